Source: an optimization exercise on an open RTL-to-GDS flow (aim: small area, a short achievable clock period and few clock cycles). Production flows keep margins and buffers that such runs may drop. RTL that was checked went through simulation tests only; none was proved equivalent to the original. The runs stand in the order in which they began. Some may have run side by side, so a run need not build on the results above it, and the first need not be the original design. Not every run is shown, and edits may drop behaviour that the tests do not exercise. No functional check of the RTL was part of runs 1 to 8, 12 to 25, 27, 28, 30, 34 and 35. Power figures rest on the tool's default switching activity, not on a simulated workload.

**flow/run.sh**
```bash
#!/bin/bash
# synth_recipe.tcl (not shown) runs the flow's synth.tcl, then flattens the netlist and writes it again
# the make line also repeats each setting of config.mk as NAME=value (left out here)
make -C /OpenROAD-flow-scripts/flow DESIGN_CONFIG=/design/flow/config.mk WORK_HOME=/design/flow/orfs CLKGATE_MAP_FILE= SYNTH_SCRIPT=/design/flow/synth_recipe.tcl finish
```
**flow/constraint.sdc**
```tcl
create_clock -name core_clock -period 5.0 [get_ports {clk}]
set_input_delay 1.0000 -clock core_clock [delete_from_list [all_inputs] [get_ports {clk}]]
set_output_delay 1.0000 -clock core_clock [all_outputs]
set_load 0.01 [all_outputs]
```
**flow/design.v**
```verilog
package sgd_pkg;
    localparam int NUM_BANKS     = 2;    
    localparam int BITS_PER_BANK = 8;    
    localparam int X_WIDTH       = 32;
    localparam int A_WORD_W      = NUM_BANKS * BITS_PER_BANK;
    localparam int X_WORD_W      = BITS_PER_BANK * X_WIDTH;
    localparam int CFG_W         = 32;
    localparam int DOT_W         = 32;
    localparam int X_ADDR_W      = 6;
    localparam int BIT_IDX_W     = 5;
    localparam int EPOCH_W       = 10;
    localparam int GROUP_W       = CFG_W - 1;   
    localparam int CREDIT_W      = 8;
    localparam int FRAC_BITS     = 4;
    localparam int ACC_WIDTH     = X_WIDTH + FRAC_BITS;
    localparam bit PIPE_CSA      = 1'b0;   
    localparam bit PIPE_SUM      = 1'b1;   
    localparam bit PIPE_TERM     = 1'b0;   
endpackage
import sgd_pkg::*;
module sample_fifo (
    input  logic                         clk,
    input  logic                         accept,
    input  logic [sgd_pkg::A_WORD_W-1:0] wr_data,
    output logic [sgd_pkg::A_WORD_W-1:0] rd_data
);
    always_ff @(posedge clk)
        rd_data <= accept ? wr_data : '0;
endmodule
import sgd_pkg::*;
module dot_control (
    input  logic                          clk,
    input  logic                          rst_n,
    input  logic                          started,
    input  logic [sgd_pkg::CFG_W-1:0]     number_of_epochs,
    input  logic [sgd_pkg::CFG_W-1:0]     number_of_samples,
    input  logic [sgd_pkg::CFG_W-1:0]     dimension,
    input  logic [sgd_pkg::CFG_W-1:0]     number_of_bits,
    input  logic [sgd_pkg::CREDIT_W-1:0]  x_wr_credit_counter,
    input  logic                          wr_en,
    output logic                          almost_full,
    output logic                          accept,
    output logic [sgd_pkg::X_ADDR_W-1:0]  x_rd_addr,
    output logic [sgd_pkg::BIT_IDX_W-1:0] word_bit,     
    output logic                          word_first,   
    output logic                          word_last     
);
    logic                  running;
    logic                  busy;        
    logic [BIT_IDX_W-1:0]  bit_idx;
    logic [X_ADDR_W-1:0]   chunk_idx;
    logic [GROUP_W-1:0]    group_idx;   
    logic [EPOCH_W-1:0]    epoch_idx;
    logic [CREDIT_W-1:0]   credit_idx;  
    logic [BIT_IDX_W-1:0]  bits_last;
    logic [X_ADDR_W-1:0]   chunks_last;
    logic [8:0]            dim_m1;
    logic                  last_bit;
    logic                  last_chunk;
    logic                  last_group;
    logic                  last_epoch;
    logic                  end_group;
    logic                  end_job;
    logic                  empty_job;
    logic [CREDIT_W-1:0]   credit_next;
    assign bits_last   = number_of_bits[BIT_IDX_W-1:0] - 1'b1;   
    assign dim_m1      = dimension[8:0] - 1'b1;
    assign chunks_last = dim_m1[8:3];
    assign empty_job   = (number_of_epochs[EPOCH_W-1:0] == '0) || (number_of_samples == '0);
    assign last_bit   = (bit_idx == bits_last);
    assign last_chunk = (chunk_idx == chunks_last);
    assign last_group = (group_idx + 1'b1 == number_of_samples[CFG_W-1:1]);
    assign last_epoch = (epoch_idx + 1'b1 == number_of_epochs[EPOCH_W-1:0]);
    assign accept    = wr_en && !almost_full;
    assign end_group = accept && last_bit && last_chunk;
    assign end_job   = end_group && last_group && last_epoch;
    assign credit_next = end_group ? credit_idx + 1'b1 : credit_idx;
    assign x_rd_addr  = chunk_idx;   
    assign word_bit   = bit_idx;
    assign word_first = (bit_idx == '0) && (chunk_idx == '0);
    assign word_last  = last_bit && last_chunk;
    always_ff @(posedge clk)
    begin
        if (!rst_n)
        begin
            busy        <= 1'b0;
            running     <= 1'b0;
            almost_full <= 1'b1;
            bit_idx     <= '0;
            chunk_idx   <= '0;
            group_idx   <= '0;
            epoch_idx   <= '0;
            credit_idx  <= '0;
        end
        else
        begin
            if (!busy)
            begin
                if (started)
                begin
                    busy        <= 1'b1;
                    running     <= !empty_job;
                    almost_full <= empty_job || (x_wr_credit_counter == '0);
                end
            end
            else
            begin
                almost_full <= !running || end_job || (x_wr_credit_counter == credit_next);
                if (end_job)
                    running <= 1'b0;
            end
            credit_idx <= credit_next;
            if (accept)
            begin
                bit_idx <= last_bit ? '0 : bit_idx + 1'b1;
                if (last_bit)
                begin
                    chunk_idx <= last_chunk ? '0 : chunk_idx + 1'b1;
                    if (last_chunk)
                    begin
                        group_idx <= last_group ? '0 : group_idx + 1'b1;
                        if (last_group)
                            epoch_idx <= epoch_idx + 1'b1;
                    end
                end
            end
        end
    end
endmodule
import sgd_pkg::*;
module adder_tree (
    input  logic                               clk,
    input  logic [sgd_pkg::BITS_PER_BANK-1:0]  a_bits,
    input  logic [sgd_pkg::X_WORD_W-1:0]       x_data,   
    output logic [sgd_pkg::X_WIDTH-1:0]        sum
);
    logic [X_WIDTH-1:0] m [BITS_PER_BANK];
    logic [X_WIDTH-1:0] s1, c1, s2, c2, s3, c3, s4, c4, s5, c5, u, v;
    logic [X_WIDTH-1:0] u_q, v_q;
    always_comb
        for (int j = 0; j < BITS_PER_BANK; j++)
            m[j] = a_bits[j] ? x_data[j*X_WIDTH +: X_WIDTH] : '0;
    function automatic logic [2*X_WIDTH-1:0] csa(input logic [X_WIDTH-1:0] a, b, c);
        logic [X_WIDTH-1:0] s, k;
        s = a ^ b ^ c;
        k = (a & b) | (a & c) | (b & c);
        csa = {s, k[X_WIDTH-2:0], 1'b0};
    endfunction
    assign {s1, c1} = csa(m[0], m[1], m[2]);
    assign {s2, c2} = csa(m[3], m[4], m[5]);
    assign {s3, c3} = csa(s1, c1, s2);
    assign {s4, c4} = csa(c2, m[6], m[7]);
    assign {s5, c5} = csa(s3, c3, s4);
    assign {u, v}   = csa(s5, c5, c4);
    generate
        if (PIPE_CSA)
        begin : g_reg
            always_ff @(posedge clk)
            begin
                u_q <= u;
                v_q <= v;
            end
        end
        else
        begin : g_wire
            assign u_q = u;
            assign v_q = v;
        end
    endgenerate
    assign sum = u_q + v_q;
endmodule
import sgd_pkg::*;
module bank_accumulator (
    input  logic                              clk,
    input  logic [sgd_pkg::X_WIDTH-1:0]       sum,        
    input  logic [sgd_pkg::BIT_IDX_W-1:0]     sum_bit,    
    input  logic                              term_first,
    output logic [sgd_pkg::DOT_W-1:0]         dot_product
);
    logic signed [ACC_WIDTH-1:0] widened;
    logic signed [ACC_WIDTH-1:0] shifted;
    logic signed [ACC_WIDTH-1:0] term;
    logic signed [ACC_WIDTH-1:0] acc;
    assign widened = {sum, {FRAC_BITS{1'b0}}};              
    assign shifted = widened >>> ({1'b0, sum_bit} + 6'd1);   
    generate
        if (PIPE_TERM)
        begin : g_reg
            always_ff @(posedge clk)
                term <= shifted;
        end
        else
        begin : g_wire
            assign term = shifted;
        end
    endgenerate
    always_ff @(posedge clk)
        acc <= (term_first ? '0 : acc) + term;
    assign dot_product = acc[ACC_WIDTH-1 -: DOT_W];   
endmodule
import sgd_pkg::*;
module sgd_dot_product (
    input  logic                             clk,
    input  logic                             rst_n,
    input  logic                             started,
    input  logic [sgd_pkg::CFG_W-1:0]        number_of_epochs,
    input  logic [sgd_pkg::CFG_W-1:0]        number_of_samples,
    input  logic [sgd_pkg::CFG_W-1:0]        dimension,
    input  logic [sgd_pkg::CFG_W-1:0]        number_of_bits,
    input  logic [sgd_pkg::A_WORD_W-1:0]     dispatch_axb_a_data,
    input  logic                             dispatch_axb_a_wr_en,
    output logic                             dispatch_axb_a_almost_full,
    input  logic [sgd_pkg::CREDIT_W-1:0]     x_wr_credit_counter,
    output logic [sgd_pkg::X_ADDR_W-1:0]     x_rd_addr,
    input  logic [sgd_pkg::X_WORD_W-1:0]     x_rd_data,
    output logic [sgd_pkg::NUM_BANKS*sgd_pkg::DOT_W-1:0] dot_product,   
    output logic [sgd_pkg::NUM_BANKS-1:0]    dot_product_valid
);
    localparam int PRE_SHIFT = int'(PIPE_CSA) + int'(PIPE_SUM);   
    localparam int STAGES    = PRE_SHIFT + int'(PIPE_TERM);        
    logic                  accept;
    logic [BIT_IDX_W-1:0]  word_bit;
    logic                  word_first;
    logic                  word_last;
    logic [A_WORD_W-1:0]   a_word;
    logic [BIT_IDX_W-1:0]  bit_q   [STAGES+1];
    logic                  first_q [STAGES+1];
    logic                  last_q  [STAGES+1];
    logic                  out_valid;
    dot_control u_ctrl (
        .clk                 (clk),
        .rst_n               (rst_n),
        .started             (started),
        .number_of_epochs    (number_of_epochs),
        .number_of_samples   (number_of_samples),
        .dimension           (dimension),
        .number_of_bits      (number_of_bits),
        .x_wr_credit_counter (x_wr_credit_counter),
        .wr_en               (dispatch_axb_a_wr_en),
        .almost_full         (dispatch_axb_a_almost_full),
        .accept              (accept),
        .x_rd_addr           (x_rd_addr),
        .word_bit            (word_bit),
        .word_first          (word_first),
        .word_last           (word_last)
    );
    sample_fifo u_fifo (
        .clk     (clk),
        .accept  (accept),
        .wr_data (dispatch_axb_a_data),
        .rd_data (a_word)
    );
    always_ff @(posedge clk)
    begin
        bit_q[0] <= word_bit;
        for (int i = 1; i <= STAGES; i++)
            bit_q[i] <= bit_q[i-1];
        if (!rst_n)
        begin
            for (int i = 0; i <= STAGES; i++)
            begin
                first_q[i] <= 1'b0;
                last_q[i]  <= 1'b0;
            end
            out_valid <= 1'b0;
        end
        else
        begin
            first_q[0] <= accept && word_first;
            last_q[0]  <= accept && word_last;
            for (int i = 1; i <= STAGES; i++)
            begin
                first_q[i] <= first_q[i-1];
                last_q[i]  <= last_q[i-1];
            end
            out_valid <= last_q[STAGES];   
        end
    end
    genvar b;
    generate
        for (b = 0; b < NUM_BANKS; b++)
        begin : g_bank
            logic [X_WIDTH-1:0] sum;
            logic [X_WIDTH-1:0] sum_q;
            adder_tree u_tree (
                .clk    (clk),
                .a_bits (a_word[b*BITS_PER_BANK +: BITS_PER_BANK]),
                .x_data (x_rd_data),
                .sum    (sum)
            );
            if (PIPE_SUM)
            begin : g_sum_reg
                always_ff @(posedge clk)
                    sum_q <= sum;
            end
            else
            begin : g_sum_wire
                assign sum_q = sum;
            end
            bank_accumulator u_bank (
                .clk         (clk),
                .sum         (sum_q),
                .sum_bit     (bit_q[PRE_SHIFT]),
                .term_first  (first_q[STAGES]),
                .dot_product (dot_product[b*DOT_W +: DOT_W])
            );
            assign dot_product_valid[b] = out_valid;
        end
    endgenerate
endmodule
```
**flow/config.mk**
```make
export PLATFORM = sky130hd
export DESIGN_NAME = sgd_dot_product
export DESIGN_NICKNAME = sgd_dot_product
export VERILOG_FILES = /design/flow/design.v
export SDC_FILE = /design/flow/constraint.sdc
export NUM_CORES = 4
export LEC_CHECK = 0
export CAP_MARGIN = 20
export CORE_MARGIN = 2
export CORE_UTILIZATION = 40
export SLEW_MARGIN = 20
```
==> flow_summary.yaml, run 1 <==
clock_network:
  numCtsBuffers: 34
  cts.clk_slew.worst_paths_ns: 0.05
  cts.path.max_buffers: 3
  cts_sinks: 230
  cts_tree: "done"
  htreeDepth: 2
  clockRootBuffer: "clkbuf_16"
  hold_buffers: 0
  clk_latency_ns: 0.57
timing:
  worst_pin_slew_ns: 0.968
  fin_crit_sh_pct: 106
  fin_setup_tns_ns: -1.54
  finalWorstSetupSlack_ns: -0.294
  finalMaxSlewViolations: 0
  setup_violations: 13
  finalCriticalPeriod_ns: 5.29
  worst_hold_slack_ns: 0.322
  fin_worst_skew_ns: 0.0308
  rsz0062_at_grt: "yes"
  max_freq_mhz: 189
  relSlewSlack_pct: 35.0
  hold_viol: 0
synthesis:
  synth-seq-cells: 230
  synth_flop_cell: "dfxtp_1"
  yosys_warnings: 12
  synth.most_common_cell: "nand2_1"
  yosys.area.top_type: "fa_1"
  synthDistinctLibCells: 80
  synth-edff-count: 0
  synth_top_cell_area_share_pct: 24.1
  syn_area_sq_um: 30600
  synthCells: 3642
  yosysSeqAreaShare_pct: 15.1
  syn_area_per_cell_sq_um: 8.39
  synth_area_leaders: "fa_1 24%, dfxtp_1 15%, and2_1 7.2%, ha_1 5.9%, nand2_1 5.6%"
  async_reset_ff_share_pct: 0
  synthTopCellsByCount: "454 x nand2_1, 368 x fa_1, 352 x and2_1"
critical_path:
  path_max_fanout: 3
  end_kind: "register"
  required_ns: 5.49
  arrival_ns: 5.78
  r2r_setup_slack_ns: -0.26
  setup.worst_path.class: "in -> reg"
  max_stage_delay_ns: 0.59
  critPathLaunch: "x_rd_data[163]"
  start_kind: "primary input"
  reg2reg_depth: 19
  cp_cell_sequence: "buf_6 -> and2_4 -> fa_1 -> inv_2 -> fa_1 -> fa_1 -> inv_1 -> fa_1 -> ha_1 -> a21o_1 -> nand4_1 -> a21oi_4 -> o311a_4 -> a41o_1 -> a21o_1 -> a21o_1 -> a21o_1 -> or4b_4 -> nand3_2"
  worstReg2RegStart: "u_fifo.rd_data[13]"
  crit_slowest_cell: "fa_1"
  r2r-end: "g_bank[1].sum_q[23]"
power:
  p_per_area_nw_per_um2: 301
  power.leakage_nw: 17.9
  total_power_mw: 12.4
  max-vdd-ir-drop_v: 0.000266
job:
  max-cap-violations: 0
die:
  die_x_um: 280
  start_util_pct: 40.3
  fp.dieH_um: 280
  rows: 101
  io_pins: 485
  die_area_sq_um: 78600
  coreArea_sq_um: 75800
routing:
  drt_iter0_drc: 2035
  routedWlPerCell_um: 19.4
  postRouteWirelength_mm: 103
  vias: 27878
  drtPass1Iterations: 5
  post-route-drc-count: 0
  antenna_left: 0
  via_per_inst: 5.24
finish:
  fin_cells: 5321
  nets: 5239
  area_growth_pct: 34.7
  layout-drive-gt1-share_pct: 21.8
min_path:
  whs_path_depth: 0
  holdCritPathClass: "reg -> reg"
  holdCritStartpoint: "bit_q[0][1]"
  hold_end: "bit_q[1][1]"
global_routing:
  grt.total_usage_pct: 25.9
  grt_pass1_wl_mm: 159
  grt_pass1_vias: 28125
  antenna_found_initial: 7
  gr-total-overflow: 0
  grt_start_max_net_pins: 46
run_status:
  failed_checks: "setup timing"
  status: "complete, but fails checks"
place:
  port_buffers: 412
  dp_slack_ns: -1.30
  dp.cells: 5203
  place.gp.congestion: 0.983
  hpwlAfterDp_mm: 85.1
## cell type report
class / instances / area, sq um
fillers: 6978 / 34600
multi-input cells: 2862 / 25200
repair buffers: 850 / 7720
flip-flops and latches: 230 / 4630
inverters: 338 / 1270
well taps: 978 / 1220
clock buffers: 41 / 938
clock inverters: 15 / 194
diodes: 7 / 17.5
## critical path: cells and delay by family
| kind | cells | cell delay, ns |
|---|---|---|
| AO/OA/AOI/OAI | 7 | 1.40 |
| adder cells (fa/ha/maj) | 5 | 2.34 |
| buffers and inverters | 3 | 0.21 |
| AND/OR/NAND/NOR | 4 | 0.84 |
## power breakdown
part           leakage [nW]  switching (mW)  internal, mW
clock network         0.544           0.973          1.50
registers              1.91           0.296          2.33
logic                  15.5            3.57          3.72
## registers in the layout, indices dropped and copies added, names as in the netlist
register,count
u_ctrl.busy,1
u_ctrl.epoch_idx,10
u_ctrl.credit_idx,8
bit_q,10
out_valid,1
u_ctrl.almost_full,1
u_fifo.rd_data,16
g_bank.u_bank.acc,72
u_ctrl.bit_idx,5
u_ctrl.group_idx,31
g_bank.sum_q,64
last_q,2
first_q,2
u_ctrl.running,1
u_ctrl.chunk_idx,6
## metrics by stage
stage                     util, %  cell area [sq um]
after floorplan                 -              30800
after global placement       50.5              38300
after detailed placement     50.5              38300
after CTS                    53.3              40400
after global routing         54.3              41200
final                        54.3              41200
## per-layer routing
layer  GRT usage, %  up-vias  wire length (um)
li1               -    13321                 -
met1           34.7    13519             45400
met2           44.1      868             49400
met3           2.93      170              5430
met4           7.31        0              3150
met5              0        -                 0
## worst max-delay path by stage
| stage | end | depth (start not counted) |
|---|---|---|
| 2_1_floorplan | g_bank[1].sum_q[23] | 18 |
| 3_3_place_gp | g_bank[1].sum_q[31] | 20 |
| 3_5_place_dp | g_bank[1].sum_q[31] | 20 |
| 4_1_cts | g_bank[1].sum_q[23] | 19 |
| 5_1_grt | g_bank[1].sum_q[30] | 21 |
| 6_report | g_bank[1].sum_q[23] | 19 |
## placed cells by master, fill, tap and decap left out, types with 19 or more instances in the layout
cell type	instances
dfxtp_1	220
buf_2	19
mux4_2	30
dlygate4sd2_1	53
o21ai_0	140
fa_2	51
clkdlybuf4s50_1	299
a31oi_1	19
and2_1	283
xor2_1	64
nor4_1	21
nand2b_1	23
mux2i_1	44
a21o_1	62
a21oi_1	192
buf_4	379
nand3_1	52
nand2_1	441
clkbuf_16	36
and2_4	69
fa_1	317
o21ai_1	33
a21oi_2	28
and3_1	34
xnor2_1	169
buf_6	29
nor2b_1	105
o21a_1	20
buf_12	27
inv_1	304
inv_2	33
nor2_1	159
ha_1	109
nor3_1	25
ha_4	30
nand4_1	31
## what timing repair did
item | CTS | global route
pin swaps | 161 | 107
cloned | 0 | 1
setup endpoints to repair | 39 | 44
gates resized for setup | 443 | 183
setup buffers | 36 | 29
## logic make-up after synthesis
group / share of synthesized area (%)
AOI/OAI and AO/OA: 13.5
xor gates and xnor gates: 7.13
adders and majority gates: 30.0
buffers and inverters: 7.70
DFF: 15.1
muxes: 4.35
and+or+nand+nor: 22.3
==> run 2: changes to the inputs <==
--- a/flow/design.v
+++ b/flow/design.v
@@ -14,7 +14,7 @@
     localparam int FRAC_BITS     = 4;
     localparam int ACC_WIDTH     = X_WIDTH + FRAC_BITS;
-    localparam bit PIPE_CSA      = 1'b0;   
+    localparam bit PIPE_CSA      = 1'b1;   
     localparam bit PIPE_SUM      = 1'b1;   
-    localparam bit PIPE_TERM     = 1'b0;   
+    localparam bit PIPE_TERM     = 1'b1;   
 endpackage
 import sgd_pkg::*;
==> flow_summary.yaml, run 2 <==
run_status:
  status: "finished clean"
global_routing:
  grt_pass1_vias: 28309
  grt_pass1_wl_mm: 154
  met3_usage_pct: 3.59
  gr-total-overflow: 0
  use_met1_pct: 28.6
  grt.total_usage_pct: 21.4
  grt_start_max_net_pins: 82
  top_usage_layer: "met2"
  antenna_found_initial: 21
  gr-usage-met2_pct: 35.7
power:
  p_per_area_nw_per_um2: 356
  power.leakage_nw: 18.1
  total_power_mw: 15.0
  max-vdd-ir-drop_v: 0.000327
timing:
  finalCriticalPeriod_ns: 3.97
  finalMaxSlewViolations: 0
  rsz0062_at_grt: "no"
  relSlewSlack_pct: 35.7
  max_freq_mhz: 252
  fin_setup_tns_ns: 0
  worst_pin_slew_ns: 0.965
  setup_violations: 0
  fin_crit_sh_pct: 79.4
  hold_viol: 0
  fin_worst_skew_ns: 0.0229
clock_network:
  numCtsBuffers: 52
  htreeDepth: 2
  cts.clk_slew.worst_paths_ns: 0.06
  clockRootBuffer: "clkbuf_16"
  cts_resized: 0
  hold_buffers: 0
  cts.path.max_buffers: 3
  clk_latency_ns: 0.62
  cts_setup_buffers: 0
  cts_sinks: 435
  cts_tree: "done"
routing:
  antenna_left: 0
  drt_iter0_drc: 1716
  via_per_inst: 5.06
  post-route-drc-count: 0
  postRouteWirelength_mm: 98.5
  vias: 27850
  routedWlPerCell_um: 17.9
  drtPass1Iterations: 5
die:
  fp.dieH_um: 302
  start_util_pct: 40.3
  die_x_um: 302
  rows: 109
  io_pins: 485
  coreArea_sq_um: 88100
  die_area_sq_um: 91100
place:
  place.gp.congestion: 0.914
  dpl_cell_area_sq_um: 40300
  hpwlAfterDp_mm: 78.0
  port_buffers: 412
synthesis:
  async_reset_ff_share_pct: 0
  synth.most_common_cell: "inv_1"
  yosysSeqAreaShare_pct: 24.5
  yosys.area.top_type: "dfxtp_1"
  synth_area_leaders: "dfxtp_1 25%, fa_1 21%, and2_1 7.4%, ha_1 5.0%, inv_1 5.0%"
  synthTopCellsByCount: "471 x inv_1, 435 x dfxtp_1, 420 x and2_1"
  syn_area_sq_um: 35500
  synth-seq-cells: 435
  synth-edff-count: 0
  synthDistinctLibCells: 75
  synth_top_cell_area_share_pct: 24.5
  syn_area_per_cell_sq_um: 8.87
  yosys_warnings: 12
  synth_flop_cell: "dfxtp_1"
  synthCells: 4002
min_path:
  hold_end: "bit_q[1][3]"
  holdCritStartpoint: "bit_q[0][3]"
  whs_path_depth: 0
  holdCritPathClass: "reg -> reg"
finish:
  layout-drive-gt1-share_pct: 5.11
  layout_common_cells: "471 x inv_1, 424 x dfxtp_1, 420 x and2_1"
  final_area_sq_um: 42200
  final_common_cell: "inv_1"
  fillers: 8541
  nets: 5207
  reg_top3: "g_bank.u_bank.acc: 72 flops, g_bank.u_bank.term: 72 flops"
  area_growth_pct: 18.8
critical_path:
  r2r_setup_slack_ns: 1.03
  path_max_fanout: 34
  reg2reg_depth: 12
  arrival_ns: 4.48
  required_ns: 5.51
  r2r-end: "g_bank[1].u_bank.acc[35]"
  worstReg2RegStart: "first_q[3]"
  setup.worst_path.class: "reg -> reg"
  start_kind: "register"
  end_kind: "register"
job:
  max-cap-violations: 0
## run 2: changes by cell type in the layout (fill, tap and decap cells not counted), sizes merged, moves of 49 or more
| cell | delta |
|---|---|
| inv | +141 |
| buf | -425 |
| dlygate4sd2 | -53 |
| dfxtp | +205 |
| nand2 | -49 |
| clkdlybuf4s50 | +113 |
| and2 | +68 |
## run 2: worst max path at each step
stage,startpoint,to,slack [ns],cells past startpoint
finish,first_q[3],g_bank[1].u_bank.acc[35],1.03,12
global placement,dimension[3],u_ctrl.almost_full,0.49,11
detailed placement,dimension[3],u_ctrl.almost_full,0.45,12
CTS,first_q[3],g_bank[1].u_bank.acc[35],1.00,12
global route,first_q[3],g_bank[1].u_bank.acc[35],0.73,12
floorplan,dimension[3],u_ctrl.almost_full,1.31,11
## run 2: cell type report
type	count	area, sq um	share of cell area (%)
clock buffer	66	1440	3.42
inverter	471	1770	4.19
clock inverter	32	362	0.858
tap	1165	1460	3.46
multi-input combinational	2877	24000	56.9
antenna	7	17.5	0.0415
sequential	435	8720	20.7
timing repair buffer	447	4390	10.4
## run 2: where the power goes
part | internal [mW] | total [mW] | switching (mW)
sequential | 4.30 | 4.81 | 0.510
combinational | 3.05 | 6.31 | 3.26
clock | 2.26 | 3.90 | 1.65
## run 2: critical path, cell delays in order (launching register included)
cell and delay (ns):
dfxtp_2 0.81, nor2b_1 0.11, ha_1 0.38, o211ai_1 0.12
o211ai_1 0.21, or4b_1 0.46, o211a_1 0.21, a221o_1 0.41
a21o_1 0.23, o211a_1 0.24, o311ai_0 0.40, a21oi_1 0.14
xnor2_1 0.13
## run 2: metal layers
layer  wire length (um)  vias up
met5                123        -
met4               2660       20
met3               5540      162
met2              46400      767
met1              43700    13343
li1                   -    13558
## run 2: stage by stage
| step | hold WS [ns] | std cells | setup WS, ns | utilization (%) |
|---|---|---|---|---|
| 2_1_floorplan | 0.310 | 4002 | 1.31 | - |
| 3_3_place_gp | 0.311 | 5395 | 0.486 | 45.8 |
| 3_5_place_dp | 0.312 | 5395 | 0.453 | 45.8 |
| 4_1_cts | 0.319 | 5493 | 1.00 | 47.8 |
| 5_1_grt | 0.326 | 5498 | 0.734 | 47.8 |
| 6_report | 0.323 | 5500 | 1.03 | 47.9 |
## run 2: logic make-up (layout without fill, tap and decap cells)
logic type,count (synthesis),in the layout,share of synthesized area [%]
other,0,7,0
buffers and inverters,690,1016,8.04
DFF,435,435,24.5
AOI/OAI and AO/OA,642,642,11.2
and+or+nand+nor,1384,1384,20.3
adders and majority gates,511,511,25.8
muxes,98,98,4.09
xor gates and xnor gates,242,242,6.01
==> run 3: changes to the inputs <==
--- a/flow/design.v
+++ b/flow/design.v
@@ -14,19 +14,7 @@
     localparam int FRAC_BITS     = 4;
     localparam int ACC_WIDTH     = X_WIDTH + FRAC_BITS;
-    localparam bit PIPE_CSA      = 1'b1;   
-    localparam bit PIPE_SUM      = 1'b1;   
-    localparam bit PIPE_TERM     = 1'b1;   
+    localparam int STAGES        = 3;
 endpackage
 import sgd_pkg::*;
-module sample_fifo (
-    input  logic                         clk,
-    input  logic                         accept,
-    input  logic [sgd_pkg::A_WORD_W-1:0] wr_data,
-    output logic [sgd_pkg::A_WORD_W-1:0] rd_data
-);
-    always_ff @(posedge clk)
-        rd_data <= accept ? wr_data : '0;
-endmodule
-import sgd_pkg::*;
 module dot_control (
     input  logic                          clk,
@@ -128,73 +116,96 @@
     end
 endmodule
-import sgd_pkg::*;
-module adder_tree (
-    input  logic                               clk,
-    input  logic [sgd_pkg::BITS_PER_BANK-1:0]  a_bits,
-    input  logic [sgd_pkg::X_WORD_W-1:0]       x_data,   
-    output logic [sgd_pkg::X_WIDTH-1:0]        sum
+module full_adder (
+    input  logic a,
+    input  logic b,
+    input  logic c,
+    output logic s,
+    output logic co
 );
-    logic [X_WIDTH-1:0] m [BITS_PER_BANK];
-    logic [X_WIDTH-1:0] s1, c1, s2, c2, s3, c3, s4, c4, s5, c5, u, v;
-    logic [X_WIDTH-1:0] u_q, v_q;
-    always_comb
-        for (int j = 0; j < BITS_PER_BANK; j++)
-            m[j] = a_bits[j] ? x_data[j*X_WIDTH +: X_WIDTH] : '0;
-    function automatic logic [2*X_WIDTH-1:0] csa(input logic [X_WIDTH-1:0] a, b, c);
-        logic [X_WIDTH-1:0] s, k;
-        s = a ^ b ^ c;
-        k = (a & b) | (a & c) | (b & c);
-        csa = {s, k[X_WIDTH-2:0], 1'b0};
-    endfunction
-    assign {s1, c1} = csa(m[0], m[1], m[2]);
-    assign {s2, c2} = csa(m[3], m[4], m[5]);
-    assign {s3, c3} = csa(s1, c1, s2);
-    assign {s4, c4} = csa(c2, m[6], m[7]);
-    assign {s5, c5} = csa(s3, c3, s4);
-    assign {u, v}   = csa(s5, c5, c4);
-    generate
-        if (PIPE_CSA)
-        begin : g_reg
-            always_ff @(posedge clk)
-            begin
-                u_q <= u;
-                v_q <= v;
-            end
-        end
-        else
-        begin : g_wire
-            assign u_q = u;
-            assign v_q = v;
-        end
-    endgenerate
-    assign sum = u_q + v_q;
+    assign s  = a ^ b ^ c;
+    assign co = (a & b) | (a & c) | (b & c);
 endmodule
 import sgd_pkg::*;
 module bank_accumulator (
     input  logic                              clk,
-    input  logic [sgd_pkg::X_WIDTH-1:0]       sum,        
+    input  logic [sgd_pkg::BITS_PER_BANK-1:0] a_bits,     
+    input  logic [sgd_pkg::X_WORD_W-1:0]      x_data,     
     input  logic [sgd_pkg::BIT_IDX_W-1:0]     sum_bit,    
     input  logic                              term_first,
     output logic [sgd_pkg::DOT_W-1:0]         dot_product
 );
+    localparam int W = X_WIDTH;
+    logic [W-1:0] m_n [BITS_PER_BANK];
+    logic [W-1:0] s1, k1, s2, k2, s3, k3, s4, k4, s5, k5, u, v;
+    logic [W-1:0] u_q, v_q;
+    logic [W-1:0] sum_n;
+    logic [W-1:0] sum_n_q;
     logic signed [ACC_WIDTH-1:0] widened;
     logic signed [ACC_WIDTH-1:0] shifted;
-    logic signed [ACC_WIDTH-1:0] term;
+    logic signed [ACC_WIDTH-1:0] term_q;
     logic signed [ACC_WIDTH-1:0] acc;
-    assign widened = {sum, {FRAC_BITS{1'b0}}};              
-    assign shifted = widened >>> ({1'b0, sum_bit} + 6'd1);   
+    always_comb
+        for (int j = 0; j < BITS_PER_BANK; j++)
+            m_n[j] = ~({W{a_bits[j]}} & x_data[j*W +: W]);
     generate
-        if (PIPE_TERM)
-        begin : g_reg
-            always_ff @(posedge clk)
-                term <= shifted;
-        end
-        else
-        begin : g_wire
-            assign term = shifted;
-        end
+        for (genvar i = 0; i < W - 1; i++)                                     
+        begin : g_r1                                                            
+            full_adder u_fa (.a(m_n[0][i]), .b(m_n[1][i]), .c(m_n[2][i]), .s(s1[i]), .co(k1[i+1])); 
+        end                                                                     
+        assign s1[W-1] = m_n[0][W-1] ^ m_n[1][W-1] ^ m_n[2][W-1];
+        for (genvar i = 0; i < W - 1; i++)                                     
+        begin : g_r2                                                            
+            full_adder u_fa (.a(m_n[3][i]), .b(m_n[4][i]), .c(m_n[5][i]), .s(s2[i]), .co(k2[i+1])); 
+        end                                                                     
+        assign s2[W-1] = m_n[3][W-1] ^ m_n[4][W-1] ^ m_n[5][W-1];
+        assign k1[0] = 1'b1;
+        assign k2[0] = 1'b1;
+        for (genvar i = 1; i < W - 1; i++)                                     
+        begin : g_r3                                                            
+            full_adder u_fa (.a(s1[i]), .b(k1[i]), .c(s2[i]), .s(s3[i]), .co(k3[i+1])); 
+        end                                                                     
+        assign s3[W-1] = s1[W-1] ^ k1[W-1] ^ s2[W-1];
+        assign s3[0] = ~(s1[0] ^ s2[0]);
+        assign k3[1] = s1[0] | s2[0];
+        assign k3[0] = 1'b1;
+        for (genvar i = 1; i < W - 1; i++)                                     
+        begin : g_r4                                                            
+            full_adder u_fa (.a(k2[i]), .b(m_n[6][i]), .c(m_n[7][i]), .s(s4[i]), .co(k4[i+1])); 
+        end                                                                     
+        assign s4[W-1] = k2[W-1] ^ m_n[6][W-1] ^ m_n[7][W-1];
+        assign s4[0] = ~(m_n[6][0] ^ m_n[7][0]);
+        assign k4[1] = m_n[6][0] | m_n[7][0];
+        assign k4[0] = 1'b1;
+        for (genvar i = 1; i < W - 1; i++)                                     
+        begin : g_r5                                                            
+            full_adder u_fa (.a(s3[i]), .b(k3[i]), .c(s4[i]), .s(s5[i]), .co(k5[i+1])); 
+        end                                                                     
+        assign s5[W-1] = s3[W-1] ^ k3[W-1] ^ s4[W-1];
+        assign s5[0] = ~(s3[0] ^ s4[0]);
+        assign k5[1] = s3[0] | s4[0];
+        assign k5[0] = 1'b1;
+        for (genvar i = 1; i < W - 1; i++)                                     
+        begin : g_r6                                                            
+            full_adder u_fa (.a(s5[i]), .b(k5[i]), .c(k4[i]), .s(u[i]), .co(v[i+1])); 
+        end                                                                     
+        assign u[W-1] = s5[W-1] ^ k5[W-1] ^ k4[W-1];
+        assign u[0] = s5[0];
+        assign v[1] = 1'b1;
+        assign v[0] = 1'b1;
     endgenerate
     always_ff @(posedge clk)
-        acc <= (term_first ? '0 : acc) + term;
+    begin
+        u_q <= u;
+        v_q <= v;
+    end
+    assign sum_n = W'(({u_q, 1'b1} + {v_q, 1'b1}) >> 1);
+    always_ff @(posedge clk)
+        sum_n_q <= sum_n;
+    assign widened = {~sum_n_q, {FRAC_BITS{1'b0}}};            
+    assign shifted = widened >>> ({1'b0, sum_bit} + 6'd1);     
+    always_ff @(posedge clk)
+        term_q <= shifted;
+    always_ff @(posedge clk)
+        acc <= (term_first ? '0 : acc) + term_q;
     assign dot_product = acc[ACC_WIDTH-1 -: DOT_W];   
 endmodule
@@ -217,6 +228,4 @@
     output logic [sgd_pkg::NUM_BANKS-1:0]    dot_product_valid
 );
-    localparam int PRE_SHIFT = int'(PIPE_CSA) + int'(PIPE_SUM);   
-    localparam int STAGES    = PRE_SHIFT + int'(PIPE_TERM);        
     logic                  accept;
     logic [BIT_IDX_W-1:0]  word_bit;
@@ -224,5 +233,5 @@
     logic                  word_last;
     logic [A_WORD_W-1:0]   a_word;
-    logic [BIT_IDX_W-1:0]  bit_q   [STAGES+1];
+    logic [BIT_IDX_W-1:0]  bit_q   [STAGES];
     logic                  first_q [STAGES+1];
     logic                  last_q  [STAGES+1];
@@ -245,14 +254,10 @@
         .word_last           (word_last)
     );
-    sample_fifo u_fifo (
-        .clk     (clk),
-        .accept  (accept),
-        .wr_data (dispatch_axb_a_data),
-        .rd_data (a_word)
-    );
+    always_ff @(posedge clk)
+        a_word <= accept ? dispatch_axb_a_data : '0;
     always_ff @(posedge clk)
     begin
         bit_q[0] <= word_bit;
-        for (int i = 1; i <= STAGES; i++)
+        for (int i = 1; i < STAGES; i++)
             bit_q[i] <= bit_q[i-1];
         if (!rst_n)
@@ -281,25 +286,9 @@
         for (b = 0; b < NUM_BANKS; b++)
         begin : g_bank
-            logic [X_WIDTH-1:0] sum;
-            logic [X_WIDTH-1:0] sum_q;
-            adder_tree u_tree (
-                .clk    (clk),
-                .a_bits (a_word[b*BITS_PER_BANK +: BITS_PER_BANK]),
-                .x_data (x_rd_data),
-                .sum    (sum)
-            );
-            if (PIPE_SUM)
-            begin : g_sum_reg
-                always_ff @(posedge clk)
-                    sum_q <= sum;
-            end
-            else
-            begin : g_sum_wire
-                assign sum_q = sum;
-            end
             bank_accumulator u_bank (
                 .clk         (clk),
-                .sum         (sum_q),
-                .sum_bit     (bit_q[PRE_SHIFT]),
+                .a_bits      (a_word[b*BITS_PER_BANK +: BITS_PER_BANK]),
+                .x_data      (x_rd_data),
+                .sum_bit     (bit_q[STAGES-1]),
                 .term_first  (first_q[STAGES]),
                 .dot_product (dot_product[b*DOT_W +: DOT_W])
--- a/flow/config.mk
+++ b/flow/config.mk
@@ -6,6 +6,10 @@
 export NUM_CORES = 4
 export LEC_CHECK = 0
+export ABC_CLOCK_PERIOD_IN_PS = 2500
 export CAP_MARGIN = 20
 export CORE_MARGIN = 2
 export CORE_UTILIZATION = 40
+export SETUP_SLACK_MARGIN = 2.0
 export SLEW_MARGIN = 20
+export SYNTH_HIERARCHICAL = 1
+export SYNTH_MINIMUM_KEEP_SIZE = 0
==> flow_summary.yaml, run 3 <==
finish:
  area_growth_pct: 28.7
  final_common_cell: "nand2_1"
  fin_cells: 5437
  fin_util_pct: 52.1
  reg_top3: "g_bank.u_bank.acc: 72 flops, g_bank.u_bank.term_q: 72 flops"
  layout_common_cells: "638 x nand2_1, 397 x dfxtp_1, 299 x fa_1"
  nets: 5174
  layout-drive-gt1-share_pct: 18.0
clock_network:
  hold_buffers: 0
  cts.clk_slew.worst_paths_ns: 0.07
  numCtsBuffers: 51
  cts_tree: "done"
  cts_sinks: 435
  htreeDepth: 2
  clk_latency_ns: 0.62
  cts.path.max_buffers: 3
  clockRootBuffer: "clkbuf_16"
critical_path:
  reg2reg_depth: 9
  required_ns: 5.52
  setup.worst_path.class: "in -> reg"
  worstReg2RegStart: "u_ctrl.group_idx[14]"
  path_max_fanout: 3
  arrival_ns: 3.72
  r2r-end: "u_ctrl.epoch_idx[9]"
  critPathLaunch: "number_of_samples[27]"
  endpoint: "u_ctrl.epoch_idx[9]"
  r2r_setup_slack_ns: 1.82
  end_kind: "register"
  start_kind: "primary input"
timing:
  fin_crit_sh_pct: 63.9
  fin_worst_skew_ns: 0.0422
  finalCriticalPeriod_ns: 3.19
  worst_pin_slew_ns: 0.857
  relSlewSlack_pct: 41.4
  max_freq_mhz: 313
  rsz0062_at_grt: "yes"
  worst_hold_slack_ns: 0.325
  hold_viol: 0
  finalMaxSlewViolations: 0
  setup_violations: 0
  fin_setup_tns_ns: 0
die:
  rows: 107
  fp.dieH_um: 298
  io_pins: 485
  die_x_um: 298
  die_area_sq_um: 88700
  coreArea_sq_um: 85400
  start_util_pct: 40.4
routing:
  routedWlPerCell_um: 19.8
  drtPass1Iterations: 5
  antenna_left: 0
  post-route-drc-count: 0
  vias: 29340
  via_per_inst: 5.40
  postRouteWirelength_mm: 108
  drt_iter0_drc: 2023
power:
  p_per_area_nw_per_um2: 409
  max-vdd-ir-drop_v: 0.000371
  power.leakage_nw: 15.4
global_routing:
  antenna_found_initial: 11
  gr-total-overflow: 0
  grt.total_usage_pct: 23.1
  grt_pass1_wl_mm: 163
  grt_start_max_net_pins: 51
  grt_pass1_vias: 29282
synthesis:
  syn_area_sq_um: 34500
  synthDistinctLibCells: 91
  yosys_warnings: 17
  synth_flop_cell: "dfxtp_1"
  synth.most_common_cell: "nand2_1"
  async_reset_ff_share_pct: 0
  synth-seq-cells: 435
  synth-edff-count: 0
  synth_top_cell_area_share_pct: 25.2
  synthTopCellsByCount: "774 x nand2_1, 435 x dfxtp_1, 368 x fa_1"
  yosysSeqAreaShare_pct: 25.2
  synthCells: 3884
  yosys.area.top_type: "dfxtp_1"
  synth_area_leaders: "dfxtp_1 25%, fa_1 21%, nand2_1 8.4%, ha_1 5.2%, xnor2_1 3.7%"
  syn_area_per_cell_sq_um: 8.90
job:
  max-cap-violations: 0
place:
  dp.cells: 5220
  hpwlAfterDp_mm: 81.2
  place.gp.congestion: 0.905
  port_buffers: 412
min_path:
  holdCritPathClass: "reg -> reg"
  holdCritStartpoint: "g_bank[1].u_bank.u_q[0]"
run_status:
  status: "finished clean"
run 3: cell types whose count changed in the layout (fill, tap and decap cells not counted), sizes merged, moves of 36 or more:
cell / change
o21ai: +81
buf: +132
dlygate4sd2: +174
inv: -396
nor4: +36
and2: -379
mux2i: +39
clkdlybuf4s50: -201
nand2: +369
nor2: +58
run 3: layout make-up:
cell class | count | area (sq um)
Fill cell | 7975 | 40900
Tap cell | 1144 | 1430
Sequential cell | 435 | 8810
Inverter | 84 | 323
Clock buffer | 67 | 1460
Timing Repair inverter | 2 | 15.0
Timing Repair Buffer | 580 | 5700
Clock inverter | 26 | 374
Antenna cell | 3 | 7.51
Multi-Input combinational cell | 3096 | 26400
run 3: kinds of logic after synthesis:
logic type	count (synthesis)	share of synthesized area, %
multiplexers	124	4.32
AO/OA/AOI/OAI	744	13.5
adder cells (fa/ha/maj)	512	26.5
buffers and inverters	353	4.72
XOR/XNOR	224	5.76
AND/OR/NAND/NOR	1492	20.0
flip-flops	435	25.2
run 3: critical path: stages:
cell and delay (ns):
clkdlybuf4s50_1 0.51, xnor2_1 0.18, or4_4 0.43, a221o_1 0.34
nor4_2 0.22, nand4_1 0.11, or2_4 0.29, or4_1 0.47
a21oi_1 0.16
run 3: worst min path at each step:
stage / cells past startpoint / endpoint / slack [ns]
after floorplan: 0 / bit_q[1][0] / 0.31
after global placement: 0 / g_bank[1].u_bank.sum_n_q[1] / 0.31
after detailed placement: 0 / g_bank[1].u_bank.sum_n_q[0] / 0.31
after CTS: 0 / g_bank[1].u_bank.sum_n_q[0] / 0.33
after global routing: 0 / g_bank[1].u_bank.sum_n_q[1] / 0.34
final: 0 / g_bank[1].u_bank.sum_n_q[0] / 0.33
run 3: per-stage QoR:
| step | setup WS, ns | instance area [sq um] | power [mW] |
|---|---|---|---|
| 3_5_place_dp | 0.695 | 40300 | 13.2 |
| 2_1_floorplan | 1.44 | 35600 | 11.0 |
| 4_1_cts | 1.81 | 43200 | 17.5 |
| 3_3_place_gp | 0.739 | 40300 | 13.2 |
| 6_report | 1.81 | 44500 | 18.2 |
| 5_1_grt | 1.74 | 44500 | 19.4 |
run 3: metal layers:
layer  vias to the layer above  global-route usage, %  wire, um
met5                         -                      0        27
met4                         4                   7.04      3500
met3                       191                   3.88      7230
met2                      1001                   37.6     49800
met1                     14154                   31.5     47100
li1                      13990                      -         -
run 3: power by group:
group	switching (mW)	total (mW)	leakage (nW)	internal, mW
registers	0.578	5.01	3.62	4.43
logic	4.92	9.17	10.9	4.25
clock network	1.58	4.01	0.885	2.43
run 3: what timing repair did:
action | in CTS | in global routing
pin swaps | 168 | 98
setup endpoints to repair | 277 | 158
setup buffers | 60 | 51
cloned | 3 | 7
gates resized for setup | 416 | 193
run 3: per-module statistics from Yosys, one instance, submodules excluded:
module	flops+latches	copies in the design	cells inside	area, sq um
full_adder	0	364	1	20.0
sgd_dot_product	40	1	68	1000
dot_control	63	1	778	5590
bank_accumulator	166	2	1337	10300
==> run 4: changes to the inputs <==
--- a/flow/config.mk
+++ b/flow/config.mk
@@ -6,9 +6,7 @@
 export NUM_CORES = 4
 export LEC_CHECK = 0
-export ABC_CLOCK_PERIOD_IN_PS = 2500
 export CAP_MARGIN = 20
 export CORE_MARGIN = 2
 export CORE_UTILIZATION = 40
-export SETUP_SLACK_MARGIN = 2.0
 export SLEW_MARGIN = 20
 export SYNTH_HIERARCHICAL = 1
==> flow_summary.yaml, run 4 <==
power:
  p_switching_mw: 6.59
  comb_power_share_pct: 47.3
  max-vdd-ir-drop_v: 0.000353
  clock_power_share_pct: 23.9
  p_sw_share_pct: 38.2
  seqPwrFrac_pct: 28.8
  power.leakage_nw: 13.3
  p_int_mw: 10.7
  p_per_area_nw_per_um2: 420
critical_path:
  required_ns: 5.53
  path_delay_family: "simple AND/OR/NAND/NOR gates"
  path_max_fanout: 9
  r2r_setup_slack_ns: 0.95
  max_stage_delay_ns: 0.74
  start_kind: "register"
  cp.buffers_inverters: 0
  setup.worst_path.class: "reg -> reg"
  cp_cell_sequence: "ha_1 -> nand4_1 -> or4_1 -> o41ai_1 -> o211ai_1 -> nor4_1 -> nand4_1 -> or2_1 -> or4_1 -> a21oi_1"
  arrival_ns: 4.58
  crit_slowest_cell: "or4_1"
  end_kind: "register"
finish:
  final_area_sq_um: 41200
  nets: 5055
  layout-drive-gt1-share_pct: 6.32
  reg_top3: "g_bank.u_bank.acc: 72 flops, g_bank.u_bank.term_q: 72 flops"
  fillers: 8188
  area_growth_pct: 19.2
  layout_common_cells: "774 x nand2_1, 433 x dfxtp_1, 412 x clkdlybuf4s50_1"
  final_common_cell: "nand2_1"
die:
  rows: 107
  die_area_sq_um: 88700
  coreArea_sq_um: 85400
  start_util_pct: 40.4
  fp.dieH_um: 298
  die_x_um: 298
  io_pins: 485
synthesis:
  synth.most_common_cell: "nand2_1"
  yosysSeqAreaShare_pct: 25.2
  async_reset_ff_share_pct: 0
  synth-seq-cells: 435
  syn_area_per_cell_sq_um: 8.90
  syn_area_sq_um: 34500
  synthCells: 3884
  synthTopCellsByCount: "774 x nand2_1, 435 x dfxtp_1, 368 x fa_1"
  synthDistinctLibCells: 91
  yosys_warnings: 17
  synth_flop_cell: "dfxtp_1"
  yosys.area.top_type: "dfxtp_1"
  synth-edff-count: 0
  synth_top_cell_area_share_pct: 25.2
  synth_area_leaders: "dfxtp_1 25%, fa_1 21%, nand2_1 8.4%, ha_1 5.2%, xnor2_1 3.7%"
global_routing:
  grt_start_max_net_pins: 68
  grt.total_usage_pct: 22.3
  grt_pass1_wl_mm: 158
  antenna_found_initial: 6
  grt_pass1_vias: 28832
  gr-total-overflow: 0
timing:
  rsz0062_at_grt: "no"
  finalCriticalPeriod_ns: 4.05
  worst_pin_slew_ns: 0.997
  fin_worst_skew_ns: 0.0332
  relSlewSlack_pct: 33.5
  max_freq_mhz: 247
  hold_viol: 0
  worst_hold_slack_ns: 0.323
  fin_crit_sh_pct: 81.0
  setup_violations: 0
  finalMaxSlewViolations: 0
  fin_setup_tns_ns: 0
clock_network:
  clk_latency_ns: 0.61
  hold_buffers: 0
  cts_sinks: 435
  cts_tree: "done"
  cts.path.max_buffers: 3
  cts.clk_slew.worst_paths_ns: 0.06
  cts_setup_buffers: 0
  numCtsBuffers: 52
  htreeDepth: 2
  cts_resized: 0
  clockRootBuffer: "clkbuf_16"
min_path:
  holdCritPathClass: "reg -> reg"
place:
  dpl_cell_area_sq_um: 39300
  hpwlAfterDp_mm: 79.9
  port_buffers: 412
  place.gp.congestion: 0.928
routing:
  postRouteWirelength_mm: 101
  drt_iter0_drc: 1914
  vias: 28678
  antenna_left: 0
  post-route-drc-count: 0
  drtPass1Iterations: 5
  routedWlPerCell_um: 18.9
  via_per_inst: 5.39
job:
  max-cap-violations: 0
run_status:
  status: "finished clean"
[run 4: changes by cell type in the layout (fill, tap and decap cells not counted), sizes merged]
cell	before	now
clkinv	10	14
clkinvlp	10	8
dlygate4sd2	174	0
bufbuf	1	0
clkdlybuf4s15	7	0
bufinv	7	9
buf	167	50
dlymetal6s2s	11	0
clkbuf	76	63
clkdlybuf4s50	211	412
inv	85	88
[run 4: final cells by class]
class	count	area, sq um	share of cell area (%)
inverters	84	315	0.766
clock buffers	63	1420	3.46
well taps	1144	1430	3.48
diodes	3	7.51	0.0182
clock inverters	35	472	1.15
multi-input cells	3096	24300	59.0
repair buffers	462	4520	11.0
flip-flops and latches	435	8710	21.2
[run 4: worst register-to-register path: stages, from the launching register on]
cell and delay (ns):
dfxtp_1 0.47, ha_1 0.45, nand4_1 0.46, or4_1 0.74
o41ai_1 0.27, o211ai_1 0.16, nor4_1 0.26, nand4_1 0.13
or2_1 0.34, or4_1 0.52, a21oi_1 0.18
[run 4: metrics by stage]
step	cells	power, mW	utilization, %	setup slack (ns)
after floorplan	3884	11.0	-	1.35
after global routing	5320	18.5	48.2	0.694
after detailed placement	5220	13.2	46.0	0.776
after global placement	5220	13.1	46.0	0.809
final	5322	17.3	48.2	0.949
after CTS	5318	17.4	48.2	1.01
[run 4: power groups by stage]
stage	Clock (mW)	Sequential, mW	Combinational, mW
2_1_floorplan	0	4.78	6.20
3_3_place_gp	0	5.03	8.09
3_5_place_dp	0	5.04	8.13
4_1_cts	4.24	4.97	8.18
5_1_grt	4.37	5.07	9.11
6_report	4.13	4.97	8.18
[run 4: modules after synthesis, one instance, submodules excluded]
module	flip-flops and latches	times used	cells	area, sq um
bank_accumulator	166	2	1337	10300
dot_control	63	1	778	5590
full_adder	0	364	1	20.0
sgd_dot_product	40	1	68	1000
[run 4: kinds of logic after synthesis]
| logic type | share of synthesized area (%) |
|---|---|
| compound gates | 13.5 |
| fa+ha+maj | 26.5 |
| buf+inv | 4.72 |
| flops | 25.2 |
| simple gates | 20.0 |
| xor+xnor | 5.76 |
| mux | 4.32 |
[run 4: path summary, 6_finish.rpt]
path,from,to,depth (start not counted)
worst min-delay path,bit_q[0][1],bit_q[1][1],0
worst min register to register,bit_q[0][1],bit_q[1][1],0
worst max-delay path,u_ctrl.group_idx[1],u_ctrl.epoch_idx[9],10
worst max register to register,u_ctrl.group_idx[1],u_ctrl.epoch_idx[9],10
[run 4: layer usage]
layer / part of all wire, % / vias to the layer above / track usage, %
met5: 0.056 / - / 0
met4: 2.8 / 8 / 6.82
met3: 6.5 / 174 / 2.92
met2: 46 / 1007 / 36.5
met1: 45 / 13739 / 30.7
li1: - / 13750 / -
==> run 5: changes to the inputs <==
--- a/flow/design.v
+++ b/flow/design.v
@@ -38,6 +38,6 @@
     logic [BIT_IDX_W-1:0]  bit_idx;
     logic [X_ADDR_W-1:0]   chunk_idx;
-    logic [GROUP_W-1:0]    group_idx;   
-    logic [EPOCH_W-1:0]    epoch_idx;
+    logic [GROUP_W-1:0]    group_left;  
+    logic [EPOCH_W-1:0]    epoch_left;  
     logic [CREDIT_W-1:0]   credit_idx;  
     logic [BIT_IDX_W-1:0]  bits_last;
@@ -58,6 +58,14 @@
     assign last_bit   = (bit_idx == bits_last);
     assign last_chunk = (chunk_idx == chunks_last);
-    assign last_group = (group_idx + 1'b1 == number_of_samples[CFG_W-1:1]);
-    assign last_epoch = (epoch_idx + 1'b1 == number_of_epochs[EPOCH_W-1:0]);
+    assign last_group = (group_left == GROUP_W'(1));
+    logic [GROUP_W-1:0] group_dec;
+    logic [GROUP_W:0]   group_borrow;
+    assign group_borrow[0] = 1'b1;
+    for (genvar i = 0; i < GROUP_W; i++)
+    begin : g_dec
+        assign group_dec[i]      = group_left[i] ^ group_borrow[i];
+        assign group_borrow[i+1] = group_borrow[i] & !group_left[i];
+    end
+    assign last_epoch = (epoch_left == EPOCH_W'(1));
     assign accept    = wr_en && !almost_full;
     assign end_group = accept && last_bit && last_chunk;
@@ -77,6 +85,6 @@
             bit_idx     <= '0;
             chunk_idx   <= '0;
-            group_idx   <= '0;
-            epoch_idx   <= '0;
+            group_left  <= '0;
+            epoch_left  <= '0;
             credit_idx  <= '0;
         end
@@ -88,4 +96,6 @@
                 begin
                     busy        <= 1'b1;
+                    group_left  <= number_of_samples[CFG_W-1:1];
+                    epoch_left  <= number_of_epochs[EPOCH_W-1:0];
                     running     <= !empty_job;
                     almost_full <= empty_job || (x_wr_credit_counter == '0);
@@ -107,7 +117,7 @@
                     if (last_chunk)
                     begin
-                        group_idx <= last_group ? '0 : group_idx + 1'b1;
+                        group_left <= last_group ? number_of_samples[CFG_W-1:1] : group_dec;
                         if (last_group)
-                            epoch_idx <= epoch_idx + 1'b1;
+                            epoch_left <= epoch_left - 1'b1;
                     end
                 end
--- a/flow/config.mk
+++ b/flow/config.mk
@@ -8,5 +8,6 @@
 export CAP_MARGIN = 20
 export CORE_MARGIN = 2
-export CORE_UTILIZATION = 40
+export CORE_UTILIZATION = 65
+export SETUP_SLACK_MARGIN = 2.5
 export SLEW_MARGIN = 20
 export SYNTH_HIERARCHICAL = 1
==> flow_summary.yaml, run 5 <==
clock_network:
  clockRootBuffer: "clkbuf_16"
  cts.path.max_buffers: 3
  numCtsBuffers: 47
  hold_buffers: 0
  cts_sinks: 435
  htreeDepth: 2
synthesis:
  synth_top_cell_area_share_pct: 26.1
  syn_area_sq_um: 33400
  synth_flop_cell: "dfxtp_1"
  synth_area_leaders: "dfxtp_1 26%, fa_1 22%, nand2_1 8.5%, ha_1 6.5%, a21oi_1 3.1%"
  synthCells: 3621
  synth.most_common_cell: "nand2_1"
  synthTopCellsByCount: "753 x nand2_1, 435 x dfxtp_1, 368 x fa_1"
  syn_area_per_cell_sq_um: 9.23
  yosys_warnings: 17
  synthDistinctLibCells: 96
  yosysSeqAreaShare_pct: 26.1
  synth-edff-count: 0
  yosys.area.top_type: "dfxtp_1"
  synth-seq-cells: 435
  async_reset_ff_share_pct: 0
global_routing:
  gr-total-overflow: 741
  grt.total_usage_pct: 90.9
  grt_start_max_net_pins: 71
run_status:
  lastStage: "global routing"
  error: "[ERROR GRT-0232] Routing congestion too high. Check the congestion heatmap in the GUI."
  status: "aborted with a tool error"
timing:
  worstEpCategory: "register input"
  grt_worst_setup_endpoint: "u_ctrl.group_left[30]$_SDFF_PN0_/D"
place:
  port_buffers: 412
  hpwlAfterDp_mm: 79.9
  dp.cells: 4515
  dp_slack_ns: -0.569
  dpl_cell_area_sq_um: 39300
  place.gp.congestion: 0.978
die:
  rows: 83
  io_pins: 485
  start_util_pct: 65.4
  fp.dieH_um: 231
  die_x_um: 231
-- run 5: cell types whose count changed after synthesis, sizes merged, moves of 31 or more --
| cell | previous run | this run |
|---|---|---|
| clkbuf | 171 | 120 |
| nand3 | 100 | 55 |
| a211oi | 27 | 61 |
| xnor2 | 145 | 114 |
| o21ai | 253 | 181 |
| mux2i | 86 | 51 |
-- run 5: routing by layer --
layer | overflow | global-route usage, %
met1 | 61 | 88.4
met4 | 239 | 91.0
met2 | 344 | 99.9
met5 | 14 | 69.9
met3 | 83 | 85.5
-- run 5: stage by stage --
stage | setup TNS, ns | total power [mW]
after CTS | -0.742 | 18.1
after detailed placement | -1.14 | 14.0
after global placement | -0.818 | 13.6
after floorplan | -0.527 | 11.5
-- run 5: power groups by stage --
| stage | Clock (mW) | Sequential [mW] | Combinational [mW] |
|---|---|---|---|
| after global placement | 0 | 5.16 | 8.48 |
| after CTS | 3.86 | 5.14 | 9.08 |
| after floorplan | 0 | 4.86 | 6.64 |
| after detailed placement | 0 | 5.21 | 8.76 |
-- run 5: per-module statistics from Yosys (local to each module, per instance) --
module            cells  times used  flip-flops and latches  area [sq um]
dot_control         509           1                      63          4170
sgd_dot_product      68           1                      40          1000
bank_accumulator   1340           2                     166         10500
full_adder            1         364                       0          20.0
-- run 5: how the worst max path moves through the flow --
stage / slack [ns] / to
after floorplan: -0.35 / u_ctrl.group_left[30]
after global placement: -0.47 / u_ctrl.group_left[30]
after detailed placement: -0.57 / u_ctrl.group_left[30]
after CTS: -0.42 / u_ctrl.group_left[30]
-- run 5: cell families after synthesis --
kind of cell	after synthesis	synth area share, %
simple gates	1358	18.5
compound gates	679	13.0
fa+ha+maj	542	28.6
flops	435	26.1
buf+inv	324	4.60
xor+xnor	188	4.93
mux	95	4.29
-- run 5: timing repair --
| action | 4_1_cts |
|---|---|
| endpoints found under the setup margin | 358 |
| cloned | 21 |
| resized for setup | 595 |
| setup buffers | 105 |
| pin swaps | 264 |
==> run 6: changes to the inputs <==
--- a/flow/config.mk
+++ b/flow/config.mk
@@ -9,4 +9,7 @@
 export CORE_MARGIN = 2
 export CORE_UTILIZATION = 65
+export CTS_BUF_LIST = sky130_fd_sc_hd__clkbuf_4 sky130_fd_sc_hd__clkbuf_8
+export CTS_CLUSTER_DIAMETER = 100
+export CTS_CLUSTER_SIZE = 30
 export SETUP_SLACK_MARGIN = 2.5
 export SLEW_MARGIN = 20
==> flow_summary.yaml, run 6 <==
run_status:
  status: "aborted with a tool error"
  lastStage: "global routing"
  error: "[ERROR GRT-0232] Routing congestion too high. Check the congestion heatmap in the GUI."
synthesis:
  synthCells: 3621
  synth.most_common_cell: "nand2_1"
  synthSimpleGateAreaFrac_pct: 18.5
  synthTopCellsByCount: "753 x nand2_1, 435 x dfxtp_1, 368 x fa_1"
  syn_area_per_cell_sq_um: 9.23
  syn_area_sq_um: 33400
  yosys_warnings: 17
  yosys.area.top_type: "dfxtp_1"
  synth_fa_ha_area_share_pct: 28.6
  synth_top_cell_area_share_pct: 26.1
  synth_area_leaders: "dfxtp_1 26%, fa_1 22%, nand2_1 8.5%, ha_1 6.5%, a21oi_1 3.1%"
  synth-edff-count: 0
  synth_compound_gate_area_share_pct: 13.0
  synth_flop_cell: "dfxtp_1"
  synthXorXnorAreaFrac_pct: 4.93
  synth_comb_area_leader: "adder cells"
  synth_mux_area_share_pct: 4.29
  synth-seq-cells: 435
  yosysSeqAreaShare_pct: 26.1
  async_reset_ff_share_pct: 0
  synthDistinctLibCells: 96
timing:
  worstEpCategory: "register input"
  grt_worst_setup_endpoint: "u_ctrl.group_left[30]$_SDFF_PN0_/D"
clock_network:
  cts_sinks: 435
  htreeDepth: 1
  clockRootBuffer: "clkbuf_8"
  cts.path.max_buffers: 3
  numCtsBuffers: 20
place:
  dp_slack_ns: -0.569
  port_buffers: 412
  hpwlAfterDp_mm: 79.9
  dpl_cell_area_sq_um: 39300
  place.gp.congestion: 0.978
die:
  die_x_um: 231
  start_util_pct: 65.4
  io_pins: 485
  fp.dieH_um: 231
  rows: 83
global_routing:
  gr-total-overflow: 135
  grt.total_usage_pct: 80.8
  grt_start_max_net_pins: 71
-- run 6: cell counts after synthesis --
No cell type changed its count.
-- run 6: worst min-delay path by stage --
stage / depth (start not counted) / end / from / slack, ns
2_1_floorplan: 0 / bit_q[1][0] / bit_q[0][0] / 0.31
3_3_place_gp: 0 / bit_q[1][2] / bit_q[0][2] / 0.31
3_5_place_dp: 0 / g_bank[1].u_bank.sum_n_q[1] / g_bank[1].u_bank.u_q[1] / 0.31
4_1_cts: 0 / g_bank[1].u_bank.sum_n_q[1] / g_bank[1].u_bank.u_q[1] / 0.35
-- run 6: cells by family after synthesis --
| group | Yosys count |
|---|---|
| xor+xnor | 188 |
| mux | 95 |
| buf+inv | 324 |
| compound gates | 679 |
| fa+ha+maj | 542 |
| flops | 435 |
| simple gates | 1358 |
-- run 6: metal layers --
metal / GRT overflow / global-route usage [%]
met5: 1 / 60.9
met4: 58 / 76.8
met3: 6 / 70.7
met2: 67 / 93.3
met1: 3 / 79.9
-- run 6: stage by stage --
stage | utilization (%) | cells
CTS | 83.0 | 4663
detailed placement | 77.0 | 4515
global placement | 77.0 | 4515
floorplan | - | 3621
-- run 6: what timing repair did --
item,in CTS
resized for setup,647
hold buffers,0
setup buffers,99
endpoints found under the setup margin,392
cloned,20
pin swaps,299
-- run 6: Yosys stat by module (local to each module, per instance) --
module	flip-flops and latches	times used	area, sq um	cells inside
sgd_dot_product	40	1	1000	68
dot_control	63	1	4170	509
full_adder	0	364	20.0	1
bank_accumulator	166	2	10500	1340
-- run 6: power by group through the flow --
| stage | logic (mW) | clock network, mW | registers [mW] |
|---|---|---|---|
| after CTS | 9.40 | 1.62 | 5.13 |
| after floorplan | 6.64 | 0 | 4.86 |
| after detailed placement | 8.76 | 0 | 5.21 |
| after global placement | 8.48 | 0 | 5.16 |
==> run 7: changes to the inputs <==
--- a/flow/design.v
+++ b/flow/design.v
@@ -151,5 +151,4 @@
     logic [W-1:0] sum_n;
     logic [W-1:0] sum_n_q;
-    logic signed [ACC_WIDTH-1:0] widened;
     logic signed [ACC_WIDTH-1:0] shifted;
     logic signed [ACC_WIDTH-1:0] term_q;
@@ -212,6 +211,17 @@
     always_ff @(posedge clk)
         sum_n_q <= sum_n;
-    assign widened = {~sum_n_q, {FRAC_BITS{1'b0}}};            
-    assign shifted = widened >>> ({1'b0, sum_bit} + 6'd1);     
+    logic [ACC_WIDTH-1:0] sh [6];
+    assign sh[0] = {~sum_n_q[W-1], ~sum_n_q, {(FRAC_BITS-1){1'b0}}};
+    for (genvar k = 0; k < BIT_IDX_W; k++)
+    begin : g_shift
+        for (genvar i = 0; i < ACC_WIDTH; i++)
+        begin : g_bit
+            if (i + (1 << k) < ACC_WIDTH)
+                assign sh[k+1][i] = sum_bit[k] ? sh[k][i + (1 << k)] : sh[k][i];
+            else
+                assign sh[k+1][i] = sum_bit[k] ? sh[k][ACC_WIDTH-1] : sh[k][i];
+        end
+    end
+    assign shifted = sh[BIT_IDX_W];
     always_ff @(posedge clk)
         term_q <= shifted;
==> flow/flow/run.sh (new file) <==
#!/bin/bash
# The standard layout (standard.sh, the standard flow's own ORFS flow), except that
# the port buffers are the plain sky130_fd_sc_hd__buf_1 rather than the
# buffer_ports default (a delay buffer); every port still gets one.
set -euo pipefail
echo 'export BUFFER_PORTS_ARGS = -buffer_cell sky130_fd_sc_hd__buf_1' >> config.mk
export BUFFER_PORTS_ARGS="-buffer_cell sky130_fd_sc_hd__buf_1"
cp standard.sh standard_sh.txt
bash standard.sh > standard.log 2>&1
==> flow/standard.sh (new file) <==
#!/bin/bash
# synth_recipe.tcl (not shown) runs the flow's synth.tcl, then flattens the netlist and writes it again
# the make line also repeats each setting of config.mk as NAME=value (left out here)
make -C /OpenROAD-flow-scripts/flow DESIGN_CONFIG=/design/flow/config.mk WORK_HOME=/design/flow/orfs CLKGATE_MAP_FILE= SYNTH_SCRIPT=/design/flow/synth_recipe.tcl "${@:-finish}"
--- a/flow/config.mk
+++ b/flow/config.mk
@@ -8,10 +8,8 @@
 export CAP_MARGIN = 20
 export CORE_MARGIN = 2
-export CORE_UTILIZATION = 65
-export CTS_BUF_LIST = sky130_fd_sc_hd__clkbuf_4 sky130_fd_sc_hd__clkbuf_8
-export CTS_CLUSTER_DIAMETER = 100
-export CTS_CLUSTER_SIZE = 30
+export CORE_UTILIZATION = 50
 export SETUP_SLACK_MARGIN = 2.5
 export SLEW_MARGIN = 20
 export SYNTH_HIERARCHICAL = 1
 export SYNTH_MINIMUM_KEEP_SIZE = 0
+export BUFFER_PORTS_ARGS = -buffer_cell sky130_fd_sc_hd__buf_1
removed: flow/run.sh
==> flow_summary.yaml, run 7 <==
timing:
  finalWorstSetupSlack_ns: -0.378
  rsz0062_at_grt: "yes"
  hold_viol: 0
  relSlewSlack_pct: 46.0
  worst_pin_slew_ns: 0.804
  fin_worst_skew_ns: 0.0329
  finalCriticalPeriod_ns: 5.38
  setup_violations: 3
  max_freq_mhz: 186
  finalMaxSlewViolations: 0
  fin_crit_sh_pct: 108
place:
  port_buffers: 412
  place.gp.congestion: 0.963
  dp.cells: 4660
  hpwlAfterDp_mm: 76.8
  dp_slack_ns: -0.557
  dpl_cell_area_sq_um: 36700
critical_path:
  cp.buffers_inverters: 1
  end_kind: "register"
  path_max_fanout: 2
  start_kind: "register"
  max_stage_delay_ns: 0.33
  crit_slowest_cell: "dfxtp_2"
  setup.worst_path.class: "reg -> reg"
  arrival_ns: 5.87
  required_ns: 5.49
  cpMostUsedCell: "ha_4"
  path_delay_family: "adder cells"
routing:
  routedWlPerCell_um: 22.0
  post-route-drc-count: 0
  via_per_inst: 5.70
  vias: 28106
  drtPass1Iterations: 5
  drt_iter0_drc: 1703
  postRouteWirelength_mm: 108
  antenna_left: 0
run_status:
  failed_checks: "setup timing"
  status: "complete, but fails checks"
clock_network:
  htreeDepth: 2
  clk_latency_ns: 0.62
  cts.path.max_buffers: 3
  cts_sinks: 435
  cts_tree: "done"
  cts.clk_slew.worst_paths_ns: 0.07
  numCtsBuffers: 49
  clockRootBuffer: "clkbuf_16"
  hold_buffers: 0
die:
  rows: 94
  start_util_pct: 50.4
  die_x_um: 261
  coreArea_sq_um: 65600
  io_pins: 485
  fp.dieH_um: 261
  die_area_sq_um: 68200
synthesis:
  yosysSeqAreaShare_pct: 26.3
  synth.most_common_cell: "nand2_1"
  synth_top_cell_area_share_pct: 26.3
  async_reset_ff_share_pct: 0
  yosys.area.top_type: "dfxtp_1"
  synth_area_leaders: "dfxtp_1 26%, fa_1 22%, nand2_1 8.6%, ha_1 6.5%, mux4_2 3.0%"
  synthTopCellsByCount: "761 x nand2_1, 435 x dfxtp_1, 368 x fa_1"
  yosys_warnings: 19
  synth-edff-count: 0
  synthCells: 3581
  synth_flop_cell: "dfxtp_1"
  syn_area_per_cell_sq_um: 9.24
  synthDistinctLibCells: 90
  syn_area_sq_um: 33100
  synth-seq-cells: 435
finish:
  layout_common_cells: "583 x nand2_1, 409 x dfxtp_1, 381 x buf_1"
  area_growth_pct: 30.7
  layout-drive-gt1-share_pct: 26.8
  reg_top3: "g_bank.u_bank.acc: 72 flops, g_bank.u_bank.term_q: 72 flops"
  fillers: 5279
  seqCellArea_sq_um: 8790
  final_area_sq_um: 43200
  fin_cells: 4930
  multi_input_area_sq_um: 26800
  final_common_cell: "nand2_1"
  nets: 4977
power:
  comb_power_share_pct: 53.6
  power.leakage_nw: 14.6
  clock_power_share_pct: 19.4
  p_switching_mw: 8.05
  p_sw_share_pct: 41.4
  p_per_area_nw_per_um2: 450
  p_int_mw: 11.4
  seqPwrFrac_pct: 26.9
  max-vdd-ir-drop_v: 0.000303
global_routing:
  gr-total-overflow: 0
  gr-usage-met2_pct: 50.4
  met3_usage_pct: 5.48
  grt_pass1_wl_mm: 158
  grt_start_max_net_pins: 64
  use_met1_pct: 39.0
  grt.total_usage_pct: 29.8
  grt_pass1_vias: 28485
  antenna_found_initial: 4
  top_usage_layer: "met2"
job:
  max-cap-violations: 0
min_path:
  holdCritPathClass: "reg -> reg"
run 7: cell types whose count changed after synthesis, moves of 12 or more:
cell | before | now
inv_1 | 87 | 123
a21oi_1 | 207 | 183
o21ai_1 | 31 | 13
o21ai_0 | 148 | 164
buf_2 | 34 | 20
nor2b_1 | 108 | 96
run 7: worst paths after layout:
path / start / to / slack, ns / cells after the start
worst max-delay path: u_ctrl.group_left[0] / u_ctrl.group_left[30] / -0.38 / 34
worst min-delay path: bit_q[0][3] / bit_q[1][3] / 0.32 / 0
worst max register to register: u_ctrl.group_left[0] / u_ctrl.group_left[30] / -0.38 / 34
worst min register to register: bit_q[0][3] / bit_q[1][3] / 0.32 / 0
run 7: per-module statistics from Yosys, one instance, submodules excluded:
module	flip-flops and latches	cell area (sq um)	copies in the design
bank_accumulator	166	10300	2
dot_control	63	4170	1
sgd_dot_product	40	1000	1
full_adder	0	20.0	364
run 7: per-layer routing:
| metal | vias to the layer above | part of all wire (%) |
|---|---|---|
| li1 | 12923 | - |
| met1 | 13896 | 41 |
| met2 | 1029 | 48 |
| met3 | 254 | 7.0 |
| met4 | 4 | 4.2 |
| met5 | - | 0.024 |
run 7: layout make-up:
| class | count | area share, % |
|---|---|---|
| Tap cell | 864 | 2.50 |
| Multi-Input combinational cell | 2790 | 62.0 |
| Timing Repair Buffer | 619 | 10.1 |
| Clock inverter | 33 | 0.851 |
| Antenna cell | 2 | 0.0116 |
| Sequential cell | 435 | 20.3 |
| Inverter | 130 | 1.16 |
| Clock buffer | 57 | 3.07 |
run 7: repair_timing:
item,in CTS,in global routing
setup endpoints to repair,263,285
gates cloned,12,10
pin swaps,246,246
resized for setup,328,353
setup buffers,77,79
run 7: cell families after synthesis:
family | share of synthesized area (%)
AOI/OAI and AO/OA | 12.6
xor gates and xnor gates | 4.61
adders and majority gates | 28.8
buffers and inverters | 4.98
DFF | 26.3
muxes | 4.51
and+or+nand+nor | 18.2
run 7: power groups by stage:
stage	Sequential (mW)	Combinational (mW)	Clock [mW]
CTS	5.18	9.00	3.84
global placement	5.23	7.92	0
detailed placement	5.25	8.03	0
finish	5.23	10.4	3.78
floorplan	4.86	6.51	0
global route	5.33	11.3	3.99
run 7: per-stage QoR:
stage / hold WS, ns / util, % / TNS [ns] / total power [mW]
floorplan: 0.310 / - / -0.527 / 11.4
global placement: 0.314 / 55.9 / -0.891 / 13.2
detailed placement: 0.312 / 55.9 / -1.11 / 13.3
CTS: 0.309 / 62.0 / -0.680 / 18.0
global route: 0.325 / 65.8 / -0.971 / 20.6
finish: 0.315 / 65.9 / -0.566 / 19.4
==> run 8: changes to the inputs <==
--- a/flow/design.v
+++ b/flow/design.v
@@ -151,4 +151,5 @@
     logic [W-1:0] sum_n;
     logic [W-1:0] sum_n_q;
+    logic signed [ACC_WIDTH-1:0] widened;
     logic signed [ACC_WIDTH-1:0] shifted;
     logic signed [ACC_WIDTH-1:0] term_q;
@@ -211,17 +212,6 @@
     always_ff @(posedge clk)
         sum_n_q <= sum_n;
-    logic [ACC_WIDTH-1:0] sh [6];
-    assign sh[0] = {~sum_n_q[W-1], ~sum_n_q, {(FRAC_BITS-1){1'b0}}};
-    for (genvar k = 0; k < BIT_IDX_W; k++)
-    begin : g_shift
-        for (genvar i = 0; i < ACC_WIDTH; i++)
-        begin : g_bit
-            if (i + (1 << k) < ACC_WIDTH)
-                assign sh[k+1][i] = sum_bit[k] ? sh[k][i + (1 << k)] : sh[k][i];
-            else
-                assign sh[k+1][i] = sum_bit[k] ? sh[k][ACC_WIDTH-1] : sh[k][i];
-        end
-    end
-    assign shifted = sh[BIT_IDX_W];
+    assign widened = {~sum_n_q, {FRAC_BITS{1'b0}}};            
+    assign shifted = widened >>> ({1'b0, sum_bit} + 6'd1);     
     always_ff @(posedge clk)
         term_q <= shifted;
==> flow/run.sh (new file) <==
#!/bin/bash
# synth_recipe.tcl (not shown) runs the flow's synth.tcl, then flattens the netlist and writes it again
# the make line also repeats each setting of config.mk as NAME=value (left out here)
make -C /OpenROAD-flow-scripts/flow DESIGN_CONFIG=/design/flow/config.mk WORK_HOME=/design/flow/orfs CLKGATE_MAP_FILE= SYNTH_SCRIPT=/design/flow/synth_recipe.tcl finish
--- a/flow/config.mk
+++ b/flow/config.mk
@@ -13,3 +13,2 @@
 export SYNTH_HIERARCHICAL = 1
 export SYNTH_MINIMUM_KEEP_SIZE = 0
-export BUFFER_PORTS_ARGS = -buffer_cell sky130_fd_sc_hd__buf_1
removed: flow/flow/run.sh
removed: flow/standard.sh
==> flow_summary.yaml, run 8 <==
clock_network:
  clk_latency_ns: 0.61
  cts_sinks: 435
  cts_tree: "done"
  clockRootBuffer: "clkbuf_16"
  cts.clk_slew.worst_paths_ns: 0.06
  hold_buffers: 0
  numCtsBuffers: 50
  cts.path.max_buffers: 3
  htreeDepth: 2
die:
  io_pins: 485
  fp.dieH_um: 262
  coreArea_sq_um: 66000
  die_area_sq_um: 68900
  die_x_um: 262
  start_util_pct: 50.6
  rows: 94
routing:
  routedWlPerCell_um: 22.9
  via_per_inst: 5.85
  vias: 29246
  post-route-drc-count: 0
  drt_iter0_drc: 2314
  drtPass1Iterations: 8
  postRouteWirelength_mm: 115
  antenna_left: 0
finish:
  layout-drive-gt1-share_pct: 28.0
  layout_common_cells: "559 x nand2_1, 412 x dfxtp_1, 212 x clkdlybuf4s50_1"
  fin_cells: 5003
  multi_input_area_sq_um: 27100
  area_growth_pct: 38.1
  fin_util_pct: 69.9
  fillers: 4870
  seqCellArea_sq_um: 8780
  reg_top3: "g_bank.u_bank.acc: 72 flops, g_bank.u_bank.term_q: 72 flops"
  final_common_cell: "nand2_1"
  nets: 5050
critical_path:
  worstReg2RegStart: "u_ctrl.group_left[1]"
  arrival_ns: 5.86
  crit_slowest_cell: "dfxtp_2"
  reg2reg_depth: 34
  start_kind: "register"
  cpMostUsedCell: "ha_4"
  setup.worst_path.class: "reg -> reg"
  required_ns: 5.49
  path_max_fanout: 2
  r2r-end: "u_ctrl.group_left[30]"
  r2r_setup_slack_ns: -0.37
  max_stage_delay_ns: 0.34
  end_kind: "register"
min_path:
  whs_path_depth: 0
  holdCritPathClass: "reg -> reg"
  holdCritStartpoint: "bit_q[0][4]"
  hold_end: "bit_q[1][4]"
power:
  max-vdd-ir-drop_v: 0.000295
  p_per_area_nw_per_um2: 426
  power.leakage_nw: 16.3
synthesis:
  synth-seq-cells: 435
  synth_flop_cell: "dfxtp_1"
  synth_top_cell_area_share_pct: 26.1
  synthCells: 3621
  synth.most_common_cell: "nand2_1"
  yosysSeqAreaShare_pct: 26.1
  yosys_warnings: 17
  synthTopCellsByCount: "753 x nand2_1, 435 x dfxtp_1, 368 x fa_1"
  synthDistinctLibCells: 96
  syn_area_sq_um: 33400
  async_reset_ff_share_pct: 0
  syn_area_per_cell_sq_um: 9.23
  synth-edff-count: 0
  yosys.area.top_type: "dfxtp_1"
  synth_area_leaders: "dfxtp_1 26%, fa_1 22%, nand2_1 8.5%, ha_1 6.5%, a21oi_1 3.1%"
run_status:
  failed_checks: "setup timing"
  status: "complete, but fails checks"
global_routing:
  top_usage_layer: "met2"
  grt.total_usage_pct: 31.3
  use_met1_pct: 38.6
  grt_pass1_wl_mm: 169
  gr-usage-met2_pct: 53.8
  grt_start_max_net_pins: 47
  grt_pass1_vias: 30512
  antenna_found_initial: 5
  met3_usage_pct: 5.56
  gr-total-overflow: 0
timing:
  max_freq_mhz: 186
  worst_pin_slew_ns: 1.19
  fin_worst_skew_ns: 0.0176
  finalWorstSetupSlack_ns: -0.365
  worst_hold_slack_ns: 0.319
  hold_viol: 0
  setup_violations: 3
  fin_crit_sh_pct: 107
  finalCriticalPeriod_ns: 5.37
  relSlewSlack_pct: 20.4
  finalMaxSlewViolations: 0
  rsz0062_at_grt: "yes"
place:
  dp.cells: 4702
  hpwlAfterDp_mm: 79.9
  port_buffers: 412
  place.gp.congestion: 0.929
job:
  max-cap-violations: 0
[run 8: worst max path at each step]
stage	slack, ns	end	cells after the start	from
3_5_place_dp	-0.56	u_ctrl.group_left[30]	34	u_ctrl.group_left[1]
5_1_grt	-0.49	u_ctrl.group_left[30]	34	u_ctrl.group_left[1]
2_1_floorplan	-0.35	u_ctrl.group_left[30]	34	u_ctrl.group_left[1]
4_1_cts	-0.39	u_ctrl.group_left[30]	34	u_ctrl.group_left[1]
3_3_place_gp	-0.47	u_ctrl.group_left[30]	34	u_ctrl.group_left[1]
6_report	-0.37	u_ctrl.group_left[30]	34	u_ctrl.group_left[1]
[run 8: layer usage]
layer  wire length (um)  share of wire [%]
met1              44800                 39
met3               7850                6.8
met5                 12              0.010
met2              56200                 49
met4               5880                5.1
[run 8: logic make-up after synthesis]
logic type | after synthesis | share of synthesized area (%)
and+or+nand+nor | 1358 | 18.5
AOI/OAI and AO/OA | 679 | 13.0
adders and majority gates | 542 | 28.6
DFF | 435 | 26.1
buffers and inverters | 324 | 4.60
xor gates and xnor gates | 188 | 4.93
muxes | 95 | 4.29
[run 8: final cells by class]
| cell class | instances | area share (%) |
|---|---|---|
| well taps | 864 | 2.34 |
| clock inverters | 22 | 0.624 |
| flip-flops and latches | 435 | 19.0 |
| inverters | 90 | 0.776 |
| repair buffers | 652 | 15.3 |
| clock buffers | 67 | 3.14 |
| multi-input cells | 2866 | 58.7 |
| repair inverters | 1 | 0.0163 |
| diodes | 6 | 0.0325 |
[run 8: per-module statistics from Yosys (local to each module, per instance)]
module	flops+latches	copies in the design	area, sq um	cells
sgd_dot_product	40	1	1000	68
full_adder	0	364	20.0	1
bank_accumulator	166	2	10500	1340
dot_control	63	1	4170	509
[run 8: power breakdown]
group | switching (mW) | total (mW) | internal (mW) | leakage, nW
Sequential | 0.740 | 5.22 | 4.48 | 3.62
Combinational | 5.57 | 10.6 | 5.04 | 11.8
Clock | 1.53 | 3.82 | 2.29 | 0.848
Total | 7.84 | 19.7 | 11.8 | 16.3
[run 8: timing repair]
| item | 4_1_cts | 5_1_grt |
|---|---|---|
| setup endpoints to repair | 381 | 387 |
| hold endpoints to repair | 0 | 0 |
| gates cloned | 16 | 9 |
| gates resized for setup | 517 | 503 |
| pin swaps | 229 | 281 |
| setup buffers | 93 | 88 |
[run 8: stage by stage]
step | total power [mW] | setup TNS (ns) | worst slack [ns] | area (sq um)
4_1_cts | 18.1 | -0.625 | -0.393 | 43400
6_report | 19.7 | -0.579 | -0.365 | 46100
3_3_place_gp | 13.8 | -0.823 | -0.471 | 39600
2_1_floorplan | 11.5 | -0.527 | -0.352 | 35200
5_1_grt | 20.9 | -0.892 | -0.485 | 46100
3_5_place_dp | 14.0 | -1.09 | -0.555 | 39600
[run 8: worst max-delay path, delay by kind of cell, from the launching register on]
family                   cells  cell delay [ns]
adder cells (fa/ha/maj)     29             4.47
AND/OR/NAND/NOR              1             0.09
AO/OA/AOI/OAI                3             0.27
buffers and inverters        1             0.05
flip-flops                   1             0.34
==> run 9: changes to the inputs <==
--- a/flow/design.v
+++ b/flow/design.v
@@ -59,12 +59,4 @@
     assign last_chunk = (chunk_idx == chunks_last);
     assign last_group = (group_left == GROUP_W'(1));
-    logic [GROUP_W-1:0] group_dec;
-    logic [GROUP_W:0]   group_borrow;
-    assign group_borrow[0] = 1'b1;
-    for (genvar i = 0; i < GROUP_W; i++)
-    begin : g_dec
-        assign group_dec[i]      = group_left[i] ^ group_borrow[i];
-        assign group_borrow[i+1] = group_borrow[i] & !group_left[i];
-    end
     assign last_epoch = (epoch_left == EPOCH_W'(1));
     assign accept    = wr_en && !almost_full;
@@ -117,5 +109,5 @@
                     if (last_chunk)
                     begin
-                        group_left <= last_group ? number_of_samples[CFG_W-1:1] : group_dec;
+                        group_left <= last_group ? number_of_samples[CFG_W-1:1] : group_left - 1'b1;
                         if (last_group)
                             epoch_left <= epoch_left - 1'b1;
@@ -151,5 +143,4 @@
     logic [W-1:0] sum_n;
     logic [W-1:0] sum_n_q;
-    logic signed [ACC_WIDTH-1:0] widened;
     logic signed [ACC_WIDTH-1:0] shifted;
     logic signed [ACC_WIDTH-1:0] term_q;
@@ -212,6 +203,17 @@
     always_ff @(posedge clk)
         sum_n_q <= sum_n;
-    assign widened = {~sum_n_q, {FRAC_BITS{1'b0}}};            
-    assign shifted = widened >>> ({1'b0, sum_bit} + 6'd1);     
+    logic [ACC_WIDTH-1:0] sh [6];
+    assign sh[0] = {~sum_n_q[W-1], ~sum_n_q, {(FRAC_BITS-1){1'b0}}};
+    for (genvar k = 0; k < BIT_IDX_W; k++)
+    begin : g_shift
+        for (genvar i = 0; i < ACC_WIDTH; i++)
+        begin : g_bit
+            if (i + (1 << k) < ACC_WIDTH)
+                assign sh[k+1][i] = sum_bit[k] ? sh[k][i + (1 << k)] : sh[k][i];
+            else
+                assign sh[k+1][i] = sum_bit[k] ? sh[k][ACC_WIDTH-1] : sh[k][i];
+        end
+    end
+    assign shifted = sh[BIT_IDX_W];
     always_ff @(posedge clk)
         term_q <= shifted;
==> flow/flow/run.sh (new file) <==
#!/bin/bash
# The standard layout (standard.sh, the standard flow's own ORFS flow), except that
# the port buffers are the plain sky130_fd_sc_hd__buf_1 rather than the
# buffer_ports default (a delay buffer); every port still gets one.
set -euo pipefail
echo 'export BUFFER_PORTS_ARGS = -buffer_cell sky130_fd_sc_hd__buf_1' >> config.mk
export BUFFER_PORTS_ARGS="-buffer_cell sky130_fd_sc_hd__buf_1"
cp standard.sh standard_sh.txt
bash standard.sh > standard.log 2>&1
==> flow/standard.sh (new file) <==
#!/bin/bash
# synth_recipe.tcl (not shown) runs the flow's synth.tcl, then flattens the netlist and writes it again
# the make line also repeats each setting of config.mk as NAME=value (left out here)
make -C /OpenROAD-flow-scripts/flow DESIGN_CONFIG=/design/flow/config.mk WORK_HOME=/design/flow/orfs CLKGATE_MAP_FILE= SYNTH_SCRIPT=/design/flow/synth_recipe.tcl "${@:-finish}"
--- a/flow/config.mk
+++ b/flow/config.mk
@@ -13,2 +13,3 @@
 export SYNTH_HIERARCHICAL = 1
 export SYNTH_MINIMUM_KEEP_SIZE = 0
+export BUFFER_PORTS_ARGS = -buffer_cell sky130_fd_sc_hd__buf_1
removed: flow/run.sh
==> flow_summary.yaml, run 9 <==
run_status:
  status: "finished clean"
synthesis:
  synthDistinctLibCells: 87
  syn_area_sq_um: 32700
  synth_flop_cell: "dfxtp_1"
  synth-edff-count: 0
  synth_mux_area_share_pct: 4.43
  yosysSeqAreaShare_pct: 26.6
  synth-seq-cells: 435
  synthTopCellsByCount: "758 x nand2_1, 435 x dfxtp_1, 368 x fa_1"
  synthCells: 3555
  syn_area_per_cell_sq_um: 9.21
  yosys_warnings: 19
  synthXorXnorAreaFrac_pct: 4.36
  synth_compound_gate_area_share_pct: 13.5
  synth_top_cell_area_share_pct: 26.6
  synth.most_common_cell: "nand2_1"
  synth_comb_area_leader: "adder cells"
  synth_area_leaders: "dfxtp_1 27%, fa_1 23%, nand2_1 8.7%, ha_1 5.5%, xnor2_1 3.2%"
  yosys.area.top_type: "dfxtp_1"
  synth_fa_ha_area_share_pct: 28.0
  synthSimpleGateAreaFrac_pct: 18.5
  async_reset_ff_share_pct: 0
finish:
  nets: 5085
  final_common_cell: "nand2_1"
  fin_cells: 5066
  final_area_sq_um: 45000
  reg_top3: "g_bank.u_bank.acc: 72 flops, g_bank.u_bank.term_q: 72 flops"
  layout-drive-gt1-share_pct: 31.7
  area_growth_pct: 37.4
  layout_common_cells: "544 x nand2_1, 398 x dfxtp_1, 393 x buf_1"
place:
  dp_slack_ns: 0.813
  place.gp.congestion: 0.900
  hpwlAfterDp_mm: 77.1
  dpl_cell_area_sq_um: 36200
  port_buffers: 412
  dp.cells: 4633
global_routing:
  gr-total-overflow: 0
  grt_pass1_wl_mm: 177
  antenna_found_initial: 13
  grt_start_max_net_pins: 59
  grt.total_usage_pct: 34.4
  grt_pass1_vias: 30442
timing:
  setup_violations: 0
  finalCriticalPeriod_ns: 3.03
  finalMaxSlewViolations: 0
  max_freq_mhz: 330
  hold_viol: 0
  finalWorstSetupSlack_ns: 1.97
  relSlewSlack_pct: 42.6
  worst_pin_slew_ns: 0.839
  fin_worst_skew_ns: 0.0540
  fin_crit_sh_pct: 60.7
  rsz0062_at_grt: "yes"
  fin_setup_tns_ns: 0
job:
  max-cap-violations: 0
routing:
  routedWlPerCell_um: 23.5
  via_per_inst: 5.85
  postRouteWirelength_mm: 119
  drtPass1Iterations: 6
  drt_iter0_drc: 2395
  vias: 29625
  antenna_left: 0
  post-route-drc-count: 0
clock_network:
  cts.path.max_buffers: 3
  cts.clk_slew.worst_paths_ns: 0.06
  clk_latency_ns: 0.62
  htreeDepth: 2
  cts_tree: "done"
  cts_sinks: 435
  clockRootBuffer: "clkbuf_16"
  numCtsBuffers: 51
  hold_buffers: 0
power:
  clock_power_share_pct: 21.9
  p_sw_share_pct: 39.1
  power.leakage_nw: 15.4
  p_switching_mw: 7.20
  comb_power_share_pct: 51.3
  p_int_mw: 11.2
  total_power_mw: 18.4
  max-vdd-ir-drop_v: 0.000319
  p_per_area_nw_per_um2: 409
  seqPwrFrac_pct: 26.8
critical_path:
  setup.worst_path.class: "reg -> reg"
  end_kind: "register"
  arrival_ns: 3.49
  path_max_fanout: 8
  required_ns: 5.45
  start_kind: "register"
die:
  rows: 93
  coreArea_sq_um: 64600
  start_util_pct: 50.7
  io_pins: 485
  die_area_sq_um: 67500
  die_x_um: 260
  fp.dieH_um: 260
min_path:
  holdCritPathClass: "reg -> reg"
## run 9: cell count changes in the layout (fill, tap and decap cells not counted), sizes merged, moves of 17 or more
cell	previous run	this run
a31oi	16	33
buf	251	770
clkbuf	87	70
clkdlybuf4s15	34	0
clkdlybuf4s50	212	0
dlygate4sd2	91	0
dlymetal6s2s	44	0
ha	174	144
nand4	44	25
xor2	75	45
## run 9: logic make-up after synthesis
kind of cell | after synthesis
simple gates | 1356
flops | 435
buf+inv | 322
compound gates | 676
xor+xnor | 163
mux | 91
fa+ha+maj | 512
## run 9: path summary, 6_finish.rpt
path / startpoint / endpoint / slack [ns] / depth (start not counted)
max reg2reg: a_word[13] / g_bank[1].u_bank.u_q[22] / 1.97 / 7
min: bit_q[0][1] / bit_q[1][1] / 0.33 / 0
max: a_word[13] / g_bank[1].u_bank.u_q[22] / 1.97 / 7
min reg2reg: bit_q[0][1] / bit_q[1][1] / 0.33 / 0
## run 9: area by class of cell
type                    count  area [sq um]
multi-input cells        2800         26600
fillers                  4858         19600
flip-flops and latches    435          8800
repair buffers            775          6240
clock buffers              67          1450
well taps                 855          1070
clock inverters            27           390
inverters                  98           370
diodes                      9          22.5
## run 9: metal layers
| layer | track usage, % | up-vias | share of wire, % |
|---|---|---|---|
| met2 | 56.6 | 1389 | 47 |
| met3 | 6.85 | 347 | 8.3 |
| met4 | 14.1 | 8 | 4.7 |
| met5 | 0 | - | 0.045 |
| li1 | - | 13283 | - |
| met1 | 44.3 | 14598 | 40 |
## run 9: worst max-delay path, stage by stage (launching register included)
cell,delay (ns)
dfxtp_4,0.45
buf_12,0.15
buf_16,0.19
nand2_8,0.06
fa_2,0.56
fa_2,0.44
fa_2,0.55
fa_2,0.43
## run 9: per-stage QoR
| stage | utilization (%) | hold WS [ns] |
|---|---|---|
| finish | 69.7 | 0.325 |
| global route | 69.6 | 0.327 |
| CTS | 66.7 | 0.323 |
| detailed placement | 56.0 | 0.313 |
| global placement | 56.0 | 0.312 |
| floorplan | - | 0.310 |
## run 9: power groups by stage
stage / combinational (mW) / sequential, mW / clock [mW]
6_report: 9.44 / 4.94 / 4.04
3_3_place_gp: 6.96 / 4.95 / 0
4_1_cts: 8.38 / 4.91 / 4.10
2_1_floorplan: 5.88 / 4.69 / 0
3_5_place_dp: 7.10 / 4.97 / 0
5_1_grt: 10.2 / 5.02 / 4.25
## run 9: modules after synthesis, one instance, submodules excluded
| module | cells inside | copies in the design |
|---|---|---|
| dot_control | 547 | 1 |
| sgd_dot_product | 68 | 1 |
| full_adder | 1 | 364 |
| bank_accumulator | 1288 | 2 |
## run 9: repair_timing
item / in CTS / in global routing
resized for setup: 552 / 302
setup buffers: 222 / 75
pin swaps: 269 / 215
gates cloned: 32 / 1
endpoints found under the setup margin: 280 / 265
Testbench counts for the RTL of run 9, summed over its fixed seeds: cycles 30,616.
==> run 10: changes to the inputs <==
--- a/flow/config.mk
+++ b/flow/config.mk
@@ -9,4 +9,6 @@
 export CORE_MARGIN = 2
 export CORE_UTILIZATION = 50
+export CTS_BUF_LIST = sky130_fd_sc_hd__clkbuf_8
+export CTS_CLUSTER_SIZE = 30
 export SETUP_SLACK_MARGIN = 2.5
 export SLEW_MARGIN = 20
==> flow_summary.yaml, run 10 <==
place:
  port_buffers: 412
  dpl_cell_area_sq_um: 36200
  place.gp.congestion: 0.900
  hpwlAfterDp_mm: 77.1
power:
  p_int_mw: 10.7
  power.leakage_nw: 15.0
  p_per_area_nw_per_um2: 404
  seqPwrFrac_pct: 27.7
  p_switching_mw: 7.08
  p_sw_share_pct: 39.8
  clock_power_share_pct: 21.7
  comb_power_share_pct: 50.5
  max-vdd-ir-drop_v: 0.000264
clock_network:
  numCtsBuffers: 80
  cts_tree: "done"
  cts.clk_slew.worst_paths_ns: 0.07
  clockRootBuffer: "clkbuf_8"
  clk_latency_ns: 0.69
  hold_buffers: 0
  htreeDepth: 3
  cts_sinks: 435
  cts.path.max_buffers: 3
global_routing:
  grt_pass1_vias: 29596
  grt_pass1_wl_mm: 169
  grt.total_usage_pct: 32.7
  gr-total-overflow: 0
  grt_start_max_net_pins: 59
  antenna_found_initial: 14
run_status:
  status: "finished clean"
synthesis:
  synth.most_common_cell: "nand2_1"
  synth_fa_ha_area_share_pct: 28.0
  synth_area_leaders: "dfxtp_1 27%, fa_1 23%, nand2_1 8.7%, ha_1 5.5%, xnor2_1 3.2%"
  synth_mux_area_share_pct: 4.43
  syn_area_sq_um: 32700
  synth_flop_cell: "dfxtp_1"
  yosysSeqAreaShare_pct: 26.6
  synthCells: 3555
  synth_compound_gate_area_share_pct: 13.5
  synthSimpleGateAreaFrac_pct: 18.5
  syn_area_per_cell_sq_um: 9.21
  synth-edff-count: 0
  synth-seq-cells: 435
  synth_comb_area_leader: "adder cells"
  synth_top_cell_area_share_pct: 26.6
  yosys.area.top_type: "dfxtp_1"
  synthDistinctLibCells: 87
  synthTopCellsByCount: "758 x nand2_1, 435 x dfxtp_1, 368 x fa_1"
  synthXorXnorAreaFrac_pct: 4.36
  yosys_warnings: 19
  async_reset_ff_share_pct: 0
timing:
  worst_pin_slew_ns: 1.03
  max_freq_mhz: 327
  fin_worst_skew_ns: 0.0559
  worst_hold_slack_ns: 0.324
  setup_violations: 0
  finalMaxSlewViolations: 0
  fin_crit_sh_pct: 61.1
  finalCriticalPeriod_ns: 3.05
  fin_setup_tns_ns: 0
  hold_viol: 0
  rsz0062_at_grt: "yes"
  relSlewSlack_pct: 29.6
die:
  die_x_um: 260
  coreArea_sq_um: 64600
  start_util_pct: 50.7
  fp.dieH_um: 260
  rows: 93
  io_pins: 485
  die_area_sq_um: 67500
finish:
  nets: 5063
  layout_common_cells: "562 x nand2_1, 402 x buf_1, 401 x dfxtp_1"
  layout-drive-gt1-share_pct: 29.9
  reg_top3: "g_bank.u_bank.acc: 72 flops, g_bank.u_bank.term_q: 72 flops"
  area_growth_pct: 34.4
  fin_util_pct: 68.1
  final_common_cell: "nand2_1"
  final_area_sq_um: 44000
routing:
  drtPass1Iterations: 5
  antenna_left: 0
  via_per_inst: 5.82
  post-route-drc-count: 0
  drt_iter0_drc: 2574
  routedWlPerCell_um: 23.2
  postRouteWirelength_mm: 118
  vias: 29505
critical_path:
  end_kind: "register"
  reg2reg_depth: 7
  max_stage_delay_ns: 0.57
  cpMostUsedCell: "fa_1"
  r2r_setup_slack_ns: 1.95
  start_kind: "register"
  cp_cell_sequence: "buf_12 -> buf_16 -> nand2_1 -> fa_1 -> fa_1 -> fa_1 -> fa_2"
  required_ns: 5.52
  arrival_ns: 3.57
  setup.worst_path.class: "reg -> reg"
  path_max_fanout: 8
  crit_slowest_cell: "fa_1"
job:
  max-cap-violations: 0
min_path:
  whs_path_depth: 0
  holdCritPathClass: "reg -> reg"
-- run 10: changes by cell type in the layout (fill, tap and decap cells not counted), moves of 17 or more --
cell,change
fa_1,+28
nand2_1,+18
clkbuf_16,-43
clkbuf_8,+88
buf_4,-17
buf_6,-17
fa_2,-28
-- run 10: final cells by class --
type | count | area [sq um]
inverters | 98 | 368
clock inverters | 43 | 439
fillers | 5003 | 20600
well taps | 855 | 1070
flip-flops and latches | 435 | 8800
multi-input cells | 2801 | 26400
clock buffers | 99 | 1360
repair buffers | 723 | 5500
diodes | 13 | 32.5
-- run 10: cells by family (layout without fill, tap and decap cells) --
| group | count (synthesis) | count (layout) |
|---|---|---|
| AND/OR/NAND/NOR | 1356 | 1359 |
| AO/OA/AOI/OAI | 676 | 676 |
| adder cells (fa/ha/maj) | 512 | 512 |
| flip-flops | 435 | 435 |
| buffers and inverters | 322 | 963 |
| XOR/XNOR | 163 | 163 |
| multiplexers | 91 | 91 |
| other | 0 | 13 |
-- run 10: through the flow --
stage | power, mW | setup slack (ns) | std cells
2_1_floorplan | 10.6 | 1.62 | 3555
3_3_place_gp | 11.9 | 0.934 | 4633
3_5_place_dp | 12.1 | 0.813 | 4633
4_1_cts | 16.8 | 2.02 | 4953
5_1_grt | 18.8 | 1.91 | 5057
6_report | 17.8 | 1.95 | 5067
-- run 10: power groups by stage --
stage / registers (mW) / clock network (mW) / logic [mW]
global placement: 4.95 / 0 / 6.96
global route: 5.02 / 4.10 / 9.73
CTS: 4.90 / 3.91 / 7.98
floorplan: 4.69 / 0 / 5.88
finish: 4.93 / 3.87 / 8.98
detailed placement: 4.97 / 0 / 7.10
-- run 10: worst max-delay path, delay by kind of cell, from the launching register on --
family                   cells  cell delay [ns]
flip-flops                   1             0.45
buffers and inverters        2             0.29
AND/OR/NAND/NOR              1             0.09
adder cells (fa/ha/maj)      4             2.05
-- run 10: modules after synthesis (local to each module, per instance) --
module	area (sq um)	times used	flops+latches	cells
dot_control	4090	1	63	547
sgd_dot_product	1000	1	40	68
full_adder	20.0	364	0	1
bank_accumulator	10200	2	166	1288
-- run 10: layer usage --
metal  wire [um]  global-route usage [%]  share of wire (%)
met1       46800                    43.2                 40
met2       56200                    54.2                 48
met3        9740                    6.25                8.3
met4        4740                    10.7                4.0
met5          28                       0              0.024
-- run 10: worst paths after layout --
path,endpoint,startpoint
worst max-delay path,g_bank[1].u_bank.u_q[23],a_word[9]
worst min-delay path,bit_q[1][4],bit_q[0][4]
worst max register to register,g_bank[1].u_bank.u_q[23],a_word[9]
worst min register to register,bit_q[1][4],bit_q[0][4]
-- run 10: timing repair --
action	4_1_cts	5_1_grt
pin swaps	208	231
endpoints found under the setup margin	276	257
setup buffers	155	91
endpoints found under the hold margin	0	0
gates resized for setup	383	351
gates cloned	23	10
==> run 11: changes to the inputs <==
--- a/flow/config.mk
+++ b/flow/config.mk
@@ -11,5 +11,5 @@
 export CTS_BUF_LIST = sky130_fd_sc_hd__clkbuf_8
 export CTS_CLUSTER_SIZE = 30
-export SETUP_SLACK_MARGIN = 2.5
+export SETUP_SLACK_MARGIN = 1.5
 export SLEW_MARGIN = 20
 export SYNTH_HIERARCHICAL = 1
==> flow_summary.yaml, run 11 <==
die:
  rows: 93
  die_area_sq_um: 67500
  start_util_pct: 50.7
  fp.dieH_um: 260
  io_pins: 485
  die_x_um: 260
  coreArea_sq_um: 64600
place:
  dp_slack_ns: 0.800
  hpwlAfterDp_mm: 71.7
  place.gp.congestion: 0.919
  port_buffers: 412
  dpl_cell_area_sq_um: 34500
  dp.cells: 4631
power:
  p_int_mw: 9.49
  p_sw_share_pct: 38.4
  p_switching_mw: 5.91
  power.leakage_nw: 11.8
  comb_power_share_pct: 44.0
  max-vdd-ir-drop_v: 0.000193
  p_per_area_nw_per_um2: 423
  seqPwrFrac_pct: 31.7
  clock_power_share_pct: 24.3
global_routing:
  grt_pass1_wl_mm: 143
  grt_start_max_net_pins: 59
  grt.total_usage_pct: 26.9
  gr-total-overflow: 0
  antenna_found_initial: 2
  grt_pass1_vias: 26724
critical_path:
  required_ns: 5.52
  end_kind: "register"
  crit_slowest_cell: "dfxtp_1"
  cpMostUsedCell: "fa_1"
  path_max_fanout: 24
  start_kind: "register"
  max_stage_delay_ns: 0.60
  setup.worst_path.class: "reg -> reg"
  cp_cell_sequence: "buf_4 -> nand2_1 -> fa_1 -> fa_1 -> fa_1 -> fa_1"
  arrival_ns: 3.92
timing:
  relSlewSlack_pct: 44.9
  finalWorstSetupSlack_ns: 1.60
  fin_setup_tns_ns: 0
  rsz0062_at_grt: "no"
  finalMaxSlewViolations: 0
  max_freq_mhz: 294
  worst_pin_slew_ns: 0.825
  fin_crit_sh_pct: 68.0
  fin_worst_skew_ns: 0.0314
  finalCriticalPeriod_ns: 3.40
  hold_viol: 0
  setup_violations: 0
  worst_hold_slack_ns: 0.320
min_path:
  holdCritPathClass: "reg -> reg"
routing:
  antenna_left: 0
  drtPass1Iterations: 5
  postRouteWirelength_mm: 90.7
  via_per_inst: 5.55
  routedWlPerCell_um: 19.0
  vias: 26548
  post-route-drc-count: 0
  drt_iter0_drc: 1850
job:
  max-cap-violations: 0
finish:
  layout-drive-gt1-share_pct: 7.89
  final_area_sq_um: 36400
  area_growth_pct: 11.2
  reg_top3: "g_bank.u_bank.acc: 72 flops, g_bank.u_bank.term_q: 72 flops"
  fin_cells: 4785
  nets: 4787
  final_common_cell: "nand2_1"
  layout_common_cells: "756 x nand2_1, 424 x dfxtp_1, 412 x buf_1"
synthesis:
  yosys_warnings: 19
  synth-edff-count: 0
  synth.most_common_cell: "nand2_1"
  syn_area_per_cell_sq_um: 9.21
  synthDistinctLibCells: 87
  synth_flop_cell: "dfxtp_1"
  synthCells: 3555
  synth_area_leaders: "dfxtp_1 27%, fa_1 23%, nand2_1 8.7%, ha_1 5.5%, xnor2_1 3.2%"
  async_reset_ff_share_pct: 0
  synth-seq-cells: 435
  synth_top_cell_area_share_pct: 26.6
  yosysSeqAreaShare_pct: 26.6
  synthTopCellsByCount: "758 x nand2_1, 435 x dfxtp_1, 368 x fa_1"
  syn_area_sq_um: 32700
  yosys.area.top_type: "dfxtp_1"
clock_network:
  clockRootBuffer: "clkbuf_8"
  clk_latency_ns: 0.66
  cts.clk_slew.worst_paths_ns: 0.07
  htreeDepth: 3
  cts.path.max_buffers: 3
  cts_sinks: 435
  cts_tree: "done"
  numCtsBuffers: 80
run_status:
  status: "finished clean"
-- run 11: logic make-up after synthesis --
family	count (synthesis)	synth area share, %
flip-flops	435	26.6
XOR/XNOR	163	4.36
adder cells (fa/ha/maj)	512	28.0
multiplexers	91	4.43
AND/OR/NAND/NOR	1356	18.5
AO/OA/AOI/OAI	676	13.5
buffers and inverters	322	4.64
-- run 11: worst paths after layout --
path | start | end | slack (ns) | depth (start not counted)
worst max-delay path | a_word[5] | g_bank[0].u_bank.u_q[7] | 1.60 | 6
worst max register to register | a_word[5] | g_bank[0].u_bank.u_q[7] | 1.60 | 6
worst min register to register | g_bank[0].u_bank.u_q[0] | g_bank[0].u_bank.sum_n_q[0] | 0.32 | 0
worst min-delay path | g_bank[0].u_bank.u_q[0] | g_bank[0].u_bank.sum_n_q[0] | 0.32 | 0
-- run 11: repair_timing --
item | CTS | global route
pin swaps | 0 | 3
gates cloned | 0 | 0
gates resized for setup | 4 | 11
setup buffers | 0 | 5
hold buffers | 0 | 0
endpoints found under the setup margin | 14 | 62
-- run 11: power groups by stage --
stage,Sequential (mW),Clock [mW],Combinational (mW)
3_5_place_dp,4.95,0,6.74
6_report,4.88,3.75,6.77
5_1_grt,4.97,4.03,7.59
3_3_place_gp,4.94,0,6.74
2_1_floorplan,4.69,0,5.61
4_1_cts,4.88,3.87,6.78
-- run 11: Yosys stat by module (local to each module, per instance) --
module,flip-flops and latches,cell area [sq um],copies in the design
sgd_dot_product,40,1000,1
bank_accumulator,166,10200,2
dot_control,63,4090,1
full_adder,0,20.0,364
-- run 11: worst max-delay path, delay by kind of cell, from the launching register on --
| family | cells | cell delay (ns) |
|---|---|---|
| adder cells (fa/ha/maj) | 4 | 2.00 |
| buffers and inverters | 1 | 0.51 |
| flip-flops | 1 | 0.60 |
| AND/OR/NAND/NOR | 1 | 0.15 |
-- run 11: area by class of cell --
class / count / area [sq um]
Clock buffer: 99 / 1360
Antenna cell: 3 / 7.51
Tap cell: 855 / 1070
Sequential cell: 435 / 8730
Multi-Input combinational cell: 2798 / 22500
Inverter: 98 / 368
Timing Repair Buffer: 450 / 1900
Clock inverter: 47 / 429
Fill cell: 6056 / 28200
-- run 11: per-layer routing --
layer / vias to the layer above / global-route usage, % / wire length, um
met4: 0 / 7.55 / 2290
li1: 12659 / - / -
met1: 12842 / 37.1 / 40800
met3: 174 / 4.37 / 5480
met5: - / 0 / 0
met2: 873 / 43.9 / 42100
-- run 11: stage by stage --
stage | power [mW] | util, %
floorplan | 10.3 | -
global placement | 11.7 | 53.4
detailed placement | 11.7 | 53.4
CTS | 15.5 | 56.2
global route | 16.6 | 56.4
finish | 15.4 | 56.4
==> run 12: changes to the inputs <==
--- a/flow/design.v
+++ b/flow/design.v
@@ -17,4 +17,14 @@
 endpackage
 import sgd_pkg::*;
+module word_reg (
+    input  logic                              clk,
+    input  logic                              accept,
+    input  logic [sgd_pkg::BITS_PER_BANK-1:0] d,
+    output logic [sgd_pkg::BITS_PER_BANK-1:0] q
+);
+    always_ff @(posedge clk)
+        q <= accept ? d : '0;
+endmodule
+import sgd_pkg::*;
 module dot_control (
     input  logic                          clk,
@@ -131,11 +141,17 @@
 module bank_accumulator (
     input  logic                              clk,
-    input  logic [sgd_pkg::BITS_PER_BANK-1:0] a_bits,     
+    input  logic                              accept,     
+    input  logic [sgd_pkg::BITS_PER_BANK-1:0] a_data,     
     input  logic [sgd_pkg::X_WORD_W-1:0]      x_data,     
-    input  logic [sgd_pkg::BIT_IDX_W-1:0]     sum_bit,    
-    input  logic                              term_first,
+    input  logic [sgd_pkg::BIT_IDX_W-1:0]     bit_d,      
+    input  logic                              first_d,    
     output logic [sgd_pkg::DOT_W-1:0]         dot_product
 );
     localparam int W = X_WIDTH;
+    localparam int SLICES = 4;            
+    localparam int SLICE_W = W / SLICES;   
+    logic [BITS_PER_BANK-1:0] a_bits [SLICES];
+    logic [BIT_IDX_W-1:0]     sum_bit;     
+    logic                     term_first;  
     logic [W-1:0] m_n [BITS_PER_BANK];
     logic [W-1:0] s1, k1, s2, k2, s3, k3, s4, k4, s5, k5, u, v;
@@ -146,7 +162,17 @@
     logic signed [ACC_WIDTH-1:0] term_q;
     logic signed [ACC_WIDTH-1:0] acc;
+    for (genvar c = 0; c < SLICES; c++)
+    begin : g_word
+        word_reg u_word (
+            .clk    (clk),
+            .accept (accept),
+            .d      (a_data),
+            .q      (a_bits[c])
+        );
+    end
     always_comb
         for (int j = 0; j < BITS_PER_BANK; j++)
-            m_n[j] = ~({W{a_bits[j]}} & x_data[j*W +: W]);
+            for (int i = 0; i < W; i++)
+                m_n[j][i] = ~(a_bits[i / SLICE_W][j] & x_data[j*W + i]);
     generate
         for (genvar i = 0; i < W - 1; i++)                                     
@@ -202,5 +228,8 @@
     assign sum_n = W'(({u_q, 1'b1} + {v_q, 1'b1}) >> 1);
     always_ff @(posedge clk)
+    begin
         sum_n_q <= sum_n;
+        sum_bit <= bit_d;
+    end
     logic [ACC_WIDTH-1:0] sh [6];
     assign sh[0] = {~sum_n_q[W-1], ~sum_n_q, {(FRAC_BITS-1){1'b0}}};
@@ -217,5 +246,8 @@
     assign shifted = sh[BIT_IDX_W];
     always_ff @(posedge clk)
-        term_q <= shifted;
+    begin
+        term_q     <= shifted;
+        term_first <= first_d;
+    end
     always_ff @(posedge clk)
         acc <= (term_first ? '0 : acc) + term_q;
@@ -244,7 +276,6 @@
     logic                  word_first;
     logic                  word_last;
-    logic [A_WORD_W-1:0]   a_word;
-    logic [BIT_IDX_W-1:0]  bit_q   [STAGES];
-    logic                  first_q [STAGES+1];
+    logic [BIT_IDX_W-1:0]  bit_q   [2];
+    logic                  first_q [3];
     logic                  last_q  [STAGES+1];
     logic                  out_valid;
@@ -267,17 +298,13 @@
     );
     always_ff @(posedge clk)
-        a_word <= accept ? dispatch_axb_a_data : '0;
-    always_ff @(posedge clk)
     begin
         bit_q[0] <= word_bit;
-        for (int i = 1; i < STAGES; i++)
-            bit_q[i] <= bit_q[i-1];
+        bit_q[1] <= bit_q[0];
         if (!rst_n)
         begin
-            for (int i = 0; i <= STAGES; i++)
-            begin
+            for (int i = 0; i < 3; i++)
                 first_q[i] <= 1'b0;
-                last_q[i]  <= 1'b0;
-            end
+            for (int i = 0; i <= STAGES; i++)
+                last_q[i] <= 1'b0;
             out_valid <= 1'b0;
         end
@@ -286,9 +313,8 @@
             first_q[0] <= accept && word_first;
             last_q[0]  <= accept && word_last;
-            for (int i = 1; i <= STAGES; i++)
-            begin
+            for (int i = 1; i < 3; i++)
                 first_q[i] <= first_q[i-1];
-                last_q[i]  <= last_q[i-1];
-            end
+            for (int i = 1; i <= STAGES; i++)
+                last_q[i] <= last_q[i-1];
             out_valid <= last_q[STAGES];   
         end
@@ -300,8 +326,9 @@
             bank_accumulator u_bank (
                 .clk         (clk),
-                .a_bits      (a_word[b*BITS_PER_BANK +: BITS_PER_BANK]),
+                .accept      (accept),
+                .a_data      (dispatch_axb_a_data[b*BITS_PER_BANK +: BITS_PER_BANK]),
                 .x_data      (x_rd_data),
-                .sum_bit     (bit_q[STAGES-1]),
-                .term_first  (first_q[STAGES]),
+                .bit_d       (bit_q[1]),
+                .first_d     (first_q[2]),
                 .dot_product (dot_product[b*DOT_W +: DOT_W])
             );
==> flow_summary.yaml, run 12 <==
die:
  rows: 95
  coreArea_sq_um: 67400
  die_x_um: 265
  die_area_sq_um: 70400
  fp.dieH_um: 265
  io_pins: 485
  start_util_pct: 50.7
synthesis:
  yosys_warnings: 21
  yosys.area.top_type: "dfxtp_1"
  synth_top_cell_area_share_pct: 28.7
  yosysSeqAreaShare_pct: 28.7
  syn_area_per_cell_sq_um: 9.37
  synth-edff-count: 0
  synth_flop_cell: "dfxtp_1"
  synthCells: 3643
  async_reset_ff_share_pct: 0
  synth_area_leaders: "dfxtp_1 29%, fa_1 22%, nand2_1 8.2%, ha_1 5.3%, mux4_2 2.8%"
  synthTopCellsByCount: "746 x nand2_1, 489 x dfxtp_1, 368 x fa_1"
  synth-seq-cells: 489
  synth.most_common_cell: "nand2_1"
  synthDistinctLibCells: 87
  syn_area_sq_um: 34100
critical_path:
  crit_slowest_cell: "fa_1"
  cp_cell_sequence: "buf_6 -> nor2b_1 -> ha_1 -> fa_1 -> a21o_1 -> nand4_1 -> a21boi_1 -> a22o_2 -> a31oi_4 -> o21ai_2 -> a21oi_2 -> nor3_1 -> or3b_1"
  start_kind: "register"
  end_kind: "register"
  max_stage_delay_ns: 0.42
  setup.worst_path.class: "reg -> reg"
  arrival_ns: 3.85
  required_ns: 5.56
  path_max_fanout: 36
place:
  dp.cells: 4712
  dpl_cell_area_sq_um: 35800
  hpwlAfterDp_mm: 76.7
  dp_slack_ns: 0.848
  port_buffers: 412
  place.gp.congestion: 0.966
clock_network:
  cts_setup_buffers: 0
  cts_sinks: 489
  cts.clk_slew.worst_paths_ns: 0.06
  cts_tree: "done"
  clockRootBuffer: "clkbuf_8"
  numCtsBuffers: 85
  clk_latency_ns: 0.68
  htreeDepth: 3
  cts.path.max_buffers: 3
timing:
  rsz0062_at_grt: "no"
  max_freq_mhz: 303
  relSlewSlack_pct: 30.5
  worst_pin_slew_ns: 1.04
  finalMaxSlewViolations: 0
  fin_crit_sh_pct: 65.9
  fin_worst_skew_ns: 0.0328
  finalWorstSetupSlack_ns: 1.70
  finalCriticalPeriod_ns: 3.30
  fin_setup_tns_ns: 0
  worst_hold_slack_ns: 0.314
  setup_violations: 0
  hold_viol: 0
routing:
  met2_wirelength_mm: 43.1
  routedWlPerCell_um: 19.4
  drtPass1Iterations: 5
  postRouteWirelength_mm: 94.5
  via_per_inst: 5.51
  drt-met1-wl_mm: 41.6
  met3_length_mm: 6.64
  topRoutingLayerUsed: "met5"
  antenna_left: 0
  drt_iter0_drc: 1993
  post-route-drc-count: 0
  vias: 26843
global_routing:
  grt_pass1_wl_mm: 147
  antenna_found_initial: 15
  grt_start_max_net_pins: 73
  gr-total-overflow: 0
  grt.total_usage_pct: 26.8
  grt_pass1_vias: 26835
finish:
  nets: 4850
  reg_top3: "g_bank.u_bank.acc: 72 flops, g_bank.u_bank.term_q: 72 flops"
  fin_util_pct: 55.8
  final_area_sq_um: 37600
  layout-drive-gt1-share_pct: 6.79
  final_common_cell: "nand2_1"
  area_growth_pct: 10.2
  layout_common_cells: "744 x nand2_1, 486 x dfxtp_1, 412 x buf_1"
  fin_cells: 4870
job:
  max-cap-violations: 0
run_status:
  status: "finished clean"
power:
  max-vdd-ir-drop_v: 0.000212
  power.leakage_nw: 12.5
  p_per_area_nw_per_um2: 422
  total_power_mw: 15.9
min_path:
  holdCritPathClass: "reg -> reg"
## run 12: changes by cell type after synthesis, sizes merged, moves of 10 or more
| cell | change |
|---|---|
| nand3 | -18 |
| a21o | +18 |
| clkbuf | +20 |
| a21oi | -36 |
| nand2 | -12 |
| and2 | +47 |
| xor2 | +16 |
| inv | -14 |
| dfxtp | +54 |
| o21ai | +12 |
| buf | -11 |
| xnor2 | -20 |
| a211o | +10 |
| and3 | +14 |
## run 12: area by class of cell
type | instances | area (sq um)
Multi-Input combinational cell | 2839 | 22900
Timing Repair Buffer | 427 | 1670
Tap cell | 873 | 1090
Inverter | 84 | 315
Sequential cell | 489 | 9790
Clock inverter | 46 | 358
Clock buffer | 106 | 1460
Fill cell | 6292 | 29800
Antenna cell | 6 | 15.0
## run 12: Yosys stat by module, one instance, submodules excluded
module / area, sq um / cells
word_reg: 210 / 16
sgd_dot_product: 433 / 28
full_adder: 20.0 / 1
bank_accumulator: 10300 / 1288
dot_control: 4090 / 547
## run 12: critical path: cells and delay by family (launching register included)
family                   cells  cell delay [ns]
AND/OR/NAND/NOR              4             0.63
flip-flops                   1             0.32
buffers and inverters        1             0.30
AO/OA/AOI/OAI                6             1.28
adder cells (fa/ha/maj)      2             0.64
## run 12: cells by family (layout without fill, tap and decap cells)
group	after synthesis	after routing	share of synthesized area [%]
AND/OR/NAND/NOR	1401	1401	18.7
AO/OA/AOI/OAI	680	680	13.3
adder cells (fa/ha/maj)	512	512	26.9
flip-flops	489	489	28.7
buffers and inverters	315	663	4.24
XOR/XNOR	159	159	4.08
multiplexers	87	87	4.13
other	0	6	0
## run 12: final timing paths
check / startpoint / to / slack [ns] / cells after the start
max reg2reg: g_bank[1].u_bank.term_first / g_bank[1].u_bank.acc[32] / 1.70 / 13
max: g_bank[1].u_bank.term_first / g_bank[1].u_bank.acc[32] / 1.70 / 13
min: g_bank[1].u_bank.u_q[0] / g_bank[1].u_bank.sum_n_q[0] / 0.31 / 0
min reg2reg: g_bank[1].u_bank.u_q[0] / g_bank[1].u_bank.sum_n_q[0] / 0.31 / 0
## run 12: timing repair
item,in CTS,in global routing
gates resized for setup,0,6
hold buffers,0,0
endpoints found under the setup margin,0,13
## run 12: metal layers
metal | vias up | global-route usage (%)
li1 | 12936 | -
met1 | 12851 | 35.6
met2 | 842 | 43.3
met3 | 194 | 6.26
met4 | 20 | 8.66
met5 | - | 0
## run 12: report_power, final
| group | internal, mW | switching, mW | total [mW] |
|---|---|---|---|
| Clock | 2.14 | 1.70 | 3.84 |
| Combinational | 2.92 | 3.82 | 6.74 |
| Sequential | 4.79 | 0.526 | 5.32 |
==> run 13: changes to the inputs <==
--- a/flow/design.v
+++ b/flow/design.v
@@ -62,8 +62,6 @@
     logic                  empty_job;
     logic [CREDIT_W-1:0]   credit_next;
-    assign bits_last   = number_of_bits[BIT_IDX_W-1:0] - 1'b1;   
-    assign dim_m1      = dimension[8:0] - 1'b1;
-    assign chunks_last = dim_m1[8:3];
-    assign empty_job   = (number_of_epochs[EPOCH_W-1:0] == '0) || (number_of_samples == '0);
+    assign dim_m1    = dimension[8:0] - 1'b1;
+    assign empty_job = (number_of_epochs[EPOCH_W-1:0] == '0) || (number_of_samples == '0);
     assign last_bit   = (bit_idx == bits_last);
     assign last_chunk = (chunk_idx == chunks_last);
@@ -98,4 +96,6 @@
                 begin
                     busy        <= 1'b1;
+                    bits_last   <= number_of_bits[BIT_IDX_W-1:0] - 1'b1;   
+                    chunks_last <= dim_m1[8:3];
                     group_left  <= number_of_samples[CFG_W-1:1];
                     epoch_left  <= number_of_epochs[EPOCH_W-1:0];
--- a/flow/config.mk
+++ b/flow/config.mk
@@ -11,5 +11,5 @@
 export CTS_BUF_LIST = sky130_fd_sc_hd__clkbuf_8
 export CTS_CLUSTER_SIZE = 30
-export SETUP_SLACK_MARGIN = 1.5
+export SETUP_SLACK_MARGIN = 1.0
 export SLEW_MARGIN = 20
 export SYNTH_HIERARCHICAL = 1
==> flow_summary.yaml, run 13 <==
routing:
  drt_iter0_drc: 1891
  vias: 26955
  postRouteWirelength_mm: 94.2
  post-route-drc-count: 0
  routedWlPerCell_um: 19.2
  drtPass1Iterations: 6
  antenna_left: 0
  via_per_inst: 5.51
synthesis:
  synth_flop_cell: "dfxtp_1"
  synthDistinctLibCells: 92
  yosys.area.top_type: "dfxtp_1"
  yosys_warnings: 21
  synth-seq-cells: 500
  synth.most_common_cell: "nand2_1"
  synthCells: 3646
  synth_top_cell_area_share_pct: 28.4
  yosysSeqAreaShare_pct: 29.4
  synth_area_leaders: "dfxtp_1 28%, fa_1 21%, nand2_1 8.3%, ha_1 5.2%, xnor2_1 2.8%"
  synth-edff-count: 11
  syn_area_sq_um: 34400
  async_reset_ff_share_pct: 0
  synthTopCellsByCount: "758 x nand2_1, 489 x dfxtp_1, 368 x fa_1"
  syn_area_per_cell_sq_um: 9.45
clock_network:
  cts_resized: 0
  clockRootBuffer: "clkbuf_8"
  numCtsBuffers: 87
  cts_tree: "done"
  cts_sinks: 500
  htreeDepth: 3
  cts.path.max_buffers: 3
  hold_buffers: 0
  clk_latency_ns: 0.69
  cts_setup_buffers: 0
  cts.clk_slew.worst_paths_ns: 0.06
critical_path:
  worstReg2RegStart: "g_bank[1].u_bank.term_first"
  end_kind: "register"
  cp_cell_sequence: "buf_4 -> nor2b_1 -> ha_1 -> a21oi_1 -> o21a_1 -> o21ai_0 -> nor3b_1 -> a211o_1 -> o211ai_2 -> nand2_1 -> a311oi_1"
  arrival_ns: 4.22
  required_ns: 5.58
  crit_slowest_cell: "dfxtp_1"
  r2r-end: "g_bank[1].u_bank.acc[31]"
  path_delay_family: "compound AO/OA/AOI/OAI gates"
  r2r_setup_slack_ns: 1.37
  start_kind: "register"
  max_stage_delay_ns: 0.87
  critPathLaunch: "g_bank[1].u_bank.term_first"
  reg2reg_depth: 11
  setup.worst_path.class: "reg -> reg"
  worst-path-stages: 11
  endpoint: "g_bank[1].u_bank.acc[31]"
  path_max_fanout: 22
  cp.buffers_inverters: 1
die:
  fp.dieH_um: 266
  die_area_sq_um: 71000
  coreArea_sq_um: 68300
  io_pins: 485
  start_util_pct: 50.4
  die_x_um: 266
  rows: 96
global_routing:
  grt_pass1_wl_mm: 147
  grt.total_usage_pct: 26.6
  grt_pass1_vias: 26980
  antenna_found_initial: 14
  gr-total-overflow: 0
  grt_start_max_net_pins: 74
timing:
  setup_violations: 0
  fin_crit_sh_pct: 72.7
  rsz0062_at_grt: "no"
  hold_viol: 0
  worst_pin_slew_ns: 1.06
  finalMaxSlewViolations: 0
  fin_setup_tns_ns: 0
  fin_worst_skew_ns: 0.0261
  max_freq_mhz: 275
  finalCriticalPeriod_ns: 3.63
  relSlewSlack_pct: 29.2
place:
  hpwlAfterDp_mm: 75.8
  dpl_cell_area_sq_um: 36100
  port_buffers: 412
  place.gp.congestion: 0.961
finish:
  fin_util_pct: 55.8
  fillers: 6455
  nets: 4858
  layout_common_cells: "758 x nand2_1, 487 x dfxtp_1, 412 x buf_1"
  layout-drive-gt1-share_pct: 6.99
  final_area_sq_um: 38100
  reg_top3: "g_bank.u_bank.acc: 72 flops, g_bank.u_bank.term_q: 72 flops"
  final_common_cell: "nand2_1"
  area_growth_pct: 10.7
power:
  seqPwrFrac_pct: 32.4
  p_int_mw: 10.7
  clock_power_share_pct: 24.9
  p_sw_share_pct: 38.1
  comb_power_share_pct: 42.8
  p_switching_mw: 6.56
  max-vdd-ir-drop_v: 0.000227
  p_per_area_nw_per_um2: 452
  power.leakage_nw: 12.8
run_status:
  status: "finished clean"
job:
  max-cap-violations: 0
min_path:
  whs_path_depth: 0
  holdCritPathClass: "reg -> reg"
-- run 13: how the worst min path moves through the flow --
| stage | from | end | slack [ns] |
|---|---|---|---|
| global route | g_bank[1].u_bank.u_q[0] | g_bank[1].u_bank.sum_n_q[0] | 0.30 |
| detailed placement | bit_q[0][1] | bit_q[1][1] | 0.31 |
| CTS | g_bank[1].u_bank.u_q[0] | g_bank[1].u_bank.sum_n_q[0] | 0.29 |
| finish | g_bank[1].u_bank.u_q[0] | g_bank[1].u_bank.sum_n_q[0] | 0.30 |
| global placement | bit_q[0][2] | bit_q[1][2] | 0.31 |
| floorplan | bit_q[0][0] | bit_q[1][0] | 0.31 |
-- run 13: per-layer routing --
metal  share of wire, %  wire (um)  vias up  track usage (%)
met1                 44      41600    12993             35.3
li1                   -          -    12957                -
met5              0.076         72        -                0
met3                7.0       6570      168             6.34
met4                2.7       2520       12             8.38
met2                 46      43500      825             43.0
-- run 13: per-module statistics from Yosys (local to each module, per instance) --
| module | cells inside | flip-flops and latches |
|---|---|---|
| bank_accumulator | 1288 | 172 |
| full_adder | 1 | 0 |
| sgd_dot_product | 28 | 18 |
| word_reg | 16 | 8 |
| dot_control | 550 | 74 |
-- run 13: area by class of cell --
type	count	area, sq um	area share, %
antenna	9	22.5	0.0591
clock buffer	103	1420	3.72
clock inverter	57	592	1.55
inverter	84	315	0.827
multi-input combinational	2833	22900	60.0
sequential	500	10100	26.6
tap	882	1100	2.90
timing repair buffer	428	1670	4.37
-- run 13: through the flow --
| stage | cells | hold WS, ns | setup WS (ns) | total power, mW |
|---|---|---|---|---|
| global route | 4895 | 0.300 | 1.02 | 18.5 |
| finish | 4896 | 0.299 | 1.37 | 17.2 |
| CTS | 4887 | 0.288 | 1.28 | 17.4 |
| global placement | 4727 | 0.312 | 1.34 | 13.0 |
| detailed placement | 4727 | 0.314 | 1.35 | 13.0 |
| floorplan | 3646 | 0.310 | 1.52 | 11.4 |
-- run 13: cell families after synthesis --
kind of cell,share of synthesized area [%]
fa+ha+maj,26.6
mux,4.16
flops,29.4
xor+xnor,4.30
simple gates,18.8
buf+inv,4.21
compound gates,12.5
-- run 13: power by group through the flow --
| stage | combinational (mW) | sequential (mW) | clock, mW |
|---|---|---|---|
| 4_1_cts | 7.39 | 5.59 | 4.40 |
| 6_report | 7.37 | 5.58 | 4.29 |
| 3_3_place_gp | 7.33 | 5.66 | 0 |
| 2_1_floorplan | 6.05 | 5.37 | 0 |
| 3_5_place_dp | 7.35 | 5.66 | 0 |
| 5_1_grt | 8.26 | 5.69 | 4.59 |
==> run 14: changes to the inputs <==
--- a/flow/config.mk
+++ b/flow/config.mk
@@ -11,5 +11,5 @@
 export CTS_BUF_LIST = sky130_fd_sc_hd__clkbuf_8
 export CTS_CLUSTER_SIZE = 30
-export SETUP_SLACK_MARGIN = 1.0
+export SETUP_SLACK_MARGIN = 1.5
 export SLEW_MARGIN = 20
 export SYNTH_HIERARCHICAL = 1
==> flow_summary.yaml, run 14 <==
critical_path:
  r2r_setup_slack_ns: 1.71
  arrival_ns: 3.81
  worstReg2RegStart: "g_bank[0].u_bank.u_q[2]"
  reg2reg_depth: 13
  end_kind: "register"
  required_ns: 5.52
  start_kind: "register"
  path_max_fanout: 5
  r2r-end: "g_bank[0].u_bank.sum_n_q[24]"
  setup.worst_path.class: "reg -> reg"
synthesis:
  syn_area_per_cell_sq_um: 9.45
  yosys.area.top_type: "dfxtp_1"
  synth-seq-cells: 500
  synth.most_common_cell: "nand2_1"
  synth_flop_cell: "dfxtp_1"
  async_reset_ff_share_pct: 0
  synthCells: 3646
  synth_area_leaders: "dfxtp_1 28%, fa_1 21%, nand2_1 8.3%, ha_1 5.2%, xnor2_1 2.8%"
  synth-edff-count: 11
  synthDistinctLibCells: 92
  yosys_warnings: 21
  synthTopCellsByCount: "758 x nand2_1, 489 x dfxtp_1, 368 x fa_1"
  syn_area_sq_um: 34400
  yosysSeqAreaShare_pct: 29.4
  synth_top_cell_area_share_pct: 28.4
global_routing:
  grt_pass1_vias: 26980
  grt_start_max_net_pins: 74
  grt_pass1_wl_mm: 147
  gr-total-overflow: 0
  grt.total_usage_pct: 26.6
  antenna_found_initial: 14
die:
  fp.dieH_um: 266
  rows: 96
  io_pins: 485
  start_util_pct: 50.4
  die_area_sq_um: 71000
  coreArea_sq_um: 68300
  die_x_um: 266
timing:
  max_freq_mhz: 304
  relSlewSlack_pct: 29.5
  worst_pin_slew_ns: 1.06
  finalMaxSlewViolations: 0
  setup_violations: 0
  hold_viol: 0
  finalCriticalPeriod_ns: 3.29
  rsz0062_at_grt: "no"
  fin_setup_tns_ns: 0
  fin_crit_sh_pct: 65.8
  fin_worst_skew_ns: 0.0268
  finalWorstSetupSlack_ns: 1.71
min_path:
  holdCritStartpoint: "g_bank[1].u_bank.u_q[0]"
  whs_path_depth: 0
  holdCritPathClass: "reg -> reg"
  hold_end: "g_bank[1].u_bank.sum_n_q[0]"
clock_network:
  htreeDepth: 3
  cts.clk_slew.worst_paths_ns: 0.06
  cts_sinks: 500
  numCtsBuffers: 87
  cts.path.max_buffers: 3
  cts_setup_buffers: 0
  hold_buffers: 0
  cts_tree: "done"
  clk_latency_ns: 0.69
  clockRootBuffer: "clkbuf_8"
place:
  place.gp.congestion: 0.961
  port_buffers: 412
  hpwlAfterDp_mm: 75.8
  dp_slack_ns: 1.35
  dpl_cell_area_sq_um: 36100
finish:
  layout_common_cells: "758 x nand2_1, 485 x dfxtp_1, 412 x buf_1"
  final_area_sq_um: 38100
  reg_top3: "g_bank.u_bank.acc: 72 flops, g_bank.u_bank.term_q: 72 flops"
  area_growth_pct: 10.7
  final_common_cell: "nand2_1"
  nets: 4858
  fillers: 6455
  layout-drive-gt1-share_pct: 7.07
power:
  power.leakage_nw: 12.8
  clock_power_share_pct: 24.9
  p_switching_mw: 6.56
  p_sw_share_pct: 38.1
  seqPwrFrac_pct: 32.3
  p_int_mw: 10.7
  max-vdd-ir-drop_v: 0.000227
  p_per_area_nw_per_um2: 452
  comb_power_share_pct: 42.8
routing:
  antenna_left: 0
  post-route-drc-count: 0
  via_per_inst: 5.50
  vias: 26934
  postRouteWirelength_mm: 94.1
  drt_iter0_drc: 1949
  routedWlPerCell_um: 19.2
  drtPass1Iterations: 7
job:
  max-cap-violations: 0
run_status:
  status: "finished clean"
## run 14: cell counts after synthesis
No cell type changed its count.
## run 14: per-stage QoR
| stage | cells | utilization, % | power [mW] | hold WS [ns] |
|---|---|---|---|---|
| 2_1_floorplan | 3646 | - | 11.4 | 0.310 |
| 3_3_place_gp | 4727 | 52.8 | 13.0 | 0.312 |
| 3_5_place_dp | 4727 | 52.8 | 13.0 | 0.314 |
| 4_1_cts | 4887 | 55.7 | 17.4 | 0.288 |
| 5_1_grt | 4895 | 55.8 | 18.5 | 0.299 |
| 6_report | 4898 | 55.8 | 17.2 | 0.298 |
## run 14: worst max-delay path, stage by stage (launching register included)
cell and delay (ns):
dfxtp_1 0.29, inv_1 0.05, ha_1 0.19, inv_1 0.07, fa_1 0.40, a21o_1 0.19
a21oi_2 0.22, o21ai_2 0.10, a311oi_1 0.38, o21ai_2 0.19, o21ai_2 0.21, a31oi_4 0.12
mux2i_1 0.14, or4_1 0.57
## run 14: power groups by stage
| stage | logic, mW | clock network [mW] | registers [mW] |
|---|---|---|---|
| 4_1_cts | 7.39 | 4.40 | 5.59 |
| 2_1_floorplan | 6.05 | 0 | 5.37 |
| 6_report | 7.38 | 4.29 | 5.58 |
| 3_5_place_dp | 7.35 | 0 | 5.66 |
| 3_3_place_gp | 7.33 | 0 | 5.66 |
| 5_1_grt | 8.27 | 4.59 | 5.69 |
## run 14: worst max-delay path by stage
stage | from | end | slack (ns) | depth (start not counted)
after floorplan | dispatch_axb_a_wr_en | u_ctrl.almost_full | 1.52 | 9
after global placement | g_bank[1].u_bank.term_first | g_bank[1].u_bank.acc[31] | 1.34 | 11
after detailed placement | g_bank[1].u_bank.term_first | g_bank[1].u_bank.acc[31] | 1.35 | 11
after CTS | g_bank[0].u_bank.u_q[2] | g_bank[0].u_bank.sum_n_q[30] | 1.55 | 13
after global routing | g_bank[1].u_bank.term_first | g_bank[1].u_bank.acc[31] | 1.51 | 11
final | g_bank[0].u_bank.u_q[2] | g_bank[0].u_bank.sum_n_q[24] | 1.71 | 13
## run 14: per-module statistics from Yosys (local to each module, per instance)
| module | cell area, sq um | times used | cells | flip-flops and latches |
|---|---|---|---|---|
| bank_accumulator | 10300 | 2 | 1288 | 172 |
| dot_control | 4390 | 1 | 550 | 74 |
| full_adder | 20.0 | 364 | 1 | 0 |
| sgd_dot_product | 433 | 1 | 28 | 18 |
| word_reg | 210 | 8 | 16 | 8 |
## run 14: layout make-up
| type | count | area (sq um) | share of cell area (%) |
|---|---|---|---|
| tap | 882 | 1100 | 2.89 |
| sequential | 500 | 10100 | 26.6 |
| clock inverter | 57 | 592 | 1.55 |
| timing repair buffer | 428 | 1670 | 4.37 |
| clock buffer | 103 | 1420 | 3.72 |
| inverter | 84 | 315 | 0.827 |
| multi-input combinational | 2833 | 22900 | 60.0 |
| antenna | 11 | 27.5 | 0.0722 |
## run 14: logic make-up (layout without fill, tap and decap cells)
kind of cell / count (synthesis) / in the layout / synth area share (%)
compound gates: 644 / 644 / 12.5
flops: 500 / 500 / 29.4
mux: 89 / 89 / 4.16
fa+ha+maj: 512 / 512 / 26.6
xor+xnor: 169 / 169 / 4.30
buf+inv: 313 / 672 / 4.21
simple gates: 1419 / 1419 / 18.8
other cells: 0 / 11 / 0
## run 14: timing repair
action	in CTS	in global routing
endpoints found under the hold margin	0	0
resized for setup	2	2
pin swaps	0	0
setup endpoints to repair	9	5
## run 14: layer usage
metal | up-vias | track usage, % | wire, um
met5 | - | 0 | 60
met4 | 8 | 8.38 | 2660
met3 | 176 | 6.34 | 6540
met2 | 814 | 43.0 | 43400
met1 | 12981 | 35.3 | 41500
li1 | 12955 | - | -
==> run 15: changes to the inputs <==
--- a/flow/config.mk
+++ b/flow/config.mk
@@ -11,5 +11,5 @@
 export CTS_BUF_LIST = sky130_fd_sc_hd__clkbuf_8
 export CTS_CLUSTER_SIZE = 30
-export SETUP_SLACK_MARGIN = 1.5
+export SETUP_SLACK_MARGIN = 2.0
 export SLEW_MARGIN = 20
 export SYNTH_HIERARCHICAL = 1
==> flow_summary.yaml, run 15 <==
synthesis:
  synthDistinctLibCells: 92
  yosys_warnings: 21
  yosys.area.top_type: "dfxtp_1"
  synth_flop_cell: "dfxtp_1"
  synth_area_leaders: "dfxtp_1 28%, fa_1 21%, nand2_1 8.3%, ha_1 5.2%, xnor2_1 2.8%"
  synth.most_common_cell: "nand2_1"
  syn_area_per_cell_sq_um: 9.45
  synth_top_cell_area_share_pct: 28.4
  synthTopCellsByCount: "758 x nand2_1, 489 x dfxtp_1, 368 x fa_1"
  synth-seq-cells: 500
  syn_area_sq_um: 34400
  synth-edff-count: 11
  yosysSeqAreaShare_pct: 29.4
  synthCells: 3646
  async_reset_ff_share_pct: 0
clock_network:
  htreeDepth: 3
  numCtsBuffers: 87
  cts.path.max_buffers: 3
  cts_tree: "done"
  clk_latency_ns: 0.70
  clockRootBuffer: "clkbuf_8"
  cts_sinks: 500
  cts.clk_slew.worst_paths_ns: 0.06
critical_path:
  required_ns: 5.54
  arrival_ns: 3.51
  start_kind: "register"
  end_kind: "register"
  path_max_fanout: 8
  setup.worst_path.class: "reg -> reg"
global_routing:
  grt.total_usage_pct: 27.4
  gr-total-overflow: 0
  grt_start_max_net_pins: 75
  grt_pass1_wl_mm: 150
  grt_pass1_vias: 26985
  antenna_found_initial: 23
job:
  max-cap-violations: 0
power:
  p_per_area_nw_per_um2: 451
  total_power_mw: 17.8
  power.leakage_nw: 13.5
  max-vdd-ir-drop_v: 0.000294
finish:
  fillers: 6169
  area_growth_pct: 14.4
  final_common_cell: "nand2_1"
  nets: 4887
  multi_input_area_sq_um: 23700
  fin_cells: 4928
  layout-drive-gt1-share_pct: 12.4
  layout_common_cells: "670 x nand2_1, 459 x dfxtp_1, 412 x buf_1"
  reg_top3: "g_bank.u_bank.acc: 72 flops, g_bank.u_bank.term_q: 72 flops"
  seqCellArea_sq_um: 10200
routing:
  drt-met1-wl_mm: 42.0
  topRoutingLayerUsed: "met5"
  drt_iter0_drc: 1591
  vias: 27061
  drtPass1Iterations: 7
  post-route-drc-count: 0
  routedWlPerCell_um: 19.9
  antenna_left: 0
  via_per_inst: 5.49
  postRouteWirelength_mm: 98.2
  met2_wirelength_mm: 45.7
  met3_length_mm: 7.32
timing:
  worst_hold_slack_ns: 0.321
  setup_violations: 0
  finalWorstSetupSlack_ns: 2.02
  finalMaxSlewViolations: 0
  fin_worst_skew_ns: 0.0445
  max_freq_mhz: 336
  fin_setup_tns_ns: 0
  worst_pin_slew_ns: 1.07
  rsz0062_at_grt: "yes"
  relSlewSlack_pct: 28.7
  fin_crit_sh_pct: 59.6
  hold_viol: 0
  finalCriticalPeriod_ns: 2.98
place:
  hpwlAfterDp_mm: 77.7
  dp.cells: 4725
  port_buffers: 412
  dp_slack_ns: 1.14
  place.gp.congestion: 0.968
die:
  die_area_sq_um: 71000
  start_util_pct: 50.4
  fp.dieH_um: 266
  io_pins: 485
  coreArea_sq_um: 68300
  die_x_um: 266
  rows: 96
min_path:
  holdCritPathClass: "reg -> reg"
run_status:
  status: "finished clean"
## run 15: cell counts after synthesis
Identical to the previous run, type by type.
## run 15: final cells by class
cell class	instances	share of cell area (%)
Inverter	84	0.867
Clock inverter	46	1.29
Timing Repair Buffer	456	4.93
Antenna cell	13	0.0826
Tap cell	882	2.80
Multi-Input combinational cell	2833	60.3
Sequential cell	500	25.8
Clock buffer	113	3.95
Timing Repair inverter	1	0.0222
## run 15: critical path, cell delays in order (launching register included)
cell     delay, ns
dfxtp_1       0.58
nand2_1       0.13
fa_1          0.54
fa_1          0.44
fa_1          0.62
fa_2          0.52
## run 15: through the flow
step,cell area [sq um],util (%)
5_1_grt,39400,57.6
6_report,39400,57.7
4_1_cts,38900,57.0
3_3_place_gp,36600,53.6
3_5_place_dp,36600,53.6
2_1_floorplan,35000,-
## run 15: power breakdown
group          internal (mW)  total, mW  switching (mW)  leakage (nW)
clock                   2.56       4.34            1.78          1.12
sequential              4.99       5.59           0.601          4.16
combinational           3.45       7.83            4.38          8.20
total                   11.0       17.8            6.76          13.5
## run 15: final timing paths
| path | start | endpoint | slack, ns | depth (start not counted) |
|---|---|---|---|---|
| worst max register to register | g_bank[1].u_bank.g_word[3].u_word.q[0] | g_bank[1].u_bank.u_q[30] | 2.02 | 5 |
| worst min-delay path | bit_q[0][1] | bit_q[1][1] | 0.32 | 0 |
| worst max-delay path | g_bank[1].u_bank.g_word[3].u_word.q[0] | g_bank[1].u_bank.u_q[30] | 2.02 | 5 |
| worst min register to register | bit_q[0][1] | bit_q[1][1] | 0.32 | 0 |
## run 15: cells by family (layout without fill, tap and decap cells)
kind of cell	after synthesis	in the layout	synth area share [%]
other	0	13	0
multiplexers	89	89	4.16
adder cells (fa/ha/maj)	512	512	26.6
buffers and inverters	313	700	4.21
AND/OR/NAND/NOR	1419	1419	18.8
AO/OA/AOI/OAI	644	644	12.5
XOR/XNOR	169	169	4.30
flip-flops	500	500	29.4
## run 15: routing by layer
layer  track usage [%]  vias up
li1                  -    13023
met1              35.7    12973
met2              44.3      864
met3              7.18      183
met4              8.88       18
met5             0.485        -
## run 15: Yosys stat by module, one instance, submodules excluded
module | cells inside | flip-flops and latches | times used
bank_accumulator | 1288 | 172 | 2
dot_control | 550 | 74 | 1
sgd_dot_product | 28 | 18 | 1
word_reg | 16 | 8 | 8
full_adder | 1 | 0 | 364
## run 15: repair_timing
item / in CTS / in global routing
hold buffers: 0 / 0
hold endpoints to repair: 0 / 0
resized for setup: 37 / 62
pin swaps: 11 / 29
cloned: 0 / 2
setup buffers: 12 / 17
endpoints found under the setup margin: 133 / 80
==> run 16: changes to the inputs <==
--- a/flow/config.mk
+++ b/flow/config.mk
@@ -11,5 +11,5 @@
 export CTS_BUF_LIST = sky130_fd_sc_hd__clkbuf_8
 export CTS_CLUSTER_SIZE = 30
-export SETUP_SLACK_MARGIN = 2.0
+export SETUP_SLACK_MARGIN = 1.75
 export SLEW_MARGIN = 20
 export SYNTH_HIERARCHICAL = 1
==> flow_summary.yaml, run 16 <==
run_status:
  status: "finished clean"
timing:
  finalMaxSlewViolations: 0
  fin_worst_skew_ns: 0.0390
  finalCriticalPeriod_ns: 3.10
  rsz0062_at_grt: "no"
  max_freq_mhz: 322
  fin_setup_tns_ns: 0
  worst_pin_slew_ns: 1.06
  worst_hold_slack_ns: 0.296
  setup_violations: 0
  relSlewSlack_pct: 28.9
  hold_viol: 0
  fin_crit_sh_pct: 62.0
synthesis:
  synth_comb_area_leader: "adder cells"
  synth_area_leaders: "dfxtp_1 28%, fa_1 21%, nand2_1 8.3%, ha_1 5.2%, xnor2_1 2.8%"
  synth_fa_ha_area_share_pct: 26.6
  synth-seq-cells: 500
  yosys.area.top_type: "dfxtp_1"
  synth_flop_cell: "dfxtp_1"
  syn_area_sq_um: 34400
  synth_top_cell_area_share_pct: 28.4
  synthSimpleGateAreaFrac_pct: 18.8
  async_reset_ff_share_pct: 0
  synth_mux_area_share_pct: 4.16
  synth_compound_gate_area_share_pct: 12.5
  yosysSeqAreaShare_pct: 29.4
  synthDistinctLibCells: 92
  syn_area_per_cell_sq_um: 9.45
  synthTopCellsByCount: "758 x nand2_1, 489 x dfxtp_1, 368 x fa_1"
  yosys_warnings: 21
  synth.most_common_cell: "nand2_1"
  synth-edff-count: 11
  synthCells: 3646
  synthXorXnorAreaFrac_pct: 4.30
power:
  total_power_mw: 17.1
  p_sw_share_pct: 38.5
  power.leakage_nw: 12.8
  p_int_mw: 10.5
  p_switching_mw: 6.56
  max-vdd-ir-drop_v: 0.000274
  p_per_area_nw_per_um2: 446
  clock_power_share_pct: 23.5
  comb_power_share_pct: 43.7
  seqPwrFrac_pct: 32.8
min_path:
  holdCritPathClass: "reg -> reg"
global_routing:
  grt_pass1_wl_mm: 148
  antenna_found_initial: 22
  grt_pass1_vias: 27106
  gr-total-overflow: 0
  grt.total_usage_pct: 26.8
  grt_start_max_net_pins: 74
routing:
  post-route-drc-count: 0
  postRouteWirelength_mm: 95.1
  drt_iter0_drc: 1914
  antenna_left: 0
  vias: 26876
  via_per_inst: 5.48
  drtPass1Iterations: 5
  routedWlPerCell_um: 19.4
critical_path:
  r2r_setup_slack_ns: 1.90
  start_kind: "register"
  path_max_fanout: 5
  end_kind: "register"
  setup.worst_path.class: "reg -> reg"
  required_ns: 5.51
  critPathLaunch: "g_bank[0].u_bank.u_q[2]"
  endpoint: "g_bank[0].u_bank.sum_n_q[28]"
  arrival_ns: 3.61
  reg2reg_depth: 13
  r2r-end: "g_bank[0].u_bank.sum_n_q[28]"
  worstReg2RegStart: "g_bank[0].u_bank.u_q[2]"
die:
  io_pins: 485
  die_x_um: 266
  die_area_sq_um: 71000
  coreArea_sq_um: 68300
  start_util_pct: 50.4
  rows: 96
  fp.dieH_um: 266
place:
  port_buffers: 412
  place.gp.congestion: 0.972
  hpwlAfterDp_mm: 76.1
clock_network:
  cts_tree: "done"
  clockRootBuffer: "clkbuf_8"
  numCtsBuffers: 88
  cts.clk_slew.worst_paths_ns: 0.06
  clk_latency_ns: 0.69
  htreeDepth: 3
  cts.path.max_buffers: 3
  cts_sinks: 500
finish:
  final_common_cell: "nand2_1"
  layout_common_cells: "756 x nand2_1, 483 x dfxtp_1, 412 x buf_1"
  nets: 4864
  area_growth_pct: 10.9
  layout-drive-gt1-share_pct: 7.50
  fin_util_pct: 55.9
  reg_top3: "g_bank.u_bank.acc: 72 flops, g_bank.u_bank.term_q: 72 flops"
job:
  max-cap-violations: 0
## run 16: worst min-delay path by stage
stage / cells after the start / slack (ns) / startpoint / end
global placement: 0 / 0.31 / bit_q[0][2] / bit_q[1][2]
finish: 0 / 0.30 / g_bank[1].u_bank.u_q[0] / g_bank[1].u_bank.sum_n_q[0]
detailed placement: 0 / 0.31 / bit_q[0][0] / bit_q[1][0]
CTS: 0 / 0.28 / g_bank[1].u_bank.u_q[0] / g_bank[1].u_bank.sum_n_q[0]
global route: 0 / 0.29 / g_bank[1].u_bank.u_q[0] / g_bank[1].u_bank.sum_n_q[0]
floorplan: 0 / 0.31 / bit_q[0][0] / bit_q[1][0]
## run 16: Yosys stat by module (local to each module, per instance)
module | flops+latches | cell area [sq um]
dot_control | 74 | 4390
full_adder | 0 | 20.0
sgd_dot_product | 18 | 433
word_reg | 8 | 210
bank_accumulator | 172 | 10300
## run 16: power by group through the flow
| stage | clock [mW] | sequential, mW | combinational (mW) |
|---|---|---|---|
| floorplan | 0 | 5.37 | 6.05 |
| global placement | 0 | 5.67 | 7.32 |
| CTS | 4.14 | 5.60 | 7.40 |
| finish | 4.00 | 5.60 | 7.46 |
| detailed placement | 0 | 5.68 | 7.34 |
| global route | 4.30 | 5.71 | 8.37 |
## run 16: cells by family (layout without fill, tap and decap cells)
logic type	Yosys count	count (layout)
other	0	10
buffers and inverters	313	678
XOR/XNOR	169	169
flip-flops	500	500
adder cells (fa/ha/maj)	512	512
multiplexers	89	89
AND/OR/NAND/NOR	1419	1419
AO/OA/AOI/OAI	644	644
## run 16: cell type report
cell class | count | area (sq um)
clock inverter | 52 | 409
fill | 6320 | 30100
sequential | 500 | 10100
clock buffer | 109 | 1500
inverter | 84 | 320
multi-input combinational | 2833 | 23000
timing repair buffer | 433 | 1750
tap | 882 | 1100
antenna | 10 | 25.0
## run 16: per-layer routing
| metal | track usage [%] | part of all wire, % | up-vias |
|---|---|---|---|
| met2 | 43.7 | 46 | 822 |
| met3 | 6.16 | 6.5 | 195 |
| met1 | 35.2 | 44 | 12876 |
| met5 | 0 | 0.16 | - |
| met4 | 8.96 | 3.0 | 22 |
| li1 | - | - | 12961 |
## run 16: what timing repair did
action,4_1_cts,5_1_grt
setup buffers,0,5
cloned,0,1
setup endpoints to repair,17,21
hold buffers,0,0
pin swaps,3,7
resized for setup,9,20
## run 16: metrics by stage
stage               instances  area (sq um)  worst slack [ns]
global placement         4725         36100              1.39
finish                   4903         38200              1.90
global route             4902         38200              1.77
floorplan                3646         34400              1.82
detailed placement       4725         36100              1.38
CTS                      4886         38000              1.75
## run 16: worst max-delay path: stages (launching register included)
cell	delay, ns
dfxtp_1	0.30
inv_1	0.06
ha_2	0.18
inv_1	0.05
fa_2	0.35
a21o_1	0.20
a21oi_4	0.17
o21ai_2	0.10
a311oi_2	0.30
o21ai_2	0.16
buf_4	0.16
o21ai_1	0.18
a31oi_1	0.22
a311o_1	0.50
==> run 17: changes to the inputs <==
--- a/flow/design.v
+++ b/flow/design.v
@@ -58,4 +58,6 @@
     logic                  last_group;
     logic                  last_epoch;
+    logic [BIT_IDX_W-1:0]  bit_inc;
+    logic [X_ADDR_W-1:0]   chunk_inc;
     logic                  end_group;
     logic                  end_job;
@@ -64,8 +66,6 @@
     assign dim_m1    = dimension[8:0] - 1'b1;
     assign empty_job = (number_of_epochs[EPOCH_W-1:0] == '0) || (number_of_samples == '0);
-    assign last_bit   = (bit_idx == bits_last);
-    assign last_chunk = (chunk_idx == chunks_last);
-    assign last_group = (group_left == GROUP_W'(1));
-    assign last_epoch = (epoch_left == EPOCH_W'(1));
+    assign bit_inc   = bit_idx + 1'b1;
+    assign chunk_inc = chunk_idx + 1'b1;
     assign accept    = wr_en && !almost_full;
     assign end_group = accept && last_bit && last_chunk;
@@ -100,4 +100,8 @@
                     group_left  <= number_of_samples[CFG_W-1:1];
                     epoch_left  <= number_of_epochs[EPOCH_W-1:0];
+                    last_bit    <= (number_of_bits[BIT_IDX_W-1:0] == BIT_IDX_W'(1));
+                    last_chunk  <= (dim_m1[8:3] == '0);
+                    last_group  <= (number_of_samples[CFG_W-1:1] == GROUP_W'(1));
+                    last_epoch  <= (number_of_epochs[EPOCH_W-1:0] == EPOCH_W'(1));
                     running     <= !empty_job;
                     almost_full <= empty_job || (x_wr_credit_counter == '0);
@@ -113,13 +117,20 @@
             if (accept)
             begin
-                bit_idx <= last_bit ? '0 : bit_idx + 1'b1;
+                bit_idx  <= last_bit ? '0 : bit_inc;
+                last_bit <= last_bit ? (bits_last == '0) : (bit_inc == bits_last);
                 if (last_bit)
                 begin
-                    chunk_idx <= last_chunk ? '0 : chunk_idx + 1'b1;
+                    chunk_idx  <= last_chunk ? '0 : chunk_inc;
+                    last_chunk <= last_chunk ? (chunks_last == '0) : (chunk_inc == chunks_last);
                     if (last_chunk)
                     begin
                         group_left <= last_group ? number_of_samples[CFG_W-1:1] : group_left - 1'b1;
+                        last_group <= last_group ? (number_of_samples[CFG_W-1:1] == GROUP_W'(1))
+                                                 : (group_left == GROUP_W'(2));
                         if (last_group)
+                        begin
                             epoch_left <= epoch_left - 1'b1;
+                            last_epoch <= (epoch_left == EPOCH_W'(2));
+                        end
                     end
                 end
==> flow_summary.yaml, run 17 <==
run_status:
  status: "finished clean"
timing:
  setup_violations: 0
  finalWorstSetupSlack_ns: 1.82
  fin_worst_skew_ns: 0.0432
  finalCriticalPeriod_ns: 3.18
  finalMaxSlewViolations: 0
  worst_pin_slew_ns: 1.03
  rsz0062_at_grt: "no"
  relSlewSlack_pct: 31.0
  fin_setup_tns_ns: 0
  hold_viol: 0
  max_freq_mhz: 315
  fin_crit_sh_pct: 63.5
place:
  dp_slack_ns: 1.38
  port_buffers: 412
  place.gp.congestion: 0.977
  hpwlAfterDp_mm: 75.9
clock_network:
  cts_tree: "done"
  cts_sinks: 504
  clk_latency_ns: 0.70
  htreeDepth: 3
  numCtsBuffers: 87
  cts.clk_slew.worst_paths_ns: 0.07
  clockRootBuffer: "clkbuf_8"
  cts.path.max_buffers: 3
finish:
  reg_top3: "g_bank.u_bank.acc: 72 flops, g_bank.u_bank.term_q: 72 flops"
  final_common_cell: "nand2_1"
  nets: 4875
  layout_common_cells: "753 x nand2_1, 481 x dfxtp_1, 412 x buf_1"
  area_growth_pct: 10.7
  layout-drive-gt1-share_pct: 7.10
  fillers: 6441
power:
  clock_power_share_pct: 24.0
  comb_power_share_pct: 42.5
  seqPwrFrac_pct: 33.5
  p_per_area_nw_per_um2: 432
  max-vdd-ir-drop_v: 0.000248
  p_sw_share_pct: 38.1
  p_switching_mw: 6.33
  p_int_mw: 10.3
  power.leakage_nw: 12.7
die:
  fp.dieH_um: 268
  rows: 96
  die_x_um: 268
  start_util_pct: 50.5
  die_area_sq_um: 71600
  coreArea_sq_um: 68700
  io_pins: 485
critical_path:
  cpMostUsedCell: "fa_1"
  path_max_fanout: 8
  path_delay_family: "adder cells"
  end_kind: "register"
  cp_cell_sequence: "nand2_1 -> fa_1 -> fa_1 -> fa_1 -> fa_1"
  crit_slowest_cell: "fa_1"
  start_kind: "register"
  cp.buffers_inverters: 0
  arrival_ns: 3.74
  setup.worst_path.class: "reg -> reg"
  reg2reg_depth: 5
  max_stage_delay_ns: 0.69
  worst-path-stages: 5
  required_ns: 5.56
routing:
  routedWlPerCell_um: 19.2
  topRoutingLayerUsed: "met5"
  via_per_inst: 5.47
  met3_length_mm: 6.80
  postRouteWirelength_mm: 95.0
  drtPass1Iterations: 6
  met2_wirelength_mm: 43.5
  drt-met1-wl_mm: 42.0
  drt_iter0_drc: 1926
  post-route-drc-count: 0
  antenna_left: 0
  vias: 27111
global_routing:
  grt_start_max_net_pins: 71
  grt_pass1_vias: 26978
  grt_pass1_wl_mm: 148
  gr-total-overflow: 0
  grt.total_usage_pct: 26.7
  antenna_found_initial: 13
synthesis:
  synthCells: 3666
  syn_area_sq_um: 34700
  synth-seq-cells: 504
  synth_mux_area_share_pct: 4.03
  synthTopCellsByCount: "753 x nand2_1, 489 x dfxtp_1, 368 x fa_1"
  synth_area_leaders: "dfxtp_1 28%, fa_1 21%, nand2_1 8.1%, ha_1 5.2%, mux4_2 2.7%"
  synth_comb_area_leader: "adder cells"
  async_reset_ff_share_pct: 0
  syn_area_per_cell_sq_um: 9.47
  yosys.area.top_type: "dfxtp_1"
  synth-edff-count: 15
  synthXorXnorAreaFrac_pct: 4.50
  synthDistinctLibCells: 94
  synth_top_cell_area_share_pct: 28.2
  yosys_warnings: 21
  synth_fa_ha_area_share_pct: 26.4
  yosysSeqAreaShare_pct: 29.5
  synth.most_common_cell: "nand2_1"
  synthSimpleGateAreaFrac_pct: 18.4
  synth_compound_gate_area_share_pct: 13.0
  synth_flop_cell: "dfxtp_1"
min_path:
  holdCritPathClass: "reg -> reg"
  whs_path_depth: 0
job:
  max-cap-violations: 0
[run 17: final timing paths]
path                                          startpoint                          end  slack [ns]
setup / recovery  g_bank[1].u_bank.g_word[1].u_word.q[0]     g_bank[1].u_bank.u_q[11]        1.82
hold / removal                   g_bank[1].u_bank.u_q[0]  g_bank[1].u_bank.sum_n_q[0]        0.33
setup reg to reg  g_bank[1].u_bank.g_word[1].u_word.q[0]     g_bank[1].u_bank.u_q[11]        1.82
hold reg to reg                  g_bank[1].u_bank.u_q[0]  g_bank[1].u_bank.sum_n_q[0]        0.33
[run 17: power by group through the flow]
| stage | Sequential, mW | Clock (mW) | Combinational [mW] |
|---|---|---|---|
| after floorplan | 5.36 | 0 | 5.74 |
| after global placement | 5.63 | 0 | 6.96 |
| after detailed placement | 5.65 | 0 | 6.99 |
| after CTS | 5.57 | 4.08 | 7.02 |
| after global routing | 5.67 | 4.25 | 7.90 |
| final | 5.56 | 3.98 | 7.06 |
[run 17: Yosys stat by module, one instance, submodules excluded]
module            flops+latches  cell area [sq um]  cells inside
bank_accumulator            172              10300          1288
dot_control                  78               4680           570
sgd_dot_product              18                433            28
word_reg                      8                210            16
full_adder                    0               20.0             1
[run 17: timing repair]
item                                    CTS  global route
endpoints found under the hold margin     0             0
gates resized for setup                   7            13
hold buffers                              0             0
endpoints found under the setup margin   23            17
setup buffers                             0             7
pin swaps                                 0             4
[run 17: final cells by class]
| type | instances | area [sq um] | area share, % |
|---|---|---|---|
| multi-input cells | 2847 | 23100 | 60.2 |
| flip-flops and latches | 504 | 10300 | 26.7 |
| repair buffers | 433 | 1730 | 4.51 |
| clock buffers | 109 | 1500 | 3.90 |
| well taps | 931 | 1160 | 3.03 |
| clock inverters | 44 | 354 | 0.921 |
| inverters | 77 | 289 | 0.752 |
| diodes | 10 | 25.0 | 0.0651 |
[run 17: stage by stage]
| step | cells | hold WS, ns | cell area (sq um) | util, % | total power [mW] |
|---|---|---|---|---|---|
| after global routing | 4952 | 0.339 | 38400 | 56.0 | 17.8 |
| final | 4955 | 0.333 | 38500 | 56.0 | 16.6 |
| after detailed placement | 4785 | 0.319 | 36400 | 53.0 | 12.6 |
| after floorplan | 3666 | 0.310 | 34700 | - | 11.1 |
| after CTS | 4938 | 0.336 | 38300 | 55.7 | 16.7 |
| after global placement | 4785 | 0.313 | 36400 | 53.0 | 12.6 |
[run 17: metal layers]
layer | vias to the layer above | track usage (%)
li1 | 13035 | -
met1 | 12985 | 36.3
met2 | 910 | 42.5
met3 | 169 | 5.95
met4 | 12 | 8.23
met5 | - | 0
[run 17: cells by family (layout without fill, tap and decap cells)]
logic type                 count (synthesis)  count (layout)
and+or+nand+nor                         1395            1395
AOI/OAI and AO/OA                        676             676
adders and majority gates                513             513
DFF                                      504             504
buffers and inverters                    315             663
xor gates and xnor gates                 177             177
muxes                                     86              86
other                                      0              10
[run 17: worst reg2reg max path: cells and delay by family (launching register included)]
family | cells | cell delay (ns)
fa+ha+maj | 4 | 2.28
flops | 1 | 0.61
simple gates | 1 | 0.15
==> run 18: changes to the inputs <==
--- a/flow/config.mk
+++ b/flow/config.mk
@@ -11,5 +11,5 @@
 export CTS_BUF_LIST = sky130_fd_sc_hd__clkbuf_8
 export CTS_CLUSTER_SIZE = 30
-export SETUP_SLACK_MARGIN = 1.75
+export SETUP_SLACK_MARGIN = 2.0
 export SLEW_MARGIN = 20
 export SYNTH_HIERARCHICAL = 1
==> flow_summary.yaml, run 18 <==
critical_path:
  arrival_ns: 3.50
  r2r_setup_slack_ns: 2.04
  cp.buffers_inverters: 2
  r2r-end: "g_bank[0].u_bank.sum_n_q[24]"
  start_kind: "register"
  setup.worst_path.class: "reg -> reg"
  cpMostUsedCell: "o21ai_2"
  reg2reg_depth: 13
  end_kind: "register"
  path_delay_family: "compound AO/OA/AOI/OAI gates"
  worstReg2RegStart: "g_bank[0].u_bank.u_q[2]"
  path_max_fanout: 3
  required_ns: 5.54
  crit_slowest_cell: "or4_4"
  max_stage_delay_ns: 0.53
  cp_cell_sequence: "inv_1 -> ha_2 -> inv_2 -> fa_2 -> a21o_1 -> a21oi_2 -> o21ai_2 -> a311oi_2 -> o21ai_2 -> o21ai_2 -> a31oi_4 -> mux2i_1 -> or4_4"
synthesis:
  synth_top_cell_area_share_pct: 28.2
  synth-seq-cells: 504
  synth_area_leaders: "dfxtp_1 28%, fa_1 21%, nand2_1 8.1%, ha_1 5.2%, mux4_2 2.7%"
  syn_area_sq_um: 34700
  synthTopCellsByCount: "753 x nand2_1, 489 x dfxtp_1, 368 x fa_1"
  async_reset_ff_share_pct: 0
  yosysSeqAreaShare_pct: 29.5
  synth_flop_cell: "dfxtp_1"
  synth-edff-count: 15
  synthCells: 3666
  syn_area_per_cell_sq_um: 9.47
  synthDistinctLibCells: 94
  synth.most_common_cell: "nand2_1"
  yosys_warnings: 21
  yosys.area.top_type: "dfxtp_1"
clock_network:
  clk_latency_ns: 0.69
  cts_sinks: 504
  cts.path.max_buffers: 3
  htreeDepth: 3
  cts_tree: "done"
  hold_buffers: 0
  cts.clk_slew.worst_paths_ns: 0.06
  numCtsBuffers: 89
  clockRootBuffer: "clkbuf_8"
global_routing:
  grt.total_usage_pct: 26.7
  grt_pass1_vias: 27135
  antenna_found_initial: 3
  grt_pass1_wl_mm: 148
  grt_start_max_net_pins: 71
  gr-total-overflow: 0
finish:
  fin_cells: 4976
  final_area_sq_um: 39500
  reg_top3: "g_bank.u_bank.acc: 72 flops, g_bank.u_bank.term_q: 72 flops"
  nets: 4897
  layout_common_cells: "665 x nand2_1, 466 x dfxtp_1, 412 x buf_1"
  area_growth_pct: 13.7
  final_common_cell: "nand2_1"
  layout-drive-gt1-share_pct: 11.7
die:
  rows: 96
  fp.dieH_um: 268
  coreArea_sq_um: 68700
  start_util_pct: 50.5
  die_x_um: 268
  die_area_sq_um: 71600
  io_pins: 485
place:
  dpl_cell_area_sq_um: 37000
  hpwlAfterDp_mm: 75.8
  place.gp.congestion: 0.910
  dp_slack_ns: 1.39
  port_buffers: 412
  dp.cells: 4786
timing:
  setup_violations: 0
  finalWorstSetupSlack_ns: 2.04
  max_freq_mhz: 338
  rsz0062_at_grt: "yes"
  finalMaxSlewViolations: 0
  worst_pin_slew_ns: 1.04
  finalCriticalPeriod_ns: 2.96
  hold_viol: 0
  fin_setup_tns_ns: 0
  fin_worst_skew_ns: 0.0289
  relSlewSlack_pct: 30.3
  fin_crit_sh_pct: 59.2
min_path:
  holdCritPathClass: "reg -> reg"
  holdCritStartpoint: "g_bank[0].u_bank.u_q[0]"
  hold_end: "g_bank[0].u_bank.sum_n_q[0]"
  whs_path_depth: 0
run_status:
  status: "finished clean"
power:
  power.leakage_nw: 13.4
  p_per_area_nw_per_um2: 435
  max-vdd-ir-drop_v: 0.000294
  total_power_mw: 17.2
routing:
  drt_iter0_drc: 1893
  drtPass1Iterations: 7
  vias: 27193
  antenna_left: 0
  postRouteWirelength_mm: 95.5
  post-route-drc-count: 0
  routedWlPerCell_um: 19.2
  via_per_inst: 5.46
job:
  max-cap-violations: 0
run 18: how the worst max path moves through the flow:
| stage | to | cells after the start | slack, ns | start |
|---|---|---|---|---|
| after global placement | g_bank[1].u_bank.acc[32] | 12 | 1.41 | g_bank[1].u_bank.term_first |
| after floorplan | g_bank[0].u_bank.u_q[18] | 5 | 1.85 | x_rd_data[18] |
| after detailed placement | g_bank[0].u_bank.acc[31] | 11 | 1.39 | g_bank[0].u_bank.term_first |
| after global routing | g_bank[0].u_bank.sum_n_q[24] | 13 | 1.93 | g_bank[0].u_bank.u_q[2] |
| after CTS | g_bank[1].u_bank.acc[32] | 12 | 2.00 | g_bank[1].u_bank.term_first |
| final | g_bank[0].u_bank.sum_n_q[24] | 13 | 2.04 | g_bank[0].u_bank.u_q[2] |
run 18: power by group:
part / leakage (nW) / internal (mW) / switching, mW
registers: 4.19 / 4.99 / 0.600
clock network: 1.11 / 2.46 / 1.79
logic: 8.08 / 3.21 / 4.11
run 18: layer usage:
layer	GRT usage (%)	part of all wire [%]	vias to the layer above
met5	0	0.014	-
li1	-	-	13088
met3	5.19	5.9	168
met2	43.4	46	828
met1	36.0	44	13107
met4	8.41	3.2	2
run 18: cell families after synthesis:
kind of cell | after synthesis | share of synthesized area, %
XOR/XNOR | 177 | 4.50
adder cells (fa/ha/maj) | 513 | 26.4
buffers and inverters | 315 | 4.15
multiplexers | 86 | 4.03
AND/OR/NAND/NOR | 1395 | 18.4
AO/OA/AOI/OAI | 676 | 13.0
flip-flops | 504 | 29.5
run 18: layout make-up:
class	instances	area, sq um
clock buffer	106	1460
tap	931	1160
multi-input combinational	2847	23900
inverter	77	289
timing repair buffer	453	1880
antenna	3	7.51
sequential	504	10300
fill	6330	29200
clock inverter	55	549
run 18: stage by stage:
step	hold WS (ns)	util, %
3_5_place_dp	0.315	53.8
5_1_grt	0.338	57.5
6_report	0.325	57.5
3_3_place_gp	0.314	53.8
4_1_cts	0.328	57.0
2_1_floorplan	0.310	-
run 18: repair_timing:
item / CTS / global route
endpoints found under the setup margin: 91 / 47
resized for setup: 29 / 44
setup buffers: 12 / 13
pin swaps: 12 / 22
run 18: worst register-to-register path, delay by kind of cell, from the launching register on:
kind | cells | cell delay [ns]
and+or+nand+nor | 1 | 0.53
muxes | 1 | 0.15
AOI/OAI and AO/OA | 7 | 1.21
DFF | 1 | 0.29
buffers and inverters | 2 | 0.10
adders and majority gates | 2 | 0.53
run 18: modules after synthesis, one instance, submodules excluded:
| module | cell area (sq um) | cells | flip-flops and latches |
|---|---|---|---|
| dot_control | 4680 | 570 | 78 |
| bank_accumulator | 10300 | 1288 | 172 |
| sgd_dot_product | 433 | 28 | 18 |
| full_adder | 20.0 | 1 | 0 |
| word_reg | 210 | 16 | 8 |
==> run 19: changes to the inputs <==
--- a/flow/config.mk
+++ b/flow/config.mk
@@ -11,5 +11,5 @@
 export CTS_BUF_LIST = sky130_fd_sc_hd__clkbuf_8
 export CTS_CLUSTER_SIZE = 30
-export SETUP_SLACK_MARGIN = 2.0
+export SETUP_SLACK_MARGIN = 2.25
 export SLEW_MARGIN = 20
 export SYNTH_HIERARCHICAL = 1
==> flow_summary.yaml, run 19 <==
synthesis:
  yosysSeqAreaShare_pct: 29.5
  synth-edff-count: 15
  synth_flop_cell: "dfxtp_1"
  syn_area_per_cell_sq_um: 9.47
  synth_fa_ha_area_share_pct: 26.4
  synthXorXnorAreaFrac_pct: 4.50
  synthCells: 3666
  syn_area_sq_um: 34700
  synth-seq-cells: 504
  synthSimpleGateAreaFrac_pct: 18.4
  yosys_warnings: 21
  async_reset_ff_share_pct: 0
  synth.most_common_cell: "nand2_1"
  synth_mux_area_share_pct: 4.03
  synthTopCellsByCount: "753 x nand2_1, 489 x dfxtp_1, 368 x fa_1"
  synth_compound_gate_area_share_pct: 13.0
  yosys.area.top_type: "dfxtp_1"
  synth_comb_area_leader: "adder cells"
  synth_area_leaders: "dfxtp_1 28%, fa_1 21%, nand2_1 8.1%, ha_1 5.2%, mux4_2 2.7%"
  synth_top_cell_area_share_pct: 28.2
  synthDistinctLibCells: 94
power:
  max-vdd-ir-drop_v: 0.000259
  comb_power_share_pct: 46.2
  clock_power_share_pct: 23.1
  power.leakage_nw: 14.2
  seqPwrFrac_pct: 30.7
  p_sw_share_pct: 38.1
  p_int_mw: 11.2
  p_per_area_nw_per_um2: 437
  p_switching_mw: 6.92
timing:
  worst_pin_slew_ns: 1.05
  max_freq_mhz: 340
  fin_crit_sh_pct: 58.8
  finalMaxSlewViolations: 0
  hold_viol: 0
  finalWorstSetupSlack_ns: 2.06
  relSlewSlack_pct: 29.8
  finalCriticalPeriod_ns: 2.94
  setup_violations: 0
  worst_hold_slack_ns: 0.323
  fin_setup_tns_ns: 0
  rsz0062_at_grt: "yes"
  fin_worst_skew_ns: 0.0258
global_routing:
  grt.total_usage_pct: 27.0
  grt_pass1_wl_mm: 150
  use_met1_pct: 36.8
  gr-usage-met2_pct: 43.5
  grt_start_max_net_pins: 71
  gr-total-overflow: 0
  grt_pass1_vias: 27656
  met3_usage_pct: 5.18
  antenna_found_initial: 5
  top_usage_layer: "met2"
die:
  io_pins: 485
  coreArea_sq_um: 68700
  rows: 96
  die_x_um: 268
  fp.dieH_um: 268
  start_util_pct: 50.5
  die_area_sq_um: 71600
routing:
  via_per_inst: 5.47
  drtPass1Iterations: 5
  vias: 27769
  routedWlPerCell_um: 19.3
  post-route-drc-count: 0
  postRouteWirelength_mm: 98.1
  antenna_left: 0
  drt_iter0_drc: 1918
finish:
  multi_input_area_sq_um: 24700
  final_common_cell: "nand2_1"
  fillers: 6069
  layout_common_cells: "645 x nand2_1, 430 x dfxtp_1, 376 x buf_1"
  layout-drive-gt1-share_pct: 19.2
  seqCellArea_sq_um: 10400
  area_growth_pct: 19.6
  fin_cells: 5079
  reg_top3: "g_bank.u_bank.acc: 72 flops, g_bank.u_bank.term_q: 72 flops"
  nets: 4998
  fin_util_pct: 60.5
critical_path:
  setup.worst_path.class: "reg -> reg"
  arrival_ns: 3.47
  start_kind: "register"
  path_max_fanout: 3
  end_kind: "register"
  required_ns: 5.53
clock_network:
  cts_sinks: 504
  numCtsBuffers: 89
  cts.path.max_buffers: 3
  htreeDepth: 3
  clockRootBuffer: "clkbuf_8"
  cts.clk_slew.worst_paths_ns: 0.06
  clk_latency_ns: 0.69
  cts_tree: "done"
  hold_buffers: 0
place:
  place.gp.congestion: 0.951
  dp.cells: 4782
  port_buffers: 412
  dp_slack_ns: 1.44
  hpwlAfterDp_mm: 75.7
job:
  max-cap-violations: 0
min_path:
  holdCritPathClass: "reg -> reg"
run_status:
  status: "finished clean"
run 19: cell types whose count changed in the layout (fill, tap and decap cells not counted), sizes merged:
cell      before  now
buf          453  518
clkbuf       106  153
inv          101   95
bufinv        10    6
clkinvlp       3    7
clkinv        18   16
diode          3    2
run 19: per-stage QoR:
step,power [mW],cell area [sq um]
after floorplan,11.1,35500
after global placement,12.6,37100
after detailed placement,12.7,37100
after CTS,17.4,40200
after global routing,19.4,41500
final,18.2,41500
run 19: path summary, 6_finish.rpt:
check                           from                            to  cells after the start  slack, ns
max          g_bank[0].u_bank.u_q[2]  g_bank[0].u_bank.sum_n_q[24]                     13       2.06
min          g_bank[0].u_bank.u_q[0]   g_bank[0].u_bank.sum_n_q[0]                      0       0.32
max reg2reg  g_bank[0].u_bank.u_q[2]  g_bank[0].u_bank.sum_n_q[24]                     13       2.06
min reg2reg  g_bank[0].u_bank.u_q[0]   g_bank[0].u_bank.sum_n_q[0]                      0       0.32
run 19: Yosys stat by module (local to each module, per instance):
module            cells inside  cell area, sq um  copies in the design  flops+latches
bank_accumulator          1288             10300                     2            172
dot_control                570              4680                     1             78
sgd_dot_product             28               433                     1             18
word_reg                    16               210                     8              8
full_adder                   1              20.0                   364              0
run 19: power by group through the flow:
stage          combinational (mW)  clock [mW]  sequential [mW]
2_1_floorplan                5.74           0             5.36
3_3_place_gp                 6.97           0             5.65
3_5_place_dp                 7.00           0             5.66
4_1_cts                      7.55        4.31             5.58
5_1_grt                      9.25        4.48             5.68
6_report                     8.39        4.19             5.58
run 19: kinds of logic (layout without fill, tap and decap cells):
group / after synthesis / after routing
xor+xnor: 177 / 177
mux: 86 / 86
simple gates: 1395 / 1395
fa+ha+maj: 513 / 513
buf+inv: 315 / 795
compound gates: 676 / 676
other cells: 0 / 2
flops: 504 / 504
run 19: per-layer routing:
layer  wire [um]  vias to the layer above
met5          23                        -
met4        3160                        4
met3        5930                      200
met2       45600                      867
met1       43400                    13415
li1            -                    13283
run 19: final cells by class:
cell class	count	area share, %
Antenna cell	2	0.0120
Clock buffer	117	3.88
Clock inverter	47	0.946
Inverter	77	0.705
Multi-Input combinational cell	2847	59.5
Sequential cell	504	25.1
Tap cell	931	2.80
Timing Repair Buffer	554	7.08
run 19: repair_timing:
| action | 4_1_cts | 5_1_grt |
|---|---|---|
| cloned | 0 | 1 |
| endpoints found under the setup margin | 161 | 112 |
| setup buffers | 74 | 56 |
| endpoints found under the hold margin | 0 | 0 |
| resized for setup | 142 | 223 |
| pin swaps | 54 | 161 |
run 19: critical path, cell delays in order, from the launching register on:
cell	delay, ns
dfxtp_2	0.32
inv_2	0.06
ha_4	0.13
inv_2	0.03
fa_2	0.34
a21o_1	0.18
a21oi_2	0.17
o21ai_2	0.12
a311oi_2	0.31
o21ai_2	0.14
o21ai_2	0.22
a31oi_4	0.12
mux2i_1	0.13
or4_1	0.53
==> run 20: changes to the inputs <==
--- a/flow/config.mk
+++ b/flow/config.mk
@@ -11,5 +11,5 @@
 export CTS_BUF_LIST = sky130_fd_sc_hd__clkbuf_8
 export CTS_CLUSTER_SIZE = 30
-export SETUP_SLACK_MARGIN = 2.25
+export SETUP_SLACK_MARGIN = 2.5
 export SLEW_MARGIN = 20
 export SYNTH_HIERARCHICAL = 1
==> flow_summary.yaml, run 20 <==
synthesis:
  synth_flop_cell: "dfxtp_1"
  synth_area_leaders: "dfxtp_1 28%, fa_1 21%, nand2_1 8.1%, ha_1 5.2%, mux4_2 2.7%"
  syn_area_per_cell_sq_um: 9.47
  synth-edff-count: 15
  yosys.area.top_type: "dfxtp_1"
  synthTopCellsByCount: "753 x nand2_1, 489 x dfxtp_1, 368 x fa_1"
  syn_area_sq_um: 34700
  synthCells: 3666
  synthDistinctLibCells: 94
  yosysSeqAreaShare_pct: 29.5
  synth-seq-cells: 504
  synth.most_common_cell: "nand2_1"
  async_reset_ff_share_pct: 0
  synth_top_cell_area_share_pct: 28.2
  yosys_warnings: 21
finish:
  area_growth_pct: 25.0
  multi_input_area_sq_um: 25600
  fillers: 5834
  reg_top3: "g_bank.u_bank.acc: 72 flops, g_bank.u_bank.term_q: 72 flops"
  final_common_cell: "nand2_1"
  final_area_sq_um: 43400
  layout_common_cells: "554 x nand2_1, 431 x dfxtp_1, 357 x buf_1"
  fin_util_pct: 63.2
  seqCellArea_sq_um: 10400
  fin_cells: 5159
  nets: 5075
  layout-drive-gt1-share_pct: 25.4
die:
  start_util_pct: 50.5
  rows: 96
  io_pins: 485
  die_area_sq_um: 71600
  coreArea_sq_um: 68700
  fp.dieH_um: 268
  die_x_um: 268
timing:
  worst_pin_slew_ns: 1.09
  relSlewSlack_pct: 27.4
  rsz0062_at_grt: "yes"
  setup_violations: 0
  max_freq_mhz: 330
  finalWorstSetupSlack_ns: 1.97
  hold_viol: 0
  fin_crit_sh_pct: 60.5
  fin_setup_tns_ns: 0
  fin_worst_skew_ns: 0.0514
  finalCriticalPeriod_ns: 3.03
  finalMaxSlewViolations: 0
global_routing:
  grt_pass1_wl_mm: 155
  antenna_found_initial: 5
  grt.total_usage_pct: 27.8
  grt_pass1_vias: 28561
  grt_start_max_net_pins: 71
  gr-total-overflow: 0
power:
  p_per_area_nw_per_um2: 440
  max-vdd-ir-drop_v: 0.000304
  power.leakage_nw: 15.2
routing:
  antenna_left: 0
  postRouteWirelength_mm: 101
  via_per_inst: 5.52
  post-route-drc-count: 0
  routedWlPerCell_um: 19.6
  vias: 28458
  drt_iter0_drc: 1837
  drtPass1Iterations: 5
place:
  port_buffers: 412
  dp_slack_ns: 1.42
  dpl_cell_area_sq_um: 37100
  place.gp.congestion: 0.929
  hpwlAfterDp_mm: 75.3
  dp.cells: 4781
clock_network:
  cts_sinks: 504
  cts_tree: "done"
  cts.clk_slew.worst_paths_ns: 0.06
  numCtsBuffers: 89
  clk_latency_ns: 0.70
  clockRootBuffer: "clkbuf_8"
  htreeDepth: 3
  cts.path.max_buffers: 3
  hold_buffers: 0
critical_path:
  path_max_fanout: 5
  required_ns: 5.53
  arrival_ns: 3.56
  start_kind: "register"
  r2r_setup_slack_ns: 1.97
  end_kind: "register"
  setup.worst_path.class: "reg -> reg"
min_path:
  holdCritPathClass: "reg -> reg"
job:
  max-cap-violations: 0
run_status:
  status: "finished clean"
run 20: cell counts after synthesis:
Identical to the previous run, type by type.
run 20: modules after synthesis (local to each module, per instance):
module,cells inside,area (sq um),copies in the design
bank_accumulator,1288,10300,2
dot_control,570,4680,1
full_adder,1,20.0,364
sgd_dot_product,28,433,1
word_reg,16,210,8
run 20: final timing paths:
kind	cells after the start	endpoint	from
hold / removal	0	bit_q[1][2]	bit_q[0][2]
hold reg to reg	0	bit_q[1][2]	bit_q[0][2]
setup / recovery	13	g_bank[0].u_bank.sum_n_q[24]	g_bank[0].u_bank.v_q[2]
setup reg to reg	13	g_bank[0].u_bank.sum_n_q[24]	g_bank[0].u_bank.v_q[2]
run 20: cell families (layout without fill, tap and decap cells):
kind of cell / after synthesis / in the layout / share of synthesized area [%]
AO/OA/AOI/OAI: 676 / 676 / 13.0
XOR/XNOR: 177 / 177 / 4.50
adder cells (fa/ha/maj): 513 / 513 / 26.4
buffers and inverters: 315 / 870 / 4.15
flip-flops: 504 / 504 / 29.5
multiplexers: 86 / 86 / 4.03
other: 0 / 7 / 0
AND/OR/NAND/NOR: 1395 / 1395 / 18.4
run 20: power breakdown:
part | switching, mW | total, mW | internal (mW)
Combinational | 4.91 | 9.32 | 4.40
Sequential | 0.621 | 5.59 | 4.97
Clock | 1.78 | 4.18 | 2.40
run 20: through the flow:
stage / hold WS (ns) / power, mW
after CTS: 0.324 / 18.0
after global placement: 0.314 / 12.6
final: 0.325 / 19.1
after detailed placement: 0.315 / 12.7
after global routing: 0.334 / 20.3
after floorplan: 0.310 / 11.1
run 20: cell type report:
cell class	count	area share, %
sequential	504	24.1
tap	931	2.68
inverter	77	0.674
multi-input combinational	2847	59.0
clock inverter	53	1.11
antenna	7	0.0404
clock buffer	109	3.46
timing repair buffer	631	8.95
run 20: metal layers:
layer  vias up  part of all wire (%)  GRT usage (%)
met5         -                 0.018         0.0693
met4         2                   3.0           8.86
met3       195                   6.1           5.45
met2       919                    47           45.3
met1     13902                    43           37.4
li1      13440                     -              -
run 20: worst max-delay path, stage by stage, from the launching register on:
cell      delay, ns
dfxtp_1        0.31
inv_2          0.06
ha_4           0.14
inv_2          0.03
fa_2           0.33
a21o_1         0.21
a21oi_4        0.20
o21ai_4        0.09
a311oi_2       0.33
o21ai_2        0.16
o21ai_2        0.23
a31oi_4        0.12
mux2i_1        0.14
or4_1          0.53
run 20: timing repair:
action                                  CTS  global route
cloned                                    2             1
gates resized for setup                 411           266
setup buffers                           133            73
pin swaps                               230           220
endpoints found under the setup margin  230           203
==> run 21: changes to the inputs <==
--- a/flow/design.v
+++ b/flow/design.v
@@ -149,4 +149,117 @@
     assign co = (a & b) | (a & c) | (b & c);
 endmodule
+module ks_adder #(
+    parameter int N   = 32,
+    parameter bit CIN = 1'b0
+) (
+    input  logic [N-1:0] a,
+    input  logic [N-1:0] b,
+    output logic [N-1:0] sum
+);
+    localparam int L = $clog2(N);
+    function automatic int last_level(input int l, input int i);
+        last_level = 0;
+        while (last_level < l && i >= (1 << last_level))
+            last_level = last_level + 1;
+    endfunction
+    logic [N-1:0] g [L+1];
+    logic [N-1:0] p [L+1];
+    logic [N-1:0] p0;
+    assign p0   = a ^ b;
+    assign p[0] = p0;
+    assign g[0] = CIN ? {a[N-1:1] & b[N-1:1], a[0] | b[0]} : (a & b);
+    for (genvar l = 1; l <= L; l++)
+    begin : g_level
+        localparam int D = 1 << (l - 1);
+        for (genvar i = 0; i < N; i++)
+        begin : g_node
+            if (i < D)
+            begin : g_pass
+                assign g[l][i] = g[l-1][i];
+                assign p[l][i] = p[l-1][i];
+            end
+            else
+            begin : g_comb
+                localparam bit PART_INV = last_level(l - 1, i - D) % 2;
+                localparam bit WANT_INV = (l - 1) % 2;
+                logic gj;
+                if (PART_INV == WANT_INV)
+                begin : g_same
+                    assign gj = g[l-1][i-D];
+                end
+                else
+                begin : g_flip
+                    assign gj = ~g[l-1][i-D];
+                end
+                if (l % 2 == 1)
+                begin : g_odd
+                    ks_gen_n u_g (.gi(g[l-1][i]), .pi(p[l-1][i]), .gj(gj), .gn(g[l][i]));
+                    if (i >= 2 * D)
+                    begin : g_p
+                        ks_prop_n u_p (.pi(p[l-1][i]), .pj(p[l-1][i-D]), .pn(p[l][i]));
+                    end
+                    else
+                    begin : g_nop
+                        assign p[l][i] = 1'b0;   
+                    end
+                end
+                else
+                begin : g_even
+                    ks_gen u_g (.gni(g[l-1][i]), .pni(p[l-1][i]), .gnj(gj), .g(g[l][i]));
+                    if (i >= 2 * D)
+                    begin : g_p
+                        ks_prop u_p (.pni(p[l-1][i]), .pnj(p[l-1][i-D]), .p(p[l][i]));
+                    end
+                    else
+                    begin : g_nop
+                        assign p[l][i] = 1'b0;
+                    end
+                end
+            end
+        end
+    end
+    assign sum[0] = p0[0] ^ CIN;
+    for (genvar i = 1; i < N; i++)
+    begin : g_sum
+        if (last_level(L, i - 1) % 2 == 1)
+        begin : g_inv
+            assign sum[i] = ~(p0[i] ^ g[L][i-1]);
+        end
+        else
+        begin : g_true
+            assign sum[i] = p0[i] ^ g[L][i-1];
+        end
+    end
+endmodule
+module ks_gen_n (
+    input  logic gi,
+    input  logic pi,
+    input  logic gj,
+    output logic gn
+);
+    assign gn = ~(gi | (pi & gj));
+endmodule
+module ks_prop_n (
+    input  logic pi,
+    input  logic pj,
+    output logic pn
+);
+    assign pn = ~(pi & pj);
+endmodule
+module ks_gen (
+    input  logic gni,
+    input  logic pni,
+    input  logic gnj,
+    output logic g
+);
+    assign g = ~(gni & (pni | gnj));
+endmodule
+module ks_prop (
+    input  logic pni,
+    input  logic pnj,
+    output logic p
+);
+    assign p = ~(pni | pnj);
+endmodule
 import sgd_pkg::*;
 module bank_accumulator (
@@ -167,5 +280,5 @@
     logic [W-1:0] m_n [BITS_PER_BANK];
     logic [W-1:0] s1, k1, s2, k2, s3, k3, s4, k4, s5, k5, u, v;
-    logic [W-1:0] u_q, v_q;
+    logic [W-1:0] s5_q, k5_q, k4_q;
     logic [W-1:0] sum_n;
     logic [W-1:0] sum_n_q;
@@ -223,19 +336,22 @@
         assign k5[1] = s3[0] | s4[0];
         assign k5[0] = 1'b1;
+    endgenerate
+    always_ff @(posedge clk)
+    begin
+        s5_q <= s5;
+        k5_q <= k5;
+        k4_q <= k4;
+    end
+    generate
         for (genvar i = 1; i < W - 1; i++)                                     
         begin : g_r6                                                            
-            full_adder u_fa (.a(s5[i]), .b(k5[i]), .c(k4[i]), .s(u[i]), .co(v[i+1])); 
+            full_adder u_fa (.a(s5_q[i]), .b(k5_q[i]), .c(k4_q[i]), .s(u[i]), .co(v[i+1])); 
         end                                                                     
-        assign u[W-1] = s5[W-1] ^ k5[W-1] ^ k4[W-1];
-        assign u[0] = s5[0];
+        assign u[W-1] = s5_q[W-1] ^ k5_q[W-1] ^ k4_q[W-1];
+        assign u[0] = s5_q[0];
         assign v[1] = 1'b1;
         assign v[0] = 1'b1;
     endgenerate
-    always_ff @(posedge clk)
-    begin
-        u_q <= u;
-        v_q <= v;
-    end
-    assign sum_n = W'(({u_q, 1'b1} + {v_q, 1'b1}) >> 1);
+    ks_adder #(.N(W), .CIN(1'b1)) u_sum (.a(u), .b(v), .sum(sum_n));
     always_ff @(posedge clk)
     begin
@@ -261,6 +377,10 @@
         term_first <= first_d;
     end
+    logic [ACC_WIDTH-1:0] acc_in;
+    logic [ACC_WIDTH-1:0] acc_sum;
+    assign acc_in = term_first ? '0 : acc;
+    ks_adder #(.N(ACC_WIDTH), .CIN(1'b0)) u_acc (.a(acc_in), .b(term_q), .sum(acc_sum));
     always_ff @(posedge clk)
-        acc <= (term_first ? '0 : acc) + term_q;
+        acc <= acc_sum;
     assign dot_product = acc[ACC_WIDTH-1 -: DOT_W];   
 endmodule
--- a/flow/config.mk
+++ b/flow/config.mk
@@ -11,5 +11,5 @@
 export CTS_BUF_LIST = sky130_fd_sc_hd__clkbuf_8
 export CTS_CLUSTER_SIZE = 30
-export SETUP_SLACK_MARGIN = 2.5
+export SETUP_SLACK_MARGIN = 2.0
 export SLEW_MARGIN = 20
 export SYNTH_HIERARCHICAL = 1
==> flow_summary.yaml, run 21 <==
run_status:
  status: "finished clean"
place:
  hpwlAfterDp_mm: 96.4
  port_buffers: 412
  place.gp.congestion: 0.977
die:
  coreArea_sq_um: 77500
  rows: 102
  die_area_sq_um: 80600
  fp.dieH_um: 284
  io_pins: 485
  die_x_um: 284
  start_util_pct: 50.6
timing:
  worst_pin_slew_ns: 0.960
  setup_violations: 0
  relSlewSlack_pct: 35.9
  fin_worst_skew_ns: 0.0605
  finalCriticalPeriod_ns: 2.81
  worst_hold_slack_ns: 0.327
  rsz0062_at_grt: "no"
  fin_crit_sh_pct: 56.2
  max_freq_mhz: 356
  fin_setup_tns_ns: 0
  finalMaxSlewViolations: 0
  hold_viol: 0
critical_path:
  reg2reg_depth: 8
  arrival_ns: 3.38
  end_kind: "register"
  path_max_fanout: 4
  setup.worst_path.class: "reg -> reg"
  start_kind: "register"
  cp_cell_sequence: "fa_1 -> ha_1 -> nand2_1 -> o21ai_1 -> a21oi_2 -> o21ai_1 -> a21oi_2 -> xnor3_1"
  required_ns: 5.57
  max_stage_delay_ns: 0.48
  crit_slowest_cell: "fa_1"
synthesis:
  syn_area_sq_um: 39200
  synth-seq-cells: 568
  synth-edff-count: 15
  async_reset_ff_share_pct: 0
  yosysSeqAreaShare_pct: 29.4
  synth_top_cell_area_share_pct: 28.2
  synthTopCellsByCount: "849 x nand2_1, 553 x dfxtp_1, 364 x fa_1"
  synth_flop_cell: "dfxtp_1"
  synth.most_common_cell: "nand2_1"
  yosys.area.top_type: "dfxtp_1"
  synthCells: 4084
  synth_area_leaders: "dfxtp_1 28%, fa_1 19%, nand2_1 8.1%, a21oi_2 7.0%, ha_1 4.9%"
  synthDistinctLibCells: 70
  syn_area_per_cell_sq_um: 9.60
  yosys_warnings: 31
routing:
  drt_iter0_drc: 2142
  post-route-drc-count: 0
  drtPass1Iterations: 6
  antenna_left: 0
  routedWlPerCell_um: 21.2
  postRouteWirelength_mm: 117
  vias: 30997
  via_per_inst: 5.61
finish:
  fillers: 7171
  area_growth_pct: 10.1
  final_common_cell: "nand2_1"
  layout-drive-gt1-share_pct: 13.4
  reg_top3: "g_bank.u_bank.acc: 72 flops, g_bank.u_bank.term_q: 72 flops"
  nets: 5325
  layout_common_cells: "849 x nand2_1, 548 x dfxtp_1, 411 x buf_1"
clock_network:
  htreeDepth: 3
  cts_setup_buffers: 0
  cts_tree: "done"
  numCtsBuffers: 98
  clk_latency_ns: 0.73
  clockRootBuffer: "clkbuf_8"
  cts.path.max_buffers: 3
  cts_sinks: 568
  cts.clk_slew.worst_paths_ns: 0.07
global_routing:
  grt_pass1_wl_mm: 181
  grt.total_usage_pct: 28.9
  grt_start_max_net_pins: 73
  grt_pass1_vias: 31761
  gr-total-overflow: 0
  antenna_found_initial: 40
power:
  power.leakage_nw: 13.5
  p_per_area_nw_per_um2: 477
  max-vdd-ir-drop_v: 0.000273
job:
  max-cap-violations: 0
min_path:
  holdCritPathClass: "reg -> reg"
  whs_path_depth: 0
[run 21: cell count changes after synthesis, moves of 84 or more]
| cell | previous run | this run |
|---|---|---|
| a21oi_2 | 9 | 314 |
| o21ai_1 | 7 | 235 |
| nand2_1 | 753 | 849 |
| a21oi_1 | 160 | 65 |
| nor2_1 | 193 | 278 |
| o21ai_0 | 160 | 76 |
[run 21: per-stage QoR]
step	cell area (sq um)	setup WS (ns)	instances	util, %	total power, mW
6_report	43200	2.19	5529	55.7	20.6
5_1_grt	43100	2.02	5519	55.7	21.9
4_1_cts	43100	2.14	5512	55.6	20.7
3_5_place_dp	41000	1.72	5336	52.9	16.1
3_3_place_gp	41000	1.71	5336	52.9	16.0
2_1_floorplan	39200	2.23	4086	-	13.6
[run 21: final cells by class]
| type | count | area (sq um) | share of cell area [%] |
|---|---|---|---|
| Clock inverter | 59 | 515 | 1.19 |
| Multi-Input combinational cell | 3209 | 26100 | 60.6 |
| Antenna cell | 17 | 42.5 | 0.0986 |
| Inverter | 88 | 330 | 0.765 |
| Tap cell | 1040 | 1300 | 3.02 |
| Clock buffer | 117 | 1610 | 3.73 |
| Sequential cell | 568 | 11500 | 26.7 |
| Timing Repair Buffer | 431 | 1690 | 3.92 |
[run 21: power breakdown]
group / total (mW) / switching, mW / leakage, nW / internal [mW]
clock network: 4.52 / 1.97 / 1.18 / 2.55
logic: 9.62 / 5.85 / 7.63 / 3.77
registers: 6.43 / 0.823 / 4.71 / 5.61
[run 21: final timing paths]
check	start	to	slack [ns]
worst max-delay path	g_bank[0].u_bank.s5_q[2]	g_bank[0].u_bank.sum_n_q[31]	2.19
worst min-delay path	bit_q[0][1]	bit_q[1][1]	0.33
worst max register to register	g_bank[0].u_bank.s5_q[2]	g_bank[0].u_bank.sum_n_q[31]	2.19
worst min register to register	bit_q[0][1]	bit_q[1][1]	0.33
[run 21: kinds of logic after synthesis]
| logic type | after synthesis | synth area share (%) |
|---|---|---|
| simple gates | 1459 | 16.1 |
| compound gates | 843 | 14.8 |
| flops | 568 | 29.4 |
| fa+ha+maj | 517 | 23.5 |
| buf+inv | 309 | 3.96 |
| xor+xnor | 210 | 4.91 |
| mux | 176 | 7.27 |
| other cells | 2 | 0.0192 |
[run 21: worst max-delay path, delay by kind of cell (launching register included)]
family	cells	cell delay (ns)
and+or+nand+nor	1	0.12
adders and majority gates	2	0.89
xor gates and xnor gates	1	0.27
DFF	1	0.31
AOI/OAI and AO/OA	4	1.06
[run 21: per-module statistics from Yosys, one instance, submodules excluded, excerpt]
module            copies in the design  cells  flops+latches  cell area (sq um)
ks_gen_n                           312      1              0               8.76
ks_prop_n                          230      1              0               3.75
word_reg                             8     16              8                210
sgd_dot_product                      1     28             18                433
ks_gen                             230      1              0               5.00
ks_prop                            184      1              0               3.75
dot_control                          1    590             78               4780
full_adder                         364      1              0               20.0
bank_accumulator                     2    855            204               8250
[run 21: routing by layer]
layer | part of all wire [%] | wire [um] | GRT usage (%)
met3 | 6.8 | 7960 | 6.34
met4 | 3.5 | 4110 | 10.5
met2 | 47 | 55300 | 47.6
met5 | 0.25 | 299 | 0
met1 | 42 | 49800 | 37.3
[run 21: repair_timing]
item                       CTS  global route
setup endpoints to repair   14             0
gates resized for setup      2             0
hold buffers                 0             0
==> run 22: changes to the inputs <==
--- a/flow/config.mk
+++ b/flow/config.mk
@@ -11,5 +11,5 @@
 export CTS_BUF_LIST = sky130_fd_sc_hd__clkbuf_8
 export CTS_CLUSTER_SIZE = 30
-export SETUP_SLACK_MARGIN = 2.0
+export SETUP_SLACK_MARGIN = 2.5
 export SLEW_MARGIN = 20
 export SYNTH_HIERARCHICAL = 1
==> flow_summary.yaml, run 22 <==
run_status:
  status: "finished clean"
timing:
  finalMaxSlewViolations: 0
  relSlewSlack_pct: 38.4
  rsz0062_at_grt: "yes"
  max_freq_mhz: 391
  fin_worst_skew_ns: 0.0396
  finalCriticalPeriod_ns: 2.56
  setup_violations: 0
  fin_crit_sh_pct: 51.1
  fin_setup_tns_ns: 0
  worst_hold_slack_ns: 0.326
  hold_viol: 0
  worst_pin_slew_ns: 0.920
global_routing:
  grt_start_max_net_pins: 73
  gr-total-overflow: 0
  grt.total_usage_pct: 29.1
  antenna_found_initial: 14
  grt_pass1_wl_mm: 183
  grt_pass1_vias: 32312
critical_path:
  r2r-end: "g_bank[0].u_bank.acc[35]"
  end_kind: "register"
  required_ns: 5.58
  start_kind: "register"
  worstReg2RegStart: "g_bank[0].u_bank.term_first"
  setup.worst_path.class: "reg -> reg"
  arrival_ns: 3.14
  path_max_fanout: 20
  reg2reg_depth: 10
  r2r_setup_slack_ns: 2.44
clock_network:
  cts_tree: "done"
  hold_buffers: 0
  htreeDepth: 3
  cts.path.max_buffers: 3
  clk_latency_ns: 0.72
  cts_sinks: 568
  cts.clk_slew.worst_paths_ns: 0.07
  numCtsBuffers: 96
  clockRootBuffer: "clkbuf_8"
routing:
  postRouteWirelength_mm: 119
  routedWlPerCell_um: 21.4
  via_per_inst: 5.67
  drt_iter0_drc: 2282
  vias: 31458
  post-route-drc-count: 0
  drtPass1Iterations: 7
  antenna_left: 0
die:
  rows: 102
  die_x_um: 284
  coreArea_sq_um: 77500
  start_util_pct: 50.6
  die_area_sq_um: 80600
  fp.dieH_um: 284
  io_pins: 485
synthesis:
  synthDistinctLibCells: 70
  yosysSeqAreaShare_pct: 29.4
  synthTopCellsByCount: "849 x nand2_1, 553 x dfxtp_1, 364 x fa_1"
  synth_flop_cell: "dfxtp_1"
  synth_top_cell_area_share_pct: 28.2
  async_reset_ff_share_pct: 0
  syn_area_sq_um: 39200
  syn_area_per_cell_sq_um: 9.60
  synth-seq-cells: 568
  synthCells: 4084
  yosys.area.top_type: "dfxtp_1"
  synth-edff-count: 15
  yosys_warnings: 31
  synth.most_common_cell: "nand2_1"
  synth_area_leaders: "dfxtp_1 28%, fa_1 19%, nand2_1 8.1%, a21oi_2 7.0%, ha_1 4.9%"
min_path:
  holdCritPathClass: "reg -> reg"
  hold_end: "bit_q[1][3]"
  whs_path_depth: 0
  holdCritStartpoint: "bit_q[0][3]"
finish:
  area_growth_pct: 14.7
  reg_top3: "g_bank.u_bank.acc: 72 flops, g_bank.u_bank.term_q: 72 flops"
  final_common_cell: "nand2_1"
  layout_common_cells: "743 x nand2_1, 517 x dfxtp_1, 411 x buf_1"
  layout-drive-gt1-share_pct: 21.2
  fin_util_pct: 58.0
  nets: 5342
job:
  max-cap-violations: 0
place:
  hpwlAfterDp_mm: 95.0
  port_buffers: 412
  place.gp.congestion: 0.944
power:
  p_per_area_nw_per_um2: 473
  max-vdd-ir-drop_v: 0.000263
  power.leakage_nw: 14.3
  total_power_mw: 21.3
## run 22: worst max-delay path by stage
stage                                      startpoint                         to  slack [ns]  cells past startpoint
final                     g_bank[0].u_bank.term_first   g_bank[0].u_bank.acc[35]        2.44                     10
after global routing      g_bank[0].u_bank.term_first   g_bank[0].u_bank.acc[35]        2.33                     10
after CTS                 g_bank[0].u_bank.term_first   g_bank[0].u_bank.acc[35]        2.34                     10
after detailed placement         dispatch_axb_a_wr_en      u_ctrl.group_left[16]        1.70                      6
after global placement           dispatch_axb_a_wr_en       u_ctrl.group_left[7]        1.69                      7
after floorplan                         x_rd_data[85]  g_bank[0].u_bank.s5_q[21]        2.33                      4
## run 22: timing repair
item                                    in CTS  in global routing
resized for setup                           93                100
pin swaps                                   17                 15
gates cloned                                 0                  2
setup buffers                               14                  3
endpoints found under the setup margin     167                 78
## run 22: layout make-up
class | count | area (sq um)
Fill cell | 7000 | 32500
Multi-Input combinational cell | 3210 | 27600
Sequential cell | 568 | 11600
Timing Repair Buffer | 449 | 1900
Clock buffer | 116 | 1600
Tap cell | 1040 | 1300
Clock inverter | 60 | 653
Inverter | 88 | 333
Antenna cell | 14 | 35.0
## run 22: critical path, stage by stage, from the launching register on
cell	delay, ns
dfxtp_4	0.47
buf_6	0.23
nor2b_1	0.09
ha_1	0.38
nand2_1	0.14
o21ai_1	0.28
a21oi_2	0.09
o21ai_1	0.25
a21oi_2	0.08
o21ai_1	0.14
xor3_1	0.25
## run 22: cell families after synthesis
| family | Yosys count | share of synthesized area [%] |
|---|---|---|
| XOR/XNOR | 210 | 4.91 |
| flip-flops | 568 | 29.4 |
| other | 2 | 0.0192 |
| adder cells (fa/ha/maj) | 517 | 23.5 |
| AND/OR/NAND/NOR | 1459 | 16.1 |
| AO/OA/AOI/OAI | 843 | 14.8 |
| buffers and inverters | 309 | 3.96 |
| multiplexers | 176 | 7.27 |
## run 22: per-module statistics from Yosys, one instance, submodules excluded, a selection
module            cells  copies in the design
word_reg             16                     8
ks_prop_n             1                   230
dot_control         590                     1
bank_accumulator    855                     2
ks_prop               1                   184
sgd_dot_product      28                     1
ks_gen_n              1                   312
ks_gen                1                   230
full_adder            1                   364
## run 22: layer usage
metal,share of wire (%),vias up,GRT usage [%]
li1,-,14593,-
met3,6.3,265,4.51
met2,47,1236,47.8
met4,4.2,8,12.0
met5,0.045,-,0
met1,42,15356,38.6
## run 22: through the flow
step | setup WS [ns] | cell area [sq um] | std cells
3_3_place_gp | 1.69 | 41700 | 5336
6_report | 2.44 | 45000 | 5545
3_5_place_dp | 1.70 | 41700 | 5336
5_1_grt | 2.33 | 44900 | 5539
2_1_floorplan | 2.33 | 39900 | 4086
4_1_cts | 2.34 | 44500 | 5526
## run 22: report_power, final
group / internal, mW / total, mW / switching, mW / leakage (nW)
clock network: 2.80 / 4.82 / 2.03 / 1.19
registers: 5.61 / 6.46 / 0.859 / 4.72
logic: 3.97 / 9.98 / 6.01 / 8.37
==> run 23: changes to the inputs <==
--- a/flow/config.mk
+++ b/flow/config.mk
@@ -11,5 +11,5 @@
 export CTS_BUF_LIST = sky130_fd_sc_hd__clkbuf_8
 export CTS_CLUSTER_SIZE = 30
-export SETUP_SLACK_MARGIN = 2.5
+export SETUP_SLACK_MARGIN = 2.75
 export SLEW_MARGIN = 20
 export SYNTH_HIERARCHICAL = 1
==> flow_summary.yaml, run 23 <==
run_status:
  status: "finished clean"
timing:
  worst_pin_slew_ns: 0.818
  rsz0062_at_grt: "yes"
  hold_viol: 0
  finalCriticalPeriod_ns: 2.38
  fin_crit_sh_pct: 47.5
  relSlewSlack_pct: 44.0
  fin_setup_tns_ns: 0
  setup_violations: 0
  finalMaxSlewViolations: 0
  max_freq_mhz: 421
  fin_worst_skew_ns: 0.0307
global_routing:
  gr-total-overflow: 0
  grt_start_max_net_pins: 74
  grt.total_usage_pct: 29.7
  grt_pass1_wl_mm: 186
  antenna_found_initial: 22
  grt_pass1_vias: 32397
critical_path:
  cpMostUsedCell: "a21oi_4"
  path_max_fanout: 4
  critPathLaunch: "g_bank[1].u_bank.s5_q[2]"
  setup.worst_path.class: "reg -> reg"
  worstReg2RegStart: "g_bank[1].u_bank.s5_q[2]"
  max_stage_delay_ns: 0.66
  crit_slowest_cell: "fa_2"
  cp_cell_sequence: "fa_2 -> ha_4 -> a21oi_4 -> o21ai_4 -> a21oi_4 -> o21ai_2 -> a21oi_2 -> xnor3_1"
  path_delay_family: "adder cells"
  start_kind: "register"
  arrival_ns: 2.96
  required_ns: 5.58
  end_kind: "register"
  cp.buffers_inverters: 0
finish:
  layout-drive-gt1-share_pct: 32.2
  final_area_sq_um: 48000
  nets: 5482
  fin_util_pct: 62.0
  final_common_cell: "nand2_1"
  fin_cells: 5676
  reg_top3: "g_bank.u_bank.acc: 72 flops, g_bank.u_bank.term_q: 72 flops"
  area_growth_pct: 22.5
  layout_common_cells: "679 x nand2_1, 465 x dfxtp_1, 332 x buf_1"
job:
  max-cap-violations: 0
routing:
  met2_wirelength_mm: 58.7
  postRouteWirelength_mm: 125
  antenna_left: 0
  topRoutingLayerUsed: "met5"
  met3_length_mm: 8.78
  drt_iter0_drc: 2159
  drt-met1-wl_mm: 52.5
  post-route-drc-count: 0
  via_per_inst: 5.66
  drtPass1Iterations: 5
  routedWlPerCell_um: 22.0
  vias: 32141
synthesis:
  synth-seq-cells: 568
  syn_area_sq_um: 39200
  async_reset_ff_share_pct: 0
  synth-edff-count: 15
  synth_top_cell_area_share_pct: 28.2
  yosys.area.top_type: "dfxtp_1"
  synth.most_common_cell: "nand2_1"
  syn_area_per_cell_sq_um: 9.60
  synth_flop_cell: "dfxtp_1"
  yosysSeqAreaShare_pct: 29.4
  synth_area_leaders: "dfxtp_1 28%, fa_1 19%, nand2_1 8.1%, a21oi_2 7.0%, ha_1 4.9%"
  synthCells: 4084
  synthTopCellsByCount: "849 x nand2_1, 553 x dfxtp_1, 364 x fa_1"
  synthDistinctLibCells: 70
  yosys_warnings: 31
power:
  power.leakage_nw: 15.5
  max-vdd-ir-drop_v: 0.000283
  total_power_mw: 22.4
  p_per_area_nw_per_um2: 466
clock_network:
  cts.path.max_buffers: 3
  htreeDepth: 3
  clockRootBuffer: "clkbuf_8"
  numCtsBuffers: 97
  cts_sinks: 568
  cts.clk_slew.worst_paths_ns: 0.07
  clk_latency_ns: 0.72
  cts_tree: "done"
min_path:
  holdCritPathClass: "reg -> reg"
  holdCritStartpoint: "bit_q[0][4]"
place:
  dpl_cell_area_sq_um: 41800
  hpwlAfterDp_mm: 97.0
  place.gp.congestion: 0.963
  dp.cells: 5335
  port_buffers: 412
die:
  die_x_um: 284
  die_area_sq_um: 80600
  rows: 102
  start_util_pct: 50.6
  io_pins: 485
  coreArea_sq_um: 77500
  fp.dieH_um: 284
==> run 23: path summary, 6_finish.rpt <==
path | slack, ns | end | cells past startpoint
min | 0.33 | bit_q[1][4] | 0
min reg2reg | 0.33 | bit_q[1][4] | 0
max | 2.62 | g_bank[1].u_bank.sum_n_q[31] | 8
max reg2reg | 2.62 | g_bank[1].u_bank.sum_n_q[31] | 8
==> run 23: cells by family after synthesis <==
logic type / count (synthesis) / share of synthesized area [%]
compound gates: 843 / 14.8
xor+xnor: 210 / 4.91
fa+ha+maj: 517 / 23.5
buf+inv: 309 / 3.96
flops: 568 / 29.4
mux: 176 / 7.27
other cells: 2 / 0.0192
simple gates: 1459 / 16.1
==> run 23: what timing repair did <==
| item | in CTS | in global routing |
|---|---|---|
| gates cloned | 2 | 5 |
| setup buffers | 69 | 83 |
| hold buffers | 0 | 0 |
| resized for setup | 421 | 364 |
| pin swaps | 57 | 197 |
| setup endpoints to repair | 366 | 161 |
==> run 23: through the flow <==
stage | worst slack [ns] | hold slack [ns]
floorplan | 2.33 | 0.310
global placement | 1.75 | 0.311
detailed placement | 1.73 | 0.312
CTS | 2.55 | 0.328
global route | 2.58 | 0.330
finish | 2.62 | 0.326
==> run 23: modules after synthesis, one instance, submodules excluded, excerpt <==
module / area, sq um / cells
bank_accumulator: 8250 / 855
dot_control: 4780 / 590
sgd_dot_product: 433 / 28
word_reg: 210 / 16
full_adder: 20.0 / 1
ks_gen_n: 8.76 / 1
ks_gen: 5.00 / 1
ks_prop: 3.75 / 1
ks_prop_n: 3.75 / 1
==> run 23: per-layer routing <==
layer | track usage [%] | vias up
li1 | - | 14863
met1 | 39.4 | 15709
met2 | 49.1 | 1266
met3 | 5.81 | 277
met4 | 9.26 | 26
met5 | 0 | -
==> run 23: worst register-to-register path, cell delays in order, from the launching register on <==
cell     delay (ns)
dfxtp_2        0.32
fa_2           0.66
ha_4           0.25
a21oi_4        0.21
o21ai_4        0.10
a21oi_4        0.17
o21ai_2        0.09
a21oi_2        0.16
xnor3_1        0.28
==> run 23: report_power, final <==
part	total (mW)	switching [mW]	internal, mW
Combinational	11.6	6.72	4.89
Sequential	6.46	0.849	5.61
Clock	4.32	1.96	2.35
Total	22.4	9.53	12.8
==> run 23: area by class of cell <==
type / count / area, sq um
fill: 6669 / 29500
multi-input combinational: 3210 / 29200
sequential: 568 / 11800
timing repair buffer: 587 / 3270
clock buffer: 121 / 1670
tap: 1040 / 1300
inverter: 88 / 368
clock inverter: 52 / 357
antenna: 9 / 22.5
timing repair inverter: 1 / 8.76
==> run 24: changes to the inputs <==
--- a/flow/config.mk
+++ b/flow/config.mk
@@ -11,5 +11,5 @@
 export CTS_BUF_LIST = sky130_fd_sc_hd__clkbuf_8
 export CTS_CLUSTER_SIZE = 30
-export SETUP_SLACK_MARGIN = 2.75
+export SETUP_SLACK_MARGIN = 3.0
 export SLEW_MARGIN = 20
 export SYNTH_HIERARCHICAL = 1
==> flow_summary.yaml, run 24 <==
die:
  rows: 102
  start_util_pct: 50.6
  coreArea_sq_um: 77500
  io_pins: 485
  fp.dieH_um: 284
  die_area_sq_um: 80600
  die_x_um: 284
global_routing:
  grt.total_usage_pct: 31.7
  grt_pass1_wl_mm: 199
  grt_pass1_vias: 34769
  gr-total-overflow: 0
  grt_start_max_net_pins: 47
  antenna_found_initial: 14
min_path:
  whs_path_depth: 0
  holdCritPathClass: "reg -> reg"
  hold_end: "bit_q[1][2]"
  holdCritStartpoint: "bit_q[0][2]"
synthesis:
  synthTopCellsByCount: "849 x nand2_1, 553 x dfxtp_1, 364 x fa_1"
  synth.most_common_cell: "nand2_1"
  yosys.area.top_type: "dfxtp_1"
  synth_area_leaders: "dfxtp_1 28%, fa_1 19%, nand2_1 8.1%, a21oi_2 7.0%, ha_1 4.9%"
  synthCells: 4084
  yosysSeqAreaShare_pct: 29.4
  syn_area_per_cell_sq_um: 9.60
  synth-edff-count: 15
  synth_flop_cell: "dfxtp_1"
  synthDistinctLibCells: 70
  async_reset_ff_share_pct: 0
  syn_area_sq_um: 39200
  synth-seq-cells: 568
  synth_top_cell_area_share_pct: 28.2
  yosys_warnings: 31
timing:
  rsz0062_at_grt: "yes"
  finalWorstSetupSlack_ns: 2.54
  fin_crit_sh_pct: 49.3
  setup_violations: 0
  relSlewSlack_pct: 46.5
  hold_viol: 0
  worst_pin_slew_ns: 0.801
  fin_setup_tns_ns: 0
  fin_worst_skew_ns: 0.0577
  finalMaxSlewViolations: 0
  worst_hold_slack_ns: 0.330
  finalCriticalPeriod_ns: 2.46
  max_freq_mhz: 406
finish:
  layout-drive-gt1-share_pct: 48.9
  final_common_cell: "nand2_1"
  seqCellArea_sq_um: 11900
  reg_top3: "g_bank.u_bank.acc: 72 flops, g_bank.u_bank.term_q: 72 flops"
  area_growth_pct: 42.0
  fillers: 5549
  nets: 5764
  multi_input_area_sq_um: 33000
  layout_common_cells: "509 x nand2_1, 396 x dfxtp_1, 299 x buf_1"
  fin_util_pct: 71.9
routing:
  routedWlPerCell_um: 22.9
  antenna_left: 0
  via_per_inst: 5.74
  drt_iter0_drc: 2400
  postRouteWirelength_mm: 137
  post-route-drc-count: 0
  vias: 34204
  drtPass1Iterations: 5
run_status:
  status: "finished clean"
clock_network:
  clk_latency_ns: 0.72
  htreeDepth: 3
  cts_tree: "done"
  cts_sinks: 568
  cts.clk_slew.worst_paths_ns: 0.07
  clockRootBuffer: "clkbuf_8"
  numCtsBuffers: 98
  cts.path.max_buffers: 3
power:
  power.leakage_nw: 18.8
  total_power_mw: 28.6
  p_per_area_nw_per_um2: 514
  max-vdd-ir-drop_v: 0.000332
critical_path:
  setup.worst_path.class: "reg -> reg"
  r2r-end: "g_bank[1].u_bank.acc[33]"
  worstReg2RegStart: "g_bank[1].u_bank.term_first"
  r2r_setup_slack_ns: 2.54
  start_kind: "register"
  end_kind: "register"
  required_ns: 5.59
  path_max_fanout: 6
  arrival_ns: 3.05
  reg2reg_depth: 12
place:
  place.gp.congestion: 0.937
  dp_slack_ns: 1.75
  hpwlAfterDp_mm: 94.9
  port_buffers: 412
job:
  max-cap-violations: 0
==> run 24: cell counts after synthesis <==
Identical to the previous run, type by type.
==> run 24: logic make-up (layout without fill, tap and decap cells) <==
kind of cell             count (synthesis)  count (layout)  synth area share, %
AO/OA/AOI/OAI                          843             844                 14.8
XOR/XNOR                               210             210                 4.91
adder cells (fa/ha/maj)                517             517                 23.5
buffers and inverters                  309            1135                 3.96
flip-flops                             568             568                 29.4
multiplexers                           176             176                 7.27
other                                    2              14               0.0192
AND/OR/NAND/NOR                       1459            1459                 16.1
==> run 24: stage by stage <==
step | instances | cell area [sq um]
6_report | 5963 | 55700
3_3_place_gp | 5331 | 42200
4_1_cts | 5802 | 51600
5_1_grt | 5961 | 55700
3_5_place_dp | 5331 | 42200
2_1_floorplan | 4086 | 40600
==> run 24: worst max-delay path by stage <==
stage                                               to  cells after the start                   startpoint  slack [ns]
after floorplan              g_bank[0].u_bank.s5_q[21]                      4                x_rd_data[85]        2.33
after global placement               u_ctrl.last_chunk                      8         dispatch_axb_a_wr_en        1.78
after detailed placement         u_ctrl.group_left[16]                      6         dispatch_axb_a_wr_en        1.75
after CTS                 g_bank[0].u_bank.sum_n_q[31]                      8    g_bank[0].u_bank.s5_q[24]        2.61
after global routing          g_bank[0].u_bank.acc[34]                     11  g_bank[0].u_bank.term_first        2.49
final                         g_bank[1].u_bank.acc[33]                     12  g_bank[1].u_bank.term_first        2.54
==> run 24: what timing repair did <==
action                      CTS  global route
cloned                        9             1
setup endpoints to repair   447           379
resized for setup          1161           622
hold endpoints to repair      0             0
setup buffers               284           150
hold buffers                  0             0
pin swaps                   438           398
==> run 24: Yosys stat by module, one instance, submodules excluded, a selection <==
module,flip-flops and latches,cell area (sq um)
bank_accumulator,204,8250
dot_control,78,4780
sgd_dot_product,18,433
full_adder,0,20.0
ks_gen_n,0,8.76
ks_prop,0,3.75
ks_prop_n,0,3.75
==> run 24: worst max-delay path, cell delays in order, from the launching register on <==
cell and delay, ns:
dfxtp_4 0.40, buf_6 0.13, buf_6 0.11, buf_16 0.14
nor2b_4 0.13, ha_4 0.24, a21oi_4 0.30, o21ai_4 0.13
a21oi_2 0.19, o21ai_2 0.10, a21oi_2 0.18, o21ai_2 0.11
xor2_1 0.18
==> run 24: cell type report <==
class                      instances  share of cell area, %
multi-input combinational       3210                   59.3
timing repair inverter             1                 0.0157
antenna                           10                 0.0450
clock buffer                     125                   3.09
timing repair buffer             868                   12.1
tap                             1040                   2.34
sequential                       568                   21.3
clock inverter                    53                   1.13
inverter                          88                  0.647
==> run 24: where the power goes <==
group | switching (mW) | internal [mW] | leakage [nW] | total (mW)
logic | 9.01 | 7.88 | 12.8 | 16.9
registers | 1.02 | 5.65 | 4.75 | 6.67
clock network | 2.05 | 2.98 | 1.25 | 5.04
==> run 24: layer usage <==
layer / vias to the layer above / routed length (um) / global-route usage [%]
met5: - / 38 / 0
met3: 440 / 8230 / 4.42
met1: 16835 / 55000 / 41.4
met2: 1469 / 66400 / 53.1
li1: 15454 / - / -
met4: 6 / 7010 / 13.2
==> run 25: changes to the inputs <==
--- a/flow/config.mk
+++ b/flow/config.mk
@@ -8,8 +8,8 @@
 export CAP_MARGIN = 20
 export CORE_MARGIN = 2
-export CORE_UTILIZATION = 50
+export CORE_UTILIZATION = 60
 export CTS_BUF_LIST = sky130_fd_sc_hd__clkbuf_8
 export CTS_CLUSTER_SIZE = 30
-export SETUP_SLACK_MARGIN = 3.0
+export SETUP_SLACK_MARGIN = 2.75
 export SLEW_MARGIN = 20
 export SYNTH_HIERARCHICAL = 1
==> flow_summary.yaml, run 25 <==
run_status:
  status: "finished clean"
die:
  io_pins: 485
  die_area_sq_um: 67400
  rows: 93
  fp.dieH_um: 260
  die_x_um: 260
  coreArea_sq_um: 64500
  start_util_pct: 60.8
critical_path:
  required_ns: 5.59
  end_kind: "register"
  r2r_setup_slack_ns: 2.61
  r2r-end: "g_bank[1].u_bank.acc[33]"
  worstReg2RegStart: "g_bank[1].u_bank.term_first"
  arrival_ns: 2.98
  critPathLaunch: "g_bank[1].u_bank.term_first"
  start_kind: "register"
  reg2reg_depth: 11
  path_max_fanout: 17
  setup.worst_path.class: "reg -> reg"
timing:
  finalCriticalPeriod_ns: 2.39
  hold_viol: 0
  max_freq_mhz: 418
  finalMaxSlewViolations: 0
  fin_crit_sh_pct: 47.8
  rsz0062_at_grt: "yes"
  setup_violations: 0
  relSlewSlack_pct: 51.6
  fin_worst_skew_ns: 0.0488
  worst_pin_slew_ns: 0.724
  fin_setup_tns_ns: 0
global_routing:
  grt.total_usage_pct: 35.2
  gr-total-overflow: 0
  grt_pass1_wl_mm: 183
  antenna_found_initial: 7
  grt_pass1_vias: 32573
  grt_start_max_net_pins: 48
power:
  p_int_mw: 13.2
  seqPwrFrac_pct: 27.9
  max-vdd-ir-drop_v: 0.000276
  p_sw_share_pct: 42.6
  power.leakage_nw: 15.5
  clock_power_share_pct: 20.7
  p_per_area_nw_per_um2: 481
  comb_power_share_pct: 51.4
  p_switching_mw: 9.81
synthesis:
  async_reset_ff_share_pct: 0
  synthCells: 4084
  yosysSeqAreaShare_pct: 29.4
  synth_top_cell_area_share_pct: 28.2
  synthDistinctLibCells: 70
  synth_area_leaders: "dfxtp_1 28%, fa_1 19%, nand2_1 8.1%, a21oi_2 7.0%, ha_1 4.9%"
  synth.most_common_cell: "nand2_1"
  yosys_warnings: 31
  synth-seq-cells: 568
  yosys.area.top_type: "dfxtp_1"
  syn_area_sq_um: 39200
  synth-edff-count: 15
  synthTopCellsByCount: "849 x nand2_1, 553 x dfxtp_1, 364 x fa_1"
  synth_flop_cell: "dfxtp_1"
  syn_area_per_cell_sq_um: 9.60
finish:
  reg_top3: "g_bank.u_bank.acc: 72 flops, g_bank.u_bank.term_q: 72 flops"
  layout_common_cells: "668 x nand2_1, 472 x dfxtp_1, 342 x buf_1"
  layout-drive-gt1-share_pct: 31.8
  fin_cells: 5475
  multi_input_area_sq_um: 29300
  seqCellArea_sq_um: 11800
  fillers: 4778
  area_growth_pct: 22.2
  final_common_cell: "nand2_1"
  nets: 5459
place:
  hpwlAfterDp_mm: 93.3
  place.gp.congestion: 0.973
  dp.cells: 5150
  port_buffers: 412
job:
  max-cap-violations: 0
clock_network:
  cts_tree: "done"
  cts_sinks: 568
  cts.clk_slew.worst_paths_ns: 0.06
  numCtsBuffers: 97
  clk_latency_ns: 0.72
  clockRootBuffer: "clkbuf_8"
  hold_buffers: 0
  cts.path.max_buffers: 3
  htreeDepth: 3
routing:
  post-route-drc-count: 0
  drt_iter0_drc: 2877
  antenna_left: 0
  vias: 32561
  routedWlPerCell_um: 22.2
  drtPass1Iterations: 6
  via_per_inst: 5.95
  postRouteWirelength_mm: 121
min_path:
  holdCritStartpoint: "bit_q[0][4]"
  hold_end: "bit_q[1][4]"
  holdCritPathClass: "reg -> reg"
  whs_path_depth: 0
==> run 25: worst max path at each step <==
stage,cells past startpoint,end,slack [ns]
final,11,g_bank[1].u_bank.acc[33],2.61
after global placement,6,u_ctrl.group_left[9],1.77
after floorplan,4,g_bank[0].u_bank.s5_q[21],2.33
after detailed placement,7,u_ctrl.group_left[7],1.73
after CTS,10,g_bank[0].u_bank.acc[35],2.58
after global routing,11,g_bank[1].u_bank.acc[33],2.54
==> run 25: logic make-up (layout without fill, tap and decap cells) <==
group	after synthesis	after routing	synth area share, %
adders and majority gates	517	517	23.5
and+or+nand+nor	1459	1459	16.1
muxes	176	176	7.27
xor gates and xnor gates	210	210	4.91
buffers and inverters	309	833	3.96
AOI/OAI and AO/OA	843	844	14.8
other	2	13	0.0192
DFF	568	568	29.4
==> run 25: what timing repair did <==
| action | 4_1_cts | 5_1_grt |
|---|---|---|
| gates cloned | 2 | 2 |
| pin swaps | 86 | 165 |
| setup buffers | 75 | 57 |
| endpoints found under the setup margin | 352 | 177 |
| resized for setup | 369 | 408 |
==> run 25: through the flow <==
stage          util (%)  hold slack [ns]  setup slack, ns  instance area (sq um)  power, mW
2_1_floorplan         -            0.310             2.33                  40000       13.6
3_3_place_gp       64.4            0.310             1.77                  41500       16.0
3_5_place_dp       64.4            0.312             1.73                  41500       16.0
4_1_cts            71.0            0.325             2.58                  45800       21.6
6_report           74.3            0.325             2.61                  47900       23.0
5_1_grt            74.3            0.331             2.54                  47900       24.2
==> run 25: power groups by stage <==
stage	combinational, mW	clock (mW)	sequential (mW)
final	11.8	4.76	6.43
after global routing	12.7	5.03	6.53
after floorplan	7.53	0	6.11
after detailed placement	9.54	0	6.50
after CTS	10.4	4.83	6.40
after global placement	9.48	0	6.47
==> run 25: layout make-up <==
cell class                      count  share of cell area [%]
Timing Repair Buffer              564                    6.60
Clock inverter                     57                    1.16
Timing Repair inverter              1                  0.0183
Clock buffer                      123                    3.53
Multi-Input combinational cell   3210                    61.1
Antenna cell                        9                  0.0470
Inverter                           88                   0.731
Tap cell                          855                    2.23
Sequential cell                   568                    24.6
==> run 25: per-layer routing <==
| metal | up-vias | track usage, % | wire (um) |
|---|---|---|---|
| met3 | 325 | 5.33 | 8910 |
| met1 | 15798 | 47.2 | 49700 |
| met4 | 0 | 15.0 | 5960 |
| met2 | 1615 | 56.9 | 56700 |
| li1 | 14823 | - | - |
| met5 | - | 0 | 0 |
==> run 25: Yosys stat by module, one instance, submodules excluded, a selection <==
module,times used,area (sq um)
full_adder,364,20.0
ks_prop_n,230,3.75
dot_control,1,4780
ks_prop,184,3.75
word_reg,8,210
sgd_dot_product,1,433
bank_accumulator,2,8250
ks_gen_n,312,8.76
ks_gen,230,5.00
==> run 25: worst max-delay path: stages (launching register included) <==
cell     delay, ns
dfxtp_4       0.38
buf_12        0.16
nor2b_1       0.20
ha_1          0.34
buf_4         0.17
a21oi_2       0.18
o21ai_2       0.11
a21oi_2       0.15
o21ai_1       0.14
a21oi_2       0.20
o21ai_4       0.09
xor2_1        0.15
==> run 26: changes to the inputs <==
--- a/flow/design.v
+++ b/flow/design.v
@@ -157,5 +157,10 @@
     output logic [N-1:0] sum
 );
-    localparam int L = $clog2(N);
+    function automatic int levels_for(input int n);
+        levels_for = 0;
+        while ((1 << levels_for) < n)
+            levels_for = levels_for + 1;
+    endfunction
+    localparam int L = levels_for(N);
     function automatic int last_level(input int l, input int i);
         last_level = 0;
--- a/flow/config.mk
+++ b/flow/config.mk
@@ -8,5 +8,5 @@
 export CAP_MARGIN = 20
 export CORE_MARGIN = 2
-export CORE_UTILIZATION = 60
+export CORE_UTILIZATION = 50
 export CTS_BUF_LIST = sky130_fd_sc_hd__clkbuf_8
 export CTS_CLUSTER_SIZE = 30
==> flow_summary.yaml, run 26 <==
run_status:
  status: "finished clean"
global_routing:
  gr-usage-met2_pct: 49.1
  gr-total-overflow: 0
  grt_pass1_vias: 32397
  antenna_found_initial: 22
  grt.total_usage_pct: 29.7
  use_met1_pct: 39.4
  grt_start_max_net_pins: 74
  top_usage_layer: "met2"
  grt_pass1_wl_mm: 186
  met3_usage_pct: 5.81
finish:
  fin_util_pct: 62.0
  nets: 5482
  final_common_cell: "nand2_1"
  area_growth_pct: 22.5
  final_area_sq_um: 48000
  reg_top3: "g_bank.u_bank.acc: 72 flops, g_bank.u_bank.term_q: 72 flops"
  layout-drive-gt1-share_pct: 32.2
  layout_common_cells: "679 x nand2_1, 465 x dfxtp_1, 332 x buf_1"
  fillers: 6669
synthesis:
  synth.most_common_cell: "nand2_1"
  yosysSeqAreaShare_pct: 29.4
  syn_area_per_cell_sq_um: 9.60
  synthCells: 4084
  syn_area_sq_um: 39200
  synth-edff-count: 15
  synth_flop_cell: "dfxtp_1"
  yosys_warnings: 31
  synthDistinctLibCells: 70
  synth_top_cell_area_share_pct: 28.2
  async_reset_ff_share_pct: 0
  synth-seq-cells: 568
  synthTopCellsByCount: "849 x nand2_1, 553 x dfxtp_1, 364 x fa_1"
  synth_area_leaders: "dfxtp_1 28%, fa_1 19%, nand2_1 8.1%, a21oi_2 7.0%, ha_1 4.9%"
  yosys.area.top_type: "dfxtp_1"
critical_path:
  setup.worst_path.class: "reg -> reg"
  start_kind: "register"
  cp.buffers_inverters: 0
  end_kind: "register"
  arrival_ns: 2.96
  cpMostUsedCell: "a21oi_4"
  path_max_fanout: 4
  required_ns: 5.58
  cp_cell_sequence: "fa_2 -> ha_4 -> a21oi_4 -> o21ai_4 -> a21oi_4 -> o21ai_2 -> a21oi_2 -> xnor3_1"
  max_stage_delay_ns: 0.66
  path_delay_family: "adder cells"
  crit_slowest_cell: "fa_2"
place:
  place.gp.congestion: 0.963
  dpl_cell_area_sq_um: 41800
  hpwlAfterDp_mm: 97.0
  port_buffers: 412
  dp_slack_ns: 1.73
routing:
  drt_iter0_drc: 2159
  via_per_inst: 5.66
  antenna_left: 0
  post-route-drc-count: 0
  drtPass1Iterations: 5
  postRouteWirelength_mm: 125
  routedWlPerCell_um: 22.0
  vias: 32141
die:
  fp.dieH_um: 284
  start_util_pct: 50.6
  coreArea_sq_um: 77500
  die_x_um: 284
  die_area_sq_um: 80600
  rows: 102
  io_pins: 485
clock_network:
  cts_sinks: 568
  cts.path.max_buffers: 3
  htreeDepth: 3
  cts_tree: "done"
  numCtsBuffers: 97
  clockRootBuffer: "clkbuf_8"
  cts.clk_slew.worst_paths_ns: 0.07
  clk_latency_ns: 0.72
timing:
  finalWorstSetupSlack_ns: 2.62
  hold_viol: 0
  relSlewSlack_pct: 44.0
  fin_crit_sh_pct: 47.5
  setup_violations: 0
  finalMaxSlewViolations: 0
  fin_setup_tns_ns: 0
  rsz0062_at_grt: "yes"
  finalCriticalPeriod_ns: 2.38
  max_freq_mhz: 421
  fin_worst_skew_ns: 0.0307
  worst_pin_slew_ns: 0.818
job:
  max-cap-violations: 0
min_path:
  holdCritPathClass: "reg -> reg"
power:
  power.leakage_nw: 15.5
  max-vdd-ir-drop_v: 0.000283
  p_per_area_nw_per_um2: 466
==> run 26: metrics by stage <==
stage	cells	power, mW	hold WS (ns)
floorplan	4086	13.6	0.310
global placement	5335	16.0	0.311
detailed placement	5335	16.1	0.312
global route	5671	23.7	0.330
finish	5676	22.4	0.326
CTS	5579	21.2	0.328
==> run 26: where the power goes <==
part | switching, mW | internal, mW | leakage (nW) | total [mW]
clock | 1.96 | 2.35 | 1.14 | 4.32
sequential | 0.849 | 5.61 | 4.75 | 6.46
combinational | 6.72 | 4.89 | 9.62 | 11.6
==> run 26: final timing paths <==
kind         cells after the start  slack, ns                            to                     start
max reg2reg                      8       2.62  g_bank[1].u_bank.sum_n_q[31]  g_bank[1].u_bank.s5_q[2]
max                              8       2.62  g_bank[1].u_bank.sum_n_q[31]  g_bank[1].u_bank.s5_q[2]
min                              0       0.33                   bit_q[1][4]               bit_q[0][4]
min reg2reg                      0       0.33                   bit_q[1][4]               bit_q[0][4]
==> run 26: cells by family (layout without fill, tap and decap cells) <==
logic type,after synthesis,count (layout),share of synthesized area (%)
and+or+nand+nor,1459,1459,16.1
buffers and inverters,309,849,3.96
DFF,568,568,29.4
muxes,176,176,7.27
xor gates and xnor gates,210,210,4.91
AOI/OAI and AO/OA,843,844,14.8
adders and majority gates,517,517,23.5
other,2,13,0.0192
==> run 26: cell type report <==
class	count	area, sq um	area share (%)
inverter	88	368	0.766
clock buffer	121	1670	3.47
tap	1040	1300	2.71
antenna	9	22.5	0.0469
timing repair buffer	587	3270	6.82
multi-input combinational	3210	29200	60.9
clock inverter	52	357	0.743
sequential	568	11800	24.6
timing repair inverter	1	8.76	0.0182
==> run 26: routing by layer <==
metal	vias up	wire, um
met5	-	184
met3	277	8780
li1	14863	-
met1	15709	52500
met2	1266	58700
met4	26	4450
==> run 26: modules after synthesis (local to each module, per instance), excerpt <==
module | flip-flops and latches | cells inside | area, sq um
dot_control | 78 | 590 | 4780
ks_prop | 0 | 1 | 3.75
ks_prop_n | 0 | 1 | 3.75
full_adder | 0 | 1 | 20.0
sgd_dot_product | 18 | 28 | 433
ks_gen_n | 0 | 1 | 8.76
bank_accumulator | 204 | 855 | 8250
ks_gen | 0 | 1 | 5.00
word_reg | 8 | 16 | 210
==> run 26: worst reg2reg max path: stages (launching register included) <==
cell and delay [ns]:
dfxtp_2 0.32, fa_2 0.66, ha_4 0.25, a21oi_4 0.21
o21ai_4 0.10, a21oi_4 0.17, o21ai_2 0.09, a21oi_2 0.16
xnor3_1 0.28
==> run 26: timing repair <==
item	CTS	global route
setup endpoints to repair	366	161
gates cloned	2	5
hold buffers	0	0
gates resized for setup	421	364
pin swaps	57	197
setup buffers	69	83
Testbench counts for the RTL of run 26, summed over its fixed seeds: cycles 30,616.
==> run 27: changes to the inputs <==
--- a/flow/design.v
+++ b/flow/design.v
@@ -149,5 +149,5 @@
     assign co = (a & b) | (a & c) | (b & c);
 endmodule
-module ks_adder #(
+module prefix_adder #(
     parameter int N   = 32,
     parameter bit CIN = 1'b0
@@ -163,21 +163,40 @@
     endfunction
     localparam int L = levels_for(N);
-    function automatic int last_level(input int l, input int i);
-        last_level = 0;
-        while (last_level < l && i >= (1 << last_level))
-            last_level = last_level + 1;
+    localparam int LEVELS = L + 1;
+    function automatic bit comb(input int l, input int i);
+        if (l == 1)
+            comb = (i % 2 == 1);
+        else if (l < LEVELS)
+            comb = (i % 2 == 1) && (i - (1 << (l - 1)) >= 1);
+        else
+            comb = (i % 2 == 0) && (i >= 2);
+    endfunction
+    function automatic int part_dist(input int l);
+        part_dist = (l == 1 || l == LEVELS) ? 1 : (1 << (l - 1));
+    endfunction
+    function automatic bit inv_after(input int l, input int i);
+        inv_after = 1'b0;
+        for (int k = 1; k <= l; k++)
+            if (comb(k, i))
+                inv_after = !inv_after;
+    endfunction
+    function automatic bit comb_later(input int l, input int i);
+        comb_later = 1'b0;
+        for (int k = l + 1; k <= LEVELS; k++)
+            if (comb(k, i))
+                comb_later = 1'b1;
     endfunction
-    logic [N-1:0] g [L+1];
-    logic [N-1:0] p [L+1];
+    logic [N-1:0] g [LEVELS+1];
+    logic [N-1:0] p [LEVELS+1];
     logic [N-1:0] p0;
     assign p0   = a ^ b;
     assign p[0] = p0;
     assign g[0] = CIN ? {a[N-1:1] & b[N-1:1], a[0] | b[0]} : (a & b);
-    for (genvar l = 1; l <= L; l++)
+    for (genvar l = 1; l <= LEVELS; l++)
     begin : g_level
-        localparam int D = 1 << (l - 1);
+        localparam int D = part_dist(l);
         for (genvar i = 0; i < N; i++)
         begin : g_node
-            if (i < D)
+            if (!comb(l, i))
             begin : g_pass
                 assign g[l][i] = g[l-1][i];
@@ -186,21 +205,25 @@
             else
             begin : g_comb
-                localparam bit PART_INV = last_level(l - 1, i - D) % 2;
-                localparam bit WANT_INV = (l - 1) % 2;
+                localparam bit NODE_INV = inv_after(l - 1, i);
+                localparam bit PART_INV = inv_after(l - 1, i - D);
+                localparam bit NEED_P   = comb_later(l, i);
                 logic gj;
-                if (PART_INV == WANT_INV)
+                logic pj;
+                if (PART_INV == NODE_INV)
                 begin : g_same
                     assign gj = g[l-1][i-D];
+                    assign pj = p[l-1][i-D];
                 end
                 else
                 begin : g_flip
                     assign gj = ~g[l-1][i-D];
+                    assign pj = ~p[l-1][i-D];
                 end
-                if (l % 2 == 1)
-                begin : g_odd
+                if (!NODE_INV)
+                begin : g_true_in
                     ks_gen_n u_g (.gi(g[l-1][i]), .pi(p[l-1][i]), .gj(gj), .gn(g[l][i]));
-                    if (i >= 2 * D)
+                    if (NEED_P)
                     begin : g_p
-                        ks_prop_n u_p (.pi(p[l-1][i]), .pj(p[l-1][i-D]), .pn(p[l][i]));
+                        ks_prop_n u_p (.pi(p[l-1][i]), .pj(pj), .pn(p[l][i]));
                     end
                     else
@@ -210,9 +233,9 @@
                 end
                 else
-                begin : g_even
+                begin : g_inv_in
                     ks_gen u_g (.gni(g[l-1][i]), .pni(p[l-1][i]), .gnj(gj), .g(g[l][i]));
-                    if (i >= 2 * D)
+                    if (NEED_P)
                     begin : g_p
-                        ks_prop u_p (.pni(p[l-1][i]), .pnj(p[l-1][i-D]), .p(p[l][i]));
+                        ks_prop u_p (.pni(p[l-1][i]), .pnj(pj), .p(p[l][i]));
                     end
                     else
@@ -227,11 +250,11 @@
     for (genvar i = 1; i < N; i++)
     begin : g_sum
-        if (last_level(L, i - 1) % 2 == 1)
+        if (inv_after(LEVELS, i - 1))
         begin : g_inv
-            assign sum[i] = ~(p0[i] ^ g[L][i-1]);
+            assign sum[i] = ~(p0[i] ^ g[LEVELS][i-1]);
         end
         else
         begin : g_true
-            assign sum[i] = p0[i] ^ g[L][i-1];
+            assign sum[i] = p0[i] ^ g[LEVELS][i-1];
         end
     end
@@ -358,5 +381,5 @@
         assign v[0] = 1'b1;
     endgenerate
-    ks_adder #(.N(W), .CIN(1'b1)) u_sum (.a(u), .b(v), .sum(sum_n));
+    prefix_adder #(.N(W), .CIN(1'b1)) u_sum (.a(u), .b(v), .sum(sum_n));
     always_ff @(posedge clk)
     begin
@@ -385,5 +408,5 @@
     logic [ACC_WIDTH-1:0] acc_sum;
     assign acc_in = term_first ? '0 : acc;
-    ks_adder #(.N(ACC_WIDTH), .CIN(1'b0)) u_acc (.a(acc_in), .b(term_q), .sum(acc_sum));
+    prefix_adder #(.N(ACC_WIDTH), .CIN(1'b0)) u_acc (.a(acc_in), .b(term_q), .sum(acc_sum));
     always_ff @(posedge clk)
         acc <= acc_sum;
==> flow_summary.yaml, run 27 <==
die:
  start_util_pct: 50.6
  io_pins: 485
  die_area_sq_um: 76100
  coreArea_sq_um: 73100
  rows: 99
  die_x_um: 276
  fp.dieH_um: 276
timing:
  worst_pin_slew_ns: 0.720
  relSlewSlack_pct: 51.9
  max_freq_mhz: 371
  rsz0062_at_grt: "yes"
  fin_worst_skew_ns: 0.0320
  setup_violations: 0
  finalCriticalPeriod_ns: 2.69
  hold_viol: 0
  finalMaxSlewViolations: 0
  fin_setup_tns_ns: 0
  fin_crit_sh_pct: 53.9
synthesis:
  synth_comb_area_leader: "adder cells"
  synth_compound_gate_area_share_pct: 11.8
  yosys.area.top_type: "dfxtp_1"
  synthXorXnorAreaFrac_pct: 5.20
  syn_area_sq_um: 36900
  synth_area_leaders: "dfxtp_1 30%, fa_1 20%, nand2_1 7.4%, a21oi_2 5.2%, ha_1 5.0%"
  synthTopCellsByCount: "729 x nand2_1, 553 x dfxtp_1, 364 x fa_1"
  yosysSeqAreaShare_pct: 31.2
  async_reset_ff_share_pct: 0
  synth-edff-count: 15
  synthCells: 3664
  synth_fa_ha_area_share_pct: 24.8
  synth_mux_area_share_pct: 7.71
  synth.most_common_cell: "nand2_1"
  syn_area_per_cell_sq_um: 10.1
  synth_top_cell_area_share_pct: 30.0
  synth-seq-cells: 568
  synthDistinctLibCells: 69
  synthSimpleGateAreaFrac_pct: 14.9
  yosys_warnings: 31
  synth_flop_cell: "dfxtp_1"
clock_network:
  cts_sinks: 568
  cts.clk_slew.worst_paths_ns: 0.06
  clockRootBuffer: "clkbuf_8"
  htreeDepth: 3
  clk_latency_ns: 0.71
  cts.path.max_buffers: 3
  numCtsBuffers: 96
  cts_tree: "done"
routing:
  drt_iter0_drc: 2108
  post-route-drc-count: 0
  routedWlPerCell_um: 21.7
  drtPass1Iterations: 17
  vias: 29480
  postRouteWirelength_mm: 115
  via_per_inst: 5.58
  antenna_left: 0
finish:
  layout_common_cells: "548 x nand2_1, 477 x dfxtp_1, 340 x buf_1"
  final_common_cell: "nand2_1"
  area_growth_pct: 27.8
  final_area_sq_um: 47200
  reg_top3: "g_bank.u_bank.acc: 72 flops, g_bank.u_bank.term_q: 72 flops"
  fin_util_pct: 64.6
  fin_cells: 5285
  nets: 5158
  layout-drive-gt1-share_pct: 34.3
global_routing:
  grt.total_usage_pct: 29.0
  grt_pass1_wl_mm: 168
  antenna_found_initial: 22
  grt_pass1_vias: 29836
  grt_start_max_net_pins: 47
  gr-total-overflow: 0
critical_path:
  arrival_ns: 3.24
  setup.worst_path.class: "reg -> reg"
  start_kind: "register"
  required_ns: 5.54
  end_kind: "register"
  path_max_fanout: 3
power:
  seqPwrFrac_pct: 28.6
  total_power_mw: 22.4
  max-vdd-ir-drop_v: 0.000309
  p_sw_share_pct: 38.7
  clock_power_share_pct: 20.4
  p_int_mw: 13.8
  comb_power_share_pct: 51.0
  p_per_area_nw_per_um2: 475
  power.leakage_nw: 15.8
  p_switching_mw: 8.68
place:
  place.gp.congestion: 0.943
  dpl_cell_area_sq_um: 39600
  dp.cells: 4833
  port_buffers: 412
  hpwlAfterDp_mm: 85.4
min_path:
  holdCritPathClass: "reg -> reg"
job:
  max-cap-violations: 0
run_status:
  status: "finished clean"
-- run 27: cell count changes in the layout (fill, tap and decap cells not counted), moves of 20 or more --
cell     delta
a21oi_2   -115
nand2_1   -131
a21oi_4    +20
o21ai_1   -100
nor2_1     -56
nor2_2     -29
xor2_1     -24
buf_6      +20
buf_4      +57
o21ai_2    -32
-- run 27: final timing paths --
| check | from | to | slack [ns] | cells past startpoint |
|---|---|---|---|---|
| worst min register to register | bit_q[0][1] | bit_q[1][1] | 0.31 | 0 |
| worst max-delay path | g_bank[0].u_bank.s5_q[7] | g_bank[0].u_bank.sum_n_q[31] | 2.31 | 10 |
| worst max register to register | g_bank[0].u_bank.s5_q[7] | g_bank[0].u_bank.sum_n_q[31] | 2.31 | 10 |
| worst min-delay path | bit_q[0][1] | bit_q[1][1] | 0.31 | 0 |
-- run 27: worst max-delay path: stages, from the launching register on --
cell     delay [ns]
dfxtp_1        0.31
fa_1           0.59
ha_4           0.23
a21oi_4        0.17
o21ai_2        0.10
a21oi_2        0.21
o21ai_4        0.10
a21oi_4        0.24
inv_2          0.06
a21oi_2        0.14
xnor3_2        0.38
-- run 27: logic make-up (layout without fill, tap and decap cells) --
logic type,count (synthesis),after routing
AO/OA/AOI/OAI,627,629
XOR/XNOR,210,210
adder cells (fa/ha/maj),513,513
buffers and inverters,325,965
flip-flops,568,568
multiplexers,176,176
other,2,22
AND/OR/NAND/NOR,1243,1243
-- run 27: power by group through the flow --
stage	combinational [mW]	clock [mW]	sequential, mW
detailed placement	7.82	0	6.48
CTS	9.41	4.71	6.38
floorplan	6.36	0	6.10
global route	12.2	4.89	6.54
finish	11.4	4.59	6.41
global placement	7.77	0	6.46
-- run 27: area by class of cell --
| cell class | instances | area (sq um) |
|---|---|---|
| multi-input combinational | 2775 | 27400 |
| fill | 5957 | 25800 |
| sequential | 568 | 11800 |
| timing repair buffer | 687 | 4220 |
| clock buffer | 123 | 1690 |
| tap | 959 | 1200 |
| clock inverter | 50 | 455 |
| inverter | 104 | 419 |
| antenna | 18 | 45.0 |
| timing repair inverter | 1 | 8.76 |
-- run 27: per-layer routing --
| layer | part of all wire [%] | GRT usage, % | up-vias |
|---|---|---|---|
| met5 | 0.027 | 0 | - |
| met2 | 49 | 48.9 | 1076 |
| met1 | 41 | 37.5 | 14602 |
| li1 | - | - | 13545 |
| met3 | 5.4 | 4.57 | 251 |
| met4 | 3.8 | 11.5 | 6 |
-- run 27: modules after synthesis, one instance, submodules excluded, excerpt --
module            copies in the design  cells  cell area, sq um
bank_accumulator                     2    855              8250
dot_control                          1    590              4780
full_adder                         364      1              20.0
ks_gen                             110      1              5.00
ks_gen_n                           216      1              8.76
ks_prop                             88      1              3.75
ks_prop_n                          110      1              3.75
sgd_dot_product                      1     28               433
word_reg                             8     16               210
-- run 27: stage by stage --
| stage | setup WS [ns] | hold WS [ns] |
|---|---|---|
| after CTS | 2.32 | 0.320 |
| after floorplan | 2.33 | 0.310 |
| after detailed placement | 1.76 | 0.312 |
| after global routing | 2.22 | 0.334 |
| after global placement | 1.73 | 0.311 |
| final | 2.31 | 0.315 |
-- run 27: repair_timing --
action | in CTS | in global routing
setup endpoints to repair | 340 | 193
gates cloned | 6 | 5
hold buffers | 0 | 0
setup buffers | 128 | 122
gates resized for setup | 425 | 360
pin swaps | 155 | 238
==> run 28: changes to the inputs <==
--- a/flow/config.mk
+++ b/flow/config.mk
@@ -11,5 +11,5 @@
 export CTS_BUF_LIST = sky130_fd_sc_hd__clkbuf_8
 export CTS_CLUSTER_SIZE = 30
-export SETUP_SLACK_MARGIN = 2.75
+export SETUP_SLACK_MARGIN = 2.5
 export SLEW_MARGIN = 20
 export SYNTH_HIERARCHICAL = 1
==> flow_summary.yaml, run 28 <==
clock_network:
  hold_buffers: 0
  htreeDepth: 3
  clk_latency_ns: 0.70
  clockRootBuffer: "clkbuf_8"
  cts_sinks: 568
  numCtsBuffers: 97
  cts.clk_slew.worst_paths_ns: 0.06
  cts.path.max_buffers: 3
  cts_tree: "done"
routing:
  routedWlPerCell_um: 21.3
  drtPass1Iterations: 17
  antenna_left: 0
  post-route-drc-count: 0
  via_per_inst: 5.57
  vias: 28335
  drt_iter0_drc: 1953
  postRouteWirelength_mm: 108
power:
  p_per_area_nw_per_um2: 443
  clock_power_share_pct: 22.6
  comb_power_share_pct: 44.1
  p_switching_mw: 7.44
  seqPwrFrac_pct: 33.3
  p_sw_share_pct: 38.7
  p_int_mw: 11.8
  max-vdd-ir-drop_v: 0.000281
  power.leakage_nw: 14.1
die:
  die_area_sq_um: 76100
  coreArea_sq_um: 73100
  start_util_pct: 50.6
  fp.dieH_um: 276
  die_x_um: 276
  io_pins: 485
  rows: 99
timing:
  worst_pin_slew_ns: 0.802
  fin_setup_tns_ns: 0
  fin_worst_skew_ns: 0.0416
  rsz0062_at_grt: "yes"
  setup_violations: 0
  relSlewSlack_pct: 45.2
  finalCriticalPeriod_ns: 2.67
  finalMaxSlewViolations: 0
  hold_viol: 0
  max_freq_mhz: 375
  fin_crit_sh_pct: 53.4
job:
  max-cap-violations: 0
global_routing:
  grt.total_usage_pct: 28.2
  grt_start_max_net_pins: 73
  antenna_found_initial: 24
  gr-total-overflow: 0
  grt_pass1_vias: 28672
  grt_pass1_wl_mm: 164
synthesis:
  synth-edff-count: 15
  synthDistinctLibCells: 69
  syn_area_per_cell_sq_um: 10.1
  synthTopCellsByCount: "729 x nand2_1, 553 x dfxtp_1, 364 x fa_1"
  async_reset_ff_share_pct: 0
  synthCells: 3664
  synth.most_common_cell: "nand2_1"
  synth_flop_cell: "dfxtp_1"
  synth-seq-cells: 568
  yosys_warnings: 31
  syn_area_sq_um: 36900
  yosys.area.top_type: "dfxtp_1"
  synth_top_cell_area_share_pct: 30.0
  synth_area_leaders: "dfxtp_1 30%, fa_1 20%, nand2_1 7.4%, a21oi_2 5.2%, ha_1 5.0%"
  yosysSeqAreaShare_pct: 31.2
finish:
  layout-drive-gt1-share_pct: 22.7
  layout_common_cells: "614 x nand2_1, 519 x dfxtp_1, 411 x buf_1"
  area_growth_pct: 17.5
  fillers: 6281
  nets: 4964
  fin_cells: 5088
  reg_top3: "g_bank.u_bank.acc: 72 flops, g_bank.u_bank.term_q: 72 flops"
  multi_input_area_sq_um: 25900
  final_common_cell: "nand2_1"
  seqCellArea_sq_um: 11600
critical_path:
  r2r_setup_slack_ns: 2.33
  r2r-end: "g_bank[0].u_bank.sum_n_q[31]"
  setup.worst_path.class: "reg -> reg"
  endpoint: "g_bank[0].u_bank.sum_n_q[31]"
  start_kind: "register"
  path_max_fanout: 3
  reg2reg_depth: 11
  critPathLaunch: "g_bank[0].u_bank.s5_q[9]"
  arrival_ns: 3.19
  worstReg2RegStart: "g_bank[0].u_bank.s5_q[9]"
  end_kind: "register"
  required_ns: 5.52
run_status:
  status: "finished clean"
place:
  port_buffers: 412
  place.gp.congestion: 0.950
  hpwlAfterDp_mm: 85.6
  dp.cells: 4833
min_path:
  holdCritPathClass: "reg -> reg"
==> run 28: changes by cell type in the layout (fill, tap and decap cells not counted), moves of 26 or more <==
cell      delta
nand2_2     -60
buf_4      -141
dfxtp_1     +42
nand2_1     +66
dfxtp_4     -55
a21oi_4     -28
o21ai_2     -26
a21oi_2     +27
buf_2       -36
nor2_1      +40
buf_6       -34
o21ai_1     +41
buf_1       +71
clkbuf_2    -33
==> run 28: area by class of cell <==
type	instances	area share, %
flip-flops and latches	568	26.7
well taps	959	2.76
diodes	19	0.109
inverters	104	0.910
repair buffers	494	5.18
clock inverters	51	0.864
clock buffers	119	3.77
multi-input cells	2774	59.7
==> run 28: how the worst min path moves through the flow <==
| stage | endpoint | cells past startpoint | start |
|---|---|---|---|
| after floorplan | bit_q[1][0] | 0 | bit_q[0][0] |
| after global placement | bit_q[1][1] | 0 | bit_q[0][1] |
| after detailed placement | bit_q[1][3] | 0 | bit_q[0][3] |
| after CTS | bit_q[1][3] | 0 | bit_q[0][3] |
| after global routing | bit_q[1][0] | 0 | bit_q[0][0] |
| final | bit_q[1][3] | 0 | bit_q[0][3] |
==> run 28: power groups by stage <==
| stage | clock, mW | sequential [mW] | combinational [mW] |
|---|---|---|---|
| 2_1_floorplan | 0 | 6.10 | 6.30 |
| 3_3_place_gp | 0 | 6.49 | 7.68 |
| 3_5_place_dp | 0 | 6.51 | 7.72 |
| 4_1_cts | 4.47 | 6.41 | 8.16 |
| 5_1_grt | 4.66 | 6.54 | 9.30 |
| 6_report | 4.35 | 6.41 | 8.48 |
==> run 28: logic make-up (layout without fill, tap and decap cells) <==
kind of cell	after synthesis	count (layout)	share of synthesized area, %
AND/OR/NAND/NOR	1243	1243	14.9
AO/OA/AOI/OAI	627	628	11.8
flip-flops	568	568	31.2
adder cells (fa/ha/maj)	513	513	24.8
buffers and inverters	325	768	4.36
XOR/XNOR	210	210	5.20
multiplexers	176	176	7.71
other	2	23	0.0203
==> run 28: timing repair <==
| action | in CTS | in global routing |
|---|---|---|
| setup buffers | 42 | 23 |
| cloned | 1 | 0 |
| resized for setup | 157 | 120 |
| pin swaps | 61 | 46 |
| endpoints found under the setup margin | 169 | 110 |
==> run 28: worst max-delay path, cell delays in order (launching register included) <==
cell and delay, ns:
dfxtp_2 0.32, fa_2 0.60, ha_4 0.23, a21oi_4 0.17
o21ai_4 0.08, a21oi_2 0.19, o21ai_2 0.10, a21oi_2 0.14
buf_6 0.13, inv_2 0.04, a21oi_2 0.12, xnor3_2 0.37
==> run 28: Yosys stat by module (local to each module, per instance), a selection <==
module / copies in the design / flops+latches / cell area [sq um] / cells inside
full_adder: 364 / 0 / 20.0 / 1
ks_prop: 88 / 0 / 3.75 / 1
ks_gen_n: 216 / 0 / 8.76 / 1
ks_prop_n: 110 / 0 / 3.75 / 1
sgd_dot_product: 1 / 18 / 433 / 28
dot_control: 1 / 78 / 4780 / 590
bank_accumulator: 2 / 204 / 8250 / 855
ks_gen: 110 / 0 / 5.00 / 1
word_reg: 8 / 8 / 210 / 16
==> run 28: per-stage QoR <==
stage                     hold WS [ns]  utilization [%]  area, sq um  worst slack [ns]  power, mW
after CTS                        0.322             58.3        42600              2.35       19.0
after global routing             0.342             59.4        43400              2.28       20.5
final                            0.317             59.4        43400              2.33       19.2
after floorplan                  0.310                -        37700              2.33       12.4
after global placement           0.314             53.8        39300              1.70       14.2
after detailed placement         0.312             53.8        39300              1.65       14.2
==> run 28: per-layer routing <==
metal	global-route usage [%]	part of all wire [%]	wire length, um	vias up
li1	-	-	-	13158
met4	10.0	3.3	3550	12
met3	4.29	5.7	6130	205
met5	0	0.068	74	-
met1	37.5	43	46400	13997
met2	47.0	48	52200	963
==> run 29: changes to the inputs <==
==> flow/design.v: back to that of run 26 <==
--- a/flow/config.mk
+++ b/flow/config.mk
@@ -11,5 +11,5 @@
 export CTS_BUF_LIST = sky130_fd_sc_hd__clkbuf_8
 export CTS_CLUSTER_SIZE = 30
-export SETUP_SLACK_MARGIN = 2.5
+export SETUP_SLACK_MARGIN = 2.9
 export SLEW_MARGIN = 20
 export SYNTH_HIERARCHICAL = 1
==> flow_summary.yaml, run 29 <==
critical_path:
  crit_slowest_cell: "fa_1"
  path_delay_family: "adder cells"
  path_max_fanout: 4
  cp.buffers_inverters: 0
  cp_cell_sequence: "fa_1 -> ha_4 -> a21oi_4 -> o21ai_4 -> a21oi_2 -> o21ai_2 -> a21oi_4 -> xnor3_2"
  arrival_ns: 3.01
  setup.worst_path.class: "reg -> reg"
  start_kind: "register"
  cpMostUsedCell: "a21oi_4"
  end_kind: "register"
  max_stage_delay_ns: 0.59
  required_ns: 5.56
finish:
  nets: 5689
  reg_top3: "g_bank.u_bank.acc: 72 flops, g_bank.u_bank.term_q: 72 flops"
  layout-drive-gt1-share_pct: 44.5
  area_growth_pct: 37.6
  fillers: 5766
  layout_common_cells: "565 x nand2_1, 402 x dfxtp_1, 323 x buf_1"
  final_common_cell: "nand2_1"
  final_area_sq_um: 53900
power:
  p_switching_mw: 11.8
  total_power_mw: 27.6
  comb_power_share_pct: 59.0
  p_int_mw: 15.8
  seqPwrFrac_pct: 24.2
  max-vdd-ir-drop_v: 0.000315
  p_per_area_nw_per_um2: 511
  p_sw_share_pct: 42.7
  clock_power_share_pct: 16.8
  power.leakage_nw: 17.9
die:
  coreArea_sq_um: 77500
  die_area_sq_um: 80600
  io_pins: 485
  start_util_pct: 50.6
  fp.dieH_um: 284
  die_x_um: 284
  rows: 102
place:
  place.gp.congestion: 0.946
  hpwlAfterDp_mm: 94.8
  port_buffers: 412
  dpl_cell_area_sq_um: 41900
synthesis:
  synthDistinctLibCells: 70
  synth_area_leaders: "dfxtp_1 28%, fa_1 19%, nand2_1 8.1%, a21oi_2 7.0%, ha_1 4.9%"
  synth-edff-count: 15
  synth_flop_cell: "dfxtp_1"
  async_reset_ff_share_pct: 0
  syn_area_sq_um: 39200
  synthCells: 4084
  yosysSeqAreaShare_pct: 29.4
  synth.most_common_cell: "nand2_1"
  synth-seq-cells: 568
  synthTopCellsByCount: "849 x nand2_1, 553 x dfxtp_1, 364 x fa_1"
  synth_top_cell_area_share_pct: 28.2
  yosys_warnings: 31
  yosys.area.top_type: "dfxtp_1"
  syn_area_per_cell_sq_um: 9.60
routing:
  drt_iter0_drc: 2574
  drtPass1Iterations: 5
  postRouteWirelength_mm: 135
  routedWlPerCell_um: 22.9
  vias: 33822
  via_per_inst: 5.74
  post-route-drc-count: 0
  antenna_left: 0
timing:
  relSlewSlack_pct: 48.4
  fin_setup_tns_ns: 0
  max_freq_mhz: 408
  fin_worst_skew_ns: 0.0543
  worst_hold_slack_ns: 0.325
  setup_violations: 0
  rsz0062_at_grt: "yes"
  worst_pin_slew_ns: 0.754
  finalMaxSlewViolations: 0
  finalCriticalPeriod_ns: 2.45
  fin_crit_sh_pct: 49.0
  hold_viol: 0
clock_network:
  hold_buffers: 0
  htreeDepth: 3
  numCtsBuffers: 98
  cts.path.max_buffers: 3
  cts_sinks: 568
  clk_latency_ns: 0.73
  cts.clk_slew.worst_paths_ns: 0.06
  cts_tree: "done"
  clockRootBuffer: "clkbuf_8"
run_status:
  status: "finished clean"
job:
  max-cap-violations: 0
global_routing:
  grt_start_max_net_pins: 47
  antenna_found_initial: 7
  grt_pass1_vias: 34240
  gr-total-overflow: 0
  grt.total_usage_pct: 31.2
  grt_pass1_wl_mm: 196
min_path:
  holdCritPathClass: "reg -> reg"
## run 29: modules after synthesis, one instance, submodules excluded, a selection
module | cells inside | times used | area, sq um | flip-flops and latches
ks_prop_n | 1 | 230 | 3.75 | 0
sgd_dot_product | 28 | 1 | 433 | 18
ks_prop | 1 | 184 | 3.75 | 0
word_reg | 16 | 8 | 210 | 8
ks_gen | 1 | 230 | 5.00 | 0
bank_accumulator | 855 | 2 | 8250 | 204
ks_gen_n | 1 | 312 | 8.76 | 0
full_adder | 1 | 364 | 20.0 | 0
dot_control | 590 | 1 | 4780 | 78
## run 29: per-stage QoR
| step | instances | util [%] | setup slack, ns |
|---|---|---|---|
| final | 5888 | 69.6 | 2.55 |
| after global routing | 5885 | 69.6 | 2.51 |
| after CTS | 5759 | 65.0 | 2.59 |
| after detailed placement | 5331 | 54.1 | 1.79 |
| after global placement | 5331 | 54.1 | 1.82 |
| after floorplan | 4086 | - | 2.33 |
## run 29: what timing repair did
item | in CTS | in global routing
pin swaps | 389 | 340
resized for setup | 1046 | 554
setup buffers | 241 | 117
cloned | 9 | 2
setup endpoints to repair | 423 | 308
## run 29: logic make-up (layout without fill, tap and decap cells)
kind of cell / count (synthesis) / after routing / share of synthesized area (%)
simple gates: 1459 / 1459 / 16.1
other cells: 2 / 14 / 0.0192
xor+xnor: 210 / 210 / 4.91
buf+inv: 309 / 1059 / 3.96
flops: 568 / 568 / 29.4
compound gates: 843 / 845 / 14.8
fa+ha+maj: 517 / 517 / 23.5
mux: 176 / 176 / 7.27
## run 29: layout make-up
class / count / area [sq um] / share of cell area [%]
timing repair buffer: 792 / 5920 / 11.0
clock buffer: 117 / 1610 / 2.99
clock inverter: 61 / 537 / 0.995
inverter: 88 / 368 / 0.682
multi-input combinational: 3211 / 32300 / 59.9
sequential: 568 / 11900 / 22.0
antenna: 10 / 25.0 / 0.0464
tap: 1040 / 1300 / 2.41
timing repair inverter: 1 / 8.76 / 0.0162
## run 29: final timing paths
| check | start | to | slack (ns) | cells past startpoint |
|---|---|---|---|---|
| worst max-delay path | g_bank[0].u_bank.k4_q[10] | g_bank[0].u_bank.sum_n_q[31] | 2.55 | 8 |
| worst min-delay path | bit_q[0][2] | bit_q[1][2] | 0.32 | 0 |
| worst max register to register | g_bank[0].u_bank.k4_q[10] | g_bank[0].u_bank.sum_n_q[31] | 2.55 | 8 |
| worst min register to register | bit_q[0][2] | bit_q[1][2] | 0.32 | 0 |
## run 29: layer usage
metal / share of wire (%) / GRT usage [%] / wire [um] / vias up
met5: 0 / 0 / 0 / -
li1: - / - / - / 15283
met4: 4.7 / 12.0 / 6310 / 0
met1: 41 / 40.8 / 55200 / 16739
met2: 49 / 52.6 / 65500 / 1425
met3: 5.7 / 4.34 / 7640 / 375
## run 29: power by group through the flow
stage               Combinational, mW  Sequential (mW)  Clock (mW)
floorplan                        7.61             6.11           0
global placement                 9.62             6.51           0
detailed placement               9.63             6.54           0
CTS                              13.0             6.55        4.73
global route                     17.1             6.77        4.92
finish                           16.3             6.67        4.63
Testbench counts for the RTL of run 29, summed over its fixed seeds: cycles 30,616.
==> run 30: changes to the inputs <==
--- a/flow/design.v
+++ b/flow/design.v
@@ -237,4 +237,115 @@
     end
 endmodule
+module hc_adder #(
+    parameter int N   = 32,
+    parameter bit CIN = 1'b0
+) (
+    input  logic [N-1:0] a,
+    input  logic [N-1:0] b,
+    output logic [N-1:0] sum
+);
+    function automatic int levels_for(input int n);
+        levels_for = 0;
+        while ((1 << levels_for) < n)
+            levels_for = levels_for + 1;
+    endfunction
+    localparam int L = levels_for(N);
+    localparam int LEVELS = L + 1;
+    function automatic bit comb(input int l, input int i);
+        if (l == 1)
+            comb = (i % 2 == 1);
+        else if (l < LEVELS)
+            comb = (i % 2 == 1) && (i - (1 << (l - 1)) >= 1);
+        else
+            comb = (i % 2 == 0) && (i >= 2);
+    endfunction
+    function automatic int part_dist(input int l);
+        part_dist = (l == 1 || l == LEVELS) ? 1 : (1 << (l - 1));
+    endfunction
+    function automatic bit inv_after(input int l, input int i);
+        inv_after = 1'b0;
+        for (int k = 1; k <= l; k++)
+            if (comb(k, i))
+                inv_after = !inv_after;
+    endfunction
+    function automatic bit comb_later(input int l, input int i);
+        comb_later = 1'b0;
+        for (int k = l + 1; k <= LEVELS; k++)
+            if (comb(k, i))
+                comb_later = 1'b1;
+    endfunction
+    logic [N-1:0] g [LEVELS+1];
+    logic [N-1:0] p [LEVELS+1];
+    logic [N-1:0] p0;
+    assign p0   = a ^ b;
+    assign p[0] = p0;
+    assign g[0] = CIN ? {a[N-1:1] & b[N-1:1], a[0] | b[0]} : (a & b);
+    for (genvar l = 1; l <= LEVELS; l++)
+    begin : g_level
+        localparam int D = part_dist(l);
+        for (genvar i = 0; i < N; i++)
+        begin : g_node
+            if (!comb(l, i))
+            begin : g_pass
+                assign g[l][i] = g[l-1][i];
+                assign p[l][i] = p[l-1][i];
+            end
+            else
+            begin : g_comb
+                localparam bit NODE_INV = inv_after(l - 1, i);
+                localparam bit PART_INV = inv_after(l - 1, i - D);
+                localparam bit NEED_P   = comb_later(l, i);
+                logic gj;
+                logic pj;
+                if (PART_INV == NODE_INV)
+                begin : g_same
+                    assign gj = g[l-1][i-D];
+                    assign pj = p[l-1][i-D];
+                end
+                else
+                begin : g_flip
+                    assign gj = ~g[l-1][i-D];
+                    assign pj = ~p[l-1][i-D];
+                end
+                if (!NODE_INV)
+                begin : g_true_in
+                    ks_gen_n u_g (.gi(g[l-1][i]), .pi(p[l-1][i]), .gj(gj), .gn(g[l][i]));
+                    if (NEED_P)
+                    begin : g_p
+                        ks_prop_n u_p (.pi(p[l-1][i]), .pj(pj), .pn(p[l][i]));
+                    end
+                    else
+                    begin : g_nop
+                        assign p[l][i] = 1'b0;   
+                    end
+                end
+                else
+                begin : g_inv_in
+                    ks_gen u_g (.gni(g[l-1][i]), .pni(p[l-1][i]), .gnj(gj), .g(g[l][i]));
+                    if (NEED_P)
+                    begin : g_p
+                        ks_prop u_p (.pni(p[l-1][i]), .pnj(pj), .p(p[l][i]));
+                    end
+                    else
+                    begin : g_nop
+                        assign p[l][i] = 1'b0;
+                    end
+                end
+            end
+        end
+    end
+    assign sum[0] = p0[0] ^ CIN;
+    for (genvar i = 1; i < N; i++)
+    begin : g_sum
+        if (inv_after(LEVELS, i - 1))
+        begin : g_inv
+            assign sum[i] = ~(p0[i] ^ g[LEVELS][i-1]);
+        end
+        else
+        begin : g_true
+            assign sum[i] = p0[i] ^ g[LEVELS][i-1];
+        end
+    end
+endmodule
 module ks_gen_n (
     input  logic gi,
@@ -385,5 +496,5 @@
     logic [ACC_WIDTH-1:0] acc_sum;
     assign acc_in = term_first ? '0 : acc;
-    ks_adder #(.N(ACC_WIDTH), .CIN(1'b0)) u_acc (.a(acc_in), .b(term_q), .sum(acc_sum));
+    hc_adder #(.N(ACC_WIDTH), .CIN(1'b0)) u_acc (.a(acc_in), .b(term_q), .sum(acc_sum));
     always_ff @(posedge clk)
         acc <= acc_sum;
--- a/flow/config.mk
+++ b/flow/config.mk
@@ -11,5 +11,5 @@
 export CTS_BUF_LIST = sky130_fd_sc_hd__clkbuf_8
 export CTS_CLUSTER_SIZE = 30
-export SETUP_SLACK_MARGIN = 2.9
+export SETUP_SLACK_MARGIN = 2.6
 export SLEW_MARGIN = 20
 export SYNTH_HIERARCHICAL = 1
==> flow_summary.yaml, run 30 <==
finish:
  reg_top3: "g_bank.u_bank.acc: 72 flops, g_bank.u_bank.term_q: 72 flops"
  layout-drive-gt1-share_pct: 24.8
  final_common_cell: "nand2_1"
  final_area_sq_um: 45000
  seqCellArea_sq_um: 11600
  nets: 5162
  fin_cells: 5308
  multi_input_area_sq_um: 27100
  fin_util_pct: 59.5
  fillers: 6590
  area_growth_pct: 18.4
  layout_common_cells: "662 x nand2_1, 500 x dfxtp_1, 410 x buf_1"
synthesis:
  yosys.area.top_type: "dfxtp_1"
  synth_area_leaders: "dfxtp_1 29%, fa_1 19%, nand2_1 7.7%, a21oi_2 6.0%, ha_1 5.0%"
  synthSimpleGateAreaFrac_pct: 15.5
  synth-seq-cells: 568
  yosys_warnings: 31
  synthCells: 3854
  synth_comb_area_leader: "adder cells"
  synthXorXnorAreaFrac_pct: 5.06
  syn_area_sq_um: 38000
  synth.most_common_cell: "nand2_1"
  synthDistinctLibCells: 69
  synth_mux_area_share_pct: 7.50
  synth_top_cell_area_share_pct: 29.2
  async_reset_ff_share_pct: 0
  synthTopCellsByCount: "783 x nand2_1, 553 x dfxtp_1, 364 x fa_1"
  syn_area_per_cell_sq_um: 9.85
  synth_flop_cell: "dfxtp_1"
  synth-edff-count: 15
  synth_compound_gate_area_share_pct: 13.2
  synth_fa_ha_area_share_pct: 24.2
  yosysSeqAreaShare_pct: 30.3
routing:
  via_per_inst: 5.61
  postRouteWirelength_mm: 112
  routedWlPerCell_um: 21.1
  vias: 29777
  antenna_left: 0
  drtPass1Iterations: 6
  post-route-drc-count: 0
  drt_iter0_drc: 2061
clock_network:
  cts_sinks: 568
  clk_latency_ns: 0.71
  cts_tree: "done"
  hold_buffers: 0
  htreeDepth: 3
  numCtsBuffers: 98
  cts.path.max_buffers: 3
  clockRootBuffer: "clkbuf_8"
  cts.clk_slew.worst_paths_ns: 0.06
die:
  start_util_pct: 50.2
  die_area_sq_um: 78200
  fp.dieH_um: 280
  die_x_um: 280
  coreArea_sq_um: 75600
  rows: 101
  io_pins: 485
critical_path:
  crit_slowest_cell: "fa_1"
  setup.worst_path.class: "reg -> reg"
  worstReg2RegStart: "g_bank[0].u_bank.k4_q[12]"
  arrival_ns: 2.98
  path_delay_family: "adder cells"
  r2r-end: "g_bank[0].u_bank.sum_n_q[31]"
  max_stage_delay_ns: 0.47
  cp_cell_sequence: "fa_1 -> ha_4 -> a21oi_4 -> o21ai_2 -> a21oi_2 -> o21ai_2 -> a21oi_4 -> xnor3_2"
  required_ns: 5.54
  path_max_fanout: 4
  start_kind: "register"
  cp.buffers_inverters: 0
  r2r_setup_slack_ns: 2.56
  reg2reg_depth: 8
  end_kind: "register"
place:
  dp_slack_ns: 1.75
  hpwlAfterDp_mm: 89.5
  dpl_cell_area_sq_um: 40400
  dp.cells: 5044
  place.gp.congestion: 0.943
  port_buffers: 412
timing:
  hold_viol: 0
  finalCriticalPeriod_ns: 2.44
  setup_violations: 0
  finalWorstSetupSlack_ns: 2.56
  finalMaxSlewViolations: 0
  fin_crit_sh_pct: 48.8
  fin_worst_skew_ns: 0.0424
  relSlewSlack_pct: 48.2
  fin_setup_tns_ns: 0
  max_freq_mhz: 410
  worst_pin_slew_ns: 0.757
  rsz0062_at_grt: "yes"
min_path:
  holdCritPathClass: "reg -> reg"
  whs_path_depth: 0
  holdCritStartpoint: "bit_q[0][1]"
  hold_end: "bit_q[1][1]"
job:
  max-cap-violations: 0
global_routing:
  grt.total_usage_pct: 28.2
  grt_pass1_vias: 30345
  gr-total-overflow: 0
  antenna_found_initial: 41
  grt_pass1_wl_mm: 171
  grt_start_max_net_pins: 74
power:
  max-vdd-ir-drop_v: 0.000203
  p_per_area_nw_per_um2: 455
  power.leakage_nw: 14.5
run_status:
  status: "finished clean"
run 30: cells by family after synthesis:
family / count (synthesis)
compound gates: 725
xor+xnor: 210
flops: 568
buf+inv: 317
simple gates: 1341
mux: 176
fa+ha+maj: 515
other cells: 2
run 30: routing by layer:
layer  vias up  GRT usage (%)  part of all wire, %
met5         -              0                 0.35
met4        60           8.54                  3.1
met3       264           6.56                  6.9
met2      1038           46.3                   47
met1     14547           37.2                   42
li1      13868              -                    -
run 30: where the power goes:
part | switching (mW) | internal, mW
clock network | 2.00 | 2.79
logic | 5.13 | 4.13
registers | 0.822 | 5.60
total | 7.94 | 12.5
run 30: cell type report:
class / count / area share, %
Clock inverter: 55 / 1.22
Multi-Input combinational cell: 2971 / 60.2
Inverter: 96 / 0.860
Clock buffer: 125 / 3.83
Tap cell: 978 / 2.72
Sequential cell: 568 / 25.8
Timing Repair Buffer: 500 / 5.26
Antenna cell: 15 / 0.0835
run 30: modules after synthesis (local to each module, per instance), a selection:
module | flip-flops and latches | times used
ks_gen | 0 | 164
bank_accumulator | 204 | 2
word_reg | 8 | 8
full_adder | 0 | 364
sgd_dot_product | 18 | 1
ks_gen_n | 0 | 260
ks_prop | 0 | 132
ks_prop_n | 0 | 164
dot_control | 78 | 1
run 30: timing repair:
item	in CTS	in global routing
gates cloned	0	1
setup buffers	18	50
resized for setup	168	209
pin swaps	27	88
endpoints found under the setup margin	227	112
run 30: worst max path at each step:
| stage | cells past startpoint | endpoint | from |
|---|---|---|---|
| floorplan | 4 | g_bank[0].u_bank.s5_q[21] | x_rd_data[85] |
| global placement | 7 | u_ctrl.group_left[7] | dispatch_axb_a_wr_en |
| detailed placement | 11 | g_bank[0].u_bank.acc[35] | g_bank[0].u_bank.term_first |
| CTS | 8 | g_bank[0].u_bank.sum_n_q[31] | g_bank[0].u_bank.s5_q[1] |
| global route | 7 | u_ctrl.last_chunk | u_ctrl.almost_full |
| finish | 8 | g_bank[0].u_bank.sum_n_q[31] | g_bank[0].u_bank.k4_q[12] |
run 30: through the flow:
| stage | hold WS, ns | total power, mW |
|---|---|---|
| floorplan | 0.310 | 12.6 |
| global placement | 0.310 | 14.4 |
| detailed placement | 0.312 | 14.5 |
| CTS | 0.327 | 19.7 |
| global route | 0.329 | 21.7 |
| finish | 0.327 | 20.5 |
==> run 31: changes to the inputs <==
==> flow/design.v: back to that of run 26 <==
==> flow_summary.yaml, run 31 <==
critical_path:
  path_max_fanout: 8
  r2r_setup_slack_ns: 2.61
  cp.buffers_inverters: 0
  setup.worst_path.class: "reg -> reg"
  start_kind: "register"
  required_ns: 5.56
  endpoint: "g_bank[1].u_bank.s5_q[23]"
  crit_slowest_cell: "fa_1"
  max_stage_delay_ns: 0.58
  worst-path-stages: 4
  cpMostUsedCell: "fa_2"
  end_kind: "register"
  reg2reg_depth: 4
  r2r-end: "g_bank[1].u_bank.s5_q[23]"
  cp_cell_sequence: "nand2_1 -> fa_2 -> fa_1 -> fa_2"
  path_delay_family: "adder cells"
  critPathLaunch: "g_bank[1].u_bank.g_word[2].u_word.q[3]"
  arrival_ns: 2.95
  worstReg2RegStart: "g_bank[1].u_bank.g_word[2].u_word.q[3]"
timing:
  fin_crit_sh_pct: 47.7
  relSlewSlack_pct: 53.4
  hold_viol: 0
  finalMaxSlewViolations: 0
  worst_hold_slack_ns: 0.326
  rsz0062_at_grt: "yes"
  max_freq_mhz: 419
  fin_worst_skew_ns: 0.0378
  fin_setup_tns_ns: 0
  worst_pin_slew_ns: 0.682
  finalCriticalPeriod_ns: 2.39
  setup_violations: 0
routing:
  topRoutingLayerUsed: "met5"
  postRouteWirelength_mm: 120
  via_per_inst: 5.63
  met2_wirelength_mm: 55.1
  met3_length_mm: 7.42
  drtPass1Iterations: 5
  drt-met1-wl_mm: 52.3
  routedWlPerCell_um: 21.5
  post-route-drc-count: 0
  drt_iter0_drc: 2051
  antenna_left: 0
  vias: 31321
global_routing:
  grt_pass1_vias: 31914
  grt_pass1_wl_mm: 182
  gr-total-overflow: 0
  antenna_found_initial: 8
  grt_start_max_net_pins: 74
  grt.total_usage_pct: 29.1
synthesis:
  synthTopCellsByCount: "849 x nand2_1, 553 x dfxtp_1, 364 x fa_1"
  yosysSeqAreaShare_pct: 29.4
  syn_area_per_cell_sq_um: 9.60
  synth.most_common_cell: "nand2_1"
  synth_flop_cell: "dfxtp_1"
  syn_area_sq_um: 39200
  yosys_warnings: 31
  yosys.area.top_type: "dfxtp_1"
  synth_top_cell_area_share_pct: 28.2
  synth_area_leaders: "dfxtp_1 28%, fa_1 19%, nand2_1 8.1%, a21oi_2 7.0%, ha_1 4.9%"
  synthDistinctLibCells: 70
  synth-seq-cells: 568
  synth-edff-count: 15
  async_reset_ff_share_pct: 0
  synthCells: 4084
power:
  p_per_area_nw_per_um2: 467
  power.leakage_nw: 14.4
  max-vdd-ir-drop_v: 0.000247
finish:
  layout_common_cells: "735 x nand2_1, 496 x dfxtp_1, 406 x buf_1"
  fin_cells: 5561
  fin_util_pct: 58.6
  final_common_cell: "nand2_1"
  layout-drive-gt1-share_pct: 23.7
  final_area_sq_um: 45400
  multi_input_area_sq_um: 28000
  fillers: 6930
  area_growth_pct: 15.9
  nets: 5365
  reg_top3: "g_bank.u_bank.acc: 72 flops, g_bank.u_bank.term_q: 72 flops"
  seqCellArea_sq_um: 11600
clock_network:
  numCtsBuffers: 97
  cts.clk_slew.worst_paths_ns: 0.06
  hold_buffers: 0
  cts_sinks: 568
  cts.path.max_buffers: 3
  cts_tree: "done"
  htreeDepth: 3
  clk_latency_ns: 0.71
  clockRootBuffer: "clkbuf_8"
die:
  io_pins: 485
  rows: 102
  die_area_sq_um: 80600
  die_x_um: 284
  fp.dieH_um: 284
  start_util_pct: 50.6
  coreArea_sq_um: 77500
place:
  place.gp.congestion: 0.959
  port_buffers: 412
  dp.cells: 5334
  hpwlAfterDp_mm: 96.0
  dpl_cell_area_sq_um: 41700
min_path:
  whs_path_depth: 0
  holdCritPathClass: "reg -> reg"
  holdCritStartpoint: "bit_q[0][0]"
job:
  max-cap-violations: 0
run_status:
  status: "finished clean"
## run 31: logic make-up (layout without fill, tap and decap cells)
family / after synthesis / in the layout / share of synthesized area, %
flops: 568 / 568 / 29.4
buf+inv: 309 / 734 / 3.96
other cells: 2 / 13 / 0.0192
compound gates: 843 / 844 / 14.8
xor+xnor: 210 / 210 / 4.91
simple gates: 1459 / 1459 / 16.1
fa+ha+maj: 517 / 517 / 23.5
mux: 176 / 176 / 7.27
## run 31: Yosys stat by module (local to each module, per instance), a selection
module | cell area [sq um] | flip-flops and latches
bank_accumulator | 8250 | 204
dot_control | 4780 | 78
full_adder | 20.0 | 0
ks_gen | 5.00 | 0
ks_gen_n | 8.76 | 0
ks_prop | 3.75 | 0
ks_prop_n | 3.75 | 0
sgd_dot_product | 433 | 18
word_reg | 210 | 8
## run 31: routing by layer
metal | vias to the layer above | track usage (%)
met3 | 261 | 4.32
met2 | 1172 | 47.1
met4 | 6 | 10.5
met5 | - | 0
li1 | 14615 | -
met1 | 15267 | 39.6
## run 31: worst register-to-register path, stage by stage, from the launching register on
cell	delay (ns)
dfxtp_1	0.57
nand2_1	0.17
fa_2	0.50
fa_1	0.58
fa_2	0.43
## run 31: worst min path at each step
stage / slack (ns) / endpoint
2_1_floorplan: 0.31 / bit_q[1][0]
3_3_place_gp: 0.31 / bit_q[1][0]
3_5_place_dp: 0.31 / bit_q[1][0]
4_1_cts: 0.33 / bit_q[1][0]
5_1_grt: 0.34 / bit_q[1][0]
6_report: 0.33 / bit_q[1][0]
## run 31: what timing repair did
action,in CTS,in global routing
gates cloned,0,3
gates resized for setup,160,173
setup endpoints to repair,219,144
setup buffers,19,21
pin swaps,21,39
## run 31: per-stage QoR
stage	setup WS [ns]	total power, mW
final	2.61	21.2
after global routing	2.56	22.6
after CTS	2.47	20.8
after detailed placement	1.74	16.1
after global placement	1.75	16.0
after floorplan	2.33	13.6
## run 31: area by class of cell
| cell class | instances | share of cell area [%] |
|---|---|---|
| multi-input combinational | 3210 | 61.7 |
| antenna | 9 | 0.0496 |
| sequential | 568 | 25.6 |
| inverter | 88 | 0.793 |
| clock buffer | 118 | 3.58 |
| clock inverter | 57 | 0.879 |
| timing repair inverter | 1 | 0.0193 |
| tap | 1040 | 2.87 |
| timing repair buffer | 470 | 4.55 |
## run 31: power breakdown
part | internal (mW) | switching, mW | total [mW]
logic | 4.19 | 6.23 | 10.4
registers | 5.61 | 0.852 | 6.46
clock network | 2.40 | 1.95 | 4.35
Testbench counts for the RTL of run 31, summed over its fixed seeds: cycles 30,616.
==> run 32: changes to the inputs <==
--- a/flow/config.mk
+++ b/flow/config.mk
@@ -11,5 +11,5 @@
 export CTS_BUF_LIST = sky130_fd_sc_hd__clkbuf_8
 export CTS_CLUSTER_SIZE = 30
-export SETUP_SLACK_MARGIN = 2.6
+export SETUP_SLACK_MARGIN = 2.65
 export SLEW_MARGIN = 20
 export SYNTH_HIERARCHICAL = 1
==> flow_summary.yaml, run 32 <==
power:
  seqPwrFrac_pct: 29.4
  total_power_mw: 21.9
  p_int_mw: 12.8
  max-vdd-ir-drop_v: 0.000220
  comb_power_share_pct: 49.1
  clock_power_share_pct: 21.5
  power.leakage_nw: 14.7
  p_per_area_nw_per_um2: 474
  p_switching_mw: 9.15
  p_sw_share_pct: 41.7
die:
  rows: 102
  start_util_pct: 50.6
  die_x_um: 284
  die_area_sq_um: 80600
  coreArea_sq_um: 77500
  fp.dieH_um: 284
  io_pins: 485
critical_path:
  end_kind: "register"
  cpMostUsedCell: "a21oi_2"
  worstReg2RegStart: "g_bank[0].u_bank.s5_q[2]"
  cp_cell_sequence: "fa_2 -> ha_4 -> a21oi_4 -> o21ai_4 -> a21oi_2 -> o21ai_2 -> a21oi_2 -> xnor3_2"
  r2r_setup_slack_ns: 2.55
  crit_slowest_cell: "fa_2"
  r2r-end: "g_bank[0].u_bank.sum_n_q[31]"
  max_stage_delay_ns: 0.61
  reg2reg_depth: 8
  setup.worst_path.class: "reg -> reg"
  arrival_ns: 3.00
  start_kind: "register"
  path_max_fanout: 4
  required_ns: 5.56
synthesis:
  syn_area_sq_um: 39200
  synth_compound_gate_area_share_pct: 14.8
  yosys_warnings: 31
  async_reset_ff_share_pct: 0
  synthTopCellsByCount: "849 x nand2_1, 553 x dfxtp_1, 364 x fa_1"
  synth-seq-cells: 568
  yosysSeqAreaShare_pct: 29.4
  synth_top_cell_area_share_pct: 28.2
  synthSimpleGateAreaFrac_pct: 16.1
  synth-edff-count: 15
  synth.most_common_cell: "nand2_1"
  yosys.area.top_type: "dfxtp_1"
  syn_area_per_cell_sq_um: 9.60
  synthDistinctLibCells: 70
  synth_mux_area_share_pct: 7.27
  synth_flop_cell: "dfxtp_1"
  synthCells: 4084
  synth_comb_area_leader: "adder cells"
  synth_fa_ha_area_share_pct: 23.5
  synthXorXnorAreaFrac_pct: 4.91
  synth_area_leaders: "dfxtp_1 28%, fa_1 19%, nand2_1 8.1%, a21oi_2 7.0%, ha_1 4.9%"
timing:
  max_freq_mhz: 409
  fin_worst_skew_ns: 0.0451
  finalWorstSetupSlack_ns: 2.55
  relSlewSlack_pct: 49.9
  setup_violations: 0
  worst_hold_slack_ns: 0.326
  finalCriticalPeriod_ns: 2.45
  fin_crit_sh_pct: 48.9
  fin_setup_tns_ns: 0
  hold_viol: 0
  finalMaxSlewViolations: 0
  rsz0062_at_grt: "yes"
  worst_pin_slew_ns: 0.749
global_routing:
  antenna_found_initial: 14
  grt_start_max_net_pins: 74
  grt_pass1_vias: 32025
  grt_pass1_wl_mm: 182
  gr-total-overflow: 0
  grt.total_usage_pct: 29.1
routing:
  post-route-drc-count: 0
  routedWlPerCell_um: 21.4
  via_per_inst: 5.64
  drtPass1Iterations: 5
  antenna_left: 0
  vias: 31479
  postRouteWirelength_mm: 119
  drt_iter0_drc: 2059
min_path:
  holdCritPathClass: "reg -> reg"
  holdCritStartpoint: "bit_q[0][3]"
  hold_end: "bit_q[1][3]"
  whs_path_depth: 0
clock_network:
  hold_buffers: 0
  cts_sinks: 568
  numCtsBuffers: 99
  cts.clk_slew.worst_paths_ns: 0.06
  clk_latency_ns: 0.71
  clockRootBuffer: "clkbuf_8"
  cts_tree: "done"
  cts.path.max_buffers: 3
  htreeDepth: 3
run_status:
  status: "finished clean"
place:
  port_buffers: 412
  place.gp.congestion: 0.934
  hpwlAfterDp_mm: 94.5
  dp.cells: 5335
  dp_slack_ns: 1.71
finish:
  fin_cells: 5585
  area_growth_pct: 17.9
  fillers: 6904
  reg_top3: "g_bank.u_bank.acc: 72 flops, g_bank.u_bank.term_q: 72 flops"
  nets: 5388
  final_common_cell: "nand2_1"
  layout_common_cells: "723 x nand2_1, 490 x dfxtp_1, 410 x buf_1"
  layout-drive-gt1-share_pct: 25.6
job:
  max-cap-violations: 0
run 32: cell counts after synthesis:
No cell type changed its count.
run 32: area by class of cell:
class | count | area, sq um | area share, %
inverters | 88 | 357 | 0.772
multi-input cells | 3210 | 28400 | 61.4
repair buffers | 491 | 2280 | 4.93
clock buffers | 113 | 1560 | 3.37
well taps | 1040 | 1300 | 2.82
diodes | 11 | 27.5 | 0.0596
repair inverters | 1 | 8.76 | 0.0190
clock inverters | 63 | 634 | 1.37
flip-flops and latches | 568 | 11600 | 25.2
run 32: per-layer routing:
metal  GRT usage, %  share of wire (%)  wire, um  up-vias
met4           10.0                3.6      4290        2
li1               -                  -         -    14698
met1           39.6                 44     52100    15459
met2           47.8                 47     56600     1093
met5              0              0.011        13        -
met3           3.86                5.4      6440      227
run 32: how the worst max path moves through the flow:
stage,start,endpoint,slack (ns),cells past startpoint
finish,g_bank[0].u_bank.s5_q[2],g_bank[0].u_bank.sum_n_q[31],2.55,8
global route,g_bank[0].u_bank.s5_q[8],g_bank[0].u_bank.sum_n_q[31],2.52,8
CTS,g_bank[0].u_bank.k4_q[2],g_bank[0].u_bank.sum_n_q[31],2.56,8
detailed placement,dispatch_axb_a_wr_en,u_ctrl.group_left[16],1.71,6
global placement,dispatch_axb_a_wr_en,u_ctrl.group_left[7],1.71,7
floorplan,x_rd_data[85],g_bank[0].u_bank.s5_q[21],2.33,4
run 32: timing repair:
item                       in CTS  in global routing
setup endpoints to repair     258                113
gates cloned                    2                  1
setup buffers                  25                 35
resized for setup             221                223
pin swaps                      31                 61
run 32: cells by family after synthesis:
group,Yosys count
DFF,568
AOI/OAI and AO/OA,843
muxes,176
and+or+nand+nor,1459
adders and majority gates,517
other,2
buffers and inverters,309
xor gates and xnor gates,210
run 32: per-stage QoR:
stage	instance area (sq um)	utilization (%)
2_1_floorplan	40000	-
3_3_place_gp	41700	53.9
3_5_place_dp	41700	53.9
4_1_cts	45000	58.1
5_1_grt	46200	59.6
6_report	46200	59.6
run 32: power by group through the flow:
stage                     logic, mW  clock network [mW]  registers [mW]
after CTS                      10.0                4.84            6.43
after global routing           11.7                5.05            6.55
after detailed placement       9.56                   0            6.52
final                          10.8                4.71            6.43
after global placement         9.55                   0            6.50
after floorplan                7.53                   0            6.11
run 32: worst max-delay path: cells and delay by family, from the launching register on:
kind	cells	cell delay [ns]
flip-flops	1	0.32
AO/OA/AOI/OAI	5	0.77
adder cells (fa/ha/maj)	2	0.85
XOR/XNOR	1	0.36
run 32: per-module statistics from Yosys (local to each module, per instance), excerpt:
module | cell area (sq um) | copies in the design | flip-flops and latches
full_adder | 20.0 | 364 | 0
word_reg | 210 | 8 | 8
ks_gen_n | 8.76 | 312 | 0
bank_accumulator | 8250 | 2 | 204
dot_control | 4780 | 1 | 78
ks_prop_n | 3.75 | 230 | 0
ks_prop | 3.75 | 184 | 0
ks_gen | 5.00 | 230 | 0
sgd_dot_product | 433 | 1 | 18
==> run 33: changes to the inputs <==
--- a/flow/config.mk
+++ b/flow/config.mk
@@ -11,5 +11,6 @@
 export CTS_BUF_LIST = sky130_fd_sc_hd__clkbuf_8
 export CTS_CLUSTER_SIZE = 30
-export SETUP_SLACK_MARGIN = 2.65
+export PLACE_DENSITY = 0.75
+export SETUP_SLACK_MARGIN = 2.6
 export SLEW_MARGIN = 20
 export SYNTH_HIERARCHICAL = 1
==> flow_summary.yaml, run 33 <==
routing:
  postRouteWirelength_mm: 121
  vias: 32149
  post-route-drc-count: 0
  routedWlPerCell_um: 21.6
  antenna_left: 0
  via_per_inst: 5.77
  drt_iter0_drc: 2484
  drtPass1Iterations: 6
synthesis:
  synthTopCellsByCount: "849 x nand2_1, 553 x dfxtp_1, 364 x fa_1"
  synth_flop_cell: "dfxtp_1"
  synth-seq-cells: 568
  syn_area_sq_um: 39200
  synthDistinctLibCells: 70
  synth-edff-count: 15
  yosys_warnings: 31
  syn_area_per_cell_sq_um: 9.60
  yosys.area.top_type: "dfxtp_1"
  synthCells: 4084
  synth.most_common_cell: "nand2_1"
  synth_area_leaders: "dfxtp_1 28%, fa_1 19%, nand2_1 8.1%, a21oi_2 7.0%, ha_1 4.9%"
  yosysSeqAreaShare_pct: 29.4
  async_reset_ff_share_pct: 0
  synth_top_cell_area_share_pct: 28.2
timing:
  fin_setup_tns_ns: 0
  hold_viol: 0
  worst_pin_slew_ns: 0.732
  fin_worst_skew_ns: 0.0513
  max_freq_mhz: 399
  relSlewSlack_pct: 50.0
  setup_violations: 0
  finalMaxSlewViolations: 0
  rsz0062_at_grt: "yes"
  fin_crit_sh_pct: 50.1
  finalCriticalPeriod_ns: 2.51
critical_path:
  setup.worst_path.class: "reg -> reg"
  critPathLaunch: "g_bank[1].u_bank.s5_q[3]"
  start_kind: "register"
  path_max_fanout: 4
  end_kind: "register"
  reg2reg_depth: 8
  cp_cell_sequence: "fa_1 -> ha_2 -> nand2_1 -> nor2_2 -> a21oi_4 -> o21ai_2 -> a21oi_2 -> xnor3_2"
  crit_slowest_cell: "fa_1"
  r2r_setup_slack_ns: 2.49
  max_stage_delay_ns: 0.55
  required_ns: 5.54
  arrival_ns: 3.04
  r2r-end: "g_bank[1].u_bank.sum_n_q[31]"
  endpoint: "g_bank[1].u_bank.sum_n_q[31]"
  worstReg2RegStart: "g_bank[1].u_bank.s5_q[3]"
finish:
  nets: 5370
  fillers: 6622
  area_growth_pct: 16.3
  final_common_cell: "nand2_1"
  layout_common_cells: "731 x nand2_1, 497 x dfxtp_1, 411 x buf_1"
  layout-drive-gt1-share_pct: 23.8
  reg_top3: "g_bank.u_bank.acc: 72 flops, g_bank.u_bank.term_q: 72 flops"
  fin_util_pct: 58.8
global_routing:
  use_met1_pct: 35.6
  grt_pass1_vias: 33019
  grt.total_usage_pct: 29.0
  gr-total-overflow: 0
  gr-usage-met2_pct: 48.5
  grt_pass1_wl_mm: 183
  top_usage_layer: "met2"
  antenna_found_initial: 38
  grt_start_max_net_pins: 74
  met3_usage_pct: 6.22
die:
  coreArea_sq_um: 77500
  die_x_um: 284
  start_util_pct: 50.6
  die_area_sq_um: 80600
  fp.dieH_um: 284
  io_pins: 485
  rows: 102
place:
  hpwlAfterDp_mm: 95.3
  port_buffers: 412
  place.gp.congestion: 1.00
clock_network:
  cts.clk_slew.worst_paths_ns: 0.06
  clk_latency_ns: 0.73
  clockRootBuffer: "clkbuf_8"
  cts_tree: "done"
  numCtsBuffers: 98
  htreeDepth: 3
  cts_sinks: 568
  hold_buffers: 0
  cts.path.max_buffers: 3
min_path:
  holdCritPathClass: "reg -> reg"
  holdCritStartpoint: "bit_q[0][3]"
power:
  p_per_area_nw_per_um2: 466
  max-vdd-ir-drop_v: 0.000256
  power.leakage_nw: 14.4
job:
  max-cap-violations: 0
run_status:
  status: "finished clean"
-- run 33: cell counts after synthesis --
No cell type changed its count.
-- run 33: stage by stage --
stage	area (sq um)	hold WS, ns	power, mW	worst slack [ns]	instances
after global placement	41700	0.313	15.9	1.76	5334
after CTS	44400	0.322	20.7	2.52	5526
after global routing	45600	0.328	22.5	2.45	5569
final	45600	0.320	21.3	2.49	5573
after floorplan	39900	0.310	13.6	2.33	4086
after detailed placement	41700	0.312	16.0	1.69	5334
-- run 33: worst min-delay path by stage --
stage / to / cells after the start
2_1_floorplan: bit_q[1][0] / 0
3_3_place_gp: bit_q[1][1] / 0
3_5_place_dp: bit_q[1][4] / 0
4_1_cts: bit_q[1][3] / 0
5_1_grt: bit_q[1][4] / 0
6_report: bit_q[1][3] / 0
-- run 33: what timing repair did --
| action | CTS | global route |
|---|---|---|
| gates resized for setup | 131 | 210 |
| cloned | 1 | 2 |
| setup buffers | 20 | 24 |
| setup endpoints to repair | 218 | 116 |
| pin swaps | 23 | 49 |
-- run 33: power breakdown --
group | leakage [nW] | switching (mW) | internal, mW
registers | 4.73 | 0.860 | 5.61
logic | 8.55 | 6.12 | 4.19
clock network | 1.13 | 2.02 | 2.46
-- run 33: kinds of logic (layout without fill, tap and decap cells) --
logic type | Yosys count | after routing | synth area share, %
AO/OA/AOI/OAI | 843 | 844 | 14.8
other | 2 | 25 | 0.0192
buffers and inverters | 309 | 734 | 3.96
flip-flops | 568 | 568 | 29.4
AND/OR/NAND/NOR | 1459 | 1459 | 16.1
XOR/XNOR | 210 | 210 | 4.91
adder cells (fa/ha/maj) | 517 | 517 | 23.5
multiplexers | 176 | 176 | 7.27
-- run 33: per-layer routing --
metal	up-vias	routed length [um]	part of all wire (%)
li1	14640	-	-
met1	15611	47100	39
met2	1482	57900	48
met3	378	9350	7.8
met4	38	6000	5.0
met5	-	232	0.19
-- run 33: critical path, delay by kind of cell (launching register included) --
family                   cells  cell delay (ns)
XOR/XNOR                     1             0.36
flip-flops                   1             0.32
AND/OR/NAND/NOR              2             0.29
AO/OA/AOI/OAI                3             0.47
adder cells (fa/ha/maj)      2             0.89
-- run 33: layout make-up --
cell class / instances / area (sq um) / area share (%)
multi-input cells: 3210 / 28100 / 61.6
flip-flops and latches: 568 / 11600 / 25.5
repair buffers: 474 / 2090 / 4.59
clock buffers: 110 / 1510 / 3.32
well taps: 1040 / 1300 / 2.86
clock inverters: 61 / 557 / 1.22
inverters: 88 / 364 / 0.799
diodes: 21 / 52.6 / 0.115
repair inverters: 1 / 8.76 / 0.0192
-- run 33: Yosys stat by module (local to each module, per instance), excerpt --
module | flip-flops and latches | area (sq um)
ks_gen_n | 0 | 8.76
ks_prop_n | 0 | 3.75
full_adder | 0 | 20.0
word_reg | 8 | 210
bank_accumulator | 204 | 8250
sgd_dot_product | 18 | 433
dot_control | 78 | 4780
ks_gen | 0 | 5.00
ks_prop | 0 | 3.75
==> run 34: changes to the inputs <==
==> flow/design.v: back to that of run 30 <==
==> flow_summary.yaml, run 34 <==
timing:
  fin_crit_sh_pct: 50.1
  setup_violations: 0
  rsz0062_at_grt: "yes"
  finalCriticalPeriod_ns: 2.51
  hold_viol: 0
  fin_worst_skew_ns: 0.0818
  finalMaxSlewViolations: 0
  fin_setup_tns_ns: 0
  relSlewSlack_pct: 43.0
  max_freq_mhz: 399
  worst_pin_slew_ns: 0.833
routing:
  via_per_inst: 5.72
  vias: 30249
  drt_iter0_drc: 2320
  routedWlPerCell_um: 21.5
  post-route-drc-count: 0
  postRouteWirelength_mm: 113
  drtPass1Iterations: 6
  antenna_left: 0
clock_network:
  cts.path.max_buffers: 3
  hold_buffers: 0
  clockRootBuffer: "clkbuf_8"
  cts_sinks: 568
  cts.clk_slew.worst_paths_ns: 0.06
  clk_latency_ns: 0.75
  numCtsBuffers: 96
  cts_tree: "done"
  htreeDepth: 3
synthesis:
  async_reset_ff_share_pct: 0
  synth-seq-cells: 568
  yosysSeqAreaShare_pct: 30.3
  synthCells: 3854
  syn_area_per_cell_sq_um: 9.85
  synth_area_leaders: "dfxtp_1 29%, fa_1 19%, nand2_1 7.7%, a21oi_2 6.0%, ha_1 5.0%"
  synth_top_cell_area_share_pct: 29.2
  synth.most_common_cell: "nand2_1"
  syn_area_sq_um: 38000
  synth_flop_cell: "dfxtp_1"
  synthDistinctLibCells: 69
  synth-edff-count: 15
  yosys_warnings: 31
  yosys.area.top_type: "dfxtp_1"
  synthTopCellsByCount: "783 x nand2_1, 553 x dfxtp_1, 364 x fa_1"
place:
  dp.cells: 5042
  port_buffers: 412
  hpwlAfterDp_mm: 88.1
  place.gp.congestion: 0.960
die:
  die_area_sq_um: 78200
  io_pins: 485
  rows: 101
  start_util_pct: 50.2
  coreArea_sq_um: 75600
  die_x_um: 280
  fp.dieH_um: 280
power:
  clock_power_share_pct: 22.7
  power.leakage_nw: 14.2
  p_switching_mw: 7.85
  total_power_mw: 19.9
  seqPwrFrac_pct: 32.5
  p_per_area_nw_per_um2: 449
  max-vdd-ir-drop_v: 0.000247
  p_int_mw: 12.0
  comb_power_share_pct: 44.8
  p_sw_share_pct: 39.5
critical_path:
  end_kind: "register"
  setup.worst_path.class: "reg -> reg"
  start_kind: "register"
  path_max_fanout: 4
  arrival_ns: 3.03
  required_ns: 5.52
finish:
  layout-drive-gt1-share_pct: 23.5
  reg_top3: "g_bank.u_bank.acc: 72 flops, g_bank.u_bank.term_q: 72 flops"
  nets: 5137
  fin_cells: 5284
  final_common_cell: "nand2_1"
  fin_util_pct: 58.5
  layout_common_cells: "664 x nand2_1, 492 x dfxtp_1, 412 x buf_1"
  area_growth_pct: 16.5
  fillers: 6359
global_routing:
  grt_pass1_vias: 30815
  grt_pass1_wl_mm: 171
  grt_start_max_net_pins: 74
  antenna_found_initial: 38
  grt.total_usage_pct: 28.2
  gr-total-overflow: 0
job:
  max-cap-violations: 0
min_path:
  holdCritPathClass: "reg -> reg"
run_status:
  status: "finished clean"
## run 34: kinds of logic (layout without fill, tap and decap cells)
kind of cell,after synthesis,count (layout),share of synthesized area [%]
multiplexers,176,176,7.50
AO/OA/AOI/OAI,725,726,13.2
other,2,25,0.0198
AND/OR/NAND/NOR,1341,1341,15.5
flip-flops,568,568,30.3
adder cells (fa/ha/maj),515,515,24.2
buffers and inverters,317,745,4.16
XOR/XNOR,210,210,5.06
## run 34: final cells by class
type | instances | area (sq um) | share of cell area [%]
antenna | 21 | 52.6 | 0.119
timing repair buffer | 475 | 2140 | 4.83
clock buffer | 119 | 1640 | 3.70
multi-input combinational | 2972 | 26700 | 60.4
clock inverter | 54 | 464 | 1.05
inverter | 96 | 387 | 0.874
sequential | 568 | 11600 | 26.3
timing repair inverter | 1 | 8.76 | 0.0198
tap | 978 | 1220 | 2.77
## run 34: final timing paths
| check | slack [ns] | startpoint | end | cells after the start |
|---|---|---|---|---|
| setup / recovery | 2.49 | g_bank[1].u_bank.s5_q[2] | g_bank[1].u_bank.sum_n_q[31] | 8 |
| hold / removal | 0.33 | bit_q[0][2] | bit_q[1][2] | 0 |
| setup reg to reg | 2.49 | g_bank[1].u_bank.s5_q[2] | g_bank[1].u_bank.sum_n_q[31] | 8 |
| hold reg to reg | 0.33 | bit_q[0][2] | bit_q[1][2] | 0 |
## run 34: per-layer routing
| layer | GRT usage [%] | wire, um | up-vias |
|---|---|---|---|
| met5 | 0 | 312 | - |
| met2 | 46.4 | 53100 | 1335 |
| met4 | 13.1 | 6110 | 44 |
| met3 | 7.09 | 8870 | 358 |
| li1 | - | - | 13809 |
| met1 | 34.7 | 45000 | 14703 |
## run 34: timing repair
action                                 CTS  global route
gates cloned                             1             4
setup buffers                           21            22
setup endpoints to repair              202           144
gates resized for setup                155           158
endpoints found under the hold margin    0             0
pin swaps                               40            55
## run 34: modules after synthesis (local to each module, per instance), excerpt
| module | area (sq um) | copies in the design | flip-flops and latches |
|---|---|---|---|
| ks_gen | 5.00 | 164 | 0 |
| bank_accumulator | 8250 | 2 | 204 |
| full_adder | 20.0 | 364 | 0 |
| dot_control | 4780 | 1 | 78 |
| word_reg | 210 | 8 | 8 |
| sgd_dot_product | 433 | 1 | 18 |
| ks_gen_n | 8.76 | 260 | 0 |
| ks_prop | 3.75 | 132 | 0 |
| ks_prop_n | 3.75 | 164 | 0 |
## run 34: stage by stage
step | setup slack, ns | instance area, sq um | hold WS (ns)
2_1_floorplan | 2.33 | 38700 | 0.310
3_3_place_gp | 1.78 | 40400 | 0.313
3_5_place_dp | 1.73 | 40400 | 0.315
4_1_cts | 2.48 | 43300 | 0.330
5_1_grt | 2.49 | 44200 | 0.332
6_report | 2.49 | 44200 | 0.327
## run 34: worst max-delay path, cell delays in order, from the launching register on
cell     delay [ns]
dfxtp_2        0.32
fa_2           0.64
ha_4           0.24
a21oi_4        0.18
o21ai_4        0.10
a21oi_4        0.16
o21ai_2        0.10
a21oi_2        0.22
xnor3_2        0.36
## run 34: power groups by stage
stage | clock (mW) | combinational (mW) | sequential, mW
final | 4.52 | 8.91 | 6.45
after CTS | 4.61 | 8.23 | 6.42
after detailed placement | 0 | 7.91 | 6.52
after floorplan | 0 | 6.50 | 6.11
after global routing | 4.79 | 9.72 | 6.56
after global placement | 0 | 7.77 | 6.47
==> run 35: changes to the inputs <==
--- a/flow/config.mk
+++ b/flow/config.mk
@@ -11,6 +11,5 @@
 export CTS_BUF_LIST = sky130_fd_sc_hd__clkbuf_8
 export CTS_CLUSTER_SIZE = 30
-export PLACE_DENSITY = 0.75
-export SETUP_SLACK_MARGIN = 2.6
+export SETUP_SLACK_MARGIN = 2.7
 export SLEW_MARGIN = 20
 export SYNTH_HIERARCHICAL = 1
==> flow_summary.yaml, run 35 <==
clock_network:
  cts_sinks: 568
  cts.clk_slew.worst_paths_ns: 0.06
  cts.path.max_buffers: 3
  hold_buffers: 0
  clockRootBuffer: "clkbuf_8"
  htreeDepth: 3
  clk_latency_ns: 0.71
  cts_tree: "done"
  numCtsBuffers: 98
finish:
  area_growth_pct: 23.7
  nets: 5257
  layout-drive-gt1-share_pct: 30.6
  final_common_cell: "nand2_1"
  reg_top3: "g_bank.u_bank.acc: 72 flops, g_bank.u_bank.term_q: 72 flops"
  fin_util_pct: 62.2
  fillers: 6390
  layout_common_cells: "626 x nand2_1, 490 x dfxtp_1, 391 x buf_1"
min_path:
  holdCritPathClass: "reg -> reg"
die:
  die_area_sq_um: 78200
  rows: 101
  coreArea_sq_um: 75600
  die_x_um: 280
  start_util_pct: 50.2
  fp.dieH_um: 280
  io_pins: 485
routing:
  antenna_left: 0
  routedWlPerCell_um: 21.7
  post-route-drc-count: 0
  postRouteWirelength_mm: 117
  via_per_inst: 5.64
  drt_iter0_drc: 2151
  drtPass1Iterations: 5
  vias: 30420
timing:
  max_freq_mhz: 402
  rsz0062_at_grt: "yes"
  hold_viol: 0
  fin_worst_skew_ns: 0.0419
  relSlewSlack_pct: 51.3
  setup_violations: 0
  finalCriticalPeriod_ns: 2.49
  fin_setup_tns_ns: 0
  fin_crit_sh_pct: 49.7
  finalMaxSlewViolations: 0
  worst_pin_slew_ns: 0.729
global_routing:
  antenna_found_initial: 40
  grt_pass1_vias: 30127
  grt.total_usage_pct: 28.6
  grt_pass1_wl_mm: 172
  grt_start_max_net_pins: 74
  gr-total-overflow: 0
synthesis:
  synth_mux_area_share_pct: 7.50
  synthXorXnorAreaFrac_pct: 5.06
  synth.most_common_cell: "nand2_1"
  synthSimpleGateAreaFrac_pct: 15.5
  synth_top_cell_area_share_pct: 29.2
  synthDistinctLibCells: 69
  async_reset_ff_share_pct: 0
  synth-edff-count: 15
  synthCells: 3854
  yosys_warnings: 31
  synth_flop_cell: "dfxtp_1"
  synth_fa_ha_area_share_pct: 24.2
  yosysSeqAreaShare_pct: 30.3
  synth_comb_area_leader: "adder cells"
  synth-seq-cells: 568
  synth_compound_gate_area_share_pct: 13.2
  syn_area_per_cell_sq_um: 9.85
  yosys.area.top_type: "dfxtp_1"
  synthTopCellsByCount: "783 x nand2_1, 553 x dfxtp_1, 364 x fa_1"
  syn_area_sq_um: 38000
  synth_area_leaders: "dfxtp_1 29%, fa_1 19%, nand2_1 7.7%, a21oi_2 6.0%, ha_1 5.0%"
critical_path:
  start_kind: "register"
  required_ns: 5.55
  path_max_fanout: 3
  setup.worst_path.class: "reg -> reg"
  r2r_setup_slack_ns: 2.51
  arrival_ns: 3.03
  end_kind: "register"
run_status:
  status: "finished clean"
place:
  hpwlAfterDp_mm: 89.3
  place.gp.congestion: 0.946
  port_buffers: 412
job:
  max-cap-violations: 0
power:
  max-vdd-ir-drop_v: 0.000262
  p_per_area_nw_per_um2: 479
  power.leakage_nw: 15.3
[run 35: cell counts after synthesis]
Identical to the previous run, type by type.
[run 35: worst paths after layout]
check	startpoint	to	cells after the start
setup / recovery	g_bank[0].u_bank.s5_q[1]	g_bank[0].u_bank.sum_n_q[31]	8
hold / removal	bit_q[0][1]	bit_q[1][1]	0
setup reg to reg	g_bank[0].u_bank.s5_q[1]	g_bank[0].u_bank.sum_n_q[31]	8
hold reg to reg	bit_q[0][1]	bit_q[1][1]	0
[run 35: critical path, cell delays in order (launching register included)]
cell	delay [ns]
dfxtp_1	0.32
fa_1	0.63
ha_4	0.25
nand2_1	0.15
o21ai_4	0.11
a21oi_4	0.21
o21ai_4	0.10
a21oi_4	0.20
xnor3_2	0.36
[run 35: metrics by stage]
step | instance area (sq um) | total power [mW] | hold slack (ns) | instances | worst slack, ns
final | 47000 | 22.5 | 0.324 | 5397 | 2.51
after detailed placement | 40400 | 14.5 | 0.312 | 5042 | 1.70
after CTS | 43900 | 19.9 | 0.326 | 5276 | 2.50
after global routing | 47000 | 23.8 | 0.329 | 5394 | 2.48
after floorplan | 38700 | 12.6 | 0.310 | 3856 | 2.33
after global placement | 40400 | 14.4 | 0.310 | 5042 | 1.74
[run 35: timing repair]
action,4_1_cts,5_1_grt
gates resized for setup,249,434
setup buffers,53,99
gates cloned,5,9
setup endpoints to repair,266,149
pin swaps,68,222
[run 35: per-module statistics from Yosys (local to each module, per instance), a selection]
module / cell area (sq um) / flops+latches
ks_gen_n: 8.76 / 0
dot_control: 4780 / 78
sgd_dot_product: 433 / 18
full_adder: 20.0 / 0
ks_prop: 3.75 / 0
ks_gen: 5.00 / 0
word_reg: 210 / 8
ks_prop_n: 3.75 / 0
[run 35: area by class of cell]
| cell class | instances | area (sq um) | share of cell area, % |
|---|---|---|---|
| antenna | 13 | 32.5 | 0.0692 |
| clock buffer | 131 | 1800 | 3.84 |
| clock inverter | 45 | 319 | 0.679 |
| inverter | 96 | 390 | 0.831 |
| multi-input combinational | 2972 | 28200 | 60.0 |
| sequential | 568 | 11700 | 24.9 |
| tap | 978 | 1220 | 2.60 |
| timing repair buffer | 593 | 3310 | 7.05 |
| timing repair inverter | 1 | 8.76 | 0.0186 |
[run 35: routing by layer]
layer	global-route usage, %	routed length [um]	vias to the layer above
li1	-	-	14054
met1	37.9	49500	14934
met2	46.8	55700	1090
met3	5.97	7500	288
met4	9.09	3990	54
met5	0	361	-
[run 35: cells by family after synthesis]
family / count (synthesis)
buffers and inverters: 317
flip-flops: 568
AO/OA/AOI/OAI: 725
other: 2
multiplexers: 176
XOR/XNOR: 210
adder cells (fa/ha/maj): 515
AND/OR/NAND/NOR: 1341
[run 35: power breakdown]
part           leakage (nW)  switching (mW)  internal [mW]
clock network          1.18            1.93           2.54
registers              4.74           0.902           5.60
logic                  9.34            6.04           5.49
total                  15.3            8.87           13.6
==> run 36: changes to the inputs <==
==> flow/design.v: back to that of run 26 <==
--- a/flow/config.mk
+++ b/flow/config.mk
@@ -9,7 +9,7 @@
 export CORE_MARGIN = 2
 export CORE_UTILIZATION = 50
-export CTS_BUF_LIST = sky130_fd_sc_hd__clkbuf_8
+export CTS_BUF_LIST = sky130_fd_sc_hd__clkbuf_4 sky130_fd_sc_hd__clkbuf_8
 export CTS_CLUSTER_SIZE = 30
-export SETUP_SLACK_MARGIN = 2.7
+export SETUP_SLACK_MARGIN = 2.6
 export SLEW_MARGIN = 20
 export SYNTH_HIERARCHICAL = 1
==> flow_summary.yaml, run 36 <==
die:
  fp.dieH_um: 284
  io_pins: 485
  die_x_um: 284
  rows: 102
  coreArea_sq_um: 77500
  die_area_sq_um: 80600
  start_util_pct: 50.6
finish:
  area_growth_pct: 16.1
  final_common_cell: "nand2_1"
  reg_top3: "g_bank.u_bank.acc: 72 flops, g_bank.u_bank.term_q: 72 flops"
  fin_util_pct: 58.8
  layout-drive-gt1-share_pct: 24.3
  layout_common_cells: "734 x nand2_1, 496 x dfxtp_1, 406 x buf_1"
  nets: 5367
timing:
  finalCriticalPeriod_ns: 2.39
  finalMaxSlewViolations: 0
  fin_worst_skew_ns: 0.0412
  max_freq_mhz: 419
  setup_violations: 0
  fin_setup_tns_ns: 0
  fin_crit_sh_pct: 47.7
  rsz0062_at_grt: "yes"
  hold_viol: 0
  relSlewSlack_pct: 53.1
  worst_pin_slew_ns: 0.686
clock_network:
  cts_sinks: 568
  cts_tree: "done"
  numCtsBuffers: 97
  hold_buffers: 0
  clockRootBuffer: "clkbuf_8"
  clk_latency_ns: 0.71
  cts.clk_slew.worst_paths_ns: 0.06
  htreeDepth: 3
  cts.path.max_buffers: 3
routing:
  postRouteWirelength_mm: 120
  vias: 31348
  post-route-drc-count: 0
  drtPass1Iterations: 6
  drt_iter0_drc: 2235
  antenna_left: 0
  routedWlPerCell_um: 21.5
  via_per_inst: 5.64
critical_path:
  r2r_setup_slack_ns: 2.61
  path_max_fanout: 4
  setup.worst_path.class: "reg -> reg"
  arrival_ns: 2.94
  max_stage_delay_ns: 0.65
  end_kind: "register"
  start_kind: "register"
  cp_cell_sequence: "fa_2 -> ha_4 -> a21oi_2 -> o21ai_1 -> a21oi_2 -> o21ai_1 -> a21oi_2 -> xnor3_2"
  cpMostUsedCell: "a21oi_2"
  worstReg2RegStart: "g_bank[0].u_bank.k4_q[26]"
  r2r-end: "g_bank[0].u_bank.sum_n_q[31]"
  required_ns: 5.55
  crit_slowest_cell: "fa_2"
  reg2reg_depth: 8
place:
  place.gp.congestion: 0.959
  hpwlAfterDp_mm: 96.0
  port_buffers: 412
power:
  p_int_mw: 12.4
  p_switching_mw: 9.03
  clock_power_share_pct: 21.1
  seqPwrFrac_pct: 30.2
  p_per_area_nw_per_um2: 470
  p_sw_share_pct: 42.2
  comb_power_share_pct: 48.7
  max-vdd-ir-drop_v: 0.000248
  power.leakage_nw: 14.4
synthesis:
  synthDistinctLibCells: 70
  synthTopCellsByCount: "849 x nand2_1, 553 x dfxtp_1, 364 x fa_1"
  synth_top_cell_area_share_pct: 28.2
  synth-seq-cells: 568
  synth.most_common_cell: "nand2_1"
  async_reset_ff_share_pct: 0
  synth_flop_cell: "dfxtp_1"
  yosys_warnings: 31
  yosys.area.top_type: "dfxtp_1"
  synth_area_leaders: "dfxtp_1 28%, fa_1 19%, nand2_1 8.1%, a21oi_2 7.0%, ha_1 4.9%"
  syn_area_per_cell_sq_um: 9.60
  synthCells: 4084
  syn_area_sq_um: 39200
  yosysSeqAreaShare_pct: 29.4
  synth-edff-count: 15
job:
  max-cap-violations: 0
global_routing:
  grt_pass1_vias: 31914
  grt_pass1_wl_mm: 183
  antenna_found_initial: 10
  grt_start_max_net_pins: 74
  gr-total-overflow: 0
  grt.total_usage_pct: 29.1
min_path:
  whs_path_depth: 0
  holdCritStartpoint: "bit_q[0][0]"
  hold_end: "bit_q[1][0]"
  holdCritPathClass: "reg -> reg"
run_status:
  status: "finished clean"
[run 36: final cells by class]
type / instances / area [sq um]
multi-input cells: 3210 / 28000
inverters: 88 / 360
clock inverters: 35 / 317
repair buffers: 472 / 2080
repair inverters: 1 / 8.76
well taps: 1040 / 1300
flip-flops and latches: 568 / 11600
fillers: 6926 / 31900
clock buffers: 140 / 1790
diodes: 7 / 17.5
[run 36: critical path: cells and delay by family, from the launching register on]
| kind | cells | cell delay [ns] |
|---|---|---|
| AO/OA/AOI/OAI | 5 | 0.70 |
| XOR/XNOR | 1 | 0.32 |
| adder cells (fa/ha/maj) | 2 | 0.90 |
| flip-flops | 1 | 0.32 |
[run 36: kinds of logic after synthesis]
family | share of synthesized area [%]
AOI/OAI and AO/OA | 14.8
muxes | 7.27
xor gates and xnor gates | 4.91
and+or+nand+nor | 16.1
DFF | 29.4
other | 0.0192
adders and majority gates | 23.5
buffers and inverters | 3.96
[run 36: Yosys stat by module, one instance, submodules excluded, a selection]
module | times used | cells inside
bank_accumulator | 2 | 855
dot_control | 1 | 590
sgd_dot_product | 1 | 28
word_reg | 8 | 16
full_adder | 364 | 1
ks_gen_n | 312 | 1
ks_gen | 230 | 1
ks_prop | 184 | 1
ks_prop_n | 230 | 1
[run 36: power by group through the flow]
stage	clock, mW	combinational, mW	sequential (mW)
after floorplan	0	7.53	6.11
after global placement	0	9.53	6.51
after detailed placement	0	9.55	6.54
after CTS	4.64	9.88	6.44
after global routing	4.82	11.3	6.57
final	4.52	10.4	6.46
[run 36: routing by layer]
metal	vias to the layer above	GRT usage, %	part of all wire (%)
met5	-	0	0.029
met4	6	10.6	4.2
met3	250	4.21	6.3
met2	1208	47.1	46
met1	15280	39.7	44
li1	14604	-	-
[run 36: how the worst max path moves through the flow]
stage	slack [ns]	from	to
floorplan	2.33	x_rd_data[85]	g_bank[0].u_bank.s5_q[21]
global placement	1.75	dispatch_axb_a_wr_en	u_ctrl.last_chunk
detailed placement	1.74	dispatch_axb_a_wr_en	u_ctrl.last_chunk
CTS	2.47	u_ctrl.last_bit	u_ctrl.group_left[7]
global route	2.55	g_bank[1].u_bank.term_first	g_bank[1].u_bank.acc[34]
finish	2.61	g_bank[0].u_bank.k4_q[26]	g_bank[0].u_bank.sum_n_q[31]
[run 36: repair_timing]
| action | CTS | global route |
|---|---|---|
| hold endpoints to repair | 0 | 0 |
| pin swaps | 21 | 41 |
| cloned | 0 | 3 |
| setup buffers | 19 | 23 |
| gates resized for setup | 159 | 175 |
| setup endpoints to repair | 219 | 146 |
[run 36: metrics by stage]
stage / hold slack (ns) / total power [mW] / setup WS, ns / area, sq um / cells
global route: 0.338 / 22.7 / 2.55 / 45500 / 5560
global placement: 0.312 / 16.0 / 1.75 / 41700 / 5334
detailed placement: 0.312 / 16.1 / 1.74 / 41700 / 5334
finish: 0.326 / 21.4 / 2.61 / 45500 / 5561
floorplan: 0.310 / 13.6 / 2.33 / 39900 / 4086
CTS: 0.327 / 21.0 / 2.47 / 44600 / 5528
Testbench counts for the RTL of run 36, summed over its fixed seeds: cycles 30,616.
==> run 37: changes to the inputs <==
--- a/flow/config.mk
+++ b/flow/config.mk
@@ -9,6 +9,5 @@
 export CORE_MARGIN = 2
 export CORE_UTILIZATION = 50
-export CTS_BUF_LIST = sky130_fd_sc_hd__clkbuf_4 sky130_fd_sc_hd__clkbuf_8
-export CTS_CLUSTER_SIZE = 30
+export CTS_BUF_LIST = sky130_fd_sc_hd__clkbuf_8
 export SETUP_SLACK_MARGIN = 2.6
 export SLEW_MARGIN = 20
==> flow_summary.yaml, run 37 <==
clock_network:
  numCtsBuffers: 97
  cts_tree: "done"
  htreeDepth: 3
  clockRootBuffer: "clkbuf_8"
  cts.path.max_buffers: 3
  cts.clk_slew.worst_paths_ns: 0.06
  clk_latency_ns: 0.71
  cts_sinks: 568
critical_path:
  end_kind: "register"
  cp.buffers_inverters: 0
  worst-path-stages: 4
  crit_slowest_cell: "fa_1"
  cpMostUsedCell: "fa_2"
  cp_cell_sequence: "nand2_1 -> fa_2 -> fa_1 -> fa_2"
  arrival_ns: 2.95
  required_ns: 5.56
  start_kind: "register"
  path_delay_family: "adder cells"
  reg2reg_depth: 4
  setup.worst_path.class: "reg -> reg"
  path_max_fanout: 8
  max_stage_delay_ns: 0.58
global_routing:
  gr-total-overflow: 0
  grt_pass1_vias: 31914
  grt_pass1_wl_mm: 182
  antenna_found_initial: 8
  grt.total_usage_pct: 29.1
  top_usage_layer: "met2"
  gr-usage-met2_pct: 47.1
  grt_start_max_net_pins: 74
  met3_usage_pct: 4.32
  use_met1_pct: 39.6
finish:
  fin_util_pct: 58.6
  layout_common_cells: "735 x nand2_1, 496 x dfxtp_1, 406 x buf_1"
  area_growth_pct: 15.9
  layout-drive-gt1-share_pct: 23.7
  final_common_cell: "nand2_1"
  nets: 5365
  reg_top3: "g_bank.u_bank.acc: 72 flops, g_bank.u_bank.term_q: 72 flops"
timing:
  finalMaxSlewViolations: 0
  worst_pin_slew_ns: 0.682
  max_freq_mhz: 419
  rsz0062_at_grt: "yes"
  fin_worst_skew_ns: 0.0378
  fin_setup_tns_ns: 0
  fin_crit_sh_pct: 47.7
  hold_viol: 0
  setup_violations: 0
  finalWorstSetupSlack_ns: 2.61
  finalCriticalPeriod_ns: 2.39
  relSlewSlack_pct: 53.4
power:
  power.leakage_nw: 14.4
  p_per_area_nw_per_um2: 467
  comb_power_share_pct: 49.1
  p_int_mw: 12.2
  seqPwrFrac_pct: 30.4
  max-vdd-ir-drop_v: 0.000247
  p_sw_share_pct: 42.6
  clock_power_share_pct: 20.5
  p_switching_mw: 9.04
synthesis:
  synth_area_leaders: "dfxtp_1 28%, fa_1 19%, nand2_1 8.1%, a21oi_2 7.0%, ha_1 4.9%"
  yosys_warnings: 31
  synth-seq-cells: 568
  synthDistinctLibCells: 70
  synth-edff-count: 15
  syn_area_per_cell_sq_um: 9.60
  synth.most_common_cell: "nand2_1"
  async_reset_ff_share_pct: 0
  synthCells: 4084
  synthTopCellsByCount: "849 x nand2_1, 553 x dfxtp_1, 364 x fa_1"
  yosysSeqAreaShare_pct: 29.4
  synth_top_cell_area_share_pct: 28.2
  synth_flop_cell: "dfxtp_1"
  syn_area_sq_um: 39200
  yosys.area.top_type: "dfxtp_1"
routing:
  routedWlPerCell_um: 21.5
  via_per_inst: 5.63
  antenna_left: 0
  post-route-drc-count: 0
  drtPass1Iterations: 5
  postRouteWirelength_mm: 120
  vias: 31321
  drt_iter0_drc: 2051
place:
  hpwlAfterDp_mm: 96.0
  place.gp.congestion: 0.959
  port_buffers: 412
  dp_slack_ns: 1.74
die:
  die_x_um: 284
  start_util_pct: 50.6
  coreArea_sq_um: 77500
  fp.dieH_um: 284
  rows: 102
  io_pins: 485
  die_area_sq_um: 80600
min_path:
  whs_path_depth: 0
  holdCritPathClass: "reg -> reg"
job:
  max-cap-violations: 0
run_status:
  status: "finished clean"
-- run 37: power by group through the flow --
stage / sequential (mW) / clock (mW) / combinational [mW]
2_1_floorplan: 6.11 / 0 / 7.53
3_3_place_gp: 6.51 / 0 / 9.53
3_5_place_dp: 6.54 / 0 / 9.55
4_1_cts: 6.44 / 4.48 / 9.88
5_1_grt: 6.57 / 4.65 / 11.3
6_report: 6.46 / 4.35 / 10.4
-- run 37: per-module statistics from Yosys, one instance, submodules excluded, excerpt --
| module | copies in the design | flip-flops and latches | cells inside |
|---|---|---|---|
| bank_accumulator | 2 | 204 | 855 |
| dot_control | 1 | 78 | 590 |
| sgd_dot_product | 1 | 18 | 28 |
| word_reg | 8 | 8 | 16 |
| full_adder | 364 | 0 | 1 |
| ks_gen_n | 312 | 0 | 1 |
| ks_gen | 230 | 0 | 1 |
| ks_prop | 184 | 0 | 1 |
| ks_prop_n | 230 | 0 | 1 |
-- run 37: path summary, 6_finish.rpt --
| check | slack, ns | from | to |
|---|---|---|---|
| hold reg to reg | 0.33 | bit_q[0][0] | bit_q[1][0] |
| setup reg to reg | 2.61 | g_bank[1].u_bank.g_word[2].u_word.q[3] | g_bank[1].u_bank.s5_q[23] |
| setup / recovery | 2.61 | g_bank[1].u_bank.g_word[2].u_word.q[3] | g_bank[1].u_bank.s5_q[23] |
| hold / removal | 0.33 | bit_q[0][0] | bit_q[1][0] |
-- run 37: layer usage --
| layer | vias to the layer above | share of wire (%) | wire [um] |
|---|---|---|---|
| met5 | - | 0.029 | 35 |
| met4 | 6 | 4.1 | 4890 |
| met3 | 261 | 6.2 | 7420 |
| met2 | 1172 | 46 | 55100 |
| met1 | 15267 | 44 | 52300 |
| li1 | 14615 | - | - |
-- run 37: per-stage QoR --
step / hold slack (ns) / cell area, sq um / power [mW] / std cells
2_1_floorplan: 0.310 / 39900 / 13.6 / 4086
3_3_place_gp: 0.312 / 41700 / 16.0 / 5334
3_5_place_dp: 0.312 / 41700 / 16.1 / 5334
4_1_cts: 0.327 / 44600 / 20.8 / 5528
5_1_grt: 0.338 / 45400 / 22.6 / 5558
6_report: 0.326 / 45400 / 21.2 / 5561
-- run 37: kinds of logic (layout without fill, tap and decap cells) --
family,after synthesis,after routing,share of synthesized area (%)
XOR/XNOR,210,210,4.91
multiplexers,176,176,7.27
AO/OA/AOI/OAI,843,844,14.8
AND/OR/NAND/NOR,1459,1459,16.1
flip-flops,568,568,29.4
adder cells (fa/ha/maj),517,517,23.5
other,2,13,0.0192
buffers and inverters,309,734,3.96
-- run 37: area by class of cell --
type	instances	area (sq um)
multi-input cells	3210	28000
diodes	9	22.5
clock buffers	118	1620
repair buffers	470	2070
flip-flops and latches	568	11600
well taps	1040	1300
repair inverters	1	8.76
clock inverters	57	399
inverters	88	360
fillers	6930	32000
-- run 37: timing repair --
action / 4_1_cts / 5_1_grt
hold buffers: 0 / 0
pin swaps: 21 / 39
endpoints found under the setup margin: 219 / 144
cloned: 0 / 3
hold endpoints to repair: 0 / 0
setup buffers: 19 / 21
gates resized for setup: 160 / 173
==> run 38: changes to the inputs <==
--- a/flow/config.mk
+++ b/flow/config.mk
@@ -6,10 +6,11 @@
 export NUM_CORES = 4
 export LEC_CHECK = 0
-export CAP_MARGIN = 20
+export CAP_MARGIN = 10
 export CORE_MARGIN = 2
 export CORE_UTILIZATION = 50
 export CTS_BUF_LIST = sky130_fd_sc_hd__clkbuf_8
+export CTS_CLUSTER_SIZE = 30
 export SETUP_SLACK_MARGIN = 2.6
-export SLEW_MARGIN = 20
+export SLEW_MARGIN = 10
 export SYNTH_HIERARCHICAL = 1
 export SYNTH_MINIMUM_KEEP_SIZE = 0
==> flow_summary.yaml, run 38 <==
run_status:
  status: "finished clean"
synthesis:
  yosys_warnings: 31
  synth.most_common_cell: "nand2_1"
  syn_area_per_cell_sq_um: 9.60
  synthTopCellsByCount: "849 x nand2_1, 553 x dfxtp_1, 364 x fa_1"
  synthDistinctLibCells: 70
  synthCells: 4084
  yosys.area.top_type: "dfxtp_1"
  synth-edff-count: 15
  syn_area_sq_um: 39200
  synth_area_leaders: "dfxtp_1 28%, fa_1 19%, nand2_1 8.1%, a21oi_2 7.0%, ha_1 4.9%"
  yosysSeqAreaShare_pct: 29.4
  async_reset_ff_share_pct: 0
  synth_top_cell_area_share_pct: 28.2
  synth_flop_cell: "dfxtp_1"
  synth-seq-cells: 568
finish:
  reg_top3: "g_bank.u_bank.acc: 72 flops, g_bank.u_bank.term_q: 72 flops"
  fin_cells: 5561
  layout-drive-gt1-share_pct: 23.7
  layout_common_cells: "735 x nand2_1, 496 x dfxtp_1, 406 x buf_1"
  area_growth_pct: 15.9
  nets: 5365
  final_common_cell: "nand2_1"
routing:
  drtPass1Iterations: 5
  post-route-drc-count: 0
  postRouteWirelength_mm: 120
  vias: 31321
  routedWlPerCell_um: 21.5
  antenna_left: 0
  drt_iter0_drc: 2051
  via_per_inst: 5.63
timing:
  finalCriticalPeriod_ns: 2.39
  finalMaxSlewViolations: 0
  relSlewSlack_pct: 53.4
  worst_pin_slew_ns: 0.682
  hold_viol: 0
  fin_crit_sh_pct: 47.7
  fin_setup_tns_ns: 0
  max_freq_mhz: 419
  setup_violations: 0
  rsz0062_at_grt: "yes"
  fin_worst_skew_ns: 0.0378
clock_network:
  cts_tree: "done"
  numCtsBuffers: 97
  hold_buffers: 0
  clockRootBuffer: "clkbuf_8"
  htreeDepth: 3
  clk_latency_ns: 0.71
  cts.path.max_buffers: 3
  cts_sinks: 568
  cts.clk_slew.worst_paths_ns: 0.06
global_routing:
  grt_pass1_wl_mm: 182
  gr-total-overflow: 0
  grt.total_usage_pct: 29.1
  antenna_found_initial: 8
  grt_start_max_net_pins: 74
  grt_pass1_vias: 31914
critical_path:
  crit_slowest_cell: "fa_1"
  path_delay_family: "adder cells"
  cp.buffers_inverters: 0
  setup.worst_path.class: "reg -> reg"
  cpMostUsedCell: "fa_2"
  cp_cell_sequence: "nand2_1 -> fa_2 -> fa_1 -> fa_2"
  arrival_ns: 2.95
  max_stage_delay_ns: 0.58
  required_ns: 5.56
  end_kind: "register"
  path_max_fanout: 8
  start_kind: "register"
die:
  start_util_pct: 50.6
  fp.dieH_um: 284
  die_x_um: 284
  rows: 102
  die_area_sq_um: 80600
  coreArea_sq_um: 77500
  io_pins: 485
job:
  max-cap-violations: 0
place:
  place.gp.congestion: 0.959
  hpwlAfterDp_mm: 96.0
  port_buffers: 412
  dp.cells: 5334
power:
  clock_power_share_pct: 20.5
  p_int_mw: 12.2
  comb_power_share_pct: 49.1
  seqPwrFrac_pct: 30.4
  p_per_area_nw_per_um2: 467
  max-vdd-ir-drop_v: 0.000247
  p_sw_share_pct: 42.6
  power.leakage_nw: 14.4
  p_switching_mw: 9.04
min_path:
  holdCritPathClass: "reg -> reg"
==> run 38: cell counts in the layout (fill, tap and decap cells not counted) <==
Identical to the previous run, type by type.
==> run 38: power by group through the flow <==
stage | clock [mW] | sequential [mW] | combinational, mW
CTS | 4.48 | 6.44 | 9.88
detailed placement | 0 | 6.54 | 9.55
finish | 4.35 | 6.46 | 10.4
floorplan | 0 | 6.11 | 7.53
global route | 4.65 | 6.57 | 11.3
global placement | 0 | 6.51 | 9.53
==> run 38: metrics by stage <==
step	setup WS [ns]	cell area [sq um]	power [mW]	util [%]	hold slack (ns)
6_report	2.61	45400	21.2	58.6	0.326
4_1_cts	2.47	44600	20.8	57.5	0.327
2_1_floorplan	2.33	39900	13.6	-	0.310
5_1_grt	2.56	45400	22.6	58.6	0.338
3_3_place_gp	1.75	41700	16.0	53.8	0.312
3_5_place_dp	1.74	41700	16.1	53.8	0.312
==> run 38: worst paths after layout <==
check	from	to	slack, ns	depth (start not counted)
hold reg to reg	bit_q[0][0]	bit_q[1][0]	0.33	0
hold / removal	bit_q[0][0]	bit_q[1][0]	0.33	0
setup reg to reg	g_bank[1].u_bank.g_word[2].u_word.q[3]	g_bank[1].u_bank.s5_q[23]	2.61	4
setup / recovery	g_bank[1].u_bank.g_word[2].u_word.q[3]	g_bank[1].u_bank.s5_q[23]	2.61	4
==> run 38: layer usage <==
layer  track usage, %  wire [um]
met5                0         35
met4             10.5       4890
met3             4.32       7420
met1             39.6      52300
met2             47.1      55100
==> run 38: logic make-up after synthesis <==
kind of cell,Yosys count,share of synthesized area (%)
and+or+nand+nor,1459,16.1
adders and majority gates,517,23.5
AOI/OAI and AO/OA,843,14.8
DFF,568,29.4
muxes,176,7.27
buffers and inverters,309,3.96
xor gates and xnor gates,210,4.91
other,2,0.0192
==> run 38: final cells by class <==
class	instances	area (sq um)
clock inverters	57	399
fillers	6930	32000
inverters	88	360
well taps	1040	1300
diodes	9	22.5
flip-flops and latches	568	11600
clock buffers	118	1620
multi-input cells	3210	28000
repair buffers	470	2070
repair inverters	1	8.76
==> run 38: repair_timing <==
item                       4_1_cts  5_1_grt
pin swaps                       21       39
setup buffers                   19       21
cloned                           0        3
setup endpoints to repair      219      144
gates resized for setup        160      173
==> run 38: per-module statistics from Yosys, one instance, submodules excluded, excerpt <==
module	flops+latches	cells	times used	cell area, sq um
bank_accumulator	204	855	2	8250
dot_control	78	590	1	4780
full_adder	0	1	364	20.0
ks_gen	0	1	230	5.00
ks_gen_n	0	1	312	8.76
ks_prop	0	1	184	3.75
ks_prop_n	0	1	230	3.75
sgd_dot_product	18	28	1	433
word_reg	8	16	8	210
==> run 39: changes to the inputs <==
--- a/flow/config.mk
+++ b/flow/config.mk
@@ -6,5 +6,5 @@
 export NUM_CORES = 4
 export LEC_CHECK = 0
-export CAP_MARGIN = 10
+export CAP_MARGIN = 0
 export CORE_MARGIN = 2
 export CORE_UTILIZATION = 50
@@ -12,5 +12,5 @@
 export CTS_CLUSTER_SIZE = 30
 export SETUP_SLACK_MARGIN = 2.6
-export SLEW_MARGIN = 10
+export SLEW_MARGIN = 0
 export SYNTH_HIERARCHICAL = 1
 export SYNTH_MINIMUM_KEEP_SIZE = 0
==> flow_summary.yaml, run 39 <==
routing:
  routedWlPerCell_um: 21.5
  drt_iter0_drc: 2051
  via_per_inst: 5.63
  postRouteWirelength_mm: 120
  vias: 31321
  drtPass1Iterations: 5
  post-route-drc-count: 0
  antenna_left: 0
synthesis:
  async_reset_ff_share_pct: 0
  synth_compound_gate_area_share_pct: 14.8
  syn_area_sq_um: 39200
  synth-edff-count: 15
  synth_mux_area_share_pct: 7.27
  synth.most_common_cell: "nand2_1"
  synth_flop_cell: "dfxtp_1"
  yosys_warnings: 31
  syn_area_per_cell_sq_um: 9.60
  yosysSeqAreaShare_pct: 29.4
  synthXorXnorAreaFrac_pct: 4.91
  synthCells: 4084
  synth_fa_ha_area_share_pct: 23.5
  synth_top_cell_area_share_pct: 28.2
  synth_area_leaders: "dfxtp_1 28%, fa_1 19%, nand2_1 8.1%, a21oi_2 7.0%, ha_1 4.9%"
  synthDistinctLibCells: 70
  synth_comb_area_leader: "adder cells"
  yosys.area.top_type: "dfxtp_1"
  synth-seq-cells: 568
  synthSimpleGateAreaFrac_pct: 16.1
  synthTopCellsByCount: "849 x nand2_1, 553 x dfxtp_1, 364 x fa_1"
place:
  dpl_cell_area_sq_um: 41700
  port_buffers: 412
  place.gp.congestion: 0.959
  dp_slack_ns: 1.74
  hpwlAfterDp_mm: 96.0
critical_path:
  path_max_fanout: 8
  max_stage_delay_ns: 0.58
  start_kind: "register"
  path_delay_family: "adder cells"
  cpMostUsedCell: "fa_2"
  required_ns: 5.56
  arrival_ns: 2.95
  cp_cell_sequence: "nand2_1 -> fa_2 -> fa_1 -> fa_2"
  crit_slowest_cell: "fa_1"
  end_kind: "register"
  r2r_setup_slack_ns: 2.61
  cp.buffers_inverters: 0
  setup.worst_path.class: "reg -> reg"
die:
  start_util_pct: 50.6
  rows: 102
  die_area_sq_um: 80600
  io_pins: 485
  fp.dieH_um: 284
  coreArea_sq_um: 77500
  die_x_um: 284
clock_network:
  clockRootBuffer: "clkbuf_8"
  htreeDepth: 3
  clk_latency_ns: 0.71
  cts.path.max_buffers: 3
  cts_sinks: 568
  cts_tree: "done"
  hold_buffers: 0
  numCtsBuffers: 97
  cts.clk_slew.worst_paths_ns: 0.06
timing:
  worst_hold_slack_ns: 0.326
  max_freq_mhz: 419
  fin_setup_tns_ns: 0
  fin_worst_skew_ns: 0.0378
  finalMaxSlewViolations: 0
  finalWorstSetupSlack_ns: 2.61
  relSlewSlack_pct: 53.4
  worst_pin_slew_ns: 0.682
  rsz0062_at_grt: "yes"
  finalCriticalPeriod_ns: 2.39
  setup_violations: 0
  hold_viol: 0
  fin_crit_sh_pct: 47.7
finish:
  final_common_cell: "nand2_1"
  fillers: 6930
  final_area_sq_um: 45400
  area_growth_pct: 15.9
  reg_top3: "g_bank.u_bank.acc: 72 flops, g_bank.u_bank.term_q: 72 flops"
  layout-drive-gt1-share_pct: 23.7
  nets: 5365
  fin_util_pct: 58.6
  layout_common_cells: "735 x nand2_1, 496 x dfxtp_1, 406 x buf_1"
global_routing:
  grt_pass1_vias: 31914
  grt.total_usage_pct: 29.1
  grt_start_max_net_pins: 74
  antenna_found_initial: 8
  gr-total-overflow: 0
  grt_pass1_wl_mm: 182
power:
  power.leakage_nw: 14.4
  max-vdd-ir-drop_v: 0.000247
  p_per_area_nw_per_um2: 467
run_status:
  status: "finished clean"
job:
  max-cap-violations: 0
min_path:
  holdCritPathClass: "reg -> reg"
[run 39: cell counts after synthesis]
Identical to the previous run, type by type.
[run 39: layout make-up]
| type | count | area (sq um) | share of cell area, % |
|---|---|---|---|
| multi-input cells | 3210 | 28000 | 61.7 |
| flip-flops and latches | 568 | 11600 | 25.6 |
| repair buffers | 470 | 2070 | 4.55 |
| clock buffers | 118 | 1620 | 3.58 |
| well taps | 1040 | 1300 | 2.87 |
| clock inverters | 57 | 399 | 0.879 |
| inverters | 88 | 360 | 0.793 |
| diodes | 9 | 22.5 | 0.0496 |
| repair inverters | 1 | 8.76 | 0.0193 |
[run 39: what timing repair did]
item / in CTS / in global routing
resized for setup: 160 / 173
pin swaps: 21 / 39
setup endpoints to repair: 219 / 144
setup buffers: 19 / 21
cloned: 0 / 3
[run 39: routing by layer]
| metal | global-route usage, % | part of all wire (%) | up-vias |
|---|---|---|---|
| met1 | 39.6 | 44 | 15267 |
| met5 | 0 | 0.029 | - |
| met2 | 47.1 | 46 | 1172 |
| met3 | 4.32 | 6.2 | 261 |
| li1 | - | - | 14615 |
| met4 | 10.5 | 4.1 | 6 |
[run 39: logic make-up (layout without fill, tap and decap cells)]
family / Yosys count / after routing
AO/OA/AOI/OAI: 843 / 844
XOR/XNOR: 210 / 210
adder cells (fa/ha/maj): 517 / 517
buffers and inverters: 309 / 734
flip-flops: 568 / 568
multiplexers: 176 / 176
other: 2 / 13
AND/OR/NAND/NOR: 1459 / 1459
[run 39: path summary, 6_finish.rpt]
path,start,end,cells after the start
worst max-delay path,g_bank[1].u_bank.g_word[2].u_word.q[3],g_bank[1].u_bank.s5_q[23],4
worst min-delay path,bit_q[0][0],bit_q[1][0],0
worst max register to register,g_bank[1].u_bank.g_word[2].u_word.q[3],g_bank[1].u_bank.s5_q[23],4
worst min register to register,bit_q[0][0],bit_q[1][0],0
[run 39: Yosys stat by module, one instance, submodules excluded, excerpt]
module	cells inside	area [sq um]	times used
bank_accumulator	855	8250	2
sgd_dot_product	28	433	1
word_reg	16	210	8
full_adder	1	20.0	364
ks_gen_n	1	8.76	312
ks_gen	1	5.00	230
ks_prop_n	1	3.75	230
[run 39: report_power, final]
part / total (mW) / switching [mW] / internal [mW] / leakage (nW)
combinational: 10.4 / 6.23 / 4.19 / 8.56
sequential: 6.46 / 0.852 / 5.61 / 4.74
clock: 4.35 / 1.95 / 2.40 / 1.15
[run 39: stage by stage]
stage	power, mW	cells
detailed placement	16.1	5334
CTS	20.8	5528
global route	22.6	5558
finish	21.2	5561
floorplan	13.6	4086
global placement	16.0	5334

-- afterwards: timing with drivers on the ports --
In the flow no input, the clock included, has a driving cell. The finished layouts below were timed again as built, in two steps. Step 1: set_driving_cell puts a clkbuf_16 on clk and a buf_2 on each other input, an assumption about the parent block. Step 2 adds t to the input delays and takes it off the output delays; t is the mean of the earliest and latest rising clock arrival at the registers after step 1. Input paths then give back, and output paths get back, about the clock's delay inside the block. a / b / c = ideal ports / drivers / drivers and shift; a / b = the first two.
| run | t (ns) | setup slack, ns | worst hold slack (ns) | worst setup path after step 2 | latest minus earliest clock arrival (ns) |
|---|---|---|---|---|---|
| run 1 | 0.613 | -0.294 / -0.268 / -0.880 | 0.322 / 0.322 / 0.322 | input to register | 0.037 / 0.037 |
| run 2 | 0.680 | 1.028 / 1.028 / 0.457 | 0.323 / 0.323 / 0.323 | input to register | 0.027 / 0.027 |
| run 3 | 0.665 | 1.807 / 1.821 / 1.186 | 0.325 / 0.325 / 0.325 | input to register | 0.043 / 0.043 |
| run 4 | 0.655 | 0.949 / 0.949 / 0.717 | 0.323 / 0.323 / 0.323 | input to register | 0.034 / 0.033 |
| run 7 | 0.663 | -0.378 / -0.378 / -0.378 | 0.315 / 0.315 / 0.315 | register to register | 0.034 / 0.034 |
| run 8 | 0.669 | -0.365 / -0.365 / -0.365 | 0.319 / 0.319 / 0.319 | register to register | 0.020 / 0.019 |
| run 9 | 0.653 | 1.965 / 1.965 / 1.342 | 0.325 / 0.325 / 0.325 | input to register | 0.061 / 0.061 |
| run 10 | 0.715 | 1.946 / 1.946 / 1.262 | 0.324 / 0.324 / 0.324 | input to register | 0.058 / 0.059 |
| run 11 | 0.707 | 1.601 / 1.601 / 1.016 | 0.320 / 0.320 / 0.320 | input to register | 0.031 / 0.032 |
| run 12 | 0.726 | 1.704 / 1.704 / 1.049 | 0.314 / 0.314 / 0.314 | input to register | 0.041 / 0.041 |
| run 13 | 0.742 | 1.366 / 1.366 / 1.343 | 0.299 / 0.299 / 0.299 | input to register | 0.026 / 0.027 |
| run 14 | 0.742 | 1.711 / 1.711 / 1.374 | 0.298 / 0.298 / 0.298 | input to register | 0.027 / 0.027 |
| run 15 | 0.740 | 2.022 / 2.022 / 1.393 | 0.321 / 0.321 / 0.321 | input to register | 0.045 / 0.045 |
| run 16 | 0.740 | 1.899 / 1.899 / 1.359 | 0.296 / 0.296 / 0.296 | input to register | 0.040 / 0.039 |
| run 17 | 0.740 | 1.824 / 1.824 / 1.364 | 0.333 / 0.333 / 0.333 | input to register | 0.051 / 0.051 |
| run 18 | 0.743 | 2.041 / 2.041 / 1.484 | 0.325 / 0.325 / 0.325 | input to register | 0.033 / 0.032 |
| run 19 | 0.736 | 2.059 / 2.059 / 1.525 | 0.323 / 0.323 / 0.323 | input to register | 0.029 / 0.029 |
| run 20 | 0.744 | 1.973 / 1.973 / 1.463 | 0.325 / 0.325 / 0.325 | input to register | 0.052 / 0.053 |
| run 21 | 0.769 | 2.191 / 2.191 / 1.851 | 0.327 / 0.327 / 0.327 | input to register | 0.067 / 0.066 |
| run 22 | 0.770 | 2.443 / 2.443 / 1.947 | 0.326 / 0.326 / 0.326 | input to register | 0.046 / 0.045 |
| run 23 | 0.778 | 2.625 / 2.625 / 1.972 | 0.326 / 0.326 / 0.326 | input to register | 0.031 / 0.031 |
| run 24 | 0.760 | 2.537 / 2.537 / 1.960 | 0.330 / 0.330 / 0.330 | input to register | 0.065 / 0.065 |
| run 25 | 0.770 | 2.609 / 2.609 / 1.966 | 0.325 / 0.325 / 0.325 | input to register | 0.056 / 0.055 |
| run 26 | 0.778 | 2.625 / 2.625 / 1.972 | 0.326 / 0.326 / 0.326 | input to register | 0.031 / 0.031 |
| run 27 | 0.756 | 2.307 / 2.307 / 2.000 | 0.315 / 0.315 / 0.315 | input to register | 0.033 / 0.033 |
| run 28 | 0.743 | 2.330 / 2.330 / 1.941 | 0.317 / 0.317 / 0.317 | input to register | 0.042 / 0.042 |
| run 29 | 0.779 | 2.548 / 2.548 / 1.974 | 0.325 / 0.325 / 0.325 | input to register | 0.057 / 0.058 |
| run 30 | 0.762 | 2.561 / 2.561 / 1.896 | 0.327 / 0.327 / 0.327 | input to register | 0.048 / 0.048 |
| run 31 | 0.762 | 2.613 / 2.613 / 1.933 | 0.326 / 0.326 / 0.326 | input to register | 0.044 / 0.043 |
| run 32 | 0.754 | 2.554 / 2.554 / 2.003 | 0.326 / 0.326 / 0.326 | input to register | 0.050 / 0.050 |
| run 33 | 0.776 | 2.494 / 2.494 / 1.904 | 0.320 / 0.320 / 0.320 | input to register | 0.053 / 0.053 |
| run 34 | 0.779 | 2.495 / 2.495 / 1.807 | 0.327 / 0.327 / 0.327 | input to register | 0.082 / 0.082 |
| run 35 | 0.767 | 2.515 / 2.515 / 1.976 | 0.324 / 0.324 / 0.324 | input to register | 0.053 / 0.052 |
| run 36 | 0.764 | 2.614 / 2.612 / 1.931 | 0.326 / 0.326 / 0.326 | input to register | 0.046 / 0.046 |
| run 37 | 0.762 | 2.613 / 2.613 / 1.933 | 0.326 / 0.326 / 0.326 | input to register | 0.044 / 0.043 |
| run 38 | 0.762 | 2.613 / 2.613 / 1.933 | 0.326 / 0.326 / 0.326 | input to register | 0.044 / 0.043 |
| run 39 | 0.762 | 2.613 / 2.613 / 1.933 | 0.326 / 0.326 / 0.326 | input to register | 0.044 / 0.043 |
The setup slack of run 34, which loses most, moves by 0.000 ns with the drivers and by -0.688 ns with both steps.
